This is an optimization exercise on Yosys and OpenROAD, whose aim is small area, a short achievable clock period and few clock cycles per item, not a production implementation. At most, simulation tests tie the RTL to the original design; equivalence was not proved. Runs are listed by start time; runs that overlapped did not see each other's results, and the first one shown may already differ from the original design. Not every run is shown, and edits may drop behaviour that the tests do not exercise. The RTL of runs 2 to 5, 8 to 13, 15, 16 and 20 to 22 was laid out without a check of its function.

--- flow/constraint.sdc ---
create_clock -name core_clock -period 9.0 [get_ports {clk_i}]
set_input_delay 1.8000 -clock core_clock [delete_from_list [all_inputs] [get_ports {clk_i}]]
set_output_delay 1.8000 -clock core_clock [all_outputs]
set_load 0.01 [all_outputs]
--- flow/run.sh ---
#!/bin/bash
# synth_recipe.tcl (not shown) runs the flow's synth.tcl, then flattens the netlist and writes it again
# the make line also repeats each setting of config.mk as NAME=value (left out here)
make -C /OpenROAD-flow-scripts/flow DESIGN_CONFIG=/design/flow/config.mk WORK_HOME=/design/flow/orfs CLKGATE_MAP_FILE= SYNTH_SCRIPT=/design/flow/synth_recipe.tcl finish
--- flow/design.v ---
`default_nettype none
package kfd_pkg;
  localparam int unsigned CoordW = 17;
  localparam int unsigned CntW   = 13;
  localparam int unsigned SumW   = 30;
  localparam int unsigned MmdW   = 16;
  localparam int unsigned CfgDW  = 16;
  localparam int unsigned CfgIW  = 2;
  localparam int unsigned SqW      = 2 * CoordW;
  localparam int unsigned RadW     = 36;
  localparam int unsigned RootW    = RadW / 2;
  localparam int unsigned RemW     = RootW + 2;
  localparam int unsigned StepW    = 5;
  localparam int unsigned SqrtLast = RootW - 1;
  localparam int unsigned MaxMatches = 4096;
  localparam int unsigned CntFieldMax = (1 << CntW) - 1;
  localparam int unsigned CntCap =
    (MaxMatches < CntFieldMax) ? MaxMatches : CntFieldMax;
  localparam logic [SumW-1:0] SumMax = '1;
  localparam int unsigned MwW   = MmdW + CntW;
  localparam int unsigned ProdW = MwW + CntW;
  localparam int unsigned LhsShift = 12;
  typedef enum logic [CfgIW-1:0] {
    CFG_MIN_MATCHES       = 2'd0,
    CFG_MIN_MEAN_DISTANCE = 2'd1,
    CFG_IMAGE_WIDTH       = 2'd2
  } cfg_idx_e;
  localparam logic [CntW-1:0] WidthReset = 13'd640;
  typedef enum logic [2:0] {
    ST_IDLE,
    ST_SQUARE,
    ST_ADD,
    ST_ROOT,
    ST_PROD,
    ST_DECIDE
  } kfd_state_e;
  typedef struct packed {
    logic busy;
    logic done;
  } sqrt_stat_t;
endpackage
`default_nettype wire
`default_nettype none
import kfd_pkg::*;
module kfd_sqrt
(
  input  wire logic             clk_i,
  input  wire logic             rst_ni,
  input  wire logic             start_i,
  input  wire logic [RadW-1:0]  radicand_i,
  output logic      [RootW-1:0] root_o,
  output logic      [1:0]       stat_o
);
  logic [RadW-1:0]  rad_q, rad_d;
  logic [RemW-1:0]  rem_q, rem_d;
  logic [RootW-1:0] root_q, root_d;
  logic [StepW-1:0] step_q, step_d;
  logic             busy_q, busy_d;
  logic             done_q, done_d;
  logic [RemW+1:0]  rem_sh;
  logic [RemW+1:0]  trial;
  logic             fits;
  always_comb begin
    rem_sh = {rem_q, rad_q[RadW-1 -: 2]};
    trial  = {2'b00, root_q, 2'b01};
    fits   = (rem_sh >= trial);
    rad_d  = rad_q;
    rem_d  = rem_q;
    root_d = root_q;
    step_d = step_q;
    busy_d = busy_q;
    done_d = 1'b0;
    if (start_i) begin
      rad_d  = radicand_i;
      rem_d  = '0;
      root_d = '0;
      step_d = StepW'(SqrtLast);
      busy_d = 1'b1;
    end else if (busy_q) begin
      rad_d  = {rad_q[RadW-3:0], 2'b00};
      rem_d  = fits ? RemW'(rem_sh - trial) : RemW'(rem_sh);
      root_d = {root_q[RootW-2:0], fits};
      step_d = step_q - 1'b1;
      if (step_q == '0) begin
        busy_d = 1'b0;
        done_d = 1'b1;
      end
    end
  end
  always_ff @(posedge clk_i or negedge rst_ni) begin
    if (!rst_ni) begin
      busy_q <= 1'b0;
      done_q <= 1'b0;
      step_q <= '0;
    end else begin
      busy_q <= busy_d;
      done_q <= done_d;
      step_q <= step_d;
    end
  end
  always_ff @(posedge clk_i) begin
    rad_q  <= rad_d;
    rem_q  <= rem_d;
    root_q <= root_d;
  end
  assign root_o      = root_q;
  assign stat_o      = {busy_q, done_q};
endmodule
`default_nettype wire
`default_nettype none
import kfd_pkg::*;
module keyframe_displacement_test_core
(
  input  wire logic              clk_i,
  input  wire logic              rst_ni,
  input  wire logic              in_valid,
  output logic                   in_stall,
  input  wire logic [CoordW-1:0] ref_x_i,
  input  wire logic [CoordW-1:0] ref_y_i,
  input  wire logic [CoordW-1:0] cur_x_i,
  input  wire logic [CoordW-1:0] cur_y_i,
  input  wire logic              valid_req_i,
  input  wire logic              has_reference_i,
  input  wire logic              last_i,
  output logic                   out_valid,
  input  wire logic              out_stall,
  output logic                   is_keyframe_o,
  output logic      [CntW-1:0]   match_count_o,
  output logic      [SumW-1:0]   distance_sum_o,
  input  wire logic              cfg_valid,
  output logic                   cfg_ready,
  input  wire logic [CfgIW-1:0]  cfg_index_i,
  input  wire logic [CfgDW-1:0]  cfg_data_i
);
  kfd_pkg::kfd_state_e state_q, state_d;
  logic [CntW-1:0] min_matches_q;
  logic [MmdW-1:0] min_mean_q;
  logic [CntW-1:0] width_q;
  logic [MwW-1:0]  mw_q;
  logic [CoordW-1:0] dx_q, dy_q;
  logic              has_ref_q, last_q;
  logic [SqW-1:0]    sqx_q, sqy_q;
  logic [SumW-1:0] sum_q, sum_d;
  logic [CntW-1:0] count_q, count_d;
  logic [ProdW-1:0] prod_q;
  logic            out_valid_q, out_valid_d;
  logic            key_q;
  logic [CntW-1:0] cnt_out_q;
  logic [SumW-1:0] sum_out_q;
  logic             in_xfer;
  logic             out_free;
  logic             load_out;
  logic             sq_start;
  logic [RadW-1:0]  radicand;
  logic [RootW-1:0] root;
  kfd_pkg::sqrt_stat_t sq_stat;
  logic [SumW:0]    sum_add;
  logic [ProdW-1:0] lhs;
  logic             key;
  assign in_xfer  = in_valid && !in_stall;
  assign out_free = !out_valid_q || !out_stall;
  assign cfg_ready = 1'b1;
  always_ff @(posedge clk_i or negedge rst_ni) begin
    if (!rst_ni) begin
      min_matches_q <= '0;
      min_mean_q    <= '0;
      width_q       <= WidthReset;
    end else if (cfg_valid && cfg_ready) begin
      case (cfg_index_i)
        CFG_MIN_MATCHES:       min_matches_q <= cfg_data_i[CntW-1:0];
        CFG_MIN_MEAN_DISTANCE: min_mean_q    <= cfg_data_i[MmdW-1:0];
        CFG_IMAGE_WIDTH:       width_q       <= cfg_data_i[CntW-1:0];
        default: ;
      endcase
    end
  end
  always_ff @(posedge clk_i) begin
    mw_q <= {{CntW{1'b0}}, min_mean_q} * {{MmdW{1'b0}}, width_q};
  end
  always_ff @(posedge clk_i) begin
    if (in_xfer) begin
      dx_q      <= (ref_x_i >= cur_x_i) ? ref_x_i - cur_x_i : cur_x_i - ref_x_i;
      dy_q      <= (ref_y_i >= cur_y_i) ? ref_y_i - cur_y_i : cur_y_i - ref_y_i;
      has_ref_q <= has_reference_i;
      last_q    <= last_i;
    end
    if (state_q == ST_SQUARE) begin
      sqx_q <= {{CoordW{1'b0}}, dx_q} * {{CoordW{1'b0}}, dx_q};
      sqy_q <= {{CoordW{1'b0}}, dy_q} * {{CoordW{1'b0}}, dy_q};
    end
  end
  assign sq_start = (state_q == ST_ADD);
  assign radicand = RadW'({1'b0, sqx_q} + {1'b0, sqy_q});
  kfd_sqrt u_sqrt (
    .clk_i      (clk_i),
    .rst_ni     (rst_ni),
    .start_i    (sq_start),
    .radicand_i (radicand),
    .root_o     (root),
    .stat_o     (sq_stat)
  );
  assign sum_add = {1'b0, sum_q} + {{(SumW+1-RootW){1'b0}}, root};
  assign lhs     = {sum_q, {LhsShift{1'b0}}};
  assign key     = has_ref_q && (count_q != '0) && (count_q >= min_matches_q) &&
                   (lhs > prod_q);
  always_ff @(posedge clk_i) begin
    if (state_q == ST_PROD) begin
      prod_q <= {{CntW{1'b0}}, mw_q} * {{MwW{1'b0}}, count_q};
    end
  end
  always_comb begin
    state_d     = state_q;
    sum_d       = sum_q;
    count_d     = count_q;
    out_valid_d = out_valid_q && out_stall;
    load_out    = 1'b0;
    in_stall    = 1'b1;
    unique case (state_q)
      ST_IDLE: begin
        in_stall = 1'b0;
        if (in_valid) begin
          if (valid_req_i) begin
            state_d = ST_SQUARE;
          end else if (last_i) begin
            state_d = ST_PROD;
          end
        end
      end
      ST_SQUARE: state_d = ST_ADD;
      ST_ADD:    state_d = ST_ROOT;
      ST_ROOT: begin
        if (sq_stat.done) begin
          sum_d = sum_add[SumW] ? SumMax : sum_add[SumW-1:0];
          if (count_q < CntW'(CntCap)) begin
            count_d = count_q + 1'b1;
          end
          state_d = last_q ? ST_PROD : ST_IDLE;
        end
      end
      ST_PROD: state_d = ST_DECIDE;
      ST_DECIDE: begin
        if (out_free) begin
          load_out    = 1'b1;
          out_valid_d = 1'b1;
          sum_d       = '0;
          count_d     = '0;
          state_d     = ST_IDLE;
        end
      end
      default: state_d = ST_IDLE;
    endcase
  end
  always_ff @(posedge clk_i or negedge rst_ni) begin
    if (!rst_ni) begin
      state_q     <= ST_IDLE;
      sum_q       <= '0;
      count_q     <= '0;
      out_valid_q <= 1'b0;
    end else begin
      state_q     <= state_d;
      sum_q       <= sum_d;
      count_q     <= count_d;
      out_valid_q <= out_valid_d;
    end
  end
  always_ff @(posedge clk_i) begin
    if (load_out) begin
      key_q     <= key;
      cnt_out_q <= count_q;
      sum_out_q <= sum_q;
    end
  end
  assign out_valid      = out_valid_q;
  assign is_keyframe_o  = key_q;
  assign match_count_o  = cnt_out_q;
  assign distance_sum_o = sum_out_q;
endmodule
`default_nettype wire
--- flow/config.mk ---
export PLATFORM = sky130hd
export DESIGN_NAME = keyframe_displacement_test_core
export DESIGN_NICKNAME = keyframe_displacement_test_core
export VERILOG_FILES = /design/flow/design.v
export SDC_FILE = /design/flow/constraint.sdc
export NUM_CORES = 4
export LEC_CHECK = 0
export CAP_MARGIN = 20
export CORE_MARGIN = 2
export CORE_UTILIZATION = 40
export SLEW_MARGIN = 20
==> results of run 1 <==
cells by family (layout without fill, tap and decap cells):
kind of cell | Yosys count | count (layout) | share of synthesized area
simple gates | 1583 | 1583 | 0.1384
buf+inv | 1469 | 1507 | 0.1000
flops | 387 | 387 | 0.1892
xor+xnor | 223 | 223 | 0.03529
compound gates | 803 | 803 | 0.09359
other cells | 1 | 2 | 0.00006776
fa+ha+maj | 1401 | 1401 | 0.4303
mux | 68 | 68 | 0.01313
through the flow:
| stage | util | std cells | hold slack, ns |
|---|---|---|---|
| final | 0.4378 | 7768 | 0.4714 |
| after global routing | 0.4378 | 7767 | 0.4934 |
| after CTS | 0.4378 | 7767 | 0.4734 |
| after detailed placement | 0.4250 | 7673 | 0.4641 |
| after global placement | 0.4250 | 7673 | 0.4624 |
| after floorplan | - | 5935 | 0.4487 |
placed cells by master (no fill, tap or decap), types with 34 or more instances in the layout:
cell type	netlist	final
xor2_1	79	79
inv_1	1246	1245
a21oi_1	209	209
o21a_1	43	43
mux2i_1	34	34
nor2_1	201	200
xnor2_1	144	144
a211oi_1	34	34
nor2b_1	43	43
dfxtp_1	67	67
a31oi_1	36	36
fa_1	837	837
and2_1	366	365
clkbuf_16	0	51
edfxtp_1	224	224
nor3_1	65	64
a21o_1	127	127
o21ai_0	177	177
clkdlybuf4s50_1	0	138
dfrtp_1	94	92
ha_1	564	564
nand3_1	77	77
nand2_1	662	662
layout make-up:
type,count,area [um2]
fill,13210,77200
multi-input combinational,4079,39370
sequential,387,10480
inverter,1246,4677
tap,1794,2245
timing repair buffer,167,1599
clock buffer,68,1390
clock inverter,26,367.9
antenna,1,2.502
state kept, by name, indices dropped and copies added, names as in the netlist, 16 cells and up:
| register | count |
|---|---|
| dy_q | 17 |
| u_sqrt.rad_q | 36 |
| dx_q | 17 |
| sqy_q | 33 |
| u_sqrt.rem_q | 20 |
| sum_out_q | 30 |
| sqx_q | 33 |
| mw_q | 29 |
| min_mean_q | 16 |
| prod_q | 42 |
| sum_q | 30 |
| u_sqrt.root_q | 18 |
worst max path at each step:
stage	start	end	slack (ns)	depth (start not counted)
after detailed placement	dy_q[10]	sqy_q[26]	1.90	22
after global placement	dy_q[7]	sqy_q[26]	2.00	23
after global routing	count_q[2]	prod_q[37]	1.47	19
final	dy_q[7]	sqy_q[26]	1.84	23
after floorplan	dy_q[10]	sqy_q[26]	2.65	23
after CTS	dy_q[10]	sqy_q[26]	1.87	22
routing by layer:
metal  wire length, um  global-route usage
met3              5914             0.02542
met1             58630              0.2551
met2             60670              0.3134
met5                13                   0
met4              2691             0.04151
worst max-delay path: stages (launching register included):
cell and delay (ns):
edfxtp_1 0.79, and2_1 0.26, inv_1 0.07, fa_1 0.53
inv_1 0.05, fa_1 0.53, inv_1 0.06, fa_1 0.38
inv_1 0.07, fa_1 0.43, fa_1 0.55, inv_1 0.05
fa_1 0.47, inv_1 0.04, ha_1 0.32, and3_1 0.19
and2_1 0.19, a22o_1 0.20, a211oi_1 0.38, nor3b_1 0.13
o31ai_1 0.40, nor2b_1 0.40, mux2i_1 0.24, o2111ai_1 0.14
==> flow_metrics.tcl, run 1 <==
set metrics [dict create \
    io_pins 141 \
    core_mm2 0.1373 \
    grt_pass1_vias 41650 \
    worstMarginPinSlew_ns 0.9727 \
    clock_skew_ns 0.02679 \
    avgSynthCellArea_um2 9.325 \
    htreeDepth 2 \
    cp_data_arrival_time_ns 7.54 \
    synth_edf_count 224 \
    drt_first_pass_iters 7 \
    drc 0 \
    cts_buffers 50 \
    synth_top_area_frac 0.3028 \
    status "timing/DRC/antenna clean" \
    min_period_ns 7.159 \
    synth_area_leader_cell "fa_1" \
    reg2reg_depth 23 \
    period_share 0.7955 \
    synthArstFlopShare 0.2481 \
    die_width_um 376.0 \
    crit_fanout 18 \
    drive_above_1_share 0.03164 \
    synth_flop_cell "edfxtp_1" \
    synth_common_cells "inv_1 (1246), fa_1 (837), nand2_1 (662), ha_1 (564), and2_1 (366)" \
    reg2reg_from "dy_q[7]" \
    overflow 0 \
    clockBufferDepth 3 \
    hold_violations 0 \
    synth-seq-cells 387 \
    gp_congestion 0.8718 \
    port_buffers 139 \
    hp-start "count_q[6]" \
    die_area_mm2 0.1414 \
    clk_latency_ns 0.65 \
    ctsHoldBuffers 0 \
    routed-via-count 39540 \
    final_antenna_net_count 0 \
    syn_to_final_growth_pct 8.634 \
    synth.distinct_cells 83 \
    r2r-end "sqy_q[26]" \
    dr.first_iter.drc_count 2160 \
    grt_max_degree 70 \
    gr-usage-all-layers 0.1862 \
    synthTopCellsByArea "fa_1 (30%), ha_1 (13%), edfxtp_1 (12%)" \
    grt_antenna_before_repair 3 \
    fmax_ghz 0.1397 \
    yosys_warnings 2 \
    grt_pass1_wl_um 215000 \
    pre_cts_slack_ns 1.898 \
    finalSetupViolCount 0 \
    clk_pin_slew_ns 0.06 \
    stdcell_area_mm2 0.06012 \
    slew_viol_final 0 \
    maxCapViolCount 0 \
    nets 7426 \
    root_buffer "clkbuf_16" \
    crit_path_end_kind "flop" \
    rsz0062_at_grt "false" \
    post_cts_buffers 0 \
    timing.setup.tns_ns 0 \
    rows 136 \
    slew_headroom 0.3491 \
    synthesis.nets 7430 \
    cts_tree "built" \
    synth_area_mm2 0.05535 \
    worstSetupPathType "flop to flop" \
    critPathRequiredTime_ns 9.38 \
    holdPathStages 0 \
    placed_area_mm2 0.05836 \
    avgViaCountPerCell 5.090 \
    hp-class "flop to flop" \
    yosysMostFrequentCell "inv_1" \
    whs_endpoint "cnt_out_q[6]" \
    syn_inst 5935 \
    wire_per_inst_um 16.47 \
    dpl.hpwl_um 101900 \
    fin_ws_ns 1.841 \
    reg2reg_slack_ns 1.84 \
    routed_wl_um 127900 \
    die_h_um 376.0 \
    numClockSinks 387 \
    cp-start-kind "flop" \
    seq_area_frac_synth 0.1892 \
    post_cts_resized 0 \
    initial_core_util 0.4030 \
]
Testbench counts, summed over its fixed seeds: cycles 102,797, items 5,317.
Power of run 1 is left out: the tool's default activity adds up to more than one toggle a clock period on the data nets, which glitch-free logic cannot reach.
==> run 2, diff against run 1 <==
==> flow/design.v (replaced) <==
`default_nettype none
package kfd_pkg;
  localparam int unsigned CoordW = 17;
  localparam int unsigned CntW   = 13;
  localparam int unsigned SumW   = 30;
endpackage
`default_nettype wire
`default_nettype none
module keyframe_displacement_test_core
(
  input  wire logic        clk_i,
  input  wire logic        rst_ni,
  input  wire logic        in_valid,
  output logic             in_stall,
  input  wire logic [16:0] ref_x_i,
  input  wire logic [16:0] ref_y_i,
  input  wire logic [16:0] cur_x_i,
  input  wire logic [16:0] cur_y_i,
  input  wire logic        valid_req_i,
  input  wire logic        has_reference_i,
  input  wire logic        last_i,
  output logic             out_valid,
  input  wire logic        out_stall,
  output logic             is_keyframe_o,
  output logic [12:0]      match_count_o,
  output logic [29:0]      distance_sum_o,
  input  wire logic        cfg_valid,
  output logic             cfg_ready,
  input  wire logic [1:0]  cfg_index_i,
  input  wire logic [15:0] cfg_data_i
);
  logic [12:0] min_matches_q, width_q;
  logic [15:0] min_mean_q;
  logic [28:0] mw_q;         
  logic [3:0]  mul_cnt_q;    
  logic        mul_busy_q;
  logic        cfg_we_mw;
  assign cfg_ready = 1'b1;
  assign cfg_we_mw = cfg_valid && (cfg_index_i == 2'd1 || cfg_index_i == 2'd2);
  always_ff @(posedge clk_i or negedge rst_ni) begin
    if (!rst_ni) begin
      min_matches_q <= 13'd0;
      min_mean_q    <= 16'd0;
      width_q       <= 13'd640;
    end else if (cfg_valid) begin
      case (cfg_index_i)
        2'd0: min_matches_q <= cfg_data_i[12:0];
        2'd1: min_mean_q    <= cfg_data_i;
        2'd2: width_q       <= cfg_data_i[12:0];
        default: ;
      endcase
    end
  end
  logic wbit;
  assign wbit = width_q[mul_cnt_q];
  always_ff @(posedge clk_i or negedge rst_ni) begin
    if (!rst_ni) begin
      mw_q       <= 29'd0;
      mul_cnt_q  <= 4'd0;
      mul_busy_q <= 1'b0;
    end else if (cfg_we_mw) begin
      mw_q       <= 29'd0;
      mul_cnt_q  <= 4'd12;
      mul_busy_q <= 1'b1;
    end else if (mul_busy_q) begin
      mw_q       <= {mw_q[27:0], 1'b0} + (wbit ? {13'd0, min_mean_q} : 29'd0);
      mul_cnt_q  <= mul_cnt_q - 4'd1;
      mul_busy_q <= (mul_cnt_q != 4'd0);
    end
  end
  logic in_xfer;
  assign in_xfer = in_valid && !in_stall;
  logic       s0_v, s0_vr, s0_hr, s0_la;
  logic [17:0] s0_dx, s0_dy;
  always_ff @(posedge clk_i or negedge rst_ni) begin
    if (!rst_ni) s0_v <= 1'b0;
    else         s0_v <= in_xfer;
  end
  always_ff @(posedge clk_i) begin
    s0_vr <= valid_req_i;
    s0_hr <= has_reference_i;
    s0_la <= last_i;
    s0_dx <= {1'b0, ref_x_i} - {1'b0, cur_x_i};
    s0_dy <= {1'b0, ref_y_i} - {1'b0, cur_y_i};
  end
  logic [17:0] dx, dy;
  logic [16:0] ax, ay;
  logic        cx_s, cy_s;
  assign dx = s0_dx;
  assign dy = s0_dy;
  assign cx_s = dx[17];
  assign cy_s = dy[17];
  assign ax = dx[16:0] ^ {17{cx_s}};
  assign ay = dy[16:0] ^ {17{cy_s}};
  logic t_1, t_2, t_3, t_4, t_5, t_6, t_7, t_8, t_9, t_10, t_11, t_12, t_13, t_14, t_15, t_16, t_17, t_18, t_19, t_20, t_21, t_22, t_23, t_24, t_25, t_26, t_27, t_28, t_29, t_30, t_31, t_32, t_33, t_34, t_35, t_36, t_37, t_38, t_39, t_40, t_41, t_42, t_43, t_44, t_45, t_46, t_47, t_48, t_49, t_50, t_51, t_52, t_53, t_54, t_55, t_56, t_57, t_58, t_59, t_60, t_61, t_62, t_63, t_64, t_65, t_66, t_67, t_68, t_69, t_70, t_71, t_72, t_73, t_74, t_75, t_76, t_77, t_78, t_79, t_80, t_81, t_82, t_83, t_84, t_85, t_86, t_87, t_88, t_89, t_90, t_91, t_92, t_93, t_94, t_95, t_96, t_97, t_98, t_99, t_100, t_101, t_102, t_103, t_104, t_105, t_106, t_107, t_108, t_109, t_110, t_111, t_112, t_113, t_114, t_115, t_116, t_117, t_118, t_119, t_120, t_121, t_122, t_123, t_124, t_125, t_126, t_127, t_128, t_129, t_130, t_131, t_132, t_133, t_134, t_135, t_136, t_137, t_138, t_139, t_140, t_141, t_142, t_143, t_144, t_145, t_146, t_147, t_148, t_149, t_150, t_151, t_152, t_153, t_154, t_155, t_156, t_157, t_158, t_159, t_160, t_161, t_162, t_163, t_164, t_165, t_166, t_167, t_168, t_169, t_170, t_171, t_172, t_173, t_174, t_175, t_176, t_177, t_178, t_179, t_180, t_181, t_182, t_183, t_184, t_185, t_186, t_187, t_188, t_189, t_190, t_191, t_192, t_193, t_194, t_195, t_196, t_197, t_198, t_199, t_200, t_201, t_202, t_203, t_204, t_205, t_206, t_207, t_208, t_209, t_210, t_211, t_212, t_213, t_214, t_215, t_216, t_217, t_218, t_219, t_220, t_221, t_222, t_223, t_224, t_225, t_226, t_227, t_228, t_229, t_230, t_231, t_232, t_233, t_234, t_235, t_236, t_237, t_238, t_239, t_240, t_241, t_242, t_243, t_244, t_245, t_246, t_247, t_248, t_249, t_250, t_251, t_252, t_253, t_254, t_255, t_256, t_257, t_258, t_259, t_260, t_261, t_262, t_263, t_264, t_265, t_266, t_267, t_268, t_269, t_270, t_271, t_272, t_273, t_274, t_275, t_276, t_277, t_278, t_279, t_280, t_281, t_282, t_283, t_284, t_285, t_286, t_287, t_288, t_289, t_290, t_291, t_292, t_293, t_294, t_295, t_296, t_297, t_298, t_299, t_300, t_301, t_302, t_303, t_304, t_305, t_306, t_307, t_308, t_309, t_310, t_311, t_312, t_313, t_314, t_315, t_316, t_317, t_318, t_319, t_320, t_321, t_322, t_323, t_324, t_325, t_326, t_327, t_328, t_329, t_330, t_331, t_332, t_333, t_334, t_335, t_336, t_337, t_338, t_339, t_340, t_341, t_342, t_343, t_344, t_345, t_346, t_347, t_348, t_349, t_350, t_351, t_352, t_353, t_354, t_355, t_356, t_357, t_358, t_359, t_360, t_361, t_362, t_363, t_364, t_365, t_366, t_367, t_368, t_369, t_370, t_371, t_372, t_373, t_374, t_375, t_376, t_377, t_378, t_379, t_380, t_381, t_382, t_383, t_384, t_385, t_386, t_387, t_388, t_389, t_390, t_391, t_392, t_393, t_394, t_395, t_396, t_397, t_398, t_399, t_400, t_401, t_402, t_403, t_404, t_405, t_406, t_407, t_408, t_409, t_410, t_411, t_412, t_413, t_414, t_415, t_416, t_417, t_418, t_419, t_420, t_421, t_422, t_423, t_424, t_425, t_426, t_427, t_428, t_429, t_430, t_431, t_432, t_433, t_434, t_435, t_436, t_437, t_438, t_439, t_440, t_441, t_442, t_443, t_444, t_445, t_446, t_447, t_448, t_449, t_450, t_451, t_452, t_453, t_454, t_455, t_456, t_457, t_458, t_459, t_460, t_461, t_462, t_463, t_464, t_465, t_466, t_467, t_468, t_469, t_470, t_471, t_472, t_473, t_474, t_475, t_476, t_477, t_478, t_479, t_480, t_481, t_482, t_483, t_484, t_485, t_486, t_487, t_488, t_489, t_490, t_491, t_492, t_493, t_494, t_495, t_496, t_497, t_498, t_499, t_500, t_501, t_502, t_503, t_504, t_505, t_506, t_507, t_508, t_509, t_510, t_511, t_512, t_513, t_514, t_515, t_516, t_517, t_518, t_519, t_520, t_521, t_522, t_523, t_524, t_525, t_526, t_527, t_528, t_529, t_530, t_531, t_532, t_533, t_534, t_535, t_536, t_537, t_538, t_539, t_540, t_541, t_542, t_543, t_544, t_545, t_546, t_547, t_548, t_549, t_550, t_551, t_552, t_553, t_554, t_555, t_556, t_557, t_558, t_559, t_560, t_561, t_562, t_563, t_564, t_565, t_566, t_567, t_568, t_569, t_570, t_571, t_572, t_573, t_574, t_575, t_576, t_577, t_578, t_579, t_580, t_581, t_582, t_583, t_584, t_585, t_586, t_587, t_588, t_589, t_590, t_591, t_592, t_593, t_594, t_595, t_596, t_597, t_598, t_599, t_600, t_601, t_602, t_603, t_604, t_605, t_606, t_607, t_608, t_609, t_610, t_611, t_612, t_613, t_614;
  assign t_1 = (ax[0] & ax[15]) ^ (ax[1] & ax[14]);
  assign t_2 = (ax[0] & ax[15]) & (ax[1] & ax[14]);
  assign t_3 = (ax[0] & ax[9]) ^ (ax[1] & ax[8]);
  assign t_4 = (ax[0] & ax[9]) & (ax[1] & ax[8]);
  assign t_5 = (ax[0] & ax[11]) ^ (ax[1] & ax[10]) ^ (ax[2] & ax[9]);
  assign t_6 = ((ax[0] & ax[11]) & (ax[1] & ax[10])) | ((ax[0] & ax[11]) & (ax[2] & ax[9])) | ((ax[1] & ax[10]) & (ax[2] & ax[9]));
  assign t_7 = (ax[3] & ax[8]) ^ (ax[4] & ax[7]);
  assign t_8 = (ax[3] & ax[8]) & (ax[4] & ax[7]);
  assign t_9 = (ax[0] & ax[12]) ^ (ax[1] & ax[11]) ^ (ax[2] & ax[10]);
  assign t_10 = ((ax[0] & ax[12]) & (ax[1] & ax[11])) | ((ax[0] & ax[12]) & (ax[2] & ax[10])) | ((ax[1] & ax[11]) & (ax[2] & ax[10]));
  assign t_11 = (ax[3] & ax[9]) ^ (ax[4] & ax[8]);
  assign t_12 = (ax[3] & ax[9]) & (ax[4] & ax[8]);
  assign t_13 = (ax[0] & ax[13]) ^ (ax[1] & ax[12]) ^ (ax[2] & ax[11]);
  assign t_14 = ((ax[0] & ax[13]) & (ax[1] & ax[12])) | ((ax[0] & ax[13]) & (ax[2] & ax[11])) | ((ax[1] & ax[12]) & (ax[2] & ax[11]));
  assign t_15 = (ax[3] & ax[10]) ^ (ax[4] & ax[9]) ^ (ax[5] & ax[8]);
  assign t_16 = ((ax[3] & ax[10]) & (ax[4] & ax[9])) | ((ax[3] & ax[10]) & (ax[5] & ax[8])) | ((ax[4] & ax[9]) & (ax[5] & ax[8]));
  assign t_17 = (ax[6] & ax[7]) ^ ax[7] ^ (cx_s & ax[13]);
  assign t_18 = ((ax[6] & ax[7]) & ax[7]) | ((ax[6] & ax[7]) & (cx_s & ax[13])) | (ax[7] & (cx_s & ax[13]));
  assign t_19 = (ay[0] & ay[13]) ^ (ay[1] & ay[12]);
  assign t_20 = (ay[0] & ay[13]) & (ay[1] & ay[12]);
  assign t_21 = (ax[0] & ax[14]) ^ (ax[1] & ax[13]) ^ (ax[2] & ax[12]);
  assign t_22 = ((ax[0] & ax[14]) & (ax[1] & ax[13])) | ((ax[0] & ax[14]) & (ax[2] & ax[12])) | ((ax[1] & ax[13]) & (ax[2] & ax[12]));
  assign t_23 = (ax[3] & ax[11]) ^ (ax[4] & ax[10]) ^ (ax[5] & ax[9]);
  assign t_24 = ((ax[3] & ax[11]) & (ax[4] & ax[10])) | ((ax[3] & ax[11]) & (ax[5] & ax[9])) | ((ax[4] & ax[10]) & (ax[5] & ax[9]));
  assign t_25 = (ax[6] & ax[8]) ^ (cx_s & ax[14]) ^ (ay[0] & ay[14]);
  assign t_26 = ((ax[6] & ax[8]) & (cx_s & ax[14])) | ((ax[6] & ax[8]) & (ay[0] & ay[14])) | ((cx_s & ax[14]) & (ay[0] & ay[14]));
  assign t_27 = (ay[1] & ay[13]) ^ (ay[2] & ay[12]);
  assign t_28 = (ay[1] & ay[13]) & (ay[2] & ay[12]);
  assign t_29 = t_1 ^ (ax[2] & ax[13]) ^ (ax[3] & ax[12]);
  assign t_30 = (t_1 & (ax[2] & ax[13])) | (t_1 & (ax[3] & ax[12])) | ((ax[2] & ax[13]) & (ax[3] & ax[12]));
  assign t_31 = (ax[4] & ax[11]) ^ (ax[5] & ax[10]) ^ (ax[6] & ax[9]);
  assign t_32 = ((ax[4] & ax[11]) & (ax[5] & ax[10])) | ((ax[4] & ax[11]) & (ax[6] & ax[9])) | ((ax[5] & ax[10]) & (ax[6] & ax[9]));
  assign t_33 = (ax[7] & ax[8]) ^ ax[8] ^ (cx_s & ax[15]);
  assign t_34 = ((ax[7] & ax[8]) & ax[8]) | ((ax[7] & ax[8]) & (cx_s & ax[15])) | (ax[8] & (cx_s & ax[15]));
  assign t_35 = (ay[0] & ay[15]) ^ (ay[1] & ay[14]) ^ (ay[2] & ay[13]);
  assign t_36 = ((ay[0] & ay[15]) & (ay[1] & ay[14])) | ((ay[0] & ay[15]) & (ay[2] & ay[13])) | ((ay[1] & ay[14]) & (ay[2] & ay[13]));
  assign t_37 = (ay[3] & ay[12]) ^ (ay[4] & ay[11]) ^ (ay[5] & ay[10]);
  assign t_38 = ((ay[3] & ay[12]) & (ay[4] & ay[11])) | ((ay[3] & ay[12]) & (ay[5] & ay[10])) | ((ay[4] & ay[11]) & (ay[5] & ay[10]));
  assign t_39 = (ax[0] & ax[16]) ^ (ax[1] & ax[15]) ^ (ax[2] & ax[14]);
  assign t_40 = ((ax[0] & ax[16]) & (ax[1] & ax[15])) | ((ax[0] & ax[16]) & (ax[2] & ax[14])) | ((ax[1] & ax[15]) & (ax[2] & ax[14]));
  assign t_41 = (ax[3] & ax[13]) ^ (ax[4] & ax[12]) ^ (ax[5] & ax[11]);
  assign t_42 = ((ax[3] & ax[13]) & (ax[4] & ax[12])) | ((ax[3] & ax[13]) & (ax[5] & ax[11])) | ((ax[4] & ax[12]) & (ax[5] & ax[11]));
  assign t_43 = (ax[6] & ax[10]) ^ (ax[7] & ax[9]) ^ (cx_s & ax[16]);
  assign t_44 = ((ax[6] & ax[10]) & (ax[7] & ax[9])) | ((ax[6] & ax[10]) & (cx_s & ax[16])) | ((ax[7] & ax[9]) & (cx_s & ax[16]));
  assign t_45 = (ay[0] & ay[16]) ^ (ay[1] & ay[15]) ^ (ay[2] & ay[14]);
  assign t_46 = ((ay[0] & ay[16]) & (ay[1] & ay[15])) | ((ay[0] & ay[16]) & (ay[2] & ay[14])) | ((ay[1] & ay[15]) & (ay[2] & ay[14]));
  assign t_47 = (ay[3] & ay[13]) ^ (ay[4] & ay[12]) ^ (ay[5] & ay[11]);
  assign t_48 = ((ay[3] & ay[13]) & (ay[4] & ay[12])) | ((ay[3] & ay[13]) & (ay[5] & ay[11])) | ((ay[4] & ay[12]) & (ay[5] & ay[11]));
  assign t_49 = (ay[6] & ay[10]) ^ (ay[7] & ay[9]);
  assign t_50 = (ay[6] & ay[10]) & (ay[7] & ay[9]);
  assign t_51 = (ax[1] & ax[16]) ^ (ax[2] & ax[15]) ^ (ax[3] & ax[14]);
  assign t_52 = ((ax[1] & ax[16]) & (ax[2] & ax[15])) | ((ax[1] & ax[16]) & (ax[3] & ax[14])) | ((ax[2] & ax[15]) & (ax[3] & ax[14]));
  assign t_53 = (ax[4] & ax[13]) ^ (ax[5] & ax[12]) ^ (ax[6] & ax[11]);
  assign t_54 = ((ax[4] & ax[13]) & (ax[5] & ax[12])) | ((ax[4] & ax[13]) & (ax[6] & ax[11])) | ((ax[5] & ax[12]) & (ax[6] & ax[11]));
  assign t_55 = (ax[7] & ax[10]) ^ (ax[8] & ax[9]) ^ ax[9];
  assign t_56 = ((ax[7] & ax[10]) & (ax[8] & ax[9])) | ((ax[7] & ax[10]) & ax[9]) | ((ax[8] & ax[9]) & ax[9]);
  assign t_57 = (ay[1] & ay[16]) ^ (ay[2] & ay[15]) ^ (ay[3] & ay[14]);
  assign t_58 = ((ay[1] & ay[16]) & (ay[2] & ay[15])) | ((ay[1] & ay[16]) & (ay[3] & ay[14])) | ((ay[2] & ay[15]) & (ay[3] & ay[14]));
  assign t_59 = (ay[4] & ay[13]) ^ (ay[5] & ay[12]) ^ (ay[6] & ay[11]);
  assign t_60 = ((ay[4] & ay[13]) & (ay[5] & ay[12])) | ((ay[4] & ay[13]) & (ay[6] & ay[11])) | ((ay[5] & ay[12]) & (ay[6] & ay[11]));
  assign t_61 = (ay[7] & ay[10]) ^ (ay[8] & ay[9]);
  assign t_62 = (ay[7] & ay[10]) & (ay[8] & ay[9]);
  assign t_63 = (ax[2] & ax[16]) ^ (ax[3] & ax[15]) ^ (ax[4] & ax[14]);
  assign t_64 = ((ax[2] & ax[16]) & (ax[3] & ax[15])) | ((ax[2] & ax[16]) & (ax[4] & ax[14])) | ((ax[3] & ax[15]) & (ax[4] & ax[14]));
  assign t_65 = (ax[5] & ax[13]) ^ (ax[6] & ax[12]) ^ (ax[7] & ax[11]);
  assign t_66 = ((ax[5] & ax[13]) & (ax[6] & ax[12])) | ((ax[5] & ax[13]) & (ax[7] & ax[11])) | ((ax[6] & ax[12]) & (ax[7] & ax[11]));
  assign t_67 = (ax[8] & ax[10]) ^ (ay[2] & ay[16]) ^ (ay[3] & ay[15]);
  assign t_68 = ((ax[8] & ax[10]) & (ay[2] & ay[16])) | ((ax[8] & ax[10]) & (ay[3] & ay[15])) | ((ay[2] & ay[16]) & (ay[3] & ay[15]));
  assign t_69 = (ay[4] & ay[14]) ^ (ay[5] & ay[13]);
  assign t_70 = (ay[4] & ay[14]) & (ay[5] & ay[13]);
  assign t_71 = (ax[3] & ax[16]) ^ (ax[4] & ax[15]) ^ (ax[5] & ax[14]);
  assign t_72 = ((ax[3] & ax[16]) & (ax[4] & ax[15])) | ((ax[3] & ax[16]) & (ax[5] & ax[14])) | ((ax[4] & ax[15]) & (ax[5] & ax[14]));
  assign t_73 = (ax[6] & ax[13]) ^ (ax[7] & ax[12]) ^ (ax[8] & ax[11]);
  assign t_74 = ((ax[6] & ax[13]) & (ax[7] & ax[12])) | ((ax[6] & ax[13]) & (ax[8] & ax[11])) | ((ax[7] & ax[12]) & (ax[8] & ax[11]));
  assign t_75 = (ax[9] & ax[10]) ^ ax[10] ^ (ay[3] & ay[16]);
  assign t_76 = ((ax[9] & ax[10]) & ax[10]) | ((ax[9] & ax[10]) & (ay[3] & ay[16])) | (ax[10] & (ay[3] & ay[16]));
  assign t_77 = (ay[4] & ay[15]) ^ (ay[5] & ay[14]);
  assign t_78 = (ay[4] & ay[15]) & (ay[5] & ay[14]);
  assign t_79 = (ax[4] & ax[16]) ^ (ax[5] & ax[15]) ^ (ax[6] & ax[14]);
  assign t_80 = ((ax[4] & ax[16]) & (ax[5] & ax[15])) | ((ax[4] & ax[16]) & (ax[6] & ax[14])) | ((ax[5] & ax[15]) & (ax[6] & ax[14]));
  assign t_81 = (ax[7] & ax[13]) ^ (ax[8] & ax[12]);
  assign t_82 = (ax[7] & ax[13]) & (ax[8] & ax[12]);
  assign t_83 = (ax[5] & ax[16]) ^ (ax[6] & ax[15]) ^ (ax[7] & ax[14]);
  assign t_84 = ((ax[5] & ax[16]) & (ax[6] & ax[15])) | ((ax[5] & ax[16]) & (ax[7] & ax[14])) | ((ax[6] & ax[15]) & (ax[7] & ax[14]));
  assign t_85 = (ax[8] & ax[13]) ^ (ax[9] & ax[12]);
  assign t_86 = (ax[8] & ax[13]) & (ax[9] & ax[12]);
  assign t_87 = (ax[0] & ax[5]) ^ (ax[1] & ax[4]);
  assign t_88 = (ax[0] & ax[5]) & (ax[1] & ax[4]);
  assign t_89 = (ax[0] & ax[7]) ^ (ax[1] & ax[6]) ^ (ax[2] & ax[5]);
  assign t_90 = ((ax[0] & ax[7]) & (ax[1] & ax[6])) | ((ax[0] & ax[7]) & (ax[2] & ax[5])) | ((ax[1] & ax[6]) & (ax[2] & ax[5]));
  assign t_91 = (ax[3] & ax[4]) ^ ax[4];
  assign t_92 = (ax[3] & ax[4]) & ax[4];
  assign t_93 = (ax[0] & ax[8]) ^ (ax[1] & ax[7]) ^ (ax[2] & ax[6]);
  assign t_94 = ((ax[0] & ax[8]) & (ax[1] & ax[7])) | ((ax[0] & ax[8]) & (ax[2] & ax[6])) | ((ax[1] & ax[7]) & (ax[2] & ax[6]));
  assign t_95 = (ax[3] & ax[5]) ^ (cx_s & ax[8]);
  assign t_96 = (ax[3] & ax[5]) & (cx_s & ax[8]);
  assign t_97 = t_3 ^ (ax[2] & ax[7]) ^ (ax[3] & ax[6]);
  assign t_98 = (t_3 & (ax[2] & ax[7])) | (t_3 & (ax[3] & ax[6])) | ((ax[2] & ax[7]) & (ax[3] & ax[6]));
  assign t_99 = (ax[4] & ax[5]) ^ ax[5] ^ (cx_s & ax[9]);
  assign t_100 = ((ax[4] & ax[5]) & ax[5]) | ((ax[4] & ax[5]) & (cx_s & ax[9])) | (ax[5] & (cx_s & ax[9]));
  assign t_101 = (ay[0] & ay[9]) ^ (ay[1] & ay[8]) ^ (ay[2] & ay[7]);
  assign t_102 = ((ay[0] & ay[9]) & (ay[1] & ay[8])) | ((ay[0] & ay[9]) & (ay[2] & ay[7])) | ((ay[1] & ay[8]) & (ay[2] & ay[7]));
  assign t_103 = (ax[0] & ax[10]) ^ (ax[1] & ax[9]) ^ (ax[2] & ax[8]);
  assign t_104 = ((ax[0] & ax[10]) & (ax[1] & ax[9])) | ((ax[0] & ax[10]) & (ax[2] & ax[8])) | ((ax[1] & ax[9]) & (ax[2] & ax[8]));
  assign t_105 = (ax[3] & ax[7]) ^ (ax[4] & ax[6]) ^ (cx_s & ax[10]);
  assign t_106 = ((ax[3] & ax[7]) & (ax[4] & ax[6])) | ((ax[3] & ax[7]) & (cx_s & ax[10])) | ((ax[4] & ax[6]) & (cx_s & ax[10]));
  assign t_107 = (ay[0] & ay[10]) ^ (ay[1] & ay[9]) ^ (ay[2] & ay[8]);
  assign t_108 = ((ay[0] & ay[10]) & (ay[1] & ay[9])) | ((ay[0] & ay[10]) & (ay[2] & ay[8])) | ((ay[1] & ay[9]) & (ay[2] & ay[8]));
  assign t_109 = (ay[3] & ay[7]) ^ (ay[4] & ay[6]);
  assign t_110 = (ay[3] & ay[7]) & (ay[4] & ay[6]);
  assign t_111 = t_5 ^ t_7 ^ (ax[5] & ax[6]);
  assign t_112 = (t_5 & t_7) | (t_5 & (ax[5] & ax[6])) | (t_7 & (ax[5] & ax[6]));
  assign t_113 = ax[6] ^ (cx_s & ax[11]) ^ (ay[0] & ay[11]);
  assign t_114 = (ax[6] & (cx_s & ax[11])) | (ax[6] & (ay[0] & ay[11])) | ((cx_s & ax[11]) & (ay[0] & ay[11]));
  assign t_115 = (ay[1] & ay[10]) ^ (ay[2] & ay[9]) ^ (ay[3] & ay[8]);
  assign t_116 = ((ay[1] & ay[10]) & (ay[2] & ay[9])) | ((ay[1] & ay[10]) & (ay[3] & ay[8])) | ((ay[2] & ay[9]) & (ay[3] & ay[8]));
  assign t_117 = (ay[4] & ay[7]) ^ (ay[5] & ay[6]) ^ ay[6];
  assign t_118 = ((ay[4] & ay[7]) & (ay[5] & ay[6])) | ((ay[4] & ay[7]) & ay[6]) | ((ay[5] & ay[6]) & ay[6]);
  assign t_119 = t_9 ^ t_11 ^ (ax[5] & ax[7]);
  assign t_120 = (t_9 & t_11) | (t_9 & (ax[5] & ax[7])) | (t_11 & (ax[5] & ax[7]));
  assign t_121 = (cx_s & ax[12]) ^ (ay[0] & ay[12]) ^ (ay[1] & ay[11]);
  assign t_122 = ((cx_s & ax[12]) & (ay[0] & ay[12])) | ((cx_s & ax[12]) & (ay[1] & ay[11])) | ((ay[0] & ay[12]) & (ay[1] & ay[11]));
  assign t_123 = (ay[2] & ay[10]) ^ (ay[3] & ay[9]) ^ (ay[4] & ay[8]);
  assign t_124 = ((ay[2] & ay[10]) & (ay[3] & ay[9])) | ((ay[2] & ay[10]) & (ay[4] & ay[8])) | ((ay[3] & ay[9]) & (ay[4] & ay[8]));
  assign t_125 = (ay[5] & ay[7]) ^ (cy_s & ay[12]) ^ t_6;
  assign t_126 = ((ay[5] & ay[7]) & (cy_s & ay[12])) | ((ay[5] & ay[7]) & t_6) | ((cy_s & ay[12]) & t_6);
  assign t_127 = t_13 ^ t_15 ^ t_17;
  assign t_128 = (t_13 & t_15) | (t_13 & t_17) | (t_15 & t_17);
  assign t_129 = t_19 ^ (ay[2] & ay[11]) ^ (ay[3] & ay[10]);
  assign t_130 = (t_19 & (ay[2] & ay[11])) | (t_19 & (ay[3] & ay[10])) | ((ay[2] & ay[11]) & (ay[3] & ay[10]));
  assign t_131 = (ay[4] & ay[9]) ^ (ay[5] & ay[8]) ^ (ay[6] & ay[7]);
  assign t_132 = ((ay[4] & ay[9]) & (ay[5] & ay[8])) | ((ay[4] & ay[9]) & (ay[6] & ay[7])) | ((ay[5] & ay[8]) & (ay[6] & ay[7]));
  assign t_133 = ay[7] ^ (cy_s & ay[13]) ^ t_10;
  assign t_134 = (ay[7] & (cy_s & ay[13])) | (ay[7] & t_10) | ((cy_s & ay[13]) & t_10);
  assign t_135 = t_21 ^ t_23 ^ t_25;
  assign t_136 = (t_21 & t_23) | (t_21 & t_25) | (t_23 & t_25);
  assign t_137 = t_27 ^ (ay[3] & ay[11]) ^ (ay[4] & ay[10]);
  assign t_138 = (t_27 & (ay[3] & ay[11])) | (t_27 & (ay[4] & ay[10])) | ((ay[3] & ay[11]) & (ay[4] & ay[10]));
  assign t_139 = (ay[5] & ay[9]) ^ (ay[6] & ay[8]) ^ (cy_s & ay[14]);
  assign t_140 = ((ay[5] & ay[9]) & (ay[6] & ay[8])) | ((ay[5] & ay[9]) & (cy_s & ay[14])) | ((ay[6] & ay[8]) & (cy_s & ay[14]));
  assign t_141 = t_14 ^ t_16 ^ t_18;
  assign t_142 = (t_14 & t_16) | (t_14 & t_18) | (t_16 & t_18);
  assign t_143 = t_29 ^ t_31 ^ t_33;
  assign t_144 = (t_29 & t_31) | (t_29 & t_33) | (t_31 & t_33);
  assign t_145 = t_35 ^ t_37 ^ (ay[6] & ay[9]);
  assign t_146 = (t_35 & t_37) | (t_35 & (ay[6] & ay[9])) | (t_37 & (ay[6] & ay[9]));
  assign t_147 = (ay[7] & ay[8]) ^ ay[8] ^ (cy_s & ay[15]);
  assign t_148 = ((ay[7] & ay[8]) & ay[8]) | ((ay[7] & ay[8]) & (cy_s & ay[15])) | (ay[8] & (cy_s & ay[15]));
  assign t_149 = t_22 ^ t_24 ^ t_26;
  assign t_150 = (t_22 & t_24) | (t_22 & t_26) | (t_24 & t_26);
  assign t_151 = t_39 ^ t_41 ^ t_43;
  assign t_152 = (t_39 & t_41) | (t_39 & t_43) | (t_41 & t_43);
  assign t_153 = t_45 ^ t_47 ^ t_49;
  assign t_154 = (t_45 & t_47) | (t_45 & t_49) | (t_47 & t_49);
  assign t_155 = (cy_s & ay[16]) ^ t_2 ^ t_30;
  assign t_156 = ((cy_s & ay[16]) & t_2) | ((cy_s & ay[16]) & t_30) | (t_2 & t_30);
  assign t_157 = t_32 ^ t_34 ^ t_36;
  assign t_158 = (t_32 & t_34) | (t_32 & t_36) | (t_34 & t_36);
  assign t_159 = t_51 ^ t_53 ^ t_55;
  assign t_160 = (t_51 & t_53) | (t_51 & t_55) | (t_53 & t_55);
  assign t_161 = t_57 ^ t_59 ^ t_61;
  assign t_162 = (t_57 & t_59) | (t_57 & t_61) | (t_59 & t_61);
  assign t_163 = ay[9] ^ t_40 ^ t_42;
  assign t_164 = (ay[9] & t_40) | (ay[9] & t_42) | (t_40 & t_42);
  assign t_165 = t_44 ^ t_46 ^ t_48;
  assign t_166 = (t_44 & t_46) | (t_44 & t_48) | (t_46 & t_48);
  assign t_167 = t_63 ^ t_65 ^ t_67;
  assign t_168 = (t_63 & t_65) | (t_63 & t_67) | (t_65 & t_67);
  assign t_169 = t_69 ^ (ay[6] & ay[12]) ^ (ay[7] & ay[11]);
  assign t_170 = (t_69 & (ay[6] & ay[12])) | (t_69 & (ay[7] & ay[11])) | ((ay[6] & ay[12]) & (ay[7] & ay[11]));
  assign t_171 = (ay[8] & ay[10]) ^ t_52 ^ t_54;
  assign t_172 = ((ay[8] & ay[10]) & t_52) | ((ay[8] & ay[10]) & t_54) | (t_52 & t_54);
  assign t_173 = t_56 ^ t_58 ^ t_60;
  assign t_174 = (t_56 & t_58) | (t_56 & t_60) | (t_58 & t_60);
  assign t_175 = t_71 ^ t_73 ^ t_75;
  assign t_176 = (t_71 & t_73) | (t_71 & t_75) | (t_73 & t_75);
  assign t_177 = t_77 ^ (ay[6] & ay[13]) ^ (ay[7] & ay[12]);
  assign t_178 = (t_77 & (ay[6] & ay[13])) | (t_77 & (ay[7] & ay[12])) | ((ay[6] & ay[13]) & (ay[7] & ay[12]));
  assign t_179 = (ay[8] & ay[11]) ^ (ay[9] & ay[10]) ^ ay[10];
  assign t_180 = ((ay[8] & ay[11]) & (ay[9] & ay[10])) | ((ay[8] & ay[11]) & ay[10]) | ((ay[9] & ay[10]) & ay[10]);
  assign t_181 = t_64 ^ t_66 ^ t_68;
  assign t_182 = (t_64 & t_66) | (t_64 & t_68) | (t_66 & t_68);
  assign t_183 = t_79 ^ t_81 ^ (ax[9] & ax[11]);
  assign t_184 = (t_79 & t_81) | (t_79 & (ax[9] & ax[11])) | (t_81 & (ax[9] & ax[11]));
  assign t_185 = (ay[4] & ay[16]) ^ (ay[5] & ay[15]) ^ (ay[6] & ay[14]);
  assign t_186 = ((ay[4] & ay[16]) & (ay[5] & ay[15])) | ((ay[4] & ay[16]) & (ay[6] & ay[14])) | ((ay[5] & ay[15]) & (ay[6] & ay[14]));
  assign t_187 = (ay[7] & ay[13]) ^ (ay[8] & ay[12]) ^ (ay[9] & ay[11]);
  assign t_188 = ((ay[7] & ay[13]) & (ay[8] & ay[12])) | ((ay[7] & ay[13]) & (ay[9] & ay[11])) | ((ay[8] & ay[12]) & (ay[9] & ay[11]));
  assign t_189 = t_72 ^ t_74 ^ t_76;
  assign t_190 = (t_72 & t_74) | (t_72 & t_76) | (t_74 & t_76);
  assign t_191 = t_83 ^ t_85 ^ (ax[10] & ax[11]);
  assign t_192 = (t_83 & t_85) | (t_83 & (ax[10] & ax[11])) | (t_85 & (ax[10] & ax[11]));
  assign t_193 = ax[11] ^ (ay[5] & ay[16]) ^ (ay[6] & ay[15]);
  assign t_194 = (ax[11] & (ay[5] & ay[16])) | (ax[11] & (ay[6] & ay[15])) | ((ay[5] & ay[16]) & (ay[6] & ay[15]));
  assign t_195 = (ay[7] & ay[14]) ^ (ay[8] & ay[13]) ^ (ay[9] & ay[12]);
  assign t_196 = ((ay[7] & ay[14]) & (ay[8] & ay[13])) | ((ay[7] & ay[14]) & (ay[9] & ay[12])) | ((ay[8] & ay[13]) & (ay[9] & ay[12]));
  assign t_197 = (ay[10] & ay[11]) ^ ay[11] ^ t_80;
  assign t_198 = ((ay[10] & ay[11]) & ay[11]) | ((ay[10] & ay[11]) & t_80) | (ay[11] & t_80);
  assign t_199 = (ax[6] & ax[16]) ^ (ax[7] & ax[15]) ^ (ax[8] & ax[14]);
  assign t_200 = ((ax[6] & ax[16]) & (ax[7] & ax[15])) | ((ax[6] & ax[16]) & (ax[8] & ax[14])) | ((ax[7] & ax[15]) & (ax[8] & ax[14]));
  assign t_201 = (ax[9] & ax[13]) ^ (ax[10] & ax[12]) ^ (ay[6] & ay[16]);
  assign t_202 = ((ax[9] & ax[13]) & (ax[10] & ax[12])) | ((ax[9] & ax[13]) & (ay[6] & ay[16])) | ((ax[10] & ax[12]) & (ay[6] & ay[16]));
  assign t_203 = (ay[7] & ay[15]) ^ (ay[8] & ay[14]) ^ (ay[9] & ay[13]);
  assign t_204 = ((ay[7] & ay[15]) & (ay[8] & ay[14])) | ((ay[7] & ay[15]) & (ay[9] & ay[13])) | ((ay[8] & ay[14]) & (ay[9] & ay[13]));
  assign t_205 = (ay[10] & ay[12]) ^ t_84;
  assign t_206 = (ay[10] & ay[12]) & t_84;
  assign t_207 = (ax[7] & ax[16]) ^ (ax[8] & ax[15]) ^ (ax[9] & ax[14]);
  assign t_208 = ((ax[7] & ax[16]) & (ax[8] & ax[15])) | ((ax[7] & ax[16]) & (ax[9] & ax[14])) | ((ax[8] & ax[15]) & (ax[9] & ax[14]));
  assign t_209 = (ax[10] & ax[13]) ^ (ax[11] & ax[12]) ^ ax[12];
  assign t_210 = ((ax[10] & ax[13]) & (ax[11] & ax[12])) | ((ax[10] & ax[13]) & ax[12]) | ((ax[11] & ax[12]) & ax[12]);
  assign t_211 = (ay[7] & ay[16]) ^ (ay[8] & ay[15]) ^ (ay[9] & ay[14]);
  assign t_212 = ((ay[7] & ay[16]) & (ay[8] & ay[15])) | ((ay[7] & ay[16]) & (ay[9] & ay[14])) | ((ay[8] & ay[15]) & (ay[9] & ay[14]));
  assign t_213 = (ay[10] & ay[13]) ^ (ay[11] & ay[12]);
  assign t_214 = (ay[10] & ay[13]) & (ay[11] & ay[12]);
  assign t_215 = (ax[8] & ax[16]) ^ (ax[9] & ax[15]) ^ (ax[10] & ax[14]);
  assign t_216 = ((ax[8] & ax[16]) & (ax[9] & ax[15])) | ((ax[8] & ax[16]) & (ax[10] & ax[14])) | ((ax[9] & ax[15]) & (ax[10] & ax[14]));
  assign t_217 = (ax[11] & ax[13]) ^ (ay[8] & ay[16]);
  assign t_218 = (ax[11] & ax[13]) & (ay[8] & ay[16]);
  assign t_219 = (ax[9] & ax[16]) ^ (ax[10] & ax[15]) ^ (ax[11] & ax[14]);
  assign t_220 = ((ax[9] & ax[16]) & (ax[10] & ax[15])) | ((ax[9] & ax[16]) & (ax[11] & ax[14])) | ((ax[10] & ax[15]) & (ax[11] & ax[14]));
  assign t_221 = (ax[12] & ax[13]) ^ ax[13];
  assign t_222 = (ax[12] & ax[13]) & ax[13];
  assign t_223 = (ax[0] & ax[3]) ^ (ax[1] & ax[2]) ^ ax[2];
  assign t_224 = ((ax[0] & ax[3]) & (ax[1] & ax[2])) | ((ax[0] & ax[3]) & ax[2]) | ((ax[1] & ax[2]) & ax[2]);
  assign t_225 = (ax[0] & ax[4]) ^ (ax[1] & ax[3]);
  assign t_226 = (ax[0] & ax[4]) & (ax[1] & ax[3]);
  assign t_227 = t_87 ^ (ax[2] & ax[3]) ^ ax[3];
  assign t_228 = (t_87 & (ax[2] & ax[3])) | (t_87 & ax[3]) | ((ax[2] & ax[3]) & ax[3]);
  assign t_229 = (cx_s & ax[5]) ^ (ay[0] & ay[5]) ^ (ay[1] & ay[4]);
  assign t_230 = ((cx_s & ax[5]) & (ay[0] & ay[5])) | ((cx_s & ax[5]) & (ay[1] & ay[4])) | ((ay[0] & ay[5]) & (ay[1] & ay[4]));
  assign t_231 = (ax[0] & ax[6]) ^ (ax[1] & ax[5]) ^ (ax[2] & ax[4]);
  assign t_232 = ((ax[0] & ax[6]) & (ax[1] & ax[5])) | ((ax[0] & ax[6]) & (ax[2] & ax[4])) | ((ax[1] & ax[5]) & (ax[2] & ax[4]));
  assign t_233 = (cx_s & ax[6]) ^ (ay[0] & ay[6]) ^ (ay[1] & ay[5]);
  assign t_234 = ((cx_s & ax[6]) & (ay[0] & ay[6])) | ((cx_s & ax[6]) & (ay[1] & ay[5])) | ((ay[0] & ay[6]) & (ay[1] & ay[5]));
  assign t_235 = (ay[2] & ay[4]) ^ (cy_s & ay[6]);
  assign t_236 = (ay[2] & ay[4]) & (cy_s & ay[6]);
  assign t_237 = t_89 ^ t_91 ^ (cx_s & ax[7]);
  assign t_238 = (t_89 & t_91) | (t_89 & (cx_s & ax[7])) | (t_91 & (cx_s & ax[7]));
  assign t_239 = (ay[0] & ay[7]) ^ (ay[1] & ay[6]) ^ (ay[2] & ay[5]);
  assign t_240 = ((ay[0] & ay[7]) & (ay[1] & ay[6])) | ((ay[0] & ay[7]) & (ay[2] & ay[5])) | ((ay[1] & ay[6]) & (ay[2] & ay[5]));
  assign t_241 = (ay[3] & ay[4]) ^ ay[4] ^ (cy_s & ay[7]);
  assign t_242 = ((ay[3] & ay[4]) & ay[4]) | ((ay[3] & ay[4]) & (cy_s & ay[7])) | (ay[4] & (cy_s & ay[7]));
  assign t_243 = t_93 ^ t_95 ^ (ay[0] & ay[8]);
  assign t_244 = (t_93 & t_95) | (t_93 & (ay[0] & ay[8])) | (t_95 & (ay[0] & ay[8]));
  assign t_245 = (ay[1] & ay[7]) ^ (ay[2] & ay[6]) ^ (ay[3] & ay[5]);
  assign t_246 = ((ay[1] & ay[7]) & (ay[2] & ay[6])) | ((ay[1] & ay[7]) & (ay[3] & ay[5])) | ((ay[2] & ay[6]) & (ay[3] & ay[5]));
  assign t_247 = (cy_s & ay[8]) ^ t_90 ^ t_92;
  assign t_248 = ((cy_s & ay[8]) & t_90) | ((cy_s & ay[8]) & t_92) | (t_90 & t_92);
  assign t_249 = t_97 ^ t_99 ^ t_101;
  assign t_250 = (t_97 & t_99) | (t_97 & t_101) | (t_99 & t_101);
  assign t_251 = (ay[3] & ay[6]) ^ (ay[4] & ay[5]) ^ ay[5];
  assign t_252 = ((ay[3] & ay[6]) & (ay[4] & ay[5])) | ((ay[3] & ay[6]) & ay[5]) | ((ay[4] & ay[5]) & ay[5]);
  assign t_253 = (cy_s & ay[9]) ^ t_94 ^ t_96;
  assign t_254 = ((cy_s & ay[9]) & t_94) | ((cy_s & ay[9]) & t_96) | (t_94 & t_96);
  assign t_255 = t_103 ^ t_105 ^ t_107;
  assign t_256 = (t_103 & t_105) | (t_103 & t_107) | (t_105 & t_107);
  assign t_257 = t_109 ^ (cy_s & ay[10]) ^ t_4;
  assign t_258 = (t_109 & (cy_s & ay[10])) | (t_109 & t_4) | ((cy_s & ay[10]) & t_4);
  assign t_259 = t_98 ^ t_100 ^ t_102;
  assign t_260 = (t_98 & t_100) | (t_98 & t_102) | (t_100 & t_102);
  assign t_261 = t_111 ^ t_113 ^ t_115;
  assign t_262 = (t_111 & t_113) | (t_111 & t_115) | (t_113 & t_115);
  assign t_263 = t_117 ^ (cy_s & ay[11]) ^ t_104;
  assign t_264 = (t_117 & (cy_s & ay[11])) | (t_117 & t_104) | ((cy_s & ay[11]) & t_104);
  assign t_265 = t_106 ^ t_108 ^ t_110;
  assign t_266 = (t_106 & t_108) | (t_106 & t_110) | (t_108 & t_110);
  assign t_267 = t_119 ^ t_121 ^ t_123;
  assign t_268 = (t_119 & t_121) | (t_119 & t_123) | (t_121 & t_123);
  assign t_269 = t_125 ^ t_8 ^ t_112;
  assign t_270 = (t_125 & t_8) | (t_125 & t_112) | (t_8 & t_112);
  assign t_271 = t_114 ^ t_116 ^ t_118;
  assign t_272 = (t_114 & t_116) | (t_114 & t_118) | (t_116 & t_118);
  assign t_273 = t_127 ^ t_129 ^ t_131;
  assign t_274 = (t_127 & t_129) | (t_127 & t_131) | (t_129 & t_131);
  assign t_275 = t_133 ^ t_12 ^ t_120;
  assign t_276 = (t_133 & t_12) | (t_133 & t_120) | (t_12 & t_120);
  assign t_277 = t_122 ^ t_124 ^ t_126;
  assign t_278 = (t_122 & t_124) | (t_122 & t_126) | (t_124 & t_126);
  assign t_279 = t_135 ^ t_137 ^ t_139;
  assign t_280 = (t_135 & t_137) | (t_135 & t_139) | (t_137 & t_139);
  assign t_281 = t_141 ^ t_20 ^ t_128;
  assign t_282 = (t_141 & t_20) | (t_141 & t_128) | (t_20 & t_128);
  assign t_283 = t_130 ^ t_132 ^ t_134;
  assign t_284 = (t_130 & t_132) | (t_130 & t_134) | (t_132 & t_134);
  assign t_285 = t_143 ^ t_145 ^ t_147;
  assign t_286 = (t_143 & t_145) | (t_143 & t_147) | (t_145 & t_147);
  assign t_287 = t_149 ^ t_28 ^ t_136;
  assign t_288 = (t_149 & t_28) | (t_149 & t_136) | (t_28 & t_136);
  assign t_289 = t_138 ^ t_140 ^ t_142;
  assign t_290 = (t_138 & t_140) | (t_138 & t_142) | (t_140 & t_142);
  assign t_291 = t_151 ^ t_153 ^ t_155;
  assign t_292 = (t_151 & t_153) | (t_151 & t_155) | (t_153 & t_155);
  assign t_293 = t_157 ^ t_38 ^ t_144;
  assign t_294 = (t_157 & t_38) | (t_157 & t_144) | (t_38 & t_144);
  assign t_295 = t_146 ^ t_148 ^ t_150;
  assign t_296 = (t_146 & t_148) | (t_146 & t_150) | (t_148 & t_150);
  assign t_297 = t_159 ^ t_161 ^ t_163;
  assign t_298 = (t_159 & t_161) | (t_159 & t_163) | (t_161 & t_163);
  assign t_299 = t_165 ^ t_50 ^ t_152;
  assign t_300 = (t_165 & t_50) | (t_165 & t_152) | (t_50 & t_152);
  assign t_301 = t_154 ^ t_156 ^ t_158;
  assign t_302 = (t_154 & t_156) | (t_154 & t_158) | (t_156 & t_158);
  assign t_303 = t_167 ^ t_169 ^ t_171;
  assign t_304 = (t_167 & t_169) | (t_167 & t_171) | (t_169 & t_171);
  assign t_305 = t_173 ^ t_62 ^ t_160;
  assign t_306 = (t_173 & t_62) | (t_173 & t_160) | (t_62 & t_160);
  assign t_307 = t_162 ^ t_164 ^ t_166;
  assign t_308 = (t_162 & t_164) | (t_162 & t_166) | (t_164 & t_166);
  assign t_309 = t_175 ^ t_177 ^ t_179;
  assign t_310 = (t_175 & t_177) | (t_175 & t_179) | (t_177 & t_179);
  assign t_311 = t_181 ^ t_70 ^ t_168;
  assign t_312 = (t_181 & t_70) | (t_181 & t_168) | (t_70 & t_168);
  assign t_313 = t_170 ^ t_172 ^ t_174;
  assign t_314 = (t_170 & t_172) | (t_170 & t_174) | (t_172 & t_174);
  assign t_315 = t_183 ^ t_185 ^ t_187;
  assign t_316 = (t_183 & t_185) | (t_183 & t_187) | (t_185 & t_187);
  assign t_317 = t_189 ^ t_78 ^ t_176;
  assign t_318 = (t_189 & t_78) | (t_189 & t_176) | (t_78 & t_176);
  assign t_319 = t_178 ^ t_180 ^ t_182;
  assign t_320 = (t_178 & t_180) | (t_178 & t_182) | (t_180 & t_182);
  assign t_321 = t_191 ^ t_193 ^ t_195;
  assign t_322 = (t_191 & t_193) | (t_191 & t_195) | (t_193 & t_195);
  assign t_323 = t_197 ^ t_82 ^ t_184;
  assign t_324 = (t_197 & t_82) | (t_197 & t_184) | (t_82 & t_184);
  assign t_325 = t_186 ^ t_188 ^ t_190;
  assign t_326 = (t_186 & t_188) | (t_186 & t_190) | (t_188 & t_190);
  assign t_327 = t_199 ^ t_201 ^ t_203;
  assign t_328 = (t_199 & t_201) | (t_199 & t_203) | (t_201 & t_203);
  assign t_329 = t_205 ^ t_86 ^ t_192;
  assign t_330 = (t_205 & t_86) | (t_205 & t_192) | (t_86 & t_192);
  assign t_331 = t_194 ^ t_196 ^ t_198;
  assign t_332 = (t_194 & t_196) | (t_194 & t_198) | (t_196 & t_198);
  assign t_333 = t_207 ^ t_209 ^ t_211;
  assign t_334 = (t_207 & t_209) | (t_207 & t_211) | (t_209 & t_211);
  assign t_335 = t_213 ^ ay[12] ^ t_200;
  assign t_336 = (t_213 & ay[12]) | (t_213 & t_200) | (ay[12] & t_200);
  assign t_337 = t_202 ^ t_204 ^ t_206;
  assign t_338 = (t_202 & t_204) | (t_202 & t_206) | (t_204 & t_206);
  assign t_339 = t_215 ^ t_217 ^ (ay[9] & ay[15]);
  assign t_340 = (t_215 & t_217) | (t_215 & (ay[9] & ay[15])) | (t_217 & (ay[9] & ay[15]));
  assign t_341 = (ay[10] & ay[14]) ^ (ay[11] & ay[13]) ^ t_208;
  assign t_342 = ((ay[10] & ay[14]) & (ay[11] & ay[13])) | ((ay[10] & ay[14]) & t_208) | ((ay[11] & ay[13]) & t_208);
  assign t_343 = t_210 ^ t_212 ^ t_214;
  assign t_344 = (t_210 & t_212) | (t_210 & t_214) | (t_212 & t_214);
  assign t_345 = t_219 ^ t_221 ^ (ay[9] & ay[16]);
  assign t_346 = (t_219 & t_221) | (t_219 & (ay[9] & ay[16])) | (t_221 & (ay[9] & ay[16]));
  assign t_347 = (ay[10] & ay[15]) ^ (ay[11] & ay[14]) ^ (ay[12] & ay[13]);
  assign t_348 = ((ay[10] & ay[15]) & (ay[11] & ay[14])) | ((ay[10] & ay[15]) & (ay[12] & ay[13])) | ((ay[11] & ay[14]) & (ay[12] & ay[13]));
  assign t_349 = ay[13] ^ t_216 ^ t_218;
  assign t_350 = (ay[13] & t_216) | (ay[13] & t_218) | (t_216 & t_218);
  assign t_351 = (ax[10] & ax[16]) ^ (ax[11] & ax[15]) ^ (ax[12] & ax[14]);
  assign t_352 = ((ax[10] & ax[16]) & (ax[11] & ax[15])) | ((ax[10] & ax[16]) & (ax[12] & ax[14])) | ((ax[11] & ax[15]) & (ax[12] & ax[14]));
  assign t_353 = (ay[10] & ay[16]) ^ (ay[11] & ay[15]) ^ (ay[12] & ay[14]);
  assign t_354 = ((ay[10] & ay[16]) & (ay[11] & ay[15])) | ((ay[10] & ay[16]) & (ay[12] & ay[14])) | ((ay[11] & ay[15]) & (ay[12] & ay[14]));
  assign t_355 = t_220 ^ t_222;
  assign t_356 = t_220 & t_222;
  assign t_357 = (ax[11] & ax[16]) ^ (ax[12] & ax[15]) ^ (ax[13] & ax[14]);
  assign t_358 = ((ax[11] & ax[16]) & (ax[12] & ax[15])) | ((ax[11] & ax[16]) & (ax[13] & ax[14])) | ((ax[12] & ax[15]) & (ax[13] & ax[14]));
  assign t_359 = ax[14] ^ (ay[11] & ay[16]) ^ (ay[12] & ay[15]);
  assign t_360 = (ax[14] & (ay[11] & ay[16])) | (ax[14] & (ay[12] & ay[15])) | ((ay[11] & ay[16]) & (ay[12] & ay[15]));
  assign t_361 = (ay[13] & ay[14]) ^ ay[14];
  assign t_362 = (ay[13] & ay[14]) & ay[14];
  assign t_363 = (ax[12] & ax[16]) ^ (ax[13] & ax[15]);
  assign t_364 = (ax[12] & ax[16]) & (ax[13] & ax[15]);
  assign t_365 = (ax[13] & ax[16]) ^ (ax[14] & ax[15]);
  assign t_366 = (ax[13] & ax[16]) & (ax[14] & ax[15]);
  assign t_367 = (ax[0] & ax[1]) ^ ax[1] ^ (cx_s & ax[1]);
  assign t_368 = ((ax[0] & ax[1]) & ax[1]) | ((ax[0] & ax[1]) & (cx_s & ax[1])) | (ax[1] & (cx_s & ax[1]));
  assign t_369 = (ax[0] & ax[2]) ^ (cx_s & ax[2]);
  assign t_370 = (ax[0] & ax[2]) & (cx_s & ax[2]);
  assign t_371 = t_223 ^ (cx_s & ax[3]) ^ (ay[0] & ay[3]);
  assign t_372 = (t_223 & (cx_s & ax[3])) | (t_223 & (ay[0] & ay[3])) | ((cx_s & ax[3]) & (ay[0] & ay[3]));
  assign t_373 = (ay[1] & ay[2]) ^ ay[2];
  assign t_374 = (ay[1] & ay[2]) & ay[2];
  assign t_375 = t_225 ^ (cx_s & ax[4]) ^ (ay[0] & ay[4]);
  assign t_376 = (t_225 & (cx_s & ax[4])) | (t_225 & (ay[0] & ay[4])) | ((cx_s & ax[4]) & (ay[0] & ay[4]));
  assign t_377 = (ay[1] & ay[3]) ^ (cy_s & ay[4]) ^ t_224;
  assign t_378 = ((ay[1] & ay[3]) & (cy_s & ay[4])) | ((ay[1] & ay[3]) & t_224) | ((cy_s & ay[4]) & t_224);
  assign t_379 = t_227 ^ t_229 ^ (ay[2] & ay[3]);
  assign t_380 = (t_227 & t_229) | (t_227 & (ay[2] & ay[3])) | (t_229 & (ay[2] & ay[3]));
  assign t_381 = ay[3] ^ (cy_s & ay[5]) ^ t_226;
  assign t_382 = (ay[3] & (cy_s & ay[5])) | (ay[3] & t_226) | ((cy_s & ay[5]) & t_226);
  assign t_383 = t_231 ^ t_233 ^ t_235;
  assign t_384 = (t_231 & t_233) | (t_231 & t_235) | (t_233 & t_235);
  assign t_385 = t_88 ^ t_228 ^ t_230;
  assign t_386 = (t_88 & t_228) | (t_88 & t_230) | (t_228 & t_230);
  assign t_387 = t_237 ^ t_239 ^ t_241;
  assign t_388 = (t_237 & t_239) | (t_237 & t_241) | (t_239 & t_241);
  assign t_389 = t_232 ^ t_234 ^ t_236;
  assign t_390 = (t_232 & t_234) | (t_232 & t_236) | (t_234 & t_236);
  assign t_391 = t_243 ^ t_245 ^ t_247;
  assign t_392 = (t_243 & t_245) | (t_243 & t_247) | (t_245 & t_247);
  assign t_393 = t_238 ^ t_240 ^ t_242;
  assign t_394 = (t_238 & t_240) | (t_238 & t_242) | (t_240 & t_242);
  assign t_395 = t_249 ^ t_251 ^ t_253;
  assign t_396 = (t_249 & t_251) | (t_249 & t_253) | (t_251 & t_253);
  assign t_397 = t_244 ^ t_246 ^ t_248;
  assign t_398 = (t_244 & t_246) | (t_244 & t_248) | (t_246 & t_248);
  assign t_399 = t_255 ^ t_257 ^ t_259;
  assign t_400 = (t_255 & t_257) | (t_255 & t_259) | (t_257 & t_259);
  assign t_401 = t_250 ^ t_252 ^ t_254;
  assign t_402 = (t_250 & t_252) | (t_250 & t_254) | (t_252 & t_254);
  assign t_403 = t_261 ^ t_263 ^ t_265;
  assign t_404 = (t_261 & t_263) | (t_261 & t_265) | (t_263 & t_265);
  assign t_405 = t_256 ^ t_258 ^ t_260;
  assign t_406 = (t_256 & t_258) | (t_256 & t_260) | (t_258 & t_260);
  assign t_407 = t_267 ^ t_269 ^ t_271;
  assign t_408 = (t_267 & t_269) | (t_267 & t_271) | (t_269 & t_271);
  assign t_409 = t_262 ^ t_264 ^ t_266;
  assign t_410 = (t_262 & t_264) | (t_262 & t_266) | (t_264 & t_266);
  assign t_411 = t_273 ^ t_275 ^ t_277;
  assign t_412 = (t_273 & t_275) | (t_273 & t_277) | (t_275 & t_277);
  assign t_413 = t_268 ^ t_270 ^ t_272;
  assign t_414 = (t_268 & t_270) | (t_268 & t_272) | (t_270 & t_272);
  assign t_415 = t_279 ^ t_281 ^ t_283;
  assign t_416 = (t_279 & t_281) | (t_279 & t_283) | (t_281 & t_283);
  assign t_417 = t_274 ^ t_276 ^ t_278;
  assign t_418 = (t_274 & t_276) | (t_274 & t_278) | (t_276 & t_278);
  assign t_419 = t_285 ^ t_287 ^ t_289;
  assign t_420 = (t_285 & t_287) | (t_285 & t_289) | (t_287 & t_289);
  assign t_421 = t_280 ^ t_282 ^ t_284;
  assign t_422 = (t_280 & t_282) | (t_280 & t_284) | (t_282 & t_284);
  assign t_423 = t_291 ^ t_293 ^ t_295;
  assign t_424 = (t_291 & t_293) | (t_291 & t_295) | (t_293 & t_295);
  assign t_425 = t_286 ^ t_288 ^ t_290;
  assign t_426 = (t_286 & t_288) | (t_286 & t_290) | (t_288 & t_290);
  assign t_427 = t_297 ^ t_299 ^ t_301;
  assign t_428 = (t_297 & t_299) | (t_297 & t_301) | (t_299 & t_301);
  assign t_429 = t_292 ^ t_294 ^ t_296;
  assign t_430 = (t_292 & t_294) | (t_292 & t_296) | (t_294 & t_296);
  assign t_431 = t_303 ^ t_305 ^ t_307;
  assign t_432 = (t_303 & t_305) | (t_303 & t_307) | (t_305 & t_307);
  assign t_433 = t_298 ^ t_300 ^ t_302;
  assign t_434 = (t_298 & t_300) | (t_298 & t_302) | (t_300 & t_302);
  assign t_435 = t_309 ^ t_311 ^ t_313;
  assign t_436 = (t_309 & t_311) | (t_309 & t_313) | (t_311 & t_313);
  assign t_437 = t_304 ^ t_306 ^ t_308;
  assign t_438 = (t_304 & t_306) | (t_304 & t_308) | (t_306 & t_308);
  assign t_439 = t_315 ^ t_317 ^ t_319;
  assign t_440 = (t_315 & t_317) | (t_315 & t_319) | (t_317 & t_319);
  assign t_441 = t_310 ^ t_312 ^ t_314;
  assign t_442 = (t_310 & t_312) | (t_310 & t_314) | (t_312 & t_314);
  assign t_443 = t_321 ^ t_323 ^ t_325;
  assign t_444 = (t_321 & t_323) | (t_321 & t_325) | (t_323 & t_325);
  assign t_445 = t_316 ^ t_318 ^ t_320;
  assign t_446 = (t_316 & t_318) | (t_316 & t_320) | (t_318 & t_320);
  assign t_447 = t_327 ^ t_329 ^ t_331;
  assign t_448 = (t_327 & t_329) | (t_327 & t_331) | (t_329 & t_331);
  assign t_449 = t_322 ^ t_324 ^ t_326;
  assign t_450 = (t_322 & t_324) | (t_322 & t_326) | (t_324 & t_326);
  assign t_451 = t_333 ^ t_335 ^ t_337;
  assign t_452 = (t_333 & t_335) | (t_333 & t_337) | (t_335 & t_337);
  assign t_453 = t_328 ^ t_330 ^ t_332;
  assign t_454 = (t_328 & t_330) | (t_328 & t_332) | (t_330 & t_332);
  assign t_455 = t_339 ^ t_341 ^ t_343;
  assign t_456 = (t_339 & t_341) | (t_339 & t_343) | (t_341 & t_343);
  assign t_457 = t_334 ^ t_336 ^ t_338;
  assign t_458 = (t_334 & t_336) | (t_334 & t_338) | (t_336 & t_338);
  assign t_459 = t_345 ^ t_347 ^ t_349;
  assign t_460 = (t_345 & t_347) | (t_345 & t_349) | (t_347 & t_349);
  assign t_461 = t_340 ^ t_342 ^ t_344;
  assign t_462 = (t_340 & t_342) | (t_340 & t_344) | (t_342 & t_344);
  assign t_463 = t_351 ^ t_353 ^ t_355;
  assign t_464 = (t_351 & t_353) | (t_351 & t_355) | (t_353 & t_355);
  assign t_465 = t_346 ^ t_348 ^ t_350;
  assign t_466 = (t_346 & t_348) | (t_346 & t_350) | (t_348 & t_350);
  assign t_467 = t_357 ^ t_359 ^ t_361;
  assign t_468 = (t_357 & t_359) | (t_357 & t_361) | (t_359 & t_361);
  assign t_469 = t_352 ^ t_354 ^ t_356;
  assign t_470 = (t_352 & t_354) | (t_352 & t_356) | (t_354 & t_356);
  assign t_471 = t_363 ^ (ay[12] & ay[16]) ^ (ay[13] & ay[15]);
  assign t_472 = (t_363 & (ay[12] & ay[16])) | (t_363 & (ay[13] & ay[15])) | ((ay[12] & ay[16]) & (ay[13] & ay[15]));
  assign t_473 = t_358 ^ t_360 ^ t_362;
  assign t_474 = (t_358 & t_360) | (t_358 & t_362) | (t_360 & t_362);
  assign t_475 = t_365 ^ ax[15] ^ (ay[13] & ay[16]);
  assign t_476 = (t_365 & ax[15]) | (t_365 & (ay[13] & ay[16])) | (ax[15] & (ay[13] & ay[16]));
  assign t_477 = (ay[14] & ay[15]) ^ ay[15] ^ t_364;
  assign t_478 = ((ay[14] & ay[15]) & ay[15]) | ((ay[14] & ay[15]) & t_364) | (ay[15] & t_364);
  assign t_479 = (ax[14] & ax[16]) ^ (ay[14] & ay[16]);
  assign t_480 = (ax[14] & ax[16]) & (ay[14] & ay[16]);
  assign t_481 = (ax[15] & ax[16]) ^ ax[16];
  assign t_482 = (ax[15] & ax[16]) & ax[16];
  assign t_483 = ax[0] ^ cx_s;
  assign t_484 = ax[0] & cx_s;
  assign t_485 = t_367 ^ (ay[0] & ay[1]);
  assign t_486 = t_367 & (ay[0] & ay[1]);
  assign t_487 = t_369 ^ (ay[0] & ay[2]) ^ (cy_s & ay[2]);
  assign t_488 = (t_369 & (ay[0] & ay[2])) | (t_369 & (cy_s & ay[2])) | ((ay[0] & ay[2]) & (cy_s & ay[2]));
  assign t_489 = t_371 ^ t_373 ^ (cy_s & ay[3]);
  assign t_490 = (t_371 & t_373) | (t_371 & (cy_s & ay[3])) | (t_373 & (cy_s & ay[3]));
  assign t_491 = t_375 ^ t_377 ^ t_372;
  assign t_492 = (t_375 & t_377) | (t_375 & t_372) | (t_377 & t_372);
  assign t_493 = t_379 ^ t_381 ^ t_376;
  assign t_494 = (t_379 & t_381) | (t_379 & t_376) | (t_381 & t_376);
  assign t_495 = t_383 ^ t_385 ^ t_380;
  assign t_496 = (t_383 & t_385) | (t_383 & t_380) | (t_385 & t_380);
  assign t_497 = t_387 ^ t_389 ^ t_384;
  assign t_498 = (t_387 & t_389) | (t_387 & t_384) | (t_389 & t_384);
  assign t_499 = t_391 ^ t_393 ^ t_388;
  assign t_500 = (t_391 & t_393) | (t_391 & t_388) | (t_393 & t_388);
  assign t_501 = t_395 ^ t_397 ^ t_392;
  assign t_502 = (t_395 & t_397) | (t_395 & t_392) | (t_397 & t_392);
  assign t_503 = t_399 ^ t_401 ^ t_396;
  assign t_504 = (t_399 & t_401) | (t_399 & t_396) | (t_401 & t_396);
  assign t_505 = t_403 ^ t_405 ^ t_400;
  assign t_506 = (t_403 & t_405) | (t_403 & t_400) | (t_405 & t_400);
  assign t_507 = t_407 ^ t_409 ^ t_404;
  assign t_508 = (t_407 & t_409) | (t_407 & t_404) | (t_409 & t_404);
  assign t_509 = t_411 ^ t_413 ^ t_408;
  assign t_510 = (t_411 & t_413) | (t_411 & t_408) | (t_413 & t_408);
  assign t_511 = t_415 ^ t_417 ^ t_412;
  assign t_512 = (t_415 & t_417) | (t_415 & t_412) | (t_417 & t_412);
  assign t_513 = t_419 ^ t_421 ^ t_416;
  assign t_514 = (t_419 & t_421) | (t_419 & t_416) | (t_421 & t_416);
  assign t_515 = t_423 ^ t_425 ^ t_420;
  assign t_516 = (t_423 & t_425) | (t_423 & t_420) | (t_425 & t_420);
  assign t_517 = t_427 ^ t_429 ^ t_424;
  assign t_518 = (t_427 & t_429) | (t_427 & t_424) | (t_429 & t_424);
  assign t_519 = t_431 ^ t_433 ^ t_428;
  assign t_520 = (t_431 & t_433) | (t_431 & t_428) | (t_433 & t_428);
  assign t_521 = t_435 ^ t_437 ^ t_432;
  assign t_522 = (t_435 & t_437) | (t_435 & t_432) | (t_437 & t_432);
  assign t_523 = t_439 ^ t_441 ^ t_436;
  assign t_524 = (t_439 & t_441) | (t_439 & t_436) | (t_441 & t_436);
  assign t_525 = t_443 ^ t_445 ^ t_440;
  assign t_526 = (t_443 & t_445) | (t_443 & t_440) | (t_445 & t_440);
  assign t_527 = t_447 ^ t_449 ^ t_444;
  assign t_528 = (t_447 & t_449) | (t_447 & t_444) | (t_449 & t_444);
  assign t_529 = t_451 ^ t_453 ^ t_448;
  assign t_530 = (t_451 & t_453) | (t_451 & t_448) | (t_453 & t_448);
  assign t_531 = t_455 ^ t_457 ^ t_452;
  assign t_532 = (t_455 & t_457) | (t_455 & t_452) | (t_457 & t_452);
  assign t_533 = t_459 ^ t_461 ^ t_456;
  assign t_534 = (t_459 & t_461) | (t_459 & t_456) | (t_461 & t_456);
  assign t_535 = t_463 ^ t_465 ^ t_460;
  assign t_536 = (t_463 & t_465) | (t_463 & t_460) | (t_465 & t_460);
  assign t_537 = t_467 ^ t_469 ^ t_464;
  assign t_538 = (t_467 & t_469) | (t_467 & t_464) | (t_469 & t_464);
  assign t_539 = t_471 ^ t_473 ^ t_468;
  assign t_540 = (t_471 & t_473) | (t_471 & t_468) | (t_473 & t_468);
  assign t_541 = t_475 ^ t_477 ^ t_472;
  assign t_542 = (t_475 & t_477) | (t_475 & t_472) | (t_477 & t_472);
  assign t_543 = t_479 ^ t_366 ^ t_476;
  assign t_544 = (t_479 & t_366) | (t_479 & t_476) | (t_366 & t_476);
  assign t_545 = t_481 ^ (ay[15] & ay[16]) ^ ay[16];
  assign t_546 = (t_481 & (ay[15] & ay[16])) | (t_481 & ay[16]) | ((ay[15] & ay[16]) & ay[16]);
  assign t_547 = t_483 ^ ay[0];
  assign t_548 = t_483 & ay[0];
  assign t_549 = (cx_s & ax[0]) ^ (cy_s & ay[0]) ^ t_484;
  assign t_550 = ((cx_s & ax[0]) & (cy_s & ay[0])) | ((cx_s & ax[0]) & t_484) | ((cy_s & ay[0]) & t_484);
  assign t_551 = t_485 ^ ay[1] ^ (cy_s & ay[1]);
  assign t_552 = (t_485 & ay[1]) | (t_485 & (cy_s & ay[1])) | (ay[1] & (cy_s & ay[1]));
  assign t_553 = t_487 ^ t_368 ^ t_486;
  assign t_554 = (t_487 & t_368) | (t_487 & t_486) | (t_368 & t_486);
  assign t_555 = t_489 ^ t_370 ^ t_488;
  assign t_556 = (t_489 & t_370) | (t_489 & t_488) | (t_370 & t_488);
  assign t_557 = t_491 ^ t_374 ^ t_490;
  assign t_558 = (t_491 & t_374) | (t_491 & t_490) | (t_374 & t_490);
  assign t_559 = t_493 ^ t_378 ^ t_492;
  assign t_560 = (t_493 & t_378) | (t_493 & t_492) | (t_378 & t_492);
  assign t_561 = t_495 ^ t_382 ^ t_494;
  assign t_562 = (t_495 & t_382) | (t_495 & t_494) | (t_382 & t_494);
  assign t_563 = t_497 ^ t_386 ^ t_496;
  assign t_564 = (t_497 & t_386) | (t_497 & t_496) | (t_386 & t_496);
  assign t_565 = t_499 ^ t_390 ^ t_498;
  assign t_566 = (t_499 & t_390) | (t_499 & t_498) | (t_390 & t_498);
  assign t_567 = t_501 ^ t_394 ^ t_500;
  assign t_568 = (t_501 & t_394) | (t_501 & t_500) | (t_394 & t_500);
  assign t_569 = t_503 ^ t_398 ^ t_502;
  assign t_570 = (t_503 & t_398) | (t_503 & t_502) | (t_398 & t_502);
  assign t_571 = t_505 ^ t_402 ^ t_504;
  assign t_572 = (t_505 & t_402) | (t_505 & t_504) | (t_402 & t_504);
  assign t_573 = t_507 ^ t_406 ^ t_506;
  assign t_574 = (t_507 & t_406) | (t_507 & t_506) | (t_406 & t_506);
  assign t_575 = t_509 ^ t_410 ^ t_508;
  assign t_576 = (t_509 & t_410) | (t_509 & t_508) | (t_410 & t_508);
  assign t_577 = t_511 ^ t_414 ^ t_510;
  assign t_578 = (t_511 & t_414) | (t_511 & t_510) | (t_414 & t_510);
  assign t_579 = t_513 ^ t_418 ^ t_512;
  assign t_580 = (t_513 & t_418) | (t_513 & t_512) | (t_418 & t_512);
  assign t_581 = t_515 ^ t_422 ^ t_514;
  assign t_582 = (t_515 & t_422) | (t_515 & t_514) | (t_422 & t_514);
  assign t_583 = t_517 ^ t_426 ^ t_516;
  assign t_584 = (t_517 & t_426) | (t_517 & t_516) | (t_426 & t_516);
  assign t_585 = t_519 ^ t_430 ^ t_518;
  assign t_586 = (t_519 & t_430) | (t_519 & t_518) | (t_430 & t_518);
  assign t_587 = t_521 ^ t_434 ^ t_520;
  assign t_588 = (t_521 & t_434) | (t_521 & t_520) | (t_434 & t_520);
  assign t_589 = t_523 ^ t_438 ^ t_522;
  assign t_590 = (t_523 & t_438) | (t_523 & t_522) | (t_438 & t_522);
  assign t_591 = t_525 ^ t_442 ^ t_524;
  assign t_592 = (t_525 & t_442) | (t_525 & t_524) | (t_442 & t_524);
  assign t_593 = t_527 ^ t_446 ^ t_526;
  assign t_594 = (t_527 & t_446) | (t_527 & t_526) | (t_446 & t_526);
  assign t_595 = t_529 ^ t_450 ^ t_528;
  assign t_596 = (t_529 & t_450) | (t_529 & t_528) | (t_450 & t_528);
  assign t_597 = t_531 ^ t_454 ^ t_530;
  assign t_598 = (t_531 & t_454) | (t_531 & t_530) | (t_454 & t_530);
  assign t_599 = t_533 ^ t_458 ^ t_532;
  assign t_600 = (t_533 & t_458) | (t_533 & t_532) | (t_458 & t_532);
  assign t_601 = t_535 ^ t_462 ^ t_534;
  assign t_602 = (t_535 & t_462) | (t_535 & t_534) | (t_462 & t_534);
  assign t_603 = t_537 ^ t_466 ^ t_536;
  assign t_604 = (t_537 & t_466) | (t_537 & t_536) | (t_466 & t_536);
  assign t_605 = t_539 ^ t_470 ^ t_538;
  assign t_606 = (t_539 & t_470) | (t_539 & t_538) | (t_470 & t_538);
  assign t_607 = t_541 ^ t_474 ^ t_540;
  assign t_608 = (t_541 & t_474) | (t_541 & t_540) | (t_474 & t_540);
  assign t_609 = t_543 ^ t_478 ^ t_542;
  assign t_610 = (t_543 & t_478) | (t_543 & t_542) | (t_478 & t_542);
  assign t_611 = t_545 ^ t_480 ^ t_544;
  assign t_612 = (t_545 & t_480) | (t_545 & t_544) | (t_480 & t_544);
  assign t_613 = t_482 ^ t_546;
  assign t_614 = t_482 & t_546;
  logic [34:0] tree_a, tree_b;
  assign tree_a = {t_614, t_613, t_611, t_609, t_607, t_605, t_603, t_601, t_599, t_597, t_595, t_593, t_591, t_589, t_587, t_585, t_583, t_581, t_579, t_577, t_575, t_573, t_571, t_569, t_567, t_565, t_563, t_561, t_559, t_557, t_555, t_553, t_551, t_549, t_547};
  assign tree_b = {1'b0, t_612, t_610, t_608, t_606, t_604, t_602, t_600, t_598, t_596, t_594, t_592, t_590, t_588, t_586, t_584, t_582, t_580, t_578, t_576, t_574, t_572, t_570, t_568, t_566, t_564, t_562, t_560, t_558, t_556, t_554, t_552, t_550, t_548, cy_s};
  logic [34:0] s1_a, s1_b;
  logic       s1_v, s1_vr, s1_hr, s1_la;
  always_ff @(posedge clk_i or negedge rst_ni) begin
    if (!rst_ni) s1_v <= 1'b0;
    else         s1_v <= s0_v;
  end
  always_ff @(posedge clk_i) begin
    s1_a  <= tree_a;
    s1_b  <= tree_b;
    s1_vr <= s0_vr;
    s1_hr <= s0_hr;
    s1_la <= s0_la;
  end
  logic [35:0] rad;
  assign rad = {1'b0, s1_a + s1_b};
  logic [2:0] r1;
  logic [0:0] q1;
  assign r1 = {1'b0, rad[35:34]} - 3'd1;
  assign q1 = ~r1[2];
  logic [33:0] rad1;
  assign rad1 = rad[33:0];
  logic [3:0] r2;
  logic [1:0] q2;
  logic [3:0] rsh2;
  assign rsh2 = {r1[1:0], rad1[33:32]};
  assign r2 = rsh2 + {{2{q1[0]}} ^ {1'd0, q1}, 2'b11};
  assign q2 = {q1, ~r2[3]};
  logic [31:0] rad2;
  assign rad2 = rad1[31:0];
  logic [4:0] r3;
  logic [2:0] q3;
  logic [4:0] rsh3;
  assign rsh3 = {r2[2:0], rad2[31:30]};
  assign r3 = rsh3 + {{3{q2[0]}} ^ {1'd0, q2}, 2'b11};
  assign q3 = {q2, ~r3[4]};
  logic [4:0] s2_r;
  logic [2:0] s2_q;
  logic [29:0] s2_rad;
  logic s2_v, s2_vr, s2_hr, s2_la;
  always_ff @(posedge clk_i or negedge rst_ni) begin
    if (!rst_ni) s2_v <= 1'b0;
    else         s2_v <= s1_v;
  end
  always_ff @(posedge clk_i) begin
    s2_r <= r3;
    s2_q <= q3;
    s2_rad <= rad2[29:0];
    s2_vr <= s1_vr;
    s2_hr <= s1_hr;
    s2_la <= s1_la;
  end
  logic [5:0] r4;
  logic [3:0] q4;
  logic [5:0] rsh4;
  assign rsh4 = {s2_r[3:0], s2_rad[29:28]};
  assign r4 = rsh4 + {{4{s2_q[0]}} ^ {1'd0, s2_q}, 2'b11};
  assign q4 = {s2_q, ~r4[5]};
  logic [27:0] rad4;
  assign rad4 = s2_rad[27:0];
  logic [6:0] r5;
  logic [4:0] q5;
  logic [6:0] rsh5;
  assign rsh5 = {r4[4:0], rad4[27:26]};
  assign r5 = rsh5 + {{5{q4[0]}} ^ {1'd0, q4}, 2'b11};
  assign q5 = {q4, ~r5[6]};
  logic [25:0] rad5;
  assign rad5 = rad4[25:0];
  logic [7:0] r6;
  logic [5:0] q6;
  logic [7:0] rsh6;
  assign rsh6 = {r5[5:0], rad5[25:24]};
  assign r6 = rsh6 + {{6{q5[0]}} ^ {1'd0, q5}, 2'b11};
  assign q6 = {q5, ~r6[7]};
  logic [7:0] s3_r;
  logic [5:0] s3_q;
  logic [23:0] s3_rad;
  logic s3_v, s3_vr, s3_hr, s3_la;
  always_ff @(posedge clk_i or negedge rst_ni) begin
    if (!rst_ni) s3_v <= 1'b0;
    else         s3_v <= s2_v;
  end
  always_ff @(posedge clk_i) begin
    s3_r <= r6;
    s3_q <= q6;
    s3_rad <= rad5[23:0];
    s3_vr <= s2_vr;
    s3_hr <= s2_hr;
    s3_la <= s2_la;
  end
  logic [8:0] r7;
  logic [6:0] q7;
  logic [8:0] rsh7;
  assign rsh7 = {s3_r[6:0], s3_rad[23:22]};
  assign r7 = rsh7 + {{7{s3_q[0]}} ^ {1'd0, s3_q}, 2'b11};
  assign q7 = {s3_q, ~r7[8]};
  logic [21:0] rad7;
  assign rad7 = s3_rad[21:0];
  logic [9:0] r8;
  logic [7:0] q8;
  logic [9:0] rsh8;
  assign rsh8 = {r7[7:0], rad7[21:20]};
  assign r8 = rsh8 + {{8{q7[0]}} ^ {1'd0, q7}, 2'b11};
  assign q8 = {q7, ~r8[9]};
  logic [19:0] rad8;
  assign rad8 = rad7[19:0];
  logic [10:0] r9;
  logic [8:0] q9;
  logic [10:0] rsh9;
  assign rsh9 = {r8[8:0], rad8[19:18]};
  assign r9 = rsh9 + {{9{q8[0]}} ^ {1'd0, q8}, 2'b11};
  assign q9 = {q8, ~r9[10]};
  logic [10:0] s4_r;
  logic [8:0] s4_q;
  logic [17:0] s4_rad;
  logic s4_v, s4_vr, s4_hr, s4_la;
  always_ff @(posedge clk_i or negedge rst_ni) begin
    if (!rst_ni) s4_v <= 1'b0;
    else         s4_v <= s3_v;
  end
  always_ff @(posedge clk_i) begin
    s4_r <= r9;
    s4_q <= q9;
    s4_rad <= rad8[17:0];
    s4_vr <= s3_vr;
    s4_hr <= s3_hr;
    s4_la <= s3_la;
  end
  logic [11:0] r10;
  logic [9:0] q10;
  logic [11:0] rsh10;
  assign rsh10 = {s4_r[9:0], s4_rad[17:16]};
  assign r10 = rsh10 + {{10{s4_q[0]}} ^ {1'd0, s4_q}, 2'b11};
  assign q10 = {s4_q, ~r10[11]};
  logic [15:0] rad10;
  assign rad10 = s4_rad[15:0];
  logic [12:0] r11;
  logic [10:0] q11;
  logic [12:0] rsh11;
  assign rsh11 = {r10[10:0], rad10[15:14]};
  assign r11 = rsh11 + {{11{q10[0]}} ^ {1'd0, q10}, 2'b11};
  assign q11 = {q10, ~r11[12]};
  logic [13:0] rad11;
  assign rad11 = rad10[13:0];
  logic [13:0] r12;
  logic [11:0] q12;
  logic [13:0] rsh12;
  assign rsh12 = {r11[11:0], rad11[13:12]};
  assign r12 = rsh12 + {{12{q11[0]}} ^ {1'd0, q11}, 2'b11};
  assign q12 = {q11, ~r12[13]};
  logic [13:0] s5_r;
  logic [11:0] s5_q;
  logic [11:0] s5_rad;
  logic s5_v, s5_vr, s5_hr, s5_la;
  always_ff @(posedge clk_i or negedge rst_ni) begin
    if (!rst_ni) s5_v <= 1'b0;
    else         s5_v <= s4_v;
  end
  always_ff @(posedge clk_i) begin
    s5_r <= r12;
    s5_q <= q12;
    s5_rad <= rad11[11:0];
    s5_vr <= s4_vr;
    s5_hr <= s4_hr;
    s5_la <= s4_la;
  end
  logic [14:0] r13;
  logic [12:0] q13;
  logic [14:0] rsh13;
  assign rsh13 = {s5_r[12:0], s5_rad[11:10]};
  assign r13 = rsh13 + {{13{s5_q[0]}} ^ {1'd0, s5_q}, 2'b11};
  assign q13 = {s5_q, ~r13[14]};
  logic [9:0] rad13;
  assign rad13 = s5_rad[9:0];
  logic [15:0] r14;
  logic [13:0] q14;
  logic [15:0] rsh14;
  assign rsh14 = {r13[13:0], rad13[9:8]};
  assign r14 = rsh14 + {{14{q13[0]}} ^ {1'd0, q13}, 2'b11};
  assign q14 = {q13, ~r14[15]};
  logic [7:0] rad14;
  assign rad14 = rad13[7:0];
  logic [16:0] r15;
  logic [14:0] q15;
  logic [16:0] rsh15;
  assign rsh15 = {r14[14:0], rad14[7:6]};
  assign r15 = rsh15 + {{15{q14[0]}} ^ {1'd0, q14}, 2'b11};
  assign q15 = {q14, ~r15[16]};
  logic [16:0] s6_r;
  logic [14:0] s6_q;
  logic [5:0] s6_rad;
  logic s6_v, s6_vr, s6_hr, s6_la;
  always_ff @(posedge clk_i or negedge rst_ni) begin
    if (!rst_ni) s6_v <= 1'b0;
    else         s6_v <= s5_v;
  end
  always_ff @(posedge clk_i) begin
    s6_r <= r15;
    s6_q <= q15;
    s6_rad <= rad14[5:0];
    s6_vr <= s5_vr;
    s6_hr <= s5_hr;
    s6_la <= s5_la;
  end
  logic [17:0] r16;
  logic [15:0] q16;
  logic [17:0] rsh16;
  assign rsh16 = {s6_r[15:0], s6_rad[5:4]};
  assign r16 = rsh16 + {{16{s6_q[0]}} ^ {1'd0, s6_q}, 2'b11};
  assign q16 = {s6_q, ~r16[17]};
  logic [3:0] rad16;
  assign rad16 = s6_rad[3:0];
  logic [18:0] r17;
  logic [16:0] q17;
  logic [18:0] rsh17;
  assign rsh17 = {r16[16:0], rad16[3:2]};
  assign r17 = rsh17 + {{17{q16[0]}} ^ {1'd0, q16}, 2'b11};
  assign q17 = {q16, ~r17[18]};
  logic [1:0] rad17;
  assign rad17 = rad16[1:0];
  logic [19:0] r18;
  logic [17:0] q18;
  logic [19:0] rsh18;
  assign rsh18 = {r17[17:0], rad17[1:0]};
  assign r18 = rsh18 + {{18{q17[0]}} ^ {1'd0, q17}, 2'b11};
  assign q18 = {q17, ~r18[19]};
  logic [17:0] s7_d;
  logic s7_v, s7_vr, s7_hr, s7_la;
  always_ff @(posedge clk_i or negedge rst_ni) begin
    if (!rst_ni) s7_v <= 1'b0;
    else         s7_v <= s6_v;
  end
  always_ff @(posedge clk_i) begin
    s7_d  <= q18 & {18{s6_v && s6_vr}};
    s7_vr <= s6_vr;
    s7_hr <= s6_hr;
    s7_la <= s6_la;
  end
  logic        acc_open_q, acc_closed_q, acc_hr_q;
  logic [29:0] acc_sum_q;
  logic [12:0] acc_cnt_q;
  logic [42:0] acc_e_q;
  logic [29:0] base_sum, sum_new;
  logic [12:0] base_cnt, cnt_new;
  logic [42:0] base_e, e_new;
  logic [30:0] sum_add;
  logic        cnt_inc;
  logic        acc_move;    
  logic keep;
  assign keep = acc_open_q || !s7_v;
  assign base_sum = keep ? acc_sum_q : 30'd0;
  assign base_cnt = keep ? acc_cnt_q : 13'd0;
  assign base_e   = keep ? acc_e_q   : 43'd0;
  assign sum_add  = {1'b0, base_sum} + {13'd0, s7_d};
  assign sum_new  = sum_add[30] ? 30'h3fffffff : sum_add[29:0];
  assign cnt_inc  = s7_v && s7_vr && !base_cnt[12];
  assign cnt_new  = base_cnt + {12'd0, cnt_inc};
  assign e_new    = base_e + (cnt_inc ? {14'd0, mw_q} : 43'd0) - {13'd0, s7_d, 12'd0};
  always_ff @(posedge clk_i or negedge rst_ni) begin
    if (!rst_ni) begin
      acc_open_q   <= 1'b0;
      acc_closed_q <= 1'b0;
    end else begin
      if (s7_v) begin
        acc_open_q   <= !s7_la;
        acc_closed_q <= s7_la;
      end else if (acc_move) begin
        acc_closed_q <= 1'b0;
      end
    end
  end
  always_ff @(posedge clk_i) begin
    acc_sum_q <= sum_new;
    acc_cnt_q <= cnt_new;
    acc_e_q   <= e_new;
    if (s7_v) acc_hr_q <= s7_hr;
  end
  logic acc_key;
  assign acc_key = acc_hr_q && (acc_cnt_q >= min_matches_q) &&
                   ((&acc_sum_q) || acc_e_q[42]);
  logic        out_v_q, out_key_q;
  logic [12:0] out_cnt_q;
  logic [29:0] out_sum_q;
  logic        sl1_v_q, sl1_key_q;
  logic [12:0] sl1_cnt_q;
  logic [29:0] sl1_sum_q;
  logic take, out_free;
  assign take     = out_v_q && !out_stall;
  assign out_free = !out_v_q || take;
  logic sl1_free;
  assign sl1_free = !sl1_v_q || out_free;
  logic acc_to [0:1];
  assign acc_to[0] = acc_closed_q && out_free && !sl1_v_q;
  assign acc_to[1] = acc_closed_q && sl1_free && !1'b0 && !acc_to[0];
  assign acc_move = acc_to[0] || acc_to[1];
  always_ff @(posedge clk_i or negedge rst_ni) begin
    if (!rst_ni) begin
      out_v_q <= 1'b0;
      sl1_v_q <= 1'b0;
    end else begin
      if (out_free) out_v_q <= sl1_v_q || acc_to[0];
      if (sl1_free) sl1_v_q <= acc_to[1];
    end
  end
  always_ff @(posedge clk_i) begin
    if (out_free && sl1_v_q) begin
      out_key_q <= sl1_key_q;
      out_cnt_q <= sl1_cnt_q;
      out_sum_q <= sl1_sum_q;
    end else if (acc_to[0]) begin
      out_key_q <= acc_key;
      out_cnt_q <= acc_cnt_q;
      out_sum_q <= acc_sum_q;
    end
    if (acc_to[1]) begin
      sl1_key_q <= acc_key;
      sl1_cnt_q <= acc_cnt_q;
      sl1_sum_q <= acc_sum_q;
    end
  end
  assign out_valid      = out_v_q;
  assign is_keyframe_o  = out_key_q;
  assign match_count_o  = out_cnt_q;
  assign distance_sum_o = out_sum_q;
  logic [1:0] pf_q, pf_d;
  logic in_stall_q;
  always_comb begin
    pf_d = pf_q;
    if (in_xfer && last_i) pf_d = pf_d + 2'd1;
    if (take)               pf_d = pf_d - 2'd1;
  end
  always_ff @(posedge clk_i or negedge rst_ni) begin
    if (!rst_ni) begin
      pf_q       <= 2'd0;
      in_stall_q <= 1'b0;
    end else begin
      pf_q       <= pf_d;
      in_stall_q <= (pf_d >= 2'd3) || cfg_we_mw ||
                    (mul_busy_q && mul_cnt_q > 4'd7);
    end
  end
  assign in_stall = in_stall_q;
endmodule
`default_nettype wire
--- a/flow/config.mk
+++ b/flow/config.mk
@@ -10,2 +10,3 @@
 export CORE_UTILIZATION = 40
+export SETUP_SLACK_MARGIN = 5
 export SLEW_MARGIN = 20
==> flow_metrics.tcl, run 2 <==
set metrics [dict create \
    largest-register "acc_e_q" \
    grt_antenna_before_repair 0 \
    grt_max_degree 72 \
    critPathMostFrequentCell "a21oi_2" \
    numClockSinks 598 \
    fillers 9322 \
    worstSetupPathType "flop to flop" \
    htreeDepth 3 \
    critPathRequiredTime_ns 9.52 \
    avgViaCountPerCell 4.964 \
    crit_fanout 8 \
    yosysMostFrequentCell "inv_1" \
    die_h_um 324.6 \
    nets 5430 \
    cts_tree "built" \
    wire_per_inst_um 15.80 \
    slowest_delay_ns 0.40 \
    synth-adder-area-share 0.2561 \
    layout_commonest_cell "inv_1" \
    synth_compound_area_frac 0.1083 \
    synth_comb_area_leader "adder cells" \
    synthArstFlopShare 0.1522 \
    layout_common_cells "inv_1 (510), dfxtp_1 (399), nor2_1 (370)" \
    final_antenna_net_count 0 \
    clock_skew_ns 0.05200 \
    largest_register_ffs 43 \
    slew_headroom 0.3518 \
    routed_wl_um 96120 \
    synthesis.nets 5026 \
    clk_pin_slew_ns 0.08 \
    gp_congestion 0.8364 \
    synth.distinct_cells 94 \
    initial_core_util 0.4036 \
    cts_buffers 70 \
    crit_path_end_kind "flop" \
    die_width_um 324.6 \
    die_area_mm2 0.1054 \
    gr-usage-all-layers 0.1792 \
    timing.setup.tns_ns 0 \
    status "timing/DRC/antenna clean" \
    avgSynthCellArea_um2 9.662 \
    rsz0062_at_grt "true" \
    synth_area_leader_cell "dfxtp_1" \
    fmax_ghz 0.1445 \
    routed-via-count 30200 \
    yosys.area_share.simple 0.1245 \
    diodes 0 \
    yosys_warnings 2 \
    dpl.hpwl_um 67220 \
    synth_common_cells "inv_1 (549), nor2_1 (426), dfxtp_1 (418), ha_1 (400), fa_1 (276)" \
    drc 0 \
    synth-seq-cells 598 \
    synthTopCellsByArea "dfxtp_1 (20%), fa_1 (13%), ha_1 (12%)" \
    clk_latency_ns 0.65 \
    synth_flop_cell "dfxtp_1" \
    cp_data_arrival_time_ns 7.44 \
    hold_violations 0 \
    syn_to_final_growth_pct 26.06 \
    maxCapViolCount 0 \
    worstMarginPinSlew_ns 0.9722 \
    io_pins 141 \
    rows 117 \
    synth_mux_area_frac 0.02906 \
    grt_pass1_vias 30860 \
    synth-xor-area-share 0.09545 \
    drt_first_pass_iters 7 \
    finalSetupViolCount 0 \
    synth_area_mm2 0.04112 \
    path_buf_inv 3 \
    period_share 0.7688 \
    core_mm2 0.1019 \
    drive_above_1_share 0.2161 \
    slew_viol_final 0 \
    port_buffers 139 \
    cp_slowest_cell "dfxtp_4" \
    syn_inst 4256 \
    root_buffer "clkbuf_16" \
    grt_pass1_wl_um 155800 \
    clockBufferDepth 3 \
    hp-class "flop to flop" \
    overflow 0 \
    path_delay_family "compound AO/OA/AOI/OAI gates" \
    top_regs "acc_e_q x43, s1_a x35, s1_b x34" \
    dr.first_iter.drc_count 1237 \
    min_period_ns 6.919 \
    seq_area_frac_synth 0.3239 \
    synth_edf_count 89 \
    synth_top_area_frac 0.2035 \
    cp-start-kind "flop" \
]
==> run 2: changes by cell type after synthesis, sizes merged, moves of 37 or more <==
cell / before / now
xnor2: 144 / 279
xor2: 79 / 151
clkbuf: 210 / 109
o21ai: 179 / 132
mux2: 34 / 85
ha: 564 / 400
and2: 367 / 56
nand2: 663 / 213
a21o: 127 / 90
edfxtp: 224 / 89
inv: 1246 / 549
dfxtp: 67 / 418
nor2: 201 / 426
fa: 837 / 276
==> run 2: metrics by stage <==
stage,setup WS (ns),instances,instance area [um2],utilization,hold WS (ns)
finish,2.081,6084,51840,0.5088,0.3065
floorplan,2.107,4256,42470,-,0.3096
CTS,2.036,5990,50050,0.4912,0.3085
global placement,1.373,5651,44630,0.4380,0.3096
detailed placement,1.213,5652,44640,0.4381,0.3121
global route,1.742,6084,51840,0.5088,0.3200
==> run 2: metal layers <==
layer | wire [um] | global-route usage
met1 | 41620 | 0.2202
met2 | 47690 | 0.3183
met3 | 3156 | 0.02266
met4 | 3653 | 0.06955
met5 | 0 | 0
==> run 2: area by class of cell <==
cell class / instances / area [um2] / area share
inverters: 550 / 2067 / 0.03987
clock inverters: 33 / 404.1 / 0.007796
well taps: 1368 / 1712 / 0.03302
clock buffers: 95 / 1948 / 0.03758
flip-flops and latches: 598 / 13370 / 0.2578
multi-input cells: 2980 / 27850 / 0.5372
repair buffers: 460 / 4493 / 0.08668
==> run 2: timing repair <==
action | CTS | global route
endpoints found under the setup margin | 216 | 148
gates resized for setup | 306 | 244
setup buffers | 205 | 93
hold buffers | 0 | 0
gates cloned | 5 | 1
pin swaps | 184 | 196
==> run 2: logic make-up after synthesis <==
group	Yosys count
compound gates	684
mux	105
xor+xnor	433
flops	598
simple gates	1080
other cells	1
buf+inv	679
fa+ha+maj	676
==> run 2: path summary, 6_finish.rpt <==
check,from,to,slack [ns],cells after the start
min in group asynchronous,rst_ni,min_matches_q[6],1.03,1
worst max-delay path,s6_q[0],s7_d[0],2.08,35
worst min register to register,s5_rad[2],s6_rad[2],0.31,0
max in group asynchronous,rst_ni,mul_cnt_q[0],6.66,2
worst min-delay path,s5_rad[2],s6_rad[2],0.31,0
worst max register to register,s6_q[0],s7_d[0],2.08,35
==> run 2: worst register-to-register path: cells and delay by family (launching register included) <==
family	cells	cell delay, ns
adder cells (fa/ha/maj)	3	0.75
AND/OR/NAND/NOR	5	1.16
XOR/XNOR	10	1.59
buffers and inverters	3	0.47
AO/OA/AOI/OAI	14	2.42
flip-flops	1	0.40
Power of run 2 is left out for the same reason.
==> run 3, diff against run 2 <==
--- a/flow/config.mk
+++ b/flow/config.mk
@@ -10,3 +10,3 @@
 export CORE_UTILIZATION = 40
-export SETUP_SLACK_MARGIN = 5
+export SETUP_SLACK_MARGIN = 0
 export SLEW_MARGIN = 20
==> flow_metrics.tcl, run 3 <==
set metrics [dict create \
    yosys_warnings 2 \
    timing.setup.tns_ns 0 \
    synth_area_leader_cell "dfxtp_1" \
    cts_tree "built" \
    layout_commonest_cell "inv_1" \
    hold_violations 0 \
    cp_slowest_cell "dfxtp_1" \
    post_cts_resized 0 \
    numClockSinks 598 \
    yosys.area_share.simple 0.1245 \
    port_buffers 139 \
    clk_pin_slew_ns 0.06 \
    rows 117 \
    cp-start-kind "flop" \
    grt_pass1_wl_um 146500 \
    fin_util 0.4545 \
    largest-register "acc_e_q" \
    nets 5137 \
    critPathRequiredTime_ns 9.50 \
    synth_area_mm2 0.04112 \
    drt_first_pass_iters 5 \
    seq_area_frac_synth 0.3239 \
    cts_buffers 71 \
    final_antenna_net_count 0 \
    cp_data_arrival_time_ns 8.39 \
    ctsHoldBuffers 0 \
    synth_compound_area_frac 0.1083 \
    hp-class "flop to flop" \
    die_width_um 324.6 \
    synth-xor-area-share 0.09545 \
    rsz0062_at_grt "false" \
    synth_top_area_frac 0.2035 \
    initial_core_util 0.4036 \
    slew_viol_final 0 \
    routed_wl_um 86930 \
    clk_latency_ns 0.64 \
    finalSetupViolCount 0 \
    avgViaCountPerCell 4.879 \
    crit_path_end_kind "flop" \
    layout_common_cells "inv_1 (549), nor2_1 (426), dfxtp_1 (418)" \
    fmax_ghz 0.1267 \
    fin_ws_ns 1.110 \
    core_mm2 0.1019 \
    fillers 9864 \
    critPathMostFrequentCell "a21oi_1" \
    syn_to_final_growth_pct 12.60 \
    synthArstFlopShare 0.1522 \
    drc 0 \
    period_share 0.8767 \
    diodes 0 \
    drive_above_1_share 0.07078 \
    synth.distinct_cells 94 \
    die_area_mm2 0.1054 \
    die_h_um 324.6 \
    avgSynthCellArea_um2 9.662 \
    dr.first_iter.drc_count 1202 \
    gp_congestion 0.8301 \
    slowest_delay_ns 0.55 \
    clockBufferDepth 3 \
    synthTopCellsByArea "dfxtp_1 (20%), fa_1 (13%), ha_1 (12%)" \
    yosysMostFrequentCell "inv_1" \
    synth-adder-area-share 0.2561 \
    htreeDepth 3 \
    pre_cts_slack_ns 1.110 \
    root_buffer "clkbuf_16" \
    synth-seq-cells 598 \
    io_pins 141 \
    wire_per_inst_um 15.01 \
    routed-via-count 28250 \
    gr-usage-all-layers 0.1677 \
    post_cts_buffers 0 \
    crit_fanout 17 \
    status "timing/DRC/antenna clean" \
    top_regs "acc_e_q x43, s1_a x35, s1_b x34" \
    synth_comb_area_leader "adder cells" \
    grt_pass1_vias 28720 \
    synth_common_cells "inv_1 (549), nor2_1 (426), dfxtp_1 (418), ha_1 (400), fa_1 (276)" \
    synth_edf_count 89 \
    largest_register_ffs 43 \
    slew_headroom 0.3652 \
    synth_mux_area_frac 0.02906 \
    clock_skew_ns 0.02963 \
    overflow 0 \
    grt_antenna_before_repair 0 \
    min_period_ns 7.890 \
    synthesis.nets 5026 \
    grt_max_degree 49 \
    syn_inst 4256 \
    dpl.hpwl_um 66830 \
    synth_flop_cell "dfxtp_1" \
    worstSetupPathType "flop to flop" \
    worstMarginPinSlew_ns 0.9449 \
    maxCapViolCount 0 \
]
run 3: cells by family (layout without fill, tap and decap cells):
logic type	after synthesis	in the layout
AND/OR/NAND/NOR	1080	1080
AO/OA/AOI/OAI	684	684
buffers and inverters	679	845
adder cells (fa/ha/maj)	676	676
flip-flops	598	598
XOR/XNOR	433	433
multiplexers	105	105
other	1	1
run 3: final timing paths:
check	from	to	slack [ns]	cells past startpoint
max reg2reg	s6_q[0]	s7_d[0]	1.11	32
min reg2reg	s4_rad[2]	s5_rad[2]	0.32	0
max in group asynchronous	rst_ni	mw_q[9]	6.79	2
min in group asynchronous	rst_ni	min_matches_q[4]	1.16	1
min	s4_rad[2]	s5_rad[2]	0.32	0
max	s6_q[0]	s7_d[0]	1.11	32
run 3: through the flow:
step,instance area [um2],instances,hold WS (ns)
3_5_place_dp,43950,5662,0.3121
6_report,46300,5790,0.3182
4_1_cts,46300,5790,0.3198
5_1_grt,46300,5790,0.3261
2_1_floorplan,41120,4256,0.3096
3_3_place_gp,43930,5660,0.3103
run 3: cell type report:
type / instances / area, um2 / share of cell area
clock buffers: 87 / 1971 / 0.04256
clock inverters: 41 / 384.1 / 0.008295
inverters: 550 / 2064 / 0.04458
multi-input cells: 2979 / 25250 / 0.5452
flip-flops and latches: 598 / 13320 / 0.2877
well taps: 1368 / 1712 / 0.03696
repair buffers: 167 / 1607 / 0.03470
run 3: critical path, delay by kind of cell, from the launching register on:
kind,cells,cell delay (ns)
simple gates,2,0.45
fa+ha+maj,3,1.01
compound gates,17,3.33
flops,1,0.55
xor+xnor,10,2.40
run 3: layer usage:
layer / vias to the layer above / GRT usage / routed length, um
met5: - / 0 / 0
met2: 481 / 0.2914 / 41960
met4: 0 / 0.04529 / 1778
met3: 116 / 0.02632 / 3484
met1: 13350 / 0.2160 / 39700
li1: 14310 / - / -
Power of run 3 is left out for the same reason.
==> run 4, diff against run 3 <==
==> flow/design.v (replaced) <==
`default_nettype none
package kfd_pkg;
  localparam int unsigned CoordW = 17;
  localparam int unsigned CntW   = 13;
  localparam int unsigned SumW   = 30;
endpackage
`default_nettype wire
`default_nettype none
module keyframe_displacement_test_core
(
  input  wire logic        clk_i,
  input  wire logic        rst_ni,
  input  wire logic        in_valid,
  output logic             in_stall,
  input  wire logic [16:0] ref_x_i,
  input  wire logic [16:0] ref_y_i,
  input  wire logic [16:0] cur_x_i,
  input  wire logic [16:0] cur_y_i,
  input  wire logic        valid_req_i,
  input  wire logic        has_reference_i,
  input  wire logic        last_i,
  output logic             out_valid,
  input  wire logic        out_stall,
  output logic             is_keyframe_o,
  output logic [12:0]      match_count_o,
  output logic [29:0]      distance_sum_o,
  input  wire logic        cfg_valid,
  output logic             cfg_ready,
  input  wire logic [1:0]  cfg_index_i,
  input  wire logic [15:0] cfg_data_i
);
  logic [12:0] min_matches_q, width_q;
  logic [15:0] min_mean_q;
  logic [28:0] mw_q;         
  logic [3:0]  mul_cnt_q;    
  logic        mul_busy_q;
  logic        cfg_we_mw;
  assign cfg_ready = 1'b1;
  assign cfg_we_mw = cfg_valid && (cfg_index_i == 2'd1 || cfg_index_i == 2'd2);
  always_ff @(posedge clk_i or negedge rst_ni) begin
    if (!rst_ni) begin
      min_matches_q <= 13'd0;
      min_mean_q    <= 16'd0;
      width_q       <= 13'd640;
    end else if (cfg_valid) begin
      case (cfg_index_i)
        2'd0: min_matches_q <= cfg_data_i[12:0];
        2'd1: min_mean_q    <= cfg_data_i;
        2'd2: width_q       <= cfg_data_i[12:0];
        default: ;
      endcase
    end
  end
  logic [12:0] wsh_q;        
  always_ff @(posedge clk_i) begin
    if (cfg_we_mw) wsh_q <= (cfg_index_i == 2'd2) ? cfg_data_i[12:0] : width_q;
    else           wsh_q <= {wsh_q[11:0], 1'b0};
  end
  always_ff @(posedge clk_i or negedge rst_ni) begin
    if (!rst_ni) begin
      mw_q       <= 29'd0;
      mul_cnt_q  <= 4'd0;
      mul_busy_q <= 1'b0;
    end else if (cfg_we_mw) begin
      mw_q       <= 29'd0;
      mul_cnt_q  <= 4'd12;
      mul_busy_q <= 1'b1;
    end else if (mul_busy_q) begin
      mw_q       <= {mw_q[27:0], 1'b0} + (wsh_q[12] ? {13'd0, min_mean_q} : 29'd0);
      mul_cnt_q  <= mul_cnt_q - 4'd1;
      mul_busy_q <= (mul_cnt_q != 4'd0);
    end
  end
  logic in_xfer;
  assign in_xfer = in_valid && !in_stall;
  logic [16:0] s0_rx, s0_ry, s0_cx, s0_cy;
  logic s0_v, s0_vr, s0_hr, s0_la;
  always_ff @(posedge clk_i or negedge rst_ni) begin
    if (!rst_ni) s0_v <= 1'b0;
    else         s0_v <= in_xfer;
  end
  always_ff @(posedge clk_i) begin
    s0_vr <= valid_req_i;
    s0_hr <= has_reference_i;
    s0_la <= last_i;
  end
  always_ff @(posedge clk_i) begin
    s0_rx <= ref_x_i;
    s0_ry <= ref_y_i;
    s0_cx <= cur_x_i;
    s0_cy <= cur_y_i;
  end
  logic [17:0] dx1, dx2, dy1, dy2;
  assign dx1 = {1'b0, s0_rx} - {1'b0, s0_cx};
  assign dx2 = {1'b0, s0_cx} - {1'b0, s0_rx};
  assign dy1 = {1'b0, s0_ry} - {1'b0, s0_cy};
  assign dy2 = {1'b0, s0_cy} - {1'b0, s0_ry};
  logic [16:0] s1_ax, s1_ay;
  logic s1_v, s1_vr, s1_hr, s1_la;
  always_ff @(posedge clk_i or negedge rst_ni) begin
    if (!rst_ni) s1_v <= 1'b0;
    else         s1_v <= s0_v;
  end
  always_ff @(posedge clk_i) begin
    s1_vr <= s0_vr;
    s1_hr <= s0_hr;
    s1_la <= s0_la;
  end
  always_ff @(posedge clk_i) begin
    s1_ax <= dx1[17] ? dx2[16:0] : dx1[16:0];
    s1_ay <= dy1[17] ? dy2[16:0] : dy1[16:0];
  end
  logic [16:0] ax, ay;
  assign ax = s1_ax;
  assign ay = s1_ay;
  logic t_1, t_2, t_3, t_4, t_5, t_6, t_7, t_8, t_9, t_10, t_11, t_12, t_13, t_14, t_15, t_16, t_17, t_18, t_19, t_20, t_21, t_22, t_23, t_24, t_25, t_26, t_27, t_28, t_29, t_30, t_31, t_32, t_33, t_34, t_35, t_36, t_37, t_38, t_39, t_40, t_41, t_42, t_43, t_44, t_45, t_46, t_47, t_48, t_49, t_50, t_51, t_52, t_53, t_54, t_55, t_56, t_57, t_58, t_59, t_60, t_61, t_62, t_63, t_64, t_65, t_66, t_67, t_68, t_69, t_70, t_71, t_72, t_73, t_74, t_75, t_76, t_77, t_78, t_79, t_80, t_81, t_82, t_83, t_84, t_85, t_86, t_87, t_88, t_89, t_90, t_91, t_92, t_93, t_94, t_95, t_96, t_97, t_98, t_99, t_100, t_101, t_102, t_103, t_104, t_105, t_106, t_107, t_108, t_109, t_110, t_111, t_112, t_113, t_114, t_115, t_116, t_117, t_118, t_119, t_120, t_121, t_122, t_123, t_124, t_125, t_126, t_127, t_128, t_129, t_130, t_131, t_132, t_133, t_134, t_135, t_136, t_137, t_138, t_139, t_140, t_141, t_142, t_143, t_144, t_145, t_146, t_147, t_148, t_149, t_150, t_151, t_152, t_153, t_154, t_155, t_156, t_157, t_158, t_159, t_160, t_161, t_162, t_163, t_164, t_165, t_166, t_167, t_168, t_169, t_170, t_171, t_172, t_173, t_174, t_175, t_176, t_177, t_178, t_179, t_180, t_181, t_182, t_183, t_184, t_185, t_186, t_187, t_188, t_189, t_190, t_191, t_192, t_193, t_194, t_195, t_196, t_197, t_198, t_199, t_200, t_201, t_202, t_203, t_204, t_205, t_206, t_207, t_208, t_209, t_210, t_211, t_212, t_213, t_214, t_215, t_216, t_217, t_218, t_219, t_220, t_221, t_222, t_223, t_224, t_225, t_226, t_227, t_228, t_229, t_230, t_231, t_232, t_233, t_234, t_235, t_236, t_237, t_238, t_239, t_240, t_241, t_242, t_243, t_244, t_245, t_246, t_247, t_248, t_249, t_250, t_251, t_252, t_253, t_254, t_255, t_256, t_257, t_258, t_259, t_260, t_261, t_262, t_263, t_264, t_265, t_266, t_267, t_268, t_269, t_270, t_271, t_272, t_273, t_274, t_275, t_276, t_277, t_278, t_279, t_280, t_281, t_282, t_283, t_284, t_285, t_286, t_287, t_288, t_289, t_290, t_291, t_292, t_293, t_294, t_295, t_296, t_297, t_298, t_299, t_300, t_301, t_302, t_303, t_304, t_305, t_306, t_307, t_308, t_309, t_310, t_311, t_312, t_313, t_314, t_315, t_316, t_317, t_318, t_319, t_320, t_321, t_322, t_323, t_324, t_325, t_326, t_327, t_328, t_329, t_330, t_331, t_332, t_333, t_334, t_335, t_336, t_337, t_338, t_339, t_340, t_341, t_342, t_343, t_344, t_345, t_346, t_347, t_348, t_349, t_350, t_351, t_352, t_353, t_354, t_355, t_356, t_357, t_358, t_359, t_360, t_361, t_362, t_363, t_364, t_365, t_366, t_367, t_368, t_369, t_370, t_371, t_372, t_373, t_374, t_375, t_376, t_377, t_378, t_379, t_380, t_381, t_382, t_383, t_384, t_385, t_386, t_387, t_388, t_389, t_390, t_391, t_392, t_393, t_394, t_395, t_396, t_397, t_398, t_399, t_400, t_401, t_402, t_403, t_404, t_405, t_406, t_407, t_408, t_409, t_410, t_411, t_412, t_413, t_414, t_415, t_416, t_417, t_418, t_419, t_420, t_421, t_422, t_423, t_424, t_425, t_426, t_427, t_428, t_429, t_430, t_431, t_432, t_433, t_434, t_435, t_436, t_437, t_438, t_439, t_440, t_441, t_442, t_443, t_444, t_445, t_446, t_447, t_448, t_449, t_450, t_451, t_452, t_453, t_454, t_455, t_456, t_457, t_458, t_459, t_460, t_461, t_462, t_463, t_464, t_465, t_466, t_467, t_468, t_469, t_470, t_471, t_472, t_473, t_474, t_475, t_476, t_477, t_478, t_479, t_480, t_481, t_482, t_483, t_484, t_485, t_486, t_487, t_488, t_489, t_490, t_491, t_492, t_493, t_494, t_495, t_496, t_497, t_498, t_499, t_500, t_501, t_502, t_503, t_504, t_505, t_506, t_507, t_508, t_509, t_510, t_511, t_512, t_513, t_514;
  assign t_1 = (ax[0] & ax[11]) ^ (ax[1] & ax[10]);
  assign t_2 = (ax[0] & ax[11]) & (ax[1] & ax[10]);
  assign t_3 = (ax[0] & ax[13]) ^ (ax[1] & ax[12]) ^ (ax[2] & ax[11]);
  assign t_4 = ((ax[0] & ax[13]) & (ax[1] & ax[12])) | ((ax[0] & ax[13]) & (ax[2] & ax[11])) | ((ax[1] & ax[12]) & (ax[2] & ax[11]));
  assign t_5 = (ax[3] & ax[10]) ^ (ax[4] & ax[9]);
  assign t_6 = (ax[3] & ax[10]) & (ax[4] & ax[9]);
  assign t_7 = (ax[0] & ax[14]) ^ (ax[1] & ax[13]) ^ (ax[2] & ax[12]);
  assign t_8 = ((ax[0] & ax[14]) & (ax[1] & ax[13])) | ((ax[0] & ax[14]) & (ax[2] & ax[12])) | ((ax[1] & ax[13]) & (ax[2] & ax[12]));
  assign t_9 = (ax[3] & ax[11]) ^ (ax[4] & ax[10]);
  assign t_10 = (ax[3] & ax[11]) & (ax[4] & ax[10]);
  assign t_11 = (ax[0] & ax[15]) ^ (ax[1] & ax[14]) ^ (ax[2] & ax[13]);
  assign t_12 = ((ax[0] & ax[15]) & (ax[1] & ax[14])) | ((ax[0] & ax[15]) & (ax[2] & ax[13])) | ((ax[1] & ax[14]) & (ax[2] & ax[13]));
  assign t_13 = (ax[3] & ax[12]) ^ (ax[4] & ax[11]) ^ (ax[5] & ax[10]);
  assign t_14 = ((ax[3] & ax[12]) & (ax[4] & ax[11])) | ((ax[3] & ax[12]) & (ax[5] & ax[10])) | ((ax[4] & ax[11]) & (ax[5] & ax[10]));
  assign t_15 = (ax[6] & ax[9]) ^ (ax[7] & ax[8]) ^ ax[8];
  assign t_16 = ((ax[6] & ax[9]) & (ax[7] & ax[8])) | ((ax[6] & ax[9]) & ax[8]) | ((ax[7] & ax[8]) & ax[8]);
  assign t_17 = (ay[0] & ay[15]) ^ (ay[1] & ay[14]);
  assign t_18 = (ay[0] & ay[15]) & (ay[1] & ay[14]);
  assign t_19 = (ax[0] & ax[16]) ^ (ax[1] & ax[15]) ^ (ax[2] & ax[14]);
  assign t_20 = ((ax[0] & ax[16]) & (ax[1] & ax[15])) | ((ax[0] & ax[16]) & (ax[2] & ax[14])) | ((ax[1] & ax[15]) & (ax[2] & ax[14]));
  assign t_21 = (ax[3] & ax[13]) ^ (ax[4] & ax[12]) ^ (ax[5] & ax[11]);
  assign t_22 = ((ax[3] & ax[13]) & (ax[4] & ax[12])) | ((ax[3] & ax[13]) & (ax[5] & ax[11])) | ((ax[4] & ax[12]) & (ax[5] & ax[11]));
  assign t_23 = (ax[6] & ax[10]) ^ (ax[7] & ax[9]) ^ (ay[0] & ay[16]);
  assign t_24 = ((ax[6] & ax[10]) & (ax[7] & ax[9])) | ((ax[6] & ax[10]) & (ay[0] & ay[16])) | ((ax[7] & ax[9]) & (ay[0] & ay[16]));
  assign t_25 = (ay[1] & ay[15]) ^ (ay[2] & ay[14]);
  assign t_26 = (ay[1] & ay[15]) & (ay[2] & ay[14]);
  assign t_27 = (ax[1] & ax[16]) ^ (ax[2] & ax[15]) ^ (ax[3] & ax[14]);
  assign t_28 = ((ax[1] & ax[16]) & (ax[2] & ax[15])) | ((ax[1] & ax[16]) & (ax[3] & ax[14])) | ((ax[2] & ax[15]) & (ax[3] & ax[14]));
  assign t_29 = (ax[4] & ax[13]) ^ (ax[5] & ax[12]) ^ (ax[6] & ax[11]);
  assign t_30 = ((ax[4] & ax[13]) & (ax[5] & ax[12])) | ((ax[4] & ax[13]) & (ax[6] & ax[11])) | ((ax[5] & ax[12]) & (ax[6] & ax[11]));
  assign t_31 = (ax[7] & ax[10]) ^ (ax[8] & ax[9]) ^ ax[9];
  assign t_32 = ((ax[7] & ax[10]) & (ax[8] & ax[9])) | ((ax[7] & ax[10]) & ax[9]) | ((ax[8] & ax[9]) & ax[9]);
  assign t_33 = (ay[1] & ay[16]) ^ (ay[2] & ay[15]) ^ (ay[3] & ay[14]);
  assign t_34 = ((ay[1] & ay[16]) & (ay[2] & ay[15])) | ((ay[1] & ay[16]) & (ay[3] & ay[14])) | ((ay[2] & ay[15]) & (ay[3] & ay[14]));
  assign t_35 = (ay[4] & ay[13]) ^ (ay[5] & ay[12]);
  assign t_36 = (ay[4] & ay[13]) & (ay[5] & ay[12]);
  assign t_37 = (ax[2] & ax[16]) ^ (ax[3] & ax[15]) ^ (ax[4] & ax[14]);
  assign t_38 = ((ax[2] & ax[16]) & (ax[3] & ax[15])) | ((ax[2] & ax[16]) & (ax[4] & ax[14])) | ((ax[3] & ax[15]) & (ax[4] & ax[14]));
  assign t_39 = (ax[5] & ax[13]) ^ (ax[6] & ax[12]) ^ (ax[7] & ax[11]);
  assign t_40 = ((ax[5] & ax[13]) & (ax[6] & ax[12])) | ((ax[5] & ax[13]) & (ax[7] & ax[11])) | ((ax[6] & ax[12]) & (ax[7] & ax[11]));
  assign t_41 = (ax[8] & ax[10]) ^ (ay[2] & ay[16]) ^ (ay[3] & ay[15]);
  assign t_42 = ((ax[8] & ax[10]) & (ay[2] & ay[16])) | ((ax[8] & ax[10]) & (ay[3] & ay[15])) | ((ay[2] & ay[16]) & (ay[3] & ay[15]));
  assign t_43 = (ax[3] & ax[16]) ^ (ax[4] & ax[15]) ^ (ax[5] & ax[14]);
  assign t_44 = ((ax[3] & ax[16]) & (ax[4] & ax[15])) | ((ax[3] & ax[16]) & (ax[5] & ax[14])) | ((ax[4] & ax[15]) & (ax[5] & ax[14]));
  assign t_45 = (ax[6] & ax[13]) ^ (ax[7] & ax[12]) ^ (ax[8] & ax[11]);
  assign t_46 = ((ax[6] & ax[13]) & (ax[7] & ax[12])) | ((ax[6] & ax[13]) & (ax[8] & ax[11])) | ((ax[7] & ax[12]) & (ax[8] & ax[11]));
  assign t_47 = (ax[9] & ax[10]) ^ ax[10] ^ (ay[3] & ay[16]);
  assign t_48 = ((ax[9] & ax[10]) & ax[10]) | ((ax[9] & ax[10]) & (ay[3] & ay[16])) | (ax[10] & (ay[3] & ay[16]));
  assign t_49 = (ax[4] & ax[16]) ^ (ax[5] & ax[15]) ^ (ax[6] & ax[14]);
  assign t_50 = ((ax[4] & ax[16]) & (ax[5] & ax[15])) | ((ax[4] & ax[16]) & (ax[6] & ax[14])) | ((ax[5] & ax[15]) & (ax[6] & ax[14]));
  assign t_51 = (ax[5] & ax[16]) ^ (ax[6] & ax[15]) ^ (ax[7] & ax[14]);
  assign t_52 = ((ax[5] & ax[16]) & (ax[6] & ax[15])) | ((ax[5] & ax[16]) & (ax[7] & ax[14])) | ((ax[6] & ax[15]) & (ax[7] & ax[14]));
  assign t_53 = (ax[0] & ax[7]) ^ (ax[1] & ax[6]);
  assign t_54 = (ax[0] & ax[7]) & (ax[1] & ax[6]);
  assign t_55 = (ax[0] & ax[9]) ^ (ax[1] & ax[8]) ^ (ax[2] & ax[7]);
  assign t_56 = ((ax[0] & ax[9]) & (ax[1] & ax[8])) | ((ax[0] & ax[9]) & (ax[2] & ax[7])) | ((ax[1] & ax[8]) & (ax[2] & ax[7]));
  assign t_57 = (ax[3] & ax[6]) ^ (ax[4] & ax[5]);
  assign t_58 = (ax[3] & ax[6]) & (ax[4] & ax[5]);
  assign t_59 = (ax[0] & ax[10]) ^ (ax[1] & ax[9]) ^ (ax[2] & ax[8]);
  assign t_60 = ((ax[0] & ax[10]) & (ax[1] & ax[9])) | ((ax[0] & ax[10]) & (ax[2] & ax[8])) | ((ax[1] & ax[9]) & (ax[2] & ax[8]));
  assign t_61 = (ax[3] & ax[7]) ^ (ax[4] & ax[6]);
  assign t_62 = (ax[3] & ax[7]) & (ax[4] & ax[6]);
  assign t_63 = t_1 ^ (ax[2] & ax[9]) ^ (ax[3] & ax[8]);
  assign t_64 = (t_1 & (ax[2] & ax[9])) | (t_1 & (ax[3] & ax[8])) | ((ax[2] & ax[9]) & (ax[3] & ax[8]));
  assign t_65 = (ax[4] & ax[7]) ^ (ax[5] & ax[6]) ^ ax[6];
  assign t_66 = ((ax[4] & ax[7]) & (ax[5] & ax[6])) | ((ax[4] & ax[7]) & ax[6]) | ((ax[5] & ax[6]) & ax[6]);
  assign t_67 = (ay[0] & ay[11]) ^ (ay[1] & ay[10]) ^ (ay[2] & ay[9]);
  assign t_68 = ((ay[0] & ay[11]) & (ay[1] & ay[10])) | ((ay[0] & ay[11]) & (ay[2] & ay[9])) | ((ay[1] & ay[10]) & (ay[2] & ay[9]));
  assign t_69 = (ax[0] & ax[12]) ^ (ax[1] & ax[11]) ^ (ax[2] & ax[10]);
  assign t_70 = ((ax[0] & ax[12]) & (ax[1] & ax[11])) | ((ax[0] & ax[12]) & (ax[2] & ax[10])) | ((ax[1] & ax[11]) & (ax[2] & ax[10]));
  assign t_71 = (ax[3] & ax[9]) ^ (ax[4] & ax[8]) ^ (ax[5] & ax[7]);
  assign t_72 = ((ax[3] & ax[9]) & (ax[4] & ax[8])) | ((ax[3] & ax[9]) & (ax[5] & ax[7])) | ((ax[4] & ax[8]) & (ax[5] & ax[7]));
  assign t_73 = (ay[0] & ay[12]) ^ (ay[1] & ay[11]) ^ (ay[2] & ay[10]);
  assign t_74 = ((ay[0] & ay[12]) & (ay[1] & ay[11])) | ((ay[0] & ay[12]) & (ay[2] & ay[10])) | ((ay[1] & ay[11]) & (ay[2] & ay[10]));
  assign t_75 = (ay[3] & ay[9]) ^ (ay[4] & ay[8]);
  assign t_76 = (ay[3] & ay[9]) & (ay[4] & ay[8]);
  assign t_77 = t_3 ^ t_5 ^ (ax[5] & ax[8]);
  assign t_78 = (t_3 & t_5) | (t_3 & (ax[5] & ax[8])) | (t_5 & (ax[5] & ax[8]));
  assign t_79 = (ax[6] & ax[7]) ^ ax[7] ^ (ay[0] & ay[13]);
  assign t_80 = ((ax[6] & ax[7]) & ax[7]) | ((ax[6] & ax[7]) & (ay[0] & ay[13])) | (ax[7] & (ay[0] & ay[13]));
  assign t_81 = (ay[1] & ay[12]) ^ (ay[2] & ay[11]) ^ (ay[3] & ay[10]);
  assign t_82 = ((ay[1] & ay[12]) & (ay[2] & ay[11])) | ((ay[1] & ay[12]) & (ay[3] & ay[10])) | ((ay[2] & ay[11]) & (ay[3] & ay[10]));
  assign t_83 = (ay[4] & ay[9]) ^ (ay[5] & ay[8]) ^ (ay[6] & ay[7]);
  assign t_84 = ((ay[4] & ay[9]) & (ay[5] & ay[8])) | ((ay[4] & ay[9]) & (ay[6] & ay[7])) | ((ay[5] & ay[8]) & (ay[6] & ay[7]));
  assign t_85 = t_7 ^ t_9 ^ (ax[5] & ax[9]);
  assign t_86 = (t_7 & t_9) | (t_7 & (ax[5] & ax[9])) | (t_9 & (ax[5] & ax[9]));
  assign t_87 = (ax[6] & ax[8]) ^ (ay[0] & ay[14]) ^ (ay[1] & ay[13]);
  assign t_88 = ((ax[6] & ax[8]) & (ay[0] & ay[14])) | ((ax[6] & ax[8]) & (ay[1] & ay[13])) | ((ay[0] & ay[14]) & (ay[1] & ay[13]));
  assign t_89 = (ay[2] & ay[12]) ^ (ay[3] & ay[11]) ^ (ay[4] & ay[10]);
  assign t_90 = ((ay[2] & ay[12]) & (ay[3] & ay[11])) | ((ay[2] & ay[12]) & (ay[4] & ay[10])) | ((ay[3] & ay[11]) & (ay[4] & ay[10]));
  assign t_91 = (ay[5] & ay[9]) ^ (ay[6] & ay[8]) ^ t_4;
  assign t_92 = ((ay[5] & ay[9]) & (ay[6] & ay[8])) | ((ay[5] & ay[9]) & t_4) | ((ay[6] & ay[8]) & t_4);
  assign t_93 = t_11 ^ t_13 ^ t_15;
  assign t_94 = (t_11 & t_13) | (t_11 & t_15) | (t_13 & t_15);
  assign t_95 = t_17 ^ (ay[2] & ay[13]) ^ (ay[3] & ay[12]);
  assign t_96 = (t_17 & (ay[2] & ay[13])) | (t_17 & (ay[3] & ay[12])) | ((ay[2] & ay[13]) & (ay[3] & ay[12]));
  assign t_97 = (ay[4] & ay[11]) ^ (ay[5] & ay[10]) ^ (ay[6] & ay[9]);
  assign t_98 = ((ay[4] & ay[11]) & (ay[5] & ay[10])) | ((ay[4] & ay[11]) & (ay[6] & ay[9])) | ((ay[5] & ay[10]) & (ay[6] & ay[9]));
  assign t_99 = (ay[7] & ay[8]) ^ ay[8] ^ t_8;
  assign t_100 = ((ay[7] & ay[8]) & ay[8]) | ((ay[7] & ay[8]) & t_8) | (ay[8] & t_8);
  assign t_101 = t_19 ^ t_21 ^ t_23;
  assign t_102 = (t_19 & t_21) | (t_19 & t_23) | (t_21 & t_23);
  assign t_103 = t_25 ^ (ay[3] & ay[13]) ^ (ay[4] & ay[12]);
  assign t_104 = (t_25 & (ay[3] & ay[13])) | (t_25 & (ay[4] & ay[12])) | ((ay[3] & ay[13]) & (ay[4] & ay[12]));
  assign t_105 = (ay[5] & ay[11]) ^ (ay[6] & ay[10]) ^ (ay[7] & ay[9]);
  assign t_106 = ((ay[5] & ay[11]) & (ay[6] & ay[10])) | ((ay[5] & ay[11]) & (ay[7] & ay[9])) | ((ay[6] & ay[10]) & (ay[7] & ay[9]));
  assign t_107 = t_12 ^ t_14 ^ t_16;
  assign t_108 = (t_12 & t_14) | (t_12 & t_16) | (t_14 & t_16);
  assign t_109 = t_27 ^ t_29 ^ t_31;
  assign t_110 = (t_27 & t_29) | (t_27 & t_31) | (t_29 & t_31);
  assign t_111 = t_33 ^ t_35 ^ (ay[6] & ay[11]);
  assign t_112 = (t_33 & t_35) | (t_33 & (ay[6] & ay[11])) | (t_35 & (ay[6] & ay[11]));
  assign t_113 = (ay[7] & ay[10]) ^ (ay[8] & ay[9]) ^ ay[9];
  assign t_114 = ((ay[7] & ay[10]) & (ay[8] & ay[9])) | ((ay[7] & ay[10]) & ay[9]) | ((ay[8] & ay[9]) & ay[9]);
  assign t_115 = t_20 ^ t_22 ^ t_24;
  assign t_116 = (t_20 & t_22) | (t_20 & t_24) | (t_22 & t_24);
  assign t_117 = t_37 ^ t_39 ^ t_41;
  assign t_118 = (t_37 & t_39) | (t_37 & t_41) | (t_39 & t_41);
  assign t_119 = (ay[4] & ay[14]) ^ (ay[5] & ay[13]) ^ (ay[6] & ay[12]);
  assign t_120 = ((ay[4] & ay[14]) & (ay[5] & ay[13])) | ((ay[4] & ay[14]) & (ay[6] & ay[12])) | ((ay[5] & ay[13]) & (ay[6] & ay[12]));
  assign t_121 = (ay[7] & ay[11]) ^ (ay[8] & ay[10]) ^ t_28;
  assign t_122 = ((ay[7] & ay[11]) & (ay[8] & ay[10])) | ((ay[7] & ay[11]) & t_28) | ((ay[8] & ay[10]) & t_28);
  assign t_123 = t_30 ^ t_32 ^ t_34;
  assign t_124 = (t_30 & t_32) | (t_30 & t_34) | (t_32 & t_34);
  assign t_125 = t_43 ^ t_45 ^ t_47;
  assign t_126 = (t_43 & t_45) | (t_43 & t_47) | (t_45 & t_47);
  assign t_127 = (ay[4] & ay[15]) ^ (ay[5] & ay[14]) ^ (ay[6] & ay[13]);
  assign t_128 = ((ay[4] & ay[15]) & (ay[5] & ay[14])) | ((ay[4] & ay[15]) & (ay[6] & ay[13])) | ((ay[5] & ay[14]) & (ay[6] & ay[13]));
  assign t_129 = (ay[7] & ay[12]) ^ (ay[8] & ay[11]) ^ (ay[9] & ay[10]);
  assign t_130 = ((ay[7] & ay[12]) & (ay[8] & ay[11])) | ((ay[7] & ay[12]) & (ay[9] & ay[10])) | ((ay[8] & ay[11]) & (ay[9] & ay[10]));
  assign t_131 = ay[10] ^ t_38 ^ t_40;
  assign t_132 = (ay[10] & t_38) | (ay[10] & t_40) | (t_38 & t_40);
  assign t_133 = t_49 ^ (ax[7] & ax[13]) ^ (ax[8] & ax[12]);
  assign t_134 = (t_49 & (ax[7] & ax[13])) | (t_49 & (ax[8] & ax[12])) | ((ax[7] & ax[13]) & (ax[8] & ax[12]));
  assign t_135 = (ax[9] & ax[11]) ^ (ay[4] & ay[16]) ^ (ay[5] & ay[15]);
  assign t_136 = ((ax[9] & ax[11]) & (ay[4] & ay[16])) | ((ax[9] & ax[11]) & (ay[5] & ay[15])) | ((ay[4] & ay[16]) & (ay[5] & ay[15]));
  assign t_137 = (ay[6] & ay[14]) ^ (ay[7] & ay[13]) ^ (ay[8] & ay[12]);
  assign t_138 = ((ay[6] & ay[14]) & (ay[7] & ay[13])) | ((ay[6] & ay[14]) & (ay[8] & ay[12])) | ((ay[7] & ay[13]) & (ay[8] & ay[12]));
  assign t_139 = (ay[9] & ay[11]) ^ t_44 ^ t_46;
  assign t_140 = ((ay[9] & ay[11]) & t_44) | ((ay[9] & ay[11]) & t_46) | (t_44 & t_46);
  assign t_141 = t_51 ^ (ax[8] & ax[13]) ^ (ax[9] & ax[12]);
  assign t_142 = (t_51 & (ax[8] & ax[13])) | (t_51 & (ax[9] & ax[12])) | ((ax[8] & ax[13]) & (ax[9] & ax[12]));
  assign t_143 = (ax[10] & ax[11]) ^ ax[11] ^ (ay[5] & ay[16]);
  assign t_144 = ((ax[10] & ax[11]) & ax[11]) | ((ax[10] & ax[11]) & (ay[5] & ay[16])) | (ax[11] & (ay[5] & ay[16]));
  assign t_145 = (ay[6] & ay[15]) ^ (ay[7] & ay[14]) ^ (ay[8] & ay[13]);
  assign t_146 = ((ay[6] & ay[15]) & (ay[7] & ay[14])) | ((ay[6] & ay[15]) & (ay[8] & ay[13])) | ((ay[7] & ay[14]) & (ay[8] & ay[13]));
  assign t_147 = (ay[9] & ay[12]) ^ (ay[10] & ay[11]) ^ ay[11];
  assign t_148 = ((ay[9] & ay[12]) & (ay[10] & ay[11])) | ((ay[9] & ay[12]) & ay[11]) | ((ay[10] & ay[11]) & ay[11]);
  assign t_149 = (ax[6] & ax[16]) ^ (ax[7] & ax[15]) ^ (ax[8] & ax[14]);
  assign t_150 = ((ax[6] & ax[16]) & (ax[7] & ax[15])) | ((ax[6] & ax[16]) & (ax[8] & ax[14])) | ((ax[7] & ax[15]) & (ax[8] & ax[14]));
  assign t_151 = (ax[9] & ax[13]) ^ (ax[10] & ax[12]) ^ (ay[6] & ay[16]);
  assign t_152 = ((ax[9] & ax[13]) & (ax[10] & ax[12])) | ((ax[9] & ax[13]) & (ay[6] & ay[16])) | ((ax[10] & ax[12]) & (ay[6] & ay[16]));
  assign t_153 = (ay[7] & ay[15]) ^ (ay[8] & ay[14]) ^ (ay[9] & ay[13]);
  assign t_154 = ((ay[7] & ay[15]) & (ay[8] & ay[14])) | ((ay[7] & ay[15]) & (ay[9] & ay[13])) | ((ay[8] & ay[14]) & (ay[9] & ay[13]));
  assign t_155 = (ax[7] & ax[16]) ^ (ax[8] & ax[15]) ^ (ax[9] & ax[14]);
  assign t_156 = ((ax[7] & ax[16]) & (ax[8] & ax[15])) | ((ax[7] & ax[16]) & (ax[9] & ax[14])) | ((ax[8] & ax[15]) & (ax[9] & ax[14]));
  assign t_157 = (ax[10] & ax[13]) ^ (ax[11] & ax[12]) ^ ax[12];
  assign t_158 = ((ax[10] & ax[13]) & (ax[11] & ax[12])) | ((ax[10] & ax[13]) & ax[12]) | ((ax[11] & ax[12]) & ax[12]);
  assign t_159 = (ay[7] & ay[16]) ^ (ay[8] & ay[15]) ^ (ay[9] & ay[14]);
  assign t_160 = ((ay[7] & ay[16]) & (ay[8] & ay[15])) | ((ay[7] & ay[16]) & (ay[9] & ay[14])) | ((ay[8] & ay[15]) & (ay[9] & ay[14]));
  assign t_161 = (ax[8] & ax[16]) ^ (ax[9] & ax[15]) ^ (ax[10] & ax[14]);
  assign t_162 = ((ax[8] & ax[16]) & (ax[9] & ax[15])) | ((ax[8] & ax[16]) & (ax[10] & ax[14])) | ((ax[9] & ax[15]) & (ax[10] & ax[14]));
  assign t_163 = (ax[9] & ax[16]) ^ (ax[10] & ax[15]) ^ (ax[11] & ax[14]);
  assign t_164 = ((ax[9] & ax[16]) & (ax[10] & ax[15])) | ((ax[9] & ax[16]) & (ax[11] & ax[14])) | ((ax[10] & ax[15]) & (ax[11] & ax[14]));
  assign t_165 = (ax[0] & ax[5]) ^ (ax[1] & ax[4]) ^ (ax[2] & ax[3]);
  assign t_166 = ((ax[0] & ax[5]) & (ax[1] & ax[4])) | ((ax[0] & ax[5]) & (ax[2] & ax[3])) | ((ax[1] & ax[4]) & (ax[2] & ax[3]));
  assign t_167 = (ax[0] & ax[6]) ^ (ax[1] & ax[5]);
  assign t_168 = (ax[0] & ax[6]) & (ax[1] & ax[5]);
  assign t_169 = t_53 ^ (ax[2] & ax[5]) ^ (ax[3] & ax[4]);
  assign t_170 = (t_53 & (ax[2] & ax[5])) | (t_53 & (ax[3] & ax[4])) | ((ax[2] & ax[5]) & (ax[3] & ax[4]));
  assign t_171 = ax[4] ^ (ay[0] & ay[7]) ^ (ay[1] & ay[6]);
  assign t_172 = (ax[4] & (ay[0] & ay[7])) | (ax[4] & (ay[1] & ay[6])) | ((ay[0] & ay[7]) & (ay[1] & ay[6]));
  assign t_173 = (ax[0] & ax[8]) ^ (ax[1] & ax[7]) ^ (ax[2] & ax[6]);
  assign t_174 = ((ax[0] & ax[8]) & (ax[1] & ax[7])) | ((ax[0] & ax[8]) & (ax[2] & ax[6])) | ((ax[1] & ax[7]) & (ax[2] & ax[6]));
  assign t_175 = (ax[3] & ax[5]) ^ (ay[0] & ay[8]) ^ (ay[1] & ay[7]);
  assign t_176 = ((ax[3] & ax[5]) & (ay[0] & ay[8])) | ((ax[3] & ax[5]) & (ay[1] & ay[7])) | ((ay[0] & ay[8]) & (ay[1] & ay[7]));
  assign t_177 = (ay[2] & ay[6]) ^ (ay[3] & ay[5]);
  assign t_178 = (ay[2] & ay[6]) & (ay[3] & ay[5]);
  assign t_179 = t_55 ^ t_57 ^ ax[5];
  assign t_180 = (t_55 & t_57) | (t_55 & ax[5]) | (t_57 & ax[5]);
  assign t_181 = (ay[0] & ay[9]) ^ (ay[1] & ay[8]) ^ (ay[2] & ay[7]);
  assign t_182 = ((ay[0] & ay[9]) & (ay[1] & ay[8])) | ((ay[0] & ay[9]) & (ay[2] & ay[7])) | ((ay[1] & ay[8]) & (ay[2] & ay[7]));
  assign t_183 = (ay[3] & ay[6]) ^ (ay[4] & ay[5]) ^ ay[5];
  assign t_184 = ((ay[3] & ay[6]) & (ay[4] & ay[5])) | ((ay[3] & ay[6]) & ay[5]) | ((ay[4] & ay[5]) & ay[5]);
  assign t_185 = t_59 ^ t_61 ^ (ay[0] & ay[10]);
  assign t_186 = (t_59 & t_61) | (t_59 & (ay[0] & ay[10])) | (t_61 & (ay[0] & ay[10]));
  assign t_187 = (ay[1] & ay[9]) ^ (ay[2] & ay[8]) ^ (ay[3] & ay[7]);
  assign t_188 = ((ay[1] & ay[9]) & (ay[2] & ay[8])) | ((ay[1] & ay[9]) & (ay[3] & ay[7])) | ((ay[2] & ay[8]) & (ay[3] & ay[7]));
  assign t_189 = (ay[4] & ay[6]) ^ t_56 ^ t_58;
  assign t_190 = ((ay[4] & ay[6]) & t_56) | ((ay[4] & ay[6]) & t_58) | (t_56 & t_58);
  assign t_191 = t_63 ^ t_65 ^ t_67;
  assign t_192 = (t_63 & t_65) | (t_63 & t_67) | (t_65 & t_67);
  assign t_193 = (ay[3] & ay[8]) ^ (ay[4] & ay[7]) ^ (ay[5] & ay[6]);
  assign t_194 = ((ay[3] & ay[8]) & (ay[4] & ay[7])) | ((ay[3] & ay[8]) & (ay[5] & ay[6])) | ((ay[4] & ay[7]) & (ay[5] & ay[6]));
  assign t_195 = ay[6] ^ t_60 ^ t_62;
  assign t_196 = (ay[6] & t_60) | (ay[6] & t_62) | (t_60 & t_62);
  assign t_197 = t_69 ^ t_71 ^ t_73;
  assign t_198 = (t_69 & t_71) | (t_69 & t_73) | (t_71 & t_73);
  assign t_199 = t_75 ^ (ay[5] & ay[7]) ^ t_2;
  assign t_200 = (t_75 & (ay[5] & ay[7])) | (t_75 & t_2) | ((ay[5] & ay[7]) & t_2);
  assign t_201 = t_64 ^ t_66 ^ t_68;
  assign t_202 = (t_64 & t_66) | (t_64 & t_68) | (t_66 & t_68);
  assign t_203 = t_77 ^ t_79 ^ t_81;
  assign t_204 = (t_77 & t_79) | (t_77 & t_81) | (t_79 & t_81);
  assign t_205 = t_83 ^ ay[7] ^ t_70;
  assign t_206 = (t_83 & ay[7]) | (t_83 & t_70) | (ay[7] & t_70);
  assign t_207 = t_72 ^ t_74 ^ t_76;
  assign t_208 = (t_72 & t_74) | (t_72 & t_76) | (t_74 & t_76);
  assign t_209 = t_85 ^ t_87 ^ t_89;
  assign t_210 = (t_85 & t_87) | (t_85 & t_89) | (t_87 & t_89);
  assign t_211 = t_91 ^ t_6 ^ t_78;
  assign t_212 = (t_91 & t_6) | (t_91 & t_78) | (t_6 & t_78);
  assign t_213 = t_80 ^ t_82 ^ t_84;
  assign t_214 = (t_80 & t_82) | (t_80 & t_84) | (t_82 & t_84);
  assign t_215 = t_93 ^ t_95 ^ t_97;
  assign t_216 = (t_93 & t_95) | (t_93 & t_97) | (t_95 & t_97);
  assign t_217 = t_99 ^ t_10 ^ t_86;
  assign t_218 = (t_99 & t_10) | (t_99 & t_86) | (t_10 & t_86);
  assign t_219 = t_88 ^ t_90 ^ t_92;
  assign t_220 = (t_88 & t_90) | (t_88 & t_92) | (t_90 & t_92);
  assign t_221 = t_101 ^ t_103 ^ t_105;
  assign t_222 = (t_101 & t_103) | (t_101 & t_105) | (t_103 & t_105);
  assign t_223 = t_107 ^ t_18 ^ t_94;
  assign t_224 = (t_107 & t_18) | (t_107 & t_94) | (t_18 & t_94);
  assign t_225 = t_96 ^ t_98 ^ t_100;
  assign t_226 = (t_96 & t_98) | (t_96 & t_100) | (t_98 & t_100);
  assign t_227 = t_109 ^ t_111 ^ t_113;
  assign t_228 = (t_109 & t_111) | (t_109 & t_113) | (t_111 & t_113);
  assign t_229 = t_115 ^ t_26 ^ t_102;
  assign t_230 = (t_115 & t_26) | (t_115 & t_102) | (t_26 & t_102);
  assign t_231 = t_104 ^ t_106 ^ t_108;
  assign t_232 = (t_104 & t_106) | (t_104 & t_108) | (t_106 & t_108);
  assign t_233 = t_117 ^ t_119 ^ t_121;
  assign t_234 = (t_117 & t_119) | (t_117 & t_121) | (t_119 & t_121);
  assign t_235 = t_123 ^ t_36 ^ t_110;
  assign t_236 = (t_123 & t_36) | (t_123 & t_110) | (t_36 & t_110);
  assign t_237 = t_112 ^ t_114 ^ t_116;
  assign t_238 = (t_112 & t_114) | (t_112 & t_116) | (t_114 & t_116);
  assign t_239 = t_125 ^ t_127 ^ t_129;
  assign t_240 = (t_125 & t_127) | (t_125 & t_129) | (t_127 & t_129);
  assign t_241 = t_131 ^ t_42 ^ t_118;
  assign t_242 = (t_131 & t_42) | (t_131 & t_118) | (t_42 & t_118);
  assign t_243 = t_120 ^ t_122 ^ t_124;
  assign t_244 = (t_120 & t_122) | (t_120 & t_124) | (t_122 & t_124);
  assign t_245 = t_133 ^ t_135 ^ t_137;
  assign t_246 = (t_133 & t_135) | (t_133 & t_137) | (t_135 & t_137);
  assign t_247 = t_139 ^ t_48 ^ t_126;
  assign t_248 = (t_139 & t_48) | (t_139 & t_126) | (t_48 & t_126);
  assign t_249 = t_128 ^ t_130 ^ t_132;
  assign t_250 = (t_128 & t_130) | (t_128 & t_132) | (t_130 & t_132);
  assign t_251 = t_141 ^ t_143 ^ t_145;
  assign t_252 = (t_141 & t_143) | (t_141 & t_145) | (t_143 & t_145);
  assign t_253 = t_147 ^ t_50 ^ t_134;
  assign t_254 = (t_147 & t_50) | (t_147 & t_134) | (t_50 & t_134);
  assign t_255 = t_136 ^ t_138 ^ t_140;
  assign t_256 = (t_136 & t_138) | (t_136 & t_140) | (t_138 & t_140);
  assign t_257 = t_149 ^ t_151 ^ t_153;
  assign t_258 = (t_149 & t_151) | (t_149 & t_153) | (t_151 & t_153);
  assign t_259 = (ay[10] & ay[12]) ^ t_52 ^ t_142;
  assign t_260 = ((ay[10] & ay[12]) & t_52) | ((ay[10] & ay[12]) & t_142) | (t_52 & t_142);
  assign t_261 = t_144 ^ t_146 ^ t_148;
  assign t_262 = (t_144 & t_146) | (t_144 & t_148) | (t_146 & t_148);
  assign t_263 = t_155 ^ t_157 ^ t_159;
  assign t_264 = (t_155 & t_157) | (t_155 & t_159) | (t_157 & t_159);
  assign t_265 = (ay[10] & ay[13]) ^ (ay[11] & ay[12]) ^ ay[12];
  assign t_266 = ((ay[10] & ay[13]) & (ay[11] & ay[12])) | ((ay[10] & ay[13]) & ay[12]) | ((ay[11] & ay[12]) & ay[12]);
  assign t_267 = t_150 ^ t_152 ^ t_154;
  assign t_268 = (t_150 & t_152) | (t_150 & t_154) | (t_152 & t_154);
  assign t_269 = t_161 ^ (ax[11] & ax[13]) ^ (ay[8] & ay[16]);
  assign t_270 = (t_161 & (ax[11] & ax[13])) | (t_161 & (ay[8] & ay[16])) | ((ax[11] & ax[13]) & (ay[8] & ay[16]));
  assign t_271 = (ay[9] & ay[15]) ^ (ay[10] & ay[14]) ^ (ay[11] & ay[13]);
  assign t_272 = ((ay[9] & ay[15]) & (ay[10] & ay[14])) | ((ay[9] & ay[15]) & (ay[11] & ay[13])) | ((ay[10] & ay[14]) & (ay[11] & ay[13]));
  assign t_273 = t_156 ^ t_158 ^ t_160;
  assign t_274 = (t_156 & t_158) | (t_156 & t_160) | (t_158 & t_160);
  assign t_275 = t_163 ^ (ax[12] & ax[13]) ^ ax[13];
  assign t_276 = (t_163 & (ax[12] & ax[13])) | (t_163 & ax[13]) | ((ax[12] & ax[13]) & ax[13]);
  assign t_277 = (ay[9] & ay[16]) ^ (ay[10] & ay[15]) ^ (ay[11] & ay[14]);
  assign t_278 = ((ay[9] & ay[16]) & (ay[10] & ay[15])) | ((ay[9] & ay[16]) & (ay[11] & ay[14])) | ((ay[10] & ay[15]) & (ay[11] & ay[14]));
  assign t_279 = (ay[12] & ay[13]) ^ ay[13] ^ t_162;
  assign t_280 = ((ay[12] & ay[13]) & ay[13]) | ((ay[12] & ay[13]) & t_162) | (ay[13] & t_162);
  assign t_281 = (ax[10] & ax[16]) ^ (ax[11] & ax[15]) ^ (ax[12] & ax[14]);
  assign t_282 = ((ax[10] & ax[16]) & (ax[11] & ax[15])) | ((ax[10] & ax[16]) & (ax[12] & ax[14])) | ((ax[11] & ax[15]) & (ax[12] & ax[14]));
  assign t_283 = (ay[10] & ay[16]) ^ (ay[11] & ay[15]) ^ (ay[12] & ay[14]);
  assign t_284 = ((ay[10] & ay[16]) & (ay[11] & ay[15])) | ((ay[10] & ay[16]) & (ay[12] & ay[14])) | ((ay[11] & ay[15]) & (ay[12] & ay[14]));
  assign t_285 = (ax[11] & ax[16]) ^ (ax[12] & ax[15]) ^ (ax[13] & ax[14]);
  assign t_286 = ((ax[11] & ax[16]) & (ax[12] & ax[15])) | ((ax[11] & ax[16]) & (ax[13] & ax[14])) | ((ax[12] & ax[15]) & (ax[13] & ax[14]));
  assign t_287 = ax[14] ^ (ay[11] & ay[16]) ^ (ay[12] & ay[15]);
  assign t_288 = (ax[14] & (ay[11] & ay[16])) | (ax[14] & (ay[12] & ay[15])) | ((ay[11] & ay[16]) & (ay[12] & ay[15]));
  assign t_289 = (ax[0] & ax[3]) ^ (ax[1] & ax[2]) ^ ax[2];
  assign t_290 = ((ax[0] & ax[3]) & (ax[1] & ax[2])) | ((ax[0] & ax[3]) & ax[2]) | ((ax[1] & ax[2]) & ax[2]);
  assign t_291 = (ax[0] & ax[4]) ^ (ax[1] & ax[3]);
  assign t_292 = (ax[0] & ax[4]) & (ax[1] & ax[3]);
  assign t_293 = t_165 ^ ax[3] ^ (ay[0] & ay[5]);
  assign t_294 = (t_165 & ax[3]) | (t_165 & (ay[0] & ay[5])) | (ax[3] & (ay[0] & ay[5]));
  assign t_295 = (ay[1] & ay[4]) ^ (ay[2] & ay[3]);
  assign t_296 = (ay[1] & ay[4]) & (ay[2] & ay[3]);
  assign t_297 = t_167 ^ (ax[2] & ax[4]) ^ (ay[0] & ay[6]);
  assign t_298 = (t_167 & (ax[2] & ax[4])) | (t_167 & (ay[0] & ay[6])) | ((ax[2] & ax[4]) & (ay[0] & ay[6]));
  assign t_299 = (ay[1] & ay[5]) ^ (ay[2] & ay[4]) ^ t_166;
  assign t_300 = ((ay[1] & ay[5]) & (ay[2] & ay[4])) | ((ay[1] & ay[5]) & t_166) | ((ay[2] & ay[4]) & t_166);
  assign t_301 = t_169 ^ t_171 ^ (ay[2] & ay[5]);
  assign t_302 = (t_169 & t_171) | (t_169 & (ay[2] & ay[5])) | (t_171 & (ay[2] & ay[5]));
  assign t_303 = (ay[3] & ay[4]) ^ ay[4] ^ t_168;
  assign t_304 = ((ay[3] & ay[4]) & ay[4]) | ((ay[3] & ay[4]) & t_168) | (ay[4] & t_168);
  assign t_305 = t_173 ^ t_175 ^ t_177;
  assign t_306 = (t_173 & t_175) | (t_173 & t_177) | (t_175 & t_177);
  assign t_307 = t_54 ^ t_170 ^ t_172;
  assign t_308 = (t_54 & t_170) | (t_54 & t_172) | (t_170 & t_172);
  assign t_309 = t_179 ^ t_181 ^ t_183;
  assign t_310 = (t_179 & t_181) | (t_179 & t_183) | (t_181 & t_183);
  assign t_311 = t_174 ^ t_176 ^ t_178;
  assign t_312 = (t_174 & t_176) | (t_174 & t_178) | (t_176 & t_178);
  assign t_313 = t_185 ^ t_187 ^ t_189;
  assign t_314 = (t_185 & t_187) | (t_185 & t_189) | (t_187 & t_189);
  assign t_315 = t_180 ^ t_182 ^ t_184;
  assign t_316 = (t_180 & t_182) | (t_180 & t_184) | (t_182 & t_184);
  assign t_317 = t_191 ^ t_193 ^ t_195;
  assign t_318 = (t_191 & t_193) | (t_191 & t_195) | (t_193 & t_195);
  assign t_319 = t_186 ^ t_188 ^ t_190;
  assign t_320 = (t_186 & t_188) | (t_186 & t_190) | (t_188 & t_190);
  assign t_321 = t_197 ^ t_199 ^ t_201;
  assign t_322 = (t_197 & t_199) | (t_197 & t_201) | (t_199 & t_201);
  assign t_323 = t_192 ^ t_194 ^ t_196;
  assign t_324 = (t_192 & t_194) | (t_192 & t_196) | (t_194 & t_196);
  assign t_325 = t_203 ^ t_205 ^ t_207;
  assign t_326 = (t_203 & t_205) | (t_203 & t_207) | (t_205 & t_207);
  assign t_327 = t_198 ^ t_200 ^ t_202;
  assign t_328 = (t_198 & t_200) | (t_198 & t_202) | (t_200 & t_202);
  assign t_329 = t_209 ^ t_211 ^ t_213;
  assign t_330 = (t_209 & t_211) | (t_209 & t_213) | (t_211 & t_213);
  assign t_331 = t_204 ^ t_206 ^ t_208;
  assign t_332 = (t_204 & t_206) | (t_204 & t_208) | (t_206 & t_208);
  assign t_333 = t_215 ^ t_217 ^ t_219;
  assign t_334 = (t_215 & t_217) | (t_215 & t_219) | (t_217 & t_219);
  assign t_335 = t_210 ^ t_212 ^ t_214;
  assign t_336 = (t_210 & t_212) | (t_210 & t_214) | (t_212 & t_214);
  assign t_337 = t_221 ^ t_223 ^ t_225;
  assign t_338 = (t_221 & t_223) | (t_221 & t_225) | (t_223 & t_225);
  assign t_339 = t_216 ^ t_218 ^ t_220;
  assign t_340 = (t_216 & t_218) | (t_216 & t_220) | (t_218 & t_220);
  assign t_341 = t_227 ^ t_229 ^ t_231;
  assign t_342 = (t_227 & t_229) | (t_227 & t_231) | (t_229 & t_231);
  assign t_343 = t_222 ^ t_224 ^ t_226;
  assign t_344 = (t_222 & t_224) | (t_222 & t_226) | (t_224 & t_226);
  assign t_345 = t_233 ^ t_235 ^ t_237;
  assign t_346 = (t_233 & t_235) | (t_233 & t_237) | (t_235 & t_237);
  assign t_347 = t_228 ^ t_230 ^ t_232;
  assign t_348 = (t_228 & t_230) | (t_228 & t_232) | (t_230 & t_232);
  assign t_349 = t_239 ^ t_241 ^ t_243;
  assign t_350 = (t_239 & t_241) | (t_239 & t_243) | (t_241 & t_243);
  assign t_351 = t_234 ^ t_236 ^ t_238;
  assign t_352 = (t_234 & t_236) | (t_234 & t_238) | (t_236 & t_238);
  assign t_353 = t_245 ^ t_247 ^ t_249;
  assign t_354 = (t_245 & t_247) | (t_245 & t_249) | (t_247 & t_249);
  assign t_355 = t_240 ^ t_242 ^ t_244;
  assign t_356 = (t_240 & t_242) | (t_240 & t_244) | (t_242 & t_244);
  assign t_357 = t_251 ^ t_253 ^ t_255;
  assign t_358 = (t_251 & t_253) | (t_251 & t_255) | (t_253 & t_255);
  assign t_359 = t_246 ^ t_248 ^ t_250;
  assign t_360 = (t_246 & t_248) | (t_246 & t_250) | (t_248 & t_250);
  assign t_361 = t_257 ^ t_259 ^ t_261;
  assign t_362 = (t_257 & t_259) | (t_257 & t_261) | (t_259 & t_261);
  assign t_363 = t_252 ^ t_254 ^ t_256;
  assign t_364 = (t_252 & t_254) | (t_252 & t_256) | (t_254 & t_256);
  assign t_365 = t_263 ^ t_265 ^ t_267;
  assign t_366 = (t_263 & t_265) | (t_263 & t_267) | (t_265 & t_267);
  assign t_367 = t_258 ^ t_260 ^ t_262;
  assign t_368 = (t_258 & t_260) | (t_258 & t_262) | (t_260 & t_262);
  assign t_369 = t_269 ^ t_271 ^ t_273;
  assign t_370 = (t_269 & t_271) | (t_269 & t_273) | (t_271 & t_273);
  assign t_371 = t_264 ^ t_266 ^ t_268;
  assign t_372 = (t_264 & t_266) | (t_264 & t_268) | (t_266 & t_268);
  assign t_373 = t_275 ^ t_277 ^ t_279;
  assign t_374 = (t_275 & t_277) | (t_275 & t_279) | (t_277 & t_279);
  assign t_375 = t_270 ^ t_272 ^ t_274;
  assign t_376 = (t_270 & t_272) | (t_270 & t_274) | (t_272 & t_274);
  assign t_377 = t_281 ^ t_283 ^ t_164;
  assign t_378 = (t_281 & t_283) | (t_281 & t_164) | (t_283 & t_164);
  assign t_379 = t_276 ^ t_278 ^ t_280;
  assign t_380 = (t_276 & t_278) | (t_276 & t_280) | (t_278 & t_280);
  assign t_381 = t_285 ^ t_287 ^ (ay[13] & ay[14]);
  assign t_382 = (t_285 & t_287) | (t_285 & (ay[13] & ay[14])) | (t_287 & (ay[13] & ay[14]));
  assign t_383 = ay[14] ^ t_282 ^ t_284;
  assign t_384 = (ay[14] & t_282) | (ay[14] & t_284) | (t_282 & t_284);
  assign t_385 = (ax[12] & ax[16]) ^ (ax[13] & ax[15]) ^ (ay[12] & ay[16]);
  assign t_386 = ((ax[12] & ax[16]) & (ax[13] & ax[15])) | ((ax[12] & ax[16]) & (ay[12] & ay[16])) | ((ax[13] & ax[15]) & (ay[12] & ay[16]));
  assign t_387 = (ay[13] & ay[15]) ^ t_286 ^ t_288;
  assign t_388 = ((ay[13] & ay[15]) & t_286) | ((ay[13] & ay[15]) & t_288) | (t_286 & t_288);
  assign t_389 = (ax[13] & ax[16]) ^ (ax[14] & ax[15]) ^ ax[15];
  assign t_390 = ((ax[13] & ax[16]) & (ax[14] & ax[15])) | ((ax[13] & ax[16]) & ax[15]) | ((ax[14] & ax[15]) & ax[15]);
  assign t_391 = (ay[13] & ay[16]) ^ (ay[14] & ay[15]) ^ ay[15];
  assign t_392 = ((ay[13] & ay[16]) & (ay[14] & ay[15])) | ((ay[13] & ay[16]) & ay[15]) | ((ay[14] & ay[15]) & ay[15]);
  logic [123:0] s2_m;
  logic s2_v, s2_vr, s2_hr, s2_la;
  always_ff @(posedge clk_i or negedge rst_ni) begin
    if (!rst_ni) s2_v <= 1'b0;
    else         s2_v <= s1_v;
  end
  always_ff @(posedge clk_i) begin
    s2_vr <= s1_vr;
    s2_hr <= s1_hr;
    s2_la <= s1_la;
  end
  always_ff @(posedge clk_i) begin
    s2_m <= {ay[16], (ay[15] & ay[16]), ax[16], (ax[15] & ax[16]), t_392, t_390, (ay[14] & ay[16]), (ax[14] & ax[16]), t_388, t_386, t_391, t_389, t_384, t_382, t_387, t_385, t_380, t_378, t_383, t_381, t_376, t_374, t_379, t_377, t_372, t_370, t_375, t_373, t_368, t_366, t_371, t_369, t_364, t_362, t_367, t_365, t_360, t_358, t_363, t_361, t_356, t_354, t_359, t_357, t_352, t_350, t_355, t_353, t_348, t_346, t_351, t_349, t_344, t_342, t_347, t_345, t_340, t_338, t_343, t_341, t_336, t_334, t_339, t_337, t_332, t_330, t_335, t_333, t_328, t_326, t_331, t_329, t_324, t_322, t_327, t_325, t_320, t_318, t_323, t_321, t_316, t_314, t_319, t_317, t_312, t_310, t_315, t_313, t_308, t_306, t_311, t_309, t_304, t_302, t_307, t_305, t_300, t_298, t_303, t_301, t_296, t_294, t_299, t_297, t_292, ay[3], t_295, t_293, t_290, (ay[1] & ay[3]), (ay[0] & ay[4]), t_291, ay[2], (ay[1] & ay[2]), (ay[0] & ay[3]), t_289, (ay[0] & ay[2]), (ax[0] & ax[2]), ay[1], (ay[0] & ay[1]), ax[1], (ax[0] & ax[1]), ay[0], ax[0]};
  end
  assign t_393 = s2_m[2] ^ s2_m[3];
  assign t_394 = s2_m[2] & s2_m[3];
  assign t_395 = s2_m[8] ^ s2_m[9];
  assign t_396 = s2_m[8] & s2_m[9];
  assign t_397 = s2_m[12] ^ s2_m[13] ^ s2_m[14];
  assign t_398 = (s2_m[12] & s2_m[13]) | (s2_m[12] & s2_m[14]) | (s2_m[13] & s2_m[14]);
  assign t_399 = s2_m[16] ^ s2_m[17] ^ s2_m[18];
  assign t_400 = (s2_m[16] & s2_m[17]) | (s2_m[16] & s2_m[18]) | (s2_m[17] & s2_m[18]);
  assign t_401 = s2_m[20] ^ s2_m[21] ^ s2_m[22];
  assign t_402 = (s2_m[20] & s2_m[21]) | (s2_m[20] & s2_m[22]) | (s2_m[21] & s2_m[22]);
  assign t_403 = s2_m[24] ^ s2_m[25] ^ s2_m[26];
  assign t_404 = (s2_m[24] & s2_m[25]) | (s2_m[24] & s2_m[26]) | (s2_m[25] & s2_m[26]);
  assign t_405 = s2_m[28] ^ s2_m[29] ^ s2_m[30];
  assign t_406 = (s2_m[28] & s2_m[29]) | (s2_m[28] & s2_m[30]) | (s2_m[29] & s2_m[30]);
  assign t_407 = s2_m[32] ^ s2_m[33] ^ s2_m[34];
  assign t_408 = (s2_m[32] & s2_m[33]) | (s2_m[32] & s2_m[34]) | (s2_m[33] & s2_m[34]);
  assign t_409 = s2_m[36] ^ s2_m[37] ^ s2_m[38];
  assign t_410 = (s2_m[36] & s2_m[37]) | (s2_m[36] & s2_m[38]) | (s2_m[37] & s2_m[38]);
  assign t_411 = s2_m[40] ^ s2_m[41] ^ s2_m[42];
  assign t_412 = (s2_m[40] & s2_m[41]) | (s2_m[40] & s2_m[42]) | (s2_m[41] & s2_m[42]);
  assign t_413 = s2_m[44] ^ s2_m[45] ^ s2_m[46];
  assign t_414 = (s2_m[44] & s2_m[45]) | (s2_m[44] & s2_m[46]) | (s2_m[45] & s2_m[46]);
  assign t_415 = s2_m[48] ^ s2_m[49] ^ s2_m[50];
  assign t_416 = (s2_m[48] & s2_m[49]) | (s2_m[48] & s2_m[50]) | (s2_m[49] & s2_m[50]);
  assign t_417 = s2_m[52] ^ s2_m[53] ^ s2_m[54];
  assign t_418 = (s2_m[52] & s2_m[53]) | (s2_m[52] & s2_m[54]) | (s2_m[53] & s2_m[54]);
  assign t_419 = s2_m[56] ^ s2_m[57] ^ s2_m[58];
  assign t_420 = (s2_m[56] & s2_m[57]) | (s2_m[56] & s2_m[58]) | (s2_m[57] & s2_m[58]);
  assign t_421 = s2_m[60] ^ s2_m[61] ^ s2_m[62];
  assign t_422 = (s2_m[60] & s2_m[61]) | (s2_m[60] & s2_m[62]) | (s2_m[61] & s2_m[62]);
  assign t_423 = s2_m[64] ^ s2_m[65] ^ s2_m[66];
  assign t_424 = (s2_m[64] & s2_m[65]) | (s2_m[64] & s2_m[66]) | (s2_m[65] & s2_m[66]);
  assign t_425 = s2_m[68] ^ s2_m[69] ^ s2_m[70];
  assign t_426 = (s2_m[68] & s2_m[69]) | (s2_m[68] & s2_m[70]) | (s2_m[69] & s2_m[70]);
  assign t_427 = s2_m[72] ^ s2_m[73] ^ s2_m[74];
  assign t_428 = (s2_m[72] & s2_m[73]) | (s2_m[72] & s2_m[74]) | (s2_m[73] & s2_m[74]);
  assign t_429 = s2_m[76] ^ s2_m[77] ^ s2_m[78];
  assign t_430 = (s2_m[76] & s2_m[77]) | (s2_m[76] & s2_m[78]) | (s2_m[77] & s2_m[78]);
  assign t_431 = s2_m[80] ^ s2_m[81] ^ s2_m[82];
  assign t_432 = (s2_m[80] & s2_m[81]) | (s2_m[80] & s2_m[82]) | (s2_m[81] & s2_m[82]);
  assign t_433 = s2_m[84] ^ s2_m[85] ^ s2_m[86];
  assign t_434 = (s2_m[84] & s2_m[85]) | (s2_m[84] & s2_m[86]) | (s2_m[85] & s2_m[86]);
  assign t_435 = s2_m[88] ^ s2_m[89] ^ s2_m[90];
  assign t_436 = (s2_m[88] & s2_m[89]) | (s2_m[88] & s2_m[90]) | (s2_m[89] & s2_m[90]);
  assign t_437 = s2_m[92] ^ s2_m[93] ^ s2_m[94];
  assign t_438 = (s2_m[92] & s2_m[93]) | (s2_m[92] & s2_m[94]) | (s2_m[93] & s2_m[94]);
  assign t_439 = s2_m[96] ^ s2_m[97] ^ s2_m[98];
  assign t_440 = (s2_m[96] & s2_m[97]) | (s2_m[96] & s2_m[98]) | (s2_m[97] & s2_m[98]);
  assign t_441 = s2_m[100] ^ s2_m[101] ^ s2_m[102];
  assign t_442 = (s2_m[100] & s2_m[101]) | (s2_m[100] & s2_m[102]) | (s2_m[101] & s2_m[102]);
  assign t_443 = s2_m[104] ^ s2_m[105] ^ s2_m[106];
  assign t_444 = (s2_m[104] & s2_m[105]) | (s2_m[104] & s2_m[106]) | (s2_m[105] & s2_m[106]);
  assign t_445 = s2_m[108] ^ s2_m[109] ^ s2_m[110];
  assign t_446 = (s2_m[108] & s2_m[109]) | (s2_m[108] & s2_m[110]) | (s2_m[109] & s2_m[110]);
  assign t_447 = s2_m[112] ^ s2_m[113] ^ s2_m[114];
  assign t_448 = (s2_m[112] & s2_m[113]) | (s2_m[112] & s2_m[114]) | (s2_m[113] & s2_m[114]);
  assign t_449 = s2_m[116] ^ s2_m[117] ^ s2_m[118];
  assign t_450 = (s2_m[116] & s2_m[117]) | (s2_m[116] & s2_m[118]) | (s2_m[117] & s2_m[118]);
  assign t_451 = s2_m[120] ^ s2_m[121] ^ s2_m[122];
  assign t_452 = (s2_m[120] & s2_m[121]) | (s2_m[120] & s2_m[122]) | (s2_m[121] & s2_m[122]);
  assign t_453 = t_393 ^ s2_m[4];
  assign t_454 = t_393 & s2_m[4];
  assign t_455 = s2_m[6] ^ s2_m[7] ^ t_394;
  assign t_456 = (s2_m[6] & s2_m[7]) | (s2_m[6] & t_394) | (s2_m[7] & t_394);
  assign t_457 = t_395 ^ s2_m[10] ^ s2_m[11];
  assign t_458 = (t_395 & s2_m[10]) | (t_395 & s2_m[11]) | (s2_m[10] & s2_m[11]);
  assign t_459 = t_397 ^ s2_m[15] ^ t_396;
  assign t_460 = (t_397 & s2_m[15]) | (t_397 & t_396) | (s2_m[15] & t_396);
  assign t_461 = t_399 ^ s2_m[19] ^ t_398;
  assign t_462 = (t_399 & s2_m[19]) | (t_399 & t_398) | (s2_m[19] & t_398);
  assign t_463 = t_401 ^ s2_m[23] ^ t_400;
  assign t_464 = (t_401 & s2_m[23]) | (t_401 & t_400) | (s2_m[23] & t_400);
  assign t_465 = t_403 ^ s2_m[27] ^ t_402;
  assign t_466 = (t_403 & s2_m[27]) | (t_403 & t_402) | (s2_m[27] & t_402);
  assign t_467 = t_405 ^ s2_m[31] ^ t_404;
  assign t_468 = (t_405 & s2_m[31]) | (t_405 & t_404) | (s2_m[31] & t_404);
  assign t_469 = t_407 ^ s2_m[35] ^ t_406;
  assign t_470 = (t_407 & s2_m[35]) | (t_407 & t_406) | (s2_m[35] & t_406);
  assign t_471 = t_409 ^ s2_m[39] ^ t_408;
  assign t_472 = (t_409 & s2_m[39]) | (t_409 & t_408) | (s2_m[39] & t_408);
  assign t_473 = t_411 ^ s2_m[43] ^ t_410;
  assign t_474 = (t_411 & s2_m[43]) | (t_411 & t_410) | (s2_m[43] & t_410);
  assign t_475 = t_413 ^ s2_m[47] ^ t_412;
  assign t_476 = (t_413 & s2_m[47]) | (t_413 & t_412) | (s2_m[47] & t_412);
  assign t_477 = t_415 ^ s2_m[51] ^ t_414;
  assign t_478 = (t_415 & s2_m[51]) | (t_415 & t_414) | (s2_m[51] & t_414);
  assign t_479 = t_417 ^ s2_m[55] ^ t_416;
  assign t_480 = (t_417 & s2_m[55]) | (t_417 & t_416) | (s2_m[55] & t_416);
  assign t_481 = t_419 ^ s2_m[59] ^ t_418;
  assign t_482 = (t_419 & s2_m[59]) | (t_419 & t_418) | (s2_m[59] & t_418);
  assign t_483 = t_421 ^ s2_m[63] ^ t_420;
  assign t_484 = (t_421 & s2_m[63]) | (t_421 & t_420) | (s2_m[63] & t_420);
  assign t_485 = t_423 ^ s2_m[67] ^ t_422;
  assign t_486 = (t_423 & s2_m[67]) | (t_423 & t_422) | (s2_m[67] & t_422);
  assign t_487 = t_425 ^ s2_m[71] ^ t_424;
  assign t_488 = (t_425 & s2_m[71]) | (t_425 & t_424) | (s2_m[71] & t_424);
  assign t_489 = t_427 ^ s2_m[75] ^ t_426;
  assign t_490 = (t_427 & s2_m[75]) | (t_427 & t_426) | (s2_m[75] & t_426);
  assign t_491 = t_429 ^ s2_m[79] ^ t_428;
  assign t_492 = (t_429 & s2_m[79]) | (t_429 & t_428) | (s2_m[79] & t_428);
  assign t_493 = t_431 ^ s2_m[83] ^ t_430;
  assign t_494 = (t_431 & s2_m[83]) | (t_431 & t_430) | (s2_m[83] & t_430);
  assign t_495 = t_433 ^ s2_m[87] ^ t_432;
  assign t_496 = (t_433 & s2_m[87]) | (t_433 & t_432) | (s2_m[87] & t_432);
  assign t_497 = t_435 ^ s2_m[91] ^ t_434;
  assign t_498 = (t_435 & s2_m[91]) | (t_435 & t_434) | (s2_m[91] & t_434);
  assign t_499 = t_437 ^ s2_m[95] ^ t_436;
  assign t_500 = (t_437 & s2_m[95]) | (t_437 & t_436) | (s2_m[95] & t_436);
  assign t_501 = t_439 ^ s2_m[99] ^ t_438;
  assign t_502 = (t_439 & s2_m[99]) | (t_439 & t_438) | (s2_m[99] & t_438);
  assign t_503 = t_441 ^ s2_m[103] ^ t_440;
  assign t_504 = (t_441 & s2_m[103]) | (t_441 & t_440) | (s2_m[103] & t_440);
  assign t_505 = t_443 ^ s2_m[107] ^ t_442;
  assign t_506 = (t_443 & s2_m[107]) | (t_443 & t_442) | (s2_m[107] & t_442);
  assign t_507 = t_445 ^ s2_m[111] ^ t_444;
  assign t_508 = (t_445 & s2_m[111]) | (t_445 & t_444) | (s2_m[111] & t_444);
  assign t_509 = t_447 ^ s2_m[115] ^ t_446;
  assign t_510 = (t_447 & s2_m[115]) | (t_447 & t_446) | (s2_m[115] & t_446);
  assign t_511 = t_449 ^ s2_m[119] ^ t_448;
  assign t_512 = (t_449 & s2_m[119]) | (t_449 & t_448) | (s2_m[119] & t_448);
  assign t_513 = t_451 ^ s2_m[123] ^ t_450;
  assign t_514 = (t_451 & s2_m[123]) | (t_451 & t_450) | (s2_m[123] & t_450);
  logic [34:0] tree_a, tree_b;
  assign tree_a = {1'b0, t_452, t_513, t_511, t_509, t_507, t_505, t_503, t_501, t_499, t_497, t_495, t_493, t_491, t_489, t_487, t_485, t_483, t_481, t_479, t_477, t_475, t_473, t_471, t_469, t_467, t_465, t_463, t_461, t_459, t_457, t_455, t_453, 1'b0, s2_m[0]};
  assign tree_b = {1'b0, t_514, t_512, t_510, t_508, t_506, t_504, t_502, t_500, t_498, t_496, t_494, t_492, t_490, t_488, t_486, t_484, t_482, t_480, t_478, t_476, t_474, t_472, t_470, t_468, t_466, t_464, t_462, t_460, t_458, t_456, t_454, s2_m[5], 1'b0, s2_m[1]};
  logic [35:0] rad;
  assign rad = {1'b0, tree_a + tree_b};
  logic [35:0] s3_rad;
  logic s3_v, s3_vr, s3_hr, s3_la;
  always_ff @(posedge clk_i or negedge rst_ni) begin
    if (!rst_ni) s3_v <= 1'b0;
    else         s3_v <= s2_v;
  end
  always_ff @(posedge clk_i) begin
    s3_vr <= s2_vr;
    s3_hr <= s2_hr;
    s3_la <= s2_la;
  end
  always_ff @(posedge clk_i) begin
    s3_rad <= rad;
  end
  logic [2:0] r1;
  logic [0:0] q1;
  assign r1 = {1'b0, s3_rad[35:34]} - 3'd1;
  assign q1 = ~r1[2];
  logic [33:0] rad1;
  assign rad1 = s3_rad[33:0];
  logic [3:0] r2;
  logic [1:0] q2;
  logic [3:0] rsh2;
  assign rsh2 = {r1[1:0], rad1[33:32]};
  assign r2 = rsh2 + {{2{q1[0]}} ^ {1'd0, q1}, 2'b11};
  assign q2 = {q1, ~r2[3]};
  logic [3:0] s4_r;
  logic [1:0] s4_q;
  logic [31:0] s4_rad;
  logic s4_v, s4_vr, s4_hr, s4_la;
  always_ff @(posedge clk_i or negedge rst_ni) begin
    if (!rst_ni) s4_v <= 1'b0;
    else         s4_v <= s3_v;
  end
  always_ff @(posedge clk_i) begin
    s4_r <= r2;
    s4_q <= q2;
    s4_rad <= rad1[31:0];
    s4_vr <= s3_vr;
    s4_hr <= s3_hr;
    s4_la <= s3_la;
  end
  logic [4:0] r3;
  logic [2:0] q3;
  logic [4:0] rsh3;
  assign rsh3 = {s4_r[2:0], s4_rad[31:30]};
  assign r3 = rsh3 + {{3{s4_q[0]}} ^ {1'd0, s4_q}, 2'b11};
  assign q3 = {s4_q, ~r3[4]};
  logic [29:0] rad3;
  assign rad3 = s4_rad[29:0];
  logic [5:0] r4;
  logic [3:0] q4;
  logic [5:0] rsh4;
  assign rsh4 = {r3[3:0], rad3[29:28]};
  assign r4 = rsh4 + {{4{q3[0]}} ^ {1'd0, q3}, 2'b11};
  assign q4 = {q3, ~r4[5]};
  logic [5:0] s5_r;
  logic [3:0] s5_q;
  logic [27:0] s5_rad;
  logic s5_v, s5_vr, s5_hr, s5_la;
  always_ff @(posedge clk_i or negedge rst_ni) begin
    if (!rst_ni) s5_v <= 1'b0;
    else         s5_v <= s4_v;
  end
  always_ff @(posedge clk_i) begin
    s5_r <= r4;
    s5_q <= q4;
    s5_rad <= rad3[27:0];
    s5_vr <= s4_vr;
    s5_hr <= s4_hr;
    s5_la <= s4_la;
  end
  logic [6:0] r5;
  logic [4:0] q5;
  logic [6:0] rsh5;
  assign rsh5 = {s5_r[4:0], s5_rad[27:26]};
  assign r5 = rsh5 + {{5{s5_q[0]}} ^ {1'd0, s5_q}, 2'b11};
  assign q5 = {s5_q, ~r5[6]};
  logic [25:0] rad5;
  assign rad5 = s5_rad[25:0];
  logic [7:0] r6;
  logic [5:0] q6;
  logic [7:0] rsh6;
  assign rsh6 = {r5[5:0], rad5[25:24]};
  assign r6 = rsh6 + {{6{q5[0]}} ^ {1'd0, q5}, 2'b11};
  assign q6 = {q5, ~r6[7]};
  logic [7:0] s6_r;
  logic [5:0] s6_q;
  logic [23:0] s6_rad;
  logic s6_v, s6_vr, s6_hr, s6_la;
  always_ff @(posedge clk_i or negedge rst_ni) begin
    if (!rst_ni) s6_v <= 1'b0;
    else         s6_v <= s5_v;
  end
  always_ff @(posedge clk_i) begin
    s6_r <= r6;
    s6_q <= q6;
    s6_rad <= rad5[23:0];
    s6_vr <= s5_vr;
    s6_hr <= s5_hr;
    s6_la <= s5_la;
  end
  logic [8:0] r7;
  logic [6:0] q7;
  logic [8:0] rsh7;
  assign rsh7 = {s6_r[6:0], s6_rad[23:22]};
  assign r7 = rsh7 + {{7{s6_q[0]}} ^ {1'd0, s6_q}, 2'b11};
  assign q7 = {s6_q, ~r7[8]};
  logic [8:0] s7_r;
  logic [6:0] s7_q;
  logic [21:0] s7_rad;
  logic s7_v, s7_vr, s7_hr, s7_la;
  always_ff @(posedge clk_i or negedge rst_ni) begin
    if (!rst_ni) s7_v <= 1'b0;
    else         s7_v <= s6_v;
  end
  always_ff @(posedge clk_i) begin
    s7_r <= r7;
    s7_q <= q7;
    s7_rad <= s6_rad[21:0];
    s7_vr <= s6_vr;
    s7_hr <= s6_hr;
    s7_la <= s6_la;
  end
  logic [9:0] r8;
  logic [7:0] q8;
  logic [9:0] rsh8;
  assign rsh8 = {s7_r[7:0], s7_rad[21:20]};
  assign r8 = rsh8 + {{8{s7_q[0]}} ^ {1'd0, s7_q}, 2'b11};
  assign q8 = {s7_q, ~r8[9]};
  logic [9:0] s8_r;
  logic [7:0] s8_q;
  logic [19:0] s8_rad;
  logic s8_v, s8_vr, s8_hr, s8_la;
  always_ff @(posedge clk_i or negedge rst_ni) begin
    if (!rst_ni) s8_v <= 1'b0;
    else         s8_v <= s7_v;
  end
  always_ff @(posedge clk_i) begin
    s8_r <= r8;
    s8_q <= q8;
    s8_rad <= s7_rad[19:0];
    s8_vr <= s7_vr;
    s8_hr <= s7_hr;
    s8_la <= s7_la;
  end
  logic [10:0] r9;
  logic [8:0] q9;
  logic [10:0] rsh9;
  assign rsh9 = {s8_r[8:0], s8_rad[19:18]};
  assign r9 = rsh9 + {{9{s8_q[0]}} ^ {1'd0, s8_q}, 2'b11};
  assign q9 = {s8_q, ~r9[10]};
  logic [10:0] s9_r;
  logic [8:0] s9_q;
  logic [17:0] s9_rad;
  logic s9_v, s9_vr, s9_hr, s9_la;
  always_ff @(posedge clk_i or negedge rst_ni) begin
    if (!rst_ni) s9_v <= 1'b0;
    else         s9_v <= s8_v;
  end
  always_ff @(posedge clk_i) begin
    s9_r <= r9;
    s9_q <= q9;
    s9_rad <= s8_rad[17:0];
    s9_vr <= s8_vr;
    s9_hr <= s8_hr;
    s9_la <= s8_la;
  end
  logic [11:0] r10;
  logic [9:0] q10;
  logic [11:0] rsh10;
  assign rsh10 = {s9_r[9:0], s9_rad[17:16]};
  assign r10 = rsh10 + {{10{s9_q[0]}} ^ {1'd0, s9_q}, 2'b11};
  assign q10 = {s9_q, ~r10[11]};
  logic [11:0] s10_r;
  logic [9:0] s10_q;
  logic [15:0] s10_rad;
  logic s10_v, s10_vr, s10_hr, s10_la;
  always_ff @(posedge clk_i or negedge rst_ni) begin
    if (!rst_ni) s10_v <= 1'b0;
    else         s10_v <= s9_v;
  end
  always_ff @(posedge clk_i) begin
    s10_r <= r10;
    s10_q <= q10;
    s10_rad <= s9_rad[15:0];
    s10_vr <= s9_vr;
    s10_hr <= s9_hr;
    s10_la <= s9_la;
  end
  logic [12:0] r11;
  logic [10:0] q11;
  logic [12:0] rsh11;
  assign rsh11 = {s10_r[10:0], s10_rad[15:14]};
  assign r11 = rsh11 + {{11{s10_q[0]}} ^ {1'd0, s10_q}, 2'b11};
  assign q11 = {s10_q, ~r11[12]};
  logic [12:0] s11_r;
  logic [10:0] s11_q;
  logic [13:0] s11_rad;
  logic s11_v, s11_vr, s11_hr, s11_la;
  always_ff @(posedge clk_i or negedge rst_ni) begin
    if (!rst_ni) s11_v <= 1'b0;
    else         s11_v <= s10_v;
  end
  always_ff @(posedge clk_i) begin
    s11_r <= r11;
    s11_q <= q11;
    s11_rad <= s10_rad[13:0];
    s11_vr <= s10_vr;
    s11_hr <= s10_hr;
    s11_la <= s10_la;
  end
  logic [13:0] r12;
  logic [11:0] q12;
  logic [13:0] rsh12;
  assign rsh12 = {s11_r[11:0], s11_rad[13:12]};
  assign r12 = rsh12 + {{12{s11_q[0]}} ^ {1'd0, s11_q}, 2'b11};
  assign q12 = {s11_q, ~r12[13]};
  logic [13:0] s12_r;
  logic [11:0] s12_q;
  logic [11:0] s12_rad;
  logic s12_v, s12_vr, s12_hr, s12_la;
  always_ff @(posedge clk_i or negedge rst_ni) begin
    if (!rst_ni) s12_v <= 1'b0;
    else         s12_v <= s11_v;
  end
  always_ff @(posedge clk_i) begin
    s12_r <= r12;
    s12_q <= q12;
    s12_rad <= s11_rad[11:0];
    s12_vr <= s11_vr;
    s12_hr <= s11_hr;
    s12_la <= s11_la;
  end
  logic [14:0] r13;
  logic [12:0] q13;
  logic [14:0] rsh13;
  assign rsh13 = {s12_r[12:0], s12_rad[11:10]};
  assign r13 = rsh13 + {{13{s12_q[0]}} ^ {1'd0, s12_q}, 2'b11};
  assign q13 = {s12_q, ~r13[14]};
  logic [14:0] s13_r;
  logic [12:0] s13_q;
  logic [9:0] s13_rad;
  logic s13_v, s13_vr, s13_hr, s13_la;
  always_ff @(posedge clk_i or negedge rst_ni) begin
    if (!rst_ni) s13_v <= 1'b0;
    else         s13_v <= s12_v;
  end
  always_ff @(posedge clk_i) begin
    s13_r <= r13;
    s13_q <= q13;
    s13_rad <= s12_rad[9:0];
    s13_vr <= s12_vr;
    s13_hr <= s12_hr;
    s13_la <= s12_la;
  end
  logic [15:0] r14;
  logic [13:0] q14;
  logic [15:0] rsh14;
  assign rsh14 = {s13_r[13:0], s13_rad[9:8]};
  assign r14 = rsh14 + {{14{s13_q[0]}} ^ {1'd0, s13_q}, 2'b11};
  assign q14 = {s13_q, ~r14[15]};
  logic [15:0] s14_r;
  logic [13:0] s14_q;
  logic [7:0] s14_rad;
  logic s14_v, s14_vr, s14_hr, s14_la;
  always_ff @(posedge clk_i or negedge rst_ni) begin
    if (!rst_ni) s14_v <= 1'b0;
    else         s14_v <= s13_v;
  end
  always_ff @(posedge clk_i) begin
    s14_r <= r14;
    s14_q <= q14;
    s14_rad <= s13_rad[7:0];
    s14_vr <= s13_vr;
    s14_hr <= s13_hr;
    s14_la <= s13_la;
  end
  logic [16:0] r15;
  logic [14:0] q15;
  logic [16:0] rsh15;
  assign rsh15 = {s14_r[14:0], s14_rad[7:6]};
  assign r15 = rsh15 + {{15{s14_q[0]}} ^ {1'd0, s14_q}, 2'b11};
  assign q15 = {s14_q, ~r15[16]};
  logic [16:0] s15_r;
  logic [14:0] s15_q;
  logic [5:0] s15_rad;
  logic s15_v, s15_vr, s15_hr, s15_la;
  always_ff @(posedge clk_i or negedge rst_ni) begin
    if (!rst_ni) s15_v <= 1'b0;
    else         s15_v <= s14_v;
  end
  always_ff @(posedge clk_i) begin
    s15_r <= r15;
    s15_q <= q15;
    s15_rad <= s14_rad[5:0];
    s15_vr <= s14_vr;
    s15_hr <= s14_hr;
    s15_la <= s14_la;
  end
  logic [17:0] r16;
  logic [15:0] q16;
  logic [17:0] rsh16;
  assign rsh16 = {s15_r[15:0], s15_rad[5:4]};
  assign r16 = rsh16 + {{16{s15_q[0]}} ^ {1'd0, s15_q}, 2'b11};
  assign q16 = {s15_q, ~r16[17]};
  logic [17:0] s16_r;
  logic [15:0] s16_q;
  logic [3:0] s16_rad;
  logic s16_v, s16_vr, s16_hr, s16_la;
  always_ff @(posedge clk_i or negedge rst_ni) begin
    if (!rst_ni) s16_v <= 1'b0;
    else         s16_v <= s15_v;
  end
  always_ff @(posedge clk_i) begin
    s16_r <= r16;
    s16_q <= q16;
    s16_rad <= s15_rad[3:0];
    s16_vr <= s15_vr;
    s16_hr <= s15_hr;
    s16_la <= s15_la;
  end
  logic [18:0] r17;
  logic [16:0] q17;
  logic [18:0] rsh17;
  assign rsh17 = {s16_r[16:0], s16_rad[3:2]};
  assign r17 = rsh17 + {{17{s16_q[0]}} ^ {1'd0, s16_q}, 2'b11};
  assign q17 = {s16_q, ~r17[18]};
  logic [18:0] s17_r;
  logic [16:0] s17_q;
  logic [1:0] s17_rad;
  logic s17_v, s17_vr, s17_hr, s17_la;
  always_ff @(posedge clk_i or negedge rst_ni) begin
    if (!rst_ni) s17_v <= 1'b0;
    else         s17_v <= s16_v;
  end
  always_ff @(posedge clk_i) begin
    s17_r <= r17;
    s17_q <= q17;
    s17_rad <= s16_rad[1:0];
    s17_vr <= s16_vr;
    s17_hr <= s16_hr;
    s17_la <= s16_la;
  end
  logic [19:0] r18;
  logic [17:0] q18;
  logic [19:0] rsh18;
  assign rsh18 = {s17_r[17:0], s17_rad[1:0]};
  assign r18 = rsh18 + {{18{s17_q[0]}} ^ {1'd0, s17_q}, 2'b11};
  assign q18 = {s17_q, ~r18[19]};
  logic [17:0] s18_d;
  logic s18_v, s18_vr, s18_hr, s18_la;
  always_ff @(posedge clk_i or negedge rst_ni) begin
    if (!rst_ni) s18_v <= 1'b0;
    else         s18_v <= s17_v;
  end
  always_ff @(posedge clk_i) begin
    s18_d  <= q18 & {18{s17_v && s17_vr}};
    s18_vr <= s17_vr;
    s18_hr <= s17_hr;
    s18_la <= s17_la;
  end
  logic        acc_open_q, acc_closed_q, acc_hr_q;
  logic [29:0] acc_sum_q;
  logic [12:0] acc_cnt_q;
  logic [40:0] acc_t_q;
  logic [29:0] base_sum, sum_new;
  logic [12:0] base_cnt, cnt_new;
  logic [40:0] base_t, t_new;
  logic [30:0] sum_add;
  logic        cnt_inc;
  logic        acc_move;    
  logic keep;
  assign keep = acc_open_q || !s18_v;
  assign base_sum = keep ? acc_sum_q : 30'd0;
  assign base_cnt = keep ? acc_cnt_q : 13'd0;
  assign base_t   = keep ? acc_t_q   : 41'd0;
  assign sum_add  = {1'b0, base_sum} + {13'd0, s18_d};
  assign sum_new  = sum_add[30] ? 30'h3fffffff : sum_add[29:0];
  assign cnt_inc  = s18_v && s18_vr && !base_cnt[12];
  assign cnt_new  = base_cnt + {12'd0, cnt_inc};
  assign t_new    = base_t + (cnt_inc ? {12'd0, mw_q} : 41'd0);
  always_ff @(posedge clk_i or negedge rst_ni) begin
    if (!rst_ni) begin
      acc_open_q   <= 1'b0;
      acc_closed_q <= 1'b0;
    end else begin
      if (s18_v) begin
        acc_open_q   <= !s18_la;
        acc_closed_q <= s18_la;
      end else if (acc_move) begin
        acc_closed_q <= 1'b0;
      end
    end
  end
  always_ff @(posedge clk_i) begin
    acc_sum_q <= sum_new;
    acc_cnt_q <= cnt_new;
    acc_t_q   <= t_new;
    if (s18_v) acc_hr_q <= s18_hr;
  end
  logic acc_key;
  assign acc_key = acc_hr_q && (acc_cnt_q >= min_matches_q) &&
                   (acc_sum_q > {1'b0, acc_t_q[40:12]});
  logic        out_v_q, out_key_q;
  logic [12:0] out_cnt_q;
  logic [29:0] out_sum_q;
  logic        sl1_v_q, sl1_key_q;
  logic [12:0] sl1_cnt_q;
  logic [29:0] sl1_sum_q;
  logic        sl2_v_q, sl2_key_q;
  logic [12:0] sl2_cnt_q;
  logic [29:0] sl2_sum_q;
  logic        sl3_v_q, sl3_key_q;
  logic [12:0] sl3_cnt_q;
  logic [29:0] sl3_sum_q;
  logic take, out_free;
  assign take     = out_v_q && !out_stall;
  assign out_free = !out_v_q || take;
  logic sl1_free;
  logic sl2_free;
  logic sl3_free;
  assign sl1_free = !sl1_v_q || out_free;
  assign sl2_free = !sl2_v_q || sl1_free;
  assign sl3_free = !sl3_v_q || sl2_free;
  logic acc_to [0:3];
  assign acc_to[0] = acc_closed_q && out_free && !sl1_v_q;
  assign acc_to[1] = acc_closed_q && sl1_free && !sl2_v_q && !acc_to[0];
  assign acc_to[2] = acc_closed_q && sl2_free && !sl3_v_q && !acc_to[0] && !acc_to[1];
  assign acc_to[3] = acc_closed_q && sl3_free && !1'b0 && !acc_to[0] && !acc_to[1] && !acc_to[2];
  assign acc_move = acc_to[0] || acc_to[1] || acc_to[2] || acc_to[3];
  always_ff @(posedge clk_i or negedge rst_ni) begin
    if (!rst_ni) begin
      out_v_q <= 1'b0;
      sl1_v_q <= 1'b0;
      sl2_v_q <= 1'b0;
      sl3_v_q <= 1'b0;
    end else begin
      if (out_free) out_v_q <= sl1_v_q || acc_to[0];
      if (sl1_free) sl1_v_q <= sl2_v_q || acc_to[1];
      if (sl2_free) sl2_v_q <= sl3_v_q || acc_to[2];
      if (sl3_free) sl3_v_q <= acc_to[3];
    end
  end
  always_ff @(posedge clk_i) begin
    if (out_free && sl1_v_q) begin
      out_key_q <= sl1_key_q;
      out_cnt_q <= sl1_cnt_q;
      out_sum_q <= sl1_sum_q;
    end else if (acc_to[0]) begin
      out_key_q <= acc_key;
      out_cnt_q <= acc_cnt_q;
      out_sum_q <= acc_sum_q;
    end
    if (sl1_free && sl2_v_q) begin
      sl1_key_q <= sl2_key_q;
      sl1_cnt_q <= sl2_cnt_q;
      sl1_sum_q <= sl2_sum_q;
    end else if (acc_to[1]) begin
      sl1_key_q <= acc_key;
      sl1_cnt_q <= acc_cnt_q;
      sl1_sum_q <= acc_sum_q;
    end
    if (sl2_free && sl3_v_q) begin
      sl2_key_q <= sl3_key_q;
      sl2_cnt_q <= sl3_cnt_q;
      sl2_sum_q <= sl3_sum_q;
    end else if (acc_to[2]) begin
      sl2_key_q <= acc_key;
      sl2_cnt_q <= acc_cnt_q;
      sl2_sum_q <= acc_sum_q;
    end
    if (acc_to[3]) begin
      sl3_key_q <= acc_key;
      sl3_cnt_q <= acc_cnt_q;
      sl3_sum_q <= acc_sum_q;
    end
  end
  assign out_valid      = out_v_q;
  assign is_keyframe_o  = out_key_q;
  assign match_count_o  = out_cnt_q;
  assign distance_sum_o = out_sum_q;
  logic [2:0] pf_q, pf_d;
  logic in_stall_q;
  always_comb begin
    pf_d = pf_q;
    if (in_xfer && last_i) pf_d = pf_d + 3'd1;
    if (take)               pf_d = pf_d - 3'd1;
  end
  always_ff @(posedge clk_i or negedge rst_ni) begin
    if (!rst_ni) begin
      pf_q       <= 3'd0;
      in_stall_q <= 1'b0;
    end else begin
      pf_q       <= pf_d;
      in_stall_q <= (pf_d >= 3'd5) || cfg_we_mw ||
                    (mul_busy_q && mul_cnt_q > 4'd15);
    end
  end
  assign in_stall = in_stall_q;
endmodule
`default_nettype wire
--- a/flow/config.mk
+++ b/flow/config.mk
@@ -10,3 +10,3 @@
 export CORE_UTILIZATION = 40
-export SETUP_SLACK_MARGIN = 0
+export SETUP_SLACK_MARGIN = 5
 export SLEW_MARGIN = 20
==> flow_metrics.tcl, run 4 <==
set metrics [dict create \
    gp_congestion 0.8452 \
    diodes 0 \
    drive_above_1_share 0.09112 \
    top_regs "s2_m x124, acc_t_q x41, s3_rad x35" \
    routed_wl_um 101600 \
    numClockSinks 1233 \
    yosysMostFrequentCell "dfxtp_1" \
    initial_core_util 0.4027 \
    grt_pass1_wl_um 171100 \
    synth.distinct_cells 92 \
    syn_to_final_growth_pct 14.72 \
    r2r-end "s3_rad[33]" \
    status "timing/DRC/antenna clean" \
    drt_first_pass_iters 5 \
    seq_area_frac_synth 0.4880 \
    final_antenna_net_count 0 \
    hold_violations 0 \
    gr-usage-all-layers 0.1474 \
    multi_input_area_mm2 0.02660 \
    regArea_mm2 0.02699 \
    layout_commonest_cell "dfxtp_1" \
    largest_register_ffs 124 \
    core_mm2 0.1373 \
    synthArstFlopShare 0.08516 \
    wire_per_inst_um 14.67 \
    period_share 0.4241 \
    largest-register "s2_m" \
    dpl.hpwl_um 72180 \
    cp_data_arrival_time_ns 4.49 \
    io_pins 141 \
    clockBufferDepth 3 \
    hp-class "flop to flop" \
    min_period_ns 3.817 \
    cp-start-kind "flop" \
    synthesis.nets 5579 \
    syn_inst 4863 \
    nets 5745 \
    clock_skew_ns 0.03400 \
    drc 0 \
    htreeDepth 4 \
    critPathRequiredTime_ns 9.68 \
    yosys_warnings 2 \
    synth-seq-cells 1233 \
    slew_viol_final 0 \
    timing.setup.tns_ns 0 \
    die_width_um 375.8 \
    clk_pin_slew_ns 0.06 \
    cts_buffers 134 \
    synthTopCellsByArea "dfxtp_1 (34%), edfxtp_1 (9.6%), ha_1 (8.9%)" \
    rows 136 \
    die_h_um 375.8 \
    slew_headroom 0.2839 \
    cts_tree "built" \
    startpoint "s2_m[24]" \
    root_buffer "clkbuf_16" \
    avgViaCountPerCell 4.832 \
    grt_antenna_before_repair 0 \
    reg2reg_depth 12 \
    dr.first_iter.drc_count 1480 \
    die_area_mm2 0.1412 \
    ctsHoldBuffers 0 \
    reg2reg_slack_ns 5.18 \
    synth_area_mm2 0.05530 \
    crit_fanout 4 \
    synth_area_leader_cell "dfxtp_1" \
    synth_common_cells "dfxtp_1 (951), ha_1 (392), inv_1 (364), and2_1 (303), fa_1 (230)" \
    crit_end "s3_rad[33]" \
    fillers 12500 \
    synth_top_area_frac 0.3443 \
    finalSetupViolCount 0 \
    maxCapViolCount 0 \
    synth_edf_count 177 \
    grt_pass1_vias 34960 \
    overflow 0 \
    clk_latency_ns 0.76 \
    reg2reg_from "s2_m[24]" \
    crit_path_end_kind "flop" \
    layout_common_cells "dfxtp_1 (950), ha_1 (391), inv_1 (364)" \
    worstMarginPinSlew_ns 1.074 \
    port_buffers 139 \
    grt_max_degree 60 \
    avgSynthCellArea_um2 11.37 \
    routed-via-count 33480 \
    fmax_ghz 0.2620 \
    rsz0062_at_grt "false" \
    worstSetupPathType "flop to flop" \
    synth_flop_cell "dfxtp_1" \
]
## run 4: area by class of cell
type | instances | share of cell area
clock buffers | 180 | 0.06041
flip-flops and latches | 1233 | 0.4254
inverters | 365 | 0.02160
well taps | 1794 | 0.03538
multi-input cells | 3132 | 0.4193
clock inverters | 63 | 0.01306
repair buffers | 163 | 0.02479
## run 4: layer usage
| metal | GRT usage | share of wire | wire (um) |
|---|---|---|---|
| met5 | 0 | 0 | 0 |
| met3 | 0.02818 | 0.039 | 3970 |
| met1 | 0.1762 | 0.44 | 44340 |
| met4 | 0.05274 | 0.027 | 2726 |
| met2 | 0.2623 | 0.50 | 50610 |
## run 4: worst min-delay path by stage
stage          startpoint  slack [ns]         end  depth (start not counted)
6_report       s7_rad[10]        0.32  s8_rad[10]                          0
5_1_grt        s7_rad[10]        0.32  s8_rad[10]                          0
4_1_cts            s14_la        0.32      s15_la                          0
3_5_place_dp        s6_vr        0.31       s7_vr                          0
3_3_place_gp   s5_rad[15]        0.31  s6_rad[15]                          0
2_1_floorplan       s9_hr        0.31      s10_hr                          0
## run 4: what timing repair did
item	4_1_cts	5_1_grt
setup buffers	0	2
setup endpoints to repair	68	70
pin swaps	1	3
gates cloned	0	0
resized for setup	5	16
## run 4: logic make-up (layout without fill, tap and decap cells)
logic type / after synthesis / after routing / share of synthesized area
compound gates: 794 / 794 / 0.09306
xor+xnor: 451 / 451 / 0.07143
fa+ha+maj: 624 / 624 / 0.1723
buf+inv: 498 / 771 / 0.03412
flops: 1233 / 1233 / 0.4880
mux: 206 / 206 / 0.04107
other cells: 1 / 1 / 0.00006782
simple gates: 1056 / 1056 / 0.09994
## run 4: metrics by stage
| step | cells | worst slack, ns | area [um2] | hold WS [ns] | util |
|---|---|---|---|---|---|
| 2_1_floorplan | 4863 | 5.016 | 55310 | 0.3096 | - |
| 3_3_place_gp | 6685 | 4.169 | 58610 | 0.3100 | 0.4268 |
| 3_5_place_dp | 6685 | 4.128 | 58610 | 0.3121 | 0.4268 |
| 4_1_cts | 6928 | 4.992 | 63300 | 0.3166 | 0.4610 |
| 5_1_grt | 6930 | 4.962 | 63440 | 0.3176 | 0.4620 |
| 6_report | 6930 | 5.183 | 63440 | 0.3151 | 0.4620 |
## run 4: critical path, stage by stage, from the launching register on
cell and delay, ns:
dfxtp_1 0.31, fa_1 0.56, fa_1 0.42, ha_1 0.37, a2111o_1 0.45, o211a_1 0.13, o21a_1 0.16, a211o_1 0.32
a21oi_4 0.25, o211ai_4 0.16, a311o_1 0.30, a21oi_1 0.18, xnor2_1 0.13
Power of run 4 is not shown: the default activity estimate is doubtful for this run.
==> run 5, diff against run 4 <==
--- a/flow/design.v
+++ b/flow/design.v
@@ -75,42 +75,28 @@
   assign in_xfer = in_valid && !in_stall;
-  logic [16:0] s0_rx, s0_ry, s0_cx, s0_cy;
-  logic s0_v, s0_vr, s0_hr, s0_la;
-  always_ff @(posedge clk_i or negedge rst_ni) begin
-    if (!rst_ni) s0_v <= 1'b0;
-    else         s0_v <= in_xfer;
-  end
-  always_ff @(posedge clk_i) begin
-    s0_vr <= valid_req_i;
-    s0_hr <= has_reference_i;
-    s0_la <= last_i;
-  end
-  always_ff @(posedge clk_i) begin
-    s0_rx <= ref_x_i;
-    s0_ry <= ref_y_i;
-    s0_cx <= cur_x_i;
-    s0_cy <= cur_y_i;
-  end
   logic [17:0] dx1, dx2, dy1, dy2;
-  assign dx1 = {1'b0, s0_rx} - {1'b0, s0_cx};
-  assign dx2 = {1'b0, s0_cx} - {1'b0, s0_rx};
-  assign dy1 = {1'b0, s0_ry} - {1'b0, s0_cy};
-  assign dy2 = {1'b0, s0_cy} - {1'b0, s0_ry};
-  logic [16:0] s1_ax, s1_ay;
-  logic s1_v, s1_vr, s1_hr, s1_la;
+  assign dx1 = {1'b0, ref_x_i} - {1'b0, cur_x_i};
+  assign dx2 = {1'b0, cur_x_i} - {1'b0, ref_x_i};
+  assign dy1 = {1'b0, ref_y_i} - {1'b0, cur_y_i};
+  assign dy2 = {1'b0, cur_y_i} - {1'b0, ref_y_i};
+  logic [16:0] s0_ax, s0_ay;
+  logic s0_vr, s0_hr, s0_la;
   always_ff @(posedge clk_i or negedge rst_ni) begin
-    if (!rst_ni) s1_v <= 1'b0;
-    else         s1_v <= s0_v;
+    if (!rst_ni) begin
+      s0_vr <= 1'b0;
+      s0_la <= 1'b0;
+    end else begin
+      s0_vr <= in_xfer && valid_req_i;
+      s0_la <= in_xfer && last_i;
+    end
   end
   always_ff @(posedge clk_i) begin
-    s1_vr <= s0_vr;
-    s1_hr <= s0_hr;
-    s1_la <= s0_la;
+    s0_hr <= has_reference_i;
   end
   always_ff @(posedge clk_i) begin
-    s1_ax <= dx1[17] ? dx2[16:0] : dx1[16:0];
-    s1_ay <= dy1[17] ? dy2[16:0] : dy1[16:0];
+    s0_ax <= dx1[17] ? dx2[16:0] : dx1[16:0];
+    s0_ay <= dy1[17] ? dy2[16:0] : dy1[16:0];
   end
   logic [16:0] ax, ay;
-  assign ax = s1_ax;
-  assign ay = s1_ay;
+  assign ax = s0_ax;
+  assign ay = s0_ay;
   logic t_1, t_2, t_3, t_4, t_5, t_6, t_7, t_8, t_9, t_10, t_11, t_12, t_13, t_14, t_15, t_16, t_17, t_18, t_19, t_20, t_21, t_22, t_23, t_24, t_25, t_26, t_27, t_28, t_29, t_30, t_31, t_32, t_33, t_34, t_35, t_36, t_37, t_38, t_39, t_40, t_41, t_42, t_43, t_44, t_45, t_46, t_47, t_48, t_49, t_50, t_51, t_52, t_53, t_54, t_55, t_56, t_57, t_58, t_59, t_60, t_61, t_62, t_63, t_64, t_65, t_66, t_67, t_68, t_69, t_70, t_71, t_72, t_73, t_74, t_75, t_76, t_77, t_78, t_79, t_80, t_81, t_82, t_83, t_84, t_85, t_86, t_87, t_88, t_89, t_90, t_91, t_92, t_93, t_94, t_95, t_96, t_97, t_98, t_99, t_100, t_101, t_102, t_103, t_104, t_105, t_106, t_107, t_108, t_109, t_110, t_111, t_112, t_113, t_114, t_115, t_116, t_117, t_118, t_119, t_120, t_121, t_122, t_123, t_124, t_125, t_126, t_127, t_128, t_129, t_130, t_131, t_132, t_133, t_134, t_135, t_136, t_137, t_138, t_139, t_140, t_141, t_142, t_143, t_144, t_145, t_146, t_147, t_148, t_149, t_150, t_151, t_152, t_153, t_154, t_155, t_156, t_157, t_158, t_159, t_160, t_161, t_162, t_163, t_164, t_165, t_166, t_167, t_168, t_169, t_170, t_171, t_172, t_173, t_174, t_175, t_176, t_177, t_178, t_179, t_180, t_181, t_182, t_183, t_184, t_185, t_186, t_187, t_188, t_189, t_190, t_191, t_192, t_193, t_194, t_195, t_196, t_197, t_198, t_199, t_200, t_201, t_202, t_203, t_204, t_205, t_206, t_207, t_208, t_209, t_210, t_211, t_212, t_213, t_214, t_215, t_216, t_217, t_218, t_219, t_220, t_221, t_222, t_223, t_224, t_225, t_226, t_227, t_228, t_229, t_230, t_231, t_232, t_233, t_234, t_235, t_236, t_237, t_238, t_239, t_240, t_241, t_242, t_243, t_244, t_245, t_246, t_247, t_248, t_249, t_250, t_251, t_252, t_253, t_254, t_255, t_256, t_257, t_258, t_259, t_260, t_261, t_262, t_263, t_264, t_265, t_266, t_267, t_268, t_269, t_270, t_271, t_272, t_273, t_274, t_275, t_276, t_277, t_278, t_279, t_280, t_281, t_282, t_283, t_284, t_285, t_286, t_287, t_288, t_289, t_290, t_291, t_292, t_293, t_294, t_295, t_296, t_297, t_298, t_299, t_300, t_301, t_302, t_303, t_304, t_305, t_306, t_307, t_308, t_309, t_310, t_311, t_312, t_313, t_314, t_315, t_316, t_317, t_318, t_319, t_320, t_321, t_322, t_323, t_324, t_325, t_326, t_327, t_328, t_329, t_330, t_331, t_332, t_333, t_334, t_335, t_336, t_337, t_338, t_339, t_340, t_341, t_342, t_343, t_344, t_345, t_346, t_347, t_348, t_349, t_350, t_351, t_352, t_353, t_354, t_355, t_356, t_357, t_358, t_359, t_360, t_361, t_362, t_363, t_364, t_365, t_366, t_367, t_368, t_369, t_370, t_371, t_372, t_373, t_374, t_375, t_376, t_377, t_378, t_379, t_380, t_381, t_382, t_383, t_384, t_385, t_386, t_387, t_388, t_389, t_390, t_391, t_392, t_393, t_394, t_395, t_396, t_397, t_398, t_399, t_400, t_401, t_402, t_403, t_404, t_405, t_406, t_407, t_408, t_409, t_410, t_411, t_412, t_413, t_414, t_415, t_416, t_417, t_418, t_419, t_420, t_421, t_422, t_423, t_424, t_425, t_426, t_427, t_428, t_429, t_430, t_431, t_432, t_433, t_434, t_435, t_436, t_437, t_438, t_439, t_440, t_441, t_442, t_443, t_444, t_445, t_446, t_447, t_448, t_449, t_450, t_451, t_452, t_453, t_454, t_455, t_456, t_457, t_458, t_459, t_460, t_461, t_462, t_463, t_464, t_465, t_466, t_467, t_468, t_469, t_470, t_471, t_472, t_473, t_474, t_475, t_476, t_477, t_478, t_479, t_480, t_481, t_482, t_483, t_484, t_485, t_486, t_487, t_488, t_489, t_490, t_491, t_492, t_493, t_494, t_495, t_496, t_497, t_498, t_499, t_500, t_501, t_502, t_503, t_504, t_505, t_506, t_507, t_508, t_509, t_510, t_511, t_512, t_513, t_514;
@@ -508,163 +494,153 @@
   assign t_392 = ((ay[13] & ay[16]) & (ay[14] & ay[15])) | ((ay[13] & ay[16]) & ay[15]) | ((ay[14] & ay[15]) & ay[15]);
-  logic [123:0] s2_m;
-  logic s2_v, s2_vr, s2_hr, s2_la;
-  always_ff @(posedge clk_i or negedge rst_ni) begin
-    if (!rst_ni) s2_v <= 1'b0;
-    else         s2_v <= s1_v;
-  end
-  always_ff @(posedge clk_i) begin
-    s2_vr <= s1_vr;
-    s2_hr <= s1_hr;
-    s2_la <= s1_la;
-  end
-  always_ff @(posedge clk_i) begin
-    s2_m <= {ay[16], (ay[15] & ay[16]), ax[16], (ax[15] & ax[16]), t_392, t_390, (ay[14] & ay[16]), (ax[14] & ax[16]), t_388, t_386, t_391, t_389, t_384, t_382, t_387, t_385, t_380, t_378, t_383, t_381, t_376, t_374, t_379, t_377, t_372, t_370, t_375, t_373, t_368, t_366, t_371, t_369, t_364, t_362, t_367, t_365, t_360, t_358, t_363, t_361, t_356, t_354, t_359, t_357, t_352, t_350, t_355, t_353, t_348, t_346, t_351, t_349, t_344, t_342, t_347, t_345, t_340, t_338, t_343, t_341, t_336, t_334, t_339, t_337, t_332, t_330, t_335, t_333, t_328, t_326, t_331, t_329, t_324, t_322, t_327, t_325, t_320, t_318, t_323, t_321, t_316, t_314, t_319, t_317, t_312, t_310, t_315, t_313, t_308, t_306, t_311, t_309, t_304, t_302, t_307, t_305, t_300, t_298, t_303, t_301, t_296, t_294, t_299, t_297, t_292, ay[3], t_295, t_293, t_290, (ay[1] & ay[3]), (ay[0] & ay[4]), t_291, ay[2], (ay[1] & ay[2]), (ay[0] & ay[3]), t_289, (ay[0] & ay[2]), (ax[0] & ax[2]), ay[1], (ay[0] & ay[1]), ax[1], (ax[0] & ax[1]), ay[0], ax[0]};
-  end
-  assign t_393 = s2_m[2] ^ s2_m[3];
-  assign t_394 = s2_m[2] & s2_m[3];
-  assign t_395 = s2_m[8] ^ s2_m[9];
-  assign t_396 = s2_m[8] & s2_m[9];
-  assign t_397 = s2_m[12] ^ s2_m[13] ^ s2_m[14];
-  assign t_398 = (s2_m[12] & s2_m[13]) | (s2_m[12] & s2_m[14]) | (s2_m[13] & s2_m[14]);
-  assign t_399 = s2_m[16] ^ s2_m[17] ^ s2_m[18];
-  assign t_400 = (s2_m[16] & s2_m[17]) | (s2_m[16] & s2_m[18]) | (s2_m[17] & s2_m[18]);
-  assign t_401 = s2_m[20] ^ s2_m[21] ^ s2_m[22];
-  assign t_402 = (s2_m[20] & s2_m[21]) | (s2_m[20] & s2_m[22]) | (s2_m[21] & s2_m[22]);
-  assign t_403 = s2_m[24] ^ s2_m[25] ^ s2_m[26];
-  assign t_404 = (s2_m[24] & s2_m[25]) | (s2_m[24] & s2_m[26]) | (s2_m[25] & s2_m[26]);
-  assign t_405 = s2_m[28] ^ s2_m[29] ^ s2_m[30];
-  assign t_406 = (s2_m[28] & s2_m[29]) | (s2_m[28] & s2_m[30]) | (s2_m[29] & s2_m[30]);
-  assign t_407 = s2_m[32] ^ s2_m[33] ^ s2_m[34];
-  assign t_408 = (s2_m[32] & s2_m[33]) | (s2_m[32] & s2_m[34]) | (s2_m[33] & s2_m[34]);
-  assign t_409 = s2_m[36] ^ s2_m[37] ^ s2_m[38];
-  assign t_410 = (s2_m[36] & s2_m[37]) | (s2_m[36] & s2_m[38]) | (s2_m[37] & s2_m[38]);
-  assign t_411 = s2_m[40] ^ s2_m[41] ^ s2_m[42];
-  assign t_412 = (s2_m[40] & s2_m[41]) | (s2_m[40] & s2_m[42]) | (s2_m[41] & s2_m[42]);
-  assign t_413 = s2_m[44] ^ s2_m[45] ^ s2_m[46];
-  assign t_414 = (s2_m[44] & s2_m[45]) | (s2_m[44] & s2_m[46]) | (s2_m[45] & s2_m[46]);
-  assign t_415 = s2_m[48] ^ s2_m[49] ^ s2_m[50];
-  assign t_416 = (s2_m[48] & s2_m[49]) | (s2_m[48] & s2_m[50]) | (s2_m[49] & s2_m[50]);
-  assign t_417 = s2_m[52] ^ s2_m[53] ^ s2_m[54];
-  assign t_418 = (s2_m[52] & s2_m[53]) | (s2_m[52] & s2_m[54]) | (s2_m[53] & s2_m[54]);
-  assign t_419 = s2_m[56] ^ s2_m[57] ^ s2_m[58];
-  assign t_420 = (s2_m[56] & s2_m[57]) | (s2_m[56] & s2_m[58]) | (s2_m[57] & s2_m[58]);
-  assign t_421 = s2_m[60] ^ s2_m[61] ^ s2_m[62];
-  assign t_422 = (s2_m[60] & s2_m[61]) | (s2_m[60] & s2_m[62]) | (s2_m[61] & s2_m[62]);
-  assign t_423 = s2_m[64] ^ s2_m[65] ^ s2_m[66];
-  assign t_424 = (s2_m[64] & s2_m[65]) | (s2_m[64] & s2_m[66]) | (s2_m[65] & s2_m[66]);
-  assign t_425 = s2_m[68] ^ s2_m[69] ^ s2_m[70];
-  assign t_426 = (s2_m[68] & s2_m[69]) | (s2_m[68] & s2_m[70]) | (s2_m[69] & s2_m[70]);
-  assign t_427 = s2_m[72] ^ s2_m[73] ^ s2_m[74];
-  assign t_428 = (s2_m[72] & s2_m[73]) | (s2_m[72] & s2_m[74]) | (s2_m[73] & s2_m[74]);
-  assign t_429 = s2_m[76] ^ s2_m[77] ^ s2_m[78];
-  assign t_430 = (s2_m[76] & s2_m[77]) | (s2_m[76] & s2_m[78]) | (s2_m[77] & s2_m[78]);
-  assign t_431 = s2_m[80] ^ s2_m[81] ^ s2_m[82];
-  assign t_432 = (s2_m[80] & s2_m[81]) | (s2_m[80] & s2_m[82]) | (s2_m[81] & s2_m[82]);
-  assign t_433 = s2_m[84] ^ s2_m[85] ^ s2_m[86];
-  assign t_434 = (s2_m[84] & s2_m[85]) | (s2_m[84] & s2_m[86]) | (s2_m[85] & s2_m[86]);
-  assign t_435 = s2_m[88] ^ s2_m[89] ^ s2_m[90];
-  assign t_436 = (s2_m[88] & s2_m[89]) | (s2_m[88] & s2_m[90]) | (s2_m[89] & s2_m[90]);
-  assign t_437 = s2_m[92] ^ s2_m[93] ^ s2_m[94];
-  assign t_438 = (s2_m[92] & s2_m[93]) | (s2_m[92] & s2_m[94]) | (s2_m[93] & s2_m[94]);
-  assign t_439 = s2_m[96] ^ s2_m[97] ^ s2_m[98];
-  assign t_440 = (s2_m[96] & s2_m[97]) | (s2_m[96] & s2_m[98]) | (s2_m[97] & s2_m[98]);
-  assign t_441 = s2_m[100] ^ s2_m[101] ^ s2_m[102];
-  assign t_442 = (s2_m[100] & s2_m[101]) | (s2_m[100] & s2_m[102]) | (s2_m[101] & s2_m[102]);
-  assign t_443 = s2_m[104] ^ s2_m[105] ^ s2_m[106];
-  assign t_444 = (s2_m[104] & s2_m[105]) | (s2_m[104] & s2_m[106]) | (s2_m[105] & s2_m[106]);
-  assign t_445 = s2_m[108] ^ s2_m[109] ^ s2_m[110];
-  assign t_446 = (s2_m[108] & s2_m[109]) | (s2_m[108] & s2_m[110]) | (s2_m[109] & s2_m[110]);
-  assign t_447 = s2_m[112] ^ s2_m[113] ^ s2_m[114];
-  assign t_448 = (s2_m[112] & s2_m[113]) | (s2_m[112] & s2_m[114]) | (s2_m[113] & s2_m[114]);
-  assign t_449 = s2_m[116] ^ s2_m[117] ^ s2_m[118];
-  assign t_450 = (s2_m[116] & s2_m[117]) | (s2_m[116] & s2_m[118]) | (s2_m[117] & s2_m[118]);
-  assign t_451 = s2_m[120] ^ s2_m[121] ^ s2_m[122];
-  assign t_452 = (s2_m[120] & s2_m[121]) | (s2_m[120] & s2_m[122]) | (s2_m[121] & s2_m[122]);
-  assign t_453 = t_393 ^ s2_m[4];
-  assign t_454 = t_393 & s2_m[4];
-  assign t_455 = s2_m[6] ^ s2_m[7] ^ t_394;
-  assign t_456 = (s2_m[6] & s2_m[7]) | (s2_m[6] & t_394) | (s2_m[7] & t_394);
-  assign t_457 = t_395 ^ s2_m[10] ^ s2_m[11];
-  assign t_458 = (t_395 & s2_m[10]) | (t_395 & s2_m[11]) | (s2_m[10] & s2_m[11]);
-  assign t_459 = t_397 ^ s2_m[15] ^ t_396;
-  assign t_460 = (t_397 & s2_m[15]) | (t_397 & t_396) | (s2_m[15] & t_396);
-  assign t_461 = t_399 ^ s2_m[19] ^ t_398;
-  assign t_462 = (t_399 & s2_m[19]) | (t_399 & t_398) | (s2_m[19] & t_398);
-  assign t_463 = t_401 ^ s2_m[23] ^ t_400;
-  assign t_464 = (t_401 & s2_m[23]) | (t_401 & t_400) | (s2_m[23] & t_400);
-  assign t_465 = t_403 ^ s2_m[27] ^ t_402;
-  assign t_466 = (t_403 & s2_m[27]) | (t_403 & t_402) | (s2_m[27] & t_402);
-  assign t_467 = t_405 ^ s2_m[31] ^ t_404;
-  assign t_468 = (t_405 & s2_m[31]) | (t_405 & t_404) | (s2_m[31] & t_404);
-  assign t_469 = t_407 ^ s2_m[35] ^ t_406;
-  assign t_470 = (t_407 & s2_m[35]) | (t_407 & t_406) | (s2_m[35] & t_406);
-  assign t_471 = t_409 ^ s2_m[39] ^ t_408;
-  assign t_472 = (t_409 & s2_m[39]) | (t_409 & t_408) | (s2_m[39] & t_408);
-  assign t_473 = t_411 ^ s2_m[43] ^ t_410;
-  assign t_474 = (t_411 & s2_m[43]) | (t_411 & t_410) | (s2_m[43] & t_410);
-  assign t_475 = t_413 ^ s2_m[47] ^ t_412;
-  assign t_476 = (t_413 & s2_m[47]) | (t_413 & t_412) | (s2_m[47] & t_412);
-  assign t_477 = t_415 ^ s2_m[51] ^ t_414;
-  assign t_478 = (t_415 & s2_m[51]) | (t_415 & t_414) | (s2_m[51] & t_414);
-  assign t_479 = t_417 ^ s2_m[55] ^ t_416;
-  assign t_480 = (t_417 & s2_m[55]) | (t_417 & t_416) | (s2_m[55] & t_416);
-  assign t_481 = t_419 ^ s2_m[59] ^ t_418;
-  assign t_482 = (t_419 & s2_m[59]) | (t_419 & t_418) | (s2_m[59] & t_418);
-  assign t_483 = t_421 ^ s2_m[63] ^ t_420;
-  assign t_484 = (t_421 & s2_m[63]) | (t_421 & t_420) | (s2_m[63] & t_420);
-  assign t_485 = t_423 ^ s2_m[67] ^ t_422;
-  assign t_486 = (t_423 & s2_m[67]) | (t_423 & t_422) | (s2_m[67] & t_422);
-  assign t_487 = t_425 ^ s2_m[71] ^ t_424;
-  assign t_488 = (t_425 & s2_m[71]) | (t_425 & t_424) | (s2_m[71] & t_424);
-  assign t_489 = t_427 ^ s2_m[75] ^ t_426;
-  assign t_490 = (t_427 & s2_m[75]) | (t_427 & t_426) | (s2_m[75] & t_426);
-  assign t_491 = t_429 ^ s2_m[79] ^ t_428;
-  assign t_492 = (t_429 & s2_m[79]) | (t_429 & t_428) | (s2_m[79] & t_428);
-  assign t_493 = t_431 ^ s2_m[83] ^ t_430;
-  assign t_494 = (t_431 & s2_m[83]) | (t_431 & t_430) | (s2_m[83] & t_430);
-  assign t_495 = t_433 ^ s2_m[87] ^ t_432;
-  assign t_496 = (t_433 & s2_m[87]) | (t_433 & t_432) | (s2_m[87] & t_432);
-  assign t_497 = t_435 ^ s2_m[91] ^ t_434;
-  assign t_498 = (t_435 & s2_m[91]) | (t_435 & t_434) | (s2_m[91] & t_434);
-  assign t_499 = t_437 ^ s2_m[95] ^ t_436;
-  assign t_500 = (t_437 & s2_m[95]) | (t_437 & t_436) | (s2_m[95] & t_436);
-  assign t_501 = t_439 ^ s2_m[99] ^ t_438;
-  assign t_502 = (t_439 & s2_m[99]) | (t_439 & t_438) | (s2_m[99] & t_438);
-  assign t_503 = t_441 ^ s2_m[103] ^ t_440;
-  assign t_504 = (t_441 & s2_m[103]) | (t_441 & t_440) | (s2_m[103] & t_440);
-  assign t_505 = t_443 ^ s2_m[107] ^ t_442;
-  assign t_506 = (t_443 & s2_m[107]) | (t_443 & t_442) | (s2_m[107] & t_442);
-  assign t_507 = t_445 ^ s2_m[111] ^ t_444;
-  assign t_508 = (t_445 & s2_m[111]) | (t_445 & t_444) | (s2_m[111] & t_444);
-  assign t_509 = t_447 ^ s2_m[115] ^ t_446;
-  assign t_510 = (t_447 & s2_m[115]) | (t_447 & t_446) | (s2_m[115] & t_446);
-  assign t_511 = t_449 ^ s2_m[119] ^ t_448;
-  assign t_512 = (t_449 & s2_m[119]) | (t_449 & t_448) | (s2_m[119] & t_448);
-  assign t_513 = t_451 ^ s2_m[123] ^ t_450;
-  assign t_514 = (t_451 & s2_m[123]) | (t_451 & t_450) | (s2_m[123] & t_450);
+  assign t_393 = (ax[0] & ax[1]) ^ ax[1];
+  assign t_394 = (ax[0] & ax[1]) & ax[1];
+  assign t_395 = t_289 ^ (ay[0] & ay[3]);
+  assign t_396 = t_289 & (ay[0] & ay[3]);
+  assign t_397 = t_291 ^ (ay[0] & ay[4]) ^ (ay[1] & ay[3]);
+  assign t_398 = (t_291 & (ay[0] & ay[4])) | (t_291 & (ay[1] & ay[3])) | ((ay[0] & ay[4]) & (ay[1] & ay[3]));
+  assign t_399 = t_293 ^ t_295 ^ ay[3];
+  assign t_400 = (t_293 & t_295) | (t_293 & ay[3]) | (t_295 & ay[3]);
+  assign t_401 = t_297 ^ t_299 ^ t_294;
+  assign t_402 = (t_297 & t_299) | (t_297 & t_294) | (t_299 & t_294);
+  assign t_403 = t_301 ^ t_303 ^ t_298;
+  assign t_404 = (t_301 & t_303) | (t_301 & t_298) | (t_303 & t_298);
+  assign t_405 = t_305 ^ t_307 ^ t_302;
+  assign t_406 = (t_305 & t_307) | (t_305 & t_302) | (t_307 & t_302);
+  assign t_407 = t_309 ^ t_311 ^ t_306;
+  assign t_408 = (t_309 & t_311) | (t_309 & t_306) | (t_311 & t_306);
+  assign t_409 = t_313 ^ t_315 ^ t_310;
+  assign t_410 = (t_313 & t_315) | (t_313 & t_310) | (t_315 & t_310);
+  assign t_411 = t_317 ^ t_319 ^ t_314;
+  assign t_412 = (t_317 & t_319) | (t_317 & t_314) | (t_319 & t_314);
+  assign t_413 = t_321 ^ t_323 ^ t_318;
+  assign t_414 = (t_321 & t_323) | (t_321 & t_318) | (t_323 & t_318);
+  assign t_415 = t_325 ^ t_327 ^ t_322;
+  assign t_416 = (t_325 & t_327) | (t_325 & t_322) | (t_327 & t_322);
+  assign t_417 = t_329 ^ t_331 ^ t_326;
+  assign t_418 = (t_329 & t_331) | (t_329 & t_326) | (t_331 & t_326);
+  assign t_419 = t_333 ^ t_335 ^ t_330;
+  assign t_420 = (t_333 & t_335) | (t_333 & t_330) | (t_335 & t_330);
+  assign t_421 = t_337 ^ t_339 ^ t_334;
+  assign t_422 = (t_337 & t_339) | (t_337 & t_334) | (t_339 & t_334);
+  assign t_423 = t_341 ^ t_343 ^ t_338;
+  assign t_424 = (t_341 & t_343) | (t_341 & t_338) | (t_343 & t_338);
+  assign t_425 = t_345 ^ t_347 ^ t_342;
+  assign t_426 = (t_345 & t_347) | (t_345 & t_342) | (t_347 & t_342);
+  assign t_427 = t_349 ^ t_351 ^ t_346;
+  assign t_428 = (t_349 & t_351) | (t_349 & t_346) | (t_351 & t_346);
+  assign t_429 = t_353 ^ t_355 ^ t_350;
+  assign t_430 = (t_353 & t_355) | (t_353 & t_350) | (t_355 & t_350);
+  assign t_431 = t_357 ^ t_359 ^ t_354;
+  assign t_432 = (t_357 & t_359) | (t_357 & t_354) | (t_359 & t_354);
+  assign t_433 = t_361 ^ t_363 ^ t_358;
+  assign t_434 = (t_361 & t_363) | (t_361 & t_358) | (t_363 & t_358);
+  assign t_435 = t_365 ^ t_367 ^ t_362;
+  assign t_436 = (t_365 & t_367) | (t_365 & t_362) | (t_367 & t_362);
+  assign t_437 = t_369 ^ t_371 ^ t_366;
+  assign t_438 = (t_369 & t_371) | (t_369 & t_366) | (t_371 & t_366);
+  assign t_439 = t_373 ^ t_375 ^ t_370;
+  assign t_440 = (t_373 & t_375) | (t_373 & t_370) | (t_375 & t_370);
+  assign t_441 = t_377 ^ t_379 ^ t_374;
+  assign t_442 = (t_377 & t_379) | (t_377 & t_374) | (t_379 & t_374);
+  assign t_443 = t_381 ^ t_383 ^ t_378;
+  assign t_444 = (t_381 & t_383) | (t_381 & t_378) | (t_383 & t_378);
+  assign t_445 = t_385 ^ t_387 ^ t_382;
+  assign t_446 = (t_385 & t_387) | (t_385 & t_382) | (t_387 & t_382);
+  assign t_447 = t_389 ^ t_391 ^ t_386;
+  assign t_448 = (t_389 & t_391) | (t_389 & t_386) | (t_391 & t_386);
+  assign t_449 = (ax[14] & ax[16]) ^ (ay[14] & ay[16]) ^ t_390;
+  assign t_450 = ((ax[14] & ax[16]) & (ay[14] & ay[16])) | ((ax[14] & ax[16]) & t_390) | ((ay[14] & ay[16]) & t_390);
+  assign t_451 = (ax[15] & ax[16]) ^ ax[16] ^ (ay[15] & ay[16]);
+  assign t_452 = ((ax[15] & ax[16]) & ax[16]) | ((ax[15] & ax[16]) & (ay[15] & ay[16])) | (ax[16] & (ay[15] & ay[16]));
+  assign t_453 = t_393 ^ (ay[0] & ay[1]);
+  assign t_454 = t_393 & (ay[0] & ay[1]);
+  assign t_455 = (ax[0] & ax[2]) ^ (ay[0] & ay[2]) ^ t_394;
+  assign t_456 = ((ax[0] & ax[2]) & (ay[0] & ay[2])) | ((ax[0] & ax[2]) & t_394) | ((ay[0] & ay[2]) & t_394);
+  assign t_457 = t_395 ^ (ay[1] & ay[2]) ^ ay[2];
+  assign t_458 = (t_395 & (ay[1] & ay[2])) | (t_395 & ay[2]) | ((ay[1] & ay[2]) & ay[2]);
+  assign t_459 = t_397 ^ t_290 ^ t_396;
+  assign t_460 = (t_397 & t_290) | (t_397 & t_396) | (t_290 & t_396);
+  assign t_461 = t_399 ^ t_292 ^ t_398;
+  assign t_462 = (t_399 & t_292) | (t_399 & t_398) | (t_292 & t_398);
+  assign t_463 = t_401 ^ t_296 ^ t_400;
+  assign t_464 = (t_401 & t_296) | (t_401 & t_400) | (t_296 & t_400);
+  assign t_465 = t_403 ^ t_300 ^ t_402;
+  assign t_466 = (t_403 & t_300) | (t_403 & t_402) | (t_300 & t_402);
+  assign t_467 = t_405 ^ t_304 ^ t_404;
+  assign t_468 = (t_405 & t_304) | (t_405 & t_404) | (t_304 & t_404);
+  assign t_469 = t_407 ^ t_308 ^ t_406;
+  assign t_470 = (t_407 & t_308) | (t_407 & t_406) | (t_308 & t_406);
+  assign t_471 = t_409 ^ t_312 ^ t_408;
+  assign t_472 = (t_409 & t_312) | (t_409 & t_408) | (t_312 & t_408);
+  assign t_473 = t_411 ^ t_316 ^ t_410;
+  assign t_474 = (t_411 & t_316) | (t_411 & t_410) | (t_316 & t_410);
+  assign t_475 = t_413 ^ t_320 ^ t_412;
+  assign t_476 = (t_413 & t_320) | (t_413 & t_412) | (t_320 & t_412);
+  assign t_477 = t_415 ^ t_324 ^ t_414;
+  assign t_478 = (t_415 & t_324) | (t_415 & t_414) | (t_324 & t_414);
+  assign t_479 = t_417 ^ t_328 ^ t_416;
+  assign t_480 = (t_417 & t_328) | (t_417 & t_416) | (t_328 & t_416);
+  assign t_481 = t_419 ^ t_332 ^ t_418;
+  assign t_482 = (t_419 & t_332) | (t_419 & t_418) | (t_332 & t_418);
+  assign t_483 = t_421 ^ t_336 ^ t_420;
+  assign t_484 = (t_421 & t_336) | (t_421 & t_420) | (t_336 & t_420);
+  assign t_485 = t_423 ^ t_340 ^ t_422;
+  assign t_486 = (t_423 & t_340) | (t_423 & t_422) | (t_340 & t_422);
+  assign t_487 = t_425 ^ t_344 ^ t_424;
+  assign t_488 = (t_425 & t_344) | (t_425 & t_424) | (t_344 & t_424);
+  assign t_489 = t_427 ^ t_348 ^ t_426;
+  assign t_490 = (t_427 & t_348) | (t_427 & t_426) | (t_348 & t_426);
+  assign t_491 = t_429 ^ t_352 ^ t_428;
+  assign t_492 = (t_429 & t_352) | (t_429 & t_428) | (t_352 & t_428);
+  assign t_493 = t_431 ^ t_356 ^ t_430;
+  assign t_494 = (t_431 & t_356) | (t_431 & t_430) | (t_356 & t_430);
+  assign t_495 = t_433 ^ t_360 ^ t_432;
+  assign t_496 = (t_433 & t_360) | (t_433 & t_432) | (t_360 & t_432);
+  assign t_497 = t_435 ^ t_364 ^ t_434;
+  assign t_498 = (t_435 & t_364) | (t_435 & t_434) | (t_364 & t_434);
+  assign t_499 = t_437 ^ t_368 ^ t_436;
+  assign t_500 = (t_437 & t_368) | (t_437 & t_436) | (t_368 & t_436);
+  assign t_501 = t_439 ^ t_372 ^ t_438;
+  assign t_502 = (t_439 & t_372) | (t_439 & t_438) | (t_372 & t_438);
+  assign t_503 = t_441 ^ t_376 ^ t_440;
+  assign t_504 = (t_441 & t_376) | (t_441 & t_440) | (t_376 & t_440);
+  assign t_505 = t_443 ^ t_380 ^ t_442;
+  assign t_506 = (t_443 & t_380) | (t_443 & t_442) | (t_380 & t_442);
+  assign t_507 = t_445 ^ t_384 ^ t_444;
+  assign t_508 = (t_445 & t_384) | (t_445 & t_444) | (t_384 & t_444);
+  assign t_509 = t_447 ^ t_388 ^ t_446;
+  assign t_510 = (t_447 & t_388) | (t_447 & t_446) | (t_388 & t_446);
+  assign t_511 = t_449 ^ t_392 ^ t_448;
+  assign t_512 = (t_449 & t_392) | (t_449 & t_448) | (t_392 & t_448);
+  assign t_513 = t_451 ^ ay[16] ^ t_450;
+  assign t_514 = (t_451 & ay[16]) | (t_451 & t_450) | (ay[16] & t_450);
   logic [34:0] tree_a, tree_b;
-  assign tree_a = {1'b0, t_452, t_513, t_511, t_509, t_507, t_505, t_503, t_501, t_499, t_497, t_495, t_493, t_491, t_489, t_487, t_485, t_483, t_481, t_479, t_477, t_475, t_473, t_471, t_469, t_467, t_465, t_463, t_461, t_459, t_457, t_455, t_453, 1'b0, s2_m[0]};
-  assign tree_b = {1'b0, t_514, t_512, t_510, t_508, t_506, t_504, t_502, t_500, t_498, t_496, t_494, t_492, t_490, t_488, t_486, t_484, t_482, t_480, t_478, t_476, t_474, t_472, t_470, t_468, t_466, t_464, t_462, t_460, t_458, t_456, t_454, s2_m[5], 1'b0, s2_m[1]};
+  assign tree_a = {1'b0, t_452, t_513, t_511, t_509, t_507, t_505, t_503, t_501, t_499, t_497, t_495, t_493, t_491, t_489, t_487, t_485, t_483, t_481, t_479, t_477, t_475, t_473, t_471, t_469, t_467, t_465, t_463, t_461, t_459, t_457, t_455, t_453, 1'b0, ax[0]};
+  assign tree_b = {1'b0, t_514, t_512, t_510, t_508, t_506, t_504, t_502, t_500, t_498, t_496, t_494, t_492, t_490, t_488, t_486, t_484, t_482, t_480, t_478, t_476, t_474, t_472, t_470, t_468, t_466, t_464, t_462, t_460, t_458, t_456, t_454, ay[1], 1'b0, ay[0]};
   logic [35:0] rad;
-  assign rad = {1'b0, tree_a + tree_b};
-  logic [35:0] s3_rad;
-  logic s3_v, s3_vr, s3_hr, s3_la;
+  logic [34:0] s1_a, s1_b;
+  logic s1_vr, s1_hr, s1_la;
   always_ff @(posedge clk_i or negedge rst_ni) begin
-    if (!rst_ni) s3_v <= 1'b0;
-    else         s3_v <= s2_v;
+    if (!rst_ni) begin
+      s1_vr <= 1'b0;
+      s1_la <= 1'b0;
+    end else begin
+      s1_vr <= s0_vr;
+      s1_la <= s0_la;
+    end
   end
   always_ff @(posedge clk_i) begin
-    s3_vr <= s2_vr;
-    s3_hr <= s2_hr;
-    s3_la <= s2_la;
+    s1_hr <= s0_hr;
   end
   always_ff @(posedge clk_i) begin
-    s3_rad <= rad;
+    s1_a <= tree_a;
+    s1_b <= tree_b;
   end
+  assign rad = {1'b0, s1_a + s1_b};
   logic [2:0] r1;
   logic [0:0] q1;
-  assign r1 = {1'b0, s3_rad[35:34]} - 3'd1;
+  assign r1 = {1'b0, rad[35:34]} - 3'd1;
   assign q1 = ~r1[2];
   logic [33:0] rad1;
-  assign rad1 = s3_rad[33:0];
+  assign rad1 = rad[33:0];
   logic [3:0] r2;
@@ -675,17 +651,22 @@
   assign q2 = {q1, ~r2[3]};
-  logic [3:0] s4_r;
-  logic [1:0] s4_q;
-  logic [31:0] s4_rad;
-  logic s4_v, s4_vr, s4_hr, s4_la;
+  logic [3:0] s2_r;
+  logic [1:0] s2_q;
+  logic [31:0] s2_rad;
+  logic s2_vr, s2_hr, s2_la;
   always_ff @(posedge clk_i or negedge rst_ni) begin
-    if (!rst_ni) s4_v <= 1'b0;
-    else         s4_v <= s3_v;
+    if (!rst_ni) begin
+      s2_vr <= 1'b0;
+      s2_la <= 1'b0;
+    end else begin
+      s2_vr <= s1_vr;
+      s2_la <= s1_la;
+    end
   end
   always_ff @(posedge clk_i) begin
-    s4_r <= r2;
-    s4_q <= q2;
-    s4_rad <= rad1[31:0];
-    s4_vr <= s3_vr;
-    s4_hr <= s3_hr;
-    s4_la <= s3_la;
+    s2_hr <= s1_hr;
+  end
+  always_ff @(posedge clk_i) begin
+    s2_r <= r2;
+    s2_q <= q2;
+    s2_rad <= rad1[31:0];
   end
@@ -694,7 +675,7 @@
   logic [4:0] rsh3;
-  assign rsh3 = {s4_r[2:0], s4_rad[31:30]};
-  assign r3 = rsh3 + {{3{s4_q[0]}} ^ {1'd0, s4_q}, 2'b11};
-  assign q3 = {s4_q, ~r3[4]};
+  assign rsh3 = {s2_r[2:0], s2_rad[31:30]};
+  assign r3 = rsh3 + {{3{s2_q[0]}} ^ {1'd0, s2_q}, 2'b11};
+  assign q3 = {s2_q, ~r3[4]};
   logic [29:0] rad3;
-  assign rad3 = s4_rad[29:0];
+  assign rad3 = s2_rad[29:0];
   logic [5:0] r4;
@@ -705,17 +686,22 @@
   assign q4 = {q3, ~r4[5]};
-  logic [5:0] s5_r;
-  logic [3:0] s5_q;
-  logic [27:0] s5_rad;
-  logic s5_v, s5_vr, s5_hr, s5_la;
+  logic [5:0] s3_r;
+  logic [3:0] s3_q;
+  logic [27:0] s3_rad;
+  logic s3_vr, s3_hr, s3_la;
   always_ff @(posedge clk_i or negedge rst_ni) begin
-    if (!rst_ni) s5_v <= 1'b0;
-    else         s5_v <= s4_v;
+    if (!rst_ni) begin
+      s3_vr <= 1'b0;
+      s3_la <= 1'b0;
+    end else begin
+      s3_vr <= s2_vr;
+      s3_la <= s2_la;
+    end
   end
   always_ff @(posedge clk_i) begin
-    s5_r <= r4;
-    s5_q <= q4;
-    s5_rad <= rad3[27:0];
-    s5_vr <= s4_vr;
-    s5_hr <= s4_hr;
-    s5_la <= s4_la;
+    s3_hr <= s2_hr;
+  end
+  always_ff @(posedge clk_i) begin
+    s3_r <= r4;
+    s3_q <= q4;
+    s3_rad <= rad3[27:0];
   end
@@ -724,7 +710,7 @@
   logic [6:0] rsh5;
-  assign rsh5 = {s5_r[4:0], s5_rad[27:26]};
-  assign r5 = rsh5 + {{5{s5_q[0]}} ^ {1'd0, s5_q}, 2'b11};
-  assign q5 = {s5_q, ~r5[6]};
+  assign rsh5 = {s3_r[4:0], s3_rad[27:26]};
+  assign r5 = rsh5 + {{5{s3_q[0]}} ^ {1'd0, s3_q}, 2'b11};
+  assign q5 = {s3_q, ~r5[6]};
   logic [25:0] rad5;
-  assign rad5 = s5_rad[25:0];
+  assign rad5 = s3_rad[25:0];
   logic [7:0] r6;
@@ -735,17 +721,22 @@
   assign q6 = {q5, ~r6[7]};
-  logic [7:0] s6_r;
-  logic [5:0] s6_q;
-  logic [23:0] s6_rad;
-  logic s6_v, s6_vr, s6_hr, s6_la;
+  logic [7:0] s4_r;
+  logic [5:0] s4_q;
+  logic [23:0] s4_rad;
+  logic s4_vr, s4_hr, s4_la;
   always_ff @(posedge clk_i or negedge rst_ni) begin
-    if (!rst_ni) s6_v <= 1'b0;
-    else         s6_v <= s5_v;
+    if (!rst_ni) begin
+      s4_vr <= 1'b0;
+      s4_la <= 1'b0;
+    end else begin
+      s4_vr <= s3_vr;
+      s4_la <= s3_la;
+    end
   end
   always_ff @(posedge clk_i) begin
-    s6_r <= r6;
-    s6_q <= q6;
-    s6_rad <= rad5[23:0];
-    s6_vr <= s5_vr;
-    s6_hr <= s5_hr;
-    s6_la <= s5_la;
+    s4_hr <= s3_hr;
+  end
+  always_ff @(posedge clk_i) begin
+    s4_r <= r6;
+    s4_q <= q6;
+    s4_rad <= rad5[23:0];
   end
@@ -754,20 +745,25 @@
   logic [8:0] rsh7;
-  assign rsh7 = {s6_r[6:0], s6_rad[23:22]};
-  assign r7 = rsh7 + {{7{s6_q[0]}} ^ {1'd0, s6_q}, 2'b11};
-  assign q7 = {s6_q, ~r7[8]};
-  logic [8:0] s7_r;
-  logic [6:0] s7_q;
-  logic [21:0] s7_rad;
-  logic s7_v, s7_vr, s7_hr, s7_la;
+  assign rsh7 = {s4_r[6:0], s4_rad[23:22]};
+  assign r7 = rsh7 + {{7{s4_q[0]}} ^ {1'd0, s4_q}, 2'b11};
+  assign q7 = {s4_q, ~r7[8]};
+  logic [8:0] s5_r;
+  logic [6:0] s5_q;
+  logic [21:0] s5_rad;
+  logic s5_vr, s5_hr, s5_la;
   always_ff @(posedge clk_i or negedge rst_ni) begin
-    if (!rst_ni) s7_v <= 1'b0;
-    else         s7_v <= s6_v;
+    if (!rst_ni) begin
+      s5_vr <= 1'b0;
+      s5_la <= 1'b0;
+    end else begin
+      s5_vr <= s4_vr;
+      s5_la <= s4_la;
+    end
   end
   always_ff @(posedge clk_i) begin
-    s7_r <= r7;
-    s7_q <= q7;
-    s7_rad <= s6_rad[21:0];
-    s7_vr <= s6_vr;
-    s7_hr <= s6_hr;
-    s7_la <= s6_la;
+    s5_hr <= s4_hr;
+  end
+  always_ff @(posedge clk_i) begin
+    s5_r <= r7;
+    s5_q <= q7;
+    s5_rad <= s4_rad[21:0];
   end
@@ -776,20 +772,25 @@
   logic [9:0] rsh8;
-  assign rsh8 = {s7_r[7:0], s7_rad[21:20]};
-  assign r8 = rsh8 + {{8{s7_q[0]}} ^ {1'd0, s7_q}, 2'b11};
-  assign q8 = {s7_q, ~r8[9]};
-  logic [9:0] s8_r;
-  logic [7:0] s8_q;
-  logic [19:0] s8_rad;
-  logic s8_v, s8_vr, s8_hr, s8_la;
+  assign rsh8 = {s5_r[7:0], s5_rad[21:20]};
+  assign r8 = rsh8 + {{8{s5_q[0]}} ^ {1'd0, s5_q}, 2'b11};
+  assign q8 = {s5_q, ~r8[9]};
+  logic [9:0] s6_r;
+  logic [7:0] s6_q;
+  logic [19:0] s6_rad;
+  logic s6_vr, s6_hr, s6_la;
   always_ff @(posedge clk_i or negedge rst_ni) begin
-    if (!rst_ni) s8_v <= 1'b0;
-    else         s8_v <= s7_v;
+    if (!rst_ni) begin
+      s6_vr <= 1'b0;
+      s6_la <= 1'b0;
+    end else begin
+      s6_vr <= s5_vr;
+      s6_la <= s5_la;
+    end
   end
   always_ff @(posedge clk_i) begin
-    s8_r <= r8;
-    s8_q <= q8;
-    s8_rad <= s7_rad[19:0];
-    s8_vr <= s7_vr;
-    s8_hr <= s7_hr;
-    s8_la <= s7_la;
+    s6_hr <= s5_hr;
+  end
+  always_ff @(posedge clk_i) begin
+    s6_r <= r8;
+    s6_q <= q8;
+    s6_rad <= s5_rad[19:0];
   end
@@ -798,20 +799,25 @@
   logic [10:0] rsh9;
-  assign rsh9 = {s8_r[8:0], s8_rad[19:18]};
-  assign r9 = rsh9 + {{9{s8_q[0]}} ^ {1'd0, s8_q}, 2'b11};
-  assign q9 = {s8_q, ~r9[10]};
-  logic [10:0] s9_r;
-  logic [8:0] s9_q;
-  logic [17:0] s9_rad;
-  logic s9_v, s9_vr, s9_hr, s9_la;
+  assign rsh9 = {s6_r[8:0], s6_rad[19:18]};
+  assign r9 = rsh9 + {{9{s6_q[0]}} ^ {1'd0, s6_q}, 2'b11};
+  assign q9 = {s6_q, ~r9[10]};
+  logic [10:0] s7_r;
+  logic [8:0] s7_q;
+  logic [17:0] s7_rad;
+  logic s7_vr, s7_hr, s7_la;
   always_ff @(posedge clk_i or negedge rst_ni) begin
-    if (!rst_ni) s9_v <= 1'b0;
-    else         s9_v <= s8_v;
+    if (!rst_ni) begin
+      s7_vr <= 1'b0;
+      s7_la <= 1'b0;
+    end else begin
+      s7_vr <= s6_vr;
+      s7_la <= s6_la;
+    end
   end
   always_ff @(posedge clk_i) begin
-    s9_r <= r9;
-    s9_q <= q9;
-    s9_rad <= s8_rad[17:0];
-    s9_vr <= s8_vr;
-    s9_hr <= s8_hr;
-    s9_la <= s8_la;
+    s7_hr <= s6_hr;
+  end
+  always_ff @(posedge clk_i) begin
+    s7_r <= r9;
+    s7_q <= q9;
+    s7_rad <= s6_rad[17:0];
   end
@@ -820,20 +826,25 @@
   logic [11:0] rsh10;
-  assign rsh10 = {s9_r[9:0], s9_rad[17:16]};
-  assign r10 = rsh10 + {{10{s9_q[0]}} ^ {1'd0, s9_q}, 2'b11};
-  assign q10 = {s9_q, ~r10[11]};
-  logic [11:0] s10_r;
-  logic [9:0] s10_q;
-  logic [15:0] s10_rad;
-  logic s10_v, s10_vr, s10_hr, s10_la;
+  assign rsh10 = {s7_r[9:0], s7_rad[17:16]};
+  assign r10 = rsh10 + {{10{s7_q[0]}} ^ {1'd0, s7_q}, 2'b11};
+  assign q10 = {s7_q, ~r10[11]};
+  logic [11:0] s8_r;
+  logic [9:0] s8_q;
+  logic [15:0] s8_rad;
+  logic s8_vr, s8_hr, s8_la;
   always_ff @(posedge clk_i or negedge rst_ni) begin
-    if (!rst_ni) s10_v <= 1'b0;
-    else         s10_v <= s9_v;
+    if (!rst_ni) begin
+      s8_vr <= 1'b0;
+      s8_la <= 1'b0;
+    end else begin
+      s8_vr <= s7_vr;
+      s8_la <= s7_la;
+    end
   end
   always_ff @(posedge clk_i) begin
-    s10_r <= r10;
-    s10_q <= q10;
-    s10_rad <= s9_rad[15:0];
-    s10_vr <= s9_vr;
-    s10_hr <= s9_hr;
-    s10_la <= s9_la;
+    s8_hr <= s7_hr;
+  end
+  always_ff @(posedge clk_i) begin
+    s8_r <= r10;
+    s8_q <= q10;
+    s8_rad <= s7_rad[15:0];
   end
@@ -842,20 +853,25 @@
   logic [12:0] rsh11;
-  assign rsh11 = {s10_r[10:0], s10_rad[15:14]};
-  assign r11 = rsh11 + {{11{s10_q[0]}} ^ {1'd0, s10_q}, 2'b11};
-  assign q11 = {s10_q, ~r11[12]};
-  logic [12:0] s11_r;
-  logic [10:0] s11_q;
-  logic [13:0] s11_rad;
-  logic s11_v, s11_vr, s11_hr, s11_la;
+  assign rsh11 = {s8_r[10:0], s8_rad[15:14]};
+  assign r11 = rsh11 + {{11{s8_q[0]}} ^ {1'd0, s8_q}, 2'b11};
+  assign q11 = {s8_q, ~r11[12]};
+  logic [12:0] s9_r;
+  logic [10:0] s9_q;
+  logic [13:0] s9_rad;
+  logic s9_vr, s9_hr, s9_la;
   always_ff @(posedge clk_i or negedge rst_ni) begin
-    if (!rst_ni) s11_v <= 1'b0;
-    else         s11_v <= s10_v;
+    if (!rst_ni) begin
+      s9_vr <= 1'b0;
+      s9_la <= 1'b0;
+    end else begin
+      s9_vr <= s8_vr;
+      s9_la <= s8_la;
+    end
   end
   always_ff @(posedge clk_i) begin
-    s11_r <= r11;
-    s11_q <= q11;
-    s11_rad <= s10_rad[13:0];
-    s11_vr <= s10_vr;
-    s11_hr <= s10_hr;
-    s11_la <= s10_la;
+    s9_hr <= s8_hr;
+  end
+  always_ff @(posedge clk_i) begin
+    s9_r <= r11;
+    s9_q <= q11;
+    s9_rad <= s8_rad[13:0];
   end
@@ -864,20 +880,25 @@
   logic [13:0] rsh12;
-  assign rsh12 = {s11_r[11:0], s11_rad[13:12]};
-  assign r12 = rsh12 + {{12{s11_q[0]}} ^ {1'd0, s11_q}, 2'b11};
-  assign q12 = {s11_q, ~r12[13]};
-  logic [13:0] s12_r;
-  logic [11:0] s12_q;
-  logic [11:0] s12_rad;
-  logic s12_v, s12_vr, s12_hr, s12_la;
+  assign rsh12 = {s9_r[11:0], s9_rad[13:12]};
+  assign r12 = rsh12 + {{12{s9_q[0]}} ^ {1'd0, s9_q}, 2'b11};
+  assign q12 = {s9_q, ~r12[13]};
+  logic [13:0] s10_r;
+  logic [11:0] s10_q;
+  logic [11:0] s10_rad;
+  logic s10_vr, s10_hr, s10_la;
   always_ff @(posedge clk_i or negedge rst_ni) begin
-    if (!rst_ni) s12_v <= 1'b0;
-    else         s12_v <= s11_v;
+    if (!rst_ni) begin
+      s10_vr <= 1'b0;
+      s10_la <= 1'b0;
+    end else begin
+      s10_vr <= s9_vr;
+      s10_la <= s9_la;
+    end
   end
   always_ff @(posedge clk_i) begin
-    s12_r <= r12;
-    s12_q <= q12;
-    s12_rad <= s11_rad[11:0];
-    s12_vr <= s11_vr;
-    s12_hr <= s11_hr;
-    s12_la <= s11_la;
+    s10_hr <= s9_hr;
+  end
+  always_ff @(posedge clk_i) begin
+    s10_r <= r12;
+    s10_q <= q12;
+    s10_rad <= s9_rad[11:0];
   end
@@ -886,20 +907,25 @@
   logic [14:0] rsh13;
-  assign rsh13 = {s12_r[12:0], s12_rad[11:10]};
-  assign r13 = rsh13 + {{13{s12_q[0]}} ^ {1'd0, s12_q}, 2'b11};
-  assign q13 = {s12_q, ~r13[14]};
-  logic [14:0] s13_r;
-  logic [12:0] s13_q;
-  logic [9:0] s13_rad;
-  logic s13_v, s13_vr, s13_hr, s13_la;
+  assign rsh13 = {s10_r[12:0], s10_rad[11:10]};
+  assign r13 = rsh13 + {{13{s10_q[0]}} ^ {1'd0, s10_q}, 2'b11};
+  assign q13 = {s10_q, ~r13[14]};
+  logic [14:0] s11_r;
+  logic [12:0] s11_q;
+  logic [9:0] s11_rad;
+  logic s11_vr, s11_hr, s11_la;
   always_ff @(posedge clk_i or negedge rst_ni) begin
-    if (!rst_ni) s13_v <= 1'b0;
-    else         s13_v <= s12_v;
+    if (!rst_ni) begin
+      s11_vr <= 1'b0;
+      s11_la <= 1'b0;
+    end else begin
+      s11_vr <= s10_vr;
+      s11_la <= s10_la;
+    end
   end
   always_ff @(posedge clk_i) begin
-    s13_r <= r13;
-    s13_q <= q13;
-    s13_rad <= s12_rad[9:0];
-    s13_vr <= s12_vr;
-    s13_hr <= s12_hr;
-    s13_la <= s12_la;
+    s11_hr <= s10_hr;
+  end
+  always_ff @(posedge clk_i) begin
+    s11_r <= r13;
+    s11_q <= q13;
+    s11_rad <= s10_rad[9:0];
   end
@@ -908,20 +934,25 @@
   logic [15:0] rsh14;
-  assign rsh14 = {s13_r[13:0], s13_rad[9:8]};
-  assign r14 = rsh14 + {{14{s13_q[0]}} ^ {1'd0, s13_q}, 2'b11};
-  assign q14 = {s13_q, ~r14[15]};
-  logic [15:0] s14_r;
-  logic [13:0] s14_q;
-  logic [7:0] s14_rad;
-  logic s14_v, s14_vr, s14_hr, s14_la;
+  assign rsh14 = {s11_r[13:0], s11_rad[9:8]};
+  assign r14 = rsh14 + {{14{s11_q[0]}} ^ {1'd0, s11_q}, 2'b11};
+  assign q14 = {s11_q, ~r14[15]};
+  logic [15:0] s12_r;
+  logic [13:0] s12_q;
+  logic [7:0] s12_rad;
+  logic s12_vr, s12_hr, s12_la;
   always_ff @(posedge clk_i or negedge rst_ni) begin
-    if (!rst_ni) s14_v <= 1'b0;
-    else         s14_v <= s13_v;
+    if (!rst_ni) begin
+      s12_vr <= 1'b0;
+      s12_la <= 1'b0;
+    end else begin
+      s12_vr <= s11_vr;
+      s12_la <= s11_la;
+    end
   end
   always_ff @(posedge clk_i) begin
-    s14_r <= r14;
-    s14_q <= q14;
-    s14_rad <= s13_rad[7:0];
-    s14_vr <= s13_vr;
-    s14_hr <= s13_hr;
-    s14_la <= s13_la;
+    s12_hr <= s11_hr;
+  end
+  always_ff @(posedge clk_i) begin
+    s12_r <= r14;
+    s12_q <= q14;
+    s12_rad <= s11_rad[7:0];
   end
@@ -930,20 +961,25 @@
   logic [16:0] rsh15;
-  assign rsh15 = {s14_r[14:0], s14_rad[7:6]};
-  assign r15 = rsh15 + {{15{s14_q[0]}} ^ {1'd0, s14_q}, 2'b11};
-  assign q15 = {s14_q, ~r15[16]};
-  logic [16:0] s15_r;
-  logic [14:0] s15_q;
-  logic [5:0] s15_rad;
-  logic s15_v, s15_vr, s15_hr, s15_la;
+  assign rsh15 = {s12_r[14:0], s12_rad[7:6]};
+  assign r15 = rsh15 + {{15{s12_q[0]}} ^ {1'd0, s12_q}, 2'b11};
+  assign q15 = {s12_q, ~r15[16]};
+  logic [16:0] s13_r;
+  logic [14:0] s13_q;
+  logic [5:0] s13_rad;
+  logic s13_vr, s13_hr, s13_la;
   always_ff @(posedge clk_i or negedge rst_ni) begin
-    if (!rst_ni) s15_v <= 1'b0;
-    else         s15_v <= s14_v;
+    if (!rst_ni) begin
+      s13_vr <= 1'b0;
+      s13_la <= 1'b0;
+    end else begin
+      s13_vr <= s12_vr;
+      s13_la <= s12_la;
+    end
   end
   always_ff @(posedge clk_i) begin
-    s15_r <= r15;
-    s15_q <= q15;
-    s15_rad <= s14_rad[5:0];
-    s15_vr <= s14_vr;
-    s15_hr <= s14_hr;
-    s15_la <= s14_la;
+    s13_hr <= s12_hr;
+  end
+  always_ff @(posedge clk_i) begin
+    s13_r <= r15;
+    s13_q <= q15;
+    s13_rad <= s12_rad[5:0];
   end
@@ -952,20 +988,25 @@
   logic [17:0] rsh16;
-  assign rsh16 = {s15_r[15:0], s15_rad[5:4]};
-  assign r16 = rsh16 + {{16{s15_q[0]}} ^ {1'd0, s15_q}, 2'b11};
-  assign q16 = {s15_q, ~r16[17]};
-  logic [17:0] s16_r;
-  logic [15:0] s16_q;
-  logic [3:0] s16_rad;
-  logic s16_v, s16_vr, s16_hr, s16_la;
+  assign rsh16 = {s13_r[15:0], s13_rad[5:4]};
+  assign r16 = rsh16 + {{16{s13_q[0]}} ^ {1'd0, s13_q}, 2'b11};
+  assign q16 = {s13_q, ~r16[17]};
+  logic [17:0] s14_r;
+  logic [15:0] s14_q;
+  logic [3:0] s14_rad;
+  logic s14_vr, s14_hr, s14_la;
   always_ff @(posedge clk_i or negedge rst_ni) begin
-    if (!rst_ni) s16_v <= 1'b0;
-    else         s16_v <= s15_v;
+    if (!rst_ni) begin
+      s14_vr <= 1'b0;
+      s14_la <= 1'b0;
+    end else begin
+      s14_vr <= s13_vr;
+      s14_la <= s13_la;
+    end
   end
   always_ff @(posedge clk_i) begin
-    s16_r <= r16;
-    s16_q <= q16;
-    s16_rad <= s15_rad[3:0];
-    s16_vr <= s15_vr;
-    s16_hr <= s15_hr;
-    s16_la <= s15_la;
+    s14_hr <= s13_hr;
+  end
+  always_ff @(posedge clk_i) begin
+    s14_r <= r16;
+    s14_q <= q16;
+    s14_rad <= s13_rad[3:0];
   end
@@ -974,20 +1015,25 @@
   logic [18:0] rsh17;
-  assign rsh17 = {s16_r[16:0], s16_rad[3:2]};
-  assign r17 = rsh17 + {{17{s16_q[0]}} ^ {1'd0, s16_q}, 2'b11};
-  assign q17 = {s16_q, ~r17[18]};
-  logic [18:0] s17_r;
-  logic [16:0] s17_q;
-  logic [1:0] s17_rad;
-  logic s17_v, s17_vr, s17_hr, s17_la;
+  assign rsh17 = {s14_r[16:0], s14_rad[3:2]};
+  assign r17 = rsh17 + {{17{s14_q[0]}} ^ {1'd0, s14_q}, 2'b11};
+  assign q17 = {s14_q, ~r17[18]};
+  logic [18:0] s15_r;
+  logic [16:0] s15_q;
+  logic [1:0] s15_rad;
+  logic s15_vr, s15_hr, s15_la;
   always_ff @(posedge clk_i or negedge rst_ni) begin
-    if (!rst_ni) s17_v <= 1'b0;
-    else         s17_v <= s16_v;
+    if (!rst_ni) begin
+      s15_vr <= 1'b0;
+      s15_la <= 1'b0;
+    end else begin
+      s15_vr <= s14_vr;
+      s15_la <= s14_la;
+    end
   end
   always_ff @(posedge clk_i) begin
-    s17_r <= r17;
-    s17_q <= q17;
-    s17_rad <= s16_rad[1:0];
-    s17_vr <= s16_vr;
-    s17_hr <= s16_hr;
-    s17_la <= s16_la;
+    s15_hr <= s14_hr;
+  end
+  always_ff @(posedge clk_i) begin
+    s15_r <= r17;
+    s15_q <= q17;
+    s15_rad <= s14_rad[1:0];
   end
@@ -996,18 +1042,25 @@
   logic [19:0] rsh18;
-  assign rsh18 = {s17_r[17:0], s17_rad[1:0]};
-  assign r18 = rsh18 + {{18{s17_q[0]}} ^ {1'd0, s17_q}, 2'b11};
-  assign q18 = {s17_q, ~r18[19]};
-  logic [17:0] s18_d;
-  logic s18_v, s18_vr, s18_hr, s18_la;
+  assign rsh18 = {s15_r[17:0], s15_rad[1:0]};
+  assign r18 = rsh18 + {{18{s15_q[0]}} ^ {1'd0, s15_q}, 2'b11};
+  assign q18 = {s15_q, ~r18[19]};
+  logic [17:0] s16_d;
+  logic s16_vr, s16_hr, s16_la;
   always_ff @(posedge clk_i or negedge rst_ni) begin
-    if (!rst_ni) s18_v <= 1'b0;
-    else         s18_v <= s17_v;
+    if (!rst_ni) begin
+      s16_vr <= 1'b0;
+      s16_la <= 1'b0;
+    end else begin
+      s16_vr <= s15_vr;
+      s16_la <= s15_la;
+    end
+  end
+  always_ff @(posedge clk_i) begin
+    s16_hr <= s15_hr;
   end
   always_ff @(posedge clk_i) begin
-    s18_d  <= q18 & {18{s17_v && s17_vr}};
-    s18_vr <= s17_vr;
-    s18_hr <= s17_hr;
-    s18_la <= s17_la;
+    s16_d <= q18 & {18{s15_vr}};
   end
-  logic        acc_open_q, acc_closed_q, acc_hr_q;
+  logic s16_v;
+  assign s16_v = s16_vr || s16_la;
+  logic        acc_open_q, acc_closed_q, acc_hr_q, acc_ovf_q;
   logic [29:0] acc_sum_q;
@@ -1022,3 +1075,3 @@
   logic keep;
-  assign keep = acc_open_q || !s18_v;
+  assign keep = acc_open_q || !s16_v;
   assign base_sum = keep ? acc_sum_q : 30'd0;
@@ -1026,5 +1079,9 @@
   assign base_t   = keep ? acc_t_q   : 41'd0;
-  assign sum_add  = {1'b0, base_sum} + {13'd0, s18_d};
-  assign sum_new  = sum_add[30] ? 30'h3fffffff : sum_add[29:0];
-  assign cnt_inc  = s18_v && s18_vr && !base_cnt[12];
+  assign sum_add  = {1'b0, base_sum} + {13'd0, s16_d};
+  assign sum_new  = sum_add[29:0];
+  logic ovf_new;
+  assign ovf_new  = (keep && acc_ovf_q) || sum_add[30];
+  logic [29:0] acc_sat;
+  assign acc_sat  = acc_sum_q | {30{acc_ovf_q}};
+  assign cnt_inc  = s16_v && s16_vr && !base_cnt[12];
   assign cnt_new  = base_cnt + {12'd0, cnt_inc};
@@ -1036,5 +1093,5 @@
     end else begin
-      if (s18_v) begin
-        acc_open_q   <= !s18_la;
-        acc_closed_q <= s18_la;
+      if (s16_v) begin
+        acc_open_q   <= !s16_la;
+        acc_closed_q <= s16_la;
       end else if (acc_move) begin
@@ -1048,3 +1105,4 @@
     acc_t_q   <= t_new;
-    if (s18_v) acc_hr_q <= s18_hr;
+    acc_ovf_q <= ovf_new;
+    if (s16_v) acc_hr_q <= s16_hr;
   end
@@ -1052,3 +1110,3 @@
   assign acc_key = acc_hr_q && (acc_cnt_q >= min_matches_q) &&
-                   (acc_sum_q > {1'b0, acc_t_q[40:12]});
+                   (acc_sat > {1'b0, acc_t_q[40:12]});
   logic        out_v_q, out_key_q;
@@ -1101,3 +1159,3 @@
       out_cnt_q <= acc_cnt_q;
-      out_sum_q <= acc_sum_q;
+      out_sum_q <= acc_sat;
     end
@@ -1110,3 +1168,3 @@
       sl1_cnt_q <= acc_cnt_q;
-      sl1_sum_q <= acc_sum_q;
+      sl1_sum_q <= acc_sat;
     end
@@ -1119,3 +1177,3 @@
       sl2_cnt_q <= acc_cnt_q;
-      sl2_sum_q <= acc_sum_q;
+      sl2_sum_q <= acc_sat;
     end
@@ -1124,3 +1182,3 @@
       sl3_cnt_q <= acc_cnt_q;
-      sl3_sum_q <= acc_sum_q;
+      sl3_sum_q <= acc_sat;
     end
==> flow_metrics.tcl, run 5 <==
set metrics [dict create \
    synth_flop_cell "dfxtp_1" \
    dpl.hpwl_um 69820 \
    hp-class "flop to flop" \
    fmax_ghz 0.2516 \
    synth_common_cells "dfxtp_1 (751), inv_1 (464), ha_1 (392), nor2_1 (323), a21oi_1 (302)" \
    r2r-end "s1_a[19]" \
    grt_pass1_wl_um 163300 \
    multi_input_area_mm2 0.02641 \
    routed_wl_um 98670 \
    overflow 0 \
    drt_first_pass_iters 5 \
    gp_congestion 0.8224 \
    cp_data_arrival_time_ns 4.56 \
    drive_above_1_share 0.08941 \
    seq_area_frac_synth 0.4518 \
    slew_headroom 0.3729 \
    clock_skew_ns 0.05587 \
    io_pins 141 \
    reg2reg_slack_ns 5.09 \
    timing.setup.tns_ns 0 \
    regArea_mm2 0.02344 \
    cts_buffers 107 \
    root_buffer "clkbuf_16" \
    rsz0062_at_grt "true" \
    syn_to_final_growth_pct 15.32 \
    grt_antenna_before_repair 0 \
    final_antenna_net_count 0 \
    slew_viol_final 0 \
    nets 5789 \
    worstMarginPinSlew_ns 0.9393 \
    status "timing/DRC/antenna clean" \
    numClockSinks 1048 \
    cts_tree "built" \
    top_regs "acc_t_q x41, s1_a x33, s1_b x33" \
    crit_path_end_kind "flop" \
    whs_endpoint "s4_rad[22]" \
    grt_max_degree 75 \
    worstSetupPathType "input pin to flop" \
    hp-start "s3_rad[22]" \
    critPathRequiredTime_ns 9.58 \
    crit_fanout 6 \
    layout_commonest_cell "dfxtp_1" \
    ctsHoldBuffers 0 \
    finalSetupViolCount 0 \
    largest-register "acc_t_q" \
    wl_met3_um 3454 \
    clk_pin_slew_ns 0.06 \
    fillers 11710 \
    synth_top_area_frac 0.2908 \
    synthArstFlopShare 0.1145 \
    holdPathStages 0 \
    wire_per_inst_um 14.45 \
    maxCapViolCount 0 \
    die_width_um 363.5 \
    synth_area_mm2 0.05170 \
    fin_util 0.4663 \
    top_layer_used "met4" \
    synthesis.nets 5617 \
    die_h_um 363.5 \
    synth-seq-cells 1048 \
    layout_common_cells "dfxtp_1 (722), inv_1 (462), ha_1 (382)" \
    synth_area_leader_cell "dfxtp_1" \
    dr.first_iter.drc_count 1500 \
    htreeDepth 3 \
    grt_pass1_vias 33450 \
    avgSynthCellArea_um2 10.54 \
    routed-via-count 33340 \
    reg2reg_depth 11 \
    initial_core_util 0.4044 \
    largest_register_ffs 41 \
    cp-start-kind "input pin" \
    port_buffers 139 \
    synth.distinct_cells 84 \
    syn_inst 4903 \
    met1_length_um 43060 \
    core_mm2 0.1278 \
    gr-usage-all-layers 0.1490 \
    hold_violations 0 \
    min_period_ns 3.974 \
    avgViaCountPerCell 4.883 \
    yosysMostFrequentCell "dfxtp_1" \
    clk_latency_ns 0.70 \
    synthTopCellsByArea "dfxtp_1 (29%), edfxtp_1 (10%), ha_1 (9.5%)" \
    period_share 0.4415 \
    wl_met2_um 49110 \
    synth_edf_count 177 \
    reg2reg_from "s0_ax[8]" \
    rows 131 \
    clockBufferDepth 3 \
    die_area_mm2 0.1321 \
    drc 0 \
    diodes 0 \
    yosys_warnings 2 \
]
## run 5: cell types whose count changed in the layout (fill, tap and decap cells not counted), moves of 67 or more
cell | previous run | this run
a21oi_1 | 209 | 296
dfxtp_1 | 950 | 722
inv_1 | 364 | 462
mux2_2 | 167 | 82
nand2_1 | 203 | 270
nor2_1 | 196 | 322
## run 5: through the flow
stage          hold slack [ns]  worst slack (ns)  cell area (um2)  cells
2_1_floorplan           0.3096             4.774            51850   4903
3_3_place_gp            0.3096             3.607            54880   6574
3_5_place_dp            0.3121             3.586            54880   6574
4_1_cts                 0.2639             4.934            59090   6795
5_1_grt                 0.2864             4.966            59620   6829
6_report                0.2783             5.026            59620   6829
## run 5: worst max-delay path by stage
stage	endpoint	from	cells past startpoint	slack (ns)
6_report	s0_ax[8]	ref_x_i[9]	11	5.03
5_1_grt	s1_a[20]	s0_ax[8]	11	4.97
4_1_cts	s0_ax[8]	cur_x_i[5]	11	4.93
3_5_place_dp	s0_ax[8]	ref_x_i[1]	12	3.59
3_3_place_gp	s0_ax[8]	ref_x_i[1]	12	3.61
2_1_floorplan	s0_ax[8]	cur_x_i[8]	11	4.77
## run 5: repair_timing
| item | CTS | global route |
|---|---|---|
| gates resized for setup | 66 | 67 |
| endpoints found under the setup margin | 79 | 71 |
| setup buffers | 16 | 33 |
| pin swaps | 13 | 35 |
| cloned | 4 | 1 |
## run 5: kinds of logic after synthesis
| group | synth area share |
|---|---|
| adders and majority gates | 0.1836 |
| other | 0.00007254 |
| DFF | 0.4518 |
| and+or+nand+nor | 0.1103 |
| AOI/OAI and AO/OA | 0.1058 |
| xor gates and xnor gates | 0.07590 |
| buffers and inverters | 0.04540 |
| muxes | 0.02718 |
## run 5: cell type report
class,count,area share
multi-input combinational,3237,0.4430
timing repair buffer,217,0.03599
clock inverter,38,0.008710
clock buffer,163,0.05492
inverter,464,0.02930
tap,1662,0.03488
sequential,1048,0.3932
## run 5: layer usage
metal	up-vias	GRT usage
li1	16720	-
met4	0	0.05280
met2	562	0.2688
met3	216	0.02148
met1	15840	0.1800
met5	-	0
## run 5: worst max-delay path, stage by stage
cell and delay (ns):
clkdlybuf4s50_1 0.48, inv_1 0.07, ha_4 0.26, and3_4 0.21, a32o_1 0.25, a311o_1 0.28
a31o_4 0.27, a31oi_4 0.25, mux2_4 0.34, a221oi_2 0.24, xnor2_1 0.10
Power of run 5 is not shown: the default activity estimate is doubtful for this run.
==> run 6, diff against run 5 <==
--- a/flow/design.v
+++ b/flow/design.v
@@ -686,5 +686,13 @@
   assign q4 = {q3, ~r4[5]};
-  logic [5:0] s3_r;
-  logic [3:0] s3_q;
-  logic [27:0] s3_rad;
+  logic [27:0] rad4;
+  assign rad4 = rad3[27:0];
+  logic [6:0] r5;
+  logic [4:0] q5;
+  logic [6:0] rsh5;
+  assign rsh5 = {r4[4:0], rad4[27:26]};
+  assign r5 = rsh5 + {{5{q4[0]}} ^ {1'd0, q4}, 2'b11};
+  assign q5 = {q4, ~r5[6]};
+  logic [6:0] s3_r;
+  logic [4:0] s3_q;
+  logic [25:0] s3_rad;
   logic s3_vr, s3_hr, s3_la;
@@ -703,14 +711,6 @@
   always_ff @(posedge clk_i) begin
-    s3_r <= r4;
-    s3_q <= q4;
-    s3_rad <= rad3[27:0];
+    s3_r <= r5;
+    s3_q <= q5;
+    s3_rad <= rad4[25:0];
   end
-  logic [6:0] r5;
-  logic [4:0] q5;
-  logic [6:0] rsh5;
-  assign rsh5 = {s3_r[4:0], s3_rad[27:26]};
-  assign r5 = rsh5 + {{5{s3_q[0]}} ^ {1'd0, s3_q}, 2'b11};
-  assign q5 = {s3_q, ~r5[6]};
-  logic [25:0] rad5;
-  assign rad5 = s3_rad[25:0];
   logic [7:0] r6;
@@ -718,8 +718,16 @@
   logic [7:0] rsh6;
-  assign rsh6 = {r5[5:0], rad5[25:24]};
-  assign r6 = rsh6 + {{6{q5[0]}} ^ {1'd0, q5}, 2'b11};
-  assign q6 = {q5, ~r6[7]};
-  logic [7:0] s4_r;
-  logic [5:0] s4_q;
-  logic [23:0] s4_rad;
+  assign rsh6 = {s3_r[5:0], s3_rad[25:24]};
+  assign r6 = rsh6 + {{6{s3_q[0]}} ^ {1'd0, s3_q}, 2'b11};
+  assign q6 = {s3_q, ~r6[7]};
+  logic [23:0] rad6;
+  assign rad6 = s3_rad[23:0];
+  logic [8:0] r7;
+  logic [6:0] q7;
+  logic [8:0] rsh7;
+  assign rsh7 = {r6[6:0], rad6[23:22]};
+  assign r7 = rsh7 + {{7{q6[0]}} ^ {1'd0, q6}, 2'b11};
+  assign q7 = {q6, ~r7[8]};
+  logic [8:0] s4_r;
+  logic [6:0] s4_q;
+  logic [21:0] s4_rad;
   logic s4_vr, s4_hr, s4_la;
@@ -738,15 +746,15 @@
   always_ff @(posedge clk_i) begin
-    s4_r <= r6;
-    s4_q <= q6;
-    s4_rad <= rad5[23:0];
+    s4_r <= r7;
+    s4_q <= q7;
+    s4_rad <= rad6[21:0];
   end
-  logic [8:0] r7;
-  logic [6:0] q7;
-  logic [8:0] rsh7;
-  assign rsh7 = {s4_r[6:0], s4_rad[23:22]};
-  assign r7 = rsh7 + {{7{s4_q[0]}} ^ {1'd0, s4_q}, 2'b11};
-  assign q7 = {s4_q, ~r7[8]};
-  logic [8:0] s5_r;
-  logic [6:0] s5_q;
-  logic [21:0] s5_rad;
+  logic [9:0] r8;
+  logic [7:0] q8;
+  logic [9:0] rsh8;
+  assign rsh8 = {s4_r[7:0], s4_rad[21:20]};
+  assign r8 = rsh8 + {{8{s4_q[0]}} ^ {1'd0, s4_q}, 2'b11};
+  assign q8 = {s4_q, ~r8[9]};
+  logic [9:0] s5_r;
+  logic [7:0] s5_q;
+  logic [19:0] s5_rad;
   logic s5_vr, s5_hr, s5_la;
@@ -765,15 +773,15 @@
   always_ff @(posedge clk_i) begin
-    s5_r <= r7;
-    s5_q <= q7;
-    s5_rad <= s4_rad[21:0];
+    s5_r <= r8;
+    s5_q <= q8;
+    s5_rad <= s4_rad[19:0];
   end
-  logic [9:0] r8;
-  logic [7:0] q8;
-  logic [9:0] rsh8;
-  assign rsh8 = {s5_r[7:0], s5_rad[21:20]};
-  assign r8 = rsh8 + {{8{s5_q[0]}} ^ {1'd0, s5_q}, 2'b11};
-  assign q8 = {s5_q, ~r8[9]};
-  logic [9:0] s6_r;
-  logic [7:0] s6_q;
-  logic [19:0] s6_rad;
+  logic [10:0] r9;
+  logic [8:0] q9;
+  logic [10:0] rsh9;
+  assign rsh9 = {s5_r[8:0], s5_rad[19:18]};
+  assign r9 = rsh9 + {{9{s5_q[0]}} ^ {1'd0, s5_q}, 2'b11};
+  assign q9 = {s5_q, ~r9[10]};
+  logic [10:0] s6_r;
+  logic [8:0] s6_q;
+  logic [17:0] s6_rad;
   logic s6_vr, s6_hr, s6_la;
@@ -792,15 +800,15 @@
   always_ff @(posedge clk_i) begin
-    s6_r <= r8;
-    s6_q <= q8;
-    s6_rad <= s5_rad[19:0];
+    s6_r <= r9;
+    s6_q <= q9;
+    s6_rad <= s5_rad[17:0];
   end
-  logic [10:0] r9;
-  logic [8:0] q9;
-  logic [10:0] rsh9;
-  assign rsh9 = {s6_r[8:0], s6_rad[19:18]};
-  assign r9 = rsh9 + {{9{s6_q[0]}} ^ {1'd0, s6_q}, 2'b11};
-  assign q9 = {s6_q, ~r9[10]};
-  logic [10:0] s7_r;
-  logic [8:0] s7_q;
-  logic [17:0] s7_rad;
+  logic [11:0] r10;
+  logic [9:0] q10;
+  logic [11:0] rsh10;
+  assign rsh10 = {s6_r[9:0], s6_rad[17:16]};
+  assign r10 = rsh10 + {{10{s6_q[0]}} ^ {1'd0, s6_q}, 2'b11};
+  assign q10 = {s6_q, ~r10[11]};
+  logic [11:0] s7_r;
+  logic [9:0] s7_q;
+  logic [15:0] s7_rad;
   logic s7_vr, s7_hr, s7_la;
@@ -819,15 +827,15 @@
   always_ff @(posedge clk_i) begin
-    s7_r <= r9;
-    s7_q <= q9;
-    s7_rad <= s6_rad[17:0];
+    s7_r <= r10;
+    s7_q <= q10;
+    s7_rad <= s6_rad[15:0];
   end
-  logic [11:0] r10;
-  logic [9:0] q10;
-  logic [11:0] rsh10;
-  assign rsh10 = {s7_r[9:0], s7_rad[17:16]};
-  assign r10 = rsh10 + {{10{s7_q[0]}} ^ {1'd0, s7_q}, 2'b11};
-  assign q10 = {s7_q, ~r10[11]};
-  logic [11:0] s8_r;
-  logic [9:0] s8_q;
-  logic [15:0] s8_rad;
+  logic [12:0] r11;
+  logic [10:0] q11;
+  logic [12:0] rsh11;
+  assign rsh11 = {s7_r[10:0], s7_rad[15:14]};
+  assign r11 = rsh11 + {{11{s7_q[0]}} ^ {1'd0, s7_q}, 2'b11};
+  assign q11 = {s7_q, ~r11[12]};
+  logic [12:0] s8_r;
+  logic [10:0] s8_q;
+  logic [13:0] s8_rad;
   logic s8_vr, s8_hr, s8_la;
@@ -846,15 +854,15 @@
   always_ff @(posedge clk_i) begin
-    s8_r <= r10;
-    s8_q <= q10;
-    s8_rad <= s7_rad[15:0];
+    s8_r <= r11;
+    s8_q <= q11;
+    s8_rad <= s7_rad[13:0];
   end
-  logic [12:0] r11;
-  logic [10:0] q11;
-  logic [12:0] rsh11;
-  assign rsh11 = {s8_r[10:0], s8_rad[15:14]};
-  assign r11 = rsh11 + {{11{s8_q[0]}} ^ {1'd0, s8_q}, 2'b11};
-  assign q11 = {s8_q, ~r11[12]};
-  logic [12:0] s9_r;
-  logic [10:0] s9_q;
-  logic [13:0] s9_rad;
+  logic [13:0] r12;
+  logic [11:0] q12;
+  logic [13:0] rsh12;
+  assign rsh12 = {s8_r[11:0], s8_rad[13:12]};
+  assign r12 = rsh12 + {{12{s8_q[0]}} ^ {1'd0, s8_q}, 2'b11};
+  assign q12 = {s8_q, ~r12[13]};
+  logic [13:0] s9_r;
+  logic [11:0] s9_q;
+  logic [11:0] s9_rad;
   logic s9_vr, s9_hr, s9_la;
@@ -873,15 +881,15 @@
   always_ff @(posedge clk_i) begin
-    s9_r <= r11;
-    s9_q <= q11;
-    s9_rad <= s8_rad[13:0];
+    s9_r <= r12;
+    s9_q <= q12;
+    s9_rad <= s8_rad[11:0];
   end
-  logic [13:0] r12;
-  logic [11:0] q12;
-  logic [13:0] rsh12;
-  assign rsh12 = {s9_r[11:0], s9_rad[13:12]};
-  assign r12 = rsh12 + {{12{s9_q[0]}} ^ {1'd0, s9_q}, 2'b11};
-  assign q12 = {s9_q, ~r12[13]};
-  logic [13:0] s10_r;
-  logic [11:0] s10_q;
-  logic [11:0] s10_rad;
+  logic [14:0] r13;
+  logic [12:0] q13;
+  logic [14:0] rsh13;
+  assign rsh13 = {s9_r[12:0], s9_rad[11:10]};
+  assign r13 = rsh13 + {{13{s9_q[0]}} ^ {1'd0, s9_q}, 2'b11};
+  assign q13 = {s9_q, ~r13[14]};
+  logic [14:0] s10_r;
+  logic [12:0] s10_q;
+  logic [9:0] s10_rad;
   logic s10_vr, s10_hr, s10_la;
@@ -900,15 +908,15 @@
   always_ff @(posedge clk_i) begin
-    s10_r <= r12;
-    s10_q <= q12;
-    s10_rad <= s9_rad[11:0];
+    s10_r <= r13;
+    s10_q <= q13;
+    s10_rad <= s9_rad[9:0];
   end
-  logic [14:0] r13;
-  logic [12:0] q13;
-  logic [14:0] rsh13;
-  assign rsh13 = {s10_r[12:0], s10_rad[11:10]};
-  assign r13 = rsh13 + {{13{s10_q[0]}} ^ {1'd0, s10_q}, 2'b11};
-  assign q13 = {s10_q, ~r13[14]};
-  logic [14:0] s11_r;
-  logic [12:0] s11_q;
-  logic [9:0] s11_rad;
+  logic [15:0] r14;
+  logic [13:0] q14;
+  logic [15:0] rsh14;
+  assign rsh14 = {s10_r[13:0], s10_rad[9:8]};
+  assign r14 = rsh14 + {{14{s10_q[0]}} ^ {1'd0, s10_q}, 2'b11};
+  assign q14 = {s10_q, ~r14[15]};
+  logic [15:0] s11_r;
+  logic [13:0] s11_q;
+  logic [7:0] s11_rad;
   logic s11_vr, s11_hr, s11_la;
@@ -927,15 +935,15 @@
   always_ff @(posedge clk_i) begin
-    s11_r <= r13;
-    s11_q <= q13;
-    s11_rad <= s10_rad[9:0];
+    s11_r <= r14;
+    s11_q <= q14;
+    s11_rad <= s10_rad[7:0];
   end
-  logic [15:0] r14;
-  logic [13:0] q14;
-  logic [15:0] rsh14;
-  assign rsh14 = {s11_r[13:0], s11_rad[9:8]};
-  assign r14 = rsh14 + {{14{s11_q[0]}} ^ {1'd0, s11_q}, 2'b11};
-  assign q14 = {s11_q, ~r14[15]};
-  logic [15:0] s12_r;
-  logic [13:0] s12_q;
-  logic [7:0] s12_rad;
+  logic [16:0] r15;
+  logic [14:0] q15;
+  logic [16:0] rsh15;
+  assign rsh15 = {s11_r[14:0], s11_rad[7:6]};
+  assign r15 = rsh15 + {{15{s11_q[0]}} ^ {1'd0, s11_q}, 2'b11};
+  assign q15 = {s11_q, ~r15[16]};
+  logic [16:0] s12_r;
+  logic [14:0] s12_q;
+  logic [5:0] s12_rad;
   logic s12_vr, s12_hr, s12_la;
@@ -954,15 +962,15 @@
   always_ff @(posedge clk_i) begin
-    s12_r <= r14;
-    s12_q <= q14;
-    s12_rad <= s11_rad[7:0];
+    s12_r <= r15;
+    s12_q <= q15;
+    s12_rad <= s11_rad[5:0];
   end
-  logic [16:0] r15;
-  logic [14:0] q15;
-  logic [16:0] rsh15;
-  assign rsh15 = {s12_r[14:0], s12_rad[7:6]};
-  assign r15 = rsh15 + {{15{s12_q[0]}} ^ {1'd0, s12_q}, 2'b11};
-  assign q15 = {s12_q, ~r15[16]};
-  logic [16:0] s13_r;
-  logic [14:0] s13_q;
-  logic [5:0] s13_rad;
+  logic [17:0] r16;
+  logic [15:0] q16;
+  logic [17:0] rsh16;
+  assign rsh16 = {s12_r[15:0], s12_rad[5:4]};
+  assign r16 = rsh16 + {{16{s12_q[0]}} ^ {1'd0, s12_q}, 2'b11};
+  assign q16 = {s12_q, ~r16[17]};
+  logic [17:0] s13_r;
+  logic [15:0] s13_q;
+  logic [3:0] s13_rad;
   logic s13_vr, s13_hr, s13_la;
@@ -981,15 +989,15 @@
   always_ff @(posedge clk_i) begin
-    s13_r <= r15;
-    s13_q <= q15;
-    s13_rad <= s12_rad[5:0];
+    s13_r <= r16;
+    s13_q <= q16;
+    s13_rad <= s12_rad[3:0];
   end
-  logic [17:0] r16;
-  logic [15:0] q16;
-  logic [17:0] rsh16;
-  assign rsh16 = {s13_r[15:0], s13_rad[5:4]};
-  assign r16 = rsh16 + {{16{s13_q[0]}} ^ {1'd0, s13_q}, 2'b11};
-  assign q16 = {s13_q, ~r16[17]};
-  logic [17:0] s14_r;
-  logic [15:0] s14_q;
-  logic [3:0] s14_rad;
+  logic [18:0] r17;
+  logic [16:0] q17;
+  logic [18:0] rsh17;
+  assign rsh17 = {s13_r[16:0], s13_rad[3:2]};
+  assign r17 = rsh17 + {{17{s13_q[0]}} ^ {1'd0, s13_q}, 2'b11};
+  assign q17 = {s13_q, ~r17[18]};
+  logic [18:0] s14_r;
+  logic [16:0] s14_q;
+  logic [1:0] s14_rad;
   logic s14_vr, s14_hr, s14_la;
@@ -1008,15 +1016,13 @@
   always_ff @(posedge clk_i) begin
-    s14_r <= r16;
-    s14_q <= q16;
-    s14_rad <= s13_rad[3:0];
+    s14_r <= r17;
+    s14_q <= q17;
+    s14_rad <= s13_rad[1:0];
   end
-  logic [18:0] r17;
-  logic [16:0] q17;
-  logic [18:0] rsh17;
-  assign rsh17 = {s14_r[16:0], s14_rad[3:2]};
-  assign r17 = rsh17 + {{17{s14_q[0]}} ^ {1'd0, s14_q}, 2'b11};
-  assign q17 = {s14_q, ~r17[18]};
-  logic [18:0] s15_r;
-  logic [16:0] s15_q;
-  logic [1:0] s15_rad;
+  logic [19:0] r18;
+  logic [17:0] q18;
+  logic [19:0] rsh18;
+  assign rsh18 = {s14_r[17:0], s14_rad[1:0]};
+  assign r18 = rsh18 + {{18{s14_q[0]}} ^ {1'd0, s14_q}, 2'b11};
+  assign q18 = {s14_q, ~r18[19]};
+  logic [17:0] s15_d;
   logic s15_vr, s15_hr, s15_la;
@@ -1035,31 +1041,6 @@
   always_ff @(posedge clk_i) begin
-    s15_r <= r17;
-    s15_q <= q17;
-    s15_rad <= s14_rad[1:0];
-  end
-  logic [19:0] r18;
-  logic [17:0] q18;
-  logic [19:0] rsh18;
-  assign rsh18 = {s15_r[17:0], s15_rad[1:0]};
-  assign r18 = rsh18 + {{18{s15_q[0]}} ^ {1'd0, s15_q}, 2'b11};
-  assign q18 = {s15_q, ~r18[19]};
-  logic [17:0] s16_d;
-  logic s16_vr, s16_hr, s16_la;
-  always_ff @(posedge clk_i or negedge rst_ni) begin
-    if (!rst_ni) begin
-      s16_vr <= 1'b0;
-      s16_la <= 1'b0;
-    end else begin
-      s16_vr <= s15_vr;
-      s16_la <= s15_la;
-    end
-  end
-  always_ff @(posedge clk_i) begin
-    s16_hr <= s15_hr;
-  end
-  always_ff @(posedge clk_i) begin
-    s16_d <= q18 & {18{s15_vr}};
+    s15_d <= q18 & {18{s14_vr}};
   end
-  logic s16_v;
-  assign s16_v = s16_vr || s16_la;
+  logic s15_v;
+  assign s15_v = s15_vr || s15_la;
   logic        acc_open_q, acc_closed_q, acc_hr_q, acc_ovf_q;
@@ -1075,3 +1056,3 @@
   logic keep;
-  assign keep = acc_open_q || !s16_v;
+  assign keep = acc_open_q || !s15_v;
   assign base_sum = keep ? acc_sum_q : 30'd0;
@@ -1079,3 +1060,3 @@
   assign base_t   = keep ? acc_t_q   : 41'd0;
-  assign sum_add  = {1'b0, base_sum} + {13'd0, s16_d};
+  assign sum_add  = {1'b0, base_sum} + {13'd0, s15_d};
   assign sum_new  = sum_add[29:0];
@@ -1085,3 +1066,3 @@
   assign acc_sat  = acc_sum_q | {30{acc_ovf_q}};
-  assign cnt_inc  = s16_v && s16_vr && !base_cnt[12];
+  assign cnt_inc  = s15_v && s15_vr && !base_cnt[12];
   assign cnt_new  = base_cnt + {12'd0, cnt_inc};
@@ -1093,5 +1074,5 @@
     end else begin
-      if (s16_v) begin
-        acc_open_q   <= !s16_la;
-        acc_closed_q <= s16_la;
+      if (s15_v) begin
+        acc_open_q   <= !s15_la;
+        acc_closed_q <= s15_la;
       end else if (acc_move) begin
@@ -1106,3 +1087,3 @@
     acc_ovf_q <= ovf_new;
-    if (s16_v) acc_hr_q <= s16_hr;
+    if (s15_v) acc_hr_q <= s15_hr;
   end
==> flow_metrics.tcl, run 6 <==
set metrics [dict create \
    worstMarginPinSlew_ns 0.8820 \
    synth_area_leader_cell "dfxtp_1" \
    nets 5721 \
    synthArstFlopShare 0.1171 \
    avgSynthCellArea_um2 10.55 \
    reg2reg_slack_ns 5.08 \
    layout_commonest_cell "dfxtp_1" \
    overflow 0 \
    cts_tree "built" \
    slowest_delay_ns 0.48 \
    gr-usage-all-layers 0.1476 \
    crit_fanout 6 \
    maxCapViolCount 0 \
    yosysMostFrequentCell "dfxtp_1" \
    yosys_warnings 2 \
    port_buffers 139 \
    critPathRequiredTime_ns 9.54 \
    die_h_um 359.3 \
    die_area_mm2 0.1291 \
    clock_skew_ns 0.03247 \
    drt_first_pass_iters 5 \
    cp_slowest_cell "clkdlybuf4s50_1" \
    regArea_mm2 0.02264 \
    routed_wl_um 95930 \
    timing.setup.tns_ns 0 \
    synthesis.nets 5500 \
    drc 0 \
    multi_input_area_mm2 0.02601 \
    slew_viol_final 0 \
    dr.first_iter.drc_count 1565 \
    seq_area_frac_synth 0.4466 \
    grt_pass1_wl_um 159200 \
    synthTopCellsByArea "dfxtp_1 (28%), edfxtp_1 (11%), ha_1 (9.7%)" \
    crit_path_end_kind "flop" \
    clockBufferDepth 3 \
    synth_area_mm2 0.05048 \
    top_regs "acc_t_q x41, s1_a x33, s1_b x33" \
    core_mm2 0.1254 \
    numClockSinks 1008 \
    grt_max_degree 75 \
    grt_antenna_before_repair 0 \
    synth_top_area_frac 0.2827 \
    htreeDepth 3 \
    die_width_um 359.3 \
    root_buffer "clkbuf_16" \
    syn_to_final_growth_pct 16.20 \
    routed-via-count 32120 \
    synth_edf_count 177 \
    io_pins 141 \
    final_antenna_net_count 0 \
    synth.distinct_cells 84 \
    clk_pin_slew_ns 0.06 \
    largest-register "acc_t_q" \
    initial_core_util 0.4026 \
    worst_hold_slack_ns 0.3089 \
    synth_flop_cell "dfxtp_1" \
    layout_common_cells "dfxtp_1 (683), inv_1 (478), ha_1 (378)" \
    synth-seq-cells 1008 \
    finalSetupViolCount 0 \
    cp-start-kind "input pin" \
    clk_latency_ns 0.68 \
    dpl.hpwl_um 66830 \
    fillers 11430 \
    wire_per_inst_um 14.22 \
    period_share 0.4393 \
    hp-class "flop to flop" \
    rows 130 \
    diodes 0 \
    largest_register_ffs 41 \
    avgViaCountPerCell 4.762 \
    rsz0062_at_grt "true" \
    slew_headroom 0.4120 \
    worstSetupPathType "input pin to flop" \
    min_period_ns 3.954 \
    cp_data_arrival_time_ns 4.49 \
    synth_common_cells "dfxtp_1 (713), inv_1 (497), ha_1 (392), nor2_1 (338), and2_1 (314)" \
    status "timing/DRC/antenna clean" \
    grt_pass1_vias 32700 \
    syn_inst 4786 \
    hold_violations 0 \
    cts_buffers 104 \
    fmax_ghz 0.2529 \
    critical_path.cell_chain "clkdlybuf4s50_1, inv_1, ha_2, a21o_1, a21o_1, nand2_1, o21ai_1, a211o_1, a21oi_2, o21ai_4, buf_12, clkbuf_4, buf_4, o211ai_1, o21ai_1, xnor2_1" \
    drive_above_1_share 0.1040 \
    gp_congestion 0.8123 \
]
-- run 6: logic make-up (layout without fill, tap and decap cells) --
logic type,Yosys count,after routing,share of synthesized area
AOI/OAI and AO/OA,813,813,0.1005
xor gates and xnor gates,449,449,0.07790
adders and majority gates,622,622,0.1880
buffers and inverters,637,945,0.04769
DFF,1008,1008,0.4466
muxes,132,132,0.02830
other,1,1,0.00007428
and+or+nand+nor,1124,1124,0.1110
-- run 6: metal layers --
layer | vias to the layer above | global-route usage | wire [um]
met5 | - | 0 | 0
met4 | 0 | 0.05303 | 3151
met3 | 195 | 0.01993 | 3146
met2 | 529 | 0.2679 | 47650
met1 | 15140 | 0.1775 | 41980
li1 | 16250 | - | -
-- run 6: worst paths after layout --
kind | startpoint | to | depth (start not counted)
min | s2_hr | s3_hr | 0
max | ref_y_i[9] | s0_ay[5] | 16
min in group asynchronous | rst_ni | acc_closed_q | 1
min reg2reg | s2_hr | s3_hr | 0
max reg2reg | s0_ax[0] | s1_a[15] | 8
max in group asynchronous | rst_ni | min_mean_q[4] | 2
-- run 6: layout make-up --
cell class | instances | area share
multi-input cells | 3141 | 0.4435
flip-flops and latches | 1008 | 0.3859
clock buffers | 145 | 0.05006
repair buffers | 254 | 0.04168
well taps | 1650 | 0.03519
inverters | 498 | 0.03187
clock inverters | 48 | 0.01184
-- run 6: per-stage QoR --
| stage | std cells | util | cell area (um2) | worst slack (ns) |
|---|---|---|---|---|
| 6_report | 6744 | 0.4678 | 58660 | 5.046 |
| 3_5_place_dp | 6464 | 0.4288 | 53770 | 4.006 |
| 3_3_place_gp | 6464 | 0.4288 | 53770 | 4.071 |
| 4_1_cts | 6717 | 0.4637 | 58150 | 4.968 |
| 2_1_floorplan | 4786 | - | 50830 | 5.000 |
| 5_1_grt | 6744 | 0.4678 | 58660 | 4.952 |
-- run 6: timing repair --
action | 4_1_cts | 5_1_grt
cloned | 2 | 2
setup endpoints to repair | 64 | 53
gates resized for setup | 81 | 86
pin swaps | 18 | 65
setup buffers | 58 | 25
hold buffers | 0 | 0
-- run 6: worst max-delay path: cells and delay by family --
family	cells	cell delay, ns
compound gates	8	1.17
buf+inv	5	1.01
fa+ha+maj	1	0.32
simple gates	1	0.07
xor+xnor	1	0.12
Testbench counts for the RTL of run 6, summed over its fixed seeds: cycles 5,586, items 5,317.
Power of run 6 is not shown: the default activity estimate is doubtful for this run.
==> run 7, diff against run 6 <==
==> flow/flow/run.sh (new file) <==
#!/bin/bash
# the standard layout, with port buffers of a plain buffer cell and setup
# repair aiming at a tighter target than the 9 ns clock
export BUFFER_PORTS_ARGS="-buffer_cell sky130_fd_sc_hd__buf_2"
export SETUP_SLACK_MARGIN=5.5
bash standard.sh > standard.log 2>&1
==> flow/standard.sh (new file) <==
#!/bin/bash
# synth_recipe.tcl (not shown) runs the flow's synth.tcl, then flattens the netlist and writes it again
# the make line also repeats each setting of config.mk as NAME=value (left out here)
make -C /OpenROAD-flow-scripts/flow DESIGN_CONFIG=/design/flow/config.mk WORK_HOME=/design/flow/orfs CLKGATE_MAP_FILE= SYNTH_SCRIPT=/design/flow/synth_recipe.tcl "${@:-finish}"
--- a/flow/config.mk
+++ b/flow/config.mk
@@ -10,3 +10,2 @@
 export CORE_UTILIZATION = 40
-export SETUP_SLACK_MARGIN = 5
 export SLEW_MARGIN = 20
removed: flow/run.sh
==> flow_metrics.tcl, run 7 <==
set metrics [dict create \
    die_width_um 359.3 \
    final_antenna_net_count 0 \
    synth_area_mm2 0.05048 \
    ctsHoldBuffers 0 \
    synth_top_area_frac 0.2827 \
    core_mm2 0.1254 \
    die_h_um 359.3 \
    reg2reg_slack_ns 5.13 \
    hp-start "s9_rad[0]" \
    fillers 11390 \
    slew_headroom 0.3873 \
    grt_pass1_vias 33860 \
    nets 5790 \
    fmax_ghz 0.2582 \
    synthArstFlopShare 0.1171 \
    grt_busiest_layer "met2" \
    status "timing/DRC/antenna clean" \
    syn_inst 4786 \
    crit_fanout 8 \
    path_delay_family "adder cells" \
    yosysMostFrequentCell "dfxtp_1" \
    cts_buffers 105 \
    hold_violations 0 \
    htreeDepth 3 \
    pre_cts_slack_ns 4.485 \
    fin_ws_ns 5.127 \
    synth_mux_area_frac 0.02830 \
    use_met2 0.2768 \
    yosys_warnings 2 \
    grt_use_met3 0.02187 \
    synth-seq-cells 1008 \
    maxCapViolCount 0 \
    synthTopCellsByArea "dfxtp_1 (28%), edfxtp_1 (11%), ha_1 (9.7%)" \
    dpl.hpwl_um 67200 \
    synth_flop_cell "dfxtp_1" \
    r2r-end "s1_a[18]" \
    synth_common_cells "dfxtp_1 (713), inv_1 (497), ha_1 (392), nor2_1 (338), and2_1 (314)" \
    crit_path_end_kind "flop" \
    period_share 0.4303 \
    gr-usage-all-layers 0.1536 \
    clockBufferDepth 3 \
    synth.distinct_cells 84 \
    root_buffer "clkbuf_16" \
    grt_antenna_before_repair 0 \
    whs_endpoint "s10_rad[0]" \
    port_buffers 139 \
    finalSetupViolCount 0 \
    reg2reg_depth 12 \
    avgSynthCellArea_um2 10.55 \
    grt_max_degree 75 \
    hp-class "flop to flop" \
    diodes 0 \
    io_pins 141 \
    critical_path.cell_chain "nand2_1, fa_1, inv_1, fa_1, inv_2, fa_1, inv_1, fa_1, inv_1, fa_1, inv_1, fa_2" \
    avgViaCountPerCell 4.807 \
    rsz0062_at_grt "true" \
    synth_compound_area_frac 0.1005 \
    worst_hold_slack_ns 0.3119 \
    grt_pass1_wl_um 165700 \
    layout_commonest_cell "dfxtp_1" \
    critPathRequiredTime_ns 9.61 \
    routed-via-count 32760 \
    synth-xor-area-share 0.07790 \
    cp_slowest_cell "fa_1" \
    layout_common_cells "dfxtp_1 (679), inv_1 (461), ha_1 (356)" \
    drc 0 \
    numClockSinks 1008 \
    slew_viol_final 0 \
    cts_tree "built" \
    overflow 0 \
    drt_first_pass_iters 7 \
    synth_edf_count 177 \
    critPathMostFrequentCell "fa_1" \
    routed_wl_um 99260 \
    synth_area_leader_cell "dfxtp_1" \
    holdPathStages 0 \
    seq_area_frac_synth 0.4466 \
    clk_latency_ns 0.68 \
    min_period_ns 3.873 \
    dr.first_iter.drc_count 1548 \
    slowest_delay_ns 0.53 \
    timing.setup.tns_ns 0 \
    synth-adder-area-share 0.1880 \
    path_buf_inv 5 \
    cp_data_arrival_time_ns 4.49 \
    yosys.area_share.simple 0.1110 \
    top_regs "acc_t_q x41, s1_a x33, s1_b x33" \
    initial_core_util 0.4026 \
    rows 130 \
    die_area_mm2 0.1291 \
    reg2reg_from "s0_ax[5]" \
    clk_pin_slew_ns 0.06 \
    cp-start-kind "flop" \
    grt_use_met1 0.1837 \
    largest_register_ffs 41 \
    largest-register "acc_t_q" \
    worstSetupPathType "flop to flop" \
    worstMarginPinSlew_ns 0.9190 \
    syn_to_final_growth_pct 18.26 \
    gp_congestion 0.8242 \
    drive_above_1_share 0.1799 \
    clock_skew_ns 0.03634 \
    synth_comb_area_leader "adder cells" \
    wire_per_inst_um 14.56 \
    synthesis.nets 5500 \
]
[run 7: cell counts after synthesis]
No cell type changed its count.
[run 7: worst reg2reg max path, delay by kind of cell (launching register included)]
family	cells	cell delay, ns
fa+ha+maj	6	3.02
buf+inv	5	0.25
flops	1	0.43
simple gates	1	0.12
[run 7: through the flow]
stage               instances  area [um2]    util
floorplan                4786       51170       -
global placement         6466       53340  0.4253
detailed placement       6466       53340  0.4253
CTS                      6766       58510  0.4665
global route             6815       59700  0.4761
finish                   6815       59700  0.4761
[run 7: final cells by class]
| type | instances | area (um2) | share of cell area |
|---|---|---|---|
| multi-input cells | 3144 | 27010 | 0.4524 |
| repair buffers | 319 | 2524 | 0.04227 |
| well taps | 1650 | 2064 | 0.03458 |
| flip-flops and latches | 1008 | 22650 | 0.3795 |
| clock inverters | 57 | 631.9 | 0.01058 |
| inverters | 498 | 1889 | 0.03165 |
| clock buffers | 139 | 2927 | 0.04902 |
[run 7: how the worst max path moves through the flow]
stage,from,to,slack (ns),depth (start not counted)
6_report,s0_ax[5],s1_a[18],5.13,12
5_1_grt,s0_ax[5],s1_a[18],5.01,12
4_1_cts,s0_ax[2],s1_a[18],5.14,12
3_5_place_dp,ref_x_i[1],s0_ax[9],4.49,14
3_3_place_gp,ref_x_i[1],s0_ax[9],4.53,14
2_1_floorplan,cur_y_i[0],s0_ay[14],5.09,13
[run 7: metal layers]
layer	share of wire	vias to the layer above
met3	0.033	219
met2	0.50	543
met4	0.033	0
met1	0.43	15610
li1	-	16390
met5	0	-
[run 7: logic make-up after synthesis]
family / Yosys count
AND/OR/NAND/NOR: 1124
flip-flops: 1008
AO/OA/AOI/OAI: 813
buffers and inverters: 637
adder cells (fa/ha/maj): 622
XOR/XNOR: 449
multiplexers: 132
other: 1
[run 7: timing repair]
action,CTS,global route
setup buffers,94,49
cloned,10,0
endpoints found under the hold margin,0,0
pin swaps,98,141
endpoints found under the setup margin,108,112
gates resized for setup,179,212
Power of run 7 is not shown: the default activity estimate is doubtful for this run.
--- run 8: outline of the changes from run 7 ---
flow/design.v: 1190 -> 1304 lines; modules unchanged: 0
  keyframe_displacement_test_core: edited, 1181 -> 1295 lines, shown in part
==> module keyframe_displacement_test_core as of run 8, first 52 of 1295 lines <==
module keyframe_displacement_test_core
(
  input  wire logic        clk_i,
  input  wire logic        rst_ni,
  input  wire logic        in_valid,
  output logic             in_stall,
  input  wire logic [16:0] ref_x_i,
  input  wire logic [16:0] ref_y_i,
  input  wire logic [16:0] cur_x_i,
  input  wire logic [16:0] cur_y_i,
  input  wire logic        valid_req_i,
  input  wire logic        has_reference_i,
  input  wire logic        last_i,
  output logic             out_valid,
  input  wire logic        out_stall,
  output logic             is_keyframe_o,
  output logic [12:0]      match_count_o,
  output logic [29:0]      distance_sum_o,
  input  wire logic        cfg_valid,
  output logic             cfg_ready,
  input  wire logic [1:0]  cfg_index_i,
  input  wire logic [15:0] cfg_data_i
);
  logic [12:0] min_matches_q, width_q;
  logic [15:0] min_mean_q;
  logic [28:0] mw_q;         
  logic [3:0]  mul_cnt_q;    
  logic        mul_busy_q;
  logic        cfg_we_mw;
  assign cfg_ready = 1'b1;
  assign cfg_we_mw = cfg_valid && (cfg_index_i == 2'd1 || cfg_index_i == 2'd2);
  always_ff @(posedge clk_i or negedge rst_ni) begin
    if (!rst_ni) begin
      min_matches_q <= 13'd0;
      min_mean_q    <= 16'd0;
      width_q       <= 13'd640;
    end else if (cfg_valid) begin
      case (cfg_index_i)
        2'd0: min_matches_q <= cfg_data_i[12:0];
        2'd1: min_mean_q    <= cfg_data_i;
        2'd2: width_q       <= cfg_data_i[12:0];
        default: ;
      endcase
    end
  end
  logic [12:0] wsh_q;        
  always_ff @(posedge clk_i) begin
    if (cfg_we_mw) wsh_q <= (cfg_index_i == 2'd2) ? cfg_data_i[12:0] : width_q;
    else           wsh_q <= {wsh_q[11:0], 1'b0};
  end
  always_ff @(posedge clk_i or negedge rst_ni) begin
    if (!rst_ni) begin
--- a/flow/flow/run.sh
+++ b/flow/flow/run.sh
@@ -4,3 +4,3 @@
 export BUFFER_PORTS_ARGS="-buffer_cell sky130_fd_sc_hd__buf_2"
-export SETUP_SLACK_MARGIN=5.5
+export SETUP_SLACK_MARGIN=5.7
 bash standard.sh > standard.log 2>&1
==> flow_metrics.tcl, run 8 <==
set metrics [dict create \
    cts_tree "built" \
    dp.cells 6583 \
    synth_area_leader_cell "dfxtp_1" \
    largest_register_ffs 131 \
    drive_above_1_share 0.1875 \
    status "timing/DRC/antenna clean" \
    layout_common_cells "dfxtp_1 (808), nor2_1 (481), inv_1 (420)" \
    drc 0 \
    crit_fanout 3 \
    rsz0062_at_grt "true" \
    gp_congestion 0.8280 \
    synth_flop_cell "dfxtp_1" \
    slew_viol_final 0 \
    layout_commonest_cell "dfxtp_1" \
    syn_inst 4824 \
    crit_path_end_kind "flop" \
    grt_antenna_before_repair 0 \
    min_period_ns 3.609 \
    slowest_delay_ns 0.53 \
    avgViaCountPerCell 4.789 \
    overflow 0 \
    finalSetupViolCount 0 \
    cp_data_arrival_time_ns 4.26 \
    fillers 11700 \
    avgSynthCellArea_um2 10.89 \
    clockBufferDepth 3 \
    dr.first_iter.drc_count 1550 \
    io_pins 141 \
    nets 5899 \
    numClockSinks 1113 \
    cp-start-kind "flop" \
    clock_skew_ns 0.06111 \
    drt_first_pass_iters 5 \
    critPathMostFrequentCell "fa_1" \
    hp-class "flop to flop" \
    core_mm2 0.1300 \
    hold_violations 0 \
    period_share 0.4010 \
    synth-seq-cells 1113 \
    grt_max_degree 75 \
    synth_top_area_frac 0.3111 \
    grt_pass1_vias 34050 \
    seq_area_frac_synth 0.4695 \
    root_buffer "clkbuf_16" \
    worstMarginPinSlew_ns 0.8617 \
    synth_edf_count 177 \
    die_area_mm2 0.1342 \
    synth_area_mm2 0.05251 \
    routed-via-count 33420 \
    cts_buffers 116 \
    cp_slowest_cell "fa_1" \
    pre_cts_slack_ns 4.886 \
    dpl.hpwl_um 71220 \
    synth_common_cells "dfxtp_1 (816), nor2_1 (519), inv_1 (440), ha_1 (402), a21oi_1 (308)" \
    wire_per_inst_um 15.02 \
    synthesis.nets 5583 \
    synthArstFlopShare 0.1078 \
    clk_latency_ns 0.74 \
    fin_ws_ns 5.391 \
    yosysMostFrequentCell "dfxtp_1" \
    slew_headroom 0.4255 \
    timing.setup.tns_ns 0 \
    grt_pass1_wl_um 172300 \
    routed_wl_um 104800 \
    largest-register "s1_m" \
    clk_pin_slew_ns 0.06 \
    yosys_warnings 2 \
    gr-usage-all-layers 0.1560 \
    final_antenna_net_count 0 \
    top_regs "s1_m x131, acc_t_q x41, s2_rad x35" \
    port_buffers 139 \
    maxCapViolCount 0 \
    stdcell_count 6979 \
    die_h_um 366.3 \
    synth.distinct_cells 87 \
    worst_hold_slack_ns 0.2753 \
    initial_core_util 0.4040 \
    htreeDepth 3 \
    synthTopCellsByArea "dfxtp_1 (31%), edfxtp_1 (10%), fa_1 (10%)" \
    syn_to_final_growth_pct 18.94 \
    critPathRequiredTime_ns 9.65 \
    fmax_ghz 0.2771 \
    rows 132 \
    diodes 0 \
    critical_path.cell_chain "inv_1, fa_1, fa_1, inv_2, ha_4, a21oi_4, nand2b_1, o21a_2, a31oi_4, o31ai_2, a311o_1, a2111o_1, a21oi_2, xnor2_1" \
    worstSetupPathType "flop to flop" \
    die_width_um 366.3 \
]
==> run 8: cell types whose count changed after synthesis, moves of 19 or more <==
cell / delta
or2_2: +53
o21ai_0: +19
a21o_1: -19
dfxtp_1: +103
a21oi_1: +26
nor2_1: +181
nand2_1: -60
inv_1: -57
and2_1: -208
fa_1: +35
o21ai_1: -48
==> run 8: stage by stage <==
| stage | utilization | instance area [um2] |
|---|---|---|
| global placement | 0.4274 | 55550 |
| finish | 0.4805 | 62460 |
| global route | 0.4805 | 62460 |
| floorplan | - | 53310 |
| detailed placement | 0.4276 | 55580 |
| CTS | 0.4722 | 61380 |
==> run 8: timing repair <==
item | 4_1_cts | 5_1_grt
setup endpoints to repair | 110 | 105
hold buffers | 0 | 0
resized for setup | 175 | 170
pin swaps | 100 | 107
cloned | 6 | 0
setup buffers | 121 | 54
==> run 8: final cells by class <==
type / instances / area [um2] / share of cell area
tap: 1742 / 2180 / 0.03490
clock buffer: 177 / 3472 / 0.05559
sequential: 1113 / 24670 / 0.3950
timing repair buffer: 343 / 2638 / 0.04223
clock inverter: 38 / 444.2 / 0.007112
inverter: 440 / 1692 / 0.02708
multi-input combinational: 3126 / 27360 / 0.4381
==> run 8: logic make-up after synthesis <==
logic type                 synth area share
muxes                               0.02376
DFF                                  0.4695
adders and majority gates            0.1964
AOI/OAI and AO/OA                   0.09138
buffers and inverters               0.04308
and+or+nand+nor                      0.1004
other                            0.00007141
xor gates and xnor gates            0.07539
==> run 8: worst paths after layout <==
check	startpoint	endpoint	depth (start not counted)	slack [ns]
max	s1_m[24]	s2_rad[31]	14	5.39
min	s15_hr	s16_hr	0	0.28
max reg2reg	s1_m[24]	s2_rad[31]	14	5.39
min reg2reg	s15_hr	s16_hr	0	0.28
max in group asynchronous	rst_ni	s6_la	2	6.56
min in group asynchronous	rst_ni	sl1_v_q	1	1.10
==> run 8: critical path, delay by kind of cell (launching register included) <==
family	cells	cell delay [ns]
AO/OA/AOI/OAI	7	1.68
XOR/XNOR	1	0.12
adder cells (fa/ha/maj)	3	1.26
buffers and inverters	2	0.10
flip-flops	1	0.30
AND/OR/NAND/NOR	1	0.07
==> run 8: per-layer routing <==
layer,vias up,part of all wire,GRT usage
li1,16670,-,-
met1,15990,0.43,0.1888
met2,576,0.50,0.2771
met3,191,0.041,0.02879
met4,0,0.031,0.05389
met5,-,0,0
Power of run 8 is not shown: the default activity estimate is doubtful for this run.
==> run 9, diff against run 8 <==
==> flow/run.sh (new file) <==
#!/bin/bash
# synth_recipe.tcl (not shown) runs the flow's synth.tcl, then flattens the netlist and writes it again
# the make line also repeats each setting of config.mk as NAME=value (left out here)
make -C /OpenROAD-flow-scripts/flow DESIGN_CONFIG=/design/flow/config.mk WORK_HOME=/design/flow/orfs CLKGATE_MAP_FILE= SYNTH_SCRIPT=/design/flow/synth_recipe.tcl finish
--- a/flow/config.mk
+++ b/flow/config.mk
@@ -10,2 +10,3 @@
 export CORE_UTILIZATION = 40
+export SETUP_SLACK_MARGIN = 5
 export SLEW_MARGIN = 20
removed: flow/flow/run.sh
removed: flow/standard.sh
==> flow_metrics.tcl, run 9 <==
set metrics [dict create \
    avgSynthCellArea_um2 10.89 \
    fmax_ghz 0.2583 \
    rsz0062_at_grt "true" \
    timing.setup.tns_ns 0 \
    io_pins 141 \
    initial_core_util 0.4040 \
    finalSetupViolCount 0 \
    period_share 0.4302 \
    stdcell_count 6805 \
    syn_inst 4824 \
    dpl.hpwl_um 71210 \
    synth_area_leader_cell "dfxtp_1" \
    synthTopCellsByArea "dfxtp_1 (31%), edfxtp_1 (10%), fa_1 (10%)" \
    cp_data_arrival_time_ns 4.49 \
    cp_slowest_cell "ha_1" \
    path_delay_family "adder cells" \
    slew_headroom 0.3469 \
    drive_above_1_share 0.08690 \
    grt_max_degree 77 \
    routed-via-count 32680 \
    avgViaCountPerCell 4.803 \
    synth_top_area_frac 0.3111 \
    largest-register "s1_m" \
    clock_skew_ns 0.07610 \
    grt_pass1_vias 33820 \
    synth-seq-cells 1113 \
    gp_congestion 0.8138 \
    htreeDepth 3 \
    gr-usage-all-layers 0.1478 \
    layout_common_cells "dfxtp_1 (813), nor2_1 (518), inv_1 (440)" \
    synthesis.nets 5583 \
    status "timing/DRC/antenna clean" \
    top_regs "s1_m x131, acc_t_q x41, s2_rad x35" \
    cts_buffers 116 \
    synth_common_cells "dfxtp_1 (816), nor2_1 (519), inv_1 (440), ha_1 (402), a21oi_1 (308)" \
    rows 132 \
    critPathRequiredTime_ns 9.62 \
    port_buffers 139 \
    nets 5723 \
    synthArstFlopShare 0.1078 \
    yosysMostFrequentCell "dfxtp_1" \
    synth.distinct_cells 87 \
    synth_edf_count 177 \
    cp-start-kind "flop" \
    drt_first_pass_iters 5 \
    cp_num_cells 7 \
    holdPathStages 0 \
    min_period_ns 3.872 \
    numClockSinks 1113 \
    root_buffer "clkbuf_16" \
    final_antenna_net_count 0 \
    yosys_warnings 2 \
    grt_antenna_before_repair 0 \
    routed_wl_um 97950 \
    die_h_um 366.3 \
    seq_area_frac_synth 0.4695 \
    worstSetupPathType "flop to flop" \
    core_mm2 0.1300 \
    critPathMostFrequentCell "fa_1" \
    slowest_delay_ns 0.65 \
    overflow 0 \
    syn_to_final_growth_pct 14.40 \
    hold_violations 0 \
    layout_commonest_cell "dfxtp_1" \
    grt_pass1_wl_um 165100 \
    clk_latency_ns 0.75 \
    die_width_um 366.3 \
    clockBufferDepth 3 \
    path_buf_inv 1 \
    slew_viol_final 0 \
    hp-class "flop to flop" \
    maxCapViolCount 0 \
    dr.first_iter.drc_count 1682 \
    cts_tree "built" \
    synth_flop_cell "dfxtp_1" \
    crit_path_end_kind "flop" \
    die_area_mm2 0.1342 \
    synth_area_mm2 0.05251 \
    dp.cells 6583 \
    largest_register_ffs 131 \
    diodes 0 \
    critical_path.cell_chain "ha_1, or2_2, fa_1, inv_1, fa_1, fa_1, fa_1" \
    crit_fanout 18 \
    worstMarginPinSlew_ns 0.9797 \
    reg2reg_depth 7 \
    clk_pin_slew_ns 0.06 \
    wire_per_inst_um 14.39 \
    drc 0 \
]
## run 9: cell counts after synthesis
No cell type changed its count.
## run 9: cell type report
type	instances	area (um2)
Multi-Input combinational cell	3122	25800
Inverter	440	1652
Fill cell	12080	69900
Tap cell	1742	2180
Timing Repair Buffer	171	1665
Clock buffer	151	3194
Sequential cell	1113	24660
Clock inverter	66	918.4
## run 9: what timing repair did
action,4_1_cts,5_1_grt
gates resized for setup,23,33
setup buffers,1,4
endpoints found under the hold margin,0,0
pin swaps,1,10
hold buffers,0,0
endpoints found under the setup margin,67,31
## run 9: stage by stage
step	setup slack, ns	hold slack, ns	instance area, um2	utilization
floorplan	5.046	0.3096	52520	-
detailed placement	4.013	0.3121	55730	0.4288
global placement	4.046	0.3102	55690	0.4284
CTS	5.029	0.2924	59940	0.4611
global route	4.996	0.3008	60080	0.4622
finish	5.128	0.2978	60080	0.4622
## run 9: path summary, 6_finish.rpt
kind                                start  endpoint  slack, ns
worst max-delay path            s0_dy[17]  s1_m[58]       5.13
worst min-delay path               s11_hr    s12_hr       0.30
worst max register to register  s0_dy[17]  s1_m[58]       5.13
worst min register to register     s11_hr    s12_hr       0.30
max in group asynchronous          rst_ni   mw_q[7]       6.85
min in group asynchronous          rst_ni   sl1_v_q       1.04
## run 9: cells by family (layout without fill, tap and decap cells)
kind of cell	after synthesis	count (layout)	synth area share
AND/OR/NAND/NOR	1117	1117	0.1004
flip-flops	1113	1113	0.4695
AO/OA/AOI/OAI	771	771	0.09138
adder cells (fa/ha/maj)	667	667	0.1964
buffers and inverters	589	828	0.04308
XOR/XNOR	452	452	0.07539
multiplexers	114	114	0.02376
other	1	1	0.00007141
## run 9: metal layers
| layer | routed length, um | share of wire | vias up | GRT usage |
|---|---|---|---|---|
| met5 | 0 | 0 | - | 0 |
| met4 | 2652 | 0.027 | 0 | 0.05500 |
| met3 | 4190 | 0.043 | 169 | 0.02596 |
| met2 | 47570 | 0.49 | 607 | 0.2583 |
| met1 | 43540 | 0.44 | 15620 | 0.1815 |
| li1 | - | - | 16290 | - |
Power of run 9 is not shown: the default activity estimate is doubtful for this run.
==> run 10, diff against run 9 <==
==> flow/flow/run.sh (new file) <==
#!/bin/bash
# the standard layout, with port buffers of a plain buffer cell and setup
# repair aiming at a tighter target than the 9 ns clock
export BUFFER_PORTS_ARGS="-buffer_cell sky130_fd_sc_hd__buf_2"
export SETUP_SLACK_MARGIN=5.4
bash standard.sh > standard.log 2>&1
==> flow/standard.sh (new file) <==
#!/bin/bash
# synth_recipe.tcl (not shown) runs the flow's synth.tcl, then flattens the netlist and writes it again
# the make line also repeats each setting of config.mk as NAME=value (left out here)
make -C /OpenROAD-flow-scripts/flow DESIGN_CONFIG=/design/flow/config.mk WORK_HOME=/design/flow/orfs CLKGATE_MAP_FILE= SYNTH_SCRIPT=/design/flow/synth_recipe.tcl "${@:-finish}"
--- a/flow/config.mk
+++ b/flow/config.mk
@@ -10,3 +10,2 @@
 export CORE_UTILIZATION = 40
-export SETUP_SLACK_MARGIN = 5
 export SLEW_MARGIN = 20
removed: flow/run.sh
==> flow_metrics.tcl, run 10 <==
set metrics [dict create \
    core_mm2 0.1300 \
    status "timing/DRC/antenna clean" \
    synth_top_area_frac 0.3111 \
    timing.setup.tns_ns 0 \
    clk_latency_ns 0.72 \
    critical_path.cell_chain "inv_2, fa_1, inv_1, fa_1, ha_4, o21ai_1, o21bai_1, o21a_4, a31oi_4, o31ai_2, a311o_1, a2111o_1, a21oi_2, xnor2_1" \
    wire_per_inst_um 14.62 \
    synth_area_leader_cell "dfxtp_1" \
    ctsHoldBuffers 0 \
    syn_inst 4824 \
    worstMarginPinSlew_ns 0.8805 \
    synthTopCellsByArea "dfxtp_1 (31%), edfxtp_1 (10%), fa_1 (10%)" \
    clockBufferDepth 3 \
    drc 0 \
    critPathRequiredTime_ns 9.60 \
    min_period_ns 3.694 \
    cp-start-kind "flop" \
    grt_antenna_before_repair 0 \
    worstSetupPathType "flop to flop" \
    synth_flop_cell "dfxtp_1" \
    die_width_um 366.3 \
    hp-start "s5_rad[19]" \
    r2r-end "s2_rad[31]" \
    yosysMostFrequentCell "dfxtp_1" \
    slowest_delay_ns 0.53 \
    reg2reg_depth 14 \
    top_regs "s1_m x131, acc_t_q x41, s2_rad x35" \
    largest-register "s1_m" \
    maxCapViolCount 0 \
    avgViaCountPerCell 4.798 \
    finalSetupViolCount 0 \
    drive_above_1_share 0.1309 \
    clk_pin_slew_ns 0.06 \
    grt_pass1_wl_um 166800 \
    fmax_ghz 0.2707 \
    period_share 0.4105 \
    synthArstFlopShare 0.1078 \
    crit_path_end_kind "flop" \
    fin_ws_ns 5.306 \
    synth_common_cells "dfxtp_1 (816), nor2_1 (519), inv_1 (440), ha_1 (402), a21oi_1 (308)" \
    nets 5756 \
    largest_register_ffs 131 \
    drt_first_pass_iters 5 \
    initial_core_util 0.4040 \
    rsz0062_at_grt "true" \
    grt_pass1_vias 33770 \
    synth_area_mm2 0.05251 \
    overflow 0 \
    synth.distinct_cells 87 \
    avgSynthCellArea_um2 10.89 \
    critPathMostFrequentCell "fa_1" \
    gr-usage-all-layers 0.1495 \
    fillers 11990 \
    hold_violations 0 \
    fin_util 0.4613 \
    synth-seq-cells 1113 \
    yosys_warnings 2 \
    die_area_mm2 0.1342 \
    crit_fanout 4 \
    reg2reg_from "s1_m[10]" \
    reg2reg_slack_ns 5.31 \
    layout_commonest_cell "dfxtp_1" \
    die_h_um 366.3 \
    diodes 0 \
    clock_skew_ns 0.03132 \
    dr.first_iter.drc_count 1639 \
    slew_headroom 0.4130 \
    grt_max_degree 75 \
    layout_common_cells "dfxtp_1 (810), nor2_1 (514), inv_1 (437)" \
    rows 132 \
    port_buffers 139 \
    numClockSinks 1113 \
    cp_slowest_cell "fa_1" \
    whs_endpoint "s6_rad[19]" \
    cts_buffers 114 \
    cp_data_arrival_time_ns 4.30 \
    htreeDepth 3 \
    syn_to_final_growth_pct 14.19 \
    synthesis.nets 5583 \
    gp_congestion 0.8276 \
    root_buffer "clkbuf_16" \
    routed-via-count 32810 \
    holdPathStages 0 \
    pre_cts_slack_ns 4.719 \
    dpl.hpwl_um 70900 \
    cts_tree "built" \
    final_antenna_net_count 0 \
    io_pins 141 \
    slew_viol_final 0 \
    hp-class "flop to flop" \
    seq_area_frac_synth 0.4695 \
    routed_wl_um 99980 \
    synth_edf_count 177 \
]
-- run 10: changes by cell type in the layout (fill, tap and decap cells not counted), sizes merged --
cell | previous run | this run
clkinv | 43 | 28
inv | 442 | 447
clkinvlp | 4 | 11
clkbuf | 151 | 160
clkdlybuf4s50 | 138 | 0
nand2b | 33 | 34
bufinv | 17 | 9
a41oi | 5 | 6
buf | 33 | 204
-- run 10: final cells by class --
class | instances | area, um2 | share of cell area
inverter | 440 | 1659 | 0.02767
clock buffer | 160 | 3247 | 0.05415
sequential | 1113 | 24670 | 0.4114
clock inverter | 55 | 633.1 | 0.01056
timing repair buffer | 204 | 1240 | 0.02068
multi-input combinational | 3124 | 26340 | 0.4392
tap | 1742 | 2180 | 0.03635
-- run 10: how the worst max path moves through the flow --
stage / end / slack [ns] / cells after the start / startpoint
2_1_floorplan: s0_dx[16] / 5.37 / 12 / ref_x_i[0]
3_3_place_gp: s2_rad[34] / 4.72 / 14 / s1_m[22]
3_5_place_dp: acc_sum_q[23] / 4.72 / 14 / s16_vr
4_1_cts: s2_rad[31] / 5.30 / 14 / s1_m[22]
5_1_grt: s2_rad[34] / 5.14 / 13 / s1_m[50]
6_report: s2_rad[31] / 5.31 / 14 / s1_m[10]
-- run 10: what timing repair did --
item	CTS	global route
setup buffers	23	20
pin swaps	26	51
gates resized for setup	87	55
cloned	0	3
endpoints found under the setup margin	87	69
-- run 10: through the flow --
| step | area (um2) | hold WS [ns] | std cells |
|---|---|---|---|
| CTS | 59520 | 0.3132 | 6815 |
| finish | 59960 | 0.3083 | 6838 |
| global placement | 55010 | 0.3097 | 6576 |
| detailed placement | 55050 | 0.3121 | 6577 |
| floorplan | 52600 | 0.3096 | 4824 |
| global route | 59960 | 0.3245 | 6838 |
-- run 10: kinds of logic (layout without fill, tap and decap cells) --
family,Yosys count,after routing,share of synthesized area
xor gates and xnor gates,452,452,0.07539
and+or+nand+nor,1117,1118,0.1004
buffers and inverters,589,859,0.04308
DFF,1113,1113,0.4695
adders and majority gates,667,667,0.1964
AOI/OAI and AO/OA,771,772,0.09138
other,1,1,0.00007141
muxes,114,114,0.02376
-- run 10: metal layers --
layer | global-route usage | vias to the layer above | part of all wire
li1 | - | 16370 | -
met1 | 0.1849 | 15660 | 0.44
met2 | 0.2626 | 599 | 0.48
met3 | 0.02783 | 180 | 0.044
met4 | 0.04725 | 0 | 0.027
met5 | 0 | - | 0
-- run 10: worst max-delay path: cells and delay by family (launching register included) --
kind / cells / cell delay (ns)
DFF: 1 / 0.32
adders and majority gates: 3 / 1.27
xor gates and xnor gates: 1 / 0.08
buffers and inverters: 2 / 0.08
AOI/OAI and AO/OA: 8 / 1.83
Power of run 10 is left out: the tool's default activity adds up to more than one toggle a clock period on the data nets, which glitch-free logic cannot reach.
==> run 11, diff against run 10 <==
--- a/flow/config.mk
+++ b/flow/config.mk
@@ -9,3 +9,3 @@
 export CORE_MARGIN = 2
-export CORE_UTILIZATION = 40
+export CORE_UTILIZATION = 60
 export SLEW_MARGIN = 20
==> flow_metrics.tcl, run 11 <==
set metrics [dict create \
    slowest_delay_ns 0.51 \
    diodes 0 \
    worstSetupPathType "flop to flop" \
    core_mm2 0.08675 \
    cp_num_cells 14 \
    clock_skew_ns 0.04696 \
    synth_top_area_frac 0.3111 \
    synth-xor-area-share 0.07539 \
    rsz0062_at_grt "true" \
    path_delay_family "compound AO/OA/AOI/OAI gates" \
    synthesis.nets 5583 \
    path_buf_inv 2 \
    largest_register_ffs 131 \
    hp-class "flop to flop" \
    synth_flop_cell "dfxtp_1" \
    synth_common_cells "dfxtp_1 (816), nor2_1 (519), inv_1 (440), ha_1 (402), a21oi_1 (308)" \
    clockBufferDepth 3 \
    maxCapViolCount 0 \
    synth_mux_area_frac 0.02376 \
    clk_pin_slew_ns 0.06 \
    seq_area_frac_synth 0.4695 \
    critPathMostFrequentCell "fa_1" \
    synth-seq-cells 1113 \
    min_period_ns 3.628 \
    cts_buffers 111 \
    finalSetupViolCount 0 \
    worstMarginPinSlew_ns 0.9505 \
    largest-register "s1_m" \
    gp_congestion 0.8342 \
    startpoint "s1_m[24]" \
    root_buffer "clkbuf_16" \
    synth-adder-area-share 0.1964 \
    crit_end "s2_rad[31]" \
    io_pins 141 \
    syn_inst 4824 \
    nets 5772 \
    r2r-end "s2_rad[31]" \
    cp-start-kind "flop" \
    grt_pass1_wl_um 164900 \
    ctsHoldBuffers 0 \
    wire_per_inst_um 15.96 \
    synth_compound_area_frac 0.09138 \
    drt_first_pass_iters 5 \
    drc 0 \
    yosys.area_share.simple 0.1004 \
    yosys_warnings 2 \
    dr.first_iter.drc_count 1817 \
    synth_area_leader_cell "dfxtp_1" \
    avgViaCountPerCell 5.245 \
    synthTopCellsByArea "dfxtp_1 (31%), edfxtp_1 (10%), fa_1 (10%)" \
    final_antenna_net_count 0 \
    timing.setup.tns_ns 0 \
    overflow 0 \
    dpl.hpwl_um 70940 \
    grt_max_degree 75 \
    layout_commonest_cell "dfxtp_1" \
    hold_violations 0 \
    crit_path_end_kind "flop" \
    drive_above_1_share 0.1339 \
    htreeDepth 3 \
    synth.distinct_cells 87 \
    synthArstFlopShare 0.1078 \
    status "timing/DRC/antenna clean" \
    grt_antenna_before_repair 0 \
    fmax_ghz 0.2756 \
    port_buffers 139 \
    routed_wl_um 99930 \
    numClockSinks 1113 \
    clk_latency_ns 0.70 \
    yosysMostFrequentCell "dfxtp_1" \
    syn_to_final_growth_pct 13.18 \
    crit_fanout 4 \
    cp_data_arrival_time_ns 4.26 \
    cts_tree "built" \
    gr-usage-all-layers 0.2248 \
    synth_area_mm2 0.05251 \
    die_width_um 299.8 \
    synth_edf_count 177 \
    initial_core_util 0.6053 \
    period_share 0.4032 \
    fillers 6596 \
    synth_comb_area_leader "adder cells" \
    reg2reg_slack_ns 5.37 \
    avgSynthCellArea_um2 10.89 \
    rows 108 \
    slew_viol_final 0 \
    slew_headroom 0.3664 \
    cp_slowest_cell "fa_1" \
    die_area_mm2 0.08990 \
    top_regs "s1_m x131, acc_t_q x41, s2_rad x35" \
    critPathRequiredTime_ns 9.63 \
    routed-via-count 32850 \
    layout_common_cells "dfxtp_1 (809), nor2_1 (514), inv_1 (436)" \
    critical_path.cell_chain "inv_1, fa_1, fa_1, inv_2, ha_4, a21oi_4, nand2b_1, o21a_4, a31oi_4, o31ai_2, a311o_1, a2111o_1, a21oi_2, xnor2_1" \
    reg2reg_depth 14 \
    die_h_um 299.8 \
    reg2reg_from "s1_m[24]" \
    grt_pass1_vias 33010 \
]
-- run 11: logic make-up after synthesis --
| kind of cell | after synthesis |
|---|---|
| XOR/XNOR | 452 |
| multiplexers | 114 |
| buffers and inverters | 589 |
| AND/OR/NAND/NOR | 1117 |
| flip-flops | 1113 |
| other | 1 |
| adder cells (fa/ha/maj) | 667 |
| AO/OA/AOI/OAI | 771 |
-- run 11: layout make-up --
class,count,area (um2),share of cell area
clock buffer,158,3259,0.05484
clock inverter,49,628.1,0.01057
inverter,440,1659,0.02792
multi-input combinational,3122,26330,0.4430
sequential,1113,24670,0.4151
tap,1155,1445,0.02432
timing repair buffer,225,1440,0.02423
-- run 11: worst min path at each step --
stage,slack (ns),from,to,cells past startpoint
2_1_floorplan,0.31,s9_hr,s10_hr,0
5_1_grt,0.29,s2_rad[9],s3_rad[9],0
6_report,0.30,s4_rad[8],s5_rad[8],0
4_1_cts,0.29,s4_rad[17],s5_rad[17],0
3_3_place_gp,0.31,s6_rad[1],s7_rad[1],0
3_5_place_dp,0.31,s9_rad[4],s10_rad[4],0
-- run 11: metrics by stage --
step | cell area (um2) | setup WS [ns] | cells | util | hold slack [ns]
finish | 59430 | 5.372 | 6262 | 0.6851 | 0.3009
global route | 59430 | 5.270 | 6262 | 0.6851 | 0.2933
CTS | 58890 | 5.319 | 6236 | 0.6788 | 0.2855
detailed placement | 54350 | 4.813 | 5996 | 0.6265 | 0.3121
global placement | 54320 | 4.892 | 5995 | 0.6262 | 0.3102
floorplan | 52600 | 5.365 | 4824 | - | 0.3096
-- run 11: repair_timing --
item | in CTS | in global routing
gates resized for setup | 83 | 73
setup buffers | 33 | 25
setup endpoints to repair | 90 | 77
gates cloned | 0 | 1
pin swaps | 27 | 42
-- run 11: layer usage --
| layer | vias to the layer above | track usage | wire [um] |
|---|---|---|---|
| met5 | - | 0 | 0 |
| met4 | 0 | 0.06762 | 2670 |
| met3 | 172 | 0.03815 | 4717 |
| met2 | 664 | 0.3753 | 46790 |
| met1 | 15620 | 0.3013 | 45750 |
| li1 | 16400 | - | - |
Power of run 11 is left out for the same reason.
==> run 12, diff against run 11 <==
--- a/flow/config.mk
+++ b/flow/config.mk
@@ -10,2 +10,3 @@
 export CORE_UTILIZATION = 60
+export CTS_BUF_LIST = sky130_fd_sc_hd__clkbuf_4 sky130_fd_sc_hd__clkbuf_8
 export SLEW_MARGIN = 20
==> flow_metrics.tcl, run 12 <==
set metrics [dict create \
    grt_pass1_vias 33440 \
    worstSetupPathType "flop to flop" \
    holdPathStages 0 \
    root_buffer "clkbuf_8" \
    crit_fanout 4 \
    maxCapViolCount 0 \
    slew_viol_final 0 \
    die_width_um 299.8 \
    period_share 0.4063 \
    slew_headroom 0.3913 \
    syn_to_final_growth_pct 13.12 \
    avgSynthCellArea_um2 10.89 \
    gp_congestion 0.8342 \
    yosysMostFrequentCell "dfxtp_1" \
    routed-via-count 33090 \
    clk_latency_ns 0.85 \
    clockBufferDepth 3 \
    synth_flop_cell "dfxtp_1" \
    io_pins 141 \
    wire_per_inst_um 15.68 \
    fmax_ghz 0.2735 \
    timing.setup.tns_ns 0 \
    reg2reg_from "s1_m[10]" \
    layout_commonest_cell "dfxtp_1" \
    cts_tree "built" \
    min_period_ns 3.657 \
    crit_path_end_kind "flop" \
    status "timing/DRC/antenna clean" \
    finalSetupViolCount 0 \
    hp-class "flop to flop" \
    dpl.hpwl_um 70940 \
    layout_common_cells "dfxtp_1 (808), nor2_1 (516), inv_1 (435)" \
    largest_register_ffs 131 \
    overflow 0 \
    rsz0062_at_grt "true" \
    clock_skew_ns 0.04078 \
    cp_data_arrival_time_ns 4.40 \
    die_area_mm2 0.08990 \
    numClockSinks 1113 \
    hold_violations 0 \
    nets 5833 \
    htreeDepth 4 \
    r2r-end "s2_rad[31]" \
    worstMarginPinSlew_ns 0.9131 \
    largest-register "s1_m" \
    syn_inst 4824 \
    grt_pass1_wl_um 165400 \
    fin_ws_ns 5.343 \
    core_mm2 0.08675 \
    yosys_warnings 2 \
    port_buffers 139 \
    pre_cts_slack_ns 4.813 \
    clk_pin_slew_ns 0.06 \
    seq_area_frac_synth 0.4695 \
    drt_first_pass_iters 5 \
    cp-start-kind "flop" \
    drc 0 \
    synth_common_cells "dfxtp_1 (816), nor2_1 (519), inv_1 (440), ha_1 (402), a21oi_1 (308)" \
    critPathRequiredTime_ns 9.74 \
    die_h_um 299.8 \
    synth_edf_count 177 \
    synthesis.nets 5583 \
    fin_util 0.6847 \
    initial_core_util 0.6053 \
    synth.distinct_cells 87 \
    grt_max_degree 75 \
    synth-seq-cells 1113 \
    hp-start "s8_rad[10]" \
    final_antenna_net_count 0 \
    routed_wl_um 99960 \
    synth_area_leader_cell "dfxtp_1" \
    top_regs "s1_m x131, acc_t_q x41, s2_rad x35" \
    synth_area_mm2 0.05251 \
    dr.first_iter.drc_count 1712 \
    reg2reg_slack_ns 5.34 \
    whs_endpoint "s9_rad[10]" \
    synth_top_area_frac 0.3111 \
    avgViaCountPerCell 5.189 \
    ctsHoldBuffers 0 \
    synthArstFlopShare 0.1078 \
    gr-usage-all-layers 0.2262 \
    drive_above_1_share 0.1551 \
    grt_antenna_before_repair 1 \
    reg2reg_depth 14 \
    rows 108 \
    synthTopCellsByArea "dfxtp_1 (31%), edfxtp_1 (10%), fa_1 (10%)" \
    cts_buffers 177 \
]
run 12: repair_timing:
| item | CTS | global route |
|---|---|---|
| pin swaps | 27 | 45 |
| endpoints found under the hold margin | 0 | 0 |
| setup buffers | 31 | 21 |
| gates cloned | 0 | 2 |
| setup endpoints to repair | 90 | 72 |
| gates resized for setup | 87 | 74 |
run 12: routing by layer:
layer | vias up | routed length (um) | global-route usage
met4 | 0 | 2496 | 0.08155
met5 | - | 0 | 0
met3 | 179 | 5045 | 0.04458
met2 | 700 | 46620 | 0.3719
li1 | 16570 | - | -
met1 | 15640 | 45800 | 0.2988
run 12: worst max-delay path by stage:
stage	start	end	slack, ns	depth (start not counted)
6_report	s1_m[10]	s2_rad[31]	5.34	14
3_5_place_dp	s16_vr	acc_sum_q[23]	4.81	14
4_1_cts	s1_m[12]	s2_rad[34]	5.31	16
3_3_place_gp	acc_open_q	acc_t_q[26]	4.89	13
5_1_grt	s1_m[24]	s2_rad[31]	5.26	14
2_1_floorplan	ref_x_i[0]	s0_dx[16]	5.37	12
run 12: worst max-delay path: stages (launching register included):
cell and delay [ns]:
dfxtp_2 0.32, inv_2 0.04, fa_1 0.53, inv_1 0.05, fa_1 0.54, ha_4 0.22
o21ai_4 0.07, o21bai_4 0.09, o21a_4 0.26, a31oi_4 0.25, o31ai_4 0.08, a311o_1 0.43
a2111o_1 0.42, a21oi_2 0.16, xnor2_1 0.12
run 12: cell families (layout without fill, tap and decap cells):
group           count (synthesis)  in the layout  share of synthesized area
mux                           114            114                    0.02376
other cells                     1              6                 0.00007141
simple gates                 1117           1118                     0.1004
buf+inv                       589            980                    0.04308
compound gates                771            771                    0.09138
flops                        1113           1113                     0.4695
xor+xnor                      452            452                    0.07539
fa+ha+maj                     667            667                     0.1964
run 12: area by class of cell:
class,instances,area [um2]
Clock inverter,45,495.5
Timing Repair Buffer,219,1386
Fill cell,6695,27350
Multi-Input combinational cell,3123,26350
Antenna cell,5,12.51
Inverter,440,1659
Tap cell,1155,1445
Sequential cell,1113,24670
Clock buffer,276,3379
run 12: stage by stage:
step           area [um2]  hold WS (ns)  cells
2_1_floorplan       52600        0.3096   4824
3_3_place_gp        54320        0.3102   5995
6_report            59400        0.3048   6376
5_1_grt             59400        0.3042   6376
3_5_place_dp        54350        0.3121   5996
4_1_cts             58850        0.3010   6348
Power of run 12 is left out for the same reason.
==> run 13, diff against run 12 <==
--- a/flow/config.mk
+++ b/flow/config.mk
@@ -9,4 +9,4 @@
 export CORE_MARGIN = 2
-export CORE_UTILIZATION = 60
-export CTS_BUF_LIST = sky130_fd_sc_hd__clkbuf_4 sky130_fd_sc_hd__clkbuf_8
+export CORE_UTILIZATION = 70
+export CTS_BUF_LIST = sky130_fd_sc_hd__clkbuf_4
 export SLEW_MARGIN = 20
==> flow_metrics.tcl, run 13 <==
set metrics [dict create \
    slowest_delay_ns 0.53 \
    stdcell_area_mm2 0.05891 \
    cp_slowest_cell "fa_1" \
    stdcell_count 6371 \
    grt_antenna_before_repair 2 \
    synthTopCellsByArea "dfxtp_1 (31%), edfxtp_1 (10%), fa_1 (10%)" \
    clk_latency_ns 1.14 \
    cp_data_arrival_time_ns 4.61 \
    fmax_ghz 0.2698 \
    cts_buffers 297 \
    synth_area_leader_cell "dfxtp_1" \
    port_buffers 139 \
    synthArstFlopShare 0.1078 \
    hold_violations 0 \
    seq_area_frac_synth 0.4695 \
    routed-via-count 34640 \
    yosysMostFrequentCell "dfxtp_1" \
    cp-start-kind "flop" \
    timing.setup.tns_ns 0 \
    synth_area_mm2 0.05251 \
    final_antenna_net_count 0 \
    syn_to_final_growth_pct 12.19 \
    slew_viol_final 0 \
    avgSynthCellArea_um2 10.89 \
    critical_path.cell_chain "inv_2, fa_1, fa_1, inv_2, ha_4, nand2_4, or3_4, a31oi_4, o311ai_4, a211oi_2, buf_4, a21oi_4, mux2_4, a21oi_2, xnor2_1" \
    worstSetupPathType "flop to flop" \
    hp-class "flop to flop" \
    clock_skew_ns 0.1361 \
    grt_max_degree 75 \
    layout_commonest_cell "dfxtp_1" \
    synth_top_area_frac 0.3111 \
    min_period_ns 3.706 \
    drive_above_1_share 0.1770 \
    maxCapViolCount 0 \
    nets 5960 \
    drc 0 \
    reg2reg_slack_ns 5.29 \
    io_pins 141 \
    gr-usage-all-layers 0.2643 \
    crit_path_end_kind "flop" \
    synth_flop_cell "dfxtp_1" \
    root_buffer "clkbuf_4" \
    grt_pass1_wl_um 167300 \
    dpl.hpwl_um 70190 \
    initial_core_util 0.7065 \
    rows 100 \
    placed_area_mm2 0.05407 \
    cts_tree "built" \
    top_regs "s1_m x131, acc_t_q x41, s2_rad x35" \
    synth-seq-cells 1113 \
    largest_register_ffs 131 \
    period_share 0.4118 \
    avgViaCountPerCell 5.437 \
    yosys_warnings 2 \
    dp.cells 5804 \
    wire_per_inst_um 15.84 \
    overflow 0 \
    numClockSinks 1113 \
    clk_pin_slew_ns 0.07 \
    syn_inst 4824 \
    rsz0062_at_grt "true" \
    layout_common_cells "dfxtp_1 (807), nor2_1 (509), inv_1 (432)" \
    slew_headroom 0.3942 \
    grt_pass1_vias 35750 \
    dr.first_iter.drc_count 1889 \
    die_h_um 277.9 \
    synth_edf_count 177 \
    htreeDepth 5 \
    die_area_mm2 0.07722 \
    worstMarginPinSlew_ns 0.9087 \
    core_mm2 0.07432 \
    status "timing/DRC/antenna clean" \
    largest-register "s1_m" \
    synth_common_cells "dfxtp_1 (816), nor2_1 (519), inv_1 (440), ha_1 (402), a21oi_1 (308)" \
    fillers 4876 \
    crit_fanout 3 \
    die_width_um 277.9 \
    gp_congestion 0.8771 \
    drt_first_pass_iters 5 \
    ctsHoldBuffers 0 \
    synthesis.nets 5583 \
    synth.distinct_cells 87 \
    finalSetupViolCount 0 \
    routed_wl_um 100900 \
    clockBufferDepth 4 \
    critPathRequiredTime_ns 9.90 \
]
-- run 13: cell counts after synthesis --
No cell type changed its count.
-- run 13: critical path, delay by kind of cell (launching register included) --
kind / cells / cell delay [ns]
buf+inv: 3 / 0.26
mux: 1 / 0.30
compound gates: 5 / 0.80
simple gates: 2 / 0.46
fa+ha+maj: 3 / 1.31
flops: 1 / 0.33
xor+xnor: 1 / 0.12
-- run 13: area by class of cell --
| type | instances | area, um2 | area share |
|---|---|---|---|
| flip-flops and latches | 1113 | 24680 | 0.4189 |
| diodes | 6 | 15.01 | 0.0002549 |
| clock inverters | 76 | 410.4 | 0.006966 |
| multi-input cells | 3124 | 26380 | 0.4478 |
| repair buffers | 225 | 1421 | 0.02413 |
| clock buffers | 418 | 3138 | 0.05327 |
| inverters | 440 | 1659 | 0.02816 |
| well taps | 969 | 1212 | 0.02058 |
-- run 13: path summary, 6_finish.rpt --
| check | start | endpoint | cells after the start |
|---|---|---|---|
| min | s3_rad[3] | s4_rad[3] | 0 |
| max reg2reg | s1_m[22] | s2_rad[34] | 15 |
| min reg2reg | s3_rad[3] | s4_rad[3] | 0 |
| max in group asynchronous | rst_ni | mul_cnt_q[0] | 2 |
| min in group asynchronous | rst_ni | out_v_q | 1 |
| max | s1_m[22] | s2_rad[34] | 15 |
-- run 13: kinds of logic (layout without fill, tap and decap cells) --
group / count (synthesis) / count (layout) / share of synthesized area
AOI/OAI and AO/OA: 771 / 772 / 0.09138
xor gates and xnor gates: 452 / 452 / 0.07539
adders and majority gates: 667 / 667 / 0.1964
buffers and inverters: 589 / 1159 / 0.04308
DFF: 1113 / 1113 / 0.4695
muxes: 114 / 114 / 0.02376
other: 1 / 7 / 0.00007141
and+or+nand+nor: 1117 / 1118 / 0.1004
-- run 13: metal layers --
metal  wire length (um)  global-route usage
met5                  0                   0
met4               3162              0.1142
met3               5797             0.05719
met2              48600              0.4450
met1              43380              0.3294
-- run 13: stage by stage --
step | hold slack (ns) | utilization | setup WS [ns]
final | 0.2603 | 0.7926 | 5.294
after global routing | 0.2165 | 0.7926 | 5.188
after detailed placement | 0.3121 | 0.7276 | 4.845
after floorplan | 0.3096 | - | 5.365
after CTS | 0.2424 | 0.7832 | 5.350
after global placement | 0.3096 | 0.7272 | 4.963
-- run 13: timing repair --
action	CTS	global route
resized for setup	89	79
setup buffers	21	43
pin swaps	19	43
setup endpoints to repair	80	70
gates cloned	1	2
Power of run 13 is left out for the same reason.
==> run 14, diff against run 13 <==
--- a/flow/design.v
+++ b/flow/design.v
@@ -1224,10 +1224,10 @@
   logic sl3_free;
-  assign sl1_free = !sl1_v_q || out_free;
-  assign sl2_free = !sl2_v_q || sl1_free;
-  assign sl3_free = !sl3_v_q || sl2_free;
+  assign sl1_free = !sl1_v_q || take;
+  assign sl2_free = !sl2_v_q || take;
+  assign sl3_free = !sl3_v_q || take;
   logic acc_to [0:3];
-  assign acc_to[0] = acc_closed_q && out_free && !sl1_v_q;
-  assign acc_to[1] = acc_closed_q && sl1_free && !sl2_v_q && !acc_to[0];
-  assign acc_to[2] = acc_closed_q && sl2_free && !sl3_v_q && !acc_to[0] && !acc_to[1];
-  assign acc_to[3] = acc_closed_q && sl3_free && !1'b0 && !acc_to[0] && !acc_to[1] && !acc_to[2];
+  assign acc_to[0] = acc_closed_q && (take ? (out_v_q && !sl1_v_q) : (!out_v_q && 1'b1));
+  assign acc_to[1] = acc_closed_q && (take ? (sl1_v_q && !sl2_v_q) : (!sl1_v_q && out_v_q));
+  assign acc_to[2] = acc_closed_q && (take ? (sl2_v_q && !sl3_v_q) : (!sl2_v_q && sl1_v_q));
+  assign acc_to[3] = acc_closed_q && (take ? (sl3_v_q && !1'b0) : (!sl3_v_q && sl2_v_q));
   assign acc_move = acc_to[0] || acc_to[1] || acc_to[2] || acc_to[3];
==> flow/flow/run.sh (replaced) <==
#!/bin/bash
# The standard layout (standard.sh: ORFS from synthesis to the final
# layout, unchanged synthesis), with two settings changed through the
# environment:
#  - the port buffers that buffer_ports inserts on every input and output are
#    a plain buffer cell (buf_2) instead of the default choice;
#  - setup repair aims at 5.4 ns of slack on the 9 ns clock, so it keeps
#    improving paths down to about 3.6 ns.
# The make output goes to standard.log; ORFS keeps each step's own log under
# orfs/logs/.
export BUFFER_PORTS_ARGS="-buffer_cell sky130_fd_sc_hd__buf_2"
export SETUP_SLACK_MARGIN=5.4
bash standard.sh > standard.log 2>&1
--- a/flow/config.mk
+++ b/flow/config.mk
@@ -9,4 +9,3 @@
 export CORE_MARGIN = 2
-export CORE_UTILIZATION = 70
-export CTS_BUF_LIST = sky130_fd_sc_hd__clkbuf_4
+export CORE_UTILIZATION = 60
 export SLEW_MARGIN = 20
==> flow_metrics.tcl, run 14 <==
set metrics [dict create \
    die_width_um 301.2 \
    synth_common_cells "dfxtp_1 (816), nor2_1 (534), inv_1 (457), ha_1 (402), a21oi_1 (293)" \
    whs_endpoint "s4_rad[22]" \
    timing.setup.tns_ns 0 \
    syn_to_final_growth_pct 12.33 \
    yosys_warnings 2 \
    synth_edf_count 177 \
    top_regs "s1_m x131, acc_t_q x41, s2_rad x35" \
    layout_common_cells "dfxtp_1 (811), nor2_1 (524), inv_1 (454)" \
    r2r-end "s1_m[74]" \
    slowest_delay_ns 0.57 \
    cts_tree "built" \
    die_area_mm2 0.09074 \
    clock_skew_ns 0.03050 \
    hold_violations 0 \
    crit_fanout 7 \
    reg2reg_from "s0_dx[17]" \
    dr.first_iter.drc_count 1904 \
    wire_per_inst_um 16.56 \
    worstSetupPathType "flop to flop" \
    core_mm2 0.08797 \
    rsz0062_at_grt "true" \
    drive_above_1_share 0.1257 \
    clk_pin_slew_ns 0.06 \
    root_buffer "clkbuf_16" \
    largest-register "s1_m" \
    avgSynthCellArea_um2 10.81 \
    synth_area_mm2 0.05301 \
    hp-start "s3_rad[22]" \
    fmax_ghz 0.2816 \
    slew_viol_final 0 \
    synthTopCellsByArea "dfxtp_1 (31%), edfxtp_1 (10%), fa_1 (9.9%)" \
    port_buffers 139 \
    final_antenna_net_count 0 \
    grt_max_degree 75 \
    critical_path.cell_chain "buf_4, buf_4, ha_4, or2_2, fa_1, inv_1, fa_1, fa_1, fa_1" \
    grt_pass1_vias 34010 \
    routed-via-count 33820 \
    io_pins 141 \
    clk_latency_ns 0.71 \
    htreeDepth 3 \
    grt_pass1_wl_um 170200 \
    status "timing/DRC/antenna clean" \
    yosysMostFrequentCell "dfxtp_1" \
    finalSetupViolCount 0 \
    maxCapViolCount 0 \
    reg2reg_depth 9 \
    cp_data_arrival_time_ns 4.13 \
    routed_wl_um 104700 \
    cts_buffers 111 \
    overflow 0 \
    reg2reg_slack_ns 5.45 \
    nets 5821 \
    synth.distinct_cells 89 \
    initial_core_util 0.6026 \
    cp_slowest_cell "fa_1" \
    drt_first_pass_iters 5 \
    worstMarginPinSlew_ns 0.9329 \
    period_share 0.3945 \
    synth-seq-cells 1113 \
    clockBufferDepth 3 \
    crit_path_end_kind "flop" \
    dpl.hpwl_um 75920 \
    min_period_ns 3.551 \
    cp-start-kind "flop" \
    gr-usage-all-layers 0.2325 \
    slew_headroom 0.3781 \
    drc 0 \
    hp-class "flop to flop" \
    synthesis.nets 5662 \
    syn_inst 4903 \
    largest_register_ffs 131 \
    synth_area_leader_cell "dfxtp_1" \
    rows 109 \
    die_h_um 301.2 \
    fillers 6896 \
    holdPathStages 0 \
    seq_area_frac_synth 0.4652 \
    critPathMostFrequentCell "fa_1" \
    gp_congestion 0.8749 \
    grt_antenna_before_repair 1 \
    layout_commonest_cell "dfxtp_1" \
    numClockSinks 1113 \
    avgViaCountPerCell 5.351 \
    synth_flop_cell "dfxtp_1" \
    synthArstFlopShare 0.1078 \
    critPathRequiredTime_ns 9.58 \
    synth_top_area_frac 0.3082 \
]
==> run 14: worst max-delay path, delay by kind of cell (launching register included) <==
kind | cells | cell delay (ns)
buffers and inverters | 3 | 0.42
adders and majority gates | 5 | 2.32
and+or+nand+nor | 1 | 0.31
DFF | 1 | 0.36
==> run 14: cell type report <==
cell class | count | area [um2] | share of cell area
timing repair buffer | 195 | 1211 | 0.02034
clock buffer | 158 | 3166 | 0.05316
sequential | 1113 | 24670 | 0.4143
antenna | 1 | 2.502 | 0.00004203
tap | 1165 | 1458 | 0.02448
clock inverter | 47 | 558.0 | 0.009372
inverter | 458 | 1727 | 0.02900
multi-input combinational | 3183 | 26750 | 0.4493
==> run 14: logic make-up after synthesis <==
kind of cell    count (synthesis)  synth area share
flops                        1113            0.4652
other cells                     1        0.00007075
xor+xnor                      435           0.07188
compound gates                832            0.1014
fa+ha+maj                     665            0.1942
mux                           118           0.02431
simple gates                 1131           0.09978
buf+inv                       608           0.04322
==> run 14: worst max-delay path by stage <==
stage | to | start | depth (start not counted)
floorplan | s0_dy[16] | ref_y_i[0] | 11
global placement | s0_dx[15] | cur_x_i[1] | 11
detailed placement | s0_dx[15] | cur_x_i[1] | 11
CTS | s1_m[62] | s0_dx[17] | 10
global route | s2_rad[31] | s1_m[10] | 13
finish | s1_m[74] | s0_dx[17] | 9
==> run 14: per-stage QoR <==
step / hold WS (ns) / util / instances / cell area (um2) / setup slack [ns]
5_1_grt: 0.3226 / 0.6769 / 6319 / 59540 / 5.351
4_1_cts: 0.3069 / 0.6694 / 6285 / 58880 / 5.329
3_3_place_gp: 0.3096 / 0.6232 / 6073 / 54820 / 4.945
3_5_place_dp: 0.3121 / 0.6232 / 6073 / 54820 / 4.936
2_1_floorplan: 0.3096 / - / 4903 / 53110 / 5.350
6_report: 0.3074 / 0.6769 / 6320 / 59540 / 5.449
==> run 14: layer usage <==
layer  wire length, um  part of all wire  vias up  track usage
met5                 0                 0        -            0
met3              4980             0.048      170      0.03753
met1             47350              0.45    16160       0.3089
met4              2752             0.026        0      0.07747
li1                  -                 -    16740            -
met2             49570              0.47      750       0.3882
==> run 14: repair_timing <==
action                                  4_1_cts  5_1_grt
gates resized for setup                      55       63
endpoints found under the setup margin       81       76
hold buffers                                  0        0
pin swaps                                     7       37
setup buffers                                 6       31
cloned                                        1        2
Testbench counts for the RTL of run 14, summed over its fixed seeds: cycles 5,613, items 5,317.
Power of run 14 is left out for the same reason.
==> run 15, diff against run 14 <==
--- a/flow/design.v
+++ b/flow/design.v
@@ -53,22 +53,24 @@
   end
-  logic [12:0] wsh_q;        
-  always_ff @(posedge clk_i) begin
-    if (cfg_we_mw) wsh_q <= (cfg_index_i == 2'd2) ? cfg_data_i[12:0] : width_q;
-    else           wsh_q <= {wsh_q[11:0], 1'b0};
-  end
+  logic mul_first_q;
+  logic wbit;
+  assign wbit = width_q[mul_cnt_q];
   always_ff @(posedge clk_i or negedge rst_ni) begin
     if (!rst_ni) begin
-      mw_q       <= 29'd0;
-      mul_cnt_q  <= 4'd0;
-      mul_busy_q <= 1'b0;
+      mul_cnt_q   <= 4'd12;
+      mul_busy_q  <= 1'b1;
+      mul_first_q <= 1'b1;
     end else if (cfg_we_mw) begin
-      mw_q       <= 29'd0;
-      mul_cnt_q  <= 4'd12;
-      mul_busy_q <= 1'b1;
+      mul_cnt_q   <= 4'd12;
+      mul_busy_q  <= 1'b1;
+      mul_first_q <= 1'b1;
     end else if (mul_busy_q) begin
-      mw_q       <= {mw_q[27:0], 1'b0} + (wsh_q[12] ? {13'd0, min_mean_q} : 29'd0);
-      mul_cnt_q  <= mul_cnt_q - 4'd1;
-      mul_busy_q <= (mul_cnt_q != 4'd0);
+      mul_cnt_q   <= mul_cnt_q - 4'd1;
+      mul_busy_q  <= (mul_cnt_q != 4'd0);
+      mul_first_q <= 1'b0;
     end
   end
+  always_ff @(posedge clk_i) begin
+    if (mul_busy_q && !cfg_we_mw)
+      mw_q <= (mul_first_q ? 29'd0 : {mw_q[27:0], 1'b0}) + (wbit ? {13'd0, min_mean_q} : 29'd0);
+  end
   logic in_xfer;
--- a/flow/config.mk
+++ b/flow/config.mk
@@ -10,2 +10,4 @@
 export CORE_UTILIZATION = 60
+export CTS_CLUSTER_DIAMETER = 70
+export CTS_CLUSTER_SIZE = 30
 export SLEW_MARGIN = 20
==> flow_metrics.tcl, run 15 <==
set metrics [dict create \
    status "timing/DRC/antenna clean" \
    stdcell_area_mm2 0.05764 \
    core_mm2 0.08541 \
    gr-usage-all-layers 0.2219 \
    hp-class "flop to flop" \
    synth_comb_area_leader "adder cells" \
    dpl.hpwl_um 71930 \
    routed_wl_um 98990 \
    ctsHoldBuffers 0 \
    slowest_delay_ns 0.50 \
    synth_edf_count 206 \
    synth_flop_cell "dfxtp_1" \
    cp-start-kind "flop" \
    slew_viol_final 0 \
    nets 5639 \
    die_area_mm2 0.08891 \
    fmax_ghz 0.2641 \
    htreeDepth 2 \
    initial_core_util 0.6079 \
    grt_antenna_before_repair 1 \
    grt_pass1_vias 31860 \
    layout_common_cells "dfxtp_1 (796), nor2_1 (486), inv_1 (445)" \
    port_buffers 139 \
    drive_above_1_share 0.1347 \
    cts_tree "built" \
    yosys.area_share.simple 0.1008 \
    io_pins 141 \
    diodes 0 \
    grt_pass1_wl_um 161700 \
    synthArstFlopShare 0.08356 \
    critPathRequiredTime_ns 9.40 \
    synth_common_cells "dfxtp_1 (803), nor2_1 (495), inv_1 (454), ha_1 (402), a21oi_1 (301)" \
    maxCapViolCount 0 \
    cts_buffers 54 \
    clockBufferDepth 3 \
    worstMarginPinSlew_ns 0.9478 \
    largest-register "s1_m" \
    synth.distinct_cells 85 \
    finalSetupViolCount 0 \
    synth-xor-area-share 0.07776 \
    die_width_um 298.2 \
    critical_path.cell_chain "buf_12, mux4_2, mux2i_2, o21ai_4, and2_4, buf_6, fa_2, a21o_1, a21oi_4, o21ai_4, a31oi_4, a21oi_4, a41oi_4, nor2b_1, xnor2_1, nor2_1" \
    fin_util 0.6748 \
    routed-via-count 31980 \
    min_period_ns 3.786 \
    worstSetupPathType "flop to flop" \
    die_h_um 298.2 \
    crit_fanout 7 \
    layout_commonest_cell "dfxtp_1" \
    clk_pin_slew_ns 0.11 \
    wire_per_inst_um 16.32 \
    final_antenna_net_count 0 \
    stdcell_count 6066 \
    overflow 0 \
    drc 0 \
    root_buffer "clkbuf_16" \
    hold_violations 0 \
    seq_area_frac_synth 0.4732 \
    dr.first_iter.drc_count 1591 \
    dp.cells 5900 \
    drt_first_pass_iters 5 \
    synth_area_leader_cell "dfxtp_1" \
    startpoint "mul_cnt_q[0]" \
    cp_data_arrival_time_ns 4.18 \
    numClockSinks 1101 \
    top_regs "s1_m x131, acc_t_q x41, s2_rad x35" \
    syn_to_final_growth_pct 11.00 \
    largest_register_ffs 131 \
    grt_max_degree 75 \
    clock_skew_ns 0.02529 \
    crit_path_end_kind "flop" \
    synth_mux_area_frac 0.02051 \
    placed_area_mm2 0.05389 \
    gp_congestion 0.8437 \
    reg2reg_from "mul_cnt_q[0]" \
    synth-seq-cells 1101 \
    synthesis.nets 5488 \
    avgSynthCellArea_um2 10.98 \
    yosysMostFrequentCell "dfxtp_1" \
    synth-adder-area-share 0.1983 \
    synth_compound_area_frac 0.08629 \
    timing.setup.tns_ns 0 \
    slew_headroom 0.3639 \
    hp-start "s3_rad[16]" \
    rsz0062_at_grt "true" \
    period_share 0.4207 \
    synthTopCellsByArea "dfxtp_1 (31%), edfxtp_1 (12%), fa_1 (10%)" \
    yosys_warnings 2 \
    cp_slowest_cell "mux4_2" \
    clk_latency_ns 0.66 \
    avgViaCountPerCell 5.272 \
    rows 107 \
    syn_inst 4729 \
    synth_top_area_frac 0.3096 \
    synth_area_mm2 0.05192 \
]
## run 15: what timing repair did
| action | in CTS | in global routing |
|---|---|---|
| gates resized for setup | 143 | 73 |
| setup buffers | 31 | 34 |
| setup endpoints to repair | 107 | 71 |
| pin swaps | 68 | 61 |
| gates cloned | 2 | 1 |
## run 15: path summary, 6_finish.rpt
check | end | slack [ns] | depth (start not counted)
max | mw_q[25] | 5.21 | 16
min | s4_rad[16] | 0.32 | 0
max reg2reg | mw_q[25] | 5.21 | 16
min reg2reg | s4_rad[16] | 0.32 | 0
max in group asynchronous | mul_cnt_q[0] | 6.81 | 2
min in group asynchronous | pf_q[1] | 1.07 | 1
## run 15: per-layer routing
metal / routed length, um / vias to the layer above / global-route usage
li1: - / 15940 / -
met3: 3997 / 124 / 0.03136
met2: 46360 / 525 / 0.3690
met5: 0 / - / 0
met4: 2429 / 0 / 0.06126
met1: 46200 / 15390 / 0.3047
## run 15: through the flow
| step | hold WS [ns] | setup WS, ns |
|---|---|---|
| 2_1_floorplan | 0.3096 | 5.333 |
| 3_3_place_gp | 0.3098 | 4.785 |
| 3_5_place_dp | 0.3121 | 4.712 |
| 4_1_cts | 0.3180 | 5.195 |
| 5_1_grt | 0.3296 | 5.038 |
| 6_report | 0.3218 | 5.214 |
## run 15: logic make-up after synthesis
family,count (synthesis)
flops,1101
simple gates,1090
compound gates,726
fa+ha+maj,665
buf+inv,593
xor+xnor,461
mux,92
other cells,1
## run 15: cell type report
type                            instances  area [um2]
Clock inverter                         36       560.5
Timing Repair Buffer                  234        1590
Clock buffer                           62        1454
Inverter                              454        1714
Sequential cell                      1101       24590
Fill cell                            6703       27780
Tap cell                             1144        1431
Multi-Input combinational cell       3035       26300
## run 15: worst max-delay path: cells and delay by family, from the launching register on
kind                       cells  cell delay (ns)
muxes                          2             0.72
adders and majority gates      1             0.38
AOI/OAI and AO/OA              7             1.30
xor gates and xnor gates       1             0.14
buffers and inverters          2             0.23
and+or+nand+nor                3             0.32
DFF                            1             0.44
Power of run 15 is left out for the same reason.
==> run 16, diff against run 15 <==
--- a/flow/config.mk
+++ b/flow/config.mk
@@ -10,4 +10,4 @@
 export CORE_UTILIZATION = 60
-export CTS_CLUSTER_DIAMETER = 70
-export CTS_CLUSTER_SIZE = 30
+export CTS_CLUSTER_DIAMETER = 100
+export CTS_CLUSTER_SIZE = 25
 export SLEW_MARGIN = 20
==> flow_metrics.tcl, run 16 <==
set metrics [dict create \
    status "timing/DRC/antenna clean" \
    routed-via-count 31950 \
    die_width_um 298.2 \
    top_regs "s1_m x131, acc_t_q x41, s2_rad x35" \
    clk_pin_slew_ns 0.11 \
    fmax_ghz 0.2653 \
    port_buffers 139 \
    grt_max_degree 75 \
    root_buffer "clkbuf_16" \
    die_h_um 298.2 \
    syn_to_final_growth_pct 9.507 \
    largest_register_ffs 131 \
    drive_above_1_share 0.1259 \
    drt_first_pass_iters 5 \
    cp_data_arrival_time_ns 4.18 \
    crit_path_end_kind "flop" \
    worstSetupPathType "flop to flop" \
    synthArstFlopShare 0.08356 \
    grt_use_met1 0.3074 \
    ctsHoldBuffers 0 \
    clock_skew_ns 0.02074 \
    numClockSinks 1101 \
    layout_common_cells "dfxtp_1 (794), nor2_1 (485), inv_1 (446)" \
    fin_ws_ns 5.231 \
    synth_flop_cell "dfxtp_1" \
    rows 107 \
    cp_slowest_cell "mux4_2" \
    cts_tree "built" \
    synth_common_cells "dfxtp_1 (803), nor2_1 (495), inv_1 (454), ha_1 (402), a21oi_1 (301)" \
    grt_pass1_wl_um 161700 \
    fillers 6777 \
    initial_core_util 0.6079 \
    multi_input_area_mm2 0.02621 \
    synth_mux_area_frac 0.02051 \
    hp-class "flop to flop" \
    dr.first_iter.drc_count 1728 \
    critPathMostFrequentCell "o21ai_4" \
    dp.cells 5900 \
    min_period_ns 3.769 \
    grt_busiest_layer "met2" \
    synth_area_mm2 0.05192 \
    routed_wl_um 98610 \
    nets 5627 \
    seq_area_frac_synth 0.4732 \
    yosysMostFrequentCell "dfxtp_1" \
    synth_edf_count 206 \
    synth_area_leader_cell "dfxtp_1" \
    synthesis.nets 5488 \
    yosys_warnings 2 \
    path_delay_family "compound AO/OA/AOI/OAI gates" \
    synth-xor-area-share 0.07776 \
    synth_compound_area_frac 0.08629 \
    critPathRequiredTime_ns 9.41 \
    dpl.hpwl_um 71930 \
    crit_fanout 6 \
    regArea_mm2 0.02459 \
    period_share 0.4188 \
    worst_hold_slack_ns 0.3236 \
    yosys.area_share.simple 0.1008 \
    htreeDepth 2 \
    drc 0 \
    pre_cts_slack_ns 4.712 \
    grt_use_met3 0.02859 \
    grt_pass1_vias 31740 \
    slew_viol_final 0 \
    layout_commonest_cell "dfxtp_1" \
    worstMarginPinSlew_ns 0.9513 \
    synth_comb_area_leader "adder cells" \
    clockBufferDepth 3 \
    rsz0062_at_grt "true" \
    maxCapViolCount 0 \
    die_area_mm2 0.08891 \
    hold_violations 0 \
    final_antenna_net_count 0 \
    io_pins 141 \
    largest-register "s1_m" \
    wire_per_inst_um 16.34 \
    core_mm2 0.08541 \
    timing.setup.tns_ns 0 \
    use_met2 0.3704 \
    slowest_delay_ns 0.52 \
    gr-usage-all-layers 0.2216 \
    finalSetupViolCount 0 \
    cp-start-kind "flop" \
    path_buf_inv 2 \
    gp_congestion 0.8437 \
    overflow 0 \
    cts_buffers 50 \
    diodes 0 \
    clk_latency_ns 0.66 \
    syn_inst 4729 \
    synth-adder-area-share 0.1983 \
    synth.distinct_cells 85 \
    avgViaCountPerCell 5.294 \
    synth-seq-cells 1101 \
    grt_antenna_before_repair 0 \
    avgSynthCellArea_um2 10.98 \
    slew_headroom 0.3658 \
    synth_top_area_frac 0.3096 \
    stdcell_count 6035 \
    critical_path.cell_chain "buf_12, mux4_2, mux2i_4, o21ai_4, and2_4, ha_4, a21o_1, a21oi_4, o21bai_4, a2111oi_4, o31ai_4, o21ai_4, buf_6, nor3_1, xnor2_1, nor2_1" \
    synthTopCellsByArea "dfxtp_1 (31%), edfxtp_1 (12%), fa_1 (10%)" \
]
run 16: layer usage:
layer | wire length, um | part of all wire
met5 | 0 | 0
met4 | 2345 | 0.024
met3 | 4025 | 0.041
met2 | 46080 | 0.47
met1 | 46160 | 0.47
run 16: path summary, 6_finish.rpt:
check	cells after the start	from	slack, ns	end
hold / removal	0	s6_rad[15]	0.32	s7_rad[15]
setup reg to reg	16	mul_cnt_q[0]	5.23	mw_q[24]
max in group asynchronous	2	rst_ni	6.79	mul_cnt_q[0]
setup / recovery	16	mul_cnt_q[0]	5.23	mw_q[24]
min in group asynchronous	1	rst_ni	1.07	out_v_q
hold reg to reg	0	s6_rad[15]	0.32	s7_rad[15]
run 16: timing repair:
| item | 4_1_cts | 5_1_grt |
|---|---|---|
| gates resized for setup | 116 | 85 |
| pin swaps | 53 | 60 |
| setup endpoints to repair | 105 | 82 |
| setup buffers | 26 | 33 |
| cloned | 0 | 1 |
run 16: cells by family after synthesis:
| group | Yosys count |
|---|---|
| compound gates | 726 |
| buf+inv | 593 |
| simple gates | 1090 |
| fa+ha+maj | 665 |
| mux | 92 |
| xor+xnor | 461 |
| other cells | 1 |
| flops | 1101 |
run 16: final cells by class:
| cell class | instances | area share |
|---|---|---|
| inverters | 454 | 0.03010 |
| clock buffers | 69 | 0.02344 |
| multi-input cells | 3035 | 0.4610 |
| flip-flops and latches | 1101 | 0.4325 |
| repair buffers | 226 | 0.02586 |
| well taps | 1144 | 0.02517 |
| clock inverters | 6 | 0.001936 |
run 16: through the flow:
step	instance area, um2	util
2_1_floorplan	52080	-
3_3_place_gp	53890	0.6309
3_5_place_dp	53890	0.6309
4_1_cts	56170	0.6576
5_1_grt	56860	0.6657
6_report	56860	0.6657
Power of run 16 is left out for the same reason.
==> run 17, diff against run 16 <==
--- a/flow/design.v
+++ b/flow/design.v
@@ -53,24 +53,22 @@
   end
-  logic mul_first_q;
-  logic wbit;
-  assign wbit = width_q[mul_cnt_q];
+  logic [12:0] wsh_q;        
+  always_ff @(posedge clk_i) begin
+    if (cfg_we_mw) wsh_q <= (cfg_index_i == 2'd2) ? cfg_data_i[12:0] : width_q;
+    else           wsh_q <= {wsh_q[11:0], 1'b0};
+  end
   always_ff @(posedge clk_i or negedge rst_ni) begin
     if (!rst_ni) begin
-      mul_cnt_q   <= 4'd12;
-      mul_busy_q  <= 1'b1;
-      mul_first_q <= 1'b1;
+      mw_q       <= 29'd0;
+      mul_cnt_q  <= 4'd0;
+      mul_busy_q <= 1'b0;
     end else if (cfg_we_mw) begin
-      mul_cnt_q   <= 4'd12;
-      mul_busy_q  <= 1'b1;
-      mul_first_q <= 1'b1;
+      mw_q       <= 29'd0;
+      mul_cnt_q  <= 4'd12;
+      mul_busy_q <= 1'b1;
     end else if (mul_busy_q) begin
-      mul_cnt_q   <= mul_cnt_q - 4'd1;
-      mul_busy_q  <= (mul_cnt_q != 4'd0);
-      mul_first_q <= 1'b0;
+      mw_q       <= {mw_q[27:0], 1'b0} + (wsh_q[12] ? {13'd0, min_mean_q} : 29'd0);
+      mul_cnt_q  <= mul_cnt_q - 4'd1;
+      mul_busy_q <= (mul_cnt_q != 4'd0);
     end
   end
-  always_ff @(posedge clk_i) begin
-    if (mul_busy_q && !cfg_we_mw)
-      mw_q <= (mul_first_q ? 29'd0 : {mw_q[27:0], 1'b0}) + (wbit ? {13'd0, min_mean_q} : 29'd0);
-  end
   logic in_xfer;
--- a/flow/config.mk
+++ b/flow/config.mk
@@ -11,3 +11,3 @@
 export CTS_CLUSTER_DIAMETER = 100
-export CTS_CLUSTER_SIZE = 25
+export CTS_CLUSTER_SIZE = 30
 export SLEW_MARGIN = 20
==> flow_metrics.tcl, run 17 <==
set metrics [dict create \
    status "timing/DRC/antenna clean" \
    dpl.hpwl_um 75920 \
    cts_tree "built" \
    finalSetupViolCount 0 \
    die_width_um 301.2 \
    routed_wl_um 102000 \
    synth_flop_cell "dfxtp_1" \
    gp_congestion 0.8749 \
    hp-class "flop to flop" \
    period_share 0.3939 \
    grt_pass1_wl_um 166700 \
    seq_area_frac_synth 0.4652 \
    fmax_ghz 0.2821 \
    slew_viol_final 0 \
    numClockSinks 1113 \
    syn_to_final_growth_pct 7.518 \
    drt_first_pass_iters 7 \
    gr-usage-all-layers 0.2259 \
    port_buffers 139 \
    wire_per_inst_um 16.52 \
    clockBufferDepth 3 \
    drive_above_1_share 0.1030 \
    avgSynthCellArea_um2 10.81 \
    clock_skew_ns 0.02232 \
    clk_pin_slew_ns 0.10 \
    slew_headroom 0.3214 \
    critical_path.cell_chain "buf_12, ha_2, nor2_1, fa_1, inv_1, fa_1, inv_1, fa_1, fa_1" \
    yosysMostFrequentCell "dfxtp_1" \
    overflow 0 \
    avgViaCountPerCell 5.366 \
    critPathMostFrequentCell "fa_1" \
    crit_path_end_kind "flop" \
    synthTopCellsByArea "dfxtp_1 (31%), edfxtp_1 (10%), fa_1 (9.9%)" \
    path_delay_family "adder cells" \
    path_buf_inv 3 \
    hold_violations 0 \
    synthArstFlopShare 0.1078 \
    grt_antenna_before_repair 1 \
    nets 5747 \
    io_pins 141 \
    largest_register_ffs 131 \
    cp-start-kind "flop" \
    drc 0 \
    synth_common_cells "dfxtp_1 (816), nor2_1 (534), inv_1 (457), ha_1 (402), a21oi_1 (293)" \
    fin_util 0.6479 \
    initial_core_util 0.6026 \
    cp_slowest_cell "fa_1" \
    dr.first_iter.drc_count 1681 \
    clk_latency_ns 0.63 \
    worstMarginPinSlew_ns 1.015 \
    multi_input_area_mm2 0.02669 \
    synth_top_area_frac 0.3082 \
    top_regs "s1_m x131, acc_t_q x41, s2_rad x35" \
    worstSetupPathType "flop to flop" \
    yosys_warnings 2 \
    grt_pass1_vias 33150 \
    largest-register "s1_m" \
    core_mm2 0.08797 \
    layout_commonest_cell "dfxtp_1" \
    min_period_ns 3.545 \
    synth-seq-cells 1113 \
    syn_inst 4903 \
    cts_buffers 44 \
    synth_area_mm2 0.05301 \
    worst_hold_slack_ns 0.3257 \
    layout_common_cells "dfxtp_1 (810), nor2_1 (526), inv_1 (455)" \
    cp_data_arrival_time_ns 4.05 \
    htreeDepth 2 \
    maxCapViolCount 0 \
    synth_area_leader_cell "dfxtp_1" \
    routed-via-count 33140 \
    synth.distinct_cells 89 \
    die_area_mm2 0.09074 \
    die_h_um 301.2 \
    ctsHoldBuffers 0 \
    rows 109 \
    grt_max_degree 75 \
    crit_fanout 17 \
    slowest_delay_ns 0.56 \
    synthesis.nets 5662 \
    critPathRequiredTime_ns 9.50 \
    root_buffer "clkbuf_16" \
    synth_edf_count 177 \
    regArea_mm2 0.02467 \
    fillers 7183 \
    final_antenna_net_count 0 \
    timing.setup.tns_ns 0 \
    rsz0062_at_grt "true" \
]
==> run 17: repair_timing <==
action	CTS	global route
cloned	1	3
pin swaps	8	26
hold endpoints to repair	0	0
gates resized for setup	52	62
setup endpoints to repair	78	75
setup buffers	11	19
==> run 17: cells by family after synthesis <==
family	after synthesis	synth area share
adders and majority gates	665	0.1942
muxes	118	0.02431
other	1	0.00007075
DFF	1113	0.4652
AOI/OAI and AO/OA	832	0.1014
and+or+nand+nor	1131	0.09978
buffers and inverters	608	0.04322
xor gates and xnor gates	435	0.07188
==> run 17: worst paths after layout <==
kind | from | end | slack, ns | depth (start not counted)
worst max-delay path | s0_dx[17] | s1_m[86] | 5.45 | 9
worst min-delay path | s6_rad[0] | s7_rad[0] | 0.33 | 0
max in group asynchronous | rst_ni | s7_vr | 6.47 | 2
worst min register to register | s6_rad[0] | s7_rad[0] | 0.33 | 0
worst max register to register | s0_dx[17] | s1_m[86] | 5.45 | 9
min in group asynchronous | rst_ni | pf_q[1] | 1.25 | 1
==> run 17: final cells by class <==
class                   instances  share of cell area
diodes                          2          0.00008782
clock buffers                  59             0.02031
clock inverters                 9            0.002481
inverters                     458             0.03030
multi-input cells            3183              0.4683
flip-flops and latches       1113              0.4329
well taps                    1165             0.02558
repair buffers                188             0.02009
==> run 17: metrics by stage <==
stage | area, um2 | std cells | setup WS (ns)
after global placement | 54820 | 6073 | 4.945
after CTS | 56490 | 6153 | 5.326
after global routing | 56990 | 6175 | 5.354
final | 56990 | 6177 | 5.455
after floorplan | 53110 | 4903 | 5.350
after detailed placement | 54820 | 6073 | 4.936
==> run 17: worst register-to-register path, stage by stage (launching register included) <==
cell and delay, ns:
dfxtp_4 0.42, buf_12 0.16, ha_2 0.55, nor2_1 0.12, fa_1 0.56, inv_1 0.06, fa_1 0.52, inv_1 0.06
fa_1 0.50, fa_1 0.49
==> run 17: per-layer routing <==
metal  up-vias  routed length (um)  part of all wire  global-route usage
li1      16510                   -                 -                   -
met1     15930               47110              0.46              0.3064
met2       584               48530              0.48              0.3856
met3       120                4183             0.041             0.02846
met4         0                2214             0.022             0.05473
met5         -                   0                 0                   0
Testbench counts for the RTL of run 17, summed over its fixed seeds: cycles 5,613, items 5,317.
Power of run 17 is left out for the same reason.
==> run 18, diff against run 17 <==
--- a/flow/config.mk
+++ b/flow/config.mk
@@ -11,3 +11,3 @@
 export CTS_CLUSTER_DIAMETER = 100
-export CTS_CLUSTER_SIZE = 30
+export CTS_CLUSTER_SIZE = 25
 export SLEW_MARGIN = 20
==> flow_metrics.tcl, run 18 <==
set metrics [dict create \
    avgViaCountPerCell 5.371 \
    synth_area_leader_cell "dfxtp_1" \
    gp_congestion 0.8749 \
    drt_first_pass_iters 5 \
    synthArstFlopShare 0.1078 \
    initial_core_util 0.6026 \
    clockBufferDepth 3 \
    wire_per_inst_um 16.49 \
    critPathRequiredTime_ns 9.51 \
    top_regs "s1_m x131, acc_t_q x41, s2_rad x35" \
    crit_fanout 9 \
    avgSynthCellArea_um2 10.81 \
    cp_data_arrival_time_ns 4.06 \
    synthTopCellsByArea "dfxtp_1 (31%), edfxtp_1 (10%), fa_1 (9.9%)" \
    syn_inst 4903 \
    clk_latency_ns 0.65 \
    cts_buffers 51 \
    min_period_ns 3.550 \
    layout_common_cells "dfxtp_1 (811), nor2_1 (526), inv_1 (455)" \
    synth-adder-area-share 0.1942 \
    slew_headroom 0.3184 \
    numClockSinks 1113 \
    maxCapViolCount 0 \
    grt_pass1_vias 33220 \
    synth-seq-cells 1113 \
    routed-via-count 33230 \
    rsz0062_at_grt "true" \
    synthesis.nets 5662 \
    grt_max_degree 75 \
    nets 5756 \
    synth_top_area_frac 0.3082 \
    root_buffer "clkbuf_16" \
    routed_wl_um 102000 \
    synth_edf_count 177 \
    timing.setup.tns_ns 0 \
    io_pins 141 \
    clk_pin_slew_ns 0.09 \
    synth_comb_area_leader "adder cells" \
    cp-start-kind "flop" \
    seq_area_frac_synth 0.4652 \
    cts_tree "built" \
    hold_violations 0 \
    status "timing/DRC/antenna clean" \
    synth_mux_area_frac 0.02431 \
    grt_antenna_before_repair 1 \
    dr.first_iter.drc_count 1731 \
    drc 0 \
    synth_flop_cell "dfxtp_1" \
    yosys.area_share.simple 0.09978 \
    hp-class "flop to flop" \
    slew_viol_final 0 \
    yosysMostFrequentCell "dfxtp_1" \
    syn_to_final_growth_pct 7.820 \
    gr-usage-all-layers 0.2258 \
    rows 109 \
    crit_path_end_kind "flop" \
    final_antenna_net_count 0 \
    fin_util 0.6497 \
    die_area_mm2 0.09074 \
    finalSetupViolCount 0 \
    synth-xor-area-share 0.07188 \
    core_mm2 0.08797 \
    largest-register "s1_m" \
    yosys_warnings 2 \
    largest_register_ffs 131 \
    overflow 0 \
    grt_pass1_wl_um 166600 \
    htreeDepth 2 \
    synth_common_cells "dfxtp_1 (816), nor2_1 (534), inv_1 (457), ha_1 (402), a21oi_1 (293)" \
    port_buffers 139 \
    die_h_um 301.2 \
    fmax_ghz 0.2817 \
    synth.distinct_cells 89 \
    drive_above_1_share 0.1036 \
    worstMarginPinSlew_ns 1.020 \
    layout_commonest_cell "dfxtp_1" \
    clock_skew_ns 0.02418 \
    die_width_um 301.2 \
    synth_area_mm2 0.05301 \
    worstSetupPathType "flop to flop" \
    period_share 0.3945 \
    dpl.hpwl_um 75920 \
    synth_compound_area_frac 0.1014 \
]
## run 18: routing by layer
metal | vias to the layer above | routed length (um) | GRT usage
met5 | - | 0 | 0
li1 | 16530 | - | -
met1 | 15940 | 47140 | 0.3077
met2 | 611 | 48140 | 0.3816
met4 | 0 | 2546 | 0.06018
met3 | 143 | 4171 | 0.02817
## run 18: cell families after synthesis
logic type | count (synthesis)
AO/OA/AOI/OAI | 832
adder cells (fa/ha/maj) | 665
flip-flops | 1113
buffers and inverters | 608
other | 1
XOR/XNOR | 435
multiplexers | 118
AND/OR/NAND/NOR | 1131
## run 18: repair_timing
action / 4_1_cts / 5_1_grt
pin swaps: 5 / 31
cloned: 1 / 2
endpoints found under the setup margin: 79 / 78
hold endpoints to repair: 0 / 0
resized for setup: 53 / 53
setup buffers: 6 / 27
hold buffers: 0 / 0
## run 18: final timing paths
check | start | to | slack [ns] | depth (start not counted)
worst max-delay path | s0_dx[17] | s1_m[58] | 5.45 | 9
worst min-delay path | s8_rad[12] | s9_rad[12] | 0.33 | 0
worst max register to register | s0_dx[17] | s1_m[58] | 5.45 | 9
worst min register to register | s8_rad[12] | s9_rad[12] | 0.33 | 0
max in group asynchronous | rst_ni | s5_la | 6.47 | 2
min in group asynchronous | rst_ni | pf_q[1] | 1.23 | 1
## run 18: through the flow
stage	std cells	worst slack [ns]	hold slack [ns]	cell area (um2)
floorplan	4903	5.350	0.3096	53110
finish	6186	5.450	0.3261	57150
detailed placement	6073	4.936	0.3121	54820
CTS	6156	5.338	0.3120	56590
global route	6185	5.352	0.3299	57150
global placement	6073	4.945	0.3096	54820
## run 18: critical path: stages, from the launching register on
cell and delay [ns]:
dfxtp_4 0.36, buf_12 0.15, ha_4 0.29, buf_4 0.17, or2_2 0.31, fa_1 0.56, inv_1 0.06, fa_1 0.52
fa_1 0.52, fa_1 0.48
## run 18: cell type report
type                            instances  area (um2)
Sequential cell                      1113       24670
Fill cell                            7144       30810
Tap cell                             1165        1458
Antenna cell                            1       2.502
Inverter                              458        1727
Timing Repair Buffer                  190        1131
Clock buffer                           68        1340
Clock inverter                          8       120.1
Multi-Input combinational cell       3183       26710
Power of run 18 is left out for the same reason.
==> run 19, diff against run 18 <==
--- a/flow/flow/run.sh
+++ b/flow/flow/run.sh
@@ -6,4 +6,4 @@
 #    a plain buffer cell (buf_2) instead of the default choice;
-#  - setup repair aims at 5.4 ns of slack on the 9 ns clock, so it keeps
-#    improving paths down to about 3.6 ns.
+#  - setup repair aims at 5.55 ns of slack on the 9 ns clock, so it keeps
+#    improving paths down to about 3.45 ns.
 # The make output goes to standard.log; ORFS keeps each step's own log under
@@ -11,3 +11,3 @@
 export BUFFER_PORTS_ARGS="-buffer_cell sky130_fd_sc_hd__buf_2"
-export SETUP_SLACK_MARGIN=5.4
+export SETUP_SLACK_MARGIN=5.55
 bash standard.sh > standard.log 2>&1
--- a/flow/config.mk
+++ b/flow/config.mk
@@ -11,3 +11,3 @@
 export CTS_CLUSTER_DIAMETER = 100
-export CTS_CLUSTER_SIZE = 25
+export CTS_CLUSTER_SIZE = 30
 export SLEW_MARGIN = 20
==> flow_metrics.tcl, run 19 <==
set metrics [dict create \
    status "timing/DRC/antenna clean" \
    avgSynthCellArea_um2 10.81 \
    synth_edf_count 177 \
    min_period_ns 3.507 \
    synth_comb_area_leader "adder cells" \
    clockBufferDepth 3 \
    synth_top_area_frac 0.3082 \
    synthesis.nets 5662 \
    cts_tree "built" \
    largest_register_ffs 131 \
    synthArstFlopShare 0.1078 \
    pre_cts_slack_ns 4.854 \
    maxCapViolCount 0 \
    gp_congestion 0.8501 \
    seq_area_frac_synth 0.4652 \
    numClockSinks 1113 \
    cp-start-kind "flop" \
    cp_data_arrival_time_ns 4.02 \
    path_buf_inv 6 \
    yosysMostFrequentCell "dfxtp_1" \
    worstMarginPinSlew_ns 1.076 \
    routed_wl_um 106000 \
    core_mm2 0.08797 \
    dr.first_iter.drc_count 2059 \
    final_antenna_net_count 0 \
    die_area_mm2 0.09074 \
    synth.distinct_cells 89 \
    initial_core_util 0.6026 \
    crit_path_end_kind "flop" \
    nets 5838 \
    slew_viol_final 0 \
    grt_pass1_vias 32940 \
    synth-xor-area-share 0.07188 \
    routed-via-count 33700 \
    period_share 0.3897 \
    cp_slowest_cell "fa_1" \
    syn_to_final_growth_pct 10.34 \
    die_width_um 301.2 \
    finalSetupViolCount 0 \
    fmax_ghz 0.2851 \
    worstSetupPathType "flop to flop" \
    htreeDepth 2 \
    synth_area_leader_cell "dfxtp_1" \
    synth_common_cells "dfxtp_1 (816), nor2_1 (534), inv_1 (457), ha_1 (402), a21oi_1 (293)" \
    yosys_warnings 2 \
    hp-class "flop to flop" \
    dpl.hpwl_um 75600 \
    cts_buffers 45 \
    clock_skew_ns 0.02580 \
    slowest_delay_ns 0.54 \
    timing.setup.tns_ns 0 \
    port_buffers 139 \
    grt_antenna_before_repair 0 \
    critical_path.cell_chain "buf_12, buf_6, ha_4, buf_6, buf_4, nor2_1, fa_1, inv_1, fa_1, inv_1, fa_2, fa_1" \
    top_regs "s1_m x131, acc_t_q x41, s2_rad x35" \
    yosys.area_share.simple 0.09978 \
    syn_inst 4903 \
    hold_violations 0 \
    synth_compound_area_frac 0.1014 \
    drive_above_1_share 0.1376 \
    synth_mux_area_frac 0.02431 \
    critPathRequiredTime_ns 9.51 \
    drc 0 \
    stdcell_count 6267 \
    largest-register "s1_m" \
    grt_pass1_wl_um 168800 \
    synth-seq-cells 1113 \
    avgViaCountPerCell 5.377 \
    critPathMostFrequentCell "fa_1" \
    fin_ws_ns 5.493 \
    fillers 6920 \
    rsz0062_at_grt "true" \
    io_pins 141 \
    synth_flop_cell "dfxtp_1" \
    dp.cells 6080 \
    synthTopCellsByArea "dfxtp_1 (31%), edfxtp_1 (10%), fa_1 (9.9%)" \
    die_h_um 301.2 \
    synth_area_mm2 0.05301 \
    synth-adder-area-share 0.1942 \
    layout_common_cells "dfxtp_1 (806), nor2_1 (509), inv_1 (449)" \
    path_delay_family "adder cells" \
    overflow 0 \
    drt_first_pass_iters 6 \
    wire_per_inst_um 16.91 \
    root_buffer "clkbuf_16" \
    rows 109 \
    grt_max_degree 75 \
    crit_fanout 7 \
    layout_commonest_cell "dfxtp_1" \
    gr-usage-all-layers 0.2302 \
    clk_pin_slew_ns 0.10 \
    worst_hold_slack_ns 0.3234 \
    slew_headroom 0.2809 \
    clk_latency_ns 0.62 \
]
[run 19: worst reg2reg max path: stages (launching register included)]
cell,delay [ns]
dfxtp_4,0.37
buf_12,0.14
buf_6,0.13
ha_4,0.35
buf_6,0.12
buf_4,0.10
nor2_1,0.05
fa_1,0.52
inv_1,0.06
fa_1,0.54
inv_1,0.07
fa_2,0.53
fa_1,0.41
[run 19: metal layers]
layer / vias to the layer above / routed length [um] / global-route usage
met5: - / 0 / 0
met4: 0 / 2704 / 0.05745
met3: 147 / 4663 / 0.02997
met2: 661 / 50040 / 0.3849
met1: 16200 / 48600 / 0.3179
li1: 16700 / - / -
[run 19: worst paths after layout]
kind	cells after the start	slack, ns	start	to
setup / recovery	12	5.49	s0_dx[17]	s1_m[46]
hold / removal	0	0.32	s4_rad[11]	s5_rad[11]
setup reg to reg	12	5.49	s0_dx[17]	s1_m[46]
hold reg to reg	0	0.32	s4_rad[11]	s5_rad[11]
max in group asynchronous	2	6.48	rst_ni	min_matches_q[10]
min in group asynchronous	1	1.24	rst_ni	sl1_v_q
[run 19: through the flow]
step / area (um2) / utilization
3_3_place_gp: 55010 / 0.6253
6_report: 58490 / 0.6649
5_1_grt: 58490 / 0.6649
2_1_floorplan: 53270 / -
3_5_place_dp: 55010 / 0.6253
4_1_cts: 57440 / 0.6530
[run 19: timing repair]
| item | in CTS | in global routing |
|---|---|---|
| pin swaps | 54 | 92 |
| cloned | 3 | 3 |
| setup endpoints to repair | 97 | 89 |
| setup buffers | 61 | 50 |
| gates resized for setup | 113 | 130 |
| hold buffers | 0 | 0 |
[run 19: cell type report]
| class | count | area, um2 | area share |
|---|---|---|---|
| multi-input cells | 3183 | 27350 | 0.4677 |
| flip-flops and latches | 1113 | 24670 | 0.4219 |
| repair buffers | 278 | 1933 | 0.03305 |
| inverters | 458 | 1737 | 0.02969 |
| well taps | 1165 | 1458 | 0.02492 |
| clock buffers | 57 | 1191 | 0.02037 |
| clock inverters | 12 | 140.1 | 0.002396 |
| diodes | 1 | 2.502 | 0.00004278 |
[run 19: cell families (layout without fill, tap and decap cells)]
logic type / count (synthesis) / in the layout
and+or+nand+nor: 1131 / 1131
muxes: 118 / 118
adders and majority gates: 665 / 665
xor gates and xnor gates: 435 / 435
other: 1 / 2
DFF: 1113 / 1113
buffers and inverters: 608 / 805
AOI/OAI and AO/OA: 832 / 833
Power of run 19 is left out for the same reason.
--- run 20: outline of the changes from run 19 ---
flow/design.v: 1304 -> 1302 lines; modules unchanged: 0
  keyframe_displacement_test_core: edited, 1295 -> 1293 lines, shown in part
==> module keyframe_displacement_test_core as of run 20, first 52 of 1293 lines <==
module keyframe_displacement_test_core
(
  input  wire logic        clk_i,
  input  wire logic        rst_ni,
  input  wire logic        in_valid,
  output logic             in_stall,
  input  wire logic [16:0] ref_x_i,
  input  wire logic [16:0] ref_y_i,
  input  wire logic [16:0] cur_x_i,
  input  wire logic [16:0] cur_y_i,
  input  wire logic        valid_req_i,
  input  wire logic        has_reference_i,
  input  wire logic        last_i,
  output logic             out_valid,
  input  wire logic        out_stall,
  output logic             is_keyframe_o,
  output logic [12:0]      match_count_o,
  output logic [29:0]      distance_sum_o,
  input  wire logic        cfg_valid,
  output logic             cfg_ready,
  input  wire logic [1:0]  cfg_index_i,
  input  wire logic [15:0] cfg_data_i
);
  logic [12:0] min_matches_q, width_q;
  logic [15:0] min_mean_q;
  logic [28:0] mw_q;         
  logic [3:0]  mul_cnt_q;    
  logic        mul_busy_q;
  logic        cfg_we_mw;
  assign cfg_ready = 1'b1;
  assign cfg_we_mw = cfg_valid && (cfg_index_i == 2'd1 || cfg_index_i == 2'd2);
  always_ff @(posedge clk_i or negedge rst_ni) begin
    if (!rst_ni) begin
      min_matches_q <= 13'd0;
      min_mean_q    <= 16'd0;
      width_q       <= 13'd640;
    end else if (cfg_valid) begin
      case (cfg_index_i)
        2'd0: min_matches_q <= cfg_data_i[12:0];
        2'd1: min_mean_q    <= cfg_data_i;
        2'd2: width_q       <= cfg_data_i[12:0];
        default: ;
      endcase
    end
  end
  logic [12:0] wsh_q;        
  always_ff @(posedge clk_i) begin
    if (cfg_we_mw) wsh_q <= (cfg_index_i == 2'd2) ? cfg_data_i[12:0] : width_q;
    else           wsh_q <= {wsh_q[11:0], 1'b0};
  end
  always_ff @(posedge clk_i or negedge rst_ni) begin
    if (!rst_ni) begin
--- a/flow/flow/run.sh
+++ b/flow/flow/run.sh
@@ -6,4 +6,4 @@
 #    a plain buffer cell (buf_2) instead of the default choice;
-#  - setup repair aims at 5.55 ns of slack on the 9 ns clock, so it keeps
-#    improving paths down to about 3.45 ns.
+#  - setup repair aims at 5.4 ns of slack on the 9 ns clock, so it keeps
+#    improving paths down to about 3.6 ns.
 # The make output goes to standard.log; ORFS keeps each step's own log under
@@ -11,3 +11,3 @@
 export BUFFER_PORTS_ARGS="-buffer_cell sky130_fd_sc_hd__buf_2"
-export SETUP_SLACK_MARGIN=5.55
+export SETUP_SLACK_MARGIN=5.4
 bash standard.sh > standard.log 2>&1
==> flow_metrics.tcl, run 20 <==
set metrics [dict create \
    status "timing/DRC/antenna clean" \
    cts_tree "built" \
    cp_data_arrival_time_ns 4.16 \
    largest-register "s1_m" \
    dr.first_iter.drc_count 1807 \
    synthArstFlopShare 0.1078 \
    yosysMostFrequentCell "dfxtp_1" \
    maxCapViolCount 0 \
    critPathMostFrequentCell "fa_1" \
    path_buf_inv 0 \
    die_area_mm2 0.08998 \
    root_buffer "clkbuf_16" \
    slew_viol_final 0 \
    dpl.hpwl_um 72010 \
    path_delay_family "compound AO/OA/AOI/OAI gates" \
    cp_slowest_cell "fa_1" \
    synth_edf_count 177 \
    slowest_delay_ns 0.54 \
    cp-start-kind "flop" \
    finalSetupViolCount 0 \
    hold_violations 0 \
    die_width_um 300.0 \
    ctsHoldBuffers 0 \
    layout_common_cells "dfxtp_1 (809), nor2_1 (523), inv_1 (454)" \
    crit_fanout 3 \
    gp_congestion 0.8512 \
    die_h_um 300.0 \
    top_regs "s1_m x131, acc_t_q x41, s2_rad x35" \
    routed-via-count 32280 \
    synth_area_mm2 0.05256 \
    drive_above_1_share 0.1166 \
    clk_pin_slew_ns 0.11 \
    worstSetupPathType "flop to flop" \
    seq_area_frac_synth 0.4691 \
    synth_flop_cell "dfxtp_1" \
    overflow 0 \
    rows 108 \
    cts_buffers 45 \
    synth_area_leader_cell "dfxtp_1" \
    avgViaCountPerCell 5.261 \
    syn_inst 4843 \
    synth_top_area_frac 0.3108 \
    drc 0 \
    layout_commonest_cell "dfxtp_1" \
    synthTopCellsByArea "dfxtp_1 (31%), edfxtp_1 (10%), fa_1 (10%)" \
    min_period_ns 3.628 \
    numClockSinks 1113 \
    crit_path_end_kind "flop" \
    timing.setup.tns_ns 0 \
    routed_wl_um 97440 \
    drt_first_pass_iters 5 \
    grt_max_degree 75 \
    fmax_ghz 0.2757 \
    synth-seq-cells 1113 \
    clk_latency_ns 0.67 \
    clock_skew_ns 0.04335 \
    critical_path.cell_chain "fa_1, fa_1, ha_4, a21o_1, a211oi_2, nand3b_1, a21oi_2, nor2_4, o41ai_4, o21ai_2, a221oi_2, xnor2_1" \
    worstMarginPinSlew_ns 0.9505 \
    htreeDepth 2 \
    nets 5712 \
    hp-class "flop to flop" \
    critPathRequiredTime_ns 9.53 \
    port_buffers 139 \
    synth.distinct_cells 86 \
    final_antenna_net_count 0 \
    gr-usage-all-layers 0.2197 \
    yosys_warnings 2 \
    syn_to_final_growth_pct 8.480 \
    rsz0062_at_grt "true" \
    io_pins 141 \
    avgSynthCellArea_um2 10.85 \
    initial_core_util 0.6058 \
    grt_pass1_wl_um 162000 \
    grt_antenna_before_repair 1 \
    wire_per_inst_um 15.88 \
    period_share 0.4031 \
    largest_register_ffs 131 \
    clockBufferDepth 3 \
    synthesis.nets 5602 \
    slew_headroom 0.3663 \
    synth_common_cells "dfxtp_1 (816), nor2_1 (536), inv_1 (458), ha_1 (401), a21oi_1 (290)" \
    core_mm2 0.08675 \
    grt_pass1_vias 32340 \
]
-- run 20: metal layers --
metal,vias up,share of wire,global-route usage
li1,16210,-,-
met1,15420,0.47,0.3070
met2,537,0.47,0.3745
met3,110,0.037,0.02197
met4,0,0.019,0.04345
met5,-,0,0
-- run 20: layout make-up --
cell class,instances,area (um2)
tap,1155,1445
sequential,1113,24670
antenna,4,10.01
inverter,458,1739
timing repair buffer,199,1269
clock buffer,60,1182
multi-input combinational,3136,26500
clock inverter,10,195.2
fill,6921,29740
-- run 20: cells by family after synthesis --
| group | count (synthesis) | share of synthesized area |
|---|---|---|
| and+or+nand+nor | 1147 | 0.1026 |
| DFF | 1113 | 0.4691 |
| AOI/OAI and AO/OA | 762 | 0.09146 |
| adders and majority gates | 665 | 0.1960 |
| buffers and inverters | 595 | 0.04266 |
| xor gates and xnor gates | 444 | 0.07399 |
| muxes | 116 | 0.02412 |
| other | 1 | 0.00007135 |
-- run 20: final timing paths --
check / start / slack (ns) / end / depth (start not counted)
max: s1_m[60] / 5.37 / s2_rad[34] / 12
min: s2_rad[22] / 0.32 / s3_rad[22] / 0
max reg2reg: s1_m[60] / 5.37 / s2_rad[34] / 12
min reg2reg: s2_rad[22] / 0.32 / s3_rad[22] / 0
max in group asynchronous: rst_ni / 6.51 / mul_cnt_q[3] / 2
min in group asynchronous: rst_ni / 1.21 / sl1_v_q / 1
-- run 20: repair_timing --
action	CTS	global route
pin swaps	17	41
endpoints found under the setup margin	92	67
setup buffers	11	24
cloned	4	0
gates resized for setup	79	83
-- run 20: per-stage QoR --
step / hold WS, ns / area, um2 / std cells / util / setup WS [ns]
2_1_floorplan: 0.3096 / 52680 / 4843 / - / 5.339
3_3_place_gp: 0.3096 / 54480 / 6021 / 0.6279 / 4.895
3_5_place_dp: 0.3121 / 54500 / 6022 / 0.6282 / 4.842
4_1_cts: 0.3063 / 56400 / 6107 / 0.6501 / 5.359
5_1_grt: 0.3179 / 57000 / 6131 / 0.6571 / 5.236
6_report: 0.3158 / 57010 / 6135 / 0.6572 / 5.372
Power of run 20 is left out for the same reason.
==> run 21, diff against run 20 <==
--- a/flow/config.mk
+++ b/flow/config.mk
@@ -11,3 +11,3 @@
 export CTS_CLUSTER_DIAMETER = 100
-export CTS_CLUSTER_SIZE = 30
+export CTS_CLUSTER_SIZE = 25
 export SLEW_MARGIN = 20
==> flow_metrics.tcl, run 21 <==
set metrics [dict create \
    root_buffer "clkbuf_16" \
    grt_pass1_vias 32450 \
    cp-start-kind "flop" \
    overflow 0 \
    clock_skew_ns 0.02899 \
    grt_use_met3 0.02377 \
    syn_inst 4843 \
    critPathRequiredTime_ns 9.54 \
    critical_path.cell_chain "fa_1, fa_1, ha_4, a21o_1, a211oi_2, nand3b_1, a21oi_2, nor2_4, o41ai_4, o21ai_2, a221oi_2, xnor2_1" \
    ctsHoldBuffers 0 \
    core_mm2 0.08675 \
    clk_latency_ns 0.66 \
    grt_busiest_layer "met2" \
    grt_max_degree 75 \
    hold_violations 0 \
    min_period_ns 3.634 \
    worstMarginPinSlew_ns 0.9559 \
    hp-class "flop to flop" \
    numClockSinks 1113 \
    largest-register "s1_m" \
    dr.first_iter.drc_count 1622 \
    synth_area_leader_cell "dfxtp_1" \
    synth-seq-cells 1113 \
    cts_buffers 51 \
    synth_edf_count 177 \
    seq_area_frac_synth 0.4691 \
    slew_viol_final 0 \
    synth_top_area_frac 0.3108 \
    clockBufferDepth 3 \
    cp_data_arrival_time_ns 4.17 \
    clk_pin_slew_ns 0.10 \
    gp_congestion 0.8512 \
    slowest_delay_ns 0.57 \
    routed-via-count 32280 \
    top_regs "s1_m x131, acc_t_q x41, s2_rad x35" \
    synthArstFlopShare 0.1078 \
    crit_path_end_kind "flop" \
    synth.distinct_cells 86 \
    drc 0 \
    crit_fanout 5 \
    syn_to_final_growth_pct 8.823 \
    grt_use_met1 0.3076 \
    synth_area_mm2 0.05256 \
    stdcell_area_mm2 0.05719 \
    port_buffers 139 \
    final_antenna_net_count 0 \
    slew_headroom 0.3627 \
    maxCapViolCount 0 \
    gr-usage-all-layers 0.2208 \
    worstSetupPathType "flop to flop" \
    routed_wl_um 97880 \
    io_pins 141 \
    die_area_mm2 0.08998 \
    finalSetupViolCount 0 \
    critPathMostFrequentCell "fa_1" \
    nets 5722 \
    layout_commonest_cell "dfxtp_1" \
    worst_hold_slack_ns 0.3087 \
    wire_per_inst_um 15.93 \
    pre_cts_slack_ns 4.842 \
    die_h_um 300.0 \
    drive_above_1_share 0.1181 \
    grt_antenna_before_repair 1 \
    period_share 0.4037 \
    yosysMostFrequentCell "dfxtp_1" \
    layout_common_cells "dfxtp_1 (811), nor2_1 (526), inv_1 (453)" \
    avgViaCountPerCell 5.255 \
    drt_first_pass_iters 5 \
    synthesis.nets 5602 \
    cts_tree "built" \
    fin_ws_ns 5.366 \
    rows 108 \
    status "timing/DRC/antenna clean" \
    fmax_ghz 0.2752 \
    cp_slowest_cell "fa_1" \
    initial_core_util 0.6058 \
    timing.setup.tns_ns 0 \
    placed_area_mm2 0.05450 \
    yosys_warnings 2 \
    synth_flop_cell "dfxtp_1" \
    rsz0062_at_grt "true" \
    dpl.hpwl_um 72010 \
    synth_common_cells "dfxtp_1 (816), nor2_1 (536), inv_1 (458), ha_1 (401), a21oi_1 (290)" \
    grt_pass1_wl_um 162700 \
    synthTopCellsByArea "dfxtp_1 (31%), edfxtp_1 (10%), fa_1 (10%)" \
    use_met2 0.3748 \
    largest_register_ffs 131 \
    die_width_um 300.0 \
    htreeDepth 2 \
    avgSynthCellArea_um2 10.85 \
]
## run 21: path summary, 6_finish.rpt
| check | start | to | slack [ns] | cells after the start |
|---|---|---|---|---|
| setup / recovery | s1_m[60] | s2_rad[34] | 5.37 | 12 |
| hold / removal | s2_rad[22] | s3_rad[22] | 0.31 | 0 |
| setup reg to reg | s1_m[60] | s2_rad[34] | 5.37 | 12 |
| hold reg to reg | s2_rad[22] | s3_rad[22] | 0.31 | 0 |
| max in group asynchronous | rst_ni | mul_cnt_q[1] | 6.52 | 2 |
| min in group asynchronous | rst_ni | pf_q[2] | 1.22 | 1 |
## run 21: logic make-up (layout without fill, tap and decap cells)
family	Yosys count	in the layout	share of synthesized area
xor gates and xnor gates	444	444	0.07399
and+or+nand+nor	1147	1147	0.1026
buffers and inverters	595	738	0.04266
AOI/OAI and AO/OA	762	763	0.09146
adders and majority gates	665	665	0.1960
other	1	2	0.00007135
muxes	116	116	0.02412
DFF	1113	1113	0.4691
## run 21: cell type report
type / count / area, um2
Clock inverter: 7 / 133.9
Clock buffer: 70 / 1358
Fill cell: 6932 / 29560
Tap cell: 1155 / 1445
Antenna cell: 1 / 2.502
Inverter: 458 / 1739
Sequential cell: 1113 / 24670
Timing Repair Buffer: 203 / 1277
Multi-Input combinational cell: 3136 / 26570
## run 21: metal layers
| metal | share of wire | vias to the layer above |
|---|---|---|
| met3 | 0.039 | 130 |
| met1 | 0.47 | 15370 |
| met5 | 0 | - |
| met2 | 0.47 | 550 |
| met4 | 0.021 | 0 |
| li1 | - | 16230 |
## run 21: critical path, delay by kind of cell (launching register included)
family	cells	cell delay [ns]
adder cells (fa/ha/maj)	3	1.29
flip-flops	1	0.33
AND/OR/NAND/NOR	2	0.29
AO/OA/AOI/OAI	6	1.53
XOR/XNOR	1	0.10
## run 21: through the flow
stage / util / std cells
floorplan: - / 4843
global placement: 0.6279 / 6021
detailed placement: 0.6282 / 6022
CTS: 0.6514 / 6116
global route: 0.6593 / 6142
finish: 0.6593 / 6143
## run 21: timing repair
action	in CTS	in global routing
resized for setup	79	94
setup endpoints to repair	93	67
setup buffers	13	26
cloned	4	0
pin swaps	23	46
Power of run 21 is left out for the same reason.
==> run 22: too many edits to list; what changed since run 21 <==
flow/design.v: 1302 -> 1309 lines; modules unchanged: 0
  keyframe_displacement_test_core: edited, 1293 -> 1300 lines, shown in part
==> module keyframe_displacement_test_core as of run 22, first 52 of 1300 lines <==
module keyframe_displacement_test_core
(
  input  wire logic        clk_i,
  input  wire logic        rst_ni,
  input  wire logic        in_valid,
  output logic             in_stall,
  input  wire logic [16:0] ref_x_i,
  input  wire logic [16:0] ref_y_i,
  input  wire logic [16:0] cur_x_i,
  input  wire logic [16:0] cur_y_i,
  input  wire logic        valid_req_i,
  input  wire logic        has_reference_i,
  input  wire logic        last_i,
  output logic             out_valid,
  input  wire logic        out_stall,
  output logic             is_keyframe_o,
  output logic [12:0]      match_count_o,
  output logic [29:0]      distance_sum_o,
  input  wire logic        cfg_valid,
  output logic             cfg_ready,
  input  wire logic [1:0]  cfg_index_i,
  input  wire logic [15:0] cfg_data_i
);
  logic [12:0] min_matches_q, width_q;
  logic [15:0] min_mean_q;
  logic [28:0] mw_q;         
  logic [3:0]  mul_cnt_q;    
  logic        mul_busy_q;
  logic        cfg_we_mw;
  assign cfg_ready = 1'b1;
  assign cfg_we_mw = cfg_valid && (cfg_index_i == 2'd1 || cfg_index_i == 2'd2);
  always_ff @(posedge clk_i or negedge rst_ni) begin
    if (!rst_ni) begin
      min_matches_q <= 13'd0;
      min_mean_q    <= 16'd0;
      width_q       <= 13'd640;
    end else if (cfg_valid) begin
      case (cfg_index_i)
        2'd0: min_matches_q <= cfg_data_i[12:0];
        2'd1: min_mean_q    <= cfg_data_i;
        2'd2: width_q       <= cfg_data_i[12:0];
        default: ;
      endcase
    end
  end
  logic [12:0] wsh_q;        
  always_ff @(posedge clk_i) begin
    if (cfg_we_mw) wsh_q <= (cfg_index_i == 2'd2) ? cfg_data_i[12:0] : width_q;
    else           wsh_q <= {wsh_q[11:0], 1'b0};
  end
  always_ff @(posedge clk_i or negedge rst_ni) begin
    if (!rst_ni) begin
--- a/flow/config.mk
+++ b/flow/config.mk
@@ -11,3 +11,3 @@
 export CTS_CLUSTER_DIAMETER = 100
-export CTS_CLUSTER_SIZE = 25
+export CTS_CLUSTER_SIZE = 30
 export SLEW_MARGIN = 20
==> flow_metrics.tcl, run 22 <==
set metrics [dict create \
    grt_max_degree 76 \
    fmax_ghz 0.2799 \
    synth_compound_area_frac 0.1002 \
    routed_wl_um 105000 \
    die_area_mm2 0.09110 \
    pre_cts_slack_ns 4.904 \
    worstSetupPathType "flop to flop" \
    io_pins 141 \
    syn_inst 4929 \
    synthArstFlopShare 0.1076 \
    die_width_um 301.8 \
    yosysMostFrequentCell "dfxtp_1" \
    synth_top_area_frac 0.3077 \
    stdcell_count 6239 \
    synth_comb_area_leader "adder cells" \
    diodes 0 \
    yosys_warnings 2 \
    avgViaCountPerCell 5.377 \
    grt_pass1_wl_um 170100 \
    rows 109 \
    layout_common_cells "dfxtp_1 (810), nor2_1 (508), inv_1 (434)" \
    final_antenna_net_count 0 \
    rsz0062_at_grt "true" \
    clock_skew_ns 0.03607 \
    synthesis.nets 5672 \
    slew_headroom 0.3381 \
    layout_commonest_cell "dfxtp_1" \
    synth.distinct_cells 90 \
    maxCapViolCount 0 \
    dpl.hpwl_um 77680 \
    fin_ws_ns 5.428 \
    hold_violations 0 \
    root_buffer "clkbuf_16" \
    die_h_um 301.8 \
    grt_pass1_vias 32790 \
    numClockSinks 1115 \
    cts_tree "built" \
    stdcell_area_mm2 0.05745 \
    crit_fanout 7 \
    cts_buffers 45 \
    clk_pin_slew_ns 0.11 \
    cp_data_arrival_time_ns 4.07 \
    synth-seq-cells 1115 \
    placed_area_mm2 0.05527 \
    port_buffers 139 \
    finalSetupViolCount 0 \
    routed-via-count 33550 \
    synth_area_mm2 0.05322 \
    synth_flop_cell "dfxtp_1" \
    largest_register_ffs 131 \
    clk_latency_ns 0.64 \
    synthTopCellsByArea "dfxtp_1 (31%), edfxtp_1 (10%), fa_1 (9.9%)" \
    synth_mux_area_frac 0.02419 \
    largest-register "s1_m" \
    avgSynthCellArea_um2 10.80 \
    seq_area_frac_synth 0.4641 \
    cp-start-kind "flop" \
    dr.first_iter.drc_count 2024 \
    initial_core_util 0.6041 \
    drc 0 \
    yosys.area_share.simple 0.1058 \
    synth_area_leader_cell "dfxtp_1" \
    grt_antenna_before_repair 1 \
    wire_per_inst_um 16.83 \
    nets 5794 \
    slew_viol_final 0 \
    gp_congestion 0.8786 \
    gr-usage-all-layers 0.2301 \
    clockBufferDepth 3 \
    overflow 0 \
    top_regs "s1_m x131, acc_t_q x41, s2_rad x35" \
    drt_first_pass_iters 5 \
    status "timing/DRC/antenna clean" \
    timing.setup.tns_ns 0 \
    synth_common_cells "dfxtp_1 (818), nor2_1 (511), inv_1 (436), ha_1 (386), a21oi_1 (291)" \
    drive_above_1_share 0.1043 \
    htreeDepth 2 \
    critPathRequiredTime_ns 9.49 \
    worstMarginPinSlew_ns 0.9858 \
    period_share 0.3969 \
    syn_to_final_growth_pct 7.942 \
    core_mm2 0.08810 \
    min_period_ns 3.572 \
    synth-xor-area-share 0.07488 \
    crit_path_end_kind "flop" \
    hp-class "flop to flop" \
    synth_edf_count 177 \
    synth-adder-area-share 0.1897 \
    dp.cells 6129 \
]
## run 22: changes by cell type in the layout (fill, tap and decap cells not counted), moves of 18 or more
cell	delta
o21ai_0	+26
ha_4	-18
inv_1	-19
nand2b_1	+22
nor2_1	-18
or2_2	-20
nand3_1	+26
## run 22: stage by stage
step	util	hold WS (ns)
5_1_grt	0.6520	0.3339
3_3_place_gp	0.6273	0.3097
6_report	0.6520	0.3270
2_1_floorplan	-	0.3096
4_1_cts	0.6469	0.3230
3_5_place_dp	0.6274	0.3121
## run 22: cells by family (layout without fill, tap and decap cells)
| kind of cell | Yosys count | in the layout |
|---|---|---|
| AO/OA/AOI/OAI | 838 | 838 |
| XOR/XNOR | 455 | 455 |
| adder cells (fa/ha/maj) | 649 | 649 |
| buffers and inverters | 582 | 725 |
| flip-flops | 1115 | 1115 |
| multiplexers | 118 | 118 |
| other | 1 | 1 |
| AND/OR/NAND/NOR | 1171 | 1173 |
## run 22: worst max-delay path, cell delays in order (launching register included)
cell	delay (ns)
dfxtp_1	0.33
fa_1	0.56
fa_1	0.42
ha_1	0.43
nand3_1	0.26
nor2_2	0.24
o2111ai_2	0.24
nand4_1	0.18
nand3_1	0.18
o21ai_2	0.24
mux2i_1	0.22
o2111ai_1	0.13
## run 22: path summary, 6_finish.rpt
path / start / to / slack (ns) / cells past startpoint
worst max register to register: s1_m[70] / s2_rad[32] / 5.43 / 11
min in group asynchronous: rst_ni / pf_q[2] / 1.30 / 1
max in group asynchronous: rst_ni / s8_vr / 6.54 / 2
worst max-delay path: s1_m[70] / s2_rad[32] / 5.43 / 11
worst min-delay path: s7_hr / s8_hr / 0.33 / 0
worst min register to register: s7_hr / s8_hr / 0.33 / 0
## run 22: layer usage
layer  part of all wire  up-vias  global-route usage
met4              0.022        0             0.05575
met3              0.041      165             0.02607
met1               0.47    16040              0.3260
li1                   -    16690                   -
met2               0.46      655              0.3801
met5                  0        -                   0
## run 22: layout make-up
class | count | area [um2]
Sequential cell | 1115 | 24710
Fill cell | 7105 | 30660
Clock inverter | 10 | 136.4
Inverter | 436 | 1644
Clock buffer | 60 | 1214
Timing Repair Buffer | 219 | 1408
Tap cell | 1165 | 1458
Multi-Input combinational cell | 3234 | 26870
## run 22: what timing repair did
| item | 4_1_cts | 5_1_grt |
|---|---|---|
| hold buffers | 0 | 0 |
| pin swaps | 15 | 36 |
| gates resized for setup | 51 | 57 |
| cloned | 1 | 4 |
| setup buffers | 16 | 19 |
| setup endpoints to repair | 81 | 76 |
Power of run 22 is left out for the same reason.

separate check: timing with driven ports:
Ports are ideal in the flow. The routed layouts listed here were re-timed in OpenROAD.
Step 1 (the two cells are an assumption about what drives the block):
set clk [get_ports {clk_i}]
set_driving_cell -lib_cell sky130_fd_sc_hd__clkbuf_16 $clk
set_driving_cell -lib_cell sky130_fd_sc_hd__buf_2 [delete_from_list [all_inputs] $clk]
Step 2, shift: input delay + t, output delay - t, t = (earliest + latest rising clock arrival at the registers) / 2. This alone moves slack from input paths to output paths.
a / b / c = ideal ports / drivers / drivers and shift; a / b = the first two.
run	t, ns	setup slack, ns	worst setup path after step 2
run 1	0.718	1.841 / 1.841 / 1.841	register to register
run 2	0.688	2.081 / 2.081 / 2.081	register to register
run 3	0.695	1.110 / 1.110 / 1.110	register to register
run 4	0.814	5.183 / 5.183 / 4.414	input to register
run 5	0.748	5.026 / 5.074 / 4.325	input to register
run 6	0.737	5.046 / 5.080 / 4.353	input to register
run 7	0.736	5.127 / 5.127 / 4.692	input to register
run 8	0.788	5.391 / 5.391 / 5.080	input to register
run 9	0.779	5.128 / 5.128 / 4.499	input to register
run 10	0.776	5.306 / 5.306 / 4.958	input to register
run 11	0.749	5.372 / 5.372 / 4.966	input to register
run 12	0.891	5.343 / 5.343 / 4.885	input to register
run 13	1.117	5.294 / 5.294 / 4.854	input to register
run 14	0.754	5.449 / 5.449 / 4.951	input to register
run 15	0.712	5.214 / 5.214 / 4.888	input to register
run 16	0.717	5.231 / 5.231 / 4.878	input to register
run 17	0.683	5.455 / 5.455 / 4.970	input to register
run 18	0.700	5.450 / 5.450 / 4.933	input to register
run 19	0.680	5.493 / 5.493 / 4.986	input to register
run 20	0.707	5.372 / 5.372 / 4.943	input to register
run 21	0.704	5.366 / 5.366 / 4.949	input to register
run 22	0.694	5.428 / 5.428 / 4.814	input to register
After both steps every run listed still meets setup and hold. For run 4, which loses most, drivers alone change the setup slack by 0.000 ns; drivers and shift together by -0.769 ns.
